What follows belongs to an exercise in optimizing a design on an open flow for small area, a short achievable clock period and few clock cycles per item; a production flow would make more cautious choices. At most, simulation tests tie the RTL to the original design; equivalence was not proved. Runs are listed by start time; runs that overlapped did not see each other's results, and the first one shown may already differ from the original design. Not every run is shown, and edits may drop behaviour that the tests do not exercise. Function not checked in runs 1 to 5, 14 and 16: the RTL went through the layout flow alone. Power and IR drop assume default switching activity.

--- flow/design.v ---
package spmm_pkg;
    localparam int N = 4;
    localparam int W = 8;
    localparam int SPARSE_PCT = 30;
    localparam int DENSE_PCT = 70;
    typedef logic signed [W-1:0] elem_t;
    typedef logic signed [2*W-1:0] prod_t;
    typedef logic [$clog2(N*N)-1:0] idx_t;
    typedef logic [7:0] cnt_t;
    typedef enum logic [1:0] {
        PREC_LOW,
        PREC_MID,
        PREC_HIGH
    } prec_t;
    typedef enum logic [1:0] {
        ENG_DSP,
        ENG_BOOTH,
        ENG_SERIAL
    } engine_t;
    typedef enum logic [1:0] {
        DENS_SPARSE,
        DENS_MEDIUM,
        DENS_DENSE
    } density_t;
endpackage
`timescale 1ns/10ps
module operand_store (
    input  logic            clk,
    input  logic            load_en,
    input  logic            load_sel,
    input  spmm_pkg::idx_t  load_addr,
    input  spmm_pkg::elem_t load_data,
    output logic [16*8-1:0] a_flat,
    output logic [16*8-1:0] b_flat,
    output logic [15:0]     a_nz,
    output logic [15:0]     b_nz
);
    spmm_pkg::elem_t mem_a [16];
    spmm_pkg::elem_t mem_b [16];
    always_ff @(posedge clk) begin
        for (int e = 0; e < 16; e++) begin
            if (load_en && !load_sel && load_addr == e) mem_a[e] <= load_data;
            if (load_en && load_sel && load_addr == e) mem_b[e] <= load_data;
        end
    end
    always_comb begin
        for (int e = 0; e < 16; e++) begin
            a_flat[8*e +: 8] = mem_a[e];
            b_flat[8*e +: 8] = mem_b[e];
            a_nz[e] = (mem_a[e] != '0);
            b_nz[e] = (mem_b[e] != '0);
        end
    end
endmodule
`timescale 1ns/10ps
module result_store (
    input  logic            clk,
    input  logic            clear,        
    input  logic            row_wen,
    input  logic [1:0]      row_sel,
    input  logic [4*16-1:0] row_wdata,
    input  spmm_pkg::idx_t  result_addr,
    output spmm_pkg::prod_t result_data
);
    spmm_pkg::prod_t mem_c [16];
    logic [3:0]      written;
    always_ff @(posedge clk) begin
        if (clear) begin
            written <= '0;
        end else if (row_wen) begin
            written[row_sel] <= 1'b1;
        end
        for (int r = 0; r < 4; r++) begin
            if (row_wen && row_sel == r) begin
                for (int j = 0; j < 4; j++) mem_c[4*r+j] <= row_wdata[16*j +: 16];
            end
        end
    end
    always_ff @(posedge clk) begin
        result_data <= written[result_addr[3:2]] ? mem_c[result_addr] : '0;
    end
endmodule
`timescale 1ns/10ps
module row_sparsity (
    input  logic [3:0]        nz,
    input  spmm_pkg::prec_t   precision,
    output spmm_pkg::engine_t engine
);
    logic ge3;
    logic le1;
    assign ge3 = (nz[0] & nz[1] & (nz[2] | nz[3])) | (nz[2] & nz[3] & (nz[0] | nz[1]));
    assign le1 = !((nz[0] & (nz[1] | nz[2] | nz[3])) | (nz[1] & (nz[2] | nz[3])) | (nz[2] & nz[3]));
    always_comb begin
        if (ge3 && precision == 2'd2) engine = spmm_pkg::ENG_DSP;
        else if (le1 && precision == 2'd0) engine = spmm_pkg::ENG_SERIAL;
        else engine = spmm_pkg::ENG_BOOTH;
    end
endmodule
`timescale 1ns/10ps
module booth_mult (
    input  logic [7:0]  a,
    input  logic [7:0]  b,
    input  logic [15:0] acc,
    output logic [15:0] sum
);
    logic p1;
    logic p2;
    logic p3;
    logic p4;
    logic p5;
    logic p6;
    logic p7;
    logic p8;
    logic p9;
    logic p10;
    logic p11;
    logic p12;
    logic p13;
    logic p14;
    logic p15;
    logic p16;
    logic p17;
    logic p18;
    logic p19;
    logic p20;
    logic p21;
    logic p22;
    logic p23;
    logic p24;
    logic p25;
    logic p26;
    logic p27;
    logic p28;
    logic p29;
    logic p30;
    logic p31;
    logic p32;
    logic p33;
    logic p34;
    logic p35;
    logic p36;
    logic p37;
    logic p38;
    logic p39;
    logic p40;
    logic p41;
    logic p42;
    logic p43;
    logic p44;
    logic p45;
    logic p46;
    logic p47;
    logic p48;
    logic p49;
    logic p50;
    logic p51;
    logic p52;
    logic p53;
    logic p54;
    logic p55;
    logic p56;
    logic p57;
    logic p58;
    logic p59;
    logic p60;
    logic p61;
    logic p62;
    logic p63;
    logic p64;
    logic s65;
    logic c66;
    logic s67;
    logic c68;
    logic s69;
    logic c70;
    logic s71;
    logic c72;
    logic s73;
    logic c74;
    logic s75;
    logic c76;
    logic s77;
    logic c78;
    logic s79;
    logic c80;
    logic s81;
    logic c82;
    logic s83;
    logic c84;
    logic s85;
    logic c86;
    logic s87;
    logic c88;
    logic s89;
    logic c90;
    logic s91;
    logic c92;
    logic s93;
    logic c94;
    logic s95;
    logic c96;
    logic s97;
    logic c98;
    logic s99;
    logic c100;
    logic s101;
    logic c102;
    logic s103;
    logic c104;
    logic s105;
    logic c106;
    logic s107;
    logic c108;
    logic s109;
    logic c110;
    logic s111;
    logic c112;
    logic s113;
    logic c114;
    logic s115;
    logic c116;
    logic s117;
    logic c118;
    logic s119;
    logic c120;
    logic s121;
    logic c122;
    logic s123;
    logic c124;
    logic s125;
    logic c126;
    logic s127;
    logic c128;
    logic s129;
    logic c130;
    logic s131;
    logic c132;
    logic s133;
    logic c134;
    logic s135;
    logic c136;
    logic s137;
    logic c138;
    logic s139;
    logic c140;
    logic s141;
    logic c142;
    logic s143;
    logic c144;
    logic s145;
    logic c146;
    logic s147;
    logic c148;
    logic s149;
    logic c150;
    logic s151;
    logic c152;
    logic s153;
    logic c154;
    logic s155;
    logic c156;
    logic s157;
    logic c158;
    logic s159;
    logic c160;
    logic s161;
    logic c162;
    logic s163;
    logic c164;
    logic s165;
    logic c166;
    logic s167;
    logic c168;
    logic s169;
    logic c170;
    logic s171;
    logic c172;
    logic s173;
    logic c174;
    logic s175;
    logic c176;
    assign p1 = a[0] & b[0];
    assign p2 = a[0] & b[1];
    assign p3 = a[0] & b[2];
    assign p4 = a[0] & b[3];
    assign p5 = a[0] & b[4];
    assign p6 = a[0] & b[5];
    assign p7 = a[0] & b[6];
    assign p8 = ~(a[0] & b[7]);
    assign p9 = a[1] & b[0];
    assign p10 = a[1] & b[1];
    assign p11 = a[1] & b[2];
    assign p12 = a[1] & b[3];
    assign p13 = a[1] & b[4];
    assign p14 = a[1] & b[5];
    assign p15 = a[1] & b[6];
    assign p16 = ~(a[1] & b[7]);
    assign p17 = a[2] & b[0];
    assign p18 = a[2] & b[1];
    assign p19 = a[2] & b[2];
    assign p20 = a[2] & b[3];
    assign p21 = a[2] & b[4];
    assign p22 = a[2] & b[5];
    assign p23 = a[2] & b[6];
    assign p24 = ~(a[2] & b[7]);
    assign p25 = a[3] & b[0];
    assign p26 = a[3] & b[1];
    assign p27 = a[3] & b[2];
    assign p28 = a[3] & b[3];
    assign p29 = a[3] & b[4];
    assign p30 = a[3] & b[5];
    assign p31 = a[3] & b[6];
    assign p32 = ~(a[3] & b[7]);
    assign p33 = a[4] & b[0];
    assign p34 = a[4] & b[1];
    assign p35 = a[4] & b[2];
    assign p36 = a[4] & b[3];
    assign p37 = a[4] & b[4];
    assign p38 = a[4] & b[5];
    assign p39 = a[4] & b[6];
    assign p40 = ~(a[4] & b[7]);
    assign p41 = a[5] & b[0];
    assign p42 = a[5] & b[1];
    assign p43 = a[5] & b[2];
    assign p44 = a[5] & b[3];
    assign p45 = a[5] & b[4];
    assign p46 = a[5] & b[5];
    assign p47 = a[5] & b[6];
    assign p48 = ~(a[5] & b[7]);
    assign p49 = a[6] & b[0];
    assign p50 = a[6] & b[1];
    assign p51 = a[6] & b[2];
    assign p52 = a[6] & b[3];
    assign p53 = a[6] & b[4];
    assign p54 = a[6] & b[5];
    assign p55 = a[6] & b[6];
    assign p56 = ~(a[6] & b[7]);
    assign p57 = ~(a[7] & b[0]);
    assign p58 = ~(a[7] & b[1]);
    assign p59 = ~(a[7] & b[2]);
    assign p60 = ~(a[7] & b[3]);
    assign p61 = ~(a[7] & b[4]);
    assign p62 = ~(a[7] & b[5]);
    assign p63 = ~(a[7] & b[6]);
    assign p64 = a[7] & b[7];
    assign s65 = p6 ^ p13;
    assign c66 = p6 & p13;
    assign s67 = p7 ^ p14 ^ p21;
    assign c68 = (p7 & p14) | (p7 & p21) | (p14 & p21);
    assign s69 = p28 ^ p35;
    assign c70 = p28 & p35;
    assign s71 = p8 ^ p15 ^ p22;
    assign c72 = (p8 & p15) | (p8 & p22) | (p15 & p22);
    assign s73 = p29 ^ p36 ^ p43;
    assign c74 = (p29 & p36) | (p29 & p43) | (p36 & p43);
    assign s75 = p50 ^ p57;
    assign c76 = p50 & p57;
    assign s77 = p16 ^ p23 ^ p30;
    assign c78 = (p16 & p23) | (p16 & p30) | (p23 & p30);
    assign s79 = p37 ^ p44 ^ p51;
    assign c80 = (p37 & p44) | (p37 & p51) | (p44 & p51);
    assign s81 = ~(p58 ^ acc[8]);
    assign c82 = p58 | acc[8];
    assign s83 = p24 ^ p31 ^ p38;
    assign c84 = (p24 & p31) | (p24 & p38) | (p31 & p38);
    assign s85 = p45 ^ p52 ^ p59;
    assign c86 = (p45 & p52) | (p45 & p59) | (p52 & p59);
    assign s87 = p32 ^ p39 ^ p46;
    assign c88 = (p32 & p39) | (p32 & p46) | (p39 & p46);
    assign s89 = p4 ^ p11;
    assign c90 = p4 & p11;
    assign s91 = p5 ^ p12 ^ p19;
    assign c92 = (p5 & p12) | (p5 & p19) | (p12 & p19);
    assign s93 = p26 ^ p33;
    assign c94 = p26 & p33;
    assign s95 = s65 ^ p20 ^ p27;
    assign c96 = (s65 & p20) | (s65 & p27) | (p20 & p27);
    assign s97 = p34 ^ p41 ^ acc[5];
    assign c98 = (p34 & p41) | (p34 & acc[5]) | (p41 & acc[5]);
    assign s99 = c66 ^ s67 ^ s69;
    assign c100 = (c66 & s67) | (c66 & s69) | (s67 & s69);
    assign s101 = p42 ^ p49 ^ acc[6];
    assign c102 = (p42 & p49) | (p42 & acc[6]) | (p49 & acc[6]);
    assign s103 = c68 ^ c70 ^ s71;
    assign c104 = (c68 & c70) | (c68 & s71) | (c70 & s71);
    assign s105 = s73 ^ s75 ^ acc[7];
    assign c106 = (s73 & s75) | (s73 & acc[7]) | (s75 & acc[7]);
    assign s107 = c72 ^ c74 ^ c76;
    assign c108 = (c72 & c74) | (c72 & c76) | (c74 & c76);
    assign s109 = s77 ^ s79 ^ s81;
    assign c110 = (s77 & s79) | (s77 & s81) | (s79 & s81);
    assign s111 = c78 ^ c80 ^ c82;
    assign c112 = (c78 & c80) | (c78 & c82) | (c80 & c82);
    assign s113 = s83 ^ s85 ^ acc[9];
    assign c114 = (s83 & s85) | (s83 & acc[9]) | (s85 & acc[9]);
    assign s115 = c84 ^ c86 ^ s87;
    assign c116 = (c84 & c86) | (c84 & s87) | (c86 & s87);
    assign s117 = p53 ^ p60 ^ acc[10];
    assign c118 = (p53 & p60) | (p53 & acc[10]) | (p60 & acc[10]);
    assign s119 = c88 ^ p40 ^ p47;
    assign c120 = (c88 & p40) | (c88 & p47) | (p40 & p47);
    assign s121 = p54 ^ p61 ^ acc[11];
    assign c122 = (p54 & p61) | (p54 & acc[11]) | (p61 & acc[11]);
    assign s123 = p48 ^ p55 ^ p62;
    assign c124 = (p48 & p55) | (p48 & p62) | (p55 & p62);
    assign s125 = p3 ^ p10;
    assign c126 = p3 & p10;
    assign s127 = s89 ^ p18 ^ p25;
    assign c128 = (s89 & p18) | (s89 & p25) | (p18 & p25);
    assign s129 = c90 ^ s91 ^ s93;
    assign c130 = (c90 & s91) | (c90 & s93) | (s91 & s93);
    assign s131 = c92 ^ c94 ^ s95;
    assign c132 = (c92 & c94) | (c92 & s95) | (c94 & s95);
    assign s133 = c96 ^ c98 ^ s99;
    assign c134 = (c96 & c98) | (c96 & s99) | (c98 & s99);
    assign s135 = c100 ^ c102 ^ s103;
    assign c136 = (c100 & c102) | (c100 & s103) | (c102 & s103);
    assign s137 = c104 ^ c106 ^ s107;
    assign c138 = (c104 & c106) | (c104 & s107) | (c106 & s107);
    assign s139 = c108 ^ c110 ^ s111;
    assign c140 = (c108 & c110) | (c108 & s111) | (c110 & s111);
    assign s141 = c112 ^ c114 ^ s115;
    assign c142 = (c112 & c114) | (c112 & s115) | (c114 & s115);
    assign s143 = c116 ^ c118 ^ s119;
    assign c144 = (c116 & c118) | (c116 & s119) | (c118 & s119);
    assign s145 = c120 ^ c122 ^ s123;
    assign c146 = (c120 & c122) | (c120 & s123) | (c122 & s123);
    assign s147 = c124 ^ p56 ^ p63;
    assign c148 = (c124 & p56) | (c124 & p63) | (p56 & p63);
    assign s149 = p2 ^ p9;
    assign c150 = p2 & p9;
    assign s151 = s125 ^ p17 ^ acc[2];
    assign c152 = (s125 & p17) | (s125 & acc[2]) | (p17 & acc[2]);
    assign s153 = c126 ^ s127 ^ acc[3];
    assign c154 = (c126 & s127) | (c126 & acc[3]) | (s127 & acc[3]);
    assign s155 = c128 ^ s129 ^ acc[4];
    assign c156 = (c128 & s129) | (c128 & acc[4]) | (s129 & acc[4]);
    assign s157 = c130 ^ s131 ^ s97;
    assign c158 = (c130 & s131) | (c130 & s97) | (s131 & s97);
    assign s159 = c132 ^ s133 ^ s101;
    assign c160 = (c132 & s133) | (c132 & s101) | (s133 & s101);
    assign s161 = c134 ^ s135 ^ s105;
    assign c162 = (c134 & s135) | (c134 & s105) | (s135 & s105);
    assign s163 = c136 ^ s137 ^ s109;
    assign c164 = (c136 & s137) | (c136 & s109) | (s137 & s109);
    assign s165 = c138 ^ s139 ^ s113;
    assign c166 = (c138 & s139) | (c138 & s113) | (s139 & s113);
    assign s167 = c140 ^ s141 ^ s117;
    assign c168 = (c140 & s141) | (c140 & s117) | (s141 & s117);
    assign s169 = c142 ^ s143 ^ s121;
    assign c170 = (c142 & s143) | (c142 & s121) | (s143 & s121);
    assign s171 = c144 ^ s145 ^ acc[12];
    assign c172 = (c144 & s145) | (c144 & acc[12]) | (s145 & acc[12]);
    assign s173 = c146 ^ s147 ^ acc[13];
    assign c174 = (c146 & s147) | (c146 & acc[13]) | (s147 & acc[13]);
    assign s175 = c148 ^ p64 ^ acc[14];
    assign c176 = (c148 & p64) | (c148 & acc[14]) | (p64 & acc[14]);
    logic [15:0] r0, r1;
    assign r0 = {c176, c174, c172, c170, c168, c166, c164, c162, c160, c158, c156, c154, c152, c150, s149, p1};
    assign r1 = {acc[15], s175, s173, s171, s169, s167, s165, s163, s161, s159, s157, s155, s153, s151, acc[1], acc[0]};
    assign sum = (r0 + r1) ^ 16'h8000;
endmodule
`timescale 1ns/10ps
module mac_unit (
    input  logic            clk,
    input  spmm_pkg::elem_t a,
    input  logic [4*8-1:0]  b_row,
    input  logic            cont,
    output logic [4*16-1:0] c_next
);
    logic [4*16-1:0] acc;
    for (genvar j = 0; j < 4; j++) begin : g_col
        booth_mult u_mult (
            .a   (a),
            .b   (b_row[8*j +: 8]),
            .acc (cont ? acc[16*j +: 16] : 16'd0),
            .sum (c_next[16*j +: 16])
        );
    end
    always_ff @(posedge clk) begin
        acc <= c_next;
    end
endmodule
`timescale 1ns/10ps
module spmm_control (
    input  logic              clk,
    input  logic              reset,
    input  logic              start,
    input  spmm_pkg::prec_t   precision,
    input  logic [16*8-1:0]   a_flat,
    input  logic [16*8-1:0]   b_flat,
    input  logic [15:0]       a_nz,
    input  logic [15:0]       b_nz,
    output logic              busy,
    output logic              done,
    output logic              sel_valid,
    output spmm_pkg::engine_t sel_engine,
    output spmm_pkg::cnt_t    macs_executed,
    output spmm_pkg::cnt_t    macs_skipped,
    output logic              c_clear,
    output logic              mac_valid,
    output logic [1:0]        mac_row,
    output logic              mac_cont,
    output spmm_pkg::elem_t   mac_a,
    output logic [4*8-1:0]    mac_b
);
    logic [15:0] pending;
    logic [15:0] src;
    logic [15:0] pick;
    logic [3:0]  pick_idx;
    logic        issue;
    logic [3:0]  b_row_any;
    logic [2:0]  pick_cnt;
    logic [1:0]  sel_row;
    logic [6:0]  exec_cnt;
    logic [6:0]  skip_cnt;
    spmm_pkg::engine_t row_eng [4];
    logic        finish;
    for (genvar k = 0; k < 4; k++) begin : g_brow
        assign b_row_any[k] = |b_nz[4*k +: 4];
    end
    for (genvar r = 0; r < 4; r++) begin : g_class
        row_sparsity u_class (
            .nz        (a_nz[4*r +: 4]),
            .precision (precision),
            .engine    (row_eng[r])
        );
    end
    always_comb begin
        for (int e = 0; e < 16; e++) src[e] = busy ? pending[e] : (a_nz[e] & b_row_any[e % 4]);
        pick = src & (~src + 16'd1);
        pick_idx = '0;
        for (int e = 0; e < 16; e++) if (pick[e]) pick_idx = 4'(e);
        pick_cnt = 3'(b_nz[{pick_idx[1:0], 2'd0}]) + 3'(b_nz[{pick_idx[1:0], 2'd1}])
                 + 3'(b_nz[{pick_idx[1:0], 2'd2}]) + 3'(b_nz[{pick_idx[1:0], 2'd3}]);
    end
    assign issue = (start && !busy) || busy;
    assign c_clear = start && !busy;
    assign finish = busy && pending == '0 && (!sel_valid || sel_row[1]);
    always_ff @(posedge clk or posedge reset) begin
        if (reset) begin
            busy <= 1'b0;
            done <= 1'b0;
            sel_valid <= 1'b0;
            sel_row <= '0;
            exec_cnt <= '0;
            skip_cnt <= '0;
            mac_valid <= 1'b0;
        end else begin
            done <= 1'b0;
            mac_valid <= 1'b0;
            if (start && !busy) begin
                busy <= 1'b1;
                sel_valid <= 1'b1;
                sel_row <= '0;
            end else begin
                if (sel_valid) begin
                    sel_row <= sel_row + 1'b1;
                    if (sel_row == 2'd3) sel_valid <= 1'b0;
                end
                if (finish) begin
                    busy <= 1'b0;
                    done <= 1'b1;
                end
            end
            if (issue) begin
                mac_valid <= src != '0;
                exec_cnt <= (busy ? exec_cnt : 7'd0) + 7'(src != '0 ? pick_cnt : 3'd0);
                skip_cnt <= (busy ? skip_cnt : 7'd64) - 7'(src != '0 ? pick_cnt : 3'd0);
            end
        end
    end
    always_ff @(posedge clk) begin
        pending <= src & ~pick;
        mac_row <= pick_idx[3:2];
        mac_cont <= busy && mac_valid && mac_row == pick_idx[3:2];
        mac_a <= a_flat[8*pick_idx +: 8];
        mac_b <= b_flat[32*pick_idx[1:0] +: 32];
        if (start && !busy) sel_engine <= row_eng[0];
        else if (sel_valid) sel_engine <= row_eng[sel_row + 2'd1];
    end
    assign macs_executed = {1'b0, exec_cnt};
    assign macs_skipped = {1'b0, skip_cnt};
endmodule
`timescale 1ns/10ps
module spmm_top (
    input  logic              clk,
    input  logic              reset,
    input  logic              load_en,
    input  logic              load_sel,
    input  spmm_pkg::idx_t    load_addr,
    input  spmm_pkg::elem_t   load_data,
    input  spmm_pkg::prec_t   precision,
    input  logic              start,
    output logic              busy,
    output logic              done,
    output logic              sel_valid,
    output spmm_pkg::engine_t sel_engine,
    output spmm_pkg::cnt_t    macs_executed,
    output spmm_pkg::cnt_t    macs_skipped,
    input  spmm_pkg::idx_t    result_addr,
    output spmm_pkg::prod_t   result_data
);
    logic [16*8-1:0] a_flat;
    logic [16*8-1:0] b_flat;
    logic [15:0]     a_nz;
    logic [15:0]     b_nz;
    logic            c_clear;
    logic            mac_valid;
    logic [1:0]      mac_row;
    spmm_pkg::elem_t mac_a;
    logic [4*8-1:0]  mac_b;
    logic            mac_cont;
    logic [4*16-1:0] c_next;
    operand_store u_operands (
        .clk       (clk),
        .load_en   (load_en),
        .load_sel  (load_sel),
        .load_addr (load_addr),
        .load_data (load_data),
        .a_flat    (a_flat),
        .b_flat    (b_flat),
        .a_nz      (a_nz),
        .b_nz      (b_nz)
    );
    spmm_control u_control (
        .clk           (clk),
        .reset         (reset),
        .start         (start),
        .precision     (precision),
        .a_flat        (a_flat),
        .b_flat        (b_flat),
        .a_nz          (a_nz),
        .b_nz          (b_nz),
        .busy          (busy),
        .done          (done),
        .sel_valid     (sel_valid),
        .sel_engine    (sel_engine),
        .macs_executed (macs_executed),
        .macs_skipped  (macs_skipped),
        .c_clear       (c_clear),
        .mac_valid     (mac_valid),
        .mac_row       (mac_row),
        .mac_cont      (mac_cont),
        .mac_a         (mac_a),
        .mac_b         (mac_b)
    );
    mac_unit u_mac (
        .clk    (clk),
        .a      (mac_a),
        .b_row  (mac_b),
        .cont   (mac_cont),
        .c_next (c_next)
    );
    result_store u_results (
        .clk         (clk),
        .clear       (c_clear),
        .row_wen     (mac_valid),
        .row_sel     (mac_row),
        .row_wdata   (c_next),
        .result_addr (result_addr),
        .result_data (result_data)
    );
endmodule
--- flow/run.sh ---
#!/bin/bash
# synth_recipe.tcl (not shown) runs the flow's synth.tcl, then flattens the netlist and writes it again
# the make line also repeats each setting of config.mk as NAME=value (left out here)
make -C /OpenROAD-flow-scripts/flow DESIGN_CONFIG=/design/flow/config.mk WORK_HOME=/design/flow/orfs CLKGATE_MAP_FILE= SYNTH_SCRIPT=/design/flow/synth_recipe.tcl finish
--- flow/constraint.sdc ---
create_clock -name core_clock -period 7.0 [get_ports {clk}]
set_input_delay 1.4000 -clock core_clock [delete_from_list [all_inputs] [get_ports {clk}]]
set_output_delay 1.4000 -clock core_clock [all_outputs]
set_load 0.01 [all_outputs]
--- flow/config.mk ---
export PLATFORM = sky130hd
export DESIGN_NAME = spmm_top
export DESIGN_NICKNAME = spmm_top
export VERILOG_FILES = /design/flow/design.v
export SDC_FILE = /design/flow/constraint.sdc
export NUM_CORES = 4
export LEC_CHECK = 0
export CAP_MARGIN = 20
export CORE_MARGIN = 2
export CORE_UTILIZATION = 40
export SLEW_MARGIN = 20
==> key figures, run 1 <==
Timing
  • Setup ws final: 0.9423 ns
  • Period utilization: 0.8654
  • Final Skew: 0.05910 ns
  • Setup Viol. Count Final: 0
  • Hold Vio Cnt, Final: 0
  • Setup TNS: 0 ns
  • Max frequency: 165.1 MHz
  • Worst slew pin tran: 1.163 ns
  • RSZ-0062 raised after global routing: no
  • Fin crit period: 6.058 ns
  • Fin. max-slew vios: 0
  • Slew margin rel.: 0.2219

Clocking
  • Clock sink total: 676
  • Clk Latency, worst-skew pair: 0.65 ns
  • Post-CTS Setup Inserts: 0
  • CTS tree: built
  • Post-CTS sizing: 0
  • Cts bufs inserted: 75
  • H-tree depth: 3
  • CTS clk-pin slew, worst paths: 0.06 ns
  • Root buf cell: clkbuf_16
  • # hold bufs at CTS: 0
  • Clock buffer depth: 3

Final layout
  • Final #Nets: 3,148
  • Layout area overhead: 13.23%
  • Design area: 38,880 sq um
  • Final core utilization: 0.4566
  • Area of the multi-input gates: 14,460 sq um
  • Storage cell area: 18,780 sq um
  • Filler Cell Count: 7,590
  • Share of cells above drive strength 1: 0.08287

Synthesis
  • Dominant synthesized flop cell: edfxtp_1
  • Number of warning messages in the yosys log: 9
  • Most instantiated cells after synthesis: edfxtp_1 (514), and2_1 (261), nand2_1 (249)
  • Unique masters post-synth: 77
  • FF+latch count, synth: 676
  • Synth Instances: 2,762
  • Post-Syn Area: 34,340 sq um
  • Register area share after synthesis: 0.5469
  • Top-count cell post-synth: edfxtp_1
  • Number of flops mapped to enable cells by yosys: 514
  • Top cell type's share of synthesized area: 0.4495
  • Post-synth top area cell: edfxtp_1
  • Avg Cell Area, Syn: 12.43 sq um
  • Largest cells by area after synthesis: edfxtp_1 (45%), fa_1 (12%), dfxtp_1 (8.3%)
  • FFs w/ async S/R, synth: 0.02959

Hold path
  • Worst Hold Depth: 2
  • Worst min-delay path category: flip-flop to flip-flop

Setup path
  • R2R depth: 19
  • CP max stage delay: 0.57 ns
  • Class of the most critical setup path: flip-flop to flip-flop
  • Startpoint class of the critical path: flip-flop
  • CP arrival: 6.57 ns
  • CP max stage cell: nor4_1
  • Crit-path cells: nor4_1 > nand4_1 > o21ai_0 > o311a_1 > and3_1 > nand3_1 > o211ai_4 > mux2i_1 > o21ai_1 > ha_1 > inv_1 > fa_1 > nor2_1 > ha_1 > fa_1 > inv_1 > a221oi_1 > nand2_1 > xor2_1
  • CP max FO: 19
  • Req. time, crit path: 7.51 ns
  • Crit end category: flip-flop

Global routing
  • First-pass GRT wire length: 140.1 mm
  • Initial antenna violation count: 2
  • Gr usage total: 0.2054
  • GRT overflow: 0
  • Vias in the first global route: 23,134
  • Largest net degree at the start of global routing: 69

Drt
  • Vias post-DR: 22,243
  • Vias per cell: 5.518
  • # DRC: 0
  • Post-DRT Antenna Nets: 0
  • Wire per inst: 22.46 microns
  • TritonRoute pass-1 iters: 6
  • 1st-iter DRT viols: 1,654
  • Post-Route WL: 90.53 mm

Placement
  • Placed Instance Area: 36,240 sq um
  • Port Buffers: 57
  • GPL Wtd Cong: 0.8484
  • Post-Place Worst Slack: 1.006 ns
  • DP Wirelength: 62.33 mm

Job
  • # Max-Cap Violations: 0

Die
  • Die area: 88,200 sq um
  • Top Ports: 60
  • Placement Rows: 107
  • Initial Util: 0.4033
  • Die X-Extent: 297.0 microns
  • Core Area: 85,150 sq um
  • Die height: 297.0 microns

Run status
  • Outcome: no timing/DRC/antenna violations
[path summary, 6_finish.rpt]
kind	from	to	slack, ns
max in group asynchronous	reset	u_control.mac_valid$_DFF_PP0_	5.27
worst min-delay path	u_results.written[1]$_SDFFE_PP0P_	u_results.written[1]$_SDFFE_PP0P_	0.47
worst min register to register	u_results.written[1]$_SDFFE_PP0P_	u_results.written[1]$_SDFFE_PP0P_	0.47
worst max register to register	u_operands.mem_b[1][5]$_DFFE_PP_	u_control.skip_cnt[6]$_DFFE_PP0P_	0.94
min in group asynchronous	reset	u_control.done$_DFF_PP0_	1.21
worst max-delay path	u_operands.mem_b[1][5]$_DFFE_PP_	u_control.skip_cnt[6]$_DFFE_PP0P_	0.94
[flip-flops by register name (all words and copies together) (netlist names), 8 cells and up]
signal and count:
u_operands.mem_a 128, u_operands.mem_b 128, u_mac.acc 64, u_results.mem_c 256, u_control.mac_b 32, u_results.result_data 16
u_control.mac_a 8, u_control.pending 15
[through the flow]
stage / hold WS [ns] / std cells
6_report: 0.4747 / 4031
5_1_grt: 0.5030 / 4028
4_1_cts: 0.4780 / 4027
3_5_place_dp: 0.4634 / 3888
3_3_place_gp: 0.4512 / 3888
2_1_floorplan: 0.4348 / 2763
[logic make-up (layout without fill, tap and decap cells)]
family / count (synthesis) / after routing / share of synthesized area
buffers and inverters: 313 / 434 / 0.03615
AO/OA/AOI/OAI: 455 / 455 / 0.09419
adder cells (fa/ha/maj): 306 / 306 / 0.1548
multiplexers: 39 / 39 / 0.01297
other: 1 / 5 / 0.0001092
AND/OR/NAND/NOR: 900 / 900 / 0.1365
XOR/XNOR: 72 / 72 / 0.01837
flip-flops: 676 / 676 / 0.5469
[metal layers]
layer | track usage | up-vias | wire (microns)
li1 | - | 10063 | -
met3 | 0.02746 | 128 | 5425
met4 | 0.05087 | 0 | 1901
met2 | 0.3528 | 742 | 44430
met5 | 0 | - | 0
met1 | 0.2756 | 11310 | 38770
[cell usage in the layout (no fill, tap or decap), drive strengths merged, types with 34 or more instances in the layout]
cell type        n
edfxtp         514
and2           261
nand2          249
fa             199
inv            198
dfxtp          142
nor2           116
ha             104
nand3           95
clkbuf          93
a22oi           82
a21oi           67
o21ai           61
xnor2           52
buf             50
clkdlybuf4s50   49
nor4            49
o211ai          44
a31oi           39
a211oi          36
nand4           35
mux2            34
[area by class of cell]
cell class / instances / area share
sequential: 676 / 0.4830
multi-input combinational: 1774 / 0.3718
clock buffer: 93 / 0.05294
tap: 1144 / 0.03682
timing repair buffer: 99 / 0.02195
inverter: 196 / 0.01892
clock inverter: 46 / 0.01439
antenna: 3 / 0.0001931
[worst max-delay path, delay by kind of cell (launching register included)]
| family | cells | cell delay, ns |
|---|---|---|
| flops | 1 | 0.40 |
| buf+inv | 2 | 0.15 |
| compound gates | 5 | 1.76 |
| simple gates | 6 | 1.97 |
| mux | 1 | 0.25 |
| fa+ha+maj | 4 | 1.25 |
| xor+xnor | 1 | 0.16 |
Power of run 1 is left out: the tool's default activity adds up to more than one toggle a clock period on the data nets, which glitch-free logic cannot reach.
==> inputs of run 2 (changes only) <==
==> flow/design.v (replaced) <==
package spmm_pkg;
    localparam int N = 4;
    localparam int W = 8;
    localparam int SPARSE_PCT = 30;
    localparam int DENSE_PCT = 70;
    typedef logic signed [W-1:0] elem_t;
    typedef logic signed [2*W-1:0] prod_t;
    typedef logic [$clog2(N*N)-1:0] idx_t;
    typedef logic [7:0] cnt_t;
    typedef enum logic [1:0] {
        PREC_LOW,
        PREC_MID,
        PREC_HIGH
    } prec_t;
    typedef enum logic [1:0] {
        ENG_DSP,
        ENG_BOOTH,
        ENG_SERIAL
    } engine_t;
    typedef enum logic [1:0] {
        DENS_SPARSE,
        DENS_MEDIUM,
        DENS_DENSE
    } density_t;
endpackage
`timescale 1ns/10ps
module operand_store (
    input  logic            clk,
    input  logic            load_en,
    input  logic            load_sel,
    input  spmm_pkg::idx_t  load_addr,
    input  spmm_pkg::elem_t load_data,
    output logic [16*8-1:0] a_flat,
    output logic [16*8-1:0] b_flat,
    output logic [15:0]     a_nz,
    output logic [15:0]     b_nz
);
    spmm_pkg::elem_t mem_a [16];
    spmm_pkg::elem_t mem_b [16];
    always_ff @(posedge clk) begin
        for (int e = 0; e < 16; e++) begin
            if (load_en && !load_sel && load_addr == e) mem_a[e] <= load_data;
            if (load_en && load_sel && load_addr == e) mem_b[e] <= load_data;
        end
    end
    always_comb begin
        for (int e = 0; e < 16; e++) begin
            a_flat[8*e +: 8] = mem_a[e];
            b_flat[8*e +: 8] = mem_b[e];
            a_nz[e] = (mem_a[e] != '0);
            b_nz[e] = (mem_b[e] != '0);
        end
    end
endmodule
`timescale 1ns/10ps
module result_store (
    input  logic            clk,
    input  logic            clear,        
    input  logic            row_wen,
    input  logic [1:0]      row_sel,
    input  logic [4*16-1:0] row_wdata,
    input  spmm_pkg::idx_t  result_addr,
    output spmm_pkg::prod_t result_data
);
    spmm_pkg::prod_t mem_c [16];
    logic [3:0]      written;
    always_ff @(posedge clk) begin
        if (clear) begin
            written <= '0;
        end else if (row_wen) begin
            written[row_sel] <= 1'b1;
        end
        for (int r = 0; r < 4; r++) begin
            if (row_wen && row_sel == r) begin
                for (int j = 0; j < 4; j++) mem_c[4*r+j] <= row_wdata[16*j +: 16];
            end
        end
    end
    always_ff @(posedge clk) begin
        result_data <= written[result_addr[3:2]] ? mem_c[result_addr] : '0;
    end
endmodule
`timescale 1ns/10ps
module row_sparsity (
    input  logic [3:0]        nz,
    input  spmm_pkg::prec_t   precision,
    output spmm_pkg::engine_t engine
);
    logic ge3;
    logic le1;
    assign ge3 = (nz[0] & nz[1] & (nz[2] | nz[3])) | (nz[2] & nz[3] & (nz[0] | nz[1]));
    assign le1 = !((nz[0] & (nz[1] | nz[2] | nz[3])) | (nz[1] & (nz[2] | nz[3])) | (nz[2] & nz[3]));
    always_comb begin
        if (ge3 && precision == 2'd2) engine = spmm_pkg::ENG_DSP;
        else if (le1 && precision == 2'd0) engine = spmm_pkg::ENG_SERIAL;
        else engine = spmm_pkg::ENG_BOOTH;
    end
endmodule
`timescale 1ns/10ps
module booth_mult (
    input  logic [3:0]  neg,
    input  logic [3:0]  one,
    input  logic [3:0]  two,
    input  logic [7:0]  b,
    input  logic [15:0] acc0,
    input  logic [15:0] acc1,
    output logic [15:0] sum0,
    output logic [15:0] sum1
);
    logic p1;
    logic p2;
    logic p3;
    logic p4;
    logic p5;
    logic p6;
    logic p7;
    logic p8;
    logic p9;
    logic q10;
    logic p11;
    logic p12;
    logic p13;
    logic p14;
    logic p15;
    logic p16;
    logic p17;
    logic p18;
    logic p19;
    logic q20;
    logic p21;
    logic p22;
    logic p23;
    logic p24;
    logic p25;
    logic p26;
    logic p27;
    logic p28;
    logic p29;
    logic q30;
    logic p31;
    logic p32;
    logic p33;
    logic p34;
    logic p35;
    logic p36;
    logic p37;
    logic p38;
    logic p39;
    logic q40;
    logic s41;
    logic c42;
    logic s43;
    logic c44;
    logic s45;
    logic c46;
    logic s47;
    logic c48;
    logic s49;
    logic c50;
    logic s51;
    logic c52;
    logic s53;
    logic c54;
    logic s55;
    logic c56;
    logic s57;
    logic c58;
    logic s59;
    logic c60;
    logic s61;
    logic c62;
    logic s63;
    logic c64;
    logic s65;
    logic c66;
    logic s67;
    logic c68;
    logic s69;
    logic c70;
    logic s71;
    logic c72;
    logic s73;
    logic c74;
    logic s75;
    logic c76;
    logic s77;
    logic c78;
    logic s79;
    logic c80;
    logic s81;
    logic c82;
    logic s83;
    logic c84;
    logic s85;
    logic c86;
    logic s87;
    logic c88;
    logic s89;
    logic c90;
    logic s91;
    logic c92;
    logic s93;
    logic c94;
    logic s95;
    logic c96;
    logic s97;
    logic c98;
    logic s99;
    logic c100;
    logic s101;
    logic c102;
    logic s103;
    logic c104;
    logic s105;
    logic c106;
    logic s107;
    logic c108;
    logic s109;
    logic c110;
    logic s111;
    logic c112;
    logic s113;
    logic c114;
    logic s115;
    logic c116;
    logic s117;
    logic c118;
    logic s119;
    logic c120;
    logic s121;
    logic c122;
    logic s123;
    logic c124;
    logic s125;
    logic c126;
    logic s127;
    logic c128;
    logic s129;
    logic c130;
    logic s131;
    logic c132;
    logic s133;
    logic c134;
    logic s135;
    logic c136;
    logic s137;
    logic c138;
    logic s139;
    logic c140;
    logic s141;
    logic c142;
    logic s143;
    logic c144;
    logic s145;
    logic c146;
    logic s147;
    logic c148;
    logic s149;
    logic c150;
    logic s151;
    logic c152;
    assign p1 = (one[0] & b[0]) ^ neg[0];
    assign p2 = ((one[0] & b[1]) | (two[0] & b[0])) ^ neg[0];
    assign p3 = ((one[0] & b[2]) | (two[0] & b[1])) ^ neg[0];
    assign p4 = ((one[0] & b[3]) | (two[0] & b[2])) ^ neg[0];
    assign p5 = ((one[0] & b[4]) | (two[0] & b[3])) ^ neg[0];
    assign p6 = ((one[0] & b[5]) | (two[0] & b[4])) ^ neg[0];
    assign p7 = ((one[0] & b[6]) | (two[0] & b[5])) ^ neg[0];
    assign p8 = ((one[0] & b[7]) | (two[0] & b[6])) ^ neg[0];
    assign p9 = ((one[0] & b[7]) | (two[0] & b[7])) ^ neg[0];
    assign q10 = ~p9;
    assign p11 = (one[1] & b[0]) ^ neg[1];
    assign p12 = ((one[1] & b[1]) | (two[1] & b[0])) ^ neg[1];
    assign p13 = ((one[1] & b[2]) | (two[1] & b[1])) ^ neg[1];
    assign p14 = ((one[1] & b[3]) | (two[1] & b[2])) ^ neg[1];
    assign p15 = ((one[1] & b[4]) | (two[1] & b[3])) ^ neg[1];
    assign p16 = ((one[1] & b[5]) | (two[1] & b[4])) ^ neg[1];
    assign p17 = ((one[1] & b[6]) | (two[1] & b[5])) ^ neg[1];
    assign p18 = ((one[1] & b[7]) | (two[1] & b[6])) ^ neg[1];
    assign p19 = ((one[1] & b[7]) | (two[1] & b[7])) ^ neg[1];
    assign q20 = ~p19;
    assign p21 = (one[2] & b[0]) ^ neg[2];
    assign p22 = ((one[2] & b[1]) | (two[2] & b[0])) ^ neg[2];
    assign p23 = ((one[2] & b[2]) | (two[2] & b[1])) ^ neg[2];
    assign p24 = ((one[2] & b[3]) | (two[2] & b[2])) ^ neg[2];
    assign p25 = ((one[2] & b[4]) | (two[2] & b[3])) ^ neg[2];
    assign p26 = ((one[2] & b[5]) | (two[2] & b[4])) ^ neg[2];
    assign p27 = ((one[2] & b[6]) | (two[2] & b[5])) ^ neg[2];
    assign p28 = ((one[2] & b[7]) | (two[2] & b[6])) ^ neg[2];
    assign p29 = ((one[2] & b[7]) | (two[2] & b[7])) ^ neg[2];
    assign q30 = ~p29;
    assign p31 = (one[3] & b[0]) ^ neg[3];
    assign p32 = ((one[3] & b[1]) | (two[3] & b[0])) ^ neg[3];
    assign p33 = ((one[3] & b[2]) | (two[3] & b[1])) ^ neg[3];
    assign p34 = ((one[3] & b[3]) | (two[3] & b[2])) ^ neg[3];
    assign p35 = ((one[3] & b[4]) | (two[3] & b[3])) ^ neg[3];
    assign p36 = ((one[3] & b[5]) | (two[3] & b[4])) ^ neg[3];
    assign p37 = ((one[3] & b[6]) | (two[3] & b[5])) ^ neg[3];
    assign p38 = ((one[3] & b[7]) | (two[3] & b[6])) ^ neg[3];
    assign p39 = ((one[3] & b[7]) | (two[3] & b[7])) ^ neg[3];
    assign q40 = ~p39;
    assign s41 = p7 ^ p15;
    assign c42 = p7 & p15;
    assign s43 = p8 ^ p16;
    assign c44 = p8 & p16;
    assign s45 = q10 ^ p17 ^ p25;
    assign c46 = (q10 & p17) | (q10 & p25) | (p17 & p25);
    assign s47 = p18 ^ p26;
    assign c48 = p18 & p26;
    assign s49 = p3 ^ p11;
    assign c50 = p3 & p11;
    assign s51 = p4 ^ p12;
    assign c52 = p4 & p12;
    assign s53 = p5 ^ p13 ^ p21;
    assign c54 = (p5 & p13) | (p5 & p21) | (p13 & p21);
    assign s55 = neg[2] ^ acc0[4];
    assign c56 = neg[2] & acc0[4];
    assign s57 = p6 ^ p14 ^ p22;
    assign c58 = (p6 & p14) | (p6 & p22) | (p14 & p22);
    assign s59 = acc0[5] ^ acc1[5];
    assign c60 = acc0[5] & acc1[5];
    assign s61 = s41 ^ p23 ^ p31;
    assign c62 = (s41 & p23) | (s41 & p31) | (p23 & p31);
    assign s63 = neg[3] ^ acc0[6] ^ acc1[6];
    assign c64 = (neg[3] & acc0[6]) | (neg[3] & acc1[6]) | (acc0[6] & acc1[6]);
    assign s65 = c42 ^ s43 ^ p24;
    assign c66 = (c42 & s43) | (c42 & p24) | (s43 & p24);
    assign s67 = p32 ^ acc0[7] ^ acc1[7];
    assign c68 = (p32 & acc0[7]) | (p32 & acc1[7]) | (acc0[7] & acc1[7]);
    assign s69 = c44 ^ s45 ^ p33;
    assign c70 = (c44 & s45) | (c44 & p33) | (s45 & p33);
    assign s71 = ~(acc0[8] ^ acc1[8]);
    assign c72 = acc0[8] | acc1[8];
    assign s73 = c46 ^ s47 ^ p34;
    assign c74 = (c46 & s47) | (c46 & p34) | (s47 & p34);
    assign s75 = ~(acc0[9] ^ acc1[9]);
    assign c76 = acc0[9] | acc1[9];
    assign s77 = c48 ^ q20 ^ p27;
    assign c78 = (c48 & q20) | (c48 & p27) | (q20 & p27);
    assign s79 = p35 ^ acc0[10] ^ acc1[10];
    assign c80 = (p35 & acc0[10]) | (p35 & acc1[10]) | (acc0[10] & acc1[10]);
    assign s81 = p28 ^ p36 ^ acc0[11];
    assign c82 = (p28 & p36) | (p28 & acc0[11]) | (p36 & acc0[11]);
    assign s83 = ~acc1[11];
    assign c84 = acc1[11];
    assign s85 = q30 ^ p37 ^ acc0[12];
    assign c86 = (q30 & p37) | (q30 & acc0[12]) | (p37 & acc0[12]);
    assign s87 = p38 ^ acc0[13];
    assign c88 = p38 & acc0[13];
    assign s89 = p1 ^ neg[0];
    assign c90 = p1 & neg[0];
    assign s91 = p2 ^ acc0[1];
    assign c92 = p2 & acc0[1];
    assign s93 = s49 ^ neg[1] ^ acc0[2];
    assign c94 = (s49 & neg[1]) | (s49 & acc0[2]) | (neg[1] & acc0[2]);
    assign s95 = c50 ^ s51 ^ acc0[3];
    assign c96 = (c50 & s51) | (c50 & acc0[3]) | (s51 & acc0[3]);
    assign s97 = c52 ^ s53 ^ s55;
    assign c98 = (c52 & s53) | (c52 & s55) | (s53 & s55);
    assign s99 = c54 ^ c56 ^ s57;
    assign c100 = (c54 & c56) | (c54 & s57) | (c56 & s57);
    assign s101 = c58 ^ c60 ^ s61;
    assign c102 = (c58 & c60) | (c58 & s61) | (c60 & s61);
    assign s103 = c62 ^ c64 ^ s65;
    assign c104 = (c62 & c64) | (c62 & s65) | (c64 & s65);
    assign s105 = c66 ^ c68 ^ s69;
    assign c106 = (c66 & c68) | (c66 & s69) | (c68 & s69);
    assign s107 = c70 ^ c72 ^ s73;
    assign c108 = (c70 & c72) | (c70 & s73) | (c72 & s73);
    assign s109 = c74 ^ c76 ^ s77;
    assign c110 = (c74 & c76) | (c74 & s77) | (c76 & s77);
    assign s111 = c78 ^ c80 ^ s81;
    assign c112 = (c78 & c80) | (c78 & s81) | (c80 & s81);
    assign s113 = c82 ^ c84 ^ s85;
    assign c114 = (c82 & c84) | (c82 & s85) | (c84 & s85);
    assign s115 = c86 ^ s87 ^ acc1[13];
    assign c116 = (c86 & s87) | (c86 & acc1[13]) | (s87 & acc1[13]);
    assign s117 = c88 ^ q40 ^ acc0[14];
    assign c118 = (c88 & q40) | (c88 & acc0[14]) | (q40 & acc0[14]);
    assign s119 = acc0[15] ^ acc1[15];
    assign c120 = acc0[15] & acc1[15];
    assign s121 = s89 ^ acc0[0];
    assign c122 = s89 & acc0[0];
    assign s123 = c90 ^ s91 ^ acc1[1];
    assign c124 = (c90 & s91) | (c90 & acc1[1]) | (s91 & acc1[1]);
    assign s125 = c92 ^ s93 ^ acc1[2];
    assign c126 = (c92 & s93) | (c92 & acc1[2]) | (s93 & acc1[2]);
    assign s127 = c94 ^ s95 ^ acc1[3];
    assign c128 = (c94 & s95) | (c94 & acc1[3]) | (s95 & acc1[3]);
    assign s129 = c96 ^ s97 ^ acc1[4];
    assign c130 = (c96 & s97) | (c96 & acc1[4]) | (s97 & acc1[4]);
    assign s131 = c98 ^ s99 ^ s59;
    assign c132 = (c98 & s99) | (c98 & s59) | (s99 & s59);
    assign s133 = c100 ^ s101 ^ s63;
    assign c134 = (c100 & s101) | (c100 & s63) | (s101 & s63);
    assign s135 = c102 ^ s103 ^ s67;
    assign c136 = (c102 & s103) | (c102 & s67) | (s103 & s67);
    assign s137 = c104 ^ s105 ^ s71;
    assign c138 = (c104 & s105) | (c104 & s71) | (s105 & s71);
    assign s139 = c106 ^ s107 ^ s75;
    assign c140 = (c106 & s107) | (c106 & s75) | (s107 & s75);
    assign s141 = c108 ^ s109 ^ s79;
    assign c142 = (c108 & s109) | (c108 & s79) | (s109 & s79);
    assign s143 = c110 ^ s111 ^ s83;
    assign c144 = (c110 & s111) | (c110 & s83) | (s111 & s83);
    assign s145 = c112 ^ s113 ^ acc1[12];
    assign c146 = (c112 & s113) | (c112 & acc1[12]) | (s113 & acc1[12]);
    assign s147 = ~(c114 ^ s115);
    assign c148 = c114 | s115;
    assign s149 = c116 ^ s117 ^ acc1[14];
    assign c150 = (c116 & s117) | (c116 & acc1[14]) | (s117 & acc1[14]);
    assign s151 = ~(c118 ^ s119);
    assign c152 = c118 | s119;
    assign sum0 = {c150, c148, c146, c144, c142, c140, c138, c136, c134, c132, c130, c128, c126, c124, c122, s121};
    assign sum1 = {s151, s149, s147, s145, s143, s141, s139, s137, s135, s133, s131, s129, s127, s125, s123, acc1[0]};
endmodule
`timescale 1ns/10ps
module mac_unit (
    input  logic            clk,
    input  logic [3:0]      a_neg,
    input  logic [3:0]      a_one,
    input  logic [3:0]      a_two,
    input  logic [4*8-1:0]  b_row,
    input  logic            cont,
    output logic [4*16-1:0] c_row
);
    logic [4*16-1:0] acc0;
    logic [4*16-1:0] acc1;
    logic [4*16-1:0] sum0;
    logic [4*16-1:0] sum1;
    for (genvar j = 0; j < 4; j++) begin : g_col
        booth_mult u_mult (
            .neg  (a_neg),
            .one  (a_one),
            .two  (a_two),
            .b    (b_row[8*j +: 8]),
            .acc0 (cont ? acc0[16*j +: 16] : 16'd0),
            .acc1 (cont ? acc1[16*j +: 16] : 16'd0),
            .sum0 (sum0[16*j +: 16]),
            .sum1 (sum1[16*j +: 16])
        );
        assign c_row[16*j +: 16] = acc0[16*j +: 16] + acc1[16*j +: 16];
    end
    always_ff @(posedge clk) begin
        acc0 <= sum0;
        acc1 <= sum1;
    end
endmodule
`timescale 1ns/10ps
module spmm_control (
    input  logic              clk,
    input  logic              reset,
    input  logic              start,
    input  spmm_pkg::prec_t   precision,
    input  logic [16*8-1:0]   a_flat,
    input  logic [16*8-1:0]   b_flat,
    input  logic [15:0]       a_nz,
    input  logic [15:0]       b_nz,
    output logic              busy,
    output logic              done,
    output logic              sel_valid,
    output spmm_pkg::engine_t sel_engine,
    output spmm_pkg::cnt_t    macs_executed,
    output spmm_pkg::cnt_t    macs_skipped,
    output logic              c_clear,
    output logic [3:0]        mac_neg,
    output logic [3:0]        mac_one,
    output logic [3:0]        mac_two,
    output logic [4*8-1:0]    mac_b,
    output logic              mac_cont,
    output logic              wr_valid,
    output logic [1:0]        wr_row
);
    logic [15:0] pending;
    logic [15:0] src;
    logic [15:0] pick;
    logic [15:0] pick_below;    
    logic [1:0]  pick_row;
    logic [1:0]  pick_k;
    logic [7:0]  pick_a;
    logic [31:0] pick_b;
    logic [2:0]  pick_cnt;
    logic [3:0]  b_row_any;
    logic [2:0]  b_row_cnt [4];
    logic        mac_valid;
    logic [1:0]  mac_row;
    logic [2:0]  mac_cnt;
    logic [1:0]  sel_row;
    logic [6:0]  exec_cnt;
    logic [6:0]  skip_cnt;
    spmm_pkg::engine_t row_eng [4];
    logic        launch;
    logic        finish;
    for (genvar k = 0; k < 4; k++) begin : g_brow
        assign b_row_any[k] = |b_nz[4*k +: 4];
        assign b_row_cnt[k] = 3'(b_nz[4*k]) + 3'(b_nz[4*k+1]) + 3'(b_nz[4*k+2]) + 3'(b_nz[4*k+3]);
    end
    for (genvar r = 0; r < 4; r++) begin : g_class
        row_sparsity u_class (
            .nz        (a_nz[4*r +: 4]),
            .precision (precision),
            .engine    (row_eng[r])
        );
    end
    always_comb begin
        pick_below[0] = src[0];
        for (int e = 1; e < 16; e++) pick_below[e] = pick_below[e-1] | src[e];
    end
    always_comb begin
        for (int e = 0; e < 16; e++) src[e] = busy ? pending[e] : (a_nz[e] & b_row_any[e % 4]);
        pick = src & ~{pick_below[14:0], 1'b0};
        pick_row = '0;
        pick_k = '0;
        pick_a = '0;
        for (int e = 0; e < 16; e++) begin
            pick_row |= pick[e] ? 2'(e / 4) : 2'd0;
            pick_k |= pick[e] ? 2'(e % 4) : 2'd0;
            pick_a |= pick[e] ? a_flat[8*e +: 8] : 8'd0;
        end
        pick_b = '0;
        pick_cnt = '0;
        for (int k = 0; k < 4; k++) begin
            pick_b |= (src[k] | src[k+4] | src[k+8] | src[k+12]) && pick_k == k ? b_flat[32*k +: 32] : 32'd0;
            pick_cnt |= pick_k == k ? b_row_cnt[k] : 3'd0;
        end
    end
    assign launch = start && !busy;
    assign c_clear = launch;
    assign finish = busy && pending == '0 && !mac_valid && (!sel_valid || sel_row[1]);
    always_ff @(posedge clk or posedge reset) begin
        if (reset) begin
            busy <= 1'b0;
            done <= 1'b0;
            sel_valid <= 1'b0;
            sel_row <= '0;
            exec_cnt <= '0;
            skip_cnt <= '0;
            mac_valid <= 1'b0;
            wr_valid <= 1'b0;
        end else begin
            done <= 1'b0;
            mac_valid <= (launch || busy) && src != '0;
            wr_valid <= mac_valid;
            if (launch) begin
                busy <= 1'b1;
                sel_valid <= 1'b1;
                sel_row <= '0;
                exec_cnt <= '0;
                skip_cnt <= 7'd64;
            end else begin
                if (sel_valid) begin
                    sel_row <= sel_row + 1'b1;
                    if (sel_row == 2'd3) sel_valid <= 1'b0;
                end
                if (finish) begin
                    busy <= 1'b0;
                    done <= 1'b1;
                end
                if (mac_valid) begin
                    exec_cnt <= exec_cnt + 7'(mac_cnt);
                    skip_cnt <= skip_cnt - 7'(mac_cnt);
                end
            end
        end
    end
    always_ff @(posedge clk) begin
        pending <= src & ~pick;
        mac_row <= pick_row;
        mac_cnt <= pick_cnt;
        mac_cont <= busy && mac_valid && mac_row == pick_row;
        mac_b <= pick_b;
        for (int d = 0; d < 4; d++) begin
            logic b2, b1, b0;
            b2 = pick_a[2*d+1];
            b1 = pick_a[2*d];
            b0 = (d == 0) ? 1'b0 : pick_a[2*d-1];
            mac_neg[d] <= b2 & ~(b1 & b0);
            mac_one[d] <= b1 ^ b0;
            mac_two[d] <= (b2 & ~b1 & ~b0) | (~b2 & b1 & b0);
        end
        wr_row <= mac_row;
        if (launch) sel_engine <= row_eng[0];
        else if (sel_valid) sel_engine <= row_eng[sel_row + 2'd1];
    end
    assign macs_executed = {1'b0, exec_cnt};
    assign macs_skipped = {1'b0, skip_cnt};
endmodule
`timescale 1ns/10ps
module spmm_top (
    input  logic              clk,
    input  logic              reset,
    input  logic              load_en,
    input  logic              load_sel,
    input  spmm_pkg::idx_t    load_addr,
    input  spmm_pkg::elem_t   load_data,
    input  spmm_pkg::prec_t   precision,
    input  logic              start,
    output logic              busy,
    output logic              done,
    output logic              sel_valid,
    output spmm_pkg::engine_t sel_engine,
    output spmm_pkg::cnt_t    macs_executed,
    output spmm_pkg::cnt_t    macs_skipped,
    input  spmm_pkg::idx_t    result_addr,
    output spmm_pkg::prod_t   result_data
);
    logic [16*8-1:0] a_flat;
    logic [16*8-1:0] b_flat;
    logic [15:0]     a_nz;
    logic [15:0]     b_nz;
    logic            c_clear;
    logic [3:0]      mac_neg;
    logic [3:0]      mac_one;
    logic [3:0]      mac_two;
    logic [4*8-1:0]  mac_b;
    logic            mac_cont;
    logic            wr_valid;
    logic [1:0]      wr_row;
    logic [4*16-1:0] c_row;
    operand_store u_operands (
        .clk       (clk),
        .load_en   (load_en),
        .load_sel  (load_sel),
        .load_addr (load_addr),
        .load_data (load_data),
        .a_flat    (a_flat),
        .b_flat    (b_flat),
        .a_nz      (a_nz),
        .b_nz      (b_nz)
    );
    spmm_control u_control (
        .clk           (clk),
        .reset         (reset),
        .start         (start),
        .precision     (precision),
        .a_flat        (a_flat),
        .b_flat        (b_flat),
        .a_nz          (a_nz),
        .b_nz          (b_nz),
        .busy          (busy),
        .done          (done),
        .sel_valid     (sel_valid),
        .sel_engine    (sel_engine),
        .macs_executed (macs_executed),
        .macs_skipped  (macs_skipped),
        .c_clear       (c_clear),
        .mac_neg       (mac_neg),
        .mac_one       (mac_one),
        .mac_two       (mac_two),
        .mac_b         (mac_b),
        .mac_cont      (mac_cont),
        .wr_valid      (wr_valid),
        .wr_row        (wr_row)
    );
    mac_unit u_mac (
        .clk   (clk),
        .a_neg (mac_neg),
        .a_one (mac_one),
        .a_two (mac_two),
        .b_row (mac_b),
        .cont  (mac_cont),
        .c_row (c_row)
    );
    result_store u_results (
        .clk         (clk),
        .clear       (c_clear),
        .row_wen     (wr_valid),
        .row_sel     (wr_row),
        .row_wdata   (c_row),
        .result_addr (result_addr),
        .result_data (result_data)
    );
endmodule
--- a/flow/config.mk
+++ b/flow/config.mk
@@ -8,4 +8,5 @@
 export CAP_MARGIN = 20
 export CORE_MARGIN = 2
 export CORE_UTILIZATION = 40
+export SETUP_SLACK_MARGIN = 4.0
 export SLEW_MARGIN = 20
==> run 2 against run 1 <==
  * Still clean
  * Non-clock buffer count grew 140
  * Worst setup slack improved by 2.1 ns
  * Critical path depth down 9
  * Maximum frequency increased by 54%
  * Global-route usage rose by 0.51 points
  * Wire length rose by 12%
  * Synthesized area rose by 7.0%
  * Hold slack worse by 0.11 ns
  * Sequential share of layout area decreased by 2.4 points
  * Synthesized cell count increased by 7.0%
  * First-iteration DRC count up 40%
  * Via count is 11% higher
  * Critical endpoint is now u_control.mac_b[6]$_DFF_P_
  * Largest cell class unchanged
  * Highest routed layer unchanged
==> key figures, run 2 <==
Die
  • Top Ports: 60 (unchanged)
  • Core Area: 91,390 sq um (+7.3%)
  • Die X-Extent: 307.0 microns (+3.4%)
  • Die height: 307.0 microns (+3.4%)
  • Die area: 94,270 sq um (+6.9%)
  • Placement Rows: 111 (+3.7%)
  • Initial Util: 0.4020 (-0.001296)

Timing
  • Worst slew pin tran: 1.048 ns (-0.1154 ns)
  • Hold Vio Cnt, Final: 0 (unchanged)
  • Fin crit period: 3.944 ns (-2.114 ns)
  • Setup Viol. Count Final: 0 (unchanged)
  • RSZ-0062 raised after global routing: yes
  • Hold Slack: 0.3619 ns (-0.1129 ns)
  • Period utilization: 0.5635 (-0.3019)
  • Max frequency: 253.5 MHz (+54%)
  • Final Skew: 0.06432 ns (+0.005226 ns)
  • Setup TNS: 0 ns (unchanged)
  • Fin. max-slew vios: 0 (unchanged)
  • Slew margin rel.: 0.3014 (+0.07948)

Synthesis
  • FFs w/ async S/R, synth: 0.02815 (-0.001436)
  • Unique masters post-synth: 85 (+10%)
  • Number of warning messages in the yosys log: 11 (+2)
  • Most instantiated cells after synthesis: edfxtp_1 (514), inv_1 (225), a22oi_1 (212)
  • FF+latch count, synth: 746 (+10%)
  • Number of flops mapped to enable cells by yosys: 514 (unchanged)
  • Post-synth top area cell: edfxtp_1
  • Dominant synthesized flop cell: edfxtp_1
  • Avg Cell Area, Syn: 12.44 sq um (about the same)
  • Post-Syn Area: 36,730 sq um (+7.0%)
  • Synth Instances: 2,954 (+7.0%)
  • Largest cells by area after synthesis: edfxtp_1 (42%), dfxtp_1 (11%), fa_1 (9.0%)
  • Top-count cell post-synth: edfxtp_1
  • Register area share after synthesis: 0.5495 (+0.002595)
  • Top cell type's share of synthesized area: 0.4202 (-0.02934)

Setup path
  • Req. time, crit path: 7.49 ns (-0.02 ns)
  • Startpoint class of the critical path: flip-flop
  • Crit end category: flip-flop
  • CP arrival: 4.44 ns (-2.13 ns)
  • CP max FO: 8 (-11)
  • RR Startpoint: u_operands.mem_b[11][0]$_DFFE_PP_
  • Class of the most critical setup path: flip-flop to flip-flop
  • R2R depth: 10 (-9)
  • Setup crit start: u_operands.mem_b[11][0]$_DFFE_PP_

Placement
  • DP Wirelength: 64.69 mm (+3.8%)
  • GPL Wtd Cong: 0.9462 (+12%)
  • Port Buffers: 57 (unchanged)

Final layout
  • Top flop regs: u_results.mem_c (256), u_operands.mem_a (128), u_operands.mem_b (128)
  • Most common cell after layout, fill and taps aside: edfxtp_1
  • Register with the most flip-flops: u_results.mem_c
  • Final #Nets: 3,457 (+9.8%)
  • Most frequent cells in the layout: edfxtp_1 (514), inv_1 (219), nand2_1 (199)
  • Filler Cell Count: 7,992 (+5.3%)
  • Max reg flops: 256 (unchanged)
  • # diodes: 0 (-3)
  • Layout area overhead: 20.19%
  • Share of cells above drive strength 1: 0.1943 (+0.1114)

Drt
  • Post-Route WL: 101.3 mm (+12%)
  • TritonRoute pass-1 iters: 5 (-1)
  • Post-DRT Antenna Nets: 0 (unchanged)
  • Wire per inst: 23.08 microns (+2.8%)
  • 1st-iter DRT viols: 2,316 (+40%)
  • Vias post-DR: 24,588 (+11%)
  • Vias per cell: 5.603 (+1.5%)
  • # DRC: 0 (unchanged)

Hold path
  • Worst min-delay path category: flip-flop to flip-flop
  • Worst Hold Depth: 0 (-2)
  • Hold wc startpoint: u_control.mac_row[0]$_DFF_P_

Clocking
  • Clk Latency, worst-skew pair: 0.67 ns (+0.02 ns)
  • Clock sink total: 746 (+10%)
  • # hold bufs at CTS: 0 (unchanged)
  • Root buf cell: clkbuf_16
  • Cts bufs inserted: 82 (+9.3%)
  • Clock buffer depth: 3 (unchanged)
  • CTS tree: built
  • CTS clk-pin slew, worst paths: 0.06 ns (about the same)
  • H-tree depth: 3 (unchanged)

Global routing
  • Vias in the first global route: 24,927 (+7.8%)
  • Gr usage total: 0.2106 (+0.005149)
  • Largest net degree at the start of global routing: 81 (+17%)
  • Initial antenna violation count: 1 (-1)
  • First-pass GRT wire length: 151.9 mm (+8.4%)
  • GRT overflow: 0 (unchanged)

Job
  • # Max-Cap Violations: 0 (unchanged)

Run status
  • Outcome: no timing/DRC/antenna violations
## run 2: changes by cell type in the layout (fill, tap and decap cells not counted), moves of 36 or more
cell,delta
fa_1,-44
o211ai_1,-39
nand3_1,-54
nand2_1,-50
xnor2_1,+98
a22oi_1,+114
and2_1,-174
dfxtp_1,+39
buf_4,+88
a221o_1,+36
## run 2: cell type report
| type | instances | area [sq um] | share of cell area |
|---|---|---|---|
| Clock buffer | 110 | 2278 | 0.05161 |
| Clock inverter | 44 | 481.7 | 0.01091 |
| Inverter | 225 | 844.6 | 0.01913 |
| Multi-Input combinational cell | 1838 | 16440 | 0.3723 |
| Sequential cell | 746 | 20250 | 0.4586 |
| Tap cell | 1186 | 1484 | 0.03361 |
| Timing Repair Buffer | 239 | 2381 | 0.05393 |
## run 2: path summary, 6_finish.rpt
path | slack [ns] | to
worst max-delay path | 3.06 | u_control.mac_b[6]$_DFF_P_
worst min-delay path | 0.36 | u_control.wr_row[0]$_DFF_P_
worst max register to register | 3.06 | u_control.mac_b[6]$_DFF_P_
worst min register to register | 0.36 | u_control.wr_row[0]$_DFF_P_
max in group asynchronous | 5.19 | u_control.sel_valid$_DFF_PP0_
min in group asynchronous | 1.23 | u_control.exec_cnt[6]$_DFFE_PP0P_
## run 2: what timing repair did
| action | CTS | global route |
|---|---|---|
| setup buffers | 81 | 44 |
| endpoints found under the setup margin | 331 | 377 |
| pin swaps | 76 | 101 |
| gates cloned | 9 | 8 |
| resized for setup | 239 | 169 |
## run 2: kinds of logic after synthesis
family	synth area share
and+or+nand+nor	0.1026
AOI/OAI and AO/OA	0.1168
adders and majority gates	0.1373
buffers and inverters	0.04227
xor gates and xnor gates	0.04864
DFF	0.5495
other	0.0001021
muxes	0.002827
## run 2: worst max-delay path, stage by stage, from the launching register on
cell      delay, ns
edfxtp_1       0.39
or4_4          0.58
or4_4          0.61
o21a_4         0.24
or4_4          0.61
nor3_4         0.28
a211oi_4       0.10
and4b_4        0.22
nor3b_4        0.21
buf_6          0.21
a221o_1        0.31
## run 2: routing by layer
layer | vias up | wire length [microns] | global-route usage
met2 | 941 | 48790 | 0.3566
met5 | - | 0 | 0
met4 | 0 | 3182 | 0.06727
met3 | 215 | 6136 | 0.03101
li1 | 11110 | - | -
met1 | 12322 | 43170 | 0.2787
## run 2: stage by stage
step	cell area, sq um	cells	utilization	worst slack [ns]
finish	44150	4388	0.4831	3.056
global route	44150	4388	0.4831	3.003
CTS	42970	4336	0.4702	3.148
detailed placement	38530	4092	0.4216	1.910
global placement	38520	4092	0.4215	2.064
floorplan	36880	2955	-	3.340
Power of run 2 is not shown: the default activity estimate is doubtful for this run.
==> inputs of run 3 (changes only) <==
--- a/flow/config.mk
+++ b/flow/config.mk
@@ -8,5 +8,4 @@
 export CAP_MARGIN = 20
 export CORE_MARGIN = 2
 export CORE_UTILIZATION = 40
-export SETUP_SLACK_MARGIN = 4.0
 export SLEW_MARGIN = 20
==> run 3 against run 2 <==
  * Critical path depth down 1
  * Wire length down 7.5%
  * Hold slack better by 0.0088 ns
  * Via count down 5.2%
  * Synthesized cell count unchanged
  * Sequential share of layout area up 3.2 points
  * Register-to-register slack worse by 1.2 ns
  * Global-route usage down 1.2 points
  * Synthesized area unchanged
  * Critical endpoint is now u_control.mac_b[26]$_DFF_P_
  * Largest cell class unchanged
  * Highest routed layer is now met5
==> key figures, run 3 <==
Run status
  • Outcome: no timing/DRC/antenna violations

Clocking
  • Clock buffer depth: 3 (unchanged)
  • Cts bufs inserted: 81 (-1.2%)
  • H-tree depth: 3 (unchanged)
  • Clock sink total: 746 (unchanged)
  • Post-CTS Setup Inserts: 0 (-100%)
  • CTS clk-pin slew, worst paths: 0.06 ns (about the same)
  • Clk Latency, worst-skew pair: 0.66 ns (about the same)
  • # hold bufs at CTS: 0 (unchanged)
  • Post-CTS sizing: 0 (-100%)
  • CTS tree: built
  • Root buf cell: clkbuf_16

Timing
  • Final Skew: 0.04800 ns (-0.01632 ns)
  • Setup Viol. Count Final: 0 (unchanged)
  • Max frequency: 194.4 MHz (-23%)
  • Fin crit period: 5.144 ns (+1.200 ns)
  • Setup TNS: 0 ns (unchanged)
  • RSZ-0062 raised after global routing: no
  • Slew margin rel.: 0.1978 (-0.1036)
  • Setup ws final: 1.856 ns (-1.200 ns)
  • Hold Vio Cnt, Final: 0 (unchanged)
  • Worst slew pin tran: 1.199 ns (+0.1515 ns)
  • Period utilization: 0.7349 (+0.1714)
  • Fin. max-slew vios: 0 (unchanged)

Setup path
  • Crit end category: flip-flop
  • Worst flop-to-flop path endpoint: u_control.mac_b[26]$_DFF_P_
  • CP arrival: 5.72 ns (+1.28 ns)
  • CP max FO: 32 (+24)
  • Crit path to: u_control.mac_b[26]$_DFF_P_
  • Setup crit start: u_operands.mem_b[6][4]$_DFFE_PP_
  • R2R depth: 9 (-1)
  • Setup slack, reg-to-reg: 1.86 ns (-1.20 ns)
  • Class of the most critical setup path: flip-flop to flip-flop
  • Startpoint class of the critical path: flip-flop
  • RR Startpoint: u_operands.mem_b[6][4]$_DFFE_PP_
  • Req. time, crit path: 7.57 ns (+0.08 ns)

Die
  • Die area: 94,270 sq um (unchanged)
  • Die height: 307.0 microns (unchanged)
  • Die X-Extent: 307.0 microns (unchanged)
  • Initial Util: 0.4020 (unchanged)
  • Top Ports: 60 (unchanged)
  • Placement Rows: 111 (unchanged)
  • Core Area: 91,390 sq um (unchanged)

Synthesis
  • FF+latch count, synth: 746 (unchanged)
  • Post-Syn Area: 36,730 sq um (unchanged)
  • Number of flops mapped to enable cells by yosys: 514 (unchanged)
  • Avg Cell Area, Syn: 12.44 sq um (unchanged)
  • Number of warning messages in the yosys log: 11 (unchanged)
  • Top cell type's share of synthesized area: 0.4202 (unchanged)
  • Dominant synthesized flop cell: edfxtp_1
  • Largest cells by area after synthesis: edfxtp_1 (42%), dfxtp_1 (11%), fa_1 (9.0%)
  • Most instantiated cells after synthesis: edfxtp_1 (514), inv_1 (225), a22oi_1 (212)
  • Register area share after synthesis: 0.5495 (unchanged)
  • FFs w/ async S/R, synth: 0.02815 (unchanged)
  • Synth Instances: 2,954 (unchanged)
  • Top-count cell post-synth: edfxtp_1
  • Post-synth top area cell: edfxtp_1
  • Unique masters post-synth: 85 (unchanged)

Final layout
  • Top flop regs: u_results.mem_c (256), u_operands.mem_a (128), u_operands.mem_b (128)
  • Share of cells above drive strength 1: 0.07785 (-0.1164)
  • Most common cell after layout, fill and taps aside: edfxtp_1
  • Final #Nets: 3,313 (-4.2%)
  • Max reg flops: 256 (unchanged)
  • Layout area overhead: 12.08%
  • Most frequent cells in the layout: edfxtp_1 (514), inv_1 (225), a22oi_1 (212)
  • Register with the most flip-flops: u_results.mem_c
  • Final Non-Filler Cells: 4,245 (-3.3%)
  • Filler Cell Count: 8,248 (+3.2%)
  • Design area: 41,170 sq um (-6.8%)
  • Area of the multi-input gates: 15,110 sq um (-8.1%)
  • Storage cell area: 20,190 sq um (-0.26%)

Placement
  • Post-Place Worst Slack: 1.962 ns (+0.05264 ns)
  • Placed Instance Area: 38,470 sq um (-0.15%)
  • Cell Count Post-Placement: 4,089 (-0.073%)
  • Port Buffers: 57 (unchanged)
  • GPL Wtd Cong: 0.9442 (-0.21%)
  • DP Wirelength: 64.09 mm (-0.93%)

Drt
  • # DRC: 0 (unchanged)
  • Wire per inst: 22.07 microns (-4.4%)
  • Vias post-DR: 23,315 (-5.2%)
  • Vias per cell: 5.492 (-2.0%)
  • TritonRoute pass-1 iters: 6 (+1)
  • Post-Route WL: 93.68 mm (-7.5%)
  • Post-DRT Antenna Nets: 0 (unchanged)
  • 1st-iter DRT viols: 2,117 (-8.6%)

Global routing
  • Largest net degree at the start of global routing: 68 (-16%)
  • Vias in the first global route: 23,444 (-5.9%)
  • First-pass GRT wire length: 142.7 mm (-6.0%)
  • Initial antenna violation count: 3 (+2)
  • GRT overflow: 0 (unchanged)
  • Gr usage total: 0.1986 (-0.01193)

Hold path
  • Worst min-delay path category: flip-flop to flip-flop

Job
  • # Max-Cap Violations: 0 (unchanged)
run 3: cell counts after synthesis:
Identical to the previous run, type by type.
run 3: worst min path at each step:
| stage | from | end | slack [ns] | cells after the start |
|---|---|---|---|---|
| detailed placement | u_control.mac_row[1]$_DFF_P_ | u_control.wr_row[1]$_DFF_P_ | 0.36 | 0 |
| global route | u_control.mac_row[0]$_DFF_P_ | u_control.wr_row[0]$_DFF_P_ | 0.38 | 0 |
| floorplan | u_control.mac_row[0]$_DFF_P_ | u_control.wr_row[0]$_DFF_P_ | 0.35 | 0 |
| global placement | u_control.mac_row[1]$_DFF_P_ | u_control.wr_row[1]$_DFF_P_ | 0.36 | 0 |
| CTS | u_control.mac_row[1]$_DFF_P_ | u_control.wr_row[1]$_DFF_P_ | 0.37 | 0 |
| finish | u_control.mac_row[1]$_DFF_P_ | u_control.wr_row[1]$_DFF_P_ | 0.37 | 0 |
run 3: kinds of logic (layout without fill, tap and decap cells):
group / after synthesis / count (layout) / synth area share
compound gates: 583 / 583 / 0.1168
buf+inv: 378 / 480 / 0.04227
other cells: 1 / 4 / 0.0001021
simple gates: 729 / 729 / 0.1026
fa+ha+maj: 304 / 304 / 0.1373
xor+xnor: 204 / 204 / 0.04864
flops: 746 / 746 / 0.5495
mux: 9 / 9 / 0.002827
run 3: worst max-delay path: stages (launching register included):
cell and delay [ns]:
edfxtp_1 0.39, or4_1 0.60, nor4_1 0.79, a21oi_1 0.45
or4_4 0.66, nor3_2 0.56, and2_1 0.35, or2_2 0.53
and2_4 0.50, a221o_1 0.22
run 3: metal layers:
layer  track usage  vias to the layer above  part of all wire
met5             0                        -           0.00013
met4       0.06364                        2             0.028
met3       0.03349                      154             0.059
met2        0.3314                      763              0.48
met1        0.2643                    11600              0.44
li1              -                    10796                 -
run 3: final cells by class:
type / count / area share
sequential: 746 / 0.4905
multi-input combinational: 1831 / 0.3669
clock buffer: 108 / 0.05315
tap: 1186 / 0.03604
timing repair buffer: 103 / 0.02146
inverter: 225 / 0.02051
clock inverter: 44 / 0.01134
antenna: 2 / 0.0001216
run 3: per-stage QoR:
stage                       util  hold WS (ns)
after floorplan                -        0.3489
after global placement    0.4209        0.3637
after detailed placement  0.4210        0.3628
after CTS                 0.4500        0.3726
after global routing      0.4505        0.3846
final                     0.4505        0.3706
Power of run 3 is not shown: the default activity estimate is doubtful for this run.
==> inputs of run 4 (changes only) <==
--- a/flow/design.v
+++ b/flow/design.v
@@ -37,18 +37,24 @@
 );
     spmm_pkg::elem_t mem_a [16];
     spmm_pkg::elem_t mem_b [16];
+    logic            data_nz;
+    assign data_nz = (load_data != '0);
     always_ff @(posedge clk) begin
         for (int e = 0; e < 16; e++) begin
-            if (load_en && !load_sel && load_addr == e) mem_a[e] <= load_data;
-            if (load_en && load_sel && load_addr == e) mem_b[e] <= load_data;
+            if (load_en && !load_sel && load_addr == e) begin
+                mem_a[e] <= load_data;
+                a_nz[e] <= data_nz;
+            end
+            if (load_en && load_sel && load_addr == e) begin
+                mem_b[e] <= load_data;
+                b_nz[e] <= data_nz;
+            end
         end
     end
     always_comb begin
         for (int e = 0; e < 16; e++) begin
             a_flat[8*e +: 8] = mem_a[e];
             b_flat[8*e +: 8] = mem_b[e];
-            a_nz[e] = (mem_a[e] != '0);
-            b_nz[e] = (mem_b[e] != '0);
         end
     end
 endmodule
@@ -476,7 +482,7 @@
     logic [15:0] pick;
     logic [15:0] pick_below;    
     logic [1:0]  pick_row;
-    logic [1:0]  pick_k;
+    logic [3:0]  pick_k_hot;
     logic [7:0]  pick_a;
     logic [31:0] pick_b;
     logic [2:0]  pick_cnt;
@@ -510,18 +516,17 @@
         for (int e = 0; e < 16; e++) src[e] = busy ? pending[e] : (a_nz[e] & b_row_any[e % 4]);
         pick = src & ~{pick_below[14:0], 1'b0};
         pick_row = '0;
-        pick_k = '0;
         pick_a = '0;
         for (int e = 0; e < 16; e++) begin
             pick_row |= pick[e] ? 2'(e / 4) : 2'd0;
-            pick_k |= pick[e] ? 2'(e % 4) : 2'd0;
             pick_a |= pick[e] ? a_flat[8*e +: 8] : 8'd0;
         end
         pick_b = '0;
         pick_cnt = '0;
         for (int k = 0; k < 4; k++) begin
-            pick_b |= (src[k] | src[k+4] | src[k+8] | src[k+12]) && pick_k == k ? b_flat[32*k +: 32] : 32'd0;
-            pick_cnt |= pick_k == k ? b_row_cnt[k] : 3'd0;
+            pick_k_hot[k] = pick[k] | pick[k+4] | pick[k+8] | pick[k+12];
+            pick_b |= pick_k_hot[k] ? b_flat[32*k +: 32] : 32'd0;
+            pick_cnt |= pick_k_hot[k] ? b_row_cnt[k] : 3'd0;
         end
     end
     assign launch = start && !busy;
--- a/flow/config.mk
+++ b/flow/config.mk
@@ -5,7 +5,9 @@
 export SDC_FILE = /design/flow/constraint.sdc
 export NUM_CORES = 4
 export LEC_CHECK = 0
+export ABC_CLOCK_PERIOD_IN_PS = 3000
 export CAP_MARGIN = 20
 export CORE_MARGIN = 2
 export CORE_UTILIZATION = 40
+export SETUP_SLACK_MARGIN = 4.5
 export SLEW_MARGIN = 20
==> run 4 against run 3 <==
  * Critical path type unchanged
  * First-iteration DRC count increased by 11%
  * Critical endpoint is now u_control.mac_two[1]$_DFF_P_
  * Worst setup slack better by 1.9 ns
  * Non-clock buffer count grew 227
  * Flip-flop and latch count rose by 32
==> key figures, run 4 <==
Run status
  • Outcome: no timing/DRC/antenna violations

Final layout
  • # diodes: 0 (-2)
  • Register with the most flip-flops: u_results.mem_c
  • Design area: 47,840 sq um (+16%)
  • Most common cell after layout, fill and taps aside: edfxtp_1
  • Share of cells above drive strength 1: 0.3313 (+0.2535)
  • Area of the multi-input gates: 17,080 sq um (+13%)
  • Max reg flops: 256 (unchanged)
  • Final Non-Filler Cells: 4,436 (+4.5%)
  • Filler Cell Count: 7,509 (-9.0%)
  • Storage cell area: 21,250 sq um (+5.2%)
  • Final core utilization: 0.5211 (+0.07061)
  • Most frequent cells in the layout: edfxtp_1 (546), a22oi_1 (171), inv_1 (160)
  • Layout area overhead: 29.10%
  • Top flop regs: u_results.mem_c (256), u_operands.mem_a (128), u_operands.mem_b (128)
  • Final #Nets: 3,444 (+4.0%)

Timing
  • Setup TNS: 0 ns (unchanged)
  • Hold Vio Cnt, Final: 0 (unchanged)
  • Max frequency: 308.2 MHz (+59%)
  • Period utilization: 0.4635 (-0.2714)
  • Final Skew: 0.03046 ns (-0.01754 ns)
  • Setup ws final: 3.755 ns (+1.899 ns)
  • Worst slew pin tran: 1.056 ns (-0.1434 ns)
  • Fin crit period: 3.245 ns (-1.899 ns)
  • Fin. max-slew vios: 0 (unchanged)
  • Setup Viol. Count Final: 0 (unchanged)
  • RSZ-0062 raised after global routing: yes
  • Slew margin rel.: 0.2959 (+0.09818)
  • Hold Slack: 0.3703 ns (-0.0003320 ns)

Hold path
  • Worst min-delay path category: flip-flop to flip-flop
  • Hold wc startpoint: u_control.mac_row[0]$_DFF_P_
  • Worst Hold Depth: 0 (unchanged)
  • Hold path endpoint: u_control.wr_row[0]$_DFF_P_

Synthesis
  • Number of warning messages in the yosys log: 11 (unchanged)
  • FF+latch count, synth: 778 (+4.3%)
  • Number of flops mapped to enable cells by yosys: 546 (+6.2%)
  • Top-count cell post-synth: edfxtp_1
  • Unique masters post-synth: 93 (+9.4%)
  • Largest cells by area after synthesis: edfxtp_1 (44%), dfxtp_1 (11%), fa_1 (9.0%)
  • FFs w/ async S/R, synth: 0.02699 (-0.001158)
  • Top cell type's share of synthesized area: 0.4424 (+0.02227)
  • Post-synth top area cell: edfxtp_1
  • Dominant synthesized flop cell: edfxtp_1
  • Register area share after synthesis: 0.5706 (+0.02114)
  • Post-Syn Area: 37,060 sq um (+0.88%)
  • Synth Instances: 2,841 (-3.8%)
  • Most instantiated cells after synthesis: edfxtp_1 (546), a22oi_1 (278), inv_1 (228)
  • Avg Cell Area, Syn: 13.04 sq um (+4.9%)

Placement
  • Post-Place Worst Slack: 2.656 ns (+0.6933 ns)
  • Placed Instance Area: 39,730 sq um (+3.3%)
  • Port Buffers: 57 (unchanged)
  • Cell Count Post-Placement: 4,038 (-1.2%)
  • GPL Wtd Cong: 0.9575 (+1.4%)
  • DP Wirelength: 65.30 mm (+1.9%)

Clocking
  • H-tree depth: 3 (unchanged)
  • CTS clk-pin slew, worst paths: 0.06 ns (about the same)
  • CTS tree: built
  • Clock sink total: 778 (+4.3%)
  • Clock buffer depth: 3 (unchanged)
  • Clk Latency, worst-skew pair: 0.66 ns (about the same)
  • Cts bufs inserted: 84 (+3.7%)
  • Root buf cell: clkbuf_16
  • # hold bufs at CTS: 0 (unchanged)

Die
  • Initial Util: 0.4037 (+0.001692)
  • Core Area: 91,800 sq um (+0.46%)
  • Die height: 308.4 microns (+0.43%)
  • Die X-Extent: 308.4 microns (+0.43%)
  • Die area: 95,090 sq um (+0.87%)
  • Placement Rows: 111 (unchanged)
  • Top Ports: 60 (unchanged)

Setup path
  • CP max stage delay: 0.54 ns (-0.25 ns)
  • Startpoint class of the critical path: flip-flop
  • Setup slack, reg-to-reg: 3.76 ns (+1.90 ns)
  • Crit-path cells: inv_2 > ha_4 > or4b_4 > a22o_4 > buf_12 > or4_4 > a211oi_4 > and4b_4 > and3_4 > nand2b_4 > mux2i_1
  • CP max FO: 4 (-88%)
  • CP arrival: 3.82 ns (-1.90 ns)
  • Class of the most critical setup path: flip-flop to flip-flop
  • Req. time, crit path: 7.58 ns (about the same)
  • CP max stage cell: or4_4
  • Setup crit start: u_operands.b_nz[4]$_DFFE_PP_
  • Worst flop-to-flop path endpoint: u_control.mac_two[1]$_DFF_P_
  • R2R depth: 11 (+2)
  • Crit end category: flip-flop
  • RR Startpoint: u_operands.b_nz[4]$_DFFE_PP_

Drt
  • TritonRoute pass-1 iters: 7 (+1)
  • Post-Route WL: 107.4 mm (+15%)
  • # DRC: 0 (unchanged)
  • Vias per cell: 5.512 (+0.35%)
  • 1st-iter DRT viols: 2,347 (+11%)
  • Vias post-DR: 24,450 (+4.9%)
  • Wire per inst: 24.20 microns (+9.7%)
  • Post-DRT Antenna Nets: 0 (unchanged)

Global routing
  • Largest net degree at the start of global routing: 66 (-2.9%)
  • Initial antenna violation count: 0 (-3)
  • Vias in the first global route: 25,101 (+7.1%)
  • Gr usage total: 0.2226 (+0.02394)
  • GRT overflow: 0 (unchanged)
  • First-pass GRT wire length: 158.7 mm (+11%)

Power and ir drop
  • Worst vdd ir: 0.2573 mV
  • Sw Pwr: 8.933 mW
  • Seq pwr share: 0.323
  • P_int: 14.43 mW
  • Total power draw: 23.36 mW
  • Sw frac: 0.3824
  • Logic gate share of total power: 0.475
  • Leak Pwr: 17.71 nW
  • Power Density: 488.3 nW/um^2
  • Clock network fraction of design power: 0.202

Job
  • # Max-Cap Violations: 0 (unchanged)
==> run 4: changes by cell type after synthesis, sizes merged, moves of 12 or more <==
cell    change
edfxtp     +32
nand4      +14
and3       +12
nor3       +12
a22oi      +66
clkbuf     -14
nor2       -15
a221o      -30
nor4       -39
a21oi      -40
or4        -32
nand2      -57
==> run 4: cell families (layout without fill, tap and decap cells) <==
logic type                 Yosys count  count (layout)  share of synthesized area
DFF                                778             778                     0.5706
other                                1               2                  0.0001012
muxes                               20              20                   0.005908
AOI/OAI and AO/OA                  537             537                     0.1074
and+or+nand+nor                    621             624                    0.08863
buffers and inverters              368             716                    0.04123
xor gates and xnor gates           212             212                    0.05011
adders and majority gates          304             304                     0.1360
==> run 4: layer usage <==
layer	global-route usage	vias to the layer above	routed length, microns
li1	-	10874	-
met1	0.2800	12294	43240
met2	0.3845	1011	53170
met3	0.03381	271	6158
met4	0.08837	0	4798
met5	0	-	0
==> run 4: repair_timing <==
item | CTS | global route
setup buffers | 148 | 65
setup endpoints to repair | 598 | 580
resized for setup | 517 | 290
hold endpoints to repair | 0 | 0
cloned | 20 | 7
pin swaps | 185 | 199
==> run 4: how the worst max path moves through the flow <==
stage                                   endpoint  slack (ns)  depth (start not counted)
CTS                 u_control.mac_two[3]$_DFF_P_        3.67                         11
floorplan                 u_mac.acc1[56]$_DFF_P_        4.00                         10
global route        u_control.mac_two[3]$_DFF_P_        3.70                         12
detailed placement    u_control.mac_b[9]$_DFF_P_        2.66                         10
global placement      u_control.mac_b[9]$_DFF_P_        2.62                         10
finish              u_control.mac_two[1]$_DFF_P_        3.76                         11
==> run 4: area by class of cell <==
type | instances | share of cell area
timing repair buffer | 330 | 0.08633
clock inverter | 42 | 0.01216
tap | 1243 | 0.03251
clock buffer | 116 | 0.05006
inverter | 228 | 0.01794
multi-input combinational | 1699 | 0.3569
sequential | 778 | 0.4441
==> run 4: power groups by stage <==
stage          logic, mW  registers, mW  clock network (mW)
5_1_grt             12.3           7.63                4.97
6_report            11.1           7.55                4.72
4_1_cts             10.1           7.51                4.80
3_3_place_gp        8.18           7.64                   0
3_5_place_dp        8.61           7.64                   0
2_1_floorplan       6.45           7.14                   0
==> run 4: critical path: cells and delay by family (launching register included) <==
family / cells / cell delay (ns)
muxes: 1 / 0.15
buffers and inverters: 2 / 0.22
AOI/OAI and AO/OA: 2 / 0.60
adders and majority gates: 1 / 0.14
DFF: 1 / 0.41
and+or+nand+nor: 5 / 1.64
==> inputs of run 5 (changes only) <==
--- a/flow/config.mk
+++ b/flow/config.mk
@@ -5,7 +5,6 @@
 export SDC_FILE = /design/flow/constraint.sdc
 export NUM_CORES = 4
 export LEC_CHECK = 0
-export ABC_CLOCK_PERIOD_IN_PS = 3000
 export CAP_MARGIN = 20
 export CORE_MARGIN = 2
 export CORE_UTILIZATION = 40
==> run 5 against run 4 <==
  * Die area did not move
  * Hold slack did not move
  * Critical path depth did not move
  * Still clean
  * Register-to-register slack barely moved
  * Critical path type unchanged
  * Total power did not move
==> key figures, run 5 <==
Power and ir drop
  • Leak Pwr: 17.71 nW (unchanged)
  • Power Density: 488.3 nW/um^2 (unchanged)
  • Worst vdd ir: 0.2573 mV (unchanged)

Clocking
  • # hold bufs at CTS: 0 (unchanged)
  • Clock sink total: 778 (unchanged)
  • Cts bufs inserted: 84 (unchanged)
  • H-tree depth: 3 (unchanged)
  • Root buf cell: clkbuf_16
  • CTS tree: built
  • CTS clk-pin slew, worst paths: 0.06 ns (about the same)
  • Clock buffer depth: 3 (unchanged)
  • Clk Latency, worst-skew pair: 0.66 ns (about the same)

Synthesis
  • FFs w/ async S/R, synth: 0.02699 (unchanged)
  • Number of warning messages in the yosys log: 11 (unchanged)
  • Avg Cell Area, Syn: 13.04 sq um (unchanged)
  • Top cell type's share of synthesized area: 0.4424 (unchanged)
  • FF+latch count, synth: 778 (unchanged)
  • Dominant synthesized flop cell: edfxtp_1
  • Post-Syn Area: 37,060 sq um (unchanged)
  • Largest cells by area after synthesis: edfxtp_1 (44%), dfxtp_1 (11%), fa_1 (9.0%)
  • Register area share after synthesis: 0.5706 (unchanged)
  • Most instantiated cells after synthesis: edfxtp_1 (546), a22oi_1 (278), inv_1 (228)
  • Post-synth top area cell: edfxtp_1
  • Unique masters post-synth: 93 (unchanged)
  • Top-count cell post-synth: edfxtp_1
  • Synth Instances: 2,841 (unchanged)
  • Number of flops mapped to enable cells by yosys: 546 (unchanged)

Final layout
  • Register with the most flip-flops: u_results.mem_c
  • Top flop regs: u_results.mem_c (256), u_operands.mem_a (128), u_operands.mem_b (128)
  • Most frequent cells in the layout: edfxtp_1 (546), a22oi_1 (171), inv_1 (160)
  • Most common cell after layout, fill and taps aside: edfxtp_1
  • Layout area overhead: 29.10% (unchanged)
  • Max reg flops: 256 (unchanged)
  • Final #Nets: 3,444 (unchanged)
  • # diodes: 0 (unchanged)
  • Filler Cell Count: 7,509 (unchanged)
  • Design area: 47,840 sq um (unchanged)
  • Share of cells above drive strength 1: 0.3313 (unchanged)

Timing
  • Hold Slack: 0.3703 ns (unchanged)
  • Hold Vio Cnt, Final: 0 (unchanged)
  • Worst slew pin tran: 1.056 ns (unchanged)
  • Slew margin rel.: 0.2959 (unchanged)
  • RSZ-0062 raised after global routing: yes
  • Final Skew: 0.03046 ns (unchanged)
  • Max frequency: 308.2 MHz (unchanged)
  • Fin crit period: 3.245 ns (unchanged)
  • Period utilization: 0.4635 (unchanged)
  • Fin. max-slew vios: 0 (unchanged)
  • Setup Viol. Count Final: 0 (unchanged)
  • Setup ws final: 3.755 ns (unchanged)
  • Setup TNS: 0 ns (unchanged)

Drt
  • Vias post-DR: 24,450 (unchanged)
  • Wire per inst: 24.20 microns (unchanged)
  • Post-Route WL: 107.4 mm (unchanged)
  • TritonRoute pass-1 iters: 7 (unchanged)
  • # DRC: 0 (unchanged)
  • Post-DRT Antenna Nets: 0 (unchanged)
  • 1st-iter DRT viols: 2,347 (unchanged)
  • Vias per cell: 5.512 (unchanged)

Hold path
  • Worst min-delay path category: flip-flop to flip-flop
  • Hold path endpoint: u_control.wr_row[0]$_DFF_P_
  • Worst Hold Depth: 0 (unchanged)
  • Hold wc startpoint: u_control.mac_row[0]$_DFF_P_

Setup path
  • CP max stage cell: or4_4
  • Req. time, crit path: 7.58 ns (about the same)
  • CP max stage delay: 0.54 ns (about the same)
  • Crit-path cells: inv_2 > ha_4 > or4b_4 > a22o_4 > buf_12 > or4_4 > a211oi_4 > and4b_4 > and3_4 > nand2b_4 > mux2i_1
  • CP arrival: 3.82 ns (about the same)
  • RR Startpoint: u_operands.b_nz[4]$_DFFE_PP_
  • Setup slack, reg-to-reg: 3.76 ns (about the same)
  • Worst flop-to-flop path endpoint: u_control.mac_two[1]$_DFF_P_
  • CP max FO: 4 (unchanged)
  • Startpoint class of the critical path: flip-flop
  • Class of the most critical setup path: flip-flop to flip-flop
  • Crit end category: flip-flop
  • R2R depth: 11 (unchanged)

Run status
  • Outcome: no timing/DRC/antenna violations

Global routing
  • Largest net degree at the start of global routing: 66 (unchanged)
  • First-pass GRT wire length: 158.7 mm (unchanged)
  • Gr usage total: 0.2226 (unchanged)
  • Vias in the first global route: 25,101 (unchanged)
  • Initial antenna violation count: 0 (unchanged)
  • GRT overflow: 0 (unchanged)

Die
  • Top Ports: 60 (unchanged)
  • Die X-Extent: 308.4 microns (unchanged)
  • Core Area: 91,800 sq um (unchanged)
  • Die area: 95,090 sq um (unchanged)
  • Initial Util: 0.4037 (unchanged)
  • Die height: 308.4 microns (unchanged)
  • Placement Rows: 111 (unchanged)

Placement
  • GPL Wtd Cong: 0.9575 (unchanged)
  • DP Wirelength: 65.30 mm (unchanged)
  • Placed Instance Area: 39,730 sq um (unchanged)
  • Port Buffers: 57 (unchanged)
  • Post-Place Worst Slack: 2.656 ns (unchanged)

Job
  • # Max-Cap Violations: 0 (unchanged)
==> run 5: critical path: cells and delay by family, from the launching register on <==
kind / cells / cell delay, ns
AO/OA/AOI/OAI: 2 / 0.60
adder cells (fa/ha/maj): 1 / 0.14
buffers and inverters: 2 / 0.22
flip-flops: 1 / 0.41
multiplexers: 1 / 0.15
AND/OR/NAND/NOR: 5 / 1.64
==> run 5: layout make-up <==
cell class              count  area [sq um]  share of cell area
clock buffers             116          2395             0.05006
clock inverters            42         581.8             0.01216
repair buffers            330          4130             0.08633
multi-input cells        1699         17080              0.3569
well taps                1243          1555             0.03251
inverters                 228         858.3             0.01794
flip-flops and latches    778         21250              0.4441
==> run 5: kinds of logic after synthesis <==
logic type / synth area share
adder cells (fa/ha/maj): 0.1360
XOR/XNOR: 0.05011
buffers and inverters: 0.04123
flip-flops: 0.5706
AND/OR/NAND/NOR: 0.08863
multiplexers: 0.005908
AO/OA/AOI/OAI: 0.1074
other: 0.0001012
==> run 5: stage by stage <==
stage | instances | util | power, mW
after detailed placement | 4038 | 0.4328 | 16.25
final | 4436 | 0.5211 | 23.36
after floorplan | 2842 | - | 13.58
after CTS | 4364 | 0.5007 | 22.43
after global placement | 4038 | 0.4327 | 15.82
after global routing | 4436 | 0.5211 | 24.91
==> run 5: what timing repair did <==
item / CTS / global route
pin swaps: 185 / 199
hold endpoints to repair: 0 / 0
setup buffers: 148 / 65
resized for setup: 517 / 290
cloned: 20 / 7
endpoints found under the setup margin: 598 / 580
==> run 5: power breakdown <==
group | switching, mW | total (mW) | internal (mW)
clock network | 1.90 | 4.72 | 2.82
registers | 0.804 | 7.55 | 6.75
logic | 6.23 | 11.1 | 4.86
total | 8.93 | 23.4 | 14.4
==> run 5: layer usage <==
layer | GRT usage | share of wire | up-vias | wire (microns)
met5 | 0 | 0 | - | 0
li1 | - | - | 10874 | -
met1 | 0.2800 | 0.40 | 12294 | 43240
met3 | 0.03381 | 0.057 | 271 | 6158
met2 | 0.3845 | 0.50 | 1011 | 53170
met4 | 0.08837 | 0.045 | 0 | 4798
==> run 5: how the worst max path moves through the flow <==
stage | start | end | cells past startpoint
2_1_floorplan | u_control.mac_one[2]$_DFF_P_ | u_mac.acc1[56]$_DFF_P_ | 10
6_report | u_operands.b_nz[4]$_DFFE_PP_ | u_control.mac_two[1]$_DFF_P_ | 11
3_5_place_dp | u_control.busy$_DFFE_PP0P_ | u_control.mac_b[9]$_DFF_P_ | 10
3_3_place_gp | u_control.busy$_DFFE_PP0P_ | u_control.mac_b[9]$_DFF_P_ | 10
4_1_cts | u_operands.b_nz[4]$_DFFE_PP_ | u_control.mac_two[3]$_DFF_P_ | 11
5_1_grt | u_operands.b_nz[0]$_DFFE_PP_ | u_control.mac_two[3]$_DFF_P_ | 12
==> inputs of run 6 (changes only) <==
--- a/flow/design.v
+++ b/flow/design.v
@@ -33,7 +33,9 @@
     output logic [16*8-1:0] a_flat,
     output logic [16*8-1:0] b_flat,
     output logic [15:0]     a_nz,
-    output logic [15:0]     b_nz
+    output logic [15:0]     b_nz,
+    output logic [15:0]     a_nz_next,    
+    output logic [15:0]     b_nz_next
 );
     spmm_pkg::elem_t mem_a [16];
     spmm_pkg::elem_t mem_b [16];
@@ -53,6 +55,8 @@
     end
     always_comb begin
         for (int e = 0; e < 16; e++) begin
+            a_nz_next[e] = (load_en && !load_sel && load_addr == e) ? data_nz : a_nz[e];
+            b_nz_next[e] = (load_en && load_sel && load_addr == e) ? data_nz : b_nz[e];
             a_flat[8*e +: 8] = mem_a[e];
             b_flat[8*e +: 8] = mem_b[e];
         end
@@ -305,120 +309,120 @@
     assign p38 = ((one[3] & b[7]) | (two[3] & b[6])) ^ neg[3];
     assign p39 = ((one[3] & b[7]) | (two[3] & b[7])) ^ neg[3];
     assign q40 = ~p39;
-    assign s41 = p7 ^ p15;
-    assign c42 = p7 & p15;
-    assign s43 = p8 ^ p16;
-    assign c44 = p8 & p16;
-    assign s45 = q10 ^ p17 ^ p25;
-    assign c46 = (q10 & p17) | (q10 & p25) | (p17 & p25);
-    assign s47 = p18 ^ p26;
-    assign c48 = p18 & p26;
-    assign s49 = p3 ^ p11;
-    assign c50 = p3 & p11;
-    assign s51 = p4 ^ p12;
-    assign c52 = p4 & p12;
-    assign s53 = p5 ^ p13 ^ p21;
-    assign c54 = (p5 & p13) | (p5 & p21) | (p13 & p21);
-    assign s55 = neg[2] ^ acc0[4];
-    assign c56 = neg[2] & acc0[4];
-    assign s57 = p6 ^ p14 ^ p22;
-    assign c58 = (p6 & p14) | (p6 & p22) | (p14 & p22);
-    assign s59 = acc0[5] ^ acc1[5];
-    assign c60 = acc0[5] & acc1[5];
-    assign s61 = s41 ^ p23 ^ p31;
-    assign c62 = (s41 & p23) | (s41 & p31) | (p23 & p31);
-    assign s63 = neg[3] ^ acc0[6] ^ acc1[6];
-    assign c64 = (neg[3] & acc0[6]) | (neg[3] & acc1[6]) | (acc0[6] & acc1[6]);
-    assign s65 = c42 ^ s43 ^ p24;
-    assign c66 = (c42 & s43) | (c42 & p24) | (s43 & p24);
-    assign s67 = p32 ^ acc0[7] ^ acc1[7];
-    assign c68 = (p32 & acc0[7]) | (p32 & acc1[7]) | (acc0[7] & acc1[7]);
-    assign s69 = c44 ^ s45 ^ p33;
-    assign c70 = (c44 & s45) | (c44 & p33) | (s45 & p33);
-    assign s71 = ~(acc0[8] ^ acc1[8]);
-    assign c72 = acc0[8] | acc1[8];
-    assign s73 = c46 ^ s47 ^ p34;
-    assign c74 = (c46 & s47) | (c46 & p34) | (s47 & p34);
-    assign s75 = ~(acc0[9] ^ acc1[9]);
-    assign c76 = acc0[9] | acc1[9];
-    assign s77 = c48 ^ q20 ^ p27;
-    assign c78 = (c48 & q20) | (c48 & p27) | (q20 & p27);
-    assign s79 = p35 ^ acc0[10] ^ acc1[10];
-    assign c80 = (p35 & acc0[10]) | (p35 & acc1[10]) | (acc0[10] & acc1[10]);
-    assign s81 = p28 ^ p36 ^ acc0[11];
-    assign c82 = (p28 & p36) | (p28 & acc0[11]) | (p36 & acc0[11]);
-    assign s83 = ~acc1[11];
-    assign c84 = acc1[11];
-    assign s85 = q30 ^ p37 ^ acc0[12];
-    assign c86 = (q30 & p37) | (q30 & acc0[12]) | (p37 & acc0[12]);
-    assign s87 = p38 ^ acc0[13];
-    assign c88 = p38 & acc0[13];
-    assign s89 = p1 ^ neg[0];
-    assign c90 = p1 & neg[0];
-    assign s91 = p2 ^ acc0[1];
-    assign c92 = p2 & acc0[1];
-    assign s93 = s49 ^ neg[1] ^ acc0[2];
-    assign c94 = (s49 & neg[1]) | (s49 & acc0[2]) | (neg[1] & acc0[2]);
-    assign s95 = c50 ^ s51 ^ acc0[3];
-    assign c96 = (c50 & s51) | (c50 & acc0[3]) | (s51 & acc0[3]);
-    assign s97 = c52 ^ s53 ^ s55;
-    assign c98 = (c52 & s53) | (c52 & s55) | (s53 & s55);
-    assign s99 = c54 ^ c56 ^ s57;
-    assign c100 = (c54 & c56) | (c54 & s57) | (c56 & s57);
-    assign s101 = c58 ^ c60 ^ s61;
-    assign c102 = (c58 & c60) | (c58 & s61) | (c60 & s61);
+    assign s41 = acc0[6] ^ acc1[6];
+    assign c42 = acc0[6] & acc1[6];
+    assign s43 = acc0[7] ^ acc1[7];
+    assign c44 = acc0[7] & acc1[7];
+    assign s45 = ~(acc0[8] ^ acc1[8]);
+    assign c46 = acc0[8] | acc1[8];
+    assign s47 = ~acc0[9];
+    assign c48 = acc0[9];
+    assign s49 = acc0[2] ^ acc1[2];
+    assign c50 = acc0[2] & acc1[2];
+    assign s51 = acc0[3] ^ acc1[3];
+    assign c52 = acc0[3] & acc1[3];
+    assign s53 = acc0[4] ^ acc1[4] ^ neg[2];
+    assign c54 = (acc0[4] & acc1[4]) | (acc0[4] & neg[2]) | (acc1[4] & neg[2]);
+    assign s55 = p5 ^ p13;
+    assign c56 = p5 & p13;
+    assign s57 = acc0[5] ^ acc1[5] ^ p6;
+    assign c58 = (acc0[5] & acc1[5]) | (acc0[5] & p6) | (acc1[5] & p6);
+    assign s59 = p14 ^ p22;
+    assign c60 = p14 & p22;
+    assign s61 = neg[3] ^ s41 ^ p7;
+    assign c62 = (neg[3] & s41) | (neg[3] & p7) | (s41 & p7);
+    assign s63 = p15 ^ p23 ^ p31;
+    assign c64 = (p15 & p23) | (p15 & p31) | (p23 & p31);
+    assign s65 = c42 ^ s43 ^ p8;
+    assign c66 = (c42 & s43) | (c42 & p8) | (s43 & p8);
+    assign s67 = p16 ^ p24 ^ p32;
+    assign c68 = (p16 & p24) | (p16 & p32) | (p24 & p32);
+    assign s69 = c44 ^ s45 ^ p17;
+    assign c70 = (c44 & s45) | (c44 & p17) | (s45 & p17);
+    assign s71 = p25 ^ p33 ^ q10;
+    assign c72 = (p25 & p33) | (p25 & q10) | (p33 & q10);
+    assign s73 = acc1[9] ^ s47 ^ c46;
+    assign c74 = (acc1[9] & s47) | (acc1[9] & c46) | (s47 & c46);
+    assign s75 = p18 ^ p26 ^ p34;
+    assign c76 = (p18 & p26) | (p18 & p34) | (p26 & p34);
+    assign s77 = acc0[10] ^ acc1[10] ^ c48;
+    assign c78 = (acc0[10] & acc1[10]) | (acc0[10] & c48) | (acc1[10] & c48);
+    assign s79 = p27 ^ p35 ^ q20;
+    assign c80 = (p27 & p35) | (p27 & q20) | (p35 & q20);
+    assign s81 = ~(acc0[11] ^ acc1[11]);
+    assign c82 = acc0[11] | acc1[11];
+    assign s83 = p28 ^ p36;
+    assign c84 = p28 & p36;
+    assign s85 = acc0[12] ^ acc1[12] ^ p37;
+    assign c86 = (acc0[12] & acc1[12]) | (acc0[12] & p37) | (acc1[12] & p37);
+    assign s87 = ~acc0[13];
+    assign c88 = acc0[13];
+    assign s89 = acc0[0] ^ acc1[0];
+    assign c90 = acc0[0] & acc1[0];
+    assign s91 = acc0[1] ^ acc1[1];
+    assign c92 = acc0[1] & acc1[1];
+    assign s93 = neg[1] ^ s49 ^ p3;
+    assign c94 = (neg[1] & s49) | (neg[1] & p3) | (s49 & p3);
+    assign s95 = c50 ^ s51 ^ p4;
+    assign c96 = (c50 & s51) | (c50 & p4) | (s51 & p4);
+    assign s97 = c52 ^ p21 ^ s53;
+    assign c98 = (c52 & p21) | (c52 & s53) | (p21 & s53);
+    assign s99 = c54 ^ c56 ^ s59;
+    assign c100 = (c54 & c56) | (c54 & s59) | (c56 & s59);
+    assign s101 = c60 ^ c58 ^ s61;
+    assign c102 = (c60 & c58) | (c60 & s61) | (c58 & s61);
     assign s103 = c62 ^ c64 ^ s65;
     assign c104 = (c62 & c64) | (c62 & s65) | (c64 & s65);
     assign s105 = c66 ^ c68 ^ s69;
     assign c106 = (c66 & c68) | (c66 & s69) | (c68 & s69);
-    assign s107 = c70 ^ c72 ^ s73;
-    assign c108 = (c70 & c72) | (c70 & s73) | (c72 & s73);
-    assign s109 = c74 ^ c76 ^ s77;
-    assign c110 = (c74 & c76) | (c74 & s77) | (c76 & s77);
-    assign s111 = c78 ^ c80 ^ s81;
-    assign c112 = (c78 & c80) | (c78 & s81) | (c80 & s81);
-    assign s113 = c82 ^ c84 ^ s85;
-    assign c114 = (c82 & c84) | (c82 & s85) | (c84 & s85);
-    assign s115 = c86 ^ s87 ^ acc1[13];
-    assign c116 = (c86 & s87) | (c86 & acc1[13]) | (s87 & acc1[13]);
-    assign s117 = c88 ^ q40 ^ acc0[14];
-    assign c118 = (c88 & q40) | (c88 & acc0[14]) | (q40 & acc0[14]);
-    assign s119 = acc0[15] ^ acc1[15];
-    assign c120 = acc0[15] & acc1[15];
-    assign s121 = s89 ^ acc0[0];
-    assign c122 = s89 & acc0[0];
-    assign s123 = c90 ^ s91 ^ acc1[1];
-    assign c124 = (c90 & s91) | (c90 & acc1[1]) | (s91 & acc1[1]);
-    assign s125 = c92 ^ s93 ^ acc1[2];
-    assign c126 = (c92 & s93) | (c92 & acc1[2]) | (s93 & acc1[2]);
-    assign s127 = c94 ^ s95 ^ acc1[3];
-    assign c128 = (c94 & s95) | (c94 & acc1[3]) | (s95 & acc1[3]);
-    assign s129 = c96 ^ s97 ^ acc1[4];
-    assign c130 = (c96 & s97) | (c96 & acc1[4]) | (s97 & acc1[4]);
-    assign s131 = c98 ^ s99 ^ s59;
-    assign c132 = (c98 & s99) | (c98 & s59) | (s99 & s59);
-    assign s133 = c100 ^ s101 ^ s63;
-    assign c134 = (c100 & s101) | (c100 & s63) | (s101 & s63);
-    assign s135 = c102 ^ s103 ^ s67;
-    assign c136 = (c102 & s103) | (c102 & s67) | (s103 & s67);
-    assign s137 = c104 ^ s105 ^ s71;
-    assign c138 = (c104 & s105) | (c104 & s71) | (s105 & s71);
-    assign s139 = c106 ^ s107 ^ s75;
-    assign c140 = (c106 & s107) | (c106 & s75) | (s107 & s75);
-    assign s141 = c108 ^ s109 ^ s79;
-    assign c142 = (c108 & s109) | (c108 & s79) | (s109 & s79);
-    assign s143 = c110 ^ s111 ^ s83;
-    assign c144 = (c110 & s111) | (c110 & s83) | (s111 & s83);
-    assign s145 = c112 ^ s113 ^ acc1[12];
-    assign c146 = (c112 & s113) | (c112 & acc1[12]) | (s113 & acc1[12]);
-    assign s147 = ~(c114 ^ s115);
-    assign c148 = c114 | s115;
-    assign s149 = c116 ^ s117 ^ acc1[14];
-    assign c150 = (c116 & s117) | (c116 & acc1[14]) | (s117 & acc1[14]);
-    assign s151 = ~(c118 ^ s119);
-    assign c152 = c118 | s119;
-    assign sum0 = {c150, c148, c146, c144, c142, c140, c138, c136, c134, c132, c130, c128, c126, c124, c122, s121};
-    assign sum1 = {s151, s149, s147, s145, s143, s141, s139, s137, s135, s133, s131, s129, s127, s125, s123, acc1[0]};
+    assign s107 = s73 ^ c70 ^ c72;
+    assign c108 = (s73 & c70) | (s73 & c72) | (c70 & c72);
+    assign s109 = s77 ^ c74 ^ c76;
+    assign c110 = (s77 & c74) | (s77 & c76) | (c74 & c76);
+    assign s111 = s81 ^ c78 ^ s83;
+    assign c112 = (s81 & c78) | (s81 & s83) | (c78 & s83);
+    assign s113 = c82 ^ q30 ^ c84;
+    assign c114 = (c82 & q30) | (c82 & c84) | (q30 & c84);
+    assign s115 = acc1[13] ^ s87 ^ p38;
+    assign c116 = (acc1[13] & s87) | (acc1[13] & p38) | (s87 & p38);
+    assign s117 = acc0[14] ^ acc1[14] ^ c88;
+    assign c118 = (acc0[14] & acc1[14]) | (acc0[14] & c88) | (acc1[14] & c88);
+    assign s119 = ~acc0[15];
+    assign c120 = acc0[15];
+    assign s121 = neg[0] ^ s89;
+    assign c122 = neg[0] & s89;
+    assign s123 = c90 ^ s91 ^ p2;
+    assign c124 = (c90 & s91) | (c90 & p2) | (s91 & p2);
+    assign s125 = c92 ^ p11 ^ s93;
+    assign c126 = (c92 & p11) | (c92 & s93) | (p11 & s93);
+    assign s127 = p12 ^ c94 ^ s95;
+    assign c128 = (p12 & c94) | (p12 & s95) | (c94 & s95);
+    assign s129 = s55 ^ c96 ^ s97;
+    assign c130 = (s55 & c96) | (s55 & s97) | (c96 & s97);
+    assign s131 = s57 ^ c98 ^ s99;
+    assign c132 = (s57 & c98) | (s57 & s99) | (c98 & s99);
+    assign s133 = s63 ^ c100 ^ s101;
+    assign c134 = (s63 & c100) | (s63 & s101) | (c100 & s101);
+    assign s135 = s67 ^ c102 ^ s103;
+    assign c136 = (s67 & c102) | (s67 & s103) | (c102 & s103);
+    assign s137 = s71 ^ c104 ^ s105;
+    assign c138 = (s71 & c104) | (s71 & s105) | (c104 & s105);
+    assign s139 = s75 ^ c106 ^ s107;
+    assign c140 = (s75 & c106) | (s75 & s107) | (c106 & s107);
+    assign s141 = s79 ^ c108 ^ s109;
+    assign c142 = (s79 & c108) | (s79 & s109) | (c108 & s109);
+    assign s143 = c80 ^ c110 ^ s111;
+    assign c144 = (c80 & c110) | (c80 & s111) | (c110 & s111);
+    assign s145 = s85 ^ s113 ^ c112;
+    assign c146 = (s85 & s113) | (s85 & c112) | (s113 & c112);
+    assign s147 = c86 ^ s115 ^ c114;
+    assign c148 = (c86 & s115) | (c86 & c114) | (s115 & c114);
+    assign s149 = s117 ^ q40 ^ c116;
+    assign c150 = (s117 & q40) | (s117 & c116) | (q40 & c116);
+    assign s151 = acc1[15] ^ s119 ^ c118;
+    assign c152 = (acc1[15] & s119) | (acc1[15] & c118) | (s119 & c118);
+    assign sum0 = {s151, s149, c146, c144, c142, c140, c138, c136, c134, c132, c130, c128, c126, c124, c122, s121};
+    assign sum1 = {c150, c148, s147, s145, s143, s141, s139, s137, s135, s133, s131, s129, s127, s125, s123, p1};
 endmodule
 `timescale 1ns/10ps
 module mac_unit (
@@ -462,7 +466,9 @@
     input  logic [16*8-1:0]   b_flat,
     input  logic [15:0]       a_nz,
     input  logic [15:0]       b_nz,
-    output logic              busy,
+    input  logic [15:0]       a_nz_next,
+    input  logic [15:0]       b_nz_next,
+    output logic              busy_o,
     output logic              done,
     output logic              sel_valid,
     output spmm_pkg::engine_t sel_engine,
@@ -477,7 +483,9 @@
     output logic              wr_valid,
     output logic [1:0]        wr_row
 );
-    logic [15:0] pending;
+    logic [15:0] pending;       
+    logic [15:0] mask_next;
+    logic        busy;
     logic [15:0] src;
     logic [15:0] pick;
     logic [15:0] pick_below;    
@@ -486,7 +494,6 @@
     logic [7:0]  pick_a;
     logic [31:0] pick_b;
     logic [2:0]  pick_cnt;
-    logic [3:0]  b_row_any;
     logic [2:0]  b_row_cnt [4];
     logic        mac_valid;
     logic [1:0]  mac_row;
@@ -498,7 +505,6 @@
     logic        launch;
     logic        finish;
     for (genvar k = 0; k < 4; k++) begin : g_brow
-        assign b_row_any[k] = |b_nz[4*k +: 4];
         assign b_row_cnt[k] = 3'(b_nz[4*k]) + 3'(b_nz[4*k+1]) + 3'(b_nz[4*k+2]) + 3'(b_nz[4*k+3]);
     end
     for (genvar r = 0; r < 4; r++) begin : g_class
@@ -513,7 +519,11 @@
         for (int e = 1; e < 16; e++) pick_below[e] = pick_below[e-1] | src[e];
     end
     always_comb begin
-        for (int e = 0; e < 16; e++) src[e] = busy ? pending[e] : (a_nz[e] & b_row_any[e % 4]);
+        for (int e = 0; e < 16; e++)
+            mask_next[e] = a_nz_next[e] & (|b_nz_next[4*(e%4) +: 4]);
+    end
+    always_comb begin
+        src = pending;
         pick = src & ~{pick_below[14:0], 1'b0};
         pick_row = '0;
         pick_a = '0;
@@ -535,6 +545,7 @@
     always_ff @(posedge clk or posedge reset) begin
         if (reset) begin
             busy <= 1'b0;
+            busy_o <= 1'b0;
             done <= 1'b0;
             sel_valid <= 1'b0;
             sel_row <= '0;
@@ -548,6 +559,7 @@
             wr_valid <= mac_valid;
             if (launch) begin
                 busy <= 1'b1;
+                busy_o <= 1'b1;
                 sel_valid <= 1'b1;
                 sel_row <= '0;
                 exec_cnt <= '0;
@@ -559,6 +571,7 @@
                 end
                 if (finish) begin
                     busy <= 1'b0;
+                    busy_o <= 1'b0;
                     done <= 1'b1;
                 end
                 if (mac_valid) begin
@@ -569,7 +582,8 @@
         end
     end
     always_ff @(posedge clk) begin
-        pending <= src & ~pick;
+        if (launch || (busy && !finish)) pending <= src & ~pick;
+        else pending <= mask_next;
         mac_row <= pick_row;
         mac_cnt <= pick_cnt;
         mac_cont <= busy && mac_valid && mac_row == pick_row;
@@ -613,6 +627,8 @@
     logic [16*8-1:0] b_flat;
     logic [15:0]     a_nz;
     logic [15:0]     b_nz;
+    logic [15:0]     a_nz_next;
+    logic [15:0]     b_nz_next;
     logic            c_clear;
     logic [3:0]      mac_neg;
     logic [3:0]      mac_one;
@@ -631,7 +647,9 @@
         .a_flat    (a_flat),
         .b_flat    (b_flat),
         .a_nz      (a_nz),
-        .b_nz      (b_nz)
+        .b_nz      (b_nz),
+        .a_nz_next (a_nz_next),
+        .b_nz_next (b_nz_next)
     );
     spmm_control u_control (
         .clk           (clk),
@@ -642,7 +660,9 @@
         .b_flat        (b_flat),
         .a_nz          (a_nz),
         .b_nz          (b_nz),
-        .busy          (busy),
+        .a_nz_next     (a_nz_next),
+        .b_nz_next     (b_nz_next),
+        .busy_o        (busy),
         .done          (done),
         .sel_valid     (sel_valid),
         .sel_engine    (sel_engine),
==> run 6 against run 5 <==
  * Highest routed layer is now met5
  * Clock skew up 0.00089 ns
  * Flip-flop and latch count up 5
  * Register-to-register slack better by 0.50 ns
  * Non-clock buffer count down 68
  * Core utilization down 2.2 points
  * Synthesized cell count up 0.53%
  * First-iteration DRC count down 10%
  * Critical endpoint is now u_mac.acc1[25]$_DFF_P_
==> key figures, run 6 <==
Run status
  • Outcome: no timing/DRC/antenna violations

Clocking
  • CTS tree: built
  • CTS clk-pin slew, worst paths: 0.06 ns (about the same)
  • Cts bufs inserted: 84 (unchanged)
  • # hold bufs at CTS: 0 (unchanged)
  • Clock sink total: 783 (+0.64%)
  • Clock buffer depth: 3 (unchanged)
  • Clk Latency, worst-skew pair: 0.65 ns (about the same)
  • H-tree depth: 3 (unchanged)
  • Root buf cell: clkbuf_16

Global routing
  • First-pass GRT wire length: 148.5 mm (-6.4%)
  • Gr usage total: 0.2072 (-0.01542)
  • GRT overflow: 0 (unchanged)
  • Vias in the first global route: 24,494 (-2.4%)
  • Largest net degree at the start of global routing: 66 (unchanged)
  • Initial antenna violation count: 1 (+1)

Drt
  • Vias per cell: 5.519 (+0.13%)
  • Wire per inst: 23.33 microns (-3.6%)
  • TritonRoute pass-1 iters: 9 (+2)
  • Post-DRT Antenna Nets: 0 (unchanged)
  • # DRC: 0 (unchanged)
  • Post-Route WL: 100.4 mm (-6.4%)
  • Vias post-DR: 23,764 (-2.8%)
  • 1st-iter DRT viols: 2,113 (-10%)

Synthesis
  • FF+latch count, synth: 783 (+0.64%)
  • Largest cells by area after synthesis: edfxtp_1 (42%), dfxtp_1 (14%), fa_1 (9.3%)
  • Unique masters post-synth: 78 (-16%)
  • Register area share after synthesis: 0.5721 (+0.001495)
  • Post-Syn Area: 36,580 sq um (-1.3%)
  • Dominant synthesized flop cell: edfxtp_1
  • Top cell type's share of synthesized area: 0.4220 (-0.02045)
  • Avg Cell Area, Syn: 12.81 sq um (-1.8%)
  • FFs w/ async S/R, synth: 0.02682 (-0.0001724)
  • Number of flops mapped to enable cells by yosys: 514 (-5.9%)
  • Synth Instances: 2,856 (+0.53%)
  • Top-count cell post-synth: edfxtp_1
  • Most instantiated cells after synthesis: edfxtp_1 (514), dfxtp_1 (248), nand2_1 (213)
  • Number of warning messages in the yosys log: 11 (unchanged)
  • Post-synth top area cell: edfxtp_1

Placement
  • DP Wirelength: 61.62 mm (-5.6%)
  • Cell Count Post-Placement: 3,979 (-1.5%)
  • Port Buffers: 57 (unchanged)
  • GPL Wtd Cong: 0.8967 (-6.3%)

Timing
  • Max frequency: 364.2 MHz (+18%)
  • Final Skew: 0.03135 ns (+0.0008856 ns)
  • Worst slew pin tran: 1.044 ns (-0.01256 ns)
  • Hold Vio Cnt, Final: 0 (unchanged)
  • Slew margin rel.: 0.3043 (+0.008371)
  • Setup Viol. Count Final: 0 (unchanged)
  • Period utilization: 0.3923 (-0.07127)
  • RSZ-0062 raised after global routing: yes
  • Fin crit period: 2.746 ns (-0.4989 ns)
  • Fin. max-slew vios: 0 (unchanged)
  • Setup TNS: 0 ns (unchanged)
  • Hold Slack: 0.3880 ns (+0.01772 ns)

Die
  • Placement Rows: 110 (-0.90%)
  • Die height: 306.4 microns (-0.64%)
  • Die area: 93,870 sq um (-1.3%)
  • Top Ports: 60 (unchanged)
  • Die X-Extent: 306.4 microns (-0.64%)
  • Core Area: 90,290 sq um (-1.7%)
  • Initial Util: 0.4051 (+0.001439)

Final layout
  • Storage cell area: 21,030 sq um (-1.0%)
  • # diodes: 0 (unchanged)
  • Register with the most flip-flops: u_results.mem_c
  • Final Non-Filler Cells: 4,306 (-2.9%)
  • Final #Nets: 3,378 (-1.9%)
  • Top flop regs: u_results.mem_c (256), u_operands.mem_a (128), u_operands.mem_b (128)
  • Most common cell after layout, fill and taps aside: edfxtp_1
  • Most frequent cells in the layout: edfxtp_1 (514), a22oi_1 (211), dfxtp_1 (207)
  • Area of the multi-input gates: 15,980 sq um (-6.4%)
  • Max reg flops: 256 (unchanged)
  • Layout area overhead: 23.23%
  • Share of cells above drive strength 1: 0.2351 (-0.09621)
  • Filler Cell Count: 7,597 (+1.2%)

Hold path
  • Worst min-delay path category: flip-flop to flip-flop

Setup path
  • Class of the most critical setup path: flip-flop to flip-flop
  • Bufs and invs on worst path: 6 (+4)
  • CP max FO: 6 (+2)
  • CP max stage cell: fa_2
  • Startpoint class of the critical path: flip-flop
  • CP max stage delay: 0.53 ns (about the same)
  • Crit path top cell by count: inv_2
  • Crit path max-delay family: adder cells
  • CP arrival: 3.33 ns (-0.49 ns)
  • Crit end category: flip-flop
  • Req. time, crit path: 7.58 ns (about the same)
  • Setup slack, reg-to-reg: 4.25 ns (+0.50 ns)
  • Crit-path cells: buf_6 > buf_16 > buf_8 > nand2_4 > ha_4 > inv_2 > fa_1 > inv_2 > fa_2 > inv_2 > fa_2

Job
  • # Max-Cap Violations: 0 (unchanged)
==> run 6: cell count changes in the layout (fill, tap and decap cells not counted), sizes merged, moves of 11 or more <==
cell,delta
buf,-77
a22oi,-66
nand2,+66
a222oi,+40
dfxtp,+37
o21ai,+36
edfxtp,-32
inv,-21
and3,-19
nand4,-16
clkinv,+12
nor3,-12
clkdlybuf4s50,-11
==> run 6: cells by family (layout without fill, tap and decap cells) <==
kind of cell             after synthesis  in the layout  synth area share
XOR/XNOR                             219            219           0.05244
other                                  1              2         0.0001025
buffers and inverters                358            629           0.03968
adder cells (fa/ha/maj)              300            300            0.1372
multiplexers                           7              7          0.002258
AO/OA/AOI/OAI                        555            555            0.1117
flip-flops                           783            783            0.5721
AND/OR/NAND/NOR                      633            635           0.08446
==> run 6: final cells by class <==
class / count / share of cell area
inverter: 210 / 0.01774
clock inverter: 51 / 0.01069
timing repair buffer: 262 / 0.06760
clock buffer: 106 / 0.05027
sequential: 783 / 0.4665
multi-input combinational: 1718 / 0.3545
tap: 1176 / 0.03265
==> run 6: metrics by stage <==
step,instance area (sq um),setup slack (ns),utilization
floorplan,37470,4.250,-
global placement,38810,2.950,0.4299
detailed placement,38820,2.845,0.4300
CTS,44000,4.216,0.4873
global route,45070,4.184,0.4992
finish,45070,4.254,0.4992
==> run 6: final timing paths <==
path,from,endpoint,depth (start not counted)
setup / recovery,u_control.mac_cont$_DFF_P_,u_mac.acc1[25]$_DFF_P_,11
hold / removal,u_control.mac_row[1]$_DFF_P_,u_control.wr_row[1]$_DFF_P_,0
setup reg to reg,u_control.mac_cont$_DFF_P_,u_mac.acc1[25]$_DFF_P_,11
hold reg to reg,u_control.mac_row[1]$_DFF_P_,u_control.wr_row[1]$_DFF_P_,0
max in group asynchronous,reset,u_control.sel_valid$_DFF_PP0_,2
min in group asynchronous,reset,u_control.exec_cnt[3]$_DFFE_PP0P_,2
==> run 6: routing by layer <==
metal / wire [microns] / track usage / up-vias
met4: 3192 / 0.07159 / 2
met3: 5145 / 0.03193 / 201
met5: 9 / 0 / -
li1: - / - / 10729
met1: 41110 / 0.2637 / 12006
met2: 50980 / 0.3594 / 826
==> run 6: timing repair <==
action | CTS | global route
resized for setup | 502 | 148
setup buffers | 103 | 43
pin swaps | 152 | 81
setup endpoints to repair | 606 | 366
cloned | 13 | 11
Testbench counts for the RTL of run 6, summed over its fixed seeds: cycles 8,139, jobs 192.
Power of run 6 is not shown: the default activity estimate is doubtful for this run.
==> inputs of run 7 (changes only) <==
--- a/flow/config.mk
+++ b/flow/config.mk
@@ -8,5 +8,5 @@
 export CAP_MARGIN = 20
 export CORE_MARGIN = 2
 export CORE_UTILIZATION = 40
-export SETUP_SLACK_MARGIN = 4.5
+export SETUP_SLACK_MARGIN = 5.0
 export SLEW_MARGIN = 20
==> run 7 against run 6 <==
  * Synthesized area stayed put
  * Clock skew rose by 0.0063 ns
  * Flip-flop and latch count stayed put
  * Critical path depth stayed put
  * Via count up 7.3%
  * Register-to-register slack hardly changed
  * First-iteration DRC count increased by 17%
  * Synthesized cell count unchanged
  * Count of clock-buffer cells in the layout is 7 higher
  * Die area unchanged
  * Critical path type unchanged
==> key figures, run 7 <==
Synthesis
  • Dominant synthesized flop cell: edfxtp_1
  • Avg Cell Area, Syn: 12.81 sq um (unchanged)
  • Unique masters post-synth: 78 (unchanged)
  • Most instantiated cells after synthesis: edfxtp_1 (514), dfxtp_1 (248), nand2_1 (213)
  • Register area share after synthesis: 0.5721 (unchanged)
  • Top cell type's share of synthesized area: 0.4220 (unchanged)
  • Largest cells by area after synthesis: edfxtp_1 (42%), dfxtp_1 (14%), fa_1 (9.3%)
  • Post-Syn Area: 36,580 sq um (unchanged)
  • FFs w/ async S/R, synth: 0.02682 (unchanged)
  • Post-synth top area cell: edfxtp_1
  • Top-count cell post-synth: edfxtp_1
  • FF+latch count, synth: 783 (unchanged)
  • Synth Instances: 2,856 (unchanged)
  • Number of flops mapped to enable cells by yosys: 514 (unchanged)
  • Number of warning messages in the yosys log: 11 (unchanged)

Setup path
  • CP arrival: 3.34 ns (about the same)
  • CP max FO: 8 (+2)
  • Crit-path cells: buf_12 > buf_8 > buf_16 > buf_6 > nand2_4 > inv_2 > fa_2 > inv_2 > fa_2 > inv_2 > fa_2
  • Req. time, crit path: 7.60 ns (+0.02 ns)
  • CP max stage delay: 0.52 ns (about the same)
  • CP max stage cell: fa_2
  • Class of the most critical setup path: flip-flop to flip-flop
  • Startpoint class of the critical path: flip-flop
  • Bufs and invs on worst path: 7 (+1)
  • Crit path max-delay family: adder cells
  • Setup slack, reg-to-reg: 4.26 ns (about the same)
  • Crit end category: flip-flop

Timing
  • Fin crit period: 2.745 ns (-0.001260 ns)
  • Slew margin rel.: 0.3095 (+0.005174)
  • Hold Vio Cnt, Final: 0 (unchanged)
  • Fin. max-slew vios: 0 (unchanged)
  • RSZ-0062 raised after global routing: yes
  • Period utilization: 0.3921 (about the same)
  • Max frequency: 364.4 MHz (about the same)
  • Final Skew: 0.03763 ns (+0.006286 ns)
  • Worst slew pin tran: 1.036 ns (-0.007762 ns)
  • Setup TNS: 0 ns (unchanged)
  • Setup Viol. Count Final: 0 (unchanged)

Drt
  • Post-Route WL: 115.0 mm (+14%)
  • M1 WL: 43.40 mm (+5.6%)
  • Met2 wire length: 58.62 mm (+15%)
  • Wire per inst: 25.49 microns (+9.3%)
  • Vias post-DR: 25,488 (+7.3%)
  • TritonRoute pass-1 iters: 6 (-3)
  • Post-DRT Antenna Nets: 0 (unchanged)
  • 1st-iter DRT viols: 2,479 (+17%)
  • DR WL met3: 7.163 mm (+39%)
  • # DRC: 0 (unchanged)
  • Vias per cell: 5.649 (+2.4%)
  • Highest Signal Layer: met4

Final layout
  • Most frequent cells in the layout: edfxtp_1 (514), buf_4 (191), dfxtp_1 (178)
  • Share of cells above drive strength 1: 0.4131 (+0.1780)
  • Most common cell after layout, fill and taps aside: edfxtp_1
  • Top flop regs: u_results.mem_c (256), u_operands.mem_a (128), u_operands.mem_b (128)
  • Final Non-Filler Cells: 4,512 (+4.8%)
  • Final core utilization: 0.5531 (+0.05395)
  • Final #Nets: 3,584 (+6.1%)
  • Register with the most flip-flops: u_results.mem_c
  • Max reg flops: 256 (unchanged)
  • Filler Cell Count: 6,966 (-8.3%)
  • Layout area overhead: 36.55%

Placement
  • Port Buffers: 57 (unchanged)
  • DP Wirelength: 61.96 mm (+0.55%)
  • GPL Wtd Cong: 0.8650 (-3.5%)
  • Cell Count Post-Placement: 3,973 (-0.15%)

Run status
  • Outcome: no timing/DRC/antenna violations

Hold path
  • Worst min-delay path category: flip-flop to flip-flop

Clocking
  • H-tree depth: 3 (unchanged)
  • CTS tree: built
  • Root buf cell: clkbuf_16
  • Cts bufs inserted: 82 (-2.4%)
  • # hold bufs at CTS: 0 (unchanged)
  • CTS clk-pin slew, worst paths: 0.06 ns (about the same)
  • Clock buffer depth: 3 (unchanged)
  • Clock sink total: 783 (unchanged)
  • Clk Latency, worst-skew pair: 0.67 ns (+0.02 ns)

Die
  • Die height: 306.4 microns (unchanged)
  • Initial Util: 0.4051 (unchanged)
  • Placement Rows: 110 (unchanged)
  • Top Ports: 60 (unchanged)
  • Core Area: 90,290 sq um (unchanged)
  • Die X-Extent: 306.4 microns (unchanged)
  • Die area: 93,870 sq um (unchanged)

Global routing
  • Largest net degree at the start of global routing: 66 (unchanged)
  • Vias in the first global route: 25,853 (+5.5%)
  • Initial antenna violation count: 2 (+1)
  • First-pass GRT wire length: 162.9 mm (+9.7%)
  • Gr usage total: 0.2311 (+0.02394)
  • GRT overflow: 0 (unchanged)

Job
  • # Max-Cap Violations: 0 (unchanged)
[run 7: cell types whose count changed in the layout (fill, tap and decap cells not counted), sizes merged, moves of 2 or more]
| cell | before | now |
|---|---|---|
| inv | 211 | 209 |
| clkinvlp | 12 | 2 |
| dlygate4sd2 | 4 | 0 |
| buf | 226 | 443 |
| bufbuf | 6 | 8 |
| and2 | 87 | 89 |
| diode | 0 | 3 |
| clkdlybuf4s50 | 5 | 1 |
[run 7: final timing paths]
check / startpoint / end / cells past startpoint
min in group asynchronous: reset / u_control.skip_cnt[3]$_DFFE_PP0P_ / 2
max in group asynchronous: reset / u_control.sel_valid$_DFF_PP0_ / 2
setup reg to reg: u_control.mac_cont$_DFF_P_ / u_mac.acc1[58]$_DFF_P_ / 11
hold reg to reg: u_control.mac_row[0]$_DFF_P_ / u_control.wr_row[0]$_DFF_P_ / 0
hold / removal: u_control.mac_row[0]$_DFF_P_ / u_control.wr_row[0]$_DFF_P_ / 0
setup / recovery: u_control.mac_cont$_DFF_P_ / u_mac.acc1[58]$_DFF_P_ / 11
[run 7: metal layers]
metal,vias up,GRT usage
li1,11165,-
met1,12858,0.2786
met2,1116,0.4081
met3,349,0.04092
met4,0,0.09462
met5,-,0
[run 7: timing repair]
action                     CTS  global route
setup endpoints to repair  707           727
setup buffers              237           104
gates cloned                31            12
resized for setup          811           350
pin swaps                  232           255
[run 7: worst register-to-register path: cells and delay by family (launching register included)]
family | cells | cell delay (ns)
fa+ha+maj | 3 | 1.55
buf+inv | 7 | 0.70
flops | 1 | 0.40
simple gates | 1 | 0.06
[run 7: area by class of cell]
type / instances / area [sq um] / share of cell area
flip-flops and latches: 783 / 21070 / 0.4219
multi-input cells: 1722 / 18050 / 0.3614
repair buffers: 466 / 5842 / 0.1170
clock buffers: 113 / 2292 / 0.04590
well taps: 1176 / 1471 / 0.02946
inverters: 210 / 844.6 / 0.01691
clock inverters: 39 / 365.4 / 0.007316
diodes: 3 / 7.507 / 0.0001503
[run 7: per-stage QoR]
stage	instance area (sq um)	worst slack [ns]	hold WS [ns]
final	49940	4.256	0.3649
after global routing	49930	4.117	0.3706
after CTS	47420	4.251	0.3667
after detailed placement	39470	2.797	0.3590
after global placement	39470	2.944	0.3572
after floorplan	38500	4.279	0.3487
[run 7: cells by family after synthesis]
kind of cell | count (synthesis) | share of synthesized area
DFF | 783 | 0.5721
and+or+nand+nor | 633 | 0.08446
AOI/OAI and AO/OA | 555 | 0.1117
buffers and inverters | 358 | 0.03968
adders and majority gates | 300 | 0.1372
xor gates and xnor gates | 219 | 0.05244
muxes | 7 | 0.002258
other | 1 | 0.0001025
Power of run 7 is not shown: the default activity estimate is doubtful for this run.
==> inputs of run 8 (changes only) <==
--- a/flow/config.mk
+++ b/flow/config.mk
@@ -7,6 +7,8 @@
 export LEC_CHECK = 0
 export CAP_MARGIN = 20
 export CORE_MARGIN = 2
-export CORE_UTILIZATION = 40
+export CORE_UTILIZATION = 60
+export CTS_CLUSTER_DIAMETER = 60
+export CTS_CLUSTER_SIZE = 30
 export SETUP_SLACK_MARGIN = 5.0
 export SLEW_MARGIN = 20
==> run 8 against run 7 <==
  * Wire length grew 4.5%
  * Global-route usage increased by 13 points
  * Sequential share of layout area up 0.36 points
  * Flip-flop and latch count is the same
  * Synthesized cell count did not move
  * Non-clock buffer count is 46 higher
  * Register-to-register slack hardly changed
  * Hold slack improved by 0.012 ns
  * Cell count shrank 9.0%
  * Clock skew grew 0.0029 ns
  * Via count grew 4.2%
  * Core utilization increased by 27 points
  * Critical endpoint is now u_results.mem_c[7][14]$_DFFE_PP_
  * Largest cell class unchanged
==> key figures, run 8 <==
Final layout
  • Max reg flops: 256 (unchanged)
  • Top flop regs: u_results.mem_c (256), u_operands.mem_a (128), u_operands.mem_b (128)
  • Final #Nets: 3,599 (+0.42%)
  • Share of cells above drive strength 1: 0.4294 (+0.01625)
  • Area of the multi-input gates: 18,220 sq um (+0.97%)
  • Layout area overhead: 35.41%
  • Register with the most flip-flops: u_results.mem_c
  • Filler Cell Count: 3,096 (-56%)
  • Most common cell after layout, fill and taps aside: edfxtp_1
  • Design area: 49,530 sq um (-0.83%)
  • Most frequent cells in the layout: edfxtp_1 (514), buf_4 (194), dfxtp_1 (174)
  • Storage cell area: 21,070 sq um (about the same)
  • Final Non-Filler Cells: 4,104 (-9.0%)

Drt
  • Post-DRT Antenna Nets: 0 (unchanged)
  • Vias per cell: 6.469 (+15%)
  • 1st-iter DRT viols: 3,085 (+24%)
  • Wire per inst: 29.29 microns (+15%)
  • # DRC: 0 (unchanged)
  • Post-Route WL: 120.2 mm (+4.5%)
  • TritonRoute pass-1 iters: 9 (+3)
  • Vias post-DR: 26,550 (+4.2%)

Synthesis
  • Top cell type's share of synthesized area: 0.4220 (unchanged)
  • Most instantiated cells after synthesis: edfxtp_1 (514), dfxtp_1 (248), nand2_1 (213)
  • Top-count cell post-synth: edfxtp_1
  • Number of flops mapped to enable cells by yosys: 514 (unchanged)
  • Dominant synthesized flop cell: edfxtp_1
  • Unique masters post-synth: 78 (unchanged)
  • Number of warning messages in the yosys log: 11 (unchanged)
  • Register area share after synthesis: 0.5721 (unchanged)
  • Post-Syn Area: 36,580 sq um (unchanged)
  • Post-synth top area cell: edfxtp_1
  • Avg Cell Area, Syn: 12.81 sq um (unchanged)
  • FF+latch count, synth: 783 (unchanged)
  • FFs w/ async S/R, synth: 0.02682 (unchanged)
  • Largest cells by area after synthesis: edfxtp_1 (42%), dfxtp_1 (14%), fa_1 (9.3%)
  • Synth Instances: 2,856 (unchanged)

Clocking
  • CTS clk-pin slew, worst paths: 0.11 ns (+0.05 ns)
  • Cts bufs inserted: 49 (-40%)
  • Clock sink total: 783 (unchanged)
  • # hold bufs at CTS: 0 (unchanged)
  • CTS tree: built
  • Root buf cell: clkbuf_16
  • Clk Latency, worst-skew pair: 0.66 ns (about the same)
  • Clock buffer depth: 3 (unchanged)
  • H-tree depth: 2 (-1)

Setup path
  • Setup crit start: u_mac.acc1[48]$_DFF_P_
  • Bufs and invs on worst path: 2 (-5)
  • CP max stage cell: o41ai_2
  • CP arrival: 3.17 ns (-0.17 ns)
  • CP max FO: 4 (-4)
  • RR Startpoint: u_mac.acc1[48]$_DFF_P_
  • Crit path max-delay family: compound AO/OA/AOI/OAI gates
  • Crit-path cells: ha_4 > inv_2 > fa_2 > nor2b_1 > o21a_1 > o21ai_2 > a2111oi_4 > nor3_2 > o41ai_2 > a21oi_2 > xnor2_2 > buf_4
  • Startpoint class of the critical path: flip-flop
  • Crit end category: flip-flop
  • Req. time, crit path: 7.42 ns (-0.18 ns)
  • Class of the most critical setup path: flip-flop to flip-flop
  • CP max stage delay: 0.39 ns (-0.13 ns)

Die
  • Die area: 62,950 sq um (-33%)
  • Die height: 250.9 microns (-18%)
  • Die X-Extent: 250.9 microns (-18%)
  • Core Area: 60,360 sq um (-33%)
  • Placement Rows: 90 (-18%)
  • Top Ports: 60 (unchanged)
  • Initial Util: 0.6060 (+0.2009)

Timing
  • Final Skew: 0.04056 ns (+0.002933 ns)
  • RSZ-0062 raised after global routing: yes
  • Slew margin rel.: 0.3209 (+0.01147)
  • Period utilization: 0.3930 (+0.0009743)
  • Worst slew pin tran: 1.019 ns (-0.01720 ns)
  • Hold Slack: 0.3765 ns (+0.01165 ns)
  • Setup Viol. Count Final: 0 (unchanged)
  • Fin crit period: 2.751 ns (+0.006820 ns)
  • Max frequency: 363.5 MHz (-0.25%)
  • Setup TNS: 0 ns (unchanged)
  • Fin. max-slew vios: 0 (unchanged)
  • Hold Vio Cnt, Final: 0 (unchanged)

Placement
  • Placed Instance Area: 38,970 sq um (-1.3%)
  • GPL Wtd Cong: 0.8558 (-1.1%)
  • DP Wirelength: 60.33 mm (-2.6%)
  • Cell Count Post-Placement: 3,581 (-9.9%)
  • Port Buffers: 57 (unchanged)

Global routing
  • Gr usage total: 0.3642 (+0.1331)
  • Initial antenna violation count: 4 (+2)
  • First-pass GRT wire length: 168.7 mm (+3.6%)
  • Vias in the first global route: 26,505 (+2.5%)
  • GRT overflow: 0 (unchanged)
  • Largest net degree at the start of global routing: 66 (unchanged)

Run status
  • Outcome: no timing/DRC/antenna violations

Job
  • # Max-Cap Violations: 0 (unchanged)

Hold path
  • Hold wc startpoint: u_control.mac_row[1]$_DFF_P_
  • Worst min-delay path category: flip-flop to flip-flop
## run 8: cell counts after synthesis
No cell type changed its count.
## run 8: cell type report
class,instances,share of cell area
Clock buffer,58,0.02713
Multi-Input combinational cell,1723,0.3680
Antenna cell,1,0.00005053
Timing Repair Buffer,512,0.1314
Tap cell,782,0.01976
Timing Repair inverter,1,0.0002274
Sequential cell,783,0.4255
Clock inverter,34,0.01031
Inverter,210,0.01768
## run 8: logic make-up after synthesis
family | after synthesis | share of synthesized area
AO/OA/AOI/OAI | 555 | 0.1117
XOR/XNOR | 219 | 0.05244
adder cells (fa/ha/maj) | 300 | 0.1372
buffers and inverters | 358 | 0.03968
flip-flops | 783 | 0.5721
multiplexers | 7 | 0.002258
other | 1 | 0.0001025
AND/OR/NAND/NOR | 633 | 0.08446
## run 8: worst paths after layout
check,cells past startpoint,slack [ns],end
setup / recovery,12,4.25,u_results.mem_c[7][14]$_DFFE_PP_
hold / removal,0,0.38,u_control.wr_row[1]$_DFF_P_
setup reg to reg,12,4.25,u_results.mem_c[7][14]$_DFFE_PP_
hold reg to reg,0,0.38,u_control.wr_row[1]$_DFF_P_
max in group asynchronous,2,5.55,u_control.busy$_DFFE_PP0P_
min in group asynchronous,2,1.11,u_control.exec_cnt[5]$_DFFE_PP0P_
## run 8: repair_timing
item,CTS,global route
endpoints found under the setup margin,676,610
pin swaps,274,201
setup buffers,288,91
gates resized for setup,935,316
endpoints found under the hold margin,0,0
gates cloned,48,3
## run 8: stage by stage
stage                     setup WS, ns  utilization
final                            4.249       0.8205
after global routing             4.129       0.8205
after CTS                        4.269       0.7870
after detailed placement         2.988       0.6457
after global placement           3.087       0.6456
after floorplan                  4.279            -
## run 8: per-layer routing
metal | GRT usage | share of wire | up-vias | wire [microns]
li1 | - | - | 11201 | -
met4 | 0.2162 | 0.076 | 6 | 9120
met2 | 0.6167 | 0.49 | 1618 | 59080
met5 | 0 | 0.00032 | - | 39
met3 | 0.05902 | 0.086 | 453 | 10330
met1 | 0.4438 | 0.35 | 13272 | 41640
Power of run 8 is not shown: the default activity estimate is doubtful for this run.
==> inputs of run 9 (changes only) <==
==> flow/config.mk (replaced) <==
export PLATFORM = sky130hd
export DESIGN_NAME = spmm_top
export DESIGN_NICKNAME = spmm_top
export VERILOG_FILES = /design/flow/design.v
export SDC_FILE = /design/flow/constraint.sdc
export NUM_CORES = 4
export LEC_CHECK = 0
export ABC_AREA = 1
export CAP_MARGIN = 20
export CORE_MARGIN = 2
export CORE_UTILIZATION = 40
export SETUP_SLACK_MARGIN = 4.5
export SLEW_MARGIN = 20
==> run 9 against run 8 <==
  * Synthesized area rose by 2.2%
  * Die area rose by 52%
  * Worst setup slack improved by 0.072 ns
  * Critical path type unchanged
  * Highest routed layer unchanged
==> key figures, run 9 <==
Run status
  • Outcome: no timing/DRC/antenna violations

Hold path
  • Worst min-delay path category: flip-flop to flip-flop

Synthesis
  • Avg Cell Area, Syn: 11.22 sq um (-12%)
  • Dominant synthesized flop cell: edfxtp_1
  • Number of warning messages in the yosys log: 11 (unchanged)
  • Register area share after synthesis: 0.5596 (-0.01256)
  • Post-Syn Area: 37,400 sq um (+2.2%)
  • Synth Instances: 3,332 (+17%)
  • Unique masters post-synth: 57 (-27%)
  • FF+latch count, synth: 783 (unchanged)
  • Most instantiated cells after synthesis: nand2_1 (571), edfxtp_1 (514), inv_1 (457)
  • FFs w/ async S/R, synth: 0.02682 (unchanged)
  • Post-synth top area cell: edfxtp_1
  • Top cell type's share of synthesized area: 0.4127 (-0.009262)
  • Top-count cell post-synth: nand2_1
  • Largest cells by area after synthesis: edfxtp_1 (41%), dfxtp_1 (13%), fa_1 (9.1%)
  • Number of flops mapped to enable cells by yosys: 514 (unchanged)

Drt
  • # DRC: 0 (unchanged)
  • Wire per inst: 21.59 microns (-26%)
  • Post-DRT Antenna Nets: 0 (unchanged)
  • TritonRoute pass-1 iters: 6 (-3)
  • 1st-iter DRT viols: 2,352 (-24%)
  • Post-Route WL: 106.6 mm (-11%)
  • Vias per cell: 5.200 (-20%)
  • Vias post-DR: 25,690 (-3.2%)

Clocking
  • CTS tree: built
  • H-tree depth: 3 (+1)
  • Clock sink total: 783 (unchanged)
  • Clk Latency, worst-skew pair: 0.68 ns (+0.02 ns)
  • Root buf cell: clkbuf_16
  • CTS clk-pin slew, worst paths: 0.06 ns (-0.05 ns)
  • # hold bufs at CTS: 0 (unchanged)
  • Cts bufs inserted: 85 (+73%)
  • Clock buffer depth: 3 (unchanged)

Final layout
  • Layout area overhead: 24.05%
  • # diodes: 0 (-1)
  • Final core utilization: 0.4985 (-0.3220)
  • Design area: 46,390 sq um (-6.3%)
  • Most frequent cells in the layout: nand2_1 (518), edfxtp_1 (514), inv_1 (413)
  • Register with the most flip-flops: u_results.mem_c
  • Final #Nets: 3,932 (+9.3%)
  • Max reg flops: 256 (unchanged)
  • Most common cell after layout, fill and taps aside: nand2_1
  • Share of cells above drive strength 1: 0.2116 (-0.2178)
  • Filler Cell Count: 8,203 (+160%)
  • Top flop regs: u_results.mem_c (256), u_operands.mem_a (128), u_operands.mem_b (128)

Timing
  • Max frequency: 373.3 MHz (+2.7%)
  • Setup TNS: 0 ns (unchanged)
  • Hold Vio Cnt, Final: 0 (unchanged)
  • Setup Viol. Count Final: 0 (unchanged)
  • RSZ-0062 raised after global routing: yes
  • Fin crit period: 2.679 ns (-0.07230 ns)
  • Slew margin rel.: 0.3036 (-0.01737)
  • Fin. max-slew vios: 0 (unchanged)
  • Hold Slack: 0.3927 ns (+0.01613 ns)
  • Period utilization: 0.3827 (-0.01033)
  • Worst slew pin tran: 1.045 ns (+0.02606 ns)
  • Final Skew: 0.04369 ns (+0.003123 ns)

Setup path
  • CP arrival: 3.26 ns (+0.09 ns)
  • RR Startpoint: u_control.mac_cont$_DFF_P_
  • CP max FO: 10 (+6)
  • Setup crit start: u_control.mac_cont$_DFF_P_
  • Startpoint class of the critical path: flip-flop
  • R2R depth: 9 (-3)
  • Crit end category: flip-flop
  • Crit path to: u_mac.acc1[23]$_DFF_P_
  • Class of the most critical setup path: flip-flop to flip-flop
  • Req. time, crit path: 7.58 ns (+0.16 ns)
  • Worst flop-to-flop path endpoint: u_mac.acc1[23]$_DFF_P_
  • Setup slack, reg-to-reg: 4.32 ns (+0.07 ns)

Placement
  • Port Buffers: 57 (unchanged)
  • GPL Wtd Cong: 0.8261 (-3.5%)
  • DP Wirelength: 65.84 mm (+9.1%)
  • Placed Instance Area: 39,940 sq um (+2.5%)

Global routing
  • Largest net degree at the start of global routing: 66 (unchanged)
  • GRT overflow: 0 (unchanged)
  • First-pass GRT wire length: 160.3 mm (-5.0%)
  • Gr usage total: 0.2225 (-0.1417)
  • Vias in the first global route: 25,941 (-2.1%)
  • Initial antenna violation count: 2 (-2)

Die
  • Core Area: 93,050 sq um (+54%)
  • Top Ports: 60 (unchanged)
  • Initial Util: 0.4019 (-0.2041)
  • Placement Rows: 112 (+24%)
  • Die area: 95,950 sq um (+52%)
  • Die X-Extent: 309.8 microns (+23%)
  • Die height: 309.8 microns (+23%)

Job
  • # Max-Cap Violations: 0 (unchanged)
run 9: changes by cell type after synthesis, sizes merged, moves of 86 or more:
cell and change:
xnor2 -162, xor2 +154, inv +261, o22ai +108
and2 -86, a22oi -210, nand2 +363
run 9: how the worst min path moves through the flow:
stage,cells past startpoint,endpoint,start
floorplan,0,u_control.wr_row[0]$_DFF_P_,u_control.mac_row[0]$_DFF_P_
global placement,0,u_control.wr_row[1]$_DFF_P_,u_control.mac_row[1]$_DFF_P_
detailed placement,0,u_control.wr_row[1]$_DFF_P_,u_control.mac_row[1]$_DFF_P_
CTS,0,u_control.wr_row[1]$_DFF_P_,u_control.mac_row[1]$_DFF_P_
global route,0,u_control.wr_row[1]$_DFF_P_,u_control.mac_row[1]$_DFF_P_
finish,0,u_control.wr_row[1]$_DFF_P_,u_control.mac_row[1]$_DFF_P_
run 9: critical path, stage by stage (launching register included):
cell and delay (ns):
dfxtp_4 0.47, buf_16 0.18, nand2_1 0.05, inv_1 0.05, ha_1 0.24, fa_1 0.51
inv_1 0.05, fa_1 0.48, inv_1 0.05, fa_2 0.50
run 9: metal layers:
layer / global-route usage / share of wire / vias to the layer above
met5: 0 / 0.00012 / -
met4: 0.07718 / 0.032 / 2
met3: 0.02760 / 0.054 / 205
met2: 0.3769 / 0.49 / 864
met1: 0.2953 / 0.43 / 12666
li1: - / - / 11953
run 9: final cells by class:
class	count	area, sq um	area share
clock buffer	123	2420	0.05216
clock inverter	37	377.9	0.008146
inverter	473	1887	0.04067
multi-input combinational	1983	15860	0.3419
sequential	783	21000	0.4527
tap	1254	1569	0.03382
timing repair buffer	284	3253	0.07013
timing repair inverter	3	20.02	0.0004316
run 9: through the flow:
stage,instances,setup WS (ns)
after floorplan,3333,3.579
after global placement,4579,2.385
after detailed placement,4581,2.376
after CTS,4893,4.314
after global routing,4940,4.259
final,4940,4.321
run 9: what timing repair did:
action | 4_1_cts | 5_1_grt
setup buffers | 130 | 43
pin swaps | 65 | 60
cloned | 22 | 4
resized for setup | 485 | 199
setup endpoints to repair | 422 | 269
run 9: cells by family after synthesis:
family	after synthesis	synth area share
XOR/XNOR	211	0.04942
adder cells (fa/ha/maj)	296	0.1332
buffers and inverters	569	0.05925
other	1	0.0001003
flip-flops	783	0.5596
AND/OR/NAND/NOR	1022	0.1175
AO/OA/AOI/OAI	450	0.08104
Power of run 9 is not shown: the default activity estimate is doubtful for this run.
==> inputs of run 10 (changes only) <==
--- a/flow/config.mk
+++ b/flow/config.mk
@@ -5,9 +5,10 @@
 export SDC_FILE = /design/flow/constraint.sdc
 export NUM_CORES = 4
 export LEC_CHECK = 0
-export ABC_AREA = 1
 export CAP_MARGIN = 20
 export CORE_MARGIN = 2
 export CORE_UTILIZATION = 40
+export CTS_CLUSTER_DIAMETER = 60
+export CTS_CLUSTER_SIZE = 30
 export SETUP_SLACK_MARGIN = 4.5
 export SLEW_MARGIN = 20
==> run 10 against run 9 <==
  * Via count fell by 7.6%
  * Maximum frequency fell by 4.3%
  * Synthesized cell count fell by 14%
  * First-iteration DRC count fell by 6.8%
  * Hold slack improved by 0.018 ns
  * Global-route usage fell by 1.9 points
  * Critical endpoint is now u_mac.acc1[39]$_DFF_P_
  * Die area fell by 2.2%
  * Highest routed layer unchanged
==> key figures, run 10 <==
Final layout
  • Layout area overhead: 23.14%
  • Most common cell after layout, fill and taps aside: edfxtp_1
  • # diodes: 0 (unchanged)
  • Filler Cell Count: 7,553 (-7.9%)
  • Register with the most flip-flops: u_results.mem_c
  • Max reg flops: 256 (unchanged)
  • Final #Nets: 3,389 (-14%)
  • Top flop regs: u_results.mem_c (256), u_operands.mem_a (128), u_operands.mem_b (128)
  • Share of cells above drive strength 1: 0.2501 (+0.03847)
  • Most frequent cells in the layout: edfxtp_1 (514), dfxtp_1 (208), a22oi_1 (206)

Synthesis
  • Post-Syn Area: 36,580 sq um (-2.2%)
  • Top-count cell post-synth: edfxtp_1
  • XOR/XNOR Fraction of Synth Area: 0.05244 (+0.003025)
  • FFs w/ async S/R, synth: 0.02682 (unchanged)
  • Post-synthesis mux area share: 0.002258 (+0.002258)
  • Main combinational cell family by area after synthesis: adder cells
  • Number of warning messages in the yosys log: 11 (unchanged)
  • Avg Cell Area, Syn: 12.81 sq um (+14%)
  • Compound-Gate Fraction of Synth Area: 0.1117 (+0.03066)
  • Post-synth top area cell: edfxtp_1
  • Most instantiated cells after synthesis: edfxtp_1 (514), dfxtp_1 (248), nand2_1 (213)
  • Unique masters post-synth: 78 (+37%)
  • Simple-gate share of the synthesized area: 0.08446 (-0.03301)
  • Synth Instances: 2,856 (-14%)
  • Largest cells by area after synthesis: edfxtp_1 (42%), dfxtp_1 (14%), fa_1 (9.3%)
  • Dominant synthesized flop cell: edfxtp_1
  • Top cell type's share of synthesized area: 0.4220 (+0.009262)
  • Number of flops mapped to enable cells by yosys: 514 (unchanged)
  • FF+latch count, synth: 783 (unchanged)
  • Register area share after synthesis: 0.5721 (+0.01256)
  • Post-synthesis adder-cell area fraction: 0.1372 (+0.004083)

Timing
  • Setup Viol. Count Final: 0 (unchanged)
  • Final Skew: 0.05077 ns (+0.007079 ns)
  • Setup TNS: 0 ns (unchanged)
  • Worst slew pin tran: 1.031 ns (-0.01333 ns)
  • RSZ-0062 raised after global routing: yes
  • Fin crit period: 2.801 ns (+0.1216 ns)
  • Slew margin rel.: 0.3125 (+0.008888)
  • Period utilization: 0.4001 (+0.01737)
  • Max frequency: 357.1 MHz (-4.3%)
  • Fin. max-slew vios: 0 (unchanged)
  • Hold Vio Cnt, Final: 0 (unchanged)

Global routing
  • GRT overflow: 0 (unchanged)
  • Vias in the first global route: 24,232 (-6.6%)
  • Gr usage total: 0.2032 (-0.01932)
  • Largest net degree at the start of global routing: 66 (unchanged)
  • First-pass GRT wire length: 146.7 mm (-8.5%)
  • Initial antenna violation count: 1 (-1)

Setup path
  • R2R depth: 9 (unchanged)
  • Worst flop-to-flop path endpoint: u_mac.acc1[39]$_DFF_P_
  • Setup slack, reg-to-reg: 4.20 ns (-0.12 ns)
  • Startpoint class of the critical path: flip-flop
  • Crit end category: flip-flop
  • CP max FO: 6 (-4)
  • CP arrival: 3.40 ns (+0.14 ns)
  • Class of the most critical setup path: flip-flop to flip-flop
  • Req. time, crit path: 7.60 ns (+0.02 ns)
  • RR Startpoint: u_control.mac_cont$_DFF_P_

Hold path
  • Worst min-delay path category: flip-flop to flip-flop
  • Worst Hold Depth: 0 (unchanged)
  • Hold path endpoint: u_control.wr_row[0]$_DFF_P_
  • Hold wc startpoint: u_control.mac_row[0]$_DFF_P_

Die
  • Die area: 93,870 sq um (-2.2%)
  • Die X-Extent: 306.4 microns (-1.1%)
  • Initial Util: 0.4051 (+0.003206)
  • Placement Rows: 110 (-1.8%)
  • Top Ports: 60 (unchanged)
  • Die height: 306.4 microns (-1.1%)
  • Core Area: 90,290 sq um (-3.0%)

Clocking
  • Clock buffer depth: 3 (unchanged)
  • # hold bufs at CTS: 0 (unchanged)
  • CTS tree: built
  • Root buf cell: clkbuf_16
  • H-tree depth: 2 (-1)
  • CTS clk-pin slew, worst paths: 0.08 ns (+0.02 ns)
  • Clk Latency, worst-skew pair: 0.68 ns (about the same)
  • Cts bufs inserted: 61 (-28%)
  • Clock sink total: 783 (unchanged)

Drt
  • TritonRoute pass-1 iters: 6 (unchanged)
  • Vias per cell: 5.519 (+6.1%)
  • Post-DRT Antenna Nets: 0 (unchanged)
  • Post-Route WL: 100.6 mm (-5.7%)
  • 1st-iter DRT viols: 2,193 (-6.8%)
  • Wire per inst: 23.40 microns (+8.4%)
  • # DRC: 0 (unchanged)
  • Vias post-DR: 23,726 (-7.6%)

Placement
  • GPL Wtd Cong: 0.8967 (+8.5%)
  • Port Buffers: 57 (unchanged)
  • DP Wirelength: 61.62 mm (-6.4%)

Job
  • # Max-Cap Violations: 0 (unchanged)

Run status
  • Outcome: no timing/DRC/antenna violations
## run 10: worst max path at each step
stage | startpoint | endpoint | slack [ns]
floorplan | result_addr[3] | u_results.result_data[10]$_SDFF_PN0_ | 4.25
global placement | result_addr[1] | u_results.result_data[2]$_SDFF_PN0_ | 2.95
detailed placement | result_addr[1] | u_results.result_data[2]$_SDFF_PN0_ | 2.84
CTS | u_control.mac_cont$_DFF_P_ | u_mac.acc1[55]$_DFF_P_ | 4.22
global route | u_control.mac_cont$_DFF_P_ | u_mac.acc1[39]$_DFF_P_ | 4.14
finish | u_control.mac_cont$_DFF_P_ | u_mac.acc1[39]$_DFF_P_ | 4.20
## run 10: what timing repair did
action,CTS,global route
endpoints found under the setup margin,598,357
resized for setup,485,201
setup buffers,106,67
pin swaps,133,108
gates cloned,10,21
## run 10: routing by layer
layer,vias up,track usage,part of all wire
met1,11965,0.2604,0.40
li1,10737,-,-
met3,196,0.02654,0.053
met5,-,0,0.000070
met4,2,0.07057,0.034
met2,826,0.3541,0.51
## run 10: kinds of logic (layout without fill, tap and decap cells)
family,after synthesis,in the layout
compound gates,555,555
xor+xnor,219,219
fa+ha+maj,300,300
buf+inv,358,621
flops,783,783
mux,7,7
other cells,1,2
simple gates,633,636
## run 10: through the flow
stage	std cells	worst slack (ns)	cell area, sq um	util	hold WS [ns]
5_1_grt	4299	4.135	45040	0.4989	0.4171
6_report	4299	4.199	45040	0.4989	0.4104
4_1_cts	4211	4.220	43400	0.4807	0.4057
2_1_floorplan	2857	4.250	37470	-	0.3489
3_5_place_dp	3979	2.845	38820	0.4300	0.3774
3_3_place_gp	3978	2.950	38810	0.4299	0.3839
## run 10: critical path, cell delays in order, from the launching register on
cell and delay [ns]:
dfxtp_4 0.41, buf_12 0.15, buf_12 0.12, and2_4 0.14
ha_4 0.23, fa_1 0.55, inv_2 0.04, fa_2 0.52
inv_1 0.05, fa_2 0.51
## run 10: cell type report
type	instances	area, sq um	area share
multi-input cells	1719	16050	0.3563
inverters	210	797.0	0.01770
flip-flops and latches	783	21020	0.4668
well taps	1176	1471	0.03267
repair buffers	295	3372	0.07487
clock buffers	66	1575	0.03498
clock inverters	50	753.2	0.01672
Power of run 10 is not shown: the default activity estimate is doubtful for this run.
==> inputs of run 11 (changes only) <==
--- a/flow/config.mk
+++ b/flow/config.mk
@@ -5,6 +5,7 @@
 export SDC_FILE = /design/flow/constraint.sdc
 export NUM_CORES = 4
 export LEC_CHECK = 0
+export ABC_AREA = 1
 export CAP_MARGIN = 20
 export CORE_MARGIN = 2
 export CORE_UTILIZATION = 40
==> run 11 against run 10 <==
  * Still clean on timing, DRC and antenna
  * Count of clock-buffer cells in the layout fell by 6
  * Synthesized area is 2.2% higher
  * Wire length grew 5.5%
  * Core utilization shrank 0.050 points
  * Clock skew is 0.0074 ns lower
==> key figures, run 11 <==
Run status
  • Outcome: no timing/DRC/antenna violations

Placement
  • DP Wirelength: 65.84 mm (+6.8%)
  • GPL Wtd Cong: 0.8261 (-7.9%)
  • Placed Instance Area: 39,940 sq um (+2.9%)
  • Port Buffers: 57 (unchanged)

Setup path
  • CP arrival: 3.30 ns (-0.10 ns)
  • R2R depth: 9 (unchanged)
  • Class of the most critical setup path: flip-flop to flip-flop
  • CP max FO: 10 (+4)
  • Crit end category: flip-flop
  • Req. time, crit path: 7.61 ns (about the same)
  • Startpoint class of the critical path: flip-flop

Final layout
  • Share of cells above drive strength 1: 0.2230 (-0.02713)
  • Top flop regs: u_results.mem_c (256), u_operands.mem_a (128), u_operands.mem_b (128)
  • Final #Nets: 3,918 (+16%)
  • Filler Cell Count: 8,146 (+7.9%)
  • Storage cell area: 21,000 sq um (about the same)
  • # diodes: 0 (unchanged)
  • Max reg flops: 256 (unchanged)
  • Area of the multi-input gates: 15,980 sq um (-0.44%)
  • Layout area overhead: 24.00%
  • Most frequent cells in the layout: nand2_1 (514), edfxtp_1 (514), inv_1 (396)
  • Design area: 46,370 sq um (+3.0%)
  • Register with the most flip-flops: u_results.mem_c

Timing
  • Slew margin rel.: 0.3086 (-0.003905)
  • Worst slew pin tran: 1.037 ns (+0.005858 ns)
  • RSZ-0062 raised after global routing: yes
  • Final Skew: 0.04341 ns (-0.007359 ns)
  • Setup Viol. Count Final: 0 (unchanged)
  • Fin. max-slew vios: 0 (unchanged)
  • Hold Vio Cnt, Final: 0 (unchanged)
  • Setup TNS: 0 ns (unchanged)
  • Period utilization: 0.3837 (-0.01636)
  • Max frequency: 372.3 MHz (+4.3%)
  • Fin crit period: 2.686 ns (-0.1145 ns)

Die
  • Placement Rows: 112 (+1.8%)
  • Top Ports: 60 (unchanged)
  • Die X-Extent: 309.8 microns (+1.1%)
  • Die height: 309.8 microns (+1.1%)
  • Die area: 95,950 sq um (+2.2%)
  • Core Area: 93,050 sq um (+3.1%)
  • Initial Util: 0.4019 (-0.003206)

Synthesis
  • Post-Syn Area: 37,400 sq um (+2.2%)
  • Synth Instances: 3,332 (+17%)
  • Number of flops mapped to enable cells by yosys: 514 (unchanged)
  • FFs w/ async S/R, synth: 0.02682 (unchanged)
  • Top-count cell post-synth: nand2_1
  • FF+latch count, synth: 783 (unchanged)
  • Largest cells by area after synthesis: edfxtp_1 (41%), dfxtp_1 (13%), fa_1 (9.1%)
  • Post-synth top area cell: edfxtp_1
  • Most instantiated cells after synthesis: nand2_1 (571), edfxtp_1 (514), inv_1 (457)
  • Unique masters post-synth: 57 (-27%)
  • Top cell type's share of synthesized area: 0.4127 (-0.009262)
  • Avg Cell Area, Syn: 11.22 sq um (-12%)
  • Dominant synthesized flop cell: edfxtp_1
  • Register area share after synthesis: 0.5596 (-0.01256)
  • Number of warning messages in the yosys log: 11 (unchanged)

Global routing
  • First-pass GRT wire length: 158.2 mm (+7.8%)
  • Initial antenna violation count: 5 (+4)
  • Largest net degree at the start of global routing: 66 (unchanged)
  • Vias in the first global route: 25,467 (+5.1%)
  • GRT overflow: 0 (unchanged)
  • Gr usage total: 0.2205 (+0.01724)

Clocking
  • Cts bufs inserted: 60 (-1.6%)
  • CTS clk-pin slew, worst paths: 0.09 ns (about the same)
  • Root buf cell: clkbuf_16
  • H-tree depth: 2 (unchanged)
  • Clock sink total: 783 (unchanged)
  • Clock buffer depth: 3 (unchanged)
  • # hold bufs at CTS: 0 (unchanged)
  • CTS tree: built
  • Clk Latency, worst-skew pair: 0.70 ns (+0.02 ns)

Drt
  • 1st-iter DRT viols: 2,681 (+22%)
  • Post-Route WL: 106.1 mm (+5.5%)
  • Vias post-DR: 25,611 (+7.9%)
  • Post-DRT Antenna Nets: 0 (unchanged)
  • TritonRoute pass-1 iters: 5 (-1)
  • Vias per cell: 5.221 (-5.4%)
  • Wire per inst: 21.64 microns (-7.5%)
  • # DRC: 0 (unchanged)

Job
  • # Max-Cap Violations: 0 (unchanged)

Hold path
  • Worst min-delay path category: flip-flop to flip-flop
  • Worst Hold Depth: 0 (unchanged)
## run 11: per-stage QoR
stage	setup slack (ns)	hold WS, ns	utilization	cells
final	4.314	0.3971	0.4983	4905
after detailed placement	2.376	0.3866	0.4293	4581
after CTS	4.299	0.4173	0.4864	4857
after floorplan	3.579	0.3489	-	3333
after global routing	4.251	0.4262	0.4983	4905
after global placement	2.385	0.3892	0.4289	4579
## run 11: repair_timing
| action | CTS | global route |
|---|---|---|
| endpoints found under the hold margin | 0 | 0 |
| gates resized for setup | 509 | 205 |
| setup buffers | 137 | 44 |
| pin swaps | 74 | 59 |
| setup endpoints to repair | 392 | 291 |
| gates cloned | 25 | 4 |
## run 11: metal layers
layer / wire length (microns) / global-route usage / vias to the layer above
met2: 51510 / 0.3724 / 871
met4: 3865 / 0.07718 / 4
li1: - / - / 11923
met1: 44400 / 0.2903 / 12634
met5: 26 / 0 / -
met3: 6333 / 0.03156 / 179
## run 11: worst paths after layout
| check | start | to | slack, ns |
|---|---|---|---|
| worst max register to register | u_control.mac_cont$_DFF_P_ | u_mac.acc1[23]$_DFF_P_ | 4.31 |
| min in group asynchronous | reset | u_control.skip_cnt[5]$_DFFE_PP0P_ | 1.20 |
| max in group asynchronous | reset | u_control.busy$_DFFE_PP0P_ | 5.22 |
| worst max-delay path | u_control.mac_cont$_DFF_P_ | u_mac.acc1[23]$_DFF_P_ | 4.31 |
| worst min-delay path | u_control.mac_row[1]$_DFF_P_ | u_control.wr_row[1]$_DFF_P_ | 0.40 |
| worst min register to register | u_control.mac_row[1]$_DFF_P_ | u_control.wr_row[1]$_DFF_P_ | 0.40 |
## run 11: layout make-up
| cell class | count | area share |
|---|---|---|
| Clock buffer | 60 | 0.03238 |
| Tap cell | 1254 | 0.03384 |
| Inverter | 473 | 0.04061 |
| Multi-Input combinational cell | 1983 | 0.3445 |
| Timing Repair Buffer | 296 | 0.07366 |
| Timing Repair inverter | 2 | 0.0003238 |
| Sequential cell | 783 | 0.4530 |
| Clock inverter | 54 | 0.02172 |
## run 11: critical path, cell delays in order, from the launching register on
cell     delay (ns)
dfxtp_4        0.50
buf_16         0.18
nand2_1        0.05
inv_1          0.05
ha_1           0.24
fa_1           0.51
inv_1          0.05
fa_1           0.48
inv_1          0.05
fa_2           0.50
## run 11: cell families (layout without fill, tap and decap cells)
group	Yosys count	after routing	synth area share
flip-flops	783	783	0.5596
other	1	2	0.0001003
AND/OR/NAND/NOR	1022	1024	0.1175
AO/OA/AOI/OAI	450	450	0.08104
adder cells (fa/ha/maj)	296	296	0.1332
buffers and inverters	569	885	0.05925
XOR/XNOR	211	211	0.04942
Power of run 11 is not shown: the default activity estimate is doubtful for this run.
==> inputs of run 12 (changes only) <==
--- a/flow/design.v
+++ b/flow/design.v
@@ -66,28 +66,38 @@
 module result_store (
     input  logic            clk,
     input  logic            clear,        
+    input  logic            mac_valid,    
+    input  logic [1:0]      mac_row,
     input  logic            row_wen,
     input  logic [1:0]      row_sel,
-    input  logic [4*16-1:0] row_wdata,
+    input  logic [4*16-1:0] row_data,     
     input  spmm_pkg::idx_t  result_addr,
     output spmm_pkg::prod_t result_data
 );
-    spmm_pkg::prod_t mem_c [16];
-    logic [3:0]      written;
+    spmm_pkg::prod_t mem_c [12];
+    logic [3:0]      built;
+    logic [1:0]      last_row;
+    logic [1:0]      rd_row;
+    logic [1:0]      rd_col;
     always_ff @(posedge clk) begin
         if (clear) begin
-            written <= '0;
-        end else if (row_wen) begin
-            written[row_sel] <= 1'b1;
+            built <= '0;
+        end else if (mac_valid) begin
+            built[mac_row] <= 1'b1;
         end
-        for (int r = 0; r < 4; r++) begin
+        if (mac_valid) last_row <= mac_row;
+        for (int r = 0; r < 3; r++) begin
             if (row_wen && row_sel == r) begin
-                for (int j = 0; j < 4; j++) mem_c[4*r+j] <= row_wdata[16*j +: 16];
+                for (int j = 0; j < 4; j++) mem_c[4*r+j] <= row_data[16*j +: 16];
             end
         end
     end
+    assign rd_row = result_addr[3:2];
+    assign rd_col = result_addr[1:0];
     always_ff @(posedge clk) begin
-        result_data <= written[result_addr[3:2]] ? mem_c[result_addr] : '0;
+        if (!built[rd_row]) result_data <= '0;
+        else if (rd_row == last_row) result_data <= row_data[16*rd_col +: 16];
+        else result_data <= mem_c[result_addr];
     end
 endmodule
 `timescale 1ns/10ps
@@ -480,6 +490,8 @@
     output logic [3:0]        mac_two,
     output logic [4*8-1:0]    mac_b,
     output logic              mac_cont,
+    output logic              mac_valid,
+    output logic [1:0]        mac_row,
     output logic              wr_valid,
     output logic [1:0]        wr_row
 );
@@ -495,8 +507,7 @@
     logic [31:0] pick_b;
     logic [2:0]  pick_cnt;
     logic [2:0]  b_row_cnt [4];
-    logic        mac_valid;
-    logic [1:0]  mac_row;
+    logic        issue;
     logic [2:0]  mac_cnt;
     logic [1:0]  sel_row;
     logic [6:0]  exec_cnt;
@@ -541,7 +552,8 @@
     end
     assign launch = start && !busy;
     assign c_clear = launch;
-    assign finish = busy && pending == '0 && !mac_valid && (!sel_valid || sel_row[1]);
+    assign finish = busy && pending == '0 && (!sel_valid || sel_row[1]);
+    assign issue = (launch || busy) && src != '0;
     always_ff @(posedge clk or posedge reset) begin
         if (reset) begin
             busy <= 1'b0;
@@ -555,7 +567,7 @@
             wr_valid <= 1'b0;
         end else begin
             done <= 1'b0;
-            mac_valid <= (launch || busy) && src != '0;
+            mac_valid <= issue;
             wr_valid <= mac_valid;
             if (launch) begin
                 busy <= 1'b1;
@@ -586,16 +598,16 @@
         else pending <= mask_next;
         mac_row <= pick_row;
         mac_cnt <= pick_cnt;
-        mac_cont <= busy && mac_valid && mac_row == pick_row;
+        mac_cont <= !issue || (busy && mac_valid && mac_row == pick_row);
         mac_b <= pick_b;
         for (int d = 0; d < 4; d++) begin
             logic b2, b1, b0;
             b2 = pick_a[2*d+1];
             b1 = pick_a[2*d];
             b0 = (d == 0) ? 1'b0 : pick_a[2*d-1];
-            mac_neg[d] <= b2 & ~(b1 & b0);
-            mac_one[d] <= b1 ^ b0;
-            mac_two[d] <= (b2 & ~b1 & ~b0) | (~b2 & b1 & b0);
+            mac_neg[d] <= issue && (b2 & ~(b1 & b0));
+            mac_one[d] <= issue && (b1 ^ b0);
+            mac_two[d] <= issue && ((b2 & ~b1 & ~b0) | (~b2 & b1 & b0));
         end
         wr_row <= mac_row;
         if (launch) sel_engine <= row_eng[0];
@@ -635,6 +647,8 @@
     logic [3:0]      mac_two;
     logic [4*8-1:0]  mac_b;
     logic            mac_cont;
+    logic            mac_valid;
+    logic [1:0]      mac_row;
     logic            wr_valid;
     logic [1:0]      wr_row;
     logic [4*16-1:0] c_row;
@@ -674,6 +688,8 @@
         .mac_two       (mac_two),
         .mac_b         (mac_b),
         .mac_cont      (mac_cont),
+        .mac_valid     (mac_valid),
+        .mac_row       (mac_row),
         .wr_valid      (wr_valid),
         .wr_row        (wr_row)
     );
@@ -689,9 +705,11 @@
     result_store u_results (
         .clk         (clk),
         .clear       (c_clear),
+        .mac_valid   (mac_valid),
+        .mac_row     (mac_row),
         .row_wen     (wr_valid),
         .row_sel     (wr_row),
-        .row_wdata   (c_row),
+        .row_data    (c_row),
         .result_addr (result_addr),
         .result_data (result_data)
     );
==> flow/config.mk (replaced) <==
export PLATFORM = sky130hd
export DESIGN_NAME = spmm_top
export DESIGN_NICKNAME = spmm_top
export VERILOG_FILES = /design/flow/design.v
export SDC_FILE = /design/flow/constraint.sdc
export NUM_CORES = 4
export LEC_CHECK = 0
export CAP_MARGIN = 20
export CORE_MARGIN = 2
export CORE_UTILIZATION = 40
export SETUP_SLACK_MARGIN = 4.5
export SLEW_MARGIN = 20
==> run 12 against run 11 <==
  * Still clean on timing, DRC and antenna
  * Wire length rose by 0.18%
  * Design area decreased by 2.1%
  * Maximum frequency shrank 7.3%
  * Synthesized area fell by 6.0%
  * Critical path type unchanged
  * Largest cell class unchanged
==> key figures, run 12 <==
Run status
  • Outcome: no timing/DRC/antenna violations

Drt
  • Post-DRT Antenna Nets: 0 (unchanged)
  • Vias post-DR: 24,639 (-3.8%)
  • 1st-iter DRT viols: 2,655 (-0.97%)
  • Post-Route WL: 106.3 mm (+0.18%)
  • TritonRoute pass-1 iters: 8 (+3)
  • Vias per cell: 5.685 (+8.9%)
  • # DRC: 0 (unchanged)
  • Wire per inst: 24.53 microns (+13%)

Setup path
  • WP depth: 10 (+1)
  • Bufs and invs on worst path: 1 (-3)
  • Worst flop-to-flop path endpoint: u_results.result_data[10]$_SDFF_PN0_
  • Startpoint class of the critical path: flip-flop
  • Setup crit start: u_mac.acc0[32]$_DFF_P_
  • Crit path max-delay family: compound AO/OA/AOI/OAI gates
  • Class of the most critical setup path: flip-flop to flip-flop
  • CP arrival: 3.43 ns (+0.13 ns)
  • RR Startpoint: u_mac.acc0[32]$_DFF_P_
  • Crit-path cells: ha_4 > inv_2 > fa_2 > nor2b_1 > o31a_1 > or4_4 > a311oi_4 > xnor2_2 > mux4_2 > a21o_1
  • Req. time, crit path: 7.53 ns (-0.08 ns)
  • Crit end category: flip-flop
  • CP max stage delay: 0.53 ns (+0.02 ns)
  • Crit path to: u_results.result_data[10]$_SDFF_PN0_
  • R2R depth: 10 (+1)
  • CP max FO: 3 (-7)
  • Setup slack, reg-to-reg: 4.10 ns (-0.21 ns)
  • CP max stage cell: or4_4

Synthesis
  • Dominant synthesized flop cell: edfxtp_1
  • Top cell type's share of synthesized area: 0.3861 (-0.02659)
  • Most instantiated cells after synthesis: edfxtp_1 (452), dfxtp_1 (248), nand2_1 (236)
  • Number of warning messages in the yosys log: 11 (unchanged)
  • Top-count cell post-synth: edfxtp_1
  • Post-Syn Area: 35,150 sq um (-6.0%)
  • Avg Cell Area, Syn: 12.46 sq um (+11%)
  • Unique masters post-synth: 80 (+40%)
  • FF+latch count, synth: 721 (-7.9%)
  • FFs w/ async S/R, synth: 0.02913 (+0.002306)
  • Synth Instances: 2,822 (-15%)
  • Post-synth top area cell: edfxtp_1
  • Register area share after synthesis: 0.5423 (-0.01721)
  • Number of flops mapped to enable cells by yosys: 452 (-12%)
  • Largest cells by area after synthesis: edfxtp_1 (39%), dfxtp_1 (14%), fa_1 (9.7%)

Clocking
  • # hold bufs at CTS: 0 (unchanged)
  • Clk Latency, worst-skew pair: 0.65 ns (-0.05 ns)
  • Clock sink total: 721 (-7.9%)
  • H-tree depth: 3 (+1)
  • Root buf cell: clkbuf_16
  • Clock buffer depth: 3 (unchanged)
  • CTS clk-pin slew, worst paths: 0.06 ns (-0.03 ns)
  • Cts bufs inserted: 79 (+32%)
  • CTS tree: built

Placement
  • GPL Wtd Cong: 0.9158 (+11%)
  • Post-Place Worst Slack: 2.015 ns (-0.3611 ns)
  • Placed Instance Area: 37,350 sq um (-6.5%)
  • Port Buffers: 57 (unchanged)
  • DP Wirelength: 63.77 mm (-3.1%)

Global routing
  • Gr busiest metal: met2
  • Gr usage total: 0.2285 (+0.008038)
  • Largest net degree at the start of global routing: 65 (-1.5%)
  • First-pass GRT wire length: 156.1 mm (-1.3%)
  • GRT met3 Usage: 0.03038 (-0.001184)
  • GRT overflow: 0 (unchanged)
  • Initial antenna violation count: 2 (-3)
  • Met1 GRT Util: 0.2918 (+0.001499)
  • Met2 usage: 0.3911 (+0.01870)
  • Vias in the first global route: 25,001 (-1.8%)

Timing
  • Setup TNS: 0 ns (unchanged)
  • Final Skew: 0.02294 ns (-0.02046 ns)
  • Setup Viol. Count Final: 0 (unchanged)
  • Max frequency: 345.1 MHz (-7.3%)
  • Hold Vio Cnt, Final: 0 (unchanged)
  • Slew margin rel.: 0.3458 (+0.03722)
  • RSZ-0062 raised after global routing: yes
  • Setup ws final: 4.102 ns (-0.2114 ns)
  • Period utilization: 0.4139 (+0.03021)
  • Worst slew pin tran: 0.9813 ns (-0.05583 ns)
  • Fin crit period: 2.898 ns (+0.2114 ns)
  • Fin. max-slew vios: 0 (unchanged)

Die
  • Top Ports: 60 (unchanged)
  • Core Area: 86,890 sq um (-6.6%)
  • Initial Util: 0.4045 (+0.002649)
  • Die area: 90,260 sq um (-5.9%)
  • Die height: 300.4 microns (-3.0%)
  • Die X-Extent: 300.4 microns (-3.0%)
  • Placement Rows: 108 (-3.6%)

Final layout
  • Final #Nets: 3,433 (-12%)
  • Share of cells above drive strength 1: 0.3151 (+0.09212)
  • Top flop regs: u_results.mem_c (192), u_operands.mem_a (128), u_operands.mem_b (128)
  • Layout area overhead: 29.18%
  • Register with the most flip-flops: u_results.mem_c
  • Max reg flops: 192 (-25%)
  • Most frequent cells in the layout: edfxtp_1 (452), nand2_1 (198), dfxtp_1 (189)
  • Design area: 45,410 sq um (-2.1%)
  • Most common cell after layout, fill and taps aside: edfxtp_1

Job
  • # Max-Cap Violations: 0 (unchanged)

Hold path
  • Hold wc startpoint: u_control.mac_row[0]$_DFF_P_
  • Worst min-delay path category: flip-flop to flip-flop
  • Worst Hold Depth: 0 (unchanged)
run 12: changes by cell type after synthesis, sizes merged, moves of 38 or more:
cell,change
edfxtp,-62
a221oi,-38
xor2,-154
nor2,-94
xnor2,+154
nand4,-72
and2,+98
a222oi,+54
clkbuf,+71
a22oi,+189
nand2,-340
nand3,-92
inv,-272
o22ai,-110
run 12: layout make-up:
cell class	instances	area, sq um
multi-input combinational	1757	17360
timing repair buffer	354	4086
clock buffer	108	2191
fill	7103	41480
inverter	198	764.5
sequential	721	19170
tap	1155	1445
antenna	2	5.005
clock inverter	39	381.6
run 12: layer usage:
layer,share of wire,routed length (microns)
met1,0.40,42540
met5,0,0
met4,0.043,4566
met3,0.056,6002
met2,0.50,53210
run 12: logic make-up after synthesis:
kind of cell / count (synthesis) / share of synthesized area
simple gates: 626 / 0.08796
mux: 27 / 0.01217
buf+inv: 348 / 0.03887
other cells: 1 / 0.0001067
xor+xnor: 211 / 0.05258
compound gates: 585 / 0.1221
flops: 721 / 0.5423
fa+ha+maj: 303 / 0.1439
run 12: stage by stage:
step,utilization,instances,hold slack [ns]
finish,0.5226,4334,0.4114
floorplan,-,2823,0.3744
global placement,0.4299,3925,0.3917
CTS,0.5015,4240,0.4126
global route,0.5225,4332,0.4295
detailed placement,0.4299,3925,0.4061
run 12: worst reg2reg max path: cells and delay by family, from the launching register on:
family / cells / cell delay (ns)
buffers and inverters: 1 / 0.05
xor gates and xnor gates: 1 / 0.14
and+or+nand+nor: 2 / 0.58
AOI/OAI and AO/OA: 3 / 0.83
DFF: 1 / 0.33
adders and majority gates: 2 / 0.35
muxes: 1 / 0.52
run 12: worst min-delay path by stage:
| stage | end | slack (ns) |
|---|---|---|
| global route | u_control.wr_row[0]$_DFF_P_ | 0.43 |
| global placement | u_control.wr_row[0]$_DFF_P_ | 0.39 |
| CTS | u_control.wr_row[0]$_DFF_P_ | 0.41 |
| floorplan | u_control.wr_row[0]$_DFF_P_ | 0.37 |
| detailed placement | u_control.wr_row[0]$_DFF_P_ | 0.41 |
| finish | u_control.wr_row[0]$_DFF_P_ | 0.41 |
run 12: timing repair:
action / in CTS / in global routing
gates cloned: 23 / 11
endpoints found under the setup margin: 515 / 286
pin swaps: 165 / 176
setup buffers: 145 / 81
gates resized for setup: 649 / 247
Testbench counts for the RTL of run 12, summed over its fixed seeds: cycles 7,957, jobs 192.
Power of run 12 is not shown: the default activity estimate is doubtful for this run.
==> inputs of run 13 (changes only) <==
--- a/flow/config.mk
+++ b/flow/config.mk
@@ -5,8 +5,11 @@
 export SDC_FILE = /design/flow/constraint.sdc
 export NUM_CORES = 4
 export LEC_CHECK = 0
+export ABC_AREA = 1
 export CAP_MARGIN = 20
 export CORE_MARGIN = 2
 export CORE_UTILIZATION = 40
+export CTS_CLUSTER_DIAMETER = 60
+export CTS_CLUSTER_SIZE = 30
 export SETUP_SLACK_MARGIN = 4.5
 export SLEW_MARGIN = 20
==> run 13 against run 12 <==
  * Die area increased by 3.2%
  * Critical path type unchanged
  * Sequential share of layout area is 1.7 points higher
  * Global-route usage decreased by 0.43 points
  * Critical path depth is 2 lower
  * Flip-flop and latch count unchanged
  * Non-clock buffer count is 125 lower
  * Hold slack gained 0.0099 ns
  * Count of clock-buffer cells in the layout fell by 44
  * Core utilization shrank 3.8 points
  * Clock skew increased by 0.012 ns
==> key figures, run 13 <==
Placement
  • DP Wirelength: 68.12 mm (+6.8%)
  • GPL Wtd Cong: 0.8795 (-4.0%)
  • Post-Place Worst Slack: 2.830 ns (+0.8149 ns)
  • Port Buffers: 57 (unchanged)
  • Cell Count Post-Placement: 4,725 (+20%)

Final layout
  • Register with the most flip-flops: u_results.mem_c
  • Layout area overhead: 20.09%
  • Filler Cell Count: 8,140 (+15%)
  • Final Non-Filler Cells: 4,994 (+15%)
  • Most frequent cells in the layout: nand2_1 (736), edfxtp_1 (452), inv_1 (400)
  • Max reg flops: 192 (unchanged)
  • # diodes: 0 (-2)
  • Top flop regs: u_results.mem_c (192), u_operands.mem_a (128), u_operands.mem_b (128)
  • Share of cells above drive strength 1: 0.1862 (-0.1289)
  • Final #Nets: 4,090 (+19%)
  • Most common cell after layout, fill and taps aside: nand2_1

Synthesis
  • FFs w/ async S/R, synth: 0.02913 (unchanged)
  • Post-Syn Area: 36,290 sq um (+3.2%)
  • Number of warning messages in the yosys log: 11 (unchanged)
  • Most instantiated cells after synthesis: nand2_1 (795), inv_1 (476), edfxtp_1 (452)
  • Top-count cell post-synth: nand2_1
  • Synth Instances: 3,572 (+27%)
  • Unique masters post-synth: 59 (-26%)
  • Largest cells by area after synthesis: edfxtp_1 (37%), dfxtp_1 (14%), fa_1 (9.4%)
  • FF+latch count, synth: 721 (unchanged)
  • Avg Cell Area, Syn: 10.16 sq um (-18%)
  • Number of flops mapped to enable cells by yosys: 452 (unchanged)
  • Post-synth top area cell: edfxtp_1
  • Top cell type's share of synthesized area: 0.3740 (-0.01215)
  • Register area share after synthesis: 0.5253 (-0.01707)
  • Dominant synthesized flop cell: edfxtp_1

Global routing
  • Largest net degree at the start of global routing: 65 (unchanged)
  • GRT overflow: 0 (unchanged)
  • Gr usage total: 0.2242 (-0.004263)
  • Vias in the first global route: 25,942 (+3.8%)
  • First-pass GRT wire length: 159.2 mm (+2.0%)
  • Initial antenna violation count: 0 (-2)

Setup path
  • RR Startpoint: u_control.mac_cont$_DFF_P_
  • CP max FO: 7 (+4)
  • CP max stage cell: fa_2
  • Class of the most critical setup path: flip-flop to flip-flop
  • Crit-path cells: buf_6 > buf_16 > nand2_4 > ha_4 > fa_2 > fa_1 > inv_2 > fa_2
  • CP arrival: 3.27 ns (-0.16 ns)
  • Crit end category: flip-flop
  • Crit path to: u_mac.acc1[40]$_DFF_P_
  • Setup slack, reg-to-reg: 4.33 ns (+0.23 ns)
  • CP max stage delay: 0.53 ns (about the same)
  • Req. time, crit path: 7.60 ns (+0.07 ns)
  • Worst flop-to-flop path endpoint: u_mac.acc1[40]$_DFF_P_
  • R2R depth: 8 (-2)
  • Crit path top cell by count: fa_2
  • Startpoint class of the critical path: flip-flop
  • Setup crit start: u_control.mac_cont$_DFF_P_

Run status
  • Outcome: no timing/DRC/antenna violations

Timing
  • Setup Viol. Count Final: 0 (unchanged)
  • Fin. max-slew vios: 0 (unchanged)
  • Period utilization: 0.3816 (-0.03238)
  • Hold Vio Cnt, Final: 0 (unchanged)
  • Worst slew pin tran: 0.9999 ns (+0.01852 ns)
  • Final Skew: 0.03483 ns (+0.01188 ns)
  • Setup ws final: 4.329 ns (+0.2267 ns)
  • Fin crit period: 2.671 ns (-0.2267 ns)
  • Setup TNS: 0 ns (unchanged)
  • Max frequency: 374.4 MHz (+8.5%)
  • Slew margin rel.: 0.3334 (-0.01235)
  • RSZ-0062 raised after global routing: yes

Die
  • Die area: 93,160 sq um (+3.2%)
  • Core Area: 90,010 sq um (+3.6%)
  • Die X-Extent: 305.2 microns (+1.6%)
  • Initial Util: 0.4032 (-0.001345)
  • Placement Rows: 110 (+1.9%)
  • Die height: 305.2 microns (+1.6%)
  • Top Ports: 60 (unchanged)

Drt
  • Vias per cell: 5.202 (-8.5%)
  • TritonRoute pass-1 iters: 6 (-2)
  • Post-DRT Antenna Nets: 0 (unchanged)
  • Wire per inst: 21.05 microns (-14%)
  • Vias post-DR: 25,978 (+5.4%)
  • Post-Route WL: 105.1 mm (-1.1%)
  • 1st-iter DRT viols: 2,462 (-7.3%)
  • # DRC: 0 (unchanged)

Clocking
  • Cts bufs inserted: 59 (-25%)
  • # hold bufs at CTS: 0 (unchanged)
  • CTS tree: built
  • Clock buffer depth: 3 (unchanged)
  • CTS clk-pin slew, worst paths: 0.08 ns (+0.02 ns)
  • Root buf cell: clkbuf_16
  • Clk Latency, worst-skew pair: 0.67 ns (+0.02 ns)
  • Clock sink total: 721 (unchanged)
  • H-tree depth: 2 (-1)

Hold path
  • Worst min-delay path category: flip-flop to flip-flop

Job
  • # Max-Cap Violations: 0 (unchanged)
-- run 13: cell count changes after synthesis, sizes merged, moves of 27 or more --
cell    change
nand3     +135
nand2     +561
and2       -80
a22oi     -191
clkbuf     -75
xor2      +125
nor2      +127
xnor2     -151
nand4     +108
buf        +27
o22ai     +113
a21oi      +36
inv       +292
a222oi     -54
-- run 13: layout make-up --
cell class / count / area, sq um / area share
Clock buffer: 64 / 1538 / 0.03528
Clock inverter: 47 / 716.9 / 0.01645
Inverter: 494 / 2027 / 0.04651
Multi-Input combinational cell: 2260 / 16270 / 0.3732
Sequential cell: 721 / 19140 / 0.4392
Tap cell: 1176 / 1471 / 0.03376
Timing Repair Buffer: 229 / 2396 / 0.05498
Timing Repair inverter: 3 / 26.28 / 0.0006029
-- run 13: routing by layer --
| layer | GRT usage | vias to the layer above | part of all wire |
|---|---|---|---|
| li1 | - | 12316 | - |
| met1 | 0.2936 | 12556 | 0.42 |
| met2 | 0.3807 | 880 | 0.48 |
| met3 | 0.02634 | 226 | 0.053 |
| met4 | 0.08867 | 0 | 0.044 |
| met5 | 0 | - | 0 |
-- run 13: per-stage QoR --
step / hold WS [ns] / utilization / instance area, sq um
floorplan: 0.3733 / - / 37130
global placement: 0.3974 / 0.4280 / 38530
detailed placement: 0.4041 / 0.4281 / 38540
CTS: 0.4195 / 0.4769 / 42930
global route: 0.4324 / 0.4842 / 43580
finish: 0.4212 / 0.4842 / 43580
-- run 13: how the worst min path moves through the flow --
stage / startpoint / end / slack, ns / depth (start not counted)
2_1_floorplan: u_control.mac_row[1]$_DFF_P_ / u_control.wr_row[1]$_DFF_P_ / 0.37 / 0
3_3_place_gp: u_control.mac_row[1]$_DFF_P_ / u_control.wr_row[1]$_DFF_P_ / 0.40 / 0
3_5_place_dp: u_control.mac_row[1]$_DFF_P_ / u_control.wr_row[1]$_DFF_P_ / 0.40 / 0
4_1_cts: u_control.mac_row[1]$_DFF_P_ / u_control.wr_row[1]$_DFF_P_ / 0.42 / 0
5_1_grt: u_control.mac_row[1]$_DFF_P_ / u_control.wr_row[1]$_DFF_P_ / 0.43 / 0
6_report: u_control.mac_row[1]$_DFF_P_ / u_control.wr_row[1]$_DFF_P_ / 0.42 / 0
-- run 13: worst max-delay path: cells and delay by family (launching register included) --
| family | cells | cell delay, ns |
|---|---|---|
| DFF | 1 | 0.48 |
| buffers and inverters | 3 | 0.33 |
| adders and majority gates | 4 | 1.74 |
| and+or+nand+nor | 1 | 0.05 |
-- run 13: repair_timing --
item	in CTS	in global routing
setup buffers	102	34
resized for setup	472	183
setup endpoints to repair	474	179
pin swaps	62	38
cloned	18	4
-- run 13: cell families after synthesis --
group           count (synthesis)  share of synthesized area
compound gates                381                    0.06423
xor+xnor                      185                    0.04465
fa+ha+maj                     299                     0.1382
buf+inv                       596                    0.06333
flops                         721                     0.5253
other cells                     1                  0.0001033
simple gates                 1389                     0.1642
Power of run 13 is not shown: the default activity estimate is doubtful for this run.
==> inputs of run 14 (changes only) <==
--- a/flow/design.v
+++ b/flow/design.v
@@ -500,7 +500,10 @@
     logic        busy;
     logic [15:0] src;
     logic [15:0] pick;
-    logic [15:0] pick_below;    
+    logic [3:0]  row_any;
+    logic [3:0]  row_first;
+    logic [3:0]  col_first [4];
+    logic [7:0]  row_a [4];
     logic [1:0]  pick_row;
     logic [3:0]  pick_k_hot;
     logic [7:0]  pick_a;
@@ -526,26 +529,38 @@
         );
     end
     always_comb begin
-        pick_below[0] = src[0];
-        for (int e = 1; e < 16; e++) pick_below[e] = pick_below[e-1] | src[e];
-    end
-    always_comb begin
         for (int e = 0; e < 16; e++)
             mask_next[e] = a_nz_next[e] & (|b_nz_next[4*(e%4) +: 4]);
     end
     always_comb begin
         src = pending;
-        pick = src & ~{pick_below[14:0], 1'b0};
+        for (int r = 0; r < 4; r++) begin
+            row_any[r] = |src[4*r +: 4];
+            col_first[r][0] = src[4*r];
+            col_first[r][1] = src[4*r+1] & !src[4*r];
+            col_first[r][2] = src[4*r+2] & !src[4*r+1] & !src[4*r];
+            col_first[r][3] = src[4*r+3] & !src[4*r+2] & !src[4*r+1] & !src[4*r];
+        end
+        row_first[0] = row_any[0];
+        row_first[1] = row_any[1] & !row_any[0];
+        row_first[2] = row_any[2] & !row_any[1] & !row_any[0];
+        row_first[3] = row_any[3] & !row_any[2] & !row_any[1] & !row_any[0];
+        for (int r = 0; r < 4; r++) begin
+            row_a[r] = '0;
+            for (int k = 0; k < 4; k++) row_a[r] |= col_first[r][k] ? a_flat[8*(4*r+k) +: 8] : 8'd0;
+        end
         pick_row = '0;
         pick_a = '0;
-        for (int e = 0; e < 16; e++) begin
-            pick_row |= pick[e] ? 2'(e / 4) : 2'd0;
-            pick_a |= pick[e] ? a_flat[8*e +: 8] : 8'd0;
+        pick_k_hot = '0;
+        for (int r = 0; r < 4; r++) begin
+            pick_row |= row_first[r] ? 2'(r) : 2'd0;
+            pick_a |= row_first[r] ? row_a[r] : 8'd0;
+            pick_k_hot |= row_first[r] ? col_first[r] : 4'd0;
         end
+        for (int e = 0; e < 16; e++) pick[e] = row_first[e / 4] & col_first[e / 4][e % 4];
         pick_b = '0;
         pick_cnt = '0;
         for (int k = 0; k < 4; k++) begin
-            pick_k_hot[k] = pick[k] | pick[k+4] | pick[k+8] | pick[k+12];
             pick_b |= pick_k_hot[k] ? b_flat[32*k +: 32] : 32'd0;
             pick_cnt |= pick_k_hot[k] ? b_row_cnt[k] : 3'd0;
         end
==> run 14 against run 13 <==
  * Cell count grew 2.8%
  * Clock skew shrank 0.0058 ns
  * Still clean
  * Count of clock-buffer cells in the layout down 3
  * Design area grew 0.29%
  * Non-clock buffer count grew 20
  * Highest routed layer unchanged
  * Die area increased by 0.95%
  * Global-route usage down 0.50 points
  * First-iteration DRC count down 8.2%
==> key figures, run 14 <==
Clocking
  • Clock buffer depth: 3 (unchanged)
  • H-tree depth: 2 (unchanged)
  • CTS tree: built
  • # hold bufs at CTS: 0 (unchanged)
  • Root buf cell: clkbuf_16
  • Clock sink total: 721 (unchanged)
  • Clk Latency, worst-skew pair: 0.69 ns (+0.02 ns)
  • CTS clk-pin slew, worst paths: 0.09 ns (about the same)
  • Cts bufs inserted: 60 (+1.7%)

Synthesis
  • FFs w/ async S/R, synth: 0.02913 (unchanged)
  • Number of warning messages in the yosys log: 15 (+4)
  • Unique masters post-synth: 58 (-1.7%)
  • FF+latch count, synth: 721 (unchanged)
  • Largest cells by area after synthesis: edfxtp_1 (37%), dfxtp_1 (14%), nand2_1 (10%)
  • Top-count cell post-synth: nand2_1
  • Number of flops mapped to enable cells by yosys: 452 (unchanged)
  • Synth Instances: 3,675 (+2.9%)
  • Post-Syn Area: 36,640 sq um (+0.96%)
  • Register area share after synthesis: 0.5203 (-0.004987)
  • Dominant synthesized flop cell: edfxtp_1
  • Post-synth top area cell: edfxtp_1
  • Most instantiated cells after synthesis: nand2_1 (986), inv_1 (488), edfxtp_1 (452)
  • Avg Cell Area, Syn: 9.970 sq um (-1.9%)
  • Top cell type's share of synthesized area: 0.3704 (-0.003550)

Global routing
  • Gr usage total: 0.2192 (-0.005012)
  • Largest net degree at the start of global routing: 65 (unchanged)
  • First-pass GRT wire length: 157.4 mm (-1.2%)
  • Initial antenna violation count: 1 (+1)
  • GRT overflow: 0 (unchanged)
  • Vias in the first global route: 25,885 (-0.22%)

Final layout
  • Final Non-Filler Cells: 5,136 (+2.8%)
  • Max reg flops: 192 (unchanged)
  • Final core utilization: 0.4790 (-0.005181)
  • Register with the most flip-flops: u_results.mem_c
  • Most common cell after layout, fill and taps aside: nand2_1
  • Most frequent cells in the layout: nand2_1 (939), edfxtp_1 (452), inv_1 (451)
  • Top flop regs: u_results.mem_c (192), u_operands.mem_a (128), u_operands.mem_b (128)
  • Layout area overhead: 19.29%
  • Final #Nets: 4,218 (+3.1%)
  • Share of cells above drive strength 1: 0.1636 (-0.02260)

Setup path
  • CP max stage cell: fa_2
  • RR Startpoint: u_control.mac_cont$_DFF_P_
  • CP max FO: 10 (+3)
  • R2R depth: 8 (unchanged)
  • Crit end category: flip-flop
  • Worst flop-to-flop path endpoint: u_mac.acc1[54]$_DFF_P_
  • Bufs and invs on worst path: 3 (unchanged)
  • Crit-path cells: buf_16 > buf_4 > nand2_1 > inv_1 > ha_1 > fa_1 > fa_2 > fa_2
  • Class of the most critical setup path: flip-flop to flip-flop
  • CP arrival: 3.22 ns (-0.05 ns)
  • Crit path max-delay family: adder cells
  • Crit path top cell by count: fa_2
  • WP depth: 8 (unchanged)
  • Setup slack, reg-to-reg: 4.35 ns (+0.03 ns)
  • CP max stage delay: 0.55 ns (+0.02 ns)
  • Req. time, crit path: 7.57 ns (-0.03 ns)
  • Startpoint class of the critical path: flip-flop

Timing
  • Fin crit period: 2.646 ns (-0.02523 ns)
  • Setup Viol. Count Final: 0 (unchanged)
  • Period utilization: 0.3780 (-0.003604)
  • Setup TNS: 0 ns (unchanged)
  • Hold Vio Cnt, Final: 0 (unchanged)
  • Fin. max-slew vios: 0 (unchanged)
  • Max frequency: 378.0 MHz (+0.95%)
  • RSZ-0062 raised after global routing: yes
  • Worst slew pin tran: 0.9917 ns (-0.008188 ns)
  • Slew margin rel.: 0.3389 (+0.005459)
  • Final Skew: 0.02899 ns (-0.005843 ns)

Die
  • Core Area: 91,250 sq um (+1.4%)
  • Initial Util: 0.4016 (-0.001645)
  • Die height: 306.7 microns (+0.47%)
  • Placement Rows: 111 (+0.91%)
  • Die X-Extent: 306.7 microns (+0.47%)
  • Top Ports: 60 (unchanged)
  • Die area: 94,040 sq um (+0.95%)

Hold path
  • Worst Hold Depth: 2 (+2)
  • Hold path endpoint: u_control.mac_b[9]$_DFF_P_
  • Worst min-delay path category: flip-flop to flip-flop
  • Hold wc startpoint: u_operands.mem_b[5][1]$_DFFE_PN_

Placement
  • Port Buffers: 57 (unchanged)
  • GPL Wtd Cong: 0.8945 (+1.7%)
  • DP Wirelength: 68.85 mm (+1.1%)
  • Cell Count Post-Placement: 4,855 (+2.8%)

Drt
  • # DRC: 0 (unchanged)
  • TritonRoute pass-1 iters: 6 (unchanged)
  • Wire per inst: 20.03 microns (-4.8%)
  • Post-DRT Antenna Nets: 0 (unchanged)
  • Vias per cell: 5.101 (-1.9%)
  • 1st-iter DRT viols: 2,260 (-8.2%)
  • Post-Route WL: 102.9 mm (-2.1%)
  • Vias post-DR: 26,198 (+0.85%)

Job
  • # Max-Cap Violations: 0 (unchanged)

Run status
  • Outcome: no timing/DRC/antenna violations
## run 14: cell families (layout without fill, tap and decap cells)
kind of cell	after synthesis	count (layout)	synth area share
fa+ha+maj	299	299	0.1369
xor+xnor	186	186	0.04446
compound gates	356	357	0.05836
other cells	1	4	0.0001023
buf+inv	605	876	0.06563
simple gates	1507	1507	0.1742
flops	721	721	0.5203
## run 14: worst max path at each step
stage | to | slack, ns | startpoint
6_report | u_mac.acc1[54]$_DFF_P_ | 4.35 | u_control.mac_cont$_DFF_P_
5_1_grt | u_mac.acc1[25]$_DFF_P_ | 4.28 | u_control.mac_cont$_DFF_P_
4_1_cts | busy | 4.31 | u_control.busy_o$_DFFE_PP0P_
3_5_place_dp | u_results.result_data[14]$_SDFF_PN0_ | 2.70 | result_addr[0]
3_3_place_gp | u_results.result_data[14]$_SDFF_PN0_ | 2.73 | result_addr[0]
2_1_floorplan | u_control.pending[13]$_DFF_P_ | 4.26 | load_addr[2]
## run 14: routing by layer
metal	routed length, microns	share of wire	vias to the layer above	global-route usage
li1	-	-	12479	-
met1	44680	0.43	12710	0.2956
met2	49240	0.48	826	0.3681
met3	5711	0.056	183	0.02757
met4	3247	0.032	0	0.07011
met5	0	0	-	0
## run 14: layout make-up
class / count / area (sq um)
inverters: 513 / 2016
well taps: 1186 / 1484
clock buffers: 61 / 1505
repair buffers: 249 / 2649
diodes: 2 / 5.005
fillers: 8205 / 47540
multi-input cells: 2351 / 16150
flip-flops and latches: 721 / 19120
clock inverters: 53 / 780.7
## run 14: metrics by stage
| step | setup slack, ns | cell area (sq um) | hold WS, ns |
|---|---|---|---|
| after CTS | 4.312 | 43050 | 0.4511 |
| final | 4.354 | 43710 | 0.4565 |
| after detailed placement | 2.704 | 38780 | 0.4422 |
| after global placement | 2.733 | 38770 | 0.4416 |
| after global routing | 4.282 | 43700 | 0.4693 |
| after floorplan | 4.256 | 37190 | 0.3575 |
## run 14: repair_timing
action | 4_1_cts | 5_1_grt
cloned | 16 | 4
resized for setup | 380 | 138
setup buffers | 112 | 33
pin swaps | 56 | 37
endpoints found under the setup margin | 317 | 150
## run 14: worst register-to-register path, delay by kind of cell (launching register included)
kind	cells	cell delay, ns
buf+inv	3	0.34
simple gates	1	0.05
flops	1	0.40
fa+ha+maj	4	1.74
Power of run 14 is not shown: the default activity estimate is doubtful for this run.
==> inputs of run 15 (changes only) <==
--- a/flow/design.v
+++ b/flow/design.v
@@ -500,10 +500,7 @@
     logic        busy;
     logic [15:0] src;
     logic [15:0] pick;
-    logic [3:0]  row_any;
-    logic [3:0]  row_first;
-    logic [3:0]  col_first [4];
-    logic [7:0]  row_a [4];
+    logic [15:0] pick_below;    
     logic [1:0]  pick_row;
     logic [3:0]  pick_k_hot;
     logic [7:0]  pick_a;
@@ -529,38 +526,26 @@
         );
     end
     always_comb begin
+        pick_below[0] = src[0];
+        for (int e = 1; e < 16; e++) pick_below[e] = pick_below[e-1] | src[e];
+    end
+    always_comb begin
         for (int e = 0; e < 16; e++)
             mask_next[e] = a_nz_next[e] & (|b_nz_next[4*(e%4) +: 4]);
     end
     always_comb begin
         src = pending;
-        for (int r = 0; r < 4; r++) begin
-            row_any[r] = |src[4*r +: 4];
-            col_first[r][0] = src[4*r];
-            col_first[r][1] = src[4*r+1] & !src[4*r];
-            col_first[r][2] = src[4*r+2] & !src[4*r+1] & !src[4*r];
-            col_first[r][3] = src[4*r+3] & !src[4*r+2] & !src[4*r+1] & !src[4*r];
-        end
-        row_first[0] = row_any[0];
-        row_first[1] = row_any[1] & !row_any[0];
-        row_first[2] = row_any[2] & !row_any[1] & !row_any[0];
-        row_first[3] = row_any[3] & !row_any[2] & !row_any[1] & !row_any[0];
-        for (int r = 0; r < 4; r++) begin
-            row_a[r] = '0;
-            for (int k = 0; k < 4; k++) row_a[r] |= col_first[r][k] ? a_flat[8*(4*r+k) +: 8] : 8'd0;
-        end
+        pick = src & ~{pick_below[14:0], 1'b0};
         pick_row = '0;
         pick_a = '0;
-        pick_k_hot = '0;
-        for (int r = 0; r < 4; r++) begin
-            pick_row |= row_first[r] ? 2'(r) : 2'd0;
-            pick_a |= row_first[r] ? row_a[r] : 8'd0;
-            pick_k_hot |= row_first[r] ? col_first[r] : 4'd0;
+        for (int e = 0; e < 16; e++) begin
+            pick_row |= pick[e] ? 2'(e / 4) : 2'd0;
+            pick_a |= pick[e] ? a_flat[8*e +: 8] : 8'd0;
         end
-        for (int e = 0; e < 16; e++) pick[e] = row_first[e / 4] & col_first[e / 4][e % 4];
         pick_b = '0;
         pick_cnt = '0;
         for (int k = 0; k < 4; k++) begin
+            pick_k_hot[k] = pick[k] | pick[k+4] | pick[k+8] | pick[k+12];
             pick_b |= pick_k_hot[k] ? b_flat[32*k +: 32] : 32'd0;
             pick_cnt |= pick_k_hot[k] ? b_row_cnt[k] : 3'd0;
         end
--- a/flow/config.mk
+++ b/flow/config.mk
@@ -13,3 +13,4 @@
 export CTS_CLUSTER_SIZE = 30
 export SETUP_SLACK_MARGIN = 4.5
 export SLEW_MARGIN = 20
+export TNS_END_PERCENT = 2
==> run 15 against run 14 <==
  * Critical path depth down 1
  * Worst setup slack got worse by 0.049 ns
  * Die area fell by 0.94%
  * Clock skew rose by 0.0097 ns
  * Sequential share of layout area increased by 1.6 points
  * Synthesized cell count shrank 2.8%
==> key figures, run 15 <==
Run status
  • Outcome: no timing/DRC/antenna violations

Final layout
  • Layout area overhead: 16.08%
  • Final #Nets: 4,049 (-4.0%)
  • Most frequent cells in the layout: nand2_1 (779), inv_1 (461), edfxtp_1 (452)
  • Top flop regs: u_results.mem_c (192), u_operands.mem_a (128), u_operands.mem_b (128)
  • Final Non-Filler Cells: 4,957 (-3.5%)
  • Max reg flops: 192 (unchanged)
  • Share of cells above drive strength 1: 0.1098 (-0.05384)
  • Register with the most flip-flops: u_results.mem_c
  • Most common cell after layout, fill and taps aside: nand2_1

Setup path
  • CP arrival: 3.23 ns (about the same)
  • Crit path top cell by count: fa_1
  • Setup slack, reg-to-reg: 4.31 ns (-0.05 ns)
  • CP max stage cell: fa_1
  • Startpoint class of the critical path: flip-flop
  • Crit-path cells: inv_4 > o22ai_1 > xor2_1 > fa_1 > fa_1 > inv_1 > fa_1
  • Class of the most critical setup path: flip-flop to flip-flop
  • CP max stage delay: 0.51 ns (-0.04 ns)
  • CP max FO: 28 (+18)
  • R2R depth: 7 (-1)
  • Req. time, crit path: 7.54 ns (-0.03 ns)
  • Crit end category: flip-flop

Synthesis
  • Avg Cell Area, Syn: 10.16 sq um (+1.9%)
  • Unique masters post-synth: 59 (+1.7%)
  • Number of warning messages in the yosys log: 11 (-4)
  • Synth Instances: 3,572 (-2.8%)
  • Post-synth top area cell: edfxtp_1
  • Dominant synthesized flop cell: edfxtp_1
  • FF+latch count, synth: 721 (unchanged)
  • Top-count cell post-synth: nand2_1
  • Post-Syn Area: 36,290 sq um (-0.95%)
  • Number of flops mapped to enable cells by yosys: 452 (unchanged)
  • Register area share after synthesis: 0.5253 (+0.004987)
  • FFs w/ async S/R, synth: 0.02913 (unchanged)
  • Top cell type's share of synthesized area: 0.3740 (+0.003550)
  • Largest cells by area after synthesis: edfxtp_1 (37%), dfxtp_1 (14%), fa_1 (9.4%)
  • Most instantiated cells after synthesis: nand2_1 (795), inv_1 (476), edfxtp_1 (452)

Timing
  • Period utilization: 0.3849 (+0.006980)
  • Setup Viol. Count Final: 0 (unchanged)
  • RSZ-0062 raised after global routing: yes
  • Setup TNS: 0 ns (unchanged)
  • Fin. max-slew vios: 0 (unchanged)
  • Slew margin rel.: 0.3377 (-0.001184)
  • Final Skew: 0.03868 ns (+0.009699 ns)
  • Max frequency: 371.1 MHz (-1.8%)
  • Hold Vio Cnt, Final: 0 (unchanged)
  • Worst slew pin tran: 0.9934 ns (+0.001776 ns)
  • Fin crit period: 2.695 ns (+0.04886 ns)

Drt
  • Highest Signal Layer: met4
  • 1st-iter DRT viols: 2,476 (+9.6%)
  • DR WL met3: 6.020 mm (+5.4%)
  • Met2 wire length: 48.19 mm (-2.1%)
  • Post-Route WL: 101.4 mm (-1.5%)
  • # DRC: 0 (unchanged)
  • Vias post-DR: 25,755 (-1.7%)
  • TritonRoute pass-1 iters: 6 (unchanged)
  • Post-DRT Antenna Nets: 0 (unchanged)
  • Wire per inst: 20.45 microns (+2.1%)
  • M1 WL: 42.72 mm (-4.4%)
  • Vias per cell: 5.196 (+1.9%)

Hold path
  • Worst min-delay path category: flip-flop to flip-flop
  • Worst Hold Depth: 0 (-2)

Clocking
  • CTS tree: built
  • H-tree depth: 2 (unchanged)
  • Cts bufs inserted: 61 (+1.7%)
  • Clock sink total: 721 (unchanged)
  • Root buf cell: clkbuf_16
  • Clock buffer depth: 3 (unchanged)
  • # hold bufs at CTS: 0 (unchanged)
  • CTS clk-pin slew, worst paths: 0.08 ns (about the same)
  • Clk Latency, worst-skew pair: 0.68 ns (about the same)

Global routing
  • Vias in the first global route: 25,323 (-2.2%)
  • Largest net degree at the start of global routing: 65 (unchanged)
  • Gr usage total: 0.2142 (-0.005060)
  • GRT overflow: 0 (unchanged)
  • Initial antenna violation count: 1 (unchanged)
  • First-pass GRT wire length: 153.4 mm (-2.5%)

Job
  • # Max-Cap Violations: 0 (unchanged)

Die
  • Die area: 93,160 sq um (-0.94%)
  • Die X-Extent: 305.2 microns (-0.47%)
  • Die height: 305.2 microns (-0.47%)
  • Initial Util: 0.4032 (+0.001645)
  • Top Ports: 60 (unchanged)
  • Core Area: 90,010 sq um (-1.4%)
  • Placement Rows: 110 (-0.90%)

Placement
  • GPL Wtd Cong: 0.9420 (+5.3%)
  • DP Wirelength: 68.43 mm (-0.61%)
  • Cell Count Post-Placement: 4,750 (-2.2%)
  • Port Buffers: 57 (unchanged)
## run 15: changes by cell type in the layout (fill, tap and decap cells not counted), sizes merged, moves of 6 or more
cell,change
a211oi,-11
buf,-70
dlymetal6s2s,+8
a22o,+6
bufbuf,-7
nor2,+26
clkdlybuf4s15,+6
nand3,+23
inv,-20
and2,-9
clkinvlp,+10
a221oi,+11
nand4,+39
nand2,-194
## run 15: layer usage
| metal | up-vias | global-route usage |
|---|---|---|
| met1 | 12393 | 0.2822 |
| li1 | 12225 | - |
| met2 | 910 | 0.3589 |
| met5 | - | 0 |
| met3 | 227 | 0.02482 |
| met4 | 0 | 0.09027 |
## run 15: path summary, 6_finish.rpt
check,startpoint,end
max reg2reg,u_control.mac_one[2]$_DFF_P_,u_mac.acc1[57]$_DFF_P_
max,u_control.mac_one[2]$_DFF_P_,u_mac.acc1[57]$_DFF_P_
max in group asynchronous,reset,u_control.wr_valid$_DFF_PP0_
min in group asynchronous,reset,u_control.mac_valid$_DFF_PP0_
min reg2reg,u_control.mac_row[1]$_DFF_P_,u_control.wr_row[1]$_DFF_P_
min,u_control.mac_row[1]$_DFF_P_,u_control.wr_row[1]$_DFF_P_
## run 15: critical path, delay by kind of cell, from the launching register on
family,cells,cell delay [ns]
fa+ha+maj,3,1.42
flops,1,0.40
buf+inv,2,0.36
xor+xnor,1,0.18
compound gates,1,0.16
## run 15: cell type report
type / instances / area (sq um)
Tap cell: 1176 / 1471
Sequential cell: 721 / 19100
Antenna cell: 1 / 2.502
Multi-Input combinational cell: 2258 / 15350
Timing Repair inverter: 2 / 12.51
Timing Repair Buffer: 189 / 1977
Fill cell: 8325 / 47880
Clock inverter: 54 / 758.2
Clock buffer: 62 / 1530
Inverter: 494 / 1932
## run 15: cells by family (layout without fill, tap and decap cells)
group | after synthesis | count (layout) | synth area share
AOI/OAI and AO/OA | 381 | 381 | 0.06423
buffers and inverters | 596 | 801 | 0.06333
other | 1 | 3 | 0.0001033
and+or+nand+nor | 1389 | 1391 | 0.1642
xor gates and xnor gates | 185 | 185 | 0.04465
adders and majority gates | 299 | 299 | 0.1382
DFF | 721 | 721 | 0.5253
## run 15: repair_timing
item / CTS / global route
gates resized for setup: 284 / 57
setup buffers: 65 / 11
setup endpoints to repair: 368 / 319
cloned: 6 / 8
pin swaps: 5 / 3
## run 15: through the flow
stage | setup slack, ns | hold WS [ns] | utilization | area (sq um)
after CTS | 4.315 | 0.4142 | 0.4636 | 41730
after detailed placement | 2.801 | 0.4084 | 0.4253 | 38280
after global placement | 2.870 | 0.4115 | 0.4253 | 38280
final | 4.305 | 0.4195 | 0.4680 | 42130
after global routing | 4.190 | 0.4313 | 0.4680 | 42130
after floorplan | 3.666 | 0.3733 | - | 36310
Testbench counts for the RTL of run 15, summed over its fixed seeds: cycles 7,957, jobs 192.
Power of run 15 is not shown: the default activity estimate is doubtful for this run.
==> inputs of run 16 (changes only) <==
--- a/flow/design.v
+++ b/flow/design.v
@@ -500,7 +500,10 @@
     logic        busy;
     logic [15:0] src;
     logic [15:0] pick;
-    logic [15:0] pick_below;    
+    logic [3:0]  row_any;
+    logic [3:0]  row_first;
+    logic [3:0]  col_first [4];
+    logic [7:0]  row_a [4];
     logic [1:0]  pick_row;
     logic [3:0]  pick_k_hot;
     logic [7:0]  pick_a;
@@ -526,26 +529,38 @@
         );
     end
     always_comb begin
-        pick_below[0] = src[0];
-        for (int e = 1; e < 16; e++) pick_below[e] = pick_below[e-1] | src[e];
-    end
-    always_comb begin
         for (int e = 0; e < 16; e++)
             mask_next[e] = a_nz_next[e] & (|b_nz_next[4*(e%4) +: 4]);
     end
     always_comb begin
         src = pending;
-        pick = src & ~{pick_below[14:0], 1'b0};
+        for (int r = 0; r < 4; r++) begin
+            row_any[r] = |src[4*r +: 4];
+            col_first[r][0] = src[4*r];
+            col_first[r][1] = src[4*r+1] & !src[4*r];
+            col_first[r][2] = src[4*r+2] & !src[4*r+1] & !src[4*r];
+            col_first[r][3] = src[4*r+3] & !src[4*r+2] & !src[4*r+1] & !src[4*r];
+        end
+        row_first[0] = row_any[0];
+        row_first[1] = row_any[1] & !row_any[0];
+        row_first[2] = row_any[2] & !row_any[1] & !row_any[0];
+        row_first[3] = row_any[3] & !row_any[2] & !row_any[1] & !row_any[0];
+        for (int r = 0; r < 4; r++) begin
+            row_a[r] = '0;
+            for (int k = 0; k < 4; k++) row_a[r] |= col_first[r][k] ? a_flat[8*(4*r+k) +: 8] : 8'd0;
+        end
         pick_row = '0;
         pick_a = '0;
-        for (int e = 0; e < 16; e++) begin
-            pick_row |= pick[e] ? 2'(e / 4) : 2'd0;
-            pick_a |= pick[e] ? a_flat[8*e +: 8] : 8'd0;
+        pick_k_hot = '0;
+        for (int r = 0; r < 4; r++) begin
+            pick_row |= row_first[r] ? 2'(r) : 2'd0;
+            pick_a |= row_first[r] ? row_a[r] : 8'd0;
+            pick_k_hot |= row_first[r] ? col_first[r] : 4'd0;
         end
+        for (int e = 0; e < 16; e++) pick[e] = row_first[e / 4] & col_first[e / 4][e % 4];
         pick_b = '0;
         pick_cnt = '0;
         for (int k = 0; k < 4; k++) begin
-            pick_k_hot[k] = pick[k] | pick[k+4] | pick[k+8] | pick[k+12];
             pick_b |= pick_k_hot[k] ? b_flat[32*k +: 32] : 32'd0;
             pick_cnt |= pick_k_hot[k] ? b_row_cnt[k] : 3'd0;
         end
--- a/flow/config.mk
+++ b/flow/config.mk
@@ -13,4 +13,4 @@
 export CTS_CLUSTER_SIZE = 30
 export SETUP_SLACK_MARGIN = 4.5
 export SLEW_MARGIN = 20
-export TNS_END_PERCENT = 2
+export TNS_END_PERCENT = 10
==> run 16 against run 15 <==
  * Still clean on timing, DRC and antenna
  * Count of clock-buffer cells in the layout down 2
  * Critical path depth did not move
  * First-iteration DRC count shrank 5.7%
  * Worst setup slack improved by 0.0080 ns
  * Sequential share of layout area is 1.0 points lower
  * Die area is 0.95% higher
  * Highest routed layer unchanged
==> key figures, run 16 <==
Run status
  • Outcome: no timing/DRC/antenna violations

Final layout
  • Most common cell after layout, fill and taps aside: nand2_1
  • Share of cells above drive strength 1: 0.1226 (+0.01282)
  • Top flop regs: u_results.mem_c (192), u_operands.mem_a (128), u_operands.mem_b (128)
  • Most frequent cells in the layout: nand2_1 (970), inv_1 (474), edfxtp_1 (452)
  • Final #Nets: 4,194 (+3.6%)
  • Register with the most flip-flops: u_results.mem_c
  • Max reg flops: 192 (unchanged)
  • Layout area overhead: 17.74%

Drt
  • Wire per inst: 20.91 microns (+2.2%)
  • Vias per cell: 5.171 (-0.47%)
  • Vias post-DR: 26,426 (+2.6%)
  • TritonRoute pass-1 iters: 5 (-1)
  • Post-Route WL: 106.8 mm (+5.4%)
  • Post-DRT Antenna Nets: 0 (unchanged)
  • 1st-iter DRT viols: 2,335 (-5.7%)
  • # DRC: 0 (unchanged)

Timing
  • Period utilization: 0.3838 (-0.001144)
  • Final Skew: 0.05310 ns (+0.01442 ns)
  • Slew margin rel.: 0.2364 (-0.1013)
  • Max frequency: 372.2 MHz (+0.30%)
  • Fin crit period: 2.687 ns (-0.008010 ns)
  • Setup TNS: 0 ns (unchanged)
  • Fin. max-slew vios: 0 (unchanged)
  • Worst slew pin tran: 1.141 ns (+0.1480 ns)
  • Setup Viol. Count Final: 0 (unchanged)
  • Hold Vio Cnt, Final: 0 (unchanged)
  • RSZ-0062 raised after global routing: yes

Clocking
  • Cts bufs inserted: 59 (-3.3%)
  • # hold bufs at CTS: 0 (unchanged)
  • CTS tree: built
  • Clk Latency, worst-skew pair: 0.70 ns (+0.02 ns)
  • Clock buffer depth: 3 (unchanged)
  • Clock sink total: 721 (unchanged)
  • CTS clk-pin slew, worst paths: 0.10 ns (+0.02 ns)
  • Root buf cell: clkbuf_16
  • H-tree depth: 2 (unchanged)

Setup path
  • Setup slack, reg-to-reg: 4.31 ns (about the same)
  • CP max stage cell: fa_1
  • CP max stage delay: 0.52 ns (about the same)
  • Startpoint class of the critical path: flip-flop
  • Crit path max-delay family: adder cells
  • Crit-path cells: inv_1 > o22ai_1 > xor2_2 > fa_2 > fa_1 > inv_1 > fa_1
  • Crit end category: flip-flop
  • R2R depth: 7 (unchanged)
  • Class of the most critical setup path: flip-flop to flip-flop
  • RR Startpoint: u_control.mac_b[22]$_DFF_P_
  • CP max FO: 8 (-71%)
  • Bufs and invs on worst path: 2 (unchanged)
  • Worst flop-to-flop path endpoint: u_mac.acc1[39]$_DFF_P_
  • Req. time, crit path: 7.57 ns (+0.03 ns)
  • CP arrival: 3.25 ns (+0.02 ns)

Synthesis
  • Register area share after synthesis: 0.5203 (-0.004987)
  • Top cell type's share of synthesized area: 0.3704 (-0.003550)
  • Top-count cell post-synth: nand2_1
  • FF+latch count, synth: 721 (unchanged)
  • Number of warning messages in the yosys log: 15 (+4)
  • Post-Syn Area: 36,640 sq um (+0.96%)
  • Synth Instances: 3,675 (+2.9%)
  • Post-synth top area cell: edfxtp_1
  • Avg Cell Area, Syn: 9.970 sq um (-1.9%)
  • Most instantiated cells after synthesis: nand2_1 (986), inv_1 (488), edfxtp_1 (452)
  • FFs w/ async S/R, synth: 0.02913 (unchanged)
  • Unique masters post-synth: 58 (-1.7%)
  • Largest cells by area after synthesis: edfxtp_1 (37%), dfxtp_1 (14%), nand2_1 (10%)
  • Number of flops mapped to enable cells by yosys: 452 (unchanged)
  • Dominant synthesized flop cell: edfxtp_1

Die
  • Placement Rows: 111 (+0.91%)
  • Die height: 306.7 microns (+0.47%)
  • Initial Util: 0.4016 (-0.001645)
  • Die area: 94,040 sq um (+0.95%)
  • Die X-Extent: 306.7 microns (+0.47%)
  • Top Ports: 60 (unchanged)
  • Core Area: 91,250 sq um (+1.4%)

Global routing
  • First-pass GRT wire length: 160.0 mm (+4.3%)
  • Initial antenna violation count: 1 (unchanged)
  • Largest net degree at the start of global routing: 65 (unchanged)
  • Gr usage total: 0.2264 (+0.01225)
  • Vias in the first global route: 25,632 (+1.2%)
  • GRT overflow: 0 (unchanged)

Placement
  • Port Buffers: 57 (unchanged)
  • DP Wirelength: 70.91 mm (+3.6%)
  • GPL Wtd Cong: 0.9132 (-3.1%)

Job
  • # Max-Cap Violations: 0 (unchanged)

Hold path
  • Hold wc startpoint: u_operands.mem_b[2][0]$_DFFE_PN_
  • Hold path endpoint: u_control.mac_b[16]$_DFF_P_
  • Worst min-delay path category: flip-flop to flip-flop
  • Worst Hold Depth: 2 (+2)
run 16: routing by layer:
layer  global-route usage  vias to the layer above  routed length, microns
li1                     -                    12448                       -
met1               0.3020                    12733                   45140
met2               0.3704                      985                   49420
met3              0.02929                      260                    6993
met4               0.1009                        0                    5286
met5                    0                        -                       0
run 16: worst min-delay path, stage by stage, from the launching register on:
cell	delay, ns
edfxtp_1	0.33
nand2_1	0.05
nand4_1	0.07
run 16: kinds of logic after synthesis:
logic type               count (synthesis)  share of synthesized area
AND/OR/NAND/NOR                       1507                     0.1742
AO/OA/AOI/OAI                          356                    0.05836
adder cells (fa/ha/maj)                299                     0.1369
buffers and inverters                  605                    0.06563
XOR/XNOR                               186                    0.04446
flip-flops                             721                     0.5203
other                                    1                  0.0001023
run 16: area by class of cell:
class | instances | area, sq um
diodes | 1 | 2.502
clock buffers | 60 | 1480
clock inverters | 52 | 934.6
fillers | 8297 | 48100
inverters | 513 | 2019
multi-input cells | 2353 | 15670
flip-flops and latches | 721 | 19120
well taps | 1186 | 1484
repair buffers | 224 | 2429
run 16: what timing repair did:
action / CTS / global route
gates cloned: 16 / 3
gates resized for setup: 333 / 62
pin swaps: 31 / 17
setup endpoints to repair: 363 / 180
setup buffers: 85 / 26
run 16: how the worst max path moves through the flow:
stage	from	slack [ns]	end	cells past startpoint
final	u_control.mac_b[22]$_DFF_P_	4.31	u_mac.acc1[39]$_DFF_P_	7
after global routing	u_control.mac_cont$_DFF_P_	4.26	u_mac.acc1[39]$_DFF_P_	10
after CTS	u_control.exec_cnt[0]$_DFFE_PP0P_	4.30	macs_executed[0]	1
after detailed placement	load_addr[2]	2.87	u_control.pending[13]$_DFF_P_	10
after global placement	result_addr[0]	2.89	u_results.result_data[5]$_SDFF_PN0_	10
after floorplan	u_control.wr_valid$_DFF_PP0_	3.67	u_results.mem_c[0][0]$_DFFE_PP_	2
run 16: per-stage QoR:
step / instance area [sq um] / worst slack, ns / hold slack, ns / util / instances
after CTS: 42720 / 4.303 / 0.4650 / 0.4682 / 5080
after floorplan: 36660 / 3.666 / 0.3575 / - / 3676
after global placement: 38550 / 2.885 / 0.4361 / 0.4225 / 4866
after global routing: 43140 / 4.260 / 0.4855 / 0.4728 / 5109
final: 43140 / 4.313 / 0.4655 / 0.4728 / 5110
after detailed placement: 38560 / 2.872 / 0.4456 / 0.4226 / 4867
Power of run 16 is not shown: the default activity estimate is doubtful for this run.
==> inputs of run 17 (changes only) <==
--- a/flow/design.v
+++ b/flow/design.v
@@ -500,10 +500,7 @@
     logic        busy;
     logic [15:0] src;
     logic [15:0] pick;
-    logic [3:0]  row_any;
-    logic [3:0]  row_first;
-    logic [3:0]  col_first [4];
-    logic [7:0]  row_a [4];
+    logic [15:0] pick_below;    
     logic [1:0]  pick_row;
     logic [3:0]  pick_k_hot;
     logic [7:0]  pick_a;
@@ -529,38 +526,26 @@
         );
     end
     always_comb begin
+        pick_below[0] = src[0];
+        for (int e = 1; e < 16; e++) pick_below[e] = pick_below[e-1] | src[e];
+    end
+    always_comb begin
         for (int e = 0; e < 16; e++)
             mask_next[e] = a_nz_next[e] & (|b_nz_next[4*(e%4) +: 4]);
     end
     always_comb begin
         src = pending;
-        for (int r = 0; r < 4; r++) begin
-            row_any[r] = |src[4*r +: 4];
-            col_first[r][0] = src[4*r];
-            col_first[r][1] = src[4*r+1] & !src[4*r];
-            col_first[r][2] = src[4*r+2] & !src[4*r+1] & !src[4*r];
-            col_first[r][3] = src[4*r+3] & !src[4*r+2] & !src[4*r+1] & !src[4*r];
-        end
-        row_first[0] = row_any[0];
-        row_first[1] = row_any[1] & !row_any[0];
-        row_first[2] = row_any[2] & !row_any[1] & !row_any[0];
-        row_first[3] = row_any[3] & !row_any[2] & !row_any[1] & !row_any[0];
-        for (int r = 0; r < 4; r++) begin
-            row_a[r] = '0;
-            for (int k = 0; k < 4; k++) row_a[r] |= col_first[r][k] ? a_flat[8*(4*r+k) +: 8] : 8'd0;
-        end
+        pick = src & ~{pick_below[14:0], 1'b0};
         pick_row = '0;
         pick_a = '0;
-        pick_k_hot = '0;
-        for (int r = 0; r < 4; r++) begin
-            pick_row |= row_first[r] ? 2'(r) : 2'd0;
-            pick_a |= row_first[r] ? row_a[r] : 8'd0;
-            pick_k_hot |= row_first[r] ? col_first[r] : 4'd0;
+        for (int e = 0; e < 16; e++) begin
+            pick_row |= pick[e] ? 2'(e / 4) : 2'd0;
+            pick_a |= pick[e] ? a_flat[8*e +: 8] : 8'd0;
         end
-        for (int e = 0; e < 16; e++) pick[e] = row_first[e / 4] & col_first[e / 4][e % 4];
         pick_b = '0;
         pick_cnt = '0;
         for (int k = 0; k < 4; k++) begin
+            pick_k_hot[k] = pick[k] | pick[k+4] | pick[k+8] | pick[k+12];
             pick_b |= pick_k_hot[k] ? b_flat[32*k +: 32] : 32'd0;
             pick_cnt |= pick_k_hot[k] ? b_row_cnt[k] : 3'd0;
         end
--- a/flow/config.mk
+++ b/flow/config.mk
@@ -11,6 +11,6 @@
 export CORE_UTILIZATION = 40
 export CTS_CLUSTER_DIAMETER = 60
 export CTS_CLUSTER_SIZE = 30
-export SETUP_SLACK_MARGIN = 4.5
+export SETUP_SLACK_MARGIN = 4.8
 export SLEW_MARGIN = 20
-export TNS_END_PERCENT = 10
+export TNS_END_PERCENT = 5
==> run 17 against run 16 <==
  * Cell count decreased by 1.9%
  * Count of clock-buffer cells in the layout increased by 6
  * Wire length decreased by 0.61%
  * Design area increased by 0.95%
  * Worst setup slack got worse by 0.036 ns
  * Sequential share of layout area decreased by 0.37 points
  * Register-to-register slack got worse by 0.04 ns
  * Synthesized cell count decreased by 2.8%
  * Critical path type unchanged
==> key figures, run 17 <==
Die
  • Core Area: 90,010 sq um (-1.4%)
  • Initial Util: 0.4032 (+0.001645)
  • Die area: 93,160 sq um (-0.94%)
  • Placement Rows: 110 (-0.90%)
  • Top Ports: 60 (unchanged)
  • Die X-Extent: 305.2 microns (-0.47%)
  • Die height: 305.2 microns (-0.47%)

Final layout
  • # diodes: 0 (-1)
  • Final core utilization: 0.4838 (+0.01102)
  • Most common cell after layout, fill and taps aside: nand2_1
  • Max reg flops: 192 (unchanged)
  • Final #Nets: 4,107 (-2.1%)
  • Top flop regs: u_results.mem_c (192), u_operands.mem_a (128), u_operands.mem_b (128)
  • Final Non-Filler Cells: 5,013 (-1.9%)
  • Register with the most flip-flops: u_results.mem_c
  • Most frequent cells in the layout: nand2_1 (750), edfxtp_1 (452), inv_1 (444)
  • Layout area overhead: 20.00%
  • Share of cells above drive strength 1: 0.1621 (+0.03950)

Timing
  • Max frequency: 367.2 MHz (-1.3%)
  • RSZ-0062 raised after global routing: yes
  • Slew margin rel.: 0.3270 (+0.09056)
  • Worst slew pin tran: 1.009 ns (-0.1320 ns)
  • Setup TNS: 0 ns (unchanged)
  • Period utilization: 0.3890 (+0.005210)
  • Setup Viol. Count Final: 0 (unchanged)
  • Hold Vio Cnt, Final: 0 (unchanged)
  • Fin. max-slew vios: 0 (unchanged)
  • Final Skew: 0.03956 ns (-0.01355 ns)
  • Fin crit period: 2.723 ns (+0.03647 ns)

Synthesis
  • Largest cells by area after synthesis: edfxtp_1 (37%), dfxtp_1 (14%), fa_1 (9.4%)
  • FFs w/ async S/R, synth: 0.02913 (unchanged)
  • Most instantiated cells after synthesis: nand2_1 (795), inv_1 (476), edfxtp_1 (452)
  • Top-count cell post-synth: nand2_1
  • Number of flops mapped to enable cells by yosys: 452 (unchanged)
  • Post-Syn Area: 36,290 sq um (-0.95%)
  • Post-synth top area cell: edfxtp_1
  • Synth Instances: 3,572 (-2.8%)
  • Unique masters post-synth: 59 (+1.7%)
  • Register area share after synthesis: 0.5253 (+0.004987)
  • Dominant synthesized flop cell: edfxtp_1
  • Number of warning messages in the yosys log: 11 (-4)
  • Top cell type's share of synthesized area: 0.3740 (+0.003550)
  • Avg Cell Area, Syn: 10.16 sq um (+1.9%)
  • FF+latch count, synth: 721 (unchanged)

Placement
  • Cell Count Post-Placement: 4,729 (-2.8%)
  • GPL Wtd Cong: 0.9140 (about the same)
  • Port Buffers: 57 (unchanged)
  • DP Wirelength: 68.85 mm (-2.9%)

Setup path
  • CP arrival: 3.25 ns (about the same)
  • CP max stage delay: 0.57 ns (+0.05 ns)
  • Crit-path cells: buf_12 > buf_12 > nand2_4 > inv_2 > ha_4 > fa_1 > fa_1 > fa_1
  • Bufs and invs on worst path: 3 (+1)
  • Class of the most critical setup path: flip-flop to flip-flop
  • Startpoint class of the critical path: flip-flop
  • Crit path max-delay family: adder cells
  • Req. time, crit path: 7.53 ns (-0.04 ns)
  • Crit path top cell by count: fa_1
  • CP max FO: 6 (-2)
  • CP max stage cell: fa_1
  • Crit end category: flip-flop

Global routing
  • Initial antenna violation count: 0 (-1)
  • Met1 GRT Util: 0.2899 (-0.01202)
  • Met2 usage: 0.3829 (+0.01249)
  • GRT met3 Usage: 0.03044 (+0.001145)
  • Gr busiest metal: met2
  • Largest net degree at the start of global routing: 65 (unchanged)
  • GRT overflow: 0 (unchanged)
  • First-pass GRT wire length: 160.9 mm (+0.56%)
  • Vias in the first global route: 25,920 (+1.1%)
  • Gr usage total: 0.2274 (+0.001024)

Job
  • # Max-Cap Violations: 0 (unchanged)

Clocking
  • Root buf cell: clkbuf_16
  • H-tree depth: 2 (unchanged)
  • # hold bufs at CTS: 0 (unchanged)
  • Clock buffer depth: 3 (unchanged)
  • CTS clk-pin slew, worst paths: 0.08 ns (-0.02 ns)
  • CTS tree: built
  • Clock sink total: 721 (unchanged)
  • Clk Latency, worst-skew pair: 0.68 ns (-0.02 ns)
  • Cts bufs inserted: 60 (+1.7%)

Drt
  • Post-Route WL: 106.2 mm (-0.61%)
  • Post-DRT Antenna Nets: 0 (unchanged)
  • 1st-iter DRT viols: 2,380 (+1.9%)
  • Vias post-DR: 26,194 (-0.88%)
  • Vias per cell: 5.225 (+1.0%)
  • Wire per inst: 21.18 microns (+1.3%)
  • TritonRoute pass-1 iters: 6 (+1)
  • # DRC: 0 (unchanged)

Hold path
  • Worst min-delay path category: flip-flop to flip-flop

Run status
  • Outcome: no timing/DRC/antenna violations
run 17: area by class of cell:
cell class                      instances  area (sq um)
Fill cell                            8182         46460
Sequential cell                       721         19140
Multi-Input combinational cell       2259         16020
Timing Repair Buffer                  248          2679
Inverter                              494          1972
Clock buffer                           66          1587
Tap cell                             1176          1471
Clock inverter                         48         679.4
Timing Repair inverter                  1         5.005
run 17: final timing paths:
kind	from	to	slack [ns]	depth (start not counted)
max	u_control.mac_cont$_DFF_P_	u_mac.acc1[22]$_DFF_P_	4.28	8
min	u_control.mac_row[1]$_DFF_P_	u_control.wr_row[1]$_DFF_P_	0.44	0
max reg2reg	u_control.mac_cont$_DFF_P_	u_mac.acc1[22]$_DFF_P_	4.28	8
min reg2reg	u_control.mac_row[1]$_DFF_P_	u_control.wr_row[1]$_DFF_P_	0.44	0
max in group asynchronous	reset	u_control.wr_valid$_DFF_PP0_	5.28	2
min in group asynchronous	reset	u_control.skip_cnt[0]$_DFFE_PP0P_	1.19	2
run 17: logic make-up after synthesis:
logic type	count (synthesis)	share of synthesized area
AND/OR/NAND/NOR	1389	0.1642
flip-flops	721	0.5253
buffers and inverters	596	0.06333
AO/OA/AOI/OAI	381	0.06423
adder cells (fa/ha/maj)	299	0.1382
XOR/XNOR	185	0.04465
other	1	0.0001033
run 17: metal layers:
metal | wire length [microns] | part of all wire | vias to the layer above
li1 | - | - | 12337
met1 | 43070 | 0.41 | 12617
met2 | 50720 | 0.48 | 982
met3 | 6645 | 0.063 | 258
met4 | 5754 | 0.054 | 0
met5 | 0 | 0 | -
run 17: through the flow:
| stage | area [sq um] | worst slack (ns) | hold slack (ns) |
|---|---|---|---|
| finish | 43550 | 4.277 | 0.4384 |
| floorplan | 36850 | 4.408 | 0.3656 |
| CTS | 43110 | 4.325 | 0.4371 |
| global placement | 38450 | 2.969 | 0.4172 |
| global route | 43550 | 4.239 | 0.4504 |
| detailed placement | 38450 | 2.847 | 0.4189 |
run 17: worst register-to-register path: cells and delay by family, from the launching register on:
family / cells / cell delay [ns]
fa+ha+maj: 4 / 1.68
buf+inv: 3 / 0.37
flops: 1 / 0.48
simple gates: 1 / 0.05
run 17: timing repair:
action	CTS	global route
pin swaps	55	35
cloned	19	1
setup buffers	126	24
gates resized for setup	455	75
endpoints found under the setup margin	590	287
Testbench counts for the RTL of run 17, summed over its fixed seeds: cycles 7,957, jobs 192.
Power of run 17 is not shown: the default activity estimate is doubtful for this run.
==> inputs of run 18 (changes only) <==
--- a/flow/config.mk
+++ b/flow/config.mk
@@ -11,6 +11,6 @@
 export CORE_UTILIZATION = 40
 export CTS_CLUSTER_DIAMETER = 60
 export CTS_CLUSTER_SIZE = 30
-export SETUP_SLACK_MARGIN = 4.8
+export SETUP_SLACK_MARGIN = 4.5
 export SLEW_MARGIN = 20
-export TNS_END_PERCENT = 5
+export TNS_END_PERCENT = 10
==> run 18 against run 17 <==
  * Register-to-register slack improved by 0.06 ns
  * Hold slack worse by 0.022 ns
  * Die area unchanged
  * Clock skew is 0.0053 ns higher
  * Cell count shrank 0.58%
  * First-iteration DRC count up 5.8%
  * Sequential share of layout area is 0.94 points higher
  * Non-clock buffer count fell by 31
  * Count of clock-buffer cells in the layout fell by 4
==> key figures, run 18 <==
Die
  • Core Area: 90,010 sq um (unchanged)
  • Initial Util: 0.4032 (unchanged)
  • Placement Rows: 110 (unchanged)
  • Die X-Extent: 305.2 microns (unchanged)
  • Die area: 93,160 sq um (unchanged)
  • Die height: 305.2 microns (unchanged)
  • Top Ports: 60 (unchanged)

Final layout
  • Share of cells above drive strength 1: 0.1297 (-0.03238)
  • Most common cell after layout, fill and taps aside: nand2_1
  • # diodes: 0 (unchanged)
  • Top flop regs: u_results.mem_c (192), u_operands.mem_a (128), u_operands.mem_b (128)
  • Most frequent cells in the layout: nand2_1 (769), inv_1 (452), edfxtp_1 (452)
  • Layout area overhead: 17.42%
  • Final #Nets: 4,077 (-0.73%)
  • Register with the most flip-flops: u_results.mem_c
  • Max reg flops: 192 (unchanged)

Timing
  • Fin. max-slew vios: 0 (unchanged)
  • Slew margin rel.: 0.3244 (-0.002647)
  • Worst slew pin tran: 1.006 ns (-0.003260 ns)
  • RSZ-0062 raised after global routing: yes
  • Fin crit period: 2.667 ns (-0.05616 ns)
  • Setup Viol. Count Final: 0 (unchanged)
  • Hold Vio Cnt, Final: 0 (unchanged)
  • Final Skew: 0.04489 ns (+0.005334 ns)
  • Max frequency: 375.0 MHz (+2.1%)
  • Period utilization: 0.3810 (-0.008023)
  • Setup TNS: 0 ns (unchanged)

Synthesis
  • Top-count cell post-synth: nand2_1
  • FFs w/ async S/R, synth: 0.02913 (unchanged)
  • Top cell type's share of synthesized area: 0.3740 (unchanged)
  • Register area share after synthesis: 0.5253 (unchanged)
  • Post-synth top area cell: edfxtp_1
  • Most instantiated cells after synthesis: nand2_1 (795), inv_1 (476), edfxtp_1 (452)
  • Dominant synthesized flop cell: edfxtp_1
  • Unique masters post-synth: 59 (unchanged)
  • Synth Instances: 3,572 (unchanged)
  • Number of flops mapped to enable cells by yosys: 452 (unchanged)
  • FF+latch count, synth: 721 (unchanged)
  • Post-Syn Area: 36,290 sq um (unchanged)
  • Number of warning messages in the yosys log: 11 (unchanged)
  • Avg Cell Area, Syn: 10.16 sq um (unchanged)
  • Largest cells by area after synthesis: edfxtp_1 (37%), dfxtp_1 (14%), fa_1 (9.4%)

Drt
  • TritonRoute pass-1 iters: 6 (unchanged)
  • Vias post-DR: 25,949 (-0.94%)
  • Post-Route WL: 101.6 mm (-4.3%)
  • 1st-iter DRT viols: 2,518 (+5.8%)
  • Post-DRT Antenna Nets: 0 (unchanged)
  • Vias per cell: 5.206 (-0.36%)
  • # DRC: 0 (unchanged)
  • Wire per inst: 20.38 microns (-3.8%)

Global routing
  • Gr usage total: 0.2186 (-0.008795)
  • Vias in the first global route: 25,533 (-1.5%)
  • First-pass GRT wire length: 156.0 mm (-3.1%)
  • GRT overflow: 0 (unchanged)
  • Largest net degree at the start of global routing: 65 (unchanged)
  • Initial antenna violation count: 0 (unchanged)

Clocking
  • # hold bufs at CTS: 0 (unchanged)
  • Cts bufs inserted: 61 (+1.7%)
  • H-tree depth: 2 (unchanged)
  • Clock sink total: 721 (unchanged)
  • Root buf cell: clkbuf_16
  • CTS tree: built
  • Clock buffer depth: 3 (unchanged)
  • Clk Latency, worst-skew pair: 0.69 ns (about the same)
  • CTS clk-pin slew, worst paths: 0.08 ns (about the same)

Hold path
  • Hold wc startpoint: u_control.mac_row[1]$_DFF_P_
  • Worst min-delay path category: flip-flop to flip-flop
  • Worst Hold Depth: 0 (unchanged)
  • Hold path endpoint: u_control.wr_row[1]$_DFF_P_

Setup path
  • R2R depth: 9 (+1)
  • CP arrival: 3.21 ns (-0.04 ns)
  • Crit path max-delay family: adder cells
  • CP max stage delay: 0.54 ns (-0.03 ns)
  • Setup slack, reg-to-reg: 4.33 ns (+0.06 ns)
  • Bufs and invs on worst path: 4 (+1)
  • RR Startpoint: u_control.mac_cont$_DFF_P_
  • Startpoint class of the critical path: flip-flop
  • Worst flop-to-flop path endpoint: u_mac.acc1[39]$_DFF_P_
  • Req. time, crit path: 7.55 ns (+0.02 ns)
  • CP max stage cell: fa_1
  • Crit-path cells: buf_12 > nand2_1 > inv_1 > ha_1 > fa_1 > inv_1 > fa_1 > inv_1 > fa_1
  • CP max FO: 12 (+6)
  • Class of the most critical setup path: flip-flop to flip-flop
  • Crit end category: flip-flop

Run status
  • Outcome: no timing/DRC/antenna violations

Job
  • # Max-Cap Violations: 0 (unchanged)

Placement
  • Port Buffers: 57 (unchanged)
  • DP Wirelength: 68.43 mm (-0.60%)
  • GPL Wtd Cong: 0.9420 (+3.1%)
-- run 18: cell counts after synthesis --
Identical to the previous run, type by type.
-- run 18: final cells by class --
| cell class | instances | area [sq um] |
|---|---|---|
| fill | 8278 | 47400 |
| sequential | 721 | 19130 |
| multi-input combinational | 2258 | 15500 |
| timing repair buffer | 217 | 2262 |
| inverter | 494 | 1954 |
| clock buffer | 62 | 1530 |
| tap | 1176 | 1471 |
| clock inverter | 54 | 758.2 |
| timing repair inverter | 2 | 10.01 |
-- run 18: per-layer routing --
layer | GRT usage | wire length (microns) | up-vias
met1 | 0.2848 | 42670 | 12435
met2 | 0.3685 | 48270 | 980
met5 | 0 | 0 | -
li1 | - | - | 12299
met4 | 0.09440 | 4635 | 0
met3 | 0.02641 | 6012 | 235
-- run 18: worst reg2reg max path, cell delays in order (launching register included) --
cell     delay [ns]
dfxtp_4        0.47
buf_12         0.18
nand2_1        0.05
inv_1          0.05
ha_1           0.24
fa_1           0.54
inv_1          0.06
fa_1           0.47
inv_1          0.05
fa_1           0.42
-- run 18: logic make-up after synthesis --
| kind of cell | Yosys count | synth area share |
|---|---|---|
| simple gates | 1389 | 0.1642 |
| flops | 721 | 0.5253 |
| buf+inv | 596 | 0.06333 |
| compound gates | 381 | 0.06423 |
| fa+ha+maj | 299 | 0.1382 |
| xor+xnor | 185 | 0.04465 |
| other cells | 1 | 0.0001033 |
-- run 18: through the flow --
stage	instances	utilization	instance area (sq um)	setup slack (ns)	hold slack, ns
floorplan	3573	-	36310	3.666	0.3733
global placement	4750	0.4253	38280	2.870	0.4115
detailed placement	4750	0.4253	38280	2.801	0.4084
CTS	4955	0.4691	42220	4.315	0.4142
global route	4984	0.4734	42610	4.243	0.4313
finish	4984	0.4734	42610	4.333	0.4163
-- run 18: repair_timing --
| item | 4_1_cts | 5_1_grt |
|---|---|---|
| gates cloned | 14 | 1 |
| pin swaps | 15 | 16 |
| hold endpoints to repair | 0 | 0 |
| resized for setup | 350 | 91 |
| endpoints found under the setup margin | 368 | 259 |
| setup buffers | 75 | 28 |
-- run 18: worst max path at each step --
stage,startpoint,to,slack [ns],cells past startpoint
3_3_place_gp,result_addr[2],u_results.result_data[10]$_SDFF_PN0_,2.87,7
2_1_floorplan,u_control.wr_valid$_DFF_PP0_,u_results.mem_c[0][0]$_DFFE_PP_,3.67,2
6_report,u_control.mac_cont$_DFF_P_,u_mac.acc1[39]$_DFF_P_,4.33,9
4_1_cts,u_control.skip_cnt[3]$_DFFE_PP0P_,macs_skipped[3],4.31,1
3_5_place_dp,result_addr[0],u_results.result_data[6]$_SDFF_PN0_,2.80,11
5_1_grt,u_control.mac_cont$_DFF_P_,u_mac.acc1[40]$_DFF_P_,4.24,7
Power of run 18 is not shown: the default activity estimate is doubtful for this run.
==> inputs of run 19 (changes only) <==
--- a/flow/config.mk
+++ b/flow/config.mk
@@ -5,7 +5,6 @@
 export SDC_FILE = /design/flow/constraint.sdc
 export NUM_CORES = 4
 export LEC_CHECK = 0
-export ABC_AREA = 1
 export CAP_MARGIN = 20
 export CORE_MARGIN = 2
 export CORE_UTILIZATION = 40
==> run 19 against run 18 <==
  * Die area shrank 3.1%
  * Maximum frequency shrank 5.2%
  * Synthesized area shrank 3.1%
  * Register-to-register slack lost 0.15 ns
  * Wire length shrank 1.7%
  * Clock skew shrank 0.0084 ns
  * Via count shrank 9.3%
  * Cell count shrank 16%
  * Worst setup slack lost 0.15 ns
  * Synthesized cell count shrank 21%
  * Flip-flop and latch count is the same
  * Critical endpoint is now u_results.result_data[14]$_SDFF_PN0_
==> key figures, run 19 <==
Final layout
  • Storage cell area: 19,160 sq um (+0.15%)
  • Most common cell after layout, fill and taps aside: edfxtp_1
  • Top flop regs: u_results.mem_c (192), u_operands.mem_a (128), u_operands.mem_b (128)
  • Final #Nets: 3,301 (-19%)
  • Final Non-Filler Cells: 4,181 (-16%)
  • # diodes: 0 (unchanged)
  • Layout area overhead: 21.14%
  • Share of cells above drive strength 1: 0.2052 (+0.07549)
  • Final core utilization: 0.4901 (+0.01661)
  • Filler Cell Count: 7,388 (-11%)
  • Max reg flops: 192 (unchanged)
  • Most frequent cells in the layout: edfxtp_1 (452), nand2_1 (219), dfxtp_1 (206)
  • Area of the multi-input gates: 16,460 sq um (+6.2%)
  • Register with the most flip-flops: u_results.mem_c

Synthesis
  • Number of flops mapped to enable cells by yosys: 452 (unchanged)
  • Post-synth top area cell: edfxtp_1
  • Register area share after synthesis: 0.5423 (+0.01707)
  • Post-Syn Area: 35,150 sq um (-3.1%)
  • Number of warning messages in the yosys log: 11 (unchanged)
  • Largest cells by area after synthesis: edfxtp_1 (39%), dfxtp_1 (14%), fa_1 (9.7%)
  • Most instantiated cells after synthesis: edfxtp_1 (452), dfxtp_1 (248), nand2_1 (236)
  • Synth Instances: 2,822 (-21%)
  • Top-count cell post-synth: edfxtp_1
  • FFs w/ async S/R, synth: 0.02913 (unchanged)
  • Dominant synthesized flop cell: edfxtp_1
  • FF+latch count, synth: 721 (unchanged)
  • Unique masters post-synth: 80 (+36%)
  • Top cell type's share of synthesized area: 0.3861 (+0.01215)
  • Avg Cell Area, Syn: 12.46 sq um (+23%)

Global routing
  • Vias in the first global route: 24,346 (-4.6%)
  • Gr usage total: 0.2178 (-0.0008043)
  • First-pass GRT wire length: 150.4 mm (-3.5%)
  • GRT overflow: 0 (unchanged)
  • Largest net degree at the start of global routing: 65 (unchanged)
  • Initial antenna violation count: 1 (+1)

Drt
  • TritonRoute pass-1 iters: 9 (+3)
  • Post-DRT Antenna Nets: 0 (unchanged)
  • Vias per cell: 5.627 (+8.1%)
  • Vias post-DR: 23,526 (-9.3%)
  • Post-Route WL: 99.83 mm (-1.7%)
  • Wire per inst: 23.88 microns (+17%)
  • 1st-iter DRT viols: 2,281 (-9.4%)
  • # DRC: 0 (unchanged)

Die
  • Die height: 300.4 microns (-1.6%)
  • Top Ports: 60 (unchanged)
  • Placement Rows: 108 (-1.8%)
  • Die area: 90,260 sq um (-3.1%)
  • Initial Util: 0.4045 (+0.001345)
  • Core Area: 86,890 sq um (-3.5%)
  • Die X-Extent: 300.4 microns (-1.6%)

Timing
  • Max frequency: 355.5 MHz (-5.2%)
  • Slew margin rel.: 0.3659 (+0.04156)
  • Fin. max-slew vios: 0 (unchanged)
  • Period utilization: 0.4019 (+0.02089)
  • Fin crit period: 2.813 ns (+0.1462 ns)
  • Setup Viol. Count Final: 0 (unchanged)
  • RSZ-0062 raised after global routing: yes
  • Final Skew: 0.03652 ns (-0.008375 ns)
  • Hold Vio Cnt, Final: 0 (unchanged)
  • Worst slew pin tran: 0.9511 ns (-0.05511 ns)
  • Setup TNS: 0 ns (unchanged)

Clocking
  • # hold bufs at CTS: 0 (unchanged)
  • Clock buffer depth: 3 (unchanged)
  • CTS clk-pin slew, worst paths: 0.09 ns (about the same)
  • Clk Latency, worst-skew pair: 0.66 ns (-0.03 ns)
  • Clock sink total: 721 (unchanged)
  • CTS tree: built
  • H-tree depth: 2 (unchanged)
  • Root buf cell: clkbuf_16
  • Cts bufs inserted: 55 (-9.8%)

Job
  • # Max-Cap Violations: 0 (unchanged)

Setup path
  • CP max FO: 3 (-9)
  • Req. time, crit path: 7.57 ns (+0.02 ns)
  • Crit end category: flip-flop
  • Startpoint class of the critical path: flip-flop
  • Class of the most critical setup path: flip-flop to flip-flop
  • CP arrival: 3.38 ns (+0.17 ns)

Placement
  • DP Wirelength: 63.51 mm (-7.2%)
  • Cell Count Post-Placement: 3,922 (-17%)
  • GPL Wtd Cong: 0.8876 (-5.8%)
  • Port Buffers: 57 (unchanged)

Run status
  • Outcome: no timing/DRC/antenna violations

Hold path
  • Worst min-delay path category: flip-flop to flip-flop
## run 19: worst paths after layout
check                                            startpoint                              endpoint  slack (ns)  cells after the start
min in group asynchronous                             reset         u_control.sel_valid$_DFF_PP0_        1.13                      2
hold / removal             u_operands.mem_b[9][0]$_DFFE_PP_            u_control.mac_b[8]$_DFF_P_        0.43                      2
setup reg to reg                     u_mac.acc1[32]$_DFF_P_  u_results.result_data[14]$_SDFF_PN0_        4.19                     11
setup / recovery                     u_mac.acc1[32]$_DFF_P_  u_results.result_data[14]$_SDFF_PN0_        4.19                     11
hold reg to reg            u_operands.mem_b[9][0]$_DFFE_PP_            u_control.mac_b[8]$_DFF_P_        0.43                      2
max in group asynchronous                             reset          u_control.busy_o$_DFFE_PP0P_        5.40                      2
## run 19: kinds of logic (layout without fill, tap and decap cells)
family | after synthesis | in the layout | share of synthesized area
AOI/OAI and AO/OA | 585 | 585 | 0.1221
xor gates and xnor gates | 211 | 211 | 0.05258
adders and majority gates | 303 | 303 | 0.1439
buffers and inverters | 348 | 549 | 0.03887
DFF | 721 | 721 | 0.5423
muxes | 27 | 27 | 0.01217
other | 1 | 2 | 0.0001067
and+or+nand+nor | 626 | 628 | 0.08796
## run 19: stage by stage
step / cell area (sq um) / setup slack, ns / hold slack [ns]
2_1_floorplan: 35170 / 3.702 / 0.3744
3_5_place_dp: 36920 / 2.343 / 0.4197
6_report: 42580 / 4.187 / 0.4343
3_3_place_gp: 36910 / 2.466 / 0.4155
4_1_cts: 41910 / 4.037 / 0.4342
5_1_grt: 42580 / 4.120 / 0.4606
## run 19: what timing repair did
item	4_1_cts	5_1_grt
pin swaps	115	34
gates cloned	12	2
endpoints found under the hold margin	0	0
setup buffers	119	22
gates resized for setup	411	137
setup endpoints to repair	553	263
## run 19: final cells by class
type,instances,share of cell area
Clock buffer,58,0.03282
Sequential cell,721,0.4499
Inverter,198,0.01751
Multi-Input combinational cell,1756,0.3865
Timing Repair Buffer,247,0.06377
Tap cell,1155,0.03394
Clock inverter,46,0.01560
## run 19: routing by layer
metal  GRT usage  wire, microns  up-vias
met1      0.2818          40820    11880
met2      0.3706          48520      888
met5           0              0        -
met3     0.02973           6313      217
met4     0.08571           4175        0
li1            -              -    10541
## run 19: critical path, stage by stage (launching register included)
cell	delay, ns
dfxtp_2	0.34
ha_4	0.16
inv_2	0.06
fa_2	0.23
nor2b_2	0.05
o31a_1	0.26
or4_4	0.47
a311o_1	0.34
a41oi_2	0.21
xnor2_2	0.21
o211ai_1	0.18
o31ai_1	0.21
Power of run 19 is not shown: the default activity estimate is doubtful for this run.
==> inputs of run 20 (changes only) <==
--- a/flow/config.mk
+++ b/flow/config.mk
@@ -5,9 +5,10 @@
 export SDC_FILE = /design/flow/constraint.sdc
 export NUM_CORES = 4
 export LEC_CHECK = 0
+export ABC_AREA = 1
 export CAP_MARGIN = 20
 export CORE_MARGIN = 2
-export CORE_UTILIZATION = 40
+export CORE_UTILIZATION = 50
 export CTS_CLUSTER_DIAMETER = 60
 export CTS_CLUSTER_SIZE = 30
 export SETUP_SLACK_MARGIN = 4.5
==> run 20 against run 19 <==
  * Still clean on timing, DRC and antenna
  * Hold slack worse by 0.0070 ns
  * Core utilization up 10 points
  * Non-clock buffer count down 18
  * Sequential share of layout area up 0.056 points
  * First-iteration DRC count up 22%
  * Synthesized cell count up 27%
  * Critical path type unchanged
  * Highest routed layer unchanged
==> key figures, run 20 <==
Timing
  • Hold Vio Cnt, Final: 0 (unchanged)
  • RSZ-0062 raised after global routing: yes
  • Setup TNS: 0 ns (unchanged)
  • Setup Viol. Count Final: 0 (unchanged)
  • Fin. max-slew vios: 0 (unchanged)
  • Worst slew pin tran: 1.061 ns (+0.1099 ns)
  • Period utilization: 0.3812 (-0.02071)
  • Fin crit period: 2.668 ns (-0.1449 ns)
  • Final Skew: 0.05274 ns (+0.01622 ns)
  • Max frequency: 374.8 MHz (+5.4%)
  • Slew margin rel.: 0.2876 (-0.07834)

Synthesis
  • Post-synth top area cell: edfxtp_1
  • Most instantiated cells after synthesis: nand2_1 (795), inv_1 (476), edfxtp_1 (452)
  • Post-synthesis mux area share: 0 (-0.01217)
  • Largest cells by area after synthesis: edfxtp_1 (37%), dfxtp_1 (14%), fa_1 (9.4%)
  • Simple-gate share of the synthesized area: 0.1642 (+0.07622)
  • XOR/XNOR Fraction of Synth Area: 0.04465 (-0.007929)
  • Top cell type's share of synthesized area: 0.3740 (-0.01215)
  • Number of warning messages in the yosys log: 11 (unchanged)
  • Post-Syn Area: 36,290 sq um (+3.2%)
  • Compound-Gate Fraction of Synth Area: 0.06423 (-0.05787)
  • FFs w/ async S/R, synth: 0.02913 (unchanged)
  • FF+latch count, synth: 721 (unchanged)
  • Post-synthesis adder-cell area fraction: 0.1382 (-0.005632)
  • Register area share after synthesis: 0.5253 (-0.01707)
  • Top-count cell post-synth: nand2_1
  • Unique masters post-synth: 59 (-26%)
  • Main combinational cell family by area after synthesis: simple AND/OR/NAND/NOR gates
  • Dominant synthesized flop cell: edfxtp_1
  • Number of flops mapped to enable cells by yosys: 452 (unchanged)
  • Avg Cell Area, Syn: 10.16 sq um (-18%)
  • Synth Instances: 3,572 (+27%)

Drt
  • TritonRoute pass-1 iters: 7 (-2)
  • Vias post-DR: 26,681 (+13%)
  • Post-Route WL: 109.6 mm (+9.8%)
  • Vias per cell: 5.604 (-0.41%)
  • 1st-iter DRT viols: 2,781 (+22%)
  • # DRC: 0 (unchanged)
  • Wire per inst: 23.02 microns (-3.6%)
  • Post-DRT Antenna Nets: 0 (unchanged)

Clocking
  • Clk Latency, worst-skew pair: 0.68 ns (+0.02 ns)
  • Cts bufs inserted: 57 (+3.6%)
  • H-tree depth: 2 (unchanged)
  • CTS clk-pin slew, worst paths: 0.09 ns (about the same)
  • # hold bufs at CTS: 0 (unchanged)
  • CTS tree: built
  • Root buf cell: clkbuf_16
  • Clock buffer depth: 3 (unchanged)
  • Clock sink total: 721 (unchanged)

Setup path
  • CP max stage cell: fa_1
  • CP max stage delay: 0.54 ns (+0.07 ns)
  • Crit-path cells: inv_6 > o22ai_1 > xor2_1 > fa_1 > fa_1 > fa_1
  • Req. time, crit path: 7.53 ns (-0.04 ns)
  • Class of the most critical setup path: flip-flop to flip-flop
  • Startpoint class of the critical path: flip-flop
  • Crit end category: flip-flop
  • Crit path top cell by count: fa_1
  • Crit path max-delay family: adder cells
  • CP arrival: 3.20 ns (-0.18 ns)
  • Bufs and invs on worst path: 1 (unchanged)
  • CP max FO: 28 (+25)

Placement
  • GPL Wtd Cong: 0.9534 (+7.4%)
  • DP Wirelength: 73.67 mm (+16%)
  • Port Buffers: 57 (unchanged)

Global routing
  • Initial antenna violation count: 0 (-1)
  • First-pass GRT wire length: 163.5 mm (+8.7%)
  • GRT overflow: 0 (unchanged)
  • Largest net degree at the start of global routing: 65 (unchanged)
  • Vias in the first global route: 26,695 (+9.6%)
  • Gr usage total: 0.2919 (+0.07405)

Final layout
  • Most frequent cells in the layout: nand2_1 (776), inv_1 (457), edfxtp_1 (452)
  • Filler Cell Count: 5,972 (-19%)
  • Final #Nets: 4,084 (+24%)
  • Top flop regs: u_results.mem_c (192), u_operands.mem_a (128), u_operands.mem_b (128)
  • Share of cells above drive strength 1: 0.1317 (-0.07350)
  • Register with the most flip-flops: u_results.mem_c
  • Max reg flops: 192 (unchanged)
  • Most common cell after layout, fill and taps aside: nand2_1
  • # diodes: 0 (unchanged)
  • Layout area overhead: 17.04%

Die
  • Die area: 74,760 sq um (-17%)
  • Core Area: 71,730 sq um (-17%)
  • Top Ports: 60 (unchanged)
  • Die X-Extent: 273.4 microns (-9.0%)
  • Initial Util: 0.5059 (+0.1014)
  • Die height: 273.4 microns (-9.0%)
  • Placement Rows: 98 (-9.3%)

Hold path
  • Worst min-delay path category: flip-flop to flip-flop

Job
  • # Max-Cap Violations: 0 (unchanged)

Run status
  • Outcome: no timing/DRC/antenna violations
[run 20: cell count changes in the layout (fill, tap and decap cells not counted), sizes merged, moves of 54 or more]
cell,previous run,this run
nand2,236,797
xor2,43,168
inv,229,504
nand4,17,125
nand3,25,161
o22ai,4,117
a22oi,191,0
xnor2,168,17
and2,99,18
a222oi,54,0
nor2,116,243
[run 20: worst paths after layout]
| kind | startpoint | end | slack [ns] | depth (start not counted) |
|---|---|---|---|---|
| max | u_control.mac_one[0]$_DFF_P_ | u_mac.acc1[6]$_DFF_P_ | 4.33 | 6 |
| min | u_control.mac_row[1]$_DFF_P_ | u_control.wr_row[1]$_DFF_P_ | 0.43 | 0 |
| max reg2reg | u_control.mac_one[0]$_DFF_P_ | u_mac.acc1[6]$_DFF_P_ | 4.33 | 6 |
| min reg2reg | u_control.mac_row[1]$_DFF_P_ | u_control.wr_row[1]$_DFF_P_ | 0.43 | 0 |
| max in group asynchronous | reset | u_control.skip_cnt[1]$_DFFE_PP0P_ | 5.22 | 2 |
| min in group asynchronous | reset | u_control.skip_cnt[2]$_DFFE_PP0P_ | 1.20 | 2 |
[run 20: metrics by stage]
stage	hold WS (ns)	utilization	setup WS [ns]	area, sq um	cells
after global placement	0.4210	0.5286	2.553	37920	4510
after detailed placement	0.4147	0.5287	2.457	37930	4511
after global routing	0.4574	0.5922	4.256	42480	4761
final	0.4273	0.5922	4.332	42480	4761
after floorplan	0.3733	-	3.666	36310	3573
after CTS	0.4308	0.5869	4.336	42100	4741
[run 20: logic make-up after synthesis]
logic type,after synthesis
buf+inv,596
xor+xnor,185
compound gates,381
other cells,1
fa+ha+maj,299
flops,721
simple gates,1389
[run 20: worst reg2reg max path, cell delays in order (launching register included)]
cell	delay, ns
dfxtp_2	0.45
inv_6	0.15
o22ai_1	0.29
xor2_1	0.20
fa_1	0.47
fa_1	0.54
fa_1	0.41
[run 20: layer usage]
| metal | global-route usage | up-vias | share of wire |
|---|---|---|---|
| li1 | - | 12286 | - |
| met1 | 0.3681 | 12896 | 0.39 |
| met2 | 0.4979 | 1183 | 0.49 |
| met3 | 0.03939 | 316 | 0.065 |
| met4 | 0.1388 | 0 | 0.054 |
| met5 | 0 | - | 0 |
[run 20: repair_timing]
item | 4_1_cts | 5_1_grt
setup buffers | 109 | 19
resized for setup | 386 | 60
pin swaps | 30 | 15
cloned | 13 | 1
setup endpoints to repair | 480 | 234
[run 20: final cells by class]
class / instances / area [sq um] / share of cell area
flip-flops and latches: 721 / 19130 / 0.4504
multi-input cells: 2257 / 15610 / 0.3675
repair buffers: 229 / 2480 / 0.05838
inverters: 494 / 1963 / 0.04622
clock buffers: 62 / 1509 / 0.03552
well taps: 950 / 1189 / 0.02798
clock inverters: 46 / 580.6 / 0.01367
repair inverters: 2 / 12.51 / 0.0002946
Power of run 20 is not shown: the default activity estimate is doubtful for this run.
==> inputs of run 21 (changes only) <==
--- a/flow/config.mk
+++ b/flow/config.mk
@@ -8,9 +8,9 @@
 export ABC_AREA = 1
 export CAP_MARGIN = 20
 export CORE_MARGIN = 2
-export CORE_UTILIZATION = 50
-export CTS_CLUSTER_DIAMETER = 60
-export CTS_CLUSTER_SIZE = 30
+export CORE_UTILIZATION = 40
+export CTS_CLUSTER_DIAMETER = 45
+export CTS_CLUSTER_SIZE = 36
 export SETUP_SLACK_MARGIN = 4.5
 export SLEW_MARGIN = 20
 export TNS_END_PERCENT = 10
==> run 21 against run 20 <==
  * Hold slack got worse by 0.0068 ns
  * Count of clock-buffer cells in the layout grew 42
  * Cell count increased by 5.6%
  * Still clean on timing, DRC and antenna
  * Largest cell class unchanged
  * Critical path depth rose by 4
==> key figures, run 21 <==
Global routing
  • Initial antenna violation count: 1 (+1)
  • Vias in the first global route: 26,076 (-2.3%)
  • Gr usage total: 0.2231 (-0.06878)
  • First-pass GRT wire length: 158.7 mm (-2.9%)
  • GRT overflow: 0 (unchanged)
  • Largest net degree at the start of global routing: 65 (unchanged)

Timing
  • Hold Vio Cnt, Final: 0 (unchanged)
  • Fin. max-slew vios: 0 (unchanged)
  • RSZ-0062 raised after global routing: yes
  • Setup TNS: 0 ns (unchanged)
  • Final Skew: 0.02972 ns (-0.02302 ns)
  • Worst slew pin tran: 1.002 ns (-0.05914 ns)
  • Hold Slack: 0.4204 ns (-0.006846 ns)
  • Slew margin rel.: 0.3273 (+0.03971)
  • Fin crit period: 2.691 ns (+0.02239 ns)
  • Setup Viol. Count Final: 0 (unchanged)
  • Period utilization: 0.3844 (+0.003199)
  • Max frequency: 371.7 MHz (-0.83%)

Synthesis
  • Top cell type's share of synthesized area: 0.3740 (unchanged)
  • Post-synth top area cell: edfxtp_1
  • Most instantiated cells after synthesis: nand2_1 (795), inv_1 (476), edfxtp_1 (452)
  • Number of warning messages in the yosys log: 11 (unchanged)
  • Top-count cell post-synth: nand2_1
  • Unique masters post-synth: 59 (unchanged)
  • Synth Instances: 3,572 (unchanged)
  • Dominant synthesized flop cell: edfxtp_1
  • Post-Syn Area: 36,290 sq um (unchanged)
  • Register area share after synthesis: 0.5253 (unchanged)
  • FF+latch count, synth: 721 (unchanged)
  • Largest cells by area after synthesis: edfxtp_1 (37%), dfxtp_1 (14%), fa_1 (9.4%)
  • FFs w/ async S/R, synth: 0.02913 (unchanged)
  • Avg Cell Area, Syn: 10.16 sq um (unchanged)
  • Number of flops mapped to enable cells by yosys: 452 (unchanged)

Clocking
  • CTS tree: built
  • Clock sink total: 721 (unchanged)
  • Root buf cell: clkbuf_16
  • Clk Latency, worst-skew pair: 0.66 ns (-0.02 ns)
  • Clock buffer depth: 3 (unchanged)
  • CTS clk-pin slew, worst paths: 0.06 ns (-0.03 ns)
  • H-tree depth: 3 (+1)
  • Cts bufs inserted: 90 (+58%)

Setup path
  • Crit path max-delay family: adder cells
  • Bufs and invs on worst path: 5 (+4)
  • CP max stage delay: 0.55 ns (about the same)
  • Startpoint class of the critical path: flip-flop
  • Req. time, crit path: 7.59 ns (+0.06 ns)
  • CP arrival: 3.28 ns (+0.08 ns)
  • Class of the most critical setup path: flip-flop to flip-flop
  • Crit end category: flip-flop
  • Crit-path cells: buf_12 > buf_16 > nand2_4 > inv_2 > ha_4 > fa_1 > inv_1 > fa_1 > inv_1 > fa_2
  • CP max stage cell: fa_1
  • R2R depth: 10 (+4)
  • WP depth: 10 (+4)
  • CP max FO: 8 (-71%)

Drt
  • 1st-iter DRT viols: 2,400 (-14%)
  • Vias post-DR: 26,217 (-1.7%)
  • # DRC: 0 (unchanged)
  • TritonRoute pass-1 iters: 6 (-1)
  • Post-DRT Antenna Nets: 0 (unchanged)
  • Post-Route WL: 103.7 mm (-5.4%)
  • Wire per inst: 20.62 microns (-10%)
  • Vias per cell: 5.213 (-7.0%)

Hold path
  • Worst Hold Depth: 0 (unchanged)
  • Worst min-delay path category: flip-flop to flip-flop

Die
  • Initial Util: 0.4032 (-0.1028)
  • Die height: 305.2 microns (+12%)
  • Placement Rows: 110 (+12%)
  • Die area: 93,160 sq um (+25%)
  • Top Ports: 60 (unchanged)
  • Die X-Extent: 305.2 microns (+12%)
  • Core Area: 90,010 sq um (+25%)

Final layout
  • Most frequent cells in the layout: nand2_1 (759), edfxtp_1 (452), inv_1 (445)
  • Layout area overhead: 19.91%
  • Final #Nets: 4,096 (+0.29%)
  • Filler Cell Count: 8,161 (+37%)
  • Share of cells above drive strength 1: 0.1449 (+0.01317)
  • Register with the most flip-flops: u_results.mem_c
  • Most common cell after layout, fill and taps aside: nand2_1
  • Max reg flops: 192 (unchanged)
  • Design area: 43,520 sq um (+2.5%)
  • Top flop regs: u_results.mem_c (192), u_operands.mem_a (128), u_operands.mem_b (128)

Placement
  • GPL Wtd Cong: 0.9420 (-1.2%)
  • Placed Instance Area: 38,280 sq um (+0.94%)
  • Port Buffers: 57 (unchanged)
  • DP Wirelength: 68.43 mm (-7.1%)

Job
  • # Max-Cap Violations: 0 (unchanged)

Run status
  • Outcome: no timing/DRC/antenna violations
run 21: changes by cell type in the layout (fill, tap and decap cells not counted), sizes merged, moves of 6 or more:
cell         change
inv              +6
clkinvlp         +7
clkbuf          +53
buf             -26
dlygate4sd2      -8
run 21: final cells by class:
class | instances | area, sq um | area share
sequential | 721 | 19120 | 0.4395
multi-input combinational | 2258 | 15620 | 0.3589
clock buffer | 104 | 2410 | 0.05537
timing repair buffer | 207 | 2258 | 0.05189
inverter | 494 | 1956 | 0.04494
tap | 1176 | 1471 | 0.03381
clock inverter | 65 | 664.4 | 0.01527
timing repair inverter | 2 | 12.51 | 0.0002875
antenna | 2 | 5.005 | 0.0001150
run 21: cell families after synthesis:
group | Yosys count | synth area share
other | 1 | 0.0001033
adders and majority gates | 299 | 0.1382
xor gates and xnor gates | 185 | 0.04465
AOI/OAI and AO/OA | 381 | 0.06423
DFF | 721 | 0.5253
and+or+nand+nor | 1389 | 0.1642
buffers and inverters | 596 | 0.06333
run 21: per-stage QoR:
step / instances / utilization / setup slack (ns)
2_1_floorplan: 3573 / - / 3.666
3_3_place_gp: 4750 / 0.4253 / 2.870
6_report: 5029 / 0.4835 / 4.309
3_5_place_dp: 4750 / 0.4253 / 2.801
4_1_cts: 4997 / 0.4782 / 4.324
5_1_grt: 5028 / 0.4835 / 4.230
run 21: repair_timing:
| action | in CTS | in global routing |
|---|---|---|
| hold buffers | 0 | 0 |
| setup buffers | 62 | 29 |
| cloned | 16 | 1 |
| gates resized for setup | 362 | 105 |
| setup endpoints to repair | 367 | 303 |
| pin swaps | 22 | 22 |
run 21: layer usage:
metal / global-route usage / vias up / wire length, microns
li1: - / 12360 / -
met1: 0.2895 / 12620 / 43300
met2: 0.3729 / 992 / 49260
met3: 0.03335 / 245 / 6382
met4: 0.09509 / 0 / 4779
met5: 0 / - / 0
run 21: worst reg2reg max path, stage by stage (launching register included):
cell,delay [ns]
dfxtp_4,0.42
buf_12,0.16
buf_16,0.14
nand2_4,0.06
inv_2,0.04
ha_4,0.15
fa_1,0.55
inv_1,0.06
fa_1,0.47
inv_1,0.05
fa_2,0.51
run 21: final timing paths:
| check | endpoint | from | slack, ns |
|---|---|---|---|
| setup / recovery | u_mac.acc1[39]$_DFF_P_ | u_control.mac_cont$_DFF_P_ | 4.31 |
| hold / removal | u_control.wr_row[1]$_DFF_P_ | u_control.mac_row[1]$_DFF_P_ | 0.42 |
| setup reg to reg | u_mac.acc1[39]$_DFF_P_ | u_control.mac_cont$_DFF_P_ | 4.31 |
| hold reg to reg | u_control.wr_row[1]$_DFF_P_ | u_control.mac_row[1]$_DFF_P_ | 0.42 |
| max in group asynchronous | u_control.wr_valid$_DFF_PP0_ | reset | 5.25 |
| min in group asynchronous | u_control.skip_cnt[2]$_DFFE_PP0P_ | reset | 1.21 |
Power of run 21 is not shown: the default activity estimate is doubtful for this run.
==> inputs of run 22 (changes only) <==
--- a/flow/config.mk
+++ b/flow/config.mk
@@ -9,8 +9,8 @@
 export CAP_MARGIN = 20
 export CORE_MARGIN = 2
 export CORE_UTILIZATION = 40
-export CTS_CLUSTER_DIAMETER = 45
-export CTS_CLUSTER_SIZE = 36
+export CTS_CLUSTER_DIAMETER = 60
+export CTS_CLUSTER_SIZE = 40
 export SETUP_SLACK_MARGIN = 4.5
 export SLEW_MARGIN = 20
 export TNS_END_PERCENT = 10
==> run 22 against run 21 <==
  * Wire length down 2.1%
  * Flip-flop and latch count is the same
  * Global-route usage decreased by 0.45 points
  * Design area is 2.1% lower
  * Sequential share of layout area up 0.94 points
  * Synthesized cell count unchanged
  * Register-to-register slack improved by 0.02 ns
  * Via count decreased by 1.0%
  * Hold slack got worse by 0.0041 ns
==> key figures, run 22 <==
Setup path
  • CP arrival: 3.21 ns (-0.07 ns)
  • RR Startpoint: u_control.mac_cont$_DFF_P_
  • Worst flop-to-flop path endpoint: u_mac.acc1[39]$_DFF_P_
  • Crit end category: flip-flop
  • CP max FO: 12 (+4)
  • Crit path to: u_mac.acc1[39]$_DFF_P_
  • Startpoint class of the critical path: flip-flop
  • R2R depth: 9 (-1)
  • Setup slack, reg-to-reg: 4.33 ns (+0.02 ns)
  • Class of the most critical setup path: flip-flop to flip-flop
  • Req. time, crit path: 7.55 ns (-0.04 ns)
  • Setup crit start: u_control.mac_cont$_DFF_P_

Synthesis
  • Dominant synthesized flop cell: edfxtp_1
  • Top cell type's share of synthesized area: 0.3740 (unchanged)
  • Synth Instances: 3,572 (unchanged)
  • Most instantiated cells after synthesis: nand2_1 (795), inv_1 (476), edfxtp_1 (452)
  • Number of flops mapped to enable cells by yosys: 452 (unchanged)
  • Unique masters post-synth: 59 (unchanged)
  • FFs w/ async S/R, synth: 0.02913 (unchanged)
  • Register area share after synthesis: 0.5253 (unchanged)
  • Avg Cell Area, Syn: 10.16 sq um (unchanged)
  • FF+latch count, synth: 721 (unchanged)
  • Largest cells by area after synthesis: edfxtp_1 (37%), dfxtp_1 (14%), fa_1 (9.4%)
  • Post-synth top area cell: edfxtp_1
  • Top-count cell post-synth: nand2_1
  • Number of warning messages in the yosys log: 11 (unchanged)
  • Post-Syn Area: 36,290 sq um (unchanged)

Global routing
  • GRT overflow: 0 (unchanged)
  • Vias in the first global route: 25,533 (-2.1%)
  • First-pass GRT wire length: 156.0 mm (-1.7%)
  • Gr usage total: 0.2186 (-0.004468)
  • Initial antenna violation count: 0 (-1)
  • Largest net degree at the start of global routing: 65 (unchanged)

Timing
  • Max frequency: 375.0 MHz (+0.89%)
  • Setup TNS: 0 ns (unchanged)
  • Slew margin rel.: 0.3244 (-0.002932)
  • Setup Viol. Count Final: 0 (unchanged)
  • Worst slew pin tran: 1.006 ns (+0.004366 ns)
  • Final Skew: 0.04489 ns (+0.01517 ns)
  • Period utilization: 0.3810 (-0.003383)
  • Fin crit period: 2.667 ns (-0.02368 ns)
  • Fin. max-slew vios: 0 (unchanged)
  • RSZ-0062 raised after global routing: yes
  • Hold Vio Cnt, Final: 0 (unchanged)

Drt
  • # DRC: 0 (unchanged)
  • Vias post-DR: 25,949 (-1.0%)
  • Wire per inst: 20.38 microns (-1.2%)
  • Vias per cell: 5.206 (-0.13%)
  • Post-DRT Antenna Nets: 0 (unchanged)
  • 1st-iter DRT viols: 2,518 (+4.9%)
  • Post-Route WL: 101.6 mm (-2.1%)
  • TritonRoute pass-1 iters: 6 (unchanged)

Die
  • Initial Util: 0.4032 (unchanged)
  • Die X-Extent: 305.2 microns (unchanged)
  • Top Ports: 60 (unchanged)
  • Die height: 305.2 microns (unchanged)
  • Core Area: 90,010 sq um (unchanged)
  • Die area: 93,160 sq um (unchanged)
  • Placement Rows: 110 (unchanged)

Final layout
  • Most common cell after layout, fill and taps aside: nand2_1
  • Final #Nets: 4,077 (-0.46%)
  • Top flop regs: u_results.mem_c (192), u_operands.mem_a (128), u_operands.mem_b (128)
  • Max reg flops: 192 (unchanged)
  • Layout area overhead: 17.42%
  • Register with the most flip-flops: u_results.mem_c
  • Storage cell area: 19,130 sq um (about the same)
  • Share of cells above drive strength 1: 0.1297 (-0.01517)
  • Area of the multi-input gates: 15,500 sq um (-0.75%)
  • Filler Cell Count: 8,278 (+1.4%)
  • Most frequent cells in the layout: nand2_1 (769), inv_1 (452), edfxtp_1 (452)
  • # diodes: 0 (-2)

Clocking
  • CTS clk-pin slew, worst paths: 0.08 ns (+0.02 ns)
  • Root buf cell: clkbuf_16
  • CTS tree: built
  • Clk Latency, worst-skew pair: 0.69 ns (+0.03 ns)
  • Clock buffer depth: 3 (unchanged)
  • Cts bufs inserted: 61 (-32%)
  • Clock sink total: 721 (unchanged)
  • H-tree depth: 2 (-1)

Run status
  • Outcome: no timing/DRC/antenna violations

Job
  • # Max-Cap Violations: 0 (unchanged)

Placement
  • DP Wirelength: 68.43 mm (unchanged)
  • GPL Wtd Cong: 0.9420 (unchanged)
  • Port Buffers: 57 (unchanged)

Hold path
  • Worst min-delay path category: flip-flop to flip-flop
-- run 22: repair_timing --
action | CTS | global route
hold buffers | 0 | 0
resized for setup | 350 | 91
hold endpoints to repair | 0 | 0
pin swaps | 15 | 16
gates cloned | 14 | 1
setup buffers | 75 | 28
endpoints found under the setup margin | 368 | 259
-- run 22: metal layers --
metal  up-vias  wire [microns]  GRT usage
met2       980           48270     0.3685
met5         -               0          0
met1     12435           42670     0.2848
met4         0            4635    0.09440
met3       235            6012    0.02641
li1      12299               -          -
-- run 22: cell type report --
type | instances | area share
well taps | 1176 | 0.03453
multi-input cells | 2258 | 0.3638
repair inverters | 2 | 0.0002349
inverters | 494 | 0.04586
flip-flops and latches | 721 | 0.4488
clock inverters | 54 | 0.01779
clock buffers | 62 | 0.03591
repair buffers | 217 | 0.05308
-- run 22: logic make-up (layout without fill, tap and decap cells) --
family	Yosys count	in the layout	synth area share
DFF	721	721	0.5253
AOI/OAI and AO/OA	381	381	0.06423
buffers and inverters	596	829	0.06333
and+or+nand+nor	1389	1391	0.1642
adders and majority gates	299	299	0.1382
other	1	2	0.0001033
xor gates and xnor gates	185	185	0.04465
-- run 22: worst max-delay path: stages (launching register included) --
cell and delay, ns:
dfxtp_4 0.47, buf_12 0.17, nand2_1 0.05, inv_1 0.05
ha_1 0.24, fa_1 0.54, inv_1 0.06, fa_1 0.47
inv_1 0.05, fa_1 0.42
-- run 22: per-stage QoR --
step	setup WS, ns	instance area (sq um)	std cells	util	hold WS, ns
5_1_grt	4.243	42610	4984	0.4734	0.4313
3_3_place_gp	2.870	38280	4750	0.4253	0.4115
4_1_cts	4.315	42220	4955	0.4691	0.4142
3_5_place_dp	2.801	38280	4750	0.4253	0.4084
2_1_floorplan	3.666	36310	3573	-	0.3733
6_report	4.333	42610	4984	0.4734	0.4163
-- run 22: how the worst min path moves through the flow --
stage	start	to	cells after the start
global placement	u_control.mac_row[1]$_DFF_P_	u_control.wr_row[1]$_DFF_P_	0
detailed placement	u_control.mac_row[1]$_DFF_P_	u_control.wr_row[1]$_DFF_P_	0
CTS	u_control.mac_row[1]$_DFF_P_	u_control.wr_row[1]$_DFF_P_	0
floorplan	u_control.mac_row[1]$_DFF_P_	u_control.wr_row[1]$_DFF_P_	0
global route	u_control.mac_row[1]$_DFF_P_	u_control.wr_row[1]$_DFF_P_	0
finish	u_control.mac_row[1]$_DFF_P_	u_control.wr_row[1]$_DFF_P_	0
Power of run 22 is not shown: the default activity estimate is doubtful for this run.
==> inputs of run 23 (changes only) <==
--- a/flow/design.v
+++ b/flow/design.v
@@ -45,16 +45,16 @@
         for (int e = 0; e < 16; e++) begin
             if (load_en && !load_sel && load_addr == e) begin
                 mem_a[e] <= load_data;
-                a_nz[e] <= data_nz;
             end
             if (load_en && load_sel && load_addr == e) begin
                 mem_b[e] <= load_data;
-                b_nz[e] <= data_nz;
             end
         end
     end
     always_comb begin
         for (int e = 0; e < 16; e++) begin
+            a_nz[e] = (mem_a[e] != '0);
+            b_nz[e] = (mem_b[e] != '0);
             a_nz_next[e] = (load_en && !load_sel && load_addr == e) ? data_nz : a_nz[e];
             b_nz_next[e] = (load_en && load_sel && load_addr == e) ? data_nz : b_nz[e];
             a_flat[8*e +: 8] = mem_a[e];
--- a/flow/config.mk
+++ b/flow/config.mk
@@ -10,7 +10,7 @@
 export CORE_MARGIN = 2
 export CORE_UTILIZATION = 40
 export CTS_CLUSTER_DIAMETER = 60
-export CTS_CLUSTER_SIZE = 40
+export CTS_CLUSTER_SIZE = 30
 export SETUP_SLACK_MARGIN = 4.5
 export SLEW_MARGIN = 20
 export TNS_END_PERCENT = 10
==> run 23 against run 22 <==
  * Via count is 3.5% higher
  * Maximum frequency is 0.16% higher
  * Synthesized area increased by 0.57%
  * Non-clock buffer count down 18
  * Synthesized cell count rose by 2.5%
  * Design area up 1.6%
  * Worst setup slack improved by 0.0041 ns
  * Hold slack gained 0.062 ns
  * Core utilization up 0.62 points
  * Clock skew down 0.0020 ns
  * Sequential share of layout area decreased by 2.2 points
  * Cell count is 1.3% higher
==> key figures, run 23 <==
Run status
  • Outcome: no timing/DRC/antenna violations

Drt
  • Post-DRT Antenna Nets: 0 (unchanged)
  • Post-Route WL: 105.5 mm (+3.9%)
  • Vias post-DR: 26,855 (+3.5%)
  • # DRC: 0 (unchanged)
  • M1 WL: 43.82 mm (+2.7%)
  • Wire per inst: 20.89 microns (+2.5%)
  • TritonRoute pass-1 iters: 8 (+2)
  • 1st-iter DRT viols: 2,526 (+0.32%)
  • Vias per cell: 5.318 (+2.1%)
  • DR WL met3: 5.556 mm (-7.6%)
  • Met2 wire length: 51.34 mm (+6.4%)
  • Highest Signal Layer: met5

Final layout
  • Max reg flops: 192 (unchanged)
  • Share of cells above drive strength 1: 0.1489 (+0.01921)
  • Final #Nets: 4,140 (+1.5%)
  • Most common cell after layout, fill and taps aside: nand2_1
  • Register with the most flip-flops: u_results.mem_c
  • Top flop regs: u_results.mem_c (192), u_operands.mem_a (128), u_operands.mem_b (128)
  • # diodes: 0 (unchanged)
  • Most frequent cells in the layout: nand2_1 (660), edfxtp_1 (452), inv_1 (429)
  • Layout area overhead: 18.65%
  • Filler Cell Count: 8,261 (-0.21%)

Clocking
  • CTS tree: built
  • H-tree depth: 3 (+1)
  • Cts bufs inserted: 68 (+11%)
  • Clock sink total: 689 (-4.4%)
  • CTS clk-pin slew, worst paths: 0.07 ns (about the same)
  • Clock buffer depth: 3 (unchanged)
  • Clk Latency, worst-skew pair: 0.65 ns (-0.04 ns)
  • Root buf cell: clkbuf_16

Synthesis
  • Top cell type's share of synthesized area: 0.3719 (-0.002115)
  • Number of warning messages in the yosys log: 11 (unchanged)
  • Dominant synthesized flop cell: edfxtp_1
  • Post-Syn Area: 36,500 sq um (+0.57%)
  • Unique masters post-synth: 61 (+3.4%)
  • Top-count cell post-synth: nand2_1
  • Register area share after synthesis: 0.5047 (-0.02052)
  • Avg Cell Area, Syn: 9.970 sq um (-1.9%)
  • FF+latch count, synth: 689 (-4.4%)
  • Most instantiated cells after synthesis: nand2_1 (687), edfxtp_1 (452), inv_1 (449)
  • Synth Instances: 3,661 (+2.5%)
  • Post-synth top area cell: edfxtp_1
  • Largest cells by area after synthesis: edfxtp_1 (37%), dfxtp_1 (12%), fa_1 (9.3%)
  • FFs w/ async S/R, synth: 0.03048 (+0.001353)
  • Number of flops mapped to enable cells by yosys: 452 (unchanged)

Timing
  • Setup Viol. Count Final: 0 (unchanged)
  • RSZ-0062 raised after global routing: yes
  • Period utilization: 0.3804 (-0.0005900)
  • Fin. max-slew vios: 0 (unchanged)
  • Hold Vio Cnt, Final: 0 (unchanged)
  • Fin crit period: 2.663 ns (-0.004130 ns)
  • Max frequency: 375.6 MHz (+0.16%)
  • Slew margin rel.: 0.3672 (+0.04282)
  • Setup TNS: 0 ns (unchanged)
  • Final Skew: 0.04289 ns (-0.002000 ns)
  • Worst slew pin tran: 0.9492 ns (-0.05699 ns)

Setup path
  • Req. time, crit path: 7.49 ns (-0.06 ns)
  • CP max stage cell: fa_1
  • Crit end category: flip-flop
  • CP max stage delay: 0.57 ns (+0.03 ns)
  • RR Startpoint: u_control.mac_cont$_DFF_P_
  • Worst flop-to-flop path endpoint: u_mac.acc1[57]$_DFF_P_
  • Startpoint class of the critical path: flip-flop
  • Crit-path cells: buf_12 > clkbuf_16 > nand2_4 > ha_4 > inv_2 > fa_1 > inv_2 > fa_1 > inv_1 > fa_1
  • Crit path top cell by count: fa_1
  • Bufs and invs on worst path: 5 (+1)
  • Setup slack, reg-to-reg: 4.34 ns (about the same)
  • Class of the most critical setup path: flip-flop to flip-flop
  • CP max FO: 5 (-7)
  • Crit path max-delay family: adder cells
  • CP arrival: 3.16 ns (-0.05 ns)
  • R2R depth: 10 (+1)

Placement
  • Port Buffers: 57 (unchanged)
  • GPL Wtd Cong: 0.8856 (-6.0%)
  • DP Wirelength: 69.09 mm (+0.97%)

Die
  • Placement Rows: 110 (unchanged)
  • Die area: 93,680 sq um (+0.56%)
  • Top Ports: 60 (unchanged)
  • Core Area: 90,290 sq um (+0.31%)
  • Die height: 306.1 microns (+0.28%)
  • Die X-Extent: 306.1 microns (+0.28%)
  • Initial Util: 0.4043 (+0.001057)

Global routing
  • Vias in the first global route: 26,624 (+4.3%)
  • Largest net degree at the start of global routing: 65 (unchanged)
  • Gr usage total: 0.2233 (+0.004614)
  • GRT overflow: 0 (unchanged)
  • First-pass GRT wire length: 160.2 mm (+2.7%)
  • Initial antenna violation count: 2 (+2)

Hold path
  • Worst min-delay path category: flip-flop to flip-flop
  • Hold wc startpoint: u_results.built[3]$_SDFFE_PP0P_
  • Hold path endpoint: u_results.built[3]$_SDFFE_PP0P_
  • Worst Hold Depth: 2 (+2)

Job
  • # Max-Cap Violations: 0 (unchanged)
==> run 23: cell count changes after synthesis, moves of 14 or more <==
cell / previous run / this run
o21a_1: 20 / 1
nand3_1: 158 / 317
dfxtp_1: 248 / 216
buf_1: 26 / 40
nor4_1: 1 / 31
o21ai_0: 65 / 81
nor2_1: 235 / 284
inv_1: 476 / 449
nand2_1: 795 / 687
a21oi_1: 105 / 79
==> run 23: worst max path at each step <==
stage                                      start  slack [ns]  depth (start not counted)                                  end
global route          u_control.mac_cont$_DFF_P_        4.29                         10               u_mac.acc1[57]$_DFF_P_
CTS                   u_control.mac_cont$_DFF_P_        4.36                          7                u_mac.acc1[8]$_DFF_P_
finish                u_control.mac_cont$_DFF_P_        4.34                         10               u_mac.acc1[57]$_DFF_P_
detailed placement                result_addr[2]        2.62                          6  u_results.result_data[1]$_SDFF_PN0_
floorplan           u_control.wr_valid$_DFF_PP0_        3.67                          2      u_results.mem_c[0][0]$_DFFE_PP_
global placement                  result_addr[2]        2.73                          6  u_results.result_data[1]$_SDFF_PN0_
==> run 23: layer usage <==
layer | global-route usage | up-vias
met5 | 0 | -
met4 | 0.09211 | 4
met3 | 0.03124 | 240
met2 | 0.3793 | 872
met1 | 0.2870 | 13051
li1 | - | 12688
==> run 23: logic make-up (layout without fill, tap and decap cells) <==
family          Yosys count  in the layout  share of synthesized area
buf+inv                 590            794                    0.06246
xor+xnor                191            191                    0.04583
flops                   689            689                     0.5047
compound gates          362            363                    0.06191
fa+ha+maj               299            299                     0.1375
other cells               1              2                  0.0001027
simple gates           1529           1536                     0.1875
==> run 23: timing repair <==
action | 4_1_cts | 5_1_grt
pin swaps | 39 | 49
hold buffers | 0 | 0
endpoints found under the setup margin | 484 | 354
resized for setup | 401 | 135
setup buffers | 59 | 42
cloned | 17 | 5
==> run 23: layout make-up <==
| cell class | count | area, sq um | area share |
|---|---|---|---|
| Sequential cell | 689 | 18480 | 0.4268 |
| Multi-Input combinational cell | 2391 | 16860 | 0.3893 |
| Timing Repair Buffer | 199 | 2246 | 0.05186 |
| Inverter | 469 | 1833 | 0.04233 |
| Clock buffer | 72 | 1738 | 0.04013 |
| Tap cell | 1176 | 1471 | 0.03398 |
| Clock inverter | 54 | 676.9 | 0.01563 |
==> run 23: per-stage QoR <==
stage | area, sq um | util | hold slack, ns | setup slack (ns) | std cells
after detailed placement | 38310 | 0.4243 | 0.4631 | 2.624 | 4801
after global placement | 38310 | 0.4243 | 0.4578 | 2.731 | 4801
after floorplan | 36520 | - | 0.3849 | 3.666 | 3662
after global routing | 43310 | 0.4797 | 0.5111 | 4.286 | 5050
final | 43310 | 0.4797 | 0.4783 | 4.337 | 5050
after CTS | 42500 | 0.4707 | 0.4714 | 4.357 | 5003
==> run 23: tightest hold or removal path, delay by kind of cell (launching register included) <==
| kind | cells | cell delay (ns) |
|---|---|---|
| compound gates | 1 | 0.06 |
| buf+inv | 1 | 0.07 |
| flops | 1 | 0.30 |
Testbench counts for the RTL of run 23, summed over its fixed seeds: cycles 7,957, jobs 192.
Power of run 23 is not shown: the default activity estimate is doubtful for this run.
==> inputs of run 24 (changes only) <==
--- a/flow/design.v
+++ b/flow/design.v
@@ -45,16 +45,16 @@
         for (int e = 0; e < 16; e++) begin
             if (load_en && !load_sel && load_addr == e) begin
                 mem_a[e] <= load_data;
+                a_nz[e] <= data_nz;
             end
             if (load_en && load_sel && load_addr == e) begin
                 mem_b[e] <= load_data;
+                b_nz[e] <= data_nz;
             end
         end
     end
     always_comb begin
         for (int e = 0; e < 16; e++) begin
-            a_nz[e] = (mem_a[e] != '0);
-            b_nz[e] = (mem_b[e] != '0);
             a_nz_next[e] = (load_en && !load_sel && load_addr == e) ? data_nz : a_nz[e];
             b_nz_next[e] = (load_en && load_sel && load_addr == e) ? data_nz : b_nz[e];
             a_flat[8*e +: 8] = mem_a[e];
--- a/flow/config.mk
+++ b/flow/config.mk
@@ -9,7 +9,7 @@
 export CAP_MARGIN = 20
 export CORE_MARGIN = 2
 export CORE_UTILIZATION = 40
-export CTS_CLUSTER_DIAMETER = 60
+export CTS_CLUSTER_DIAMETER = 80
 export CTS_CLUSTER_SIZE = 30
 export SETUP_SLACK_MARGIN = 4.5
 export SLEW_MARGIN = 20
==> run 24 against run 23 <==
  * Largest cell class unchanged
  * Cell count shrank 2.0%
  * Via count shrank 4.4%
  * Non-clock buffer count grew 26
==> key figures, run 24 <==
Setup path
  • CP max stage cell: dfrtp_1
  • CP max FO: 3 (-2)
  • CP arrival: 1.29 ns (-1.87 ns)
  • WP depth: 1 (-9)
  • Crit end category: output pin
  • Startpoint class of the critical path: flip-flop
  • R2R depth: 10 (unchanged)
  • Req. time, crit path: 5.60 ns (-1.89 ns)
  • Class of the most critical setup path: flip-flop to output pin
  • CP max stage delay: 0.41 ns (-0.16 ns)
  • Bufs and invs on worst path: 1 (-4)
  • Crit path max-delay family: flip-flops
  • Crit-path cells: clkdlybuf4s15_1

Final layout
  • Most frequent cells in the layout: nand2_1 (758), edfxtp_1 (452), inv_1 (443)
  • Most common cell after layout, fill and taps aside: nand2_1
  • Final Non-Filler Cells: 4,949 (-2.0%)
  • Register with the most flip-flops: u_results.mem_c
  • Layout area overhead: 15.81%
  • Final #Nets: 4,062 (-1.9%)
  • Share of cells above drive strength 1: 0.1218 (-0.02719)
  • Top flop regs: u_results.mem_c (192), u_operands.mem_a (128), u_operands.mem_b (128)
  • Max reg flops: 192 (unchanged)

Die
  • Die height: 305.2 microns (-0.28%)
  • Initial Util: 0.4032 (-0.001057)
  • Placement Rows: 110 (unchanged)
  • Die area: 93,160 sq um (-0.56%)
  • Core Area: 90,010 sq um (-0.30%)
  • Die X-Extent: 305.2 microns (-0.28%)
  • Top Ports: 60 (unchanged)

Clocking
  • Clk Latency, worst-skew pair: 0.64 ns (about the same)
  • Root buf cell: clkbuf_16
  • # hold bufs at CTS: 0 (unchanged)
  • CTS tree: built
  • CTS clk-pin slew, worst paths: 0.11 ns (+0.04 ns)
  • Clock buffer depth: 3 (unchanged)
  • H-tree depth: 2 (-1)
  • Clock sink total: 721 (+4.6%)
  • Cts bufs inserted: 38 (-44%)

Placement
  • GPL Wtd Cong: 0.9420 (+6.4%)
  • Port Buffers: 57 (unchanged)
  • Cell Count Post-Placement: 4,750 (-1.1%)
  • DP Wirelength: 68.43 mm (-0.96%)

Synthesis
  • Register area share after synthesis: 0.5253 (+0.02052)
  • FFs w/ async S/R, synth: 0.02913 (-0.001353)
  • Top-count cell post-synth: nand2_1
  • FF+latch count, synth: 721 (+4.6%)
  • Largest cells by area after synthesis: edfxtp_1 (37%), dfxtp_1 (14%), fa_1 (9.4%)
  • Synth Instances: 3,572 (-2.4%)
  • Top cell type's share of synthesized area: 0.3740 (+0.002115)
  • Number of flops mapped to enable cells by yosys: 452 (unchanged)
  • Post-Syn Area: 36,290 sq um (-0.57%)
  • Avg Cell Area, Syn: 10.16 sq um (+1.9%)
  • Dominant synthesized flop cell: edfxtp_1
  • Post-synth top area cell: edfxtp_1
  • Number of warning messages in the yosys log: 11 (unchanged)
  • Unique masters post-synth: 59 (-3.3%)
  • Most instantiated cells after synthesis: nand2_1 (795), inv_1 (476), edfxtp_1 (452)

Timing
  • Fin. max-slew vios: 0 (unchanged)
  • Slew margin rel.: 0.3239 (-0.04324)
  • Worst slew pin tran: 1.007 ns (+0.05762 ns)
  • Setup TNS: 0 ns (unchanged)
  • RSZ-0062 raised after global routing: yes
  • Fin crit period: 2.693 ns (+0.03056 ns)
  • Hold Vio Cnt, Final: 0 (unchanged)
  • Setup Viol. Count Final: 0 (unchanged)
  • Period utilization: 0.3848 (+0.004366)
  • Max frequency: 371.3 MHz (-1.1%)
  • Final Skew: 0.05052 ns (+0.007626 ns)

Hold path
  • Worst min-delay path category: flip-flop to flip-flop
  • Worst Hold Depth: 0 (-2)

Drt
  • Wire per inst: 20.55 microns (-1.6%)
  • # DRC: 0 (unchanged)
  • Post-Route WL: 101.7 mm (-3.6%)
  • 1st-iter DRT viols: 2,479 (-1.9%)
  • Vias post-DR: 25,682 (-4.4%)
  • Post-DRT Antenna Nets: 0 (unchanged)
  • TritonRoute pass-1 iters: 5 (-3)
  • Vias per cell: 5.189 (-2.4%)

Run status
  • Outcome: no timing/DRC/antenna violations

Global routing
  • Largest net degree at the start of global routing: 65 (unchanged)
  • GRT overflow: 0 (unchanged)
  • Vias in the first global route: 25,427 (-4.5%)
  • Initial antenna violation count: 3 (+1)
  • Gr usage total: 0.2183 (-0.005007)
  • First-pass GRT wire length: 155.9 mm (-2.7%)

Job
  • # Max-Cap Violations: 0 (unchanged)
[run 24: cell type report]
cell class                 instances  area, sq um
antenna                            3        7.507
clock buffer                      42        987.2
clock inverter                    28        426.7
fill                            8327        47980
inverter                         494         1952
multi-input combinational       2258        15610
sequential                       721        19120
tap                             1176         1471
timing repair buffer             225         2440
timing repair inverter             2        12.51
[run 24: worst paths after layout]
kind / start / endpoint / slack [ns]
min reg2reg: u_control.mac_row[1]$_DFF_P_ / u_control.wr_row[1]$_DFF_P_ / 0.41
max reg2reg: u_control.mac_cont$_DFF_P_ / u_mac.acc1[41]$_DFF_P_ / 4.31
min: u_control.mac_row[1]$_DFF_P_ / u_control.wr_row[1]$_DFF_P_ / 0.41
min in group asynchronous: reset / u_control.mac_valid$_DFF_PP0_ / 1.23
max: u_control.skip_cnt[0]$_DFFE_PP0P_ / macs_skipped[0] / 4.31
max in group asynchronous: reset / u_control.skip_cnt[3]$_DFFE_PP0P_ / 5.23
[run 24: through the flow]
| stage | instance area [sq um] | setup slack, ns | utilization | hold slack, ns |
|---|---|---|---|---|
| after floorplan | 36310 | 3.666 | - | 0.3733 |
| after global placement | 38280 | 2.870 | 0.4253 | 0.4115 |
| after detailed placement | 38280 | 2.801 | 0.4253 | 0.4084 |
| after CTS | 41590 | 4.280 | 0.4621 | 0.4145 |
| after global routing | 42030 | 4.228 | 0.4669 | 0.4224 |
| final | 42030 | 4.307 | 0.4670 | 0.4122 |
[run 24: kinds of logic (layout without fill, tap and decap cells)]
kind of cell / Yosys count / in the layout / share of synthesized area
buf+inv: 596 / 791 / 0.06333
fa+ha+maj: 299 / 299 / 0.1382
other cells: 1 / 5 / 0.0001033
xor+xnor: 185 / 185 / 0.04465
flops: 721 / 721 / 0.5253
simple gates: 1389 / 1391 / 0.1642
compound gates: 381 / 381 / 0.06423
[run 24: worst reg2reg max path, cell delays in order (launching register included)]
cell     delay (ns)
dfxtp_4        0.43
buf_4          0.18
buf_12         0.13
buf_16         0.14
nand2_4        0.05
inv_2          0.03
fa_1           0.56
inv_2          0.05
fa_1           0.49
inv_1          0.06
fa_2           0.52
[run 24: per-layer routing]
metal / up-vias / GRT usage / routed length (microns)
li1: 12216 / - / -
met1: 12345 / 0.2880 / 42680
met2: 935 / 0.3689 / 48870
met3: 186 / 0.02323 / 6175
met4: 0 / 0.08787 / 3987
met5: - / 0 / 0
[run 24: repair_timing]
action,4_1_cts,5_1_grt
pin swaps,27,17
gates resized for setup,320,90
setup buffers,75,35
gates cloned,15,1
setup endpoints to repair,367,284
Testbench counts for the RTL of run 24, summed over its fixed seeds: cycles 7,957, jobs 192.
Power of run 24 is not shown: the default activity estimate is doubtful for this run.
==> inputs of run 25 (changes only) <==
--- a/flow/config.mk
+++ b/flow/config.mk
@@ -11,6 +11,6 @@
 export CORE_UTILIZATION = 40
 export CTS_CLUSTER_DIAMETER = 80
 export CTS_CLUSTER_SIZE = 30
-export SETUP_SLACK_MARGIN = 4.5
+export SETUP_SLACK_MARGIN = 4.4
 export SLEW_MARGIN = 20
 export TNS_END_PERCENT = 10
==> run 25 against run 24 <==
  * Synthesized cell count is the same
  * Critical endpoint is now macs_skipped[5]
  * Non-clock buffer count down 16
  * Still clean on timing, DRC and antenna
  * Sequential share of layout area up 0.37 points
  * Die area stayed put
  * Count of clock-buffer cells in the layout is the same
  * Global-route usage fell by 0.27 points
  * Synthesized area did not move
  * Worst setup slack worse by 0.0020 ns
  * Via count shrank 0.13%
  * Hold slack improved by 0.00083 ns
  * Core utilization decreased by 0.42 points
==> key figures, run 25 <==
Final layout
  • Storage cell area: 19,100 sq um (about the same)
  • Layout area overhead: 14.77%
  • Filler Cell Count: 8,376 (+0.59%)
  • Most frequent cells in the layout: nand2_1 (773), inv_1 (455), edfxtp_1 (452)
  • Most common cell after layout, fill and taps aside: nand2_1
  • Final #Nets: 4,046 (-0.39%)
  • Area of the multi-input gates: 15,420 sq um (-1.2%)
  • Top flop regs: u_results.mem_c (192), u_operands.mem_a (128), u_operands.mem_b (128)
  • Share of cells above drive strength 1: 0.1026 (-0.01919)
  • Max reg flops: 192 (unchanged)
  • Register with the most flip-flops: u_results.mem_c

Placement
  • DP Wirelength: 68.43 mm (unchanged)
  • Port Buffers: 57 (unchanged)
  • GPL Wtd Cong: 0.9420 (unchanged)

Timing
  • Setup TNS: 0 ns (unchanged)
  • Hold Vio Cnt, Final: 0 (unchanged)
  • Fin. max-slew vios: 0 (unchanged)
  • Setup Viol. Count Final: 0 (unchanged)
  • Slew margin rel.: 0.3127 (-0.01128)
  • Worst slew pin tran: 1.024 ns (+0.01681 ns)
  • Fin crit period: 2.695 ns (+0.002010 ns)
  • Max frequency: 371.0 MHz (about the same)
  • Final Skew: 0.05204 ns (+0.001526 ns)
  • RSZ-0062 raised after global routing: yes
  • Period utilization: 0.3850 (about the same)

Setup path
  • Crit end category: output pin
  • CP max stage delay: 0.39 ns (-0.02 ns)
  • Req. time, crit path: 5.60 ns (about the same)
  • Bufs and invs on worst path: 1 (unchanged)
  • Class of the most critical setup path: flip-flop to output pin
  • CP arrival: 1.30 ns (about the same)
  • CP max FO: 2 (-1)
  • Startpoint class of the critical path: flip-flop
  • Crit-path cells: dlygate4sd2_1
  • R2R depth: 9 (-1)
  • WP depth: 1 (unchanged)
  • Crit path max-delay family: flip-flops
  • RR Startpoint: u_control.mac_cont$_DFF_P_
  • Setup crit start: u_control.skip_cnt[5]$_DFFE_PP0P_
  • CP max stage cell: dfrtp_1

Hold path
  • Hold wc startpoint: u_control.mac_row[1]$_DFF_P_
  • Worst Hold Depth: 0 (unchanged)
  • Worst min-delay path category: flip-flop to flip-flop

Synthesis
  • Post-synth top area cell: edfxtp_1
  • Register area share after synthesis: 0.5253 (unchanged)
  • Post-synthesis mux area share: 0 (unchanged)
  • Top cell type's share of synthesized area: 0.3740 (unchanged)
  • XOR/XNOR Fraction of Synth Area: 0.04465 (unchanged)
  • Number of warning messages in the yosys log: 11 (unchanged)
  • Simple-gate share of the synthesized area: 0.1642 (unchanged)
  • Compound-Gate Fraction of Synth Area: 0.06423 (unchanged)
  • FFs w/ async S/R, synth: 0.02913 (unchanged)
  • Avg Cell Area, Syn: 10.16 sq um (unchanged)
  • Number of flops mapped to enable cells by yosys: 452 (unchanged)
  • Dominant synthesized flop cell: edfxtp_1
  • Top-count cell post-synth: nand2_1
  • Main combinational cell family by area after synthesis: simple AND/OR/NAND/NOR gates
  • Post-Syn Area: 36,290 sq um (unchanged)
  • Synth Instances: 3,572 (unchanged)
  • FF+latch count, synth: 721 (unchanged)
  • Largest cells by area after synthesis: edfxtp_1 (37%), dfxtp_1 (14%), fa_1 (9.4%)
  • Unique masters post-synth: 59 (unchanged)
  • Most instantiated cells after synthesis: nand2_1 (795), inv_1 (476), edfxtp_1 (452)
  • Post-synthesis adder-cell area fraction: 0.1382 (unchanged)

Drt
  • Vias post-DR: 25,648 (-0.13%)
  • Post-DRT Antenna Nets: 0 (unchanged)
  • Wire per inst: 20.58 microns (+0.14%)
  • TritonRoute pass-1 iters: 6 (+1)
  • Vias per cell: 5.200 (+0.21%)
  • # DRC: 0 (unchanged)
  • Post-Route WL: 101.5 mm (-0.20%)
  • 1st-iter DRT viols: 2,476 (-0.12%)

Die
  • Die height: 305.2 microns (unchanged)
  • Top Ports: 60 (unchanged)
  • Initial Util: 0.4032 (unchanged)
  • Placement Rows: 110 (unchanged)
  • Die X-Extent: 305.2 microns (unchanged)
  • Core Area: 90,010 sq um (unchanged)
  • Die area: 93,160 sq um (unchanged)

Clocking
  • Root buf cell: clkbuf_16
  • Cts bufs inserted: 38 (unchanged)
  • H-tree depth: 2 (unchanged)
  • CTS clk-pin slew, worst paths: 0.11 ns (about the same)
  • Clk Latency, worst-skew pair: 0.64 ns (about the same)
  • Clock sink total: 721 (unchanged)
  • Clock buffer depth: 3 (unchanged)
  • CTS tree: built

Global routing
  • Vias in the first global route: 25,250 (-0.70%)
  • First-pass GRT wire length: 154.3 mm (-1.0%)
  • Initial antenna violation count: 2 (-1)
  • GRT overflow: 0 (unchanged)
  • Gr usage total: 0.2156 (-0.002700)
  • Largest net degree at the start of global routing: 65 (unchanged)

Job
  • # Max-Cap Violations: 0 (unchanged)

Run status
  • Outcome: no timing/DRC/antenna violations
[run 25: cell families (layout without fill, tap and decap cells)]
group	count (synthesis)	after routing
flops	721	721
compound gates	381	381
other cells	1	4
fa+ha+maj	299	299
buf+inv	596	775
simple gates	1389	1391
xor+xnor	185	185
[run 25: path summary, 6_finish.rpt]
kind                                                     to  slack, ns
max                                         macs_skipped[5]       4.30
min                             u_control.wr_row[1]$_DFF_P_       0.41
max reg2reg                          u_mac.acc1[39]$_DFF_P_       4.31
min reg2reg                     u_control.wr_row[1]$_DFF_P_       0.41
max in group asynchronous  u_control.sel_row[1]$_DFFE_PP0P_       5.23
min in group asynchronous     u_control.mac_valid$_DFF_PP0_       1.24
[run 25: through the flow]
stage	util	cell area, sq um	std cells	worst slack (ns)	hold slack [ns]
after global routing	0.4627	41650	4931	4.222	0.4224
after floorplan	-	36310	3573	3.666	0.3733
after CTS	0.4572	41150	4895	4.280	0.4145
after global placement	0.4253	38280	4750	2.870	0.4115
final	0.4627	41650	4932	4.305	0.4130
after detailed placement	0.4253	38280	4750	2.801	0.4084
[run 25: cell type report]
| class | instances | share of cell area |
|---|---|---|
| diodes | 2 | 0.0001202 |
| clock buffers | 42 | 0.02370 |
| clock inverters | 28 | 0.01024 |
| inverters | 494 | 0.04650 |
| multi-input cells | 2258 | 0.3703 |
| flip-flops and latches | 721 | 0.4586 |
| well taps | 1176 | 0.03533 |
| repair buffers | 209 | 0.05488 |
| repair inverters | 2 | 0.0003004 |
[run 25: timing repair]
action | CTS | global route
pin swaps | 12 | 15
gates resized for setup | 240 | 72
gates cloned | 11 | 4
setup endpoints to repair | 352 | 200
setup buffers | 64 | 31
hold buffers | 0 | 0
[run 25: routing by layer]
layer  share of wire  wire [microns]  track usage
met3           0.058            5852      0.02274
met1            0.42           43070       0.2848
met5               0               0            0
met4           0.039            3924      0.08455
met2            0.48           48660       0.3650
Power of run 25 is not shown: the default activity estimate is doubtful for this run.
==> inputs of run 26 (changes only) <==
--- a/flow/design.v
+++ b/flow/design.v
@@ -45,16 +45,16 @@
         for (int e = 0; e < 16; e++) begin
             if (load_en && !load_sel && load_addr == e) begin
                 mem_a[e] <= load_data;
-                a_nz[e] <= data_nz;
             end
             if (load_en && load_sel && load_addr == e) begin
                 mem_b[e] <= load_data;
-                b_nz[e] <= data_nz;
             end
         end
     end
     always_comb begin
         for (int e = 0; e < 16; e++) begin
+            a_nz[e] = (mem_a[e] != '0);
+            b_nz[e] = (mem_b[e] != '0);
             a_nz_next[e] = (load_en && !load_sel && load_addr == e) ? data_nz : a_nz[e];
             b_nz_next[e] = (load_en && load_sel && load_addr == e) ? data_nz : b_nz[e];
             a_flat[8*e +: 8] = mem_a[e];
--- a/flow/config.mk
+++ b/flow/config.mk
@@ -11,6 +11,6 @@
 export CORE_UTILIZATION = 40
 export CTS_CLUSTER_DIAMETER = 80
 export CTS_CLUSTER_SIZE = 30
-export SETUP_SLACK_MARGIN = 4.4
+export SETUP_SLACK_MARGIN = 4.5
 export SLEW_MARGIN = 20
 export TNS_END_PERCENT = 10
==> run 26 against run 25 <==
  * Still clean
  * Global-route usage increased by 0.18 points
  * Hold slack improved by 0.068 ns
  * Maximum frequency increased by 2.5%
  * Core utilization increased by 0.68 points
  * Design area increased by 1.8%
  * Flip-flop and latch count decreased by 32
  * Highest routed layer is now met5
==> key figures, run 26 <==
Run status
  • Outcome: no timing/DRC/antenna violations

Setup path
  • CP max stage cell: fa_1
  • CP max FO: 11 (+9)
  • Worst flop-to-flop path endpoint: u_mac.acc1[10]$_DFF_P_
  • Req. time, crit path: 7.49 ns (+1.89 ns)
  • CP max stage delay: 0.52 ns (+0.13 ns)
  • R2R depth: 10 (+1)
  • CP arrival: 3.12 ns (+1.82 ns)
  • Crit path max-delay family: adder cells
  • RR Startpoint: u_control.mac_cont$_DFF_P_
  • Crit-path cells: buf_6 > buf_4 > clkbuf_16 > nand2_1 > inv_1 > fa_1 > inv_1 > fa_1 > inv_1 > fa_1
  • Startpoint class of the critical path: flip-flop
  • Bufs and invs on worst path: 6 (+5)
  • Class of the most critical setup path: flip-flop to flip-flop
  • Setup slack, reg-to-reg: 4.37 ns (+0.06 ns)
  • Crit end category: flip-flop

Timing
  • Final Skew: 0.02858 ns (-0.02346 ns)
  • Setup Viol. Count Final: 0 (unchanged)
  • Fin crit period: 2.630 ns (-0.06501 ns)
  • Max frequency: 380.2 MHz (+2.5%)
  • Fin. max-slew vios: 0 (unchanged)
  • Worst slew pin tran: 0.9670 ns (-0.05666 ns)
  • Period utilization: 0.3758 (-0.009287)
  • Hold Slack: 0.4813 ns (+0.06827 ns)
  • Hold Vio Cnt, Final: 0 (unchanged)
  • Setup TNS: 0 ns (unchanged)
  • RSZ-0062 raised after global routing: yes
  • Slew margin rel.: 0.3553 (+0.04268)

Clocking
  • CTS tree: built
  • H-tree depth: 2 (unchanged)
  • Clk Latency, worst-skew pair: 0.62 ns (-0.02 ns)
  • Cts bufs inserted: 39 (+2.6%)
  • Clock buffer depth: 3 (unchanged)
  • CTS clk-pin slew, worst paths: 0.11 ns (about the same)
  • # hold bufs at CTS: 0 (unchanged)
  • Root buf cell: clkbuf_16
  • Clock sink total: 689 (-4.4%)

Final layout
  • Final #Nets: 4,122 (+1.9%)
  • Filler Cell Count: 8,334 (-0.50%)
  • Share of cells above drive strength 1: 0.1386 (+0.03605)
  • Most common cell after layout, fill and taps aside: nand2_1
  • Most frequent cells in the layout: nand2_1 (659), edfxtp_1 (452), inv_1 (425)
  • Top flop regs: u_results.mem_c (192), u_operands.mem_a (128), u_operands.mem_b (128)
  • Layout area overhead: 16.15%
  • Register with the most flip-flops: u_results.mem_c
  • Max reg flops: 192 (unchanged)
  • Final core utilization: 0.4695 (+0.006779)

Global routing
  • First-pass GRT wire length: 157.1 mm (+1.8%)
  • Vias in the first global route: 26,227 (+3.9%)
  • Initial antenna violation count: 2 (unchanged)
  • GRT overflow: 0 (unchanged)
  • Gr usage total: 0.2173 (+0.001780)
  • Largest net degree at the start of global routing: 65 (unchanged)

Die
  • Die X-Extent: 306.1 microns (+0.28%)
  • Top Ports: 60 (unchanged)
  • Die area: 93,680 sq um (+0.56%)
  • Core Area: 90,290 sq um (+0.31%)
  • Die height: 306.1 microns (+0.28%)
  • Placement Rows: 110 (unchanged)
  • Initial Util: 0.4043 (+0.001057)

Drt
  • Post-DRT Antenna Nets: 0 (unchanged)
  • TritonRoute pass-1 iters: 7 (+1)
  • Wire per inst: 20.55 microns (-0.17%)
  • # DRC: 0 (unchanged)
  • Post-Route WL: 102.9 mm (+1.4%)
  • 1st-iter DRT viols: 2,348 (-5.2%)
  • Vias post-DR: 26,627 (+3.8%)
  • Vias per cell: 5.316 (+2.2%)

Synthesis
  • Largest cells by area after synthesis: edfxtp_1 (37%), dfxtp_1 (12%), fa_1 (9.3%)
  • Post-synthesis adder-cell area fraction: 0.1375 (-0.0007820)
  • XOR/XNOR Fraction of Synth Area: 0.04583 (+0.001187)
  • Register area share after synthesis: 0.5047 (-0.02052)
  • Post-synthesis mux area share: 0 (unchanged)
  • FF+latch count, synth: 689 (-4.4%)
  • Compound-Gate Fraction of Synth Area: 0.06191 (-0.002317)
  • Number of warning messages in the yosys log: 11 (unchanged)
  • Top-count cell post-synth: nand2_1
  • Synth Instances: 3,661 (+2.5%)
  • Unique masters post-synth: 61 (+3.4%)
  • Top cell type's share of synthesized area: 0.3719 (-0.002115)
  • Dominant synthesized flop cell: edfxtp_1
  • Post-Syn Area: 36,500 sq um (+0.57%)
  • Post-synth top area cell: edfxtp_1
  • Main combinational cell family by area after synthesis: simple AND/OR/NAND/NOR gates
  • Avg Cell Area, Syn: 9.970 sq um (-1.9%)
  • Most instantiated cells after synthesis: nand2_1 (687), edfxtp_1 (452), inv_1 (449)
  • FFs w/ async S/R, synth: 0.03048 (+0.001353)
  • Number of flops mapped to enable cells by yosys: 452 (unchanged)
  • Simple-gate share of the synthesized area: 0.1875 (+0.02331)

Hold path
  • Worst Hold Depth: 2 (+2)
  • Hold wc startpoint: u_results.built[3]$_SDFFE_PP0P_
  • Hold path endpoint: u_results.built[3]$_SDFFE_PP0P_
  • Worst min-delay path category: flip-flop to flip-flop

Job
  • # Max-Cap Violations: 0 (unchanged)

Placement
  • DP Wirelength: 69.09 mm (+0.97%)
  • GPL Wtd Cong: 0.8856 (-6.0%)
  • Port Buffers: 57 (unchanged)
run 26: cells by family after synthesis:
| family | count (synthesis) |
|---|---|
| buf+inv | 590 |
| xor+xnor | 191 |
| flops | 689 |
| other cells | 1 |
| simple gates | 1529 |
| fa+ha+maj | 299 |
| compound gates | 362 |
run 26: worst max-delay path by stage:
stage | start | end | slack [ns] | cells past startpoint
after floorplan | u_control.wr_valid$_DFF_PP0_ | u_results.mem_c[0][0]$_DFFE_PP_ | 3.67 | 2
after global placement | result_addr[2] | u_results.result_data[1]$_SDFF_PN0_ | 2.73 | 6
after global routing | u_control.mac_cont$_DFF_P_ | u_mac.acc1[41]$_DFF_P_ | 4.29 | 10
final | u_control.mac_cont$_DFF_P_ | u_mac.acc1[10]$_DFF_P_ | 4.37 | 10
after detailed placement | result_addr[2] | u_results.result_data[1]$_SDFF_PN0_ | 2.62 | 6
after CTS | u_control.mac_cont$_DFF_P_ | u_mac.acc1[57]$_DFF_P_ | 4.35 | 9
run 26: tightest hold or removal path: cells and delay by family, from the launching register on:
| kind | cells | cell delay, ns |
|---|---|---|
| flip-flops | 1 | 0.31 |
| buffers and inverters | 1 | 0.07 |
| AO/OA/AOI/OAI | 1 | 0.06 |
run 26: metrics by stage:
stage | instance area (sq um) | setup WS, ns | cells
6_report | 42390 | 4.370 | 5009
3_5_place_dp | 38310 | 2.624 | 4801
5_1_grt | 42390 | 4.290 | 5007
4_1_cts | 41600 | 4.353 | 4954
3_3_place_gp | 38310 | 2.731 | 4801
2_1_floorplan | 36520 | 3.666 | 3662
run 26: cell type report:
cell class | instances | area (sq um) | area share
flip-flops and latches | 689 | 18480 | 0.4360
multi-input cells | 2390 | 16780 | 0.3958
repair buffers | 210 | 2399 | 0.05658
inverters | 469 | 1846 | 0.04353
well taps | 1176 | 1471 | 0.03471
clock buffers | 44 | 1005 | 0.02370
clock inverters | 28 | 400.4 | 0.009445
repair inverters | 1 | 5.005 | 0.0001181
diodes | 2 | 5.005 | 0.0001181
run 26: what timing repair did:
item                       CTS  global route
gates resized for setup    388           135
setup endpoints to repair  487           380
setup buffers               65            49
hold endpoints to repair     0             0
pin swaps                   44            35
gates cloned                16             4
run 26: metal layers:
metal,global-route usage,part of all wire,vias up
met5,0,0.00013,-
met4,0.08140,0.040,2
met3,0.02488,0.053,197
met2,0.3716,0.49,893
met1,0.2843,0.42,12918
li1,-,-,12617
Testbench counts for the RTL of run 26, summed over its fixed seeds: cycles 7,957, jobs 192.
Power of run 26 is not shown: the default activity estimate is doubtful for this run.
==> inputs of run 27 (changes only) <==
--- a/flow/design.v
+++ b/flow/design.v
@@ -45,16 +45,16 @@
         for (int e = 0; e < 16; e++) begin
             if (load_en && !load_sel && load_addr == e) begin
                 mem_a[e] <= load_data;
+                a_nz[e] <= data_nz;
             end
             if (load_en && load_sel && load_addr == e) begin
                 mem_b[e] <= load_data;
+                b_nz[e] <= data_nz;
             end
         end
     end
     always_comb begin
         for (int e = 0; e < 16; e++) begin
-            a_nz[e] = (mem_a[e] != '0);
-            b_nz[e] = (mem_b[e] != '0);
             a_nz_next[e] = (load_en && !load_sel && load_addr == e) ? data_nz : a_nz[e];
             b_nz_next[e] = (load_en && load_sel && load_addr == e) ? data_nz : b_nz[e];
             a_flat[8*e +: 8] = mem_a[e];
--- a/flow/config.mk
+++ b/flow/config.mk
@@ -11,6 +11,7 @@
 export CORE_UTILIZATION = 40
 export CTS_CLUSTER_DIAMETER = 80
 export CTS_CLUSTER_SIZE = 30
+export GPL_ROUTABILITY_DRIVEN = 0
 export SETUP_SLACK_MARGIN = 4.5
 export SLEW_MARGIN = 20
 export TNS_END_PERCENT = 10
==> run 27 against run 26 <==
  * Still clean
  * Sequential share of layout area up 1.9 points
  * Flip-flop and latch count grew 32
  * Critical path depth shrank 9
  * Synthesized cell count is 2.4% lower
  * Design area is 0.85% lower
==> key figures, run 27 <==
Synthesis
  • Number of warning messages in the yosys log: 11 (unchanged)
  • Top-count cell post-synth: nand2_1
  • Register area share after synthesis: 0.5253 (+0.02052)
  • Dominant synthesized flop cell: edfxtp_1
  • Number of flops mapped to enable cells by yosys: 452 (unchanged)
  • Most instantiated cells after synthesis: nand2_1 (795), inv_1 (476), edfxtp_1 (452)
  • Top cell type's share of synthesized area: 0.3740 (+0.002115)
  • Post-Syn Area: 36,290 sq um (-0.57%)
  • Synth Instances: 3,572 (-2.4%)
  • Avg Cell Area, Syn: 10.16 sq um (+1.9%)
  • Largest cells by area after synthesis: edfxtp_1 (37%), dfxtp_1 (14%), fa_1 (9.4%)
  • Unique masters post-synth: 59 (-3.3%)
  • FF+latch count, synth: 721 (+4.6%)
  • Post-synth top area cell: edfxtp_1
  • FFs w/ async S/R, synth: 0.02913 (-0.001353)

Timing
  • Hold Slack: 0.4122 ns (-0.06911 ns)
  • Setup Viol. Count Final: 0 (unchanged)
  • Final Skew: 0.05052 ns (+0.02193 ns)
  • Max frequency: 371.3 MHz (-2.3%)
  • Worst slew pin tran: 1.007 ns (+0.03985 ns)
  • Fin crit period: 2.693 ns (+0.06300 ns)
  • Fin. max-slew vios: 0 (unchanged)
  • Hold Vio Cnt, Final: 0 (unchanged)
  • Period utilization: 0.3848 (+0.009000)
  • Setup TNS: 0 ns (unchanged)
  • Slew margin rel.: 0.3239 (-0.03139)
  • RSZ-0062 raised after global routing: yes

Clocking
  • Clock sink total: 721 (+4.6%)
  • Cts bufs inserted: 38 (-2.6%)
  • Clock buffer depth: 3 (unchanged)
  • H-tree depth: 2 (unchanged)
  • CTS tree: built
  • CTS clk-pin slew, worst paths: 0.11 ns (about the same)
  • Root buf cell: clkbuf_16
  • Clk Latency, worst-skew pair: 0.64 ns (+0.02 ns)

Setup path
  • CP max stage delay: 0.41 ns (-0.11 ns)
  • CP max FO: 3 (-8)
  • Req. time, crit path: 5.60 ns (-1.89 ns)
  • Crit-path cells: clkdlybuf4s15_1
  • Startpoint class of the critical path: flip-flop
  • CP arrival: 1.29 ns (-1.83 ns)
  • Crit end category: output pin
  • Bufs and invs on worst path: 1 (-5)
  • Class of the most critical setup path: flip-flop to output pin
  • Crit path max-delay family: flip-flops
  • CP max stage cell: dfrtp_1

Job
  • # Max-Cap Violations: 0 (unchanged)

Drt
  • Post-DRT Antenna Nets: 0 (unchanged)
  • 1st-iter DRT viols: 2,479 (+5.6%)
  • Vias per cell: 5.189 (-2.4%)
  • # DRC: 0 (unchanged)
  • TritonRoute pass-1 iters: 5 (-2)
  • Vias post-DR: 25,682 (-3.5%)
  • Wire per inst: 20.55 microns (about the same)
  • Post-Route WL: 101.7 mm (-1.2%)

Die
  • Initial Util: 0.4032 (-0.001057)
  • Die X-Extent: 305.2 microns (-0.28%)
  • Die height: 305.2 microns (-0.28%)
  • Die area: 93,160 sq um (-0.56%)
  • Core Area: 90,010 sq um (-0.30%)
  • Top Ports: 60 (unchanged)
  • Placement Rows: 110 (unchanged)

Final layout
  • Filler Cell Count: 8,327 (-0.084%)
  • Layout area overhead: 15.81%
  • Final #Nets: 4,062 (-1.5%)
  • Most common cell after layout, fill and taps aside: nand2_1
  • Most frequent cells in the layout: nand2_1 (758), edfxtp_1 (452), inv_1 (443)
  • Top flop regs: u_results.mem_c (192), u_operands.mem_a (128), u_operands.mem_b (128)
  • Design area: 42,030 sq um (-0.85%)
  • Register with the most flip-flops: u_results.mem_c
  • Max reg flops: 192 (unchanged)
  • Share of cells above drive strength 1: 0.1218 (-0.01686)

Global routing
  • Initial antenna violation count: 3 (+1)
  • GRT overflow: 0 (unchanged)
  • Gr usage total: 0.2183 (+0.0009198)
  • Vias in the first global route: 25,427 (-3.1%)
  • Largest net degree at the start of global routing: 65 (unchanged)
  • First-pass GRT wire length: 155.9 mm (-0.81%)

Placement
  • Port Buffers: 57 (unchanged)
  • DP Wirelength: 68.43 mm (-0.96%)
  • Placed Instance Area: 38,280 sq um (about the same)

Run status
  • Outcome: no timing/DRC/antenna violations

Hold path
  • Worst min-delay path category: flip-flop to flip-flop
-- run 27: final timing paths --
kind                                                      to  cells past startpoint  slack, ns                         startpoint
setup / recovery                             macs_skipped[0]                      1       4.31  u_control.skip_cnt[0]$_DFFE_PP0P_
hold / removal                   u_control.wr_row[1]$_DFF_P_                      0       0.41       u_control.mac_row[1]$_DFF_P_
setup reg to reg                      u_mac.acc1[41]$_DFF_P_                     10       4.31         u_control.mac_cont$_DFF_P_
hold reg to reg                  u_control.wr_row[1]$_DFF_P_                      0       0.41       u_control.mac_row[1]$_DFF_P_
max in group asynchronous  u_control.skip_cnt[3]$_DFFE_PP0P_                      2       5.23                              reset
min in group asynchronous      u_control.mac_valid$_DFF_PP0_                      2       1.23                              reset
-- run 27: logic make-up after synthesis --
kind of cell,synth area share
other cells,0.0001033
compound gates,0.06423
buf+inv,0.06333
xor+xnor,0.04465
simple gates,0.1642
flops,0.5253
fa+ha+maj,0.1382
-- run 27: per-stage QoR --
step | std cells | setup WS, ns | util
CTS | 4910 | 4.280 | 0.4621
global route | 4947 | 4.228 | 0.4669
finish | 4949 | 4.307 | 0.4670
detailed placement | 4750 | 2.801 | 0.4253
global placement | 4750 | 2.870 | 0.4253
floorplan | 3573 | 3.666 | -
-- run 27: layout make-up --
class / instances / area [sq um] / share of cell area
Antenna cell: 3 / 7.507 / 0.0001786
Clock buffer: 42 / 987.2 / 0.02349
Clock inverter: 28 / 426.7 / 0.01015
Inverter: 494 / 1952 / 0.04644
Multi-Input combinational cell: 2258 / 15610 / 0.3715
Sequential cell: 721 / 19120 / 0.4549
Tap cell: 1176 / 1471 / 0.03501
Timing Repair Buffer: 225 / 2440 / 0.05805
Timing Repair inverter: 2 / 12.51 / 0.0002977
-- run 27: layer usage --
layer  global-route usage  share of wire  vias up  wire length [microns]
met5                    0              0        -                      0
met4              0.08787          0.039        0                   3987
met3              0.02323          0.061      186                   6175
met2               0.3689           0.48      935                  48870
met1               0.2880           0.42    12345                  42680
li1                     -              -    12216                      -
-- run 27: what timing repair did --
action	CTS	global route
gates resized for setup	320	90
gates cloned	15	1
hold endpoints to repair	0	0
hold buffers	0	0
setup endpoints to repair	367	284
pin swaps	27	17
setup buffers	75	35
Testbench counts for the RTL of run 27, summed over its fixed seeds: cycles 7,957, jobs 192.
Power of run 27 is not shown: the default activity estimate is doubtful for this run.

## separate check: timing with driven ports
How much do the figures lean on ideal ports? The routed layouts below were timed once more, with nothing changed but the port constraints. Step 1 assumes that a clkbuf_16 drives the clock port and a buf_2 every other input. Step 2 moves the port delays by t, midway between the first and last clock arrival at a register: inputs arrive t later, outputs are due t later. That takes back most of the time a late clock gives input paths. Three values: no drivers, after step 1, after step 2; two values: the first two.
run | t, ns | slack for setup (ns) | clock arrival spread, ns | worst slew at a driven data input, ns
run 1 | 0.685 | 0.942 / 0.942 / 0.942 | 0.060 / 0.059 | 0.04
run 2 | 0.703 | 3.056 / 3.056 / 3.056 | 0.066 / 0.066 | 0.06
run 3 | 0.700 | 1.856 / 1.856 / 1.856 | 0.051 / 0.051 | 0.05
run 4 | 0.714 | 3.755 / 3.755 / 3.755 | 0.035 / 0.034 | 0.04
run 5 | 0.714 | 3.755 / 3.755 / 3.755 | 0.035 / 0.034 | 0.04
run 6 | 0.701 | 4.254 / 4.254 / 3.799 | 0.037 / 0.037 | 0.09
run 7 | 0.718 | 4.255 / 4.255 / 3.944 | 0.042 / 0.042 | 0.09
run 8 | 0.702 | 4.249 / 4.249 / 3.891 | 0.043 / 0.042 | 0.17
run 9 | 0.722 | 4.321 / 4.317 / 3.821 | 0.044 / 0.044 | 0.04
run 10 | 0.712 | 4.199 / 4.199 / 3.810 | 0.052 / 0.052 | 0.08
run 11 | 0.739 | 4.314 / 4.305 / 3.762 | 0.049 / 0.050 | 0.04
run 12 | 0.702 | 4.102 / 4.102 / 3.717 | 0.025 / 0.025 | 0.08
run 13 | 0.722 | 4.329 / 4.318 / 3.843 | 0.037 / 0.037 | 0.09
run 14 | 0.746 | 4.354 / 4.301 / 3.875 | 0.037 / 0.037 | 0.08
run 15 | 0.730 | 4.305 / 4.286 / 3.641 | 0.042 / 0.042 | 0.13
run 16 | 0.736 | 4.313 / 4.254 / 3.655 | 0.059 / 0.058 | 0.09
run 17 | 0.726 | 4.277 / 4.263 / 3.908 | 0.040 / 0.039 | 0.11
run 18 | 0.734 | 4.333 / 4.283 / 3.759 | 0.049 / 0.049 | 0.13
run 19 | 0.710 | 4.187 / 4.160 / 3.654 | 0.037 / 0.037 | 0.06
run 20 | 0.719 | 4.332 / 4.287 / 3.752 | 0.054 / 0.054 | 0.08
run 21 | 0.719 | 4.309 / 4.283 / 3.729 | 0.038 / 0.038 | 0.13
run 22 | 0.734 | 4.333 / 4.283 / 3.759 | 0.049 / 0.049 | 0.13
run 23 | 0.684 | 4.337 / 4.324 / 3.864 | 0.050 / 0.050 | 0.04
run 24 | 0.683 | 4.307 / 4.240 / 3.675 | 0.057 / 0.057 | 0.12
run 25 | 0.680 | 4.305 / 4.238 / 3.581 | 0.053 / 0.054 | 0.13
run 26 | 0.671 | 4.370 / 4.308 / 3.882 | 0.035 / 0.035 | 0.04
run 27 | 0.683 | 4.307 / 4.240 / 3.675 | 0.057 / 0.057 | 0.12
After both steps every run listed still meets setup and hold. The setup slack of run 25, which loses most, moves by -0.067 ns with the drivers and by -0.724 ns with both steps.
